What follows belongs to an exercise in optimizing a design on an open flow for small area, a short achievable clock period and few clock cycles; a production flow would make more cautious choices. Where RTL was checked, it was by simulation tests only, not by an equivalence proof against the original. Order is by start time. A run may have started before the one above it ended, and the first run may already hold edits. Some runs may be left out. An edit can pass the tests and still lose a function that they never use. No functional check of the RTL was part of runs 2 to 7, 12, 16 to 18, 27 and 32. Power and IR drop assume default switching activity.

==> flow/design.v <==
`default_nettype none
package lenet_pkg;
    typedef struct packed {
        logic               en;
        logic [6-1:0] addr;
        logic [8-1:0] data;
    } mem_wr_t;
    typedef struct packed {
        logic               en;
        logic [6-1:0] addr;
    } mem_rd_t;
    typedef struct packed {
        logic [0:3*3-1][8-1:0] weight;
        logic signed [8-1:0]             bias;
    } kernel_t;
    typedef struct packed {
        logic [0:3*3-1][8-1:0] value;
    } pool_result_t;
endpackage
`default_nettype wire
`default_nettype none
module line_buffer_mem
#(
    parameter int depth = 64
)
(
    input  wire                     clk,
    input  wire lenet_pkg::mem_wr_t wr,
    input  wire lenet_pkg::mem_rd_t rd,
    output logic [8-1:0]      rd_data
);
    logic [8-1:0] mem [depth];
    always_ff @(posedge clk)
    begin
        if (wr.en)
        begin
            mem[wr.addr] <= wr.data;
        end
    end
    always_ff @(posedge clk)
    begin
        if (rd.en)
        begin
            rd_data <= mem[rd.addr];
        end
    end
endmodule
`default_nettype wire
`default_nettype none
module conv_engine
(
    input  wire                     clk,
    input  wire                     rst,
    input  wire                     conv_start,
    input  wire lenet_pkg::kernel_t kernel,
    output lenet_pkg::mem_rd_t      img_rd,
    input  wire [8-1:0]       img_data,
    output lenet_pkg::mem_wr_t      map_wr,
    output logic                    conv_done
);
    localparam int pos_w   = $clog2(6);
    localparam int ki_w    = $clog2(3);
    localparam int tap_w   = $clog2(3 * 3);
    localparam int sat_max = 2 ** (8 - 1) - 1;
    localparam int sat_min = -(2 ** (8 - 1));
    lenet_pkg::kernel_t kernel_q;
    logic               running;
    logic [pos_w-1:0]   row;
    logic [pos_w-1:0]   col;
    logic [ki_w-1:0]    kr;
    logic [ki_w-1:0]    kc;
    logic               rd_vld;
    logic [tap_w-1:0]   tap_q;
    logic [6-1:0] out_addr_q;
    logic               wr_en;
    logic [6-1:0] wr_addr;
    logic [8-1:0] wr_data;
    logic signed [20-1:0]  acc;
    logic signed [20-1:0]  prod;
    logic signed [20-1:0]  bias_term;
    logic signed [20-1:0]  sum_next;
    logic signed [20-1:0]  shifted;
    logic signed [8-1:0] sat_val;
    always_ff @(posedge clk)
    begin
        if (rst)
        begin
            running <= 1'b0;
            row     <= '0;
            col     <= '0;
            kr      <= '0;
            kc      <= '0;
        end
        else if (!running)
        begin
            running <= conv_start;
        end
        else
        begin
            kc <= kc + 1'b1;
            if (kc == ki_w'(3 - 1))
            begin
                kc <= '0;
                kr <= kr + 1'b1;
                if (kr == ki_w'(3 - 1))
                begin
                    kr  <= '0;
                    col <= col + 1'b1;
                    if (col == pos_w'(6 - 1))
                    begin
                        col <= '0;
                        row <= row + 1'b1;
                        if (row == pos_w'(6 - 1))
                        begin
                            row     <= '0;
                            running <= 1'b0;
                        end
                    end
                end
            end
        end
    end
    always_comb
    begin
        img_rd.en   = running;
        img_rd.addr = 6'((row + kr) * 8 + col + kc);
        prod      = $signed({1'b0, img_data}) * $signed(kernel_q.weight[tap_q]);
        bias_term = kernel_q.bias <<< 4;
        sum_next  = ((tap_q == '0) ? bias_term : acc) + prod;
        shifted   = sum_next >>> 4;
        if (shifted > sat_max)
            sat_val = 8'(sat_max);
        else if (shifted < sat_min)
            sat_val = 8'(sat_min);
        else
            sat_val = shifted[8-1:0];
        map_wr.en   = wr_en;
        map_wr.addr = wr_addr;
        map_wr.data = wr_data;
    end
    always_ff @(posedge clk)
    begin
        if (rst)
        begin
            rd_vld    <= 1'b0;
            wr_en     <= 1'b0;
            conv_done <= 1'b0;
        end
        else
        begin
            rd_vld    <= running;
            wr_en     <= rd_vld && (tap_q == tap_w'(3 * 3 - 1));
            conv_done <= wr_en && (wr_addr == 6'(6 * 6 - 1));
        end
    end
    always_ff @(posedge clk)
    begin
        if (conv_start && !running)
            kernel_q <= kernel;
        tap_q      <= tap_w'(kr * 3 + kc);
        out_addr_q <= 6'(row * 6 + col);
        if (rd_vld)
            acc <= sum_next;
        wr_addr <= out_addr_q;
        wr_data <= sat_val;
    end
endmodule
`default_nettype wire
`default_nettype none
module pool_engine
(
    input  wire                      clk,
    input  wire                      rst,
    input  wire                      pool_start,
    output lenet_pkg::mem_rd_t       map_rd,
    input  wire [8-1:0]        map_data,
    output lenet_pkg::pool_result_t  result,
    output logic                     pool_done
);
    localparam int blk_w  = $clog2(3);
    localparam int slot_w = $clog2(3 * 3);
    logic              running;
    logic [blk_w-1:0]  br;
    logic [blk_w-1:0]  bc;
    logic [1:0]        quad;
    logic              rd_vld;
    logic [1:0]        quad_q;
    logic [slot_w-1:0] slot_q;
    logic signed [8-1:0] cur;
    logic signed [8-1:0] mx;
    logic signed [8-1:0] mx_next;
    always_ff @(posedge clk)
    begin
        if (rst)
        begin
            running <= 1'b0;
            br      <= '0;
            bc      <= '0;
            quad    <= '0;
        end
        else if (!running)
        begin
            running <= pool_start;
        end
        else
        begin
            quad <= quad + 1'b1;
            if (quad == 2'd3)
            begin
                bc <= bc + 1'b1;
                if (bc == blk_w'(3 - 1))
                begin
                    bc <= '0;
                    br <= br + 1'b1;
                    if (br == blk_w'(3 - 1))
                    begin
                        br      <= '0;
                        running <= 1'b0;
                    end
                end
            end
        end
    end
    always_comb
    begin
        map_rd.en   = running;
        map_rd.addr = 6'((br * 2 + quad[1]) * 6 + bc * 2 + quad[0]);
        cur         = $signed(map_data);
        mx_next     = (quad_q == 2'd0 || cur > mx) ? cur : mx;
    end
    always_ff @(posedge clk)
    begin
        if (rst)
        begin
            rd_vld    <= 1'b0;
            pool_done <= 1'b0;
            result    <= '0;
        end
        else
        begin
            rd_vld    <= running;
            pool_done <= 1'b0;
            if (rd_vld && quad_q == 2'd3)
            begin
                result.value[slot_q] <= mx_next[8-1] ? '0 : mx_next;
                pool_done <= (slot_q == slot_w'(3 * 3 - 1));
            end
        end
    end
    always_ff @(posedge clk)
    begin
        quad_q <= quad;
        slot_q <= slot_w'(br * 3 + bc);
        if (rd_vld)
            mx <= mx_next;
    end
endmodule
`default_nettype wire
`default_nettype none
module layer_sequencer
(
    input  wire  clk,
    input  wire  rst,
    input  wire  start,
    input  wire  conv_done,
    input  wire  pool_done,
    output logic conv_start,
    output logic pool_start,
    output logic busy,
    output logic finish
);
    typedef enum logic [1:0] {
        idle_st,
        conv_st,
        pool_st
    } state_t;
    state_t state;
    always_ff @(posedge clk)
    begin
        if (rst)
        begin
            state      <= idle_st;
            conv_start <= 1'b0;
            pool_start <= 1'b0;
            finish     <= 1'b0;
        end
        else
        begin
            conv_start <= 1'b0;
            pool_start <= 1'b0;
            finish     <= 1'b0;
            case (state)
                idle_st:
                begin
                    if (start)
                    begin
                        state      <= conv_st;
                        conv_start <= 1'b1;
                    end
                end
                conv_st:
                begin
                    if (conv_done)
                    begin
                        state      <= pool_st;
                        pool_start <= 1'b1;
                    end
                end
                pool_st:
                begin
                    if (pool_done)
                    begin
                        state  <= idle_st;
                        finish <= 1'b1;
                    end
                end
                default:
                begin
                    state <= idle_st;
                end
            endcase
        end
    end
    assign busy = (state != idle_st);
endmodule
`default_nettype wire
`default_nettype none
module lenet_top
(
    input  wire                     clk,
    input  wire                     rst,
    input  wire lenet_pkg::mem_wr_t img_wr,
    input  wire lenet_pkg::kernel_t kernel,
    input  wire                     start,
    output logic                    busy,
    output logic                    finish,
    output lenet_pkg::pool_result_t result
);
    lenet_pkg::mem_rd_t img_rd;
    lenet_pkg::mem_wr_t map_wr;
    lenet_pkg::mem_rd_t map_rd;
    logic [8-1:0] img_data;
    logic [8-1:0] map_data;
    logic               conv_start;
    logic               conv_done;
    logic               pool_start;
    logic               pool_done;
    layer_sequencer seq_i (
        .clk        (clk),
        .rst        (rst),
        .start      (start),
        .conv_done  (conv_done),
        .pool_done  (pool_done),
        .conv_start (conv_start),
        .pool_start (pool_start),
        .busy       (busy),
        .finish     (finish)
    );
    line_buffer_mem #(.depth(8 * 8)) image_mem (
        .clk     (clk),
        .wr      (img_wr),
        .rd      (img_rd),
        .rd_data (img_data)
    );
    conv_engine conv_i (
        .clk        (clk),
        .rst        (rst),
        .conv_start (conv_start),
        .kernel     (kernel),
        .img_rd     (img_rd),
        .img_data   (img_data),
        .map_wr     (map_wr),
        .conv_done  (conv_done)
    );
    line_buffer_mem #(.depth(6 * 6)) feature_mem (
        .clk     (clk),
        .wr      (map_wr),
        .rd      (map_rd),
        .rd_data (map_data)
    );
    pool_engine pool_i (
        .clk        (clk),
        .rst        (rst),
        .pool_start (pool_start),
        .map_rd     (map_rd),
        .map_data   (map_data),
        .result     (result),
        .pool_done  (pool_done)
    );
endmodule
`default_nettype wire
==> flow/run.sh <==
#!/bin/bash
# synth_recipe.tcl (not shown) runs the flow's synth.tcl, then flattens the netlist and writes it again
# the make line also repeats each setting of config.mk as NAME=value (left out here)
make -C /OpenROAD-flow-scripts/flow DESIGN_CONFIG=/design/flow/config.mk WORK_HOME=/design/flow/orfs CLKGATE_MAP_FILE= SYNTH_SCRIPT=/design/flow/synth_recipe.tcl finish
==> flow/config.mk <==
export PLATFORM = sky130hd
export DESIGN_NAME = lenet_top
export DESIGN_NICKNAME = lenet_top
export VERILOG_FILES = /design/flow/design.v
export SDC_FILE = /design/flow/constraint.sdc
export NUM_CORES = 4
export LEC_CHECK = 0
export CAP_MARGIN = 20
export CORE_MARGIN = 2
export CORE_UTILIZATION = 40
export SLEW_MARGIN = 20
==> flow/constraint.sdc <==
create_clock -name core_clock -period 10.0 [get_ports {clk}]
set_input_delay 2.0000 -clock core_clock [delete_from_list [all_inputs] [get_ports {clk}]]
set_output_delay 2.0000 -clock core_clock [all_outputs]
set_load 0.01 [all_outputs]
==> implementation parameters, run 1 <==
Parameter                              Value

Worst setup path
  Type of the worst setup path    register to register
  Max Fanout on Critical Path    19
  Sort of element at the end of the critical path    register
  Launching element type of the critical path    register
  Required time of the worst setup path    10.60 ns
  Data arrival time of the critical path    8.51 ns

Finish
  Nets    2,985
  Fraction of layout instances using a drive strength above 1    0.182
  Filler cells    9,257
  P&R area growth vs syn    15.5%
  Ant diodes    0
  Cell Count, Final, Fillers Out    4,305

Place
  Half-perimeter wire length of the detailed placement result    64,200 um
  Count of buffers from port buffering    171
  Post-placement cell count    4,103
  Routability-driven placement congestion ratio    0.843

Logic synthesis
  Number of distinct library cells after synthesis    70
  Post-synth EDFFs    924
  Share of async-settable or async-resettable flops after synthesis    0
  Synth Cell Area    44,400 um2
  Register bit total from synthesis    1,054
  Main flop type after synthesis    sky130_fd_sc_hd__edfxtp_1
  Synth warnings    5
  Mean instance size in the synthesized netlist    17.7 um2
  Gate count after technology mapping    2,507
  Portion of the post-synthesis area used by sequential elements    0.684

Clocking
  Worst-skew pair later-pin latency    0.68 ns
  CTS sink cnt    1,054
  Clock tree buffer depth    3
  TritonCTS clock tree    built
  Num CTS Buffers    108
  CTS HTree Levels    3
  Setup Fix Bufs, Post-CTS    0
  Number of buffers added to fix hold violations after cts    0
  CTS root buffer    sky130_fd_sc_hd__clkbuf_16
  Count of cells resized by post-cts repair    0
  Register clock-pin slew on the reported worst setup and hold paths    0.06 ns

STA
  Post-route clock skew    0.0287 ns
  Crit path time final    7.90 ns
  Slew at the pin with the worst max-slew slack    1.11 ns
  Worst max-slew margin expressed relative to the limit    0.261
  Min Hold Slack    0.326 ns
  Highest attainable clock frequency    0.127 GHz
  Setup repair after global routing missed its margin    no
  Final number of max-transition violations    0
  Period utilization    0.790
  Accumulated negative setup slack    0 ns
  Number of hold violations in the final report    0
  Final Setup Violations    0

Floorplanning
  Core Area    110,000 um2
  Site Rows    122
  Vertical extent of the die    337 um
  Io pins    172
  Initial Utilization    0.402
  Die footprint    114,000 um2
  Horizontal die dimension    337 um

Drt
  Vias/cell    5.38
  TritonRoute pass-1 iters    7
  Via count    23,170
  Post-route DRC    0
  Post-Route WL    99,300 um
  Post-detailed-route wirelength per cell    23.1 um
  Antenna-violating nets left    0
  DRC violation total after the first TritonRoute iteration    1,839

Global route
  Total gr overflow    0
  Number of antenna violations at the first check in global routing    1
  Global-route wire length before repair    152,000 um
  Tot GR Track Use    0.177
  Largest net degree at the start of global routing    88
  Vias in the first global route    24,299

Run status
  Run status    complete, no violations

Hold path
  Hold crit path type    register to register

Flow run
  Number of violations of the max-capacitance limit    0

Pwr
  Pleak    16.7 nW
  Worst supply voltage drop on vdd    0.207 mV
  Pwr Density    214 nW/um2
[area by class of cell]
| type | count | area (um2) | share of cell area |
|---|---|---|---|
| Clock buffer | 131 | 2870 | 0.0561 |
| Tap cell | 1488 | 1860 | 0.0363 |
| Multi-Input combinational cell | 1234 | 13200 | 0.258 |
| Clock inverter | 71 | 547 | 0.0107 |
| Timing Repair Buffer | 209 | 1950 | 0.0381 |
| Sequential cell | 1054 | 30400 | 0.592 |
| Inverter | 118 | 443 | 0.00864 |
[path summary, 6_finish.rpt]
path                                            from                end  depth (start not counted)  slack (ns)
worst max-delay path                 conv_i.tap_q[0]  conv_i.wr_data[6]                         23        2.10
worst min-delay path            conv_i.out_addr_q[3]  conv_i.wr_addr[3]                          0        0.33
worst max register to register       conv_i.tap_q[0]  conv_i.wr_data[6]                         23        2.10
worst min register to register  conv_i.out_addr_q[3]  conv_i.wr_addr[3]                          0        0.33
[where the power goes]
part / switching (mW) / total (mW) / internal, mW
Sequential: 0.0301 / 5.12 / 5.09
Combinational: 1.22 / 1.96 / 0.736
Clock: 1.65 / 3.88 / 2.22
[cells in the mapped netlist, drive strengths merged (35+ instances only)]
cell type / count / area (um2)
mux4: 264 / 5950
nand2: 141 / 529
nor2: 164 / 616
inv: 118 / 443
and2: 40 / 250
a21oi: 85 / 425
edfxtp: 924 / 27700
o21ai: 47 / 235
buf: 48 / 260
dfxtp: 130 / 2600
fa: 62 / 1240
a211oi: 42 / 315
ha: 100 / 1250
mux2i: 35 / 350
clkbuf: 53 / 199
[registers in the layout, summed over array words and instances (netlist names), 2 cells and up]
register / flops
pool_i.mx: 8
pool_i.slot_q: 4
conv_i.kr: 2
conv_i.acc: 20
image_mem.rd_data: 8
feature_mem.mem: 288
conv_i.wr_data: 8
pool_i.result: 72
conv_i.out_addr_q: 6
pool_i.br: 2
pool_i.bc: 2
conv_i.kernel_q: 80
feature_mem.rd_data: 8
conv_i.row: 3
pool_i.quad_q: 2
image_mem.mem: 512
pool_i.quad: 2
conv_i.kc: 2
conv_i.col: 3
conv_i.wr_addr: 6
seq_i.state: 2
conv_i.tap_q: 4
[per-layer routing]
layer,share of wire,global-route usage
met1,0.41,0.230
met2,0.52,0.308
met3,0.050,0.0267
met4,0.023,0.0486
met5,0.000091,0
[stage by stage]
| stage | util | power, mW | cell area, um2 | setup WS [ns] |
|---|---|---|---|---|
| CTS | 0.464 | 11.1 | 51300 | 2.03 |
| global route | 0.465 | 11.5 | 51300 | 1.48 |
| detailed placement | 0.433 | 7.19 | 47800 | 2.06 |
| finish | 0.465 | 11.0 | 51300 | 2.10 |
| floorplan | - | 6.59 | 44400 | 3.00 |
| global placement | 0.433 | 7.13 | 47800 | 2.27 |
[cells in the final DEF (no fill, tap or decap), drive strengths merged, types with 6 or more instances in the layout]
cell type | Yosys | routed
and2 | 40 | 40
dfxtp | 130 | 130
or2 | 13 | 13
nor2 | 164 | 164
nand2b | 11 | 11
xnor2 | 24 | 24
nor3b | 11 | 11
ha | 100 | 100
xor2 | 11 | 11
bufinv | 0 | 7
edfxtp | 924 | 924
nand4 | 6 | 6
mux2i | 35 | 35
o211ai | 15 | 15
o21ai | 47 | 47
clkbuf | 53 | 131
o2111ai | 11 | 11
clkdlybuf4s50 | 0 | 162
o2bb2ai | 7 | 7
clkinv | 0 | 55
fa | 62 | 62
nor4 | 6 | 6
a21boi | 8 | 8
nor3 | 32 | 32
a211oi | 42 | 42
nand3 | 17 | 17
nor2b | 24 | 24
buf | 48 | 47
a21oi | 85 | 85
inv | 118 | 123
mux4 | 264 | 264
nand2 | 141 | 141
[worst max-delay path, cell delays in order, from the launching register on]
cell	delay [ns]
sky130_fd_sc_hd__dfxtp_1	0.30
sky130_fd_sc_hd__buf_4	0.31
sky130_fd_sc_hd__inv_1	0.08
sky130_fd_sc_hd__ha_1	0.81
sky130_fd_sc_hd__mux4_2	0.41
sky130_fd_sc_hd__mux2i_1	0.20
sky130_fd_sc_hd__a2bb2oi_2	0.65
sky130_fd_sc_hd__or2_2	0.25
sky130_fd_sc_hd__fa_1	0.42
sky130_fd_sc_hd__fa_1	0.56
sky130_fd_sc_hd__inv_1	0.06
sky130_fd_sc_hd__fa_1	0.50
sky130_fd_sc_hd__fa_1	0.55
sky130_fd_sc_hd__inv_1	0.05
sky130_fd_sc_hd__fa_1	0.50
sky130_fd_sc_hd__inv_1	0.04
sky130_fd_sc_hd__ha_1	0.33
sky130_fd_sc_hd__o211ai_1	0.13
sky130_fd_sc_hd__o211ai_1	0.31
sky130_fd_sc_hd__a41oi_1	0.19
sky130_fd_sc_hd__xnor2_1	0.31
sky130_fd_sc_hd__nand4_1	0.15
sky130_fd_sc_hd__o41a_2	0.53
sky130_fd_sc_hd__o21ai_1	0.15
[kinds of logic (layout without fill, tap and decap cells)]
| family | count (synthesis) | after routing | synth area share |
|---|---|---|---|
| and+or+nand+nor | 492 | 492 | 0.0543 |
| xor gates and xnor gates | 35 | 35 | 0.00750 |
| adders and majority gates | 162 | 162 | 0.0561 |
| buffers and inverters | 219 | 529 | 0.0203 |
| muxes | 300 | 300 | 0.142 |
| AOI/OAI and AO/OA | 245 | 245 | 0.0360 |
| DFF | 1054 | 1054 | 0.684 |
Testbench counts, summed over its fixed seeds: cycles 109,056.
==> inputs of run 2 (changes only) <==
==> flow/design.v (replaced) <==
`default_nettype none
package lenet_pkg;
    typedef struct packed {
        logic               en;
        logic [6-1:0] addr;
        logic [8-1:0] data;
    } mem_wr_t;
    typedef struct packed {
        logic               en;
        logic [6-1:0] addr;
    } mem_rd_t;
    typedef struct packed {
        logic [0:3*3-1][8-1:0] weight;
        logic signed [8-1:0]             bias;
    } kernel_t;
    typedef struct packed {
        logic [0:3*3-1][8-1:0] value;
    } pool_result_t;
endpackage
`default_nettype wire
`default_nettype none
module fa_cell
(
    input  wire  a,
    input  wire  b,
    input  wire  c,
    output logic s,
    output logic co
);
    assign s  = a ^ b ^ c;
    assign co = (a & b) | (a & c) | (b & c);
endmodule
module ha_cell
(
    input  wire  a,
    input  wire  b,
    output logic s,
    output logic co
);
    assign s  = a ^ b;
    assign co = a & b;
endmodule
module mac_b
(
    input  wire [8:0][7:0] p,
    input  wire [8:0][3:0] one,
    input  wire [8:0][3:0] two,
    input  wire [8:0][3:0] neg,
    input  wire [19:0]     k,
    output logic [84:0]     r
);
    logic x1, x2, x3, x4, x5, x6, x7, x8, x9, x10, x11, x12;
    logic x13, x14, x15, x16, x17, x18, x19, x20, x21, x22, x23, x24;
    logic x25, x26, x27, x28, x29, x30, x31, x32, x33, x34, x35, x36;
    logic x37, x38, x39, x40, x41, x42, x43, x44, x45, x46, x47, x48;
    logic x49, x50, x51, x52, x53, x54, x55, x56, x57, x58, x59, x60;
    logic x61, x62, x63, x64, x65, x66, x67, x68, x69, x70, x71, x72;
    logic x73, x74, x75, x76, x77, x78, x79, x80, x81, x82, x83, x84;
    logic x85, x86, x87, x88, x89, x90, x91, x92, x93, x94, x95, x96;
    logic x97, x98, x99, x100, x101, x102, x103, x104, x105, x106, x107, x108;
    logic x109, x110, x111, x112, x113, x114, x115, x116, x117, x118, x119, x120;
    logic x121, x122, x123, x124, x125, x126, x127, x128, x129, x130, x131, x132;
    logic x133, x134, x135, x136, x137, x138, x139, x140, x141, x142, x143, x144;
    logic x145, x146, x147, x148, x149, x150, x151, x152, x153, x154, x155, x156;
    logic x157, x158, x159, x160, x161, x162, x163, x164, x165, x166, x167, x168;
    logic x169, x170, x171, x172, x173, x174, x175, x176, x177, x178, x179, x180;
    logic x181, x182, x183, x184, x185, x186, x187, x188, x189, x190, x191, x192;
    logic x193, x194, x195, x196, x197, x198, x199, x200, x201, x202, x203, x204;
    logic x205, x206, x207, x208, x209, x210, x211, x212, x213, x214, x215, x216;
    logic x217, x218, x219, x220, x221, x222, x223, x224, x225, x226, x227, x228;
    logic x229, x230, x231, x232, x233, x234, x235, x236, x237, x238, x239, x240;
    logic x241, x242, x243, x244, x245, x246, x247, x248, x249, x250, x251, x252;
    logic x253, x254, x255, x256, x257, x258, x259, x260, x261, x262, x263, x264;
    logic x265, x266, x267, x268, x269, x270, x271, x272, x273, x274, x275, x276;
    logic x277, x278, x279, x280, x281, x282, x283, x284, x285, x286, x287, x288;
    logic x289, x290, x291, x292, x293, x294, x295, x296, x297, x298, x299, x300;
    logic x301, x302, x303, x304, x305, x306, x307, x308, x309, x310, x311, x312;
    logic x313, x314, x315, x316, x317, x318, x319, x320, x321, x322, x323, x324;
    logic s325, c326, s327, c328, s329, c330, s331, c332, s333, c334, s335, c336;
    logic s337, c338, s339, c340, s341, c342, s343, c344, s345, c346, s347, c348;
    logic s349, c350, s351, c352, s353, c354, s355, c356, s357, c358, s359, c360;
    logic s361, c362, s363, c364, s365, c366, s367, c368, s369, c370, s371, c372;
    logic s373, c374, s375, c376, s377, c378, s379, c380, s381, c382, s383, c384;
    logic s385, c386, s387, c388, s389, c390, s391, c392, s393, c394, s395, c396;
    logic s397, c398, s399, c400, s401, c402, s403, c404, s405, c406, s407, c408;
    logic s409, c410, s411, c412, s413, c414, s415, c416, s417, c418, s419, c420;
    logic s421, c422, s423, c424, s425, c426, s427, c428, s429, c430, s431, c432;
    logic s433, c434, s435, c436, s437, c438, s439, c440, s441, c442, s443, c444;
    logic s445, c446, s447, c448, s449, c450, s451, c452, s453, c454, s455, c456;
    logic s457, c458, s459, c460, s461, c462, s463, c464, s465, c466, s467, c468;
    logic s469, c470, s471, c472, s473, c474, s475, c476, s477, c478, s479, c480;
    logic s481, c482, s483, c484, s485, c486, s487, c488, s489, c490, s491, c492;
    logic s493, c494, s495, c496, s497, c498, s499, c500, s501, c502, s503, c504;
    logic s505, c506, s507, c508, s509, c510, s511, c512, s513, c514, s515, c516;
    logic s517, c518, s519, c520, s521, c522, s523, c524, s525, c526, s527, c528;
    logic s529, c530, s531, c532, s533, c534, s535, c536, s537, c538, s539, c540;
    logic s541, c542, s543, c544, s545, c546, s547, c548, s549, c550, s551, c552;
    logic s553, c554, s555, c556, s557, c558, s559, c560, s561, c562, s563, c564;
    logic s565, c566, s567, c568, s569, c570, s571, c572, s573, c574, s575, c576;
    logic s577, c578, s579, c580, s581, c582, s583, c584, s585, c586, s587, c588;
    logic s589, c590, s591, c592, s593, c594, s595, c596, s597, c598, s599, c600;
    logic s601, c602, s603, c604, s605, c606, s607, c608, s609, c610, s611, c612;
    logic s613, c614, s615, c616, s617, c618, s619, c620, s621, c622, s623, c624;
    logic s625, c626, s627, c628, s629, c630, s631, c632, s633, c634, s635, c636;
    logic s637, c638, s639, c640, s641, c642, s643, c644, s645, c646, s647, c648;
    logic s649, c650, s651, c652, s653, c654, s655, c656, s657, c658, s659, c660;
    logic s661, c662, s663, c664, s665, c666, s667, c668, s669, c670, s671, c672;
    logic s673, c674, s675, c676, s677, c678, s679, c680, s681, c682, s683, c684;
    logic s685, c686, s687, c688, s689, c690, s691, c692, s693, c694, s695, c696;
    logic s697, c698, s699, c700, s701, c702, s703, c704, s705, c706, s707, c708;
    logic s709, c710, s711, c712, s713, c714, s715, c716, s717, c718, s719, c720;
    logic s721, c722, s723, c724, s725, c726, s727, c728, s729, c730, s731, c732;
    logic s733, c734, s735, c736, s737, c738, s739, c740, s741, c742, s743, c744;
    logic s745, c746, s747, c748, s749, c750, s751, c752, s753, c754, s755, c756;
    logic s757, c758, s759, c760, s761, c762, s763, c764, s765, c766, s767, c768;
    logic s769, c770, s771, c772, s773, c774, s775, c776, s777, c778, s779, c780;
    logic s781, c782, s783, c784, s785, c786, s787, c788, s789, c790, s791, c792;
    logic s793, c794, s795, c796, s797, c798, s799, c800, s801, c802, s803, c804;
    logic s805, c806, s807, c808, s809, c810, s811, c812, s813, c814, s815, c816;
    logic s817, c818, s819, c820, s821, c822, s823, c824, s825, c826, s827, c828;
    logic s829, c830, s831, c832, s833, c834, s835, c836, s837, c838, s839, c840;
    logic s841, c842;
    assign x1 = ((one[0][0] & p[0][0])) ^ neg[0][0];
    assign x2 = ((one[0][0] & p[0][1]) | (two[0][0] & p[0][0])) ^ neg[0][0];
    assign x3 = ((one[0][0] & p[0][2]) | (two[0][0] & p[0][1])) ^ neg[0][0];
    assign x4 = ((one[0][0] & p[0][3]) | (two[0][0] & p[0][2])) ^ neg[0][0];
    assign x5 = ((one[0][0] & p[0][4]) | (two[0][0] & p[0][3])) ^ neg[0][0];
    assign x6 = ((one[0][0] & p[0][5]) | (two[0][0] & p[0][4])) ^ neg[0][0];
    assign x7 = ((one[0][0] & p[0][6]) | (two[0][0] & p[0][5])) ^ neg[0][0];
    assign x8 = ((one[0][0] & p[0][7]) | (two[0][0] & p[0][6])) ^ neg[0][0];
    assign x9 = ((two[0][0] & p[0][7])) ^ neg[0][0];
    assign x10 = ((one[0][1] & p[0][0])) ^ neg[0][1];
    assign x11 = ((one[0][1] & p[0][1]) | (two[0][1] & p[0][0])) ^ neg[0][1];
    assign x12 = ((one[0][1] & p[0][2]) | (two[0][1] & p[0][1])) ^ neg[0][1];
    assign x13 = ((one[0][1] & p[0][3]) | (two[0][1] & p[0][2])) ^ neg[0][1];
    assign x14 = ((one[0][1] & p[0][4]) | (two[0][1] & p[0][3])) ^ neg[0][1];
    assign x15 = ((one[0][1] & p[0][5]) | (two[0][1] & p[0][4])) ^ neg[0][1];
    assign x16 = ((one[0][1] & p[0][6]) | (two[0][1] & p[0][5])) ^ neg[0][1];
    assign x17 = ((one[0][1] & p[0][7]) | (two[0][1] & p[0][6])) ^ neg[0][1];
    assign x18 = ((two[0][1] & p[0][7])) ^ neg[0][1];
    assign x19 = ((one[0][2] & p[0][0])) ^ neg[0][2];
    assign x20 = ((one[0][2] & p[0][1]) | (two[0][2] & p[0][0])) ^ neg[0][2];
    assign x21 = ((one[0][2] & p[0][2]) | (two[0][2] & p[0][1])) ^ neg[0][2];
    assign x22 = ((one[0][2] & p[0][3]) | (two[0][2] & p[0][2])) ^ neg[0][2];
    assign x23 = ((one[0][2] & p[0][4]) | (two[0][2] & p[0][3])) ^ neg[0][2];
    assign x24 = ((one[0][2] & p[0][5]) | (two[0][2] & p[0][4])) ^ neg[0][2];
    assign x25 = ((one[0][2] & p[0][6]) | (two[0][2] & p[0][5])) ^ neg[0][2];
    assign x26 = ((one[0][2] & p[0][7]) | (two[0][2] & p[0][6])) ^ neg[0][2];
    assign x27 = ((two[0][2] & p[0][7])) ^ neg[0][2];
    assign x28 = ((one[0][3] & p[0][0])) ^ neg[0][3];
    assign x29 = ((one[0][3] & p[0][1]) | (two[0][3] & p[0][0])) ^ neg[0][3];
    assign x30 = ((one[0][3] & p[0][2]) | (two[0][3] & p[0][1])) ^ neg[0][3];
    assign x31 = ((one[0][3] & p[0][3]) | (two[0][3] & p[0][2])) ^ neg[0][3];
    assign x32 = ((one[0][3] & p[0][4]) | (two[0][3] & p[0][3])) ^ neg[0][3];
    assign x33 = ((one[0][3] & p[0][5]) | (two[0][3] & p[0][4])) ^ neg[0][3];
    assign x34 = ((one[0][3] & p[0][6]) | (two[0][3] & p[0][5])) ^ neg[0][3];
    assign x35 = ((one[0][3] & p[0][7]) | (two[0][3] & p[0][6])) ^ neg[0][3];
    assign x36 = ((two[0][3] & p[0][7])) ^ neg[0][3];
    assign x37 = ((one[1][0] & p[1][0])) ^ neg[1][0];
    assign x38 = ((one[1][0] & p[1][1]) | (two[1][0] & p[1][0])) ^ neg[1][0];
    assign x39 = ((one[1][0] & p[1][2]) | (two[1][0] & p[1][1])) ^ neg[1][0];
    assign x40 = ((one[1][0] & p[1][3]) | (two[1][0] & p[1][2])) ^ neg[1][0];
    assign x41 = ((one[1][0] & p[1][4]) | (two[1][0] & p[1][3])) ^ neg[1][0];
    assign x42 = ((one[1][0] & p[1][5]) | (two[1][0] & p[1][4])) ^ neg[1][0];
    assign x43 = ((one[1][0] & p[1][6]) | (two[1][0] & p[1][5])) ^ neg[1][0];
    assign x44 = ((one[1][0] & p[1][7]) | (two[1][0] & p[1][6])) ^ neg[1][0];
    assign x45 = ((two[1][0] & p[1][7])) ^ neg[1][0];
    assign x46 = ((one[1][1] & p[1][0])) ^ neg[1][1];
    assign x47 = ((one[1][1] & p[1][1]) | (two[1][1] & p[1][0])) ^ neg[1][1];
    assign x48 = ((one[1][1] & p[1][2]) | (two[1][1] & p[1][1])) ^ neg[1][1];
    assign x49 = ((one[1][1] & p[1][3]) | (two[1][1] & p[1][2])) ^ neg[1][1];
    assign x50 = ((one[1][1] & p[1][4]) | (two[1][1] & p[1][3])) ^ neg[1][1];
    assign x51 = ((one[1][1] & p[1][5]) | (two[1][1] & p[1][4])) ^ neg[1][1];
    assign x52 = ((one[1][1] & p[1][6]) | (two[1][1] & p[1][5])) ^ neg[1][1];
    assign x53 = ((one[1][1] & p[1][7]) | (two[1][1] & p[1][6])) ^ neg[1][1];
    assign x54 = ((two[1][1] & p[1][7])) ^ neg[1][1];
    assign x55 = ((one[1][2] & p[1][0])) ^ neg[1][2];
    assign x56 = ((one[1][2] & p[1][1]) | (two[1][2] & p[1][0])) ^ neg[1][2];
    assign x57 = ((one[1][2] & p[1][2]) | (two[1][2] & p[1][1])) ^ neg[1][2];
    assign x58 = ((one[1][2] & p[1][3]) | (two[1][2] & p[1][2])) ^ neg[1][2];
    assign x59 = ((one[1][2] & p[1][4]) | (two[1][2] & p[1][3])) ^ neg[1][2];
    assign x60 = ((one[1][2] & p[1][5]) | (two[1][2] & p[1][4])) ^ neg[1][2];
    assign x61 = ((one[1][2] & p[1][6]) | (two[1][2] & p[1][5])) ^ neg[1][2];
    assign x62 = ((one[1][2] & p[1][7]) | (two[1][2] & p[1][6])) ^ neg[1][2];
    assign x63 = ((two[1][2] & p[1][7])) ^ neg[1][2];
    assign x64 = ((one[1][3] & p[1][0])) ^ neg[1][3];
    assign x65 = ((one[1][3] & p[1][1]) | (two[1][3] & p[1][0])) ^ neg[1][3];
    assign x66 = ((one[1][3] & p[1][2]) | (two[1][3] & p[1][1])) ^ neg[1][3];
    assign x67 = ((one[1][3] & p[1][3]) | (two[1][3] & p[1][2])) ^ neg[1][3];
    assign x68 = ((one[1][3] & p[1][4]) | (two[1][3] & p[1][3])) ^ neg[1][3];
    assign x69 = ((one[1][3] & p[1][5]) | (two[1][3] & p[1][4])) ^ neg[1][3];
    assign x70 = ((one[1][3] & p[1][6]) | (two[1][3] & p[1][5])) ^ neg[1][3];
    assign x71 = ((one[1][3] & p[1][7]) | (two[1][3] & p[1][6])) ^ neg[1][3];
    assign x72 = ((two[1][3] & p[1][7])) ^ neg[1][3];
    assign x73 = ((one[2][0] & p[2][0])) ^ neg[2][0];
    assign x74 = ((one[2][0] & p[2][1]) | (two[2][0] & p[2][0])) ^ neg[2][0];
    assign x75 = ((one[2][0] & p[2][2]) | (two[2][0] & p[2][1])) ^ neg[2][0];
    assign x76 = ((one[2][0] & p[2][3]) | (two[2][0] & p[2][2])) ^ neg[2][0];
    assign x77 = ((one[2][0] & p[2][4]) | (two[2][0] & p[2][3])) ^ neg[2][0];
    assign x78 = ((one[2][0] & p[2][5]) | (two[2][0] & p[2][4])) ^ neg[2][0];
    assign x79 = ((one[2][0] & p[2][6]) | (two[2][0] & p[2][5])) ^ neg[2][0];
    assign x80 = ((one[2][0] & p[2][7]) | (two[2][0] & p[2][6])) ^ neg[2][0];
    assign x81 = ((two[2][0] & p[2][7])) ^ neg[2][0];
    assign x82 = ((one[2][1] & p[2][0])) ^ neg[2][1];
    assign x83 = ((one[2][1] & p[2][1]) | (two[2][1] & p[2][0])) ^ neg[2][1];
    assign x84 = ((one[2][1] & p[2][2]) | (two[2][1] & p[2][1])) ^ neg[2][1];
    assign x85 = ((one[2][1] & p[2][3]) | (two[2][1] & p[2][2])) ^ neg[2][1];
    assign x86 = ((one[2][1] & p[2][4]) | (two[2][1] & p[2][3])) ^ neg[2][1];
    assign x87 = ((one[2][1] & p[2][5]) | (two[2][1] & p[2][4])) ^ neg[2][1];
    assign x88 = ((one[2][1] & p[2][6]) | (two[2][1] & p[2][5])) ^ neg[2][1];
    assign x89 = ((one[2][1] & p[2][7]) | (two[2][1] & p[2][6])) ^ neg[2][1];
    assign x90 = ((two[2][1] & p[2][7])) ^ neg[2][1];
    assign x91 = ((one[2][2] & p[2][0])) ^ neg[2][2];
    assign x92 = ((one[2][2] & p[2][1]) | (two[2][2] & p[2][0])) ^ neg[2][2];
    assign x93 = ((one[2][2] & p[2][2]) | (two[2][2] & p[2][1])) ^ neg[2][2];
    assign x94 = ((one[2][2] & p[2][3]) | (two[2][2] & p[2][2])) ^ neg[2][2];
    assign x95 = ((one[2][2] & p[2][4]) | (two[2][2] & p[2][3])) ^ neg[2][2];
    assign x96 = ((one[2][2] & p[2][5]) | (two[2][2] & p[2][4])) ^ neg[2][2];
    assign x97 = ((one[2][2] & p[2][6]) | (two[2][2] & p[2][5])) ^ neg[2][2];
    assign x98 = ((one[2][2] & p[2][7]) | (two[2][2] & p[2][6])) ^ neg[2][2];
    assign x99 = ((two[2][2] & p[2][7])) ^ neg[2][2];
    assign x100 = ((one[2][3] & p[2][0])) ^ neg[2][3];
    assign x101 = ((one[2][3] & p[2][1]) | (two[2][3] & p[2][0])) ^ neg[2][3];
    assign x102 = ((one[2][3] & p[2][2]) | (two[2][3] & p[2][1])) ^ neg[2][3];
    assign x103 = ((one[2][3] & p[2][3]) | (two[2][3] & p[2][2])) ^ neg[2][3];
    assign x104 = ((one[2][3] & p[2][4]) | (two[2][3] & p[2][3])) ^ neg[2][3];
    assign x105 = ((one[2][3] & p[2][5]) | (two[2][3] & p[2][4])) ^ neg[2][3];
    assign x106 = ((one[2][3] & p[2][6]) | (two[2][3] & p[2][5])) ^ neg[2][3];
    assign x107 = ((one[2][3] & p[2][7]) | (two[2][3] & p[2][6])) ^ neg[2][3];
    assign x108 = ((two[2][3] & p[2][7])) ^ neg[2][3];
    assign x109 = ((one[3][0] & p[3][0])) ^ neg[3][0];
    assign x110 = ((one[3][0] & p[3][1]) | (two[3][0] & p[3][0])) ^ neg[3][0];
    assign x111 = ((one[3][0] & p[3][2]) | (two[3][0] & p[3][1])) ^ neg[3][0];
    assign x112 = ((one[3][0] & p[3][3]) | (two[3][0] & p[3][2])) ^ neg[3][0];
    assign x113 = ((one[3][0] & p[3][4]) | (two[3][0] & p[3][3])) ^ neg[3][0];
    assign x114 = ((one[3][0] & p[3][5]) | (two[3][0] & p[3][4])) ^ neg[3][0];
    assign x115 = ((one[3][0] & p[3][6]) | (two[3][0] & p[3][5])) ^ neg[3][0];
    assign x116 = ((one[3][0] & p[3][7]) | (two[3][0] & p[3][6])) ^ neg[3][0];
    assign x117 = ((two[3][0] & p[3][7])) ^ neg[3][0];
    assign x118 = ((one[3][1] & p[3][0])) ^ neg[3][1];
    assign x119 = ((one[3][1] & p[3][1]) | (two[3][1] & p[3][0])) ^ neg[3][1];
    assign x120 = ((one[3][1] & p[3][2]) | (two[3][1] & p[3][1])) ^ neg[3][1];
    assign x121 = ((one[3][1] & p[3][3]) | (two[3][1] & p[3][2])) ^ neg[3][1];
    assign x122 = ((one[3][1] & p[3][4]) | (two[3][1] & p[3][3])) ^ neg[3][1];
    assign x123 = ((one[3][1] & p[3][5]) | (two[3][1] & p[3][4])) ^ neg[3][1];
    assign x124 = ((one[3][1] & p[3][6]) | (two[3][1] & p[3][5])) ^ neg[3][1];
    assign x125 = ((one[3][1] & p[3][7]) | (two[3][1] & p[3][6])) ^ neg[3][1];
    assign x126 = ((two[3][1] & p[3][7])) ^ neg[3][1];
    assign x127 = ((one[3][2] & p[3][0])) ^ neg[3][2];
    assign x128 = ((one[3][2] & p[3][1]) | (two[3][2] & p[3][0])) ^ neg[3][2];
    assign x129 = ((one[3][2] & p[3][2]) | (two[3][2] & p[3][1])) ^ neg[3][2];
    assign x130 = ((one[3][2] & p[3][3]) | (two[3][2] & p[3][2])) ^ neg[3][2];
    assign x131 = ((one[3][2] & p[3][4]) | (two[3][2] & p[3][3])) ^ neg[3][2];
    assign x132 = ((one[3][2] & p[3][5]) | (two[3][2] & p[3][4])) ^ neg[3][2];
    assign x133 = ((one[3][2] & p[3][6]) | (two[3][2] & p[3][5])) ^ neg[3][2];
    assign x134 = ((one[3][2] & p[3][7]) | (two[3][2] & p[3][6])) ^ neg[3][2];
    assign x135 = ((two[3][2] & p[3][7])) ^ neg[3][2];
    assign x136 = ((one[3][3] & p[3][0])) ^ neg[3][3];
    assign x137 = ((one[3][3] & p[3][1]) | (two[3][3] & p[3][0])) ^ neg[3][3];
    assign x138 = ((one[3][3] & p[3][2]) | (two[3][3] & p[3][1])) ^ neg[3][3];
    assign x139 = ((one[3][3] & p[3][3]) | (two[3][3] & p[3][2])) ^ neg[3][3];
    assign x140 = ((one[3][3] & p[3][4]) | (two[3][3] & p[3][3])) ^ neg[3][3];
    assign x141 = ((one[3][3] & p[3][5]) | (two[3][3] & p[3][4])) ^ neg[3][3];
    assign x142 = ((one[3][3] & p[3][6]) | (two[3][3] & p[3][5])) ^ neg[3][3];
    assign x143 = ((one[3][3] & p[3][7]) | (two[3][3] & p[3][6])) ^ neg[3][3];
    assign x144 = ((two[3][3] & p[3][7])) ^ neg[3][3];
    assign x145 = ((one[4][0] & p[4][0])) ^ neg[4][0];
    assign x146 = ((one[4][0] & p[4][1]) | (two[4][0] & p[4][0])) ^ neg[4][0];
    assign x147 = ((one[4][0] & p[4][2]) | (two[4][0] & p[4][1])) ^ neg[4][0];
    assign x148 = ((one[4][0] & p[4][3]) | (two[4][0] & p[4][2])) ^ neg[4][0];
    assign x149 = ((one[4][0] & p[4][4]) | (two[4][0] & p[4][3])) ^ neg[4][0];
    assign x150 = ((one[4][0] & p[4][5]) | (two[4][0] & p[4][4])) ^ neg[4][0];
    assign x151 = ((one[4][0] & p[4][6]) | (two[4][0] & p[4][5])) ^ neg[4][0];
    assign x152 = ((one[4][0] & p[4][7]) | (two[4][0] & p[4][6])) ^ neg[4][0];
    assign x153 = ((two[4][0] & p[4][7])) ^ neg[4][0];
    assign x154 = ((one[4][1] & p[4][0])) ^ neg[4][1];
    assign x155 = ((one[4][1] & p[4][1]) | (two[4][1] & p[4][0])) ^ neg[4][1];
    assign x156 = ((one[4][1] & p[4][2]) | (two[4][1] & p[4][1])) ^ neg[4][1];
    assign x157 = ((one[4][1] & p[4][3]) | (two[4][1] & p[4][2])) ^ neg[4][1];
    assign x158 = ((one[4][1] & p[4][4]) | (two[4][1] & p[4][3])) ^ neg[4][1];
    assign x159 = ((one[4][1] & p[4][5]) | (two[4][1] & p[4][4])) ^ neg[4][1];
    assign x160 = ((one[4][1] & p[4][6]) | (two[4][1] & p[4][5])) ^ neg[4][1];
    assign x161 = ((one[4][1] & p[4][7]) | (two[4][1] & p[4][6])) ^ neg[4][1];
    assign x162 = ((two[4][1] & p[4][7])) ^ neg[4][1];
    assign x163 = ((one[4][2] & p[4][0])) ^ neg[4][2];
    assign x164 = ((one[4][2] & p[4][1]) | (two[4][2] & p[4][0])) ^ neg[4][2];
    assign x165 = ((one[4][2] & p[4][2]) | (two[4][2] & p[4][1])) ^ neg[4][2];
    assign x166 = ((one[4][2] & p[4][3]) | (two[4][2] & p[4][2])) ^ neg[4][2];
    assign x167 = ((one[4][2] & p[4][4]) | (two[4][2] & p[4][3])) ^ neg[4][2];
    assign x168 = ((one[4][2] & p[4][5]) | (two[4][2] & p[4][4])) ^ neg[4][2];
    assign x169 = ((one[4][2] & p[4][6]) | (two[4][2] & p[4][5])) ^ neg[4][2];
    assign x170 = ((one[4][2] & p[4][7]) | (two[4][2] & p[4][6])) ^ neg[4][2];
    assign x171 = ((two[4][2] & p[4][7])) ^ neg[4][2];
    assign x172 = ((one[4][3] & p[4][0])) ^ neg[4][3];
    assign x173 = ((one[4][3] & p[4][1]) | (two[4][3] & p[4][0])) ^ neg[4][3];
    assign x174 = ((one[4][3] & p[4][2]) | (two[4][3] & p[4][1])) ^ neg[4][3];
    assign x175 = ((one[4][3] & p[4][3]) | (two[4][3] & p[4][2])) ^ neg[4][3];
    assign x176 = ((one[4][3] & p[4][4]) | (two[4][3] & p[4][3])) ^ neg[4][3];
    assign x177 = ((one[4][3] & p[4][5]) | (two[4][3] & p[4][4])) ^ neg[4][3];
    assign x178 = ((one[4][3] & p[4][6]) | (two[4][3] & p[4][5])) ^ neg[4][3];
    assign x179 = ((one[4][3] & p[4][7]) | (two[4][3] & p[4][6])) ^ neg[4][3];
    assign x180 = ((two[4][3] & p[4][7])) ^ neg[4][3];
    assign x181 = ((one[5][0] & p[5][0])) ^ neg[5][0];
    assign x182 = ((one[5][0] & p[5][1]) | (two[5][0] & p[5][0])) ^ neg[5][0];
    assign x183 = ((one[5][0] & p[5][2]) | (two[5][0] & p[5][1])) ^ neg[5][0];
    assign x184 = ((one[5][0] & p[5][3]) | (two[5][0] & p[5][2])) ^ neg[5][0];
    assign x185 = ((one[5][0] & p[5][4]) | (two[5][0] & p[5][3])) ^ neg[5][0];
    assign x186 = ((one[5][0] & p[5][5]) | (two[5][0] & p[5][4])) ^ neg[5][0];
    assign x187 = ((one[5][0] & p[5][6]) | (two[5][0] & p[5][5])) ^ neg[5][0];
    assign x188 = ((one[5][0] & p[5][7]) | (two[5][0] & p[5][6])) ^ neg[5][0];
    assign x189 = ((two[5][0] & p[5][7])) ^ neg[5][0];
    assign x190 = ((one[5][1] & p[5][0])) ^ neg[5][1];
    assign x191 = ((one[5][1] & p[5][1]) | (two[5][1] & p[5][0])) ^ neg[5][1];
    assign x192 = ((one[5][1] & p[5][2]) | (two[5][1] & p[5][1])) ^ neg[5][1];
    assign x193 = ((one[5][1] & p[5][3]) | (two[5][1] & p[5][2])) ^ neg[5][1];
    assign x194 = ((one[5][1] & p[5][4]) | (two[5][1] & p[5][3])) ^ neg[5][1];
    assign x195 = ((one[5][1] & p[5][5]) | (two[5][1] & p[5][4])) ^ neg[5][1];
    assign x196 = ((one[5][1] & p[5][6]) | (two[5][1] & p[5][5])) ^ neg[5][1];
    assign x197 = ((one[5][1] & p[5][7]) | (two[5][1] & p[5][6])) ^ neg[5][1];
    assign x198 = ((two[5][1] & p[5][7])) ^ neg[5][1];
    assign x199 = ((one[5][2] & p[5][0])) ^ neg[5][2];
    assign x200 = ((one[5][2] & p[5][1]) | (two[5][2] & p[5][0])) ^ neg[5][2];
    assign x201 = ((one[5][2] & p[5][2]) | (two[5][2] & p[5][1])) ^ neg[5][2];
    assign x202 = ((one[5][2] & p[5][3]) | (two[5][2] & p[5][2])) ^ neg[5][2];
    assign x203 = ((one[5][2] & p[5][4]) | (two[5][2] & p[5][3])) ^ neg[5][2];
    assign x204 = ((one[5][2] & p[5][5]) | (two[5][2] & p[5][4])) ^ neg[5][2];
    assign x205 = ((one[5][2] & p[5][6]) | (two[5][2] & p[5][5])) ^ neg[5][2];
    assign x206 = ((one[5][2] & p[5][7]) | (two[5][2] & p[5][6])) ^ neg[5][2];
    assign x207 = ((two[5][2] & p[5][7])) ^ neg[5][2];
    assign x208 = ((one[5][3] & p[5][0])) ^ neg[5][3];
    assign x209 = ((one[5][3] & p[5][1]) | (two[5][3] & p[5][0])) ^ neg[5][3];
    assign x210 = ((one[5][3] & p[5][2]) | (two[5][3] & p[5][1])) ^ neg[5][3];
    assign x211 = ((one[5][3] & p[5][3]) | (two[5][3] & p[5][2])) ^ neg[5][3];
    assign x212 = ((one[5][3] & p[5][4]) | (two[5][3] & p[5][3])) ^ neg[5][3];
    assign x213 = ((one[5][3] & p[5][5]) | (two[5][3] & p[5][4])) ^ neg[5][3];
    assign x214 = ((one[5][3] & p[5][6]) | (two[5][3] & p[5][5])) ^ neg[5][3];
    assign x215 = ((one[5][3] & p[5][7]) | (two[5][3] & p[5][6])) ^ neg[5][3];
    assign x216 = ((two[5][3] & p[5][7])) ^ neg[5][3];
    assign x217 = ((one[6][0] & p[6][0])) ^ neg[6][0];
    assign x218 = ((one[6][0] & p[6][1]) | (two[6][0] & p[6][0])) ^ neg[6][0];
    assign x219 = ((one[6][0] & p[6][2]) | (two[6][0] & p[6][1])) ^ neg[6][0];
    assign x220 = ((one[6][0] & p[6][3]) | (two[6][0] & p[6][2])) ^ neg[6][0];
    assign x221 = ((one[6][0] & p[6][4]) | (two[6][0] & p[6][3])) ^ neg[6][0];
    assign x222 = ((one[6][0] & p[6][5]) | (two[6][0] & p[6][4])) ^ neg[6][0];
    assign x223 = ((one[6][0] & p[6][6]) | (two[6][0] & p[6][5])) ^ neg[6][0];
    assign x224 = ((one[6][0] & p[6][7]) | (two[6][0] & p[6][6])) ^ neg[6][0];
    assign x225 = ((two[6][0] & p[6][7])) ^ neg[6][0];
    assign x226 = ((one[6][1] & p[6][0])) ^ neg[6][1];
    assign x227 = ((one[6][1] & p[6][1]) | (two[6][1] & p[6][0])) ^ neg[6][1];
    assign x228 = ((one[6][1] & p[6][2]) | (two[6][1] & p[6][1])) ^ neg[6][1];
    assign x229 = ((one[6][1] & p[6][3]) | (two[6][1] & p[6][2])) ^ neg[6][1];
    assign x230 = ((one[6][1] & p[6][4]) | (two[6][1] & p[6][3])) ^ neg[6][1];
    assign x231 = ((one[6][1] & p[6][5]) | (two[6][1] & p[6][4])) ^ neg[6][1];
    assign x232 = ((one[6][1] & p[6][6]) | (two[6][1] & p[6][5])) ^ neg[6][1];
    assign x233 = ((one[6][1] & p[6][7]) | (two[6][1] & p[6][6])) ^ neg[6][1];
    assign x234 = ((two[6][1] & p[6][7])) ^ neg[6][1];
    assign x235 = ((one[6][2] & p[6][0])) ^ neg[6][2];
    assign x236 = ((one[6][2] & p[6][1]) | (two[6][2] & p[6][0])) ^ neg[6][2];
    assign x237 = ((one[6][2] & p[6][2]) | (two[6][2] & p[6][1])) ^ neg[6][2];
    assign x238 = ((one[6][2] & p[6][3]) | (two[6][2] & p[6][2])) ^ neg[6][2];
    assign x239 = ((one[6][2] & p[6][4]) | (two[6][2] & p[6][3])) ^ neg[6][2];
    assign x240 = ((one[6][2] & p[6][5]) | (two[6][2] & p[6][4])) ^ neg[6][2];
    assign x241 = ((one[6][2] & p[6][6]) | (two[6][2] & p[6][5])) ^ neg[6][2];
    assign x242 = ((one[6][2] & p[6][7]) | (two[6][2] & p[6][6])) ^ neg[6][2];
    assign x243 = ((two[6][2] & p[6][7])) ^ neg[6][2];
    assign x244 = ((one[6][3] & p[6][0])) ^ neg[6][3];
    assign x245 = ((one[6][3] & p[6][1]) | (two[6][3] & p[6][0])) ^ neg[6][3];
    assign x246 = ((one[6][3] & p[6][2]) | (two[6][3] & p[6][1])) ^ neg[6][3];
    assign x247 = ((one[6][3] & p[6][3]) | (two[6][3] & p[6][2])) ^ neg[6][3];
    assign x248 = ((one[6][3] & p[6][4]) | (two[6][3] & p[6][3])) ^ neg[6][3];
    assign x249 = ((one[6][3] & p[6][5]) | (two[6][3] & p[6][4])) ^ neg[6][3];
    assign x250 = ((one[6][3] & p[6][6]) | (two[6][3] & p[6][5])) ^ neg[6][3];
    assign x251 = ((one[6][3] & p[6][7]) | (two[6][3] & p[6][6])) ^ neg[6][3];
    assign x252 = ((two[6][3] & p[6][7])) ^ neg[6][3];
    assign x253 = ((one[7][0] & p[7][0])) ^ neg[7][0];
    assign x254 = ((one[7][0] & p[7][1]) | (two[7][0] & p[7][0])) ^ neg[7][0];
    assign x255 = ((one[7][0] & p[7][2]) | (two[7][0] & p[7][1])) ^ neg[7][0];
    assign x256 = ((one[7][0] & p[7][3]) | (two[7][0] & p[7][2])) ^ neg[7][0];
    assign x257 = ((one[7][0] & p[7][4]) | (two[7][0] & p[7][3])) ^ neg[7][0];
    assign x258 = ((one[7][0] & p[7][5]) | (two[7][0] & p[7][4])) ^ neg[7][0];
    assign x259 = ((one[7][0] & p[7][6]) | (two[7][0] & p[7][5])) ^ neg[7][0];
    assign x260 = ((one[7][0] & p[7][7]) | (two[7][0] & p[7][6])) ^ neg[7][0];
    assign x261 = ((two[7][0] & p[7][7])) ^ neg[7][0];
    assign x262 = ((one[7][1] & p[7][0])) ^ neg[7][1];
    assign x263 = ((one[7][1] & p[7][1]) | (two[7][1] & p[7][0])) ^ neg[7][1];
    assign x264 = ((one[7][1] & p[7][2]) | (two[7][1] & p[7][1])) ^ neg[7][1];
    assign x265 = ((one[7][1] & p[7][3]) | (two[7][1] & p[7][2])) ^ neg[7][1];
    assign x266 = ((one[7][1] & p[7][4]) | (two[7][1] & p[7][3])) ^ neg[7][1];
    assign x267 = ((one[7][1] & p[7][5]) | (two[7][1] & p[7][4])) ^ neg[7][1];
    assign x268 = ((one[7][1] & p[7][6]) | (two[7][1] & p[7][5])) ^ neg[7][1];
    assign x269 = ((one[7][1] & p[7][7]) | (two[7][1] & p[7][6])) ^ neg[7][1];
    assign x270 = ((two[7][1] & p[7][7])) ^ neg[7][1];
    assign x271 = ((one[7][2] & p[7][0])) ^ neg[7][2];
    assign x272 = ((one[7][2] & p[7][1]) | (two[7][2] & p[7][0])) ^ neg[7][2];
    assign x273 = ((one[7][2] & p[7][2]) | (two[7][2] & p[7][1])) ^ neg[7][2];
    assign x274 = ((one[7][2] & p[7][3]) | (two[7][2] & p[7][2])) ^ neg[7][2];
    assign x275 = ((one[7][2] & p[7][4]) | (two[7][2] & p[7][3])) ^ neg[7][2];
    assign x276 = ((one[7][2] & p[7][5]) | (two[7][2] & p[7][4])) ^ neg[7][2];
    assign x277 = ((one[7][2] & p[7][6]) | (two[7][2] & p[7][5])) ^ neg[7][2];
    assign x278 = ((one[7][2] & p[7][7]) | (two[7][2] & p[7][6])) ^ neg[7][2];
    assign x279 = ((two[7][2] & p[7][7])) ^ neg[7][2];
    assign x280 = ((one[7][3] & p[7][0])) ^ neg[7][3];
    assign x281 = ((one[7][3] & p[7][1]) | (two[7][3] & p[7][0])) ^ neg[7][3];
    assign x282 = ((one[7][3] & p[7][2]) | (two[7][3] & p[7][1])) ^ neg[7][3];
    assign x283 = ((one[7][3] & p[7][3]) | (two[7][3] & p[7][2])) ^ neg[7][3];
    assign x284 = ((one[7][3] & p[7][4]) | (two[7][3] & p[7][3])) ^ neg[7][3];
    assign x285 = ((one[7][3] & p[7][5]) | (two[7][3] & p[7][4])) ^ neg[7][3];
    assign x286 = ((one[7][3] & p[7][6]) | (two[7][3] & p[7][5])) ^ neg[7][3];
    assign x287 = ((one[7][3] & p[7][7]) | (two[7][3] & p[7][6])) ^ neg[7][3];
    assign x288 = ((two[7][3] & p[7][7])) ^ neg[7][3];
    assign x289 = ((one[8][0] & p[8][0])) ^ neg[8][0];
    assign x290 = ((one[8][0] & p[8][1]) | (two[8][0] & p[8][0])) ^ neg[8][0];
    assign x291 = ((one[8][0] & p[8][2]) | (two[8][0] & p[8][1])) ^ neg[8][0];
    assign x292 = ((one[8][0] & p[8][3]) | (two[8][0] & p[8][2])) ^ neg[8][0];
    assign x293 = ((one[8][0] & p[8][4]) | (two[8][0] & p[8][3])) ^ neg[8][0];
    assign x294 = ((one[8][0] & p[8][5]) | (two[8][0] & p[8][4])) ^ neg[8][0];
    assign x295 = ((one[8][0] & p[8][6]) | (two[8][0] & p[8][5])) ^ neg[8][0];
    assign x296 = ((one[8][0] & p[8][7]) | (two[8][0] & p[8][6])) ^ neg[8][0];
    assign x297 = ((two[8][0] & p[8][7])) ^ neg[8][0];
    assign x298 = ((one[8][1] & p[8][0])) ^ neg[8][1];
    assign x299 = ((one[8][1] & p[8][1]) | (two[8][1] & p[8][0])) ^ neg[8][1];
    assign x300 = ((one[8][1] & p[8][2]) | (two[8][1] & p[8][1])) ^ neg[8][1];
    assign x301 = ((one[8][1] & p[8][3]) | (two[8][1] & p[8][2])) ^ neg[8][1];
    assign x302 = ((one[8][1] & p[8][4]) | (two[8][1] & p[8][3])) ^ neg[8][1];
    assign x303 = ((one[8][1] & p[8][5]) | (two[8][1] & p[8][4])) ^ neg[8][1];
    assign x304 = ((one[8][1] & p[8][6]) | (two[8][1] & p[8][5])) ^ neg[8][1];
    assign x305 = ((one[8][1] & p[8][7]) | (two[8][1] & p[8][6])) ^ neg[8][1];
    assign x306 = ((two[8][1] & p[8][7])) ^ neg[8][1];
    assign x307 = ((one[8][2] & p[8][0])) ^ neg[8][2];
    assign x308 = ((one[8][2] & p[8][1]) | (two[8][2] & p[8][0])) ^ neg[8][2];
    assign x309 = ((one[8][2] & p[8][2]) | (two[8][2] & p[8][1])) ^ neg[8][2];
    assign x310 = ((one[8][2] & p[8][3]) | (two[8][2] & p[8][2])) ^ neg[8][2];
    assign x311 = ((one[8][2] & p[8][4]) | (two[8][2] & p[8][3])) ^ neg[8][2];
    assign x312 = ((one[8][2] & p[8][5]) | (two[8][2] & p[8][4])) ^ neg[8][2];
    assign x313 = ((one[8][2] & p[8][6]) | (two[8][2] & p[8][5])) ^ neg[8][2];
    assign x314 = ((one[8][2] & p[8][7]) | (two[8][2] & p[8][6])) ^ neg[8][2];
    assign x315 = ((two[8][2] & p[8][7])) ^ neg[8][2];
    assign x316 = ((one[8][3] & p[8][0])) ^ neg[8][3];
    assign x317 = ((one[8][3] & p[8][1]) | (two[8][3] & p[8][0])) ^ neg[8][3];
    assign x318 = ((one[8][3] & p[8][2]) | (two[8][3] & p[8][1])) ^ neg[8][3];
    assign x319 = ((one[8][3] & p[8][3]) | (two[8][3] & p[8][2])) ^ neg[8][3];
    assign x320 = ((one[8][3] & p[8][4]) | (two[8][3] & p[8][3])) ^ neg[8][3];
    assign x321 = ((one[8][3] & p[8][5]) | (two[8][3] & p[8][4])) ^ neg[8][3];
    assign x322 = ((one[8][3] & p[8][6]) | (two[8][3] & p[8][5])) ^ neg[8][3];
    assign x323 = ((one[8][3] & p[8][7]) | (two[8][3] & p[8][6])) ^ neg[8][3];
    assign x324 = ((two[8][3] & p[8][7])) ^ neg[8][3];
    fa_cell u_s325 (.a(x1), .b(x37), .c(x73), .s(s325), .co(c326));
    fa_cell u_s327 (.a(x109), .b(x145), .c(x181), .s(s327), .co(c328));
    fa_cell u_s329 (.a(x217), .b(x253), .c(x289), .s(s329), .co(c330));
    fa_cell u_s331 (.a(x2), .b(x38), .c(x74), .s(s331), .co(c332));
    fa_cell u_s333 (.a(x110), .b(x146), .c(x182), .s(s333), .co(c334));
    fa_cell u_s335 (.a(x218), .b(x254), .c(x290), .s(s335), .co(c336));
    fa_cell u_s337 (.a(x3), .b(x10), .c(x39), .s(s337), .co(c338));
    fa_cell u_s339 (.a(x46), .b(x75), .c(x82), .s(s339), .co(c340));
    fa_cell u_s341 (.a(x111), .b(x118), .c(x147), .s(s341), .co(c342));
    fa_cell u_s343 (.a(x154), .b(x183), .c(x190), .s(s343), .co(c344));
    fa_cell u_s345 (.a(x219), .b(x226), .c(x255), .s(s345), .co(c346));
    fa_cell u_s347 (.a(x262), .b(x291), .c(x298), .s(s347), .co(c348));
    fa_cell u_s349 (.a(x4), .b(x11), .c(x40), .s(s349), .co(c350));
    fa_cell u_s351 (.a(x47), .b(x76), .c(x83), .s(s351), .co(c352));
    fa_cell u_s353 (.a(x112), .b(x119), .c(x148), .s(s353), .co(c354));
    fa_cell u_s355 (.a(x155), .b(x184), .c(x191), .s(s355), .co(c356));
    fa_cell u_s357 (.a(x220), .b(x227), .c(x256), .s(s357), .co(c358));
    fa_cell u_s359 (.a(x263), .b(x292), .c(x299), .s(s359), .co(c360));
    fa_cell u_s361 (.a(x5), .b(x12), .c(x19), .s(s361), .co(c362));
    fa_cell u_s363 (.a(x41), .b(x48), .c(x55), .s(s363), .co(c364));
    fa_cell u_s365 (.a(x77), .b(x84), .c(x91), .s(s365), .co(c366));
    fa_cell u_s367 (.a(x113), .b(x120), .c(x127), .s(s367), .co(c368));
    fa_cell u_s369 (.a(x149), .b(x156), .c(x163), .s(s369), .co(c370));
    fa_cell u_s371 (.a(x185), .b(x192), .c(x199), .s(s371), .co(c372));
    fa_cell u_s373 (.a(x221), .b(x228), .c(x235), .s(s373), .co(c374));
    fa_cell u_s375 (.a(x257), .b(x264), .c(x271), .s(s375), .co(c376));
    fa_cell u_s377 (.a(x293), .b(x300), .c(x307), .s(s377), .co(c378));
    fa_cell u_s379 (.a(x6), .b(x13), .c(x20), .s(s379), .co(c380));
    fa_cell u_s381 (.a(x42), .b(x49), .c(x56), .s(s381), .co(c382));
    fa_cell u_s383 (.a(x78), .b(x85), .c(x92), .s(s383), .co(c384));
    fa_cell u_s385 (.a(x114), .b(x121), .c(x128), .s(s385), .co(c386));
    fa_cell u_s387 (.a(x150), .b(x157), .c(x164), .s(s387), .co(c388));
    fa_cell u_s389 (.a(x186), .b(x193), .c(x200), .s(s389), .co(c390));
    fa_cell u_s391 (.a(x222), .b(x229), .c(x236), .s(s391), .co(c392));
    fa_cell u_s393 (.a(x258), .b(x265), .c(x272), .s(s393), .co(c394));
    fa_cell u_s395 (.a(x294), .b(x301), .c(x308), .s(s395), .co(c396));
    fa_cell u_s397 (.a(x7), .b(x14), .c(x21), .s(s397), .co(c398));
    fa_cell u_s399 (.a(x28), .b(x43), .c(x50), .s(s399), .co(c400));
    fa_cell u_s401 (.a(x57), .b(x64), .c(x79), .s(s401), .co(c402));
    fa_cell u_s403 (.a(x86), .b(x93), .c(x100), .s(s403), .co(c404));
    fa_cell u_s405 (.a(x115), .b(x122), .c(x129), .s(s405), .co(c406));
    fa_cell u_s407 (.a(x136), .b(x151), .c(x158), .s(s407), .co(c408));
    fa_cell u_s409 (.a(x165), .b(x172), .c(x187), .s(s409), .co(c410));
    fa_cell u_s411 (.a(x194), .b(x201), .c(x208), .s(s411), .co(c412));
    fa_cell u_s413 (.a(x223), .b(x230), .c(x237), .s(s413), .co(c414));
    fa_cell u_s415 (.a(x244), .b(x259), .c(x266), .s(s415), .co(c416));
    fa_cell u_s417 (.a(x273), .b(x280), .c(x295), .s(s417), .co(c418));
    fa_cell u_s419 (.a(x302), .b(x309), .c(x316), .s(s419), .co(c420));
    fa_cell u_s421 (.a(x8), .b(x15), .c(x22), .s(s421), .co(c422));
    fa_cell u_s423 (.a(x29), .b(x44), .c(x51), .s(s423), .co(c424));
    fa_cell u_s425 (.a(x58), .b(x65), .c(x80), .s(s425), .co(c426));
    fa_cell u_s427 (.a(x87), .b(x94), .c(x101), .s(s427), .co(c428));
    fa_cell u_s429 (.a(x116), .b(x123), .c(x130), .s(s429), .co(c430));
    fa_cell u_s431 (.a(x137), .b(x152), .c(x159), .s(s431), .co(c432));
    fa_cell u_s433 (.a(x166), .b(x173), .c(x188), .s(s433), .co(c434));
    fa_cell u_s435 (.a(x195), .b(x202), .c(x209), .s(s435), .co(c436));
    fa_cell u_s437 (.a(x224), .b(x231), .c(x238), .s(s437), .co(c438));
    fa_cell u_s439 (.a(x245), .b(x260), .c(x267), .s(s439), .co(c440));
    fa_cell u_s441 (.a(x274), .b(x281), .c(x296), .s(s441), .co(c442));
    fa_cell u_s443 (.a(x303), .b(x310), .c(x317), .s(s443), .co(c444));
    fa_cell u_s445 (.a(x9), .b(x16), .c(x23), .s(s445), .co(c446));
    fa_cell u_s447 (.a(x30), .b(x45), .c(x52), .s(s447), .co(c448));
    fa_cell u_s449 (.a(x59), .b(x66), .c(x81), .s(s449), .co(c450));
    fa_cell u_s451 (.a(x88), .b(x95), .c(x102), .s(s451), .co(c452));
    fa_cell u_s453 (.a(x117), .b(x124), .c(x131), .s(s453), .co(c454));
    fa_cell u_s455 (.a(x138), .b(x153), .c(x160), .s(s455), .co(c456));
    fa_cell u_s457 (.a(x167), .b(x174), .c(x189), .s(s457), .co(c458));
    fa_cell u_s459 (.a(x196), .b(x203), .c(x210), .s(s459), .co(c460));
    fa_cell u_s461 (.a(x225), .b(x232), .c(x239), .s(s461), .co(c462));
    fa_cell u_s463 (.a(x246), .b(x261), .c(x268), .s(s463), .co(c464));
    fa_cell u_s465 (.a(x275), .b(x282), .c(x297), .s(s465), .co(c466));
    fa_cell u_s467 (.a(x304), .b(x311), .c(x318), .s(s467), .co(c468));
    fa_cell u_s469 (.a(x17), .b(x24), .c(x31), .s(s469), .co(c470));
    fa_cell u_s471 (.a(x53), .b(x60), .c(x67), .s(s471), .co(c472));
    fa_cell u_s473 (.a(x89), .b(x96), .c(x103), .s(s473), .co(c474));
    fa_cell u_s475 (.a(x125), .b(x132), .c(x139), .s(s475), .co(c476));
    fa_cell u_s477 (.a(x161), .b(x168), .c(x175), .s(s477), .co(c478));
    fa_cell u_s479 (.a(x197), .b(x204), .c(x211), .s(s479), .co(c480));
    fa_cell u_s481 (.a(x233), .b(x240), .c(x247), .s(s481), .co(c482));
    fa_cell u_s483 (.a(x269), .b(x276), .c(x283), .s(s483), .co(c484));
    fa_cell u_s485 (.a(x305), .b(x312), .c(x319), .s(s485), .co(c486));
    fa_cell u_s487 (.a(x18), .b(x25), .c(x32), .s(s487), .co(c488));
    fa_cell u_s489 (.a(x54), .b(x61), .c(x68), .s(s489), .co(c490));
    fa_cell u_s491 (.a(x90), .b(x97), .c(x104), .s(s491), .co(c492));
    fa_cell u_s493 (.a(x126), .b(x133), .c(x140), .s(s493), .co(c494));
    fa_cell u_s495 (.a(x162), .b(x169), .c(x176), .s(s495), .co(c496));
    fa_cell u_s497 (.a(x198), .b(x205), .c(x212), .s(s497), .co(c498));
    fa_cell u_s499 (.a(x234), .b(x241), .c(x248), .s(s499), .co(c500));
    fa_cell u_s501 (.a(x270), .b(x277), .c(x284), .s(s501), .co(c502));
    fa_cell u_s503 (.a(x306), .b(x313), .c(x320), .s(s503), .co(c504));
    fa_cell u_s505 (.a(x26), .b(x33), .c(x62), .s(s505), .co(c506));
    fa_cell u_s507 (.a(x69), .b(x98), .c(x105), .s(s507), .co(c508));
    fa_cell u_s509 (.a(x134), .b(x141), .c(x170), .s(s509), .co(c510));
    fa_cell u_s511 (.a(x177), .b(x206), .c(x213), .s(s511), .co(c512));
    fa_cell u_s513 (.a(x242), .b(x249), .c(x278), .s(s513), .co(c514));
    fa_cell u_s515 (.a(x285), .b(x314), .c(x321), .s(s515), .co(c516));
    fa_cell u_s517 (.a(x27), .b(x34), .c(x63), .s(s517), .co(c518));
    fa_cell u_s519 (.a(x70), .b(x99), .c(x106), .s(s519), .co(c520));
    fa_cell u_s521 (.a(x135), .b(x142), .c(x171), .s(s521), .co(c522));
    fa_cell u_s523 (.a(x178), .b(x207), .c(x214), .s(s523), .co(c524));
    fa_cell u_s525 (.a(x243), .b(x250), .c(x279), .s(s525), .co(c526));
    fa_cell u_s527 (.a(x286), .b(x315), .c(x322), .s(s527), .co(c528));
    fa_cell u_s529 (.a(x35), .b(x71), .c(x107), .s(s529), .co(c530));
    fa_cell u_s531 (.a(x143), .b(x179), .c(x215), .s(s531), .co(c532));
    fa_cell u_s533 (.a(x251), .b(x287), .c(x323), .s(s533), .co(c534));
    fa_cell u_s535 (.a(x36), .b(x72), .c(x108), .s(s535), .co(c536));
    fa_cell u_s537 (.a(x144), .b(x180), .c(x216), .s(s537), .co(c538));
    fa_cell u_s539 (.a(x252), .b(x288), .c(x324), .s(s539), .co(c540));
    fa_cell u_s541 (.a(s325), .b(s327), .c(s329), .s(s541), .co(c542));
    fa_cell u_s543 (.a(c326), .b(c328), .c(c330), .s(s543), .co(c544));
    fa_cell u_s545 (.a(s331), .b(s333), .c(s335), .s(s545), .co(c546));
    fa_cell u_s547 (.a(c332), .b(c334), .c(c336), .s(s547), .co(c548));
    fa_cell u_s549 (.a(s337), .b(s339), .c(s341), .s(s549), .co(c550));
    fa_cell u_s551 (.a(s343), .b(s345), .c(s347), .s(s551), .co(c552));
    fa_cell u_s553 (.a(c338), .b(c340), .c(c342), .s(s553), .co(c554));
    fa_cell u_s555 (.a(c344), .b(c346), .c(c348), .s(s555), .co(c556));
    fa_cell u_s557 (.a(s349), .b(s351), .c(s353), .s(s557), .co(c558));
    fa_cell u_s559 (.a(s355), .b(s357), .c(s359), .s(s559), .co(c560));
    fa_cell u_s561 (.a(c350), .b(c352), .c(c354), .s(s561), .co(c562));
    fa_cell u_s563 (.a(c356), .b(c358), .c(c360), .s(s563), .co(c564));
    fa_cell u_s565 (.a(s361), .b(s363), .c(s365), .s(s565), .co(c566));
    fa_cell u_s567 (.a(s367), .b(s369), .c(s371), .s(s567), .co(c568));
    fa_cell u_s569 (.a(s373), .b(s375), .c(s377), .s(s569), .co(c570));
    fa_cell u_s571 (.a(c362), .b(c364), .c(c366), .s(s571), .co(c572));
    fa_cell u_s573 (.a(c368), .b(c370), .c(c372), .s(s573), .co(c574));
    fa_cell u_s575 (.a(c374), .b(c376), .c(c378), .s(s575), .co(c576));
    fa_cell u_s577 (.a(s379), .b(s381), .c(s383), .s(s577), .co(c578));
    fa_cell u_s579 (.a(s385), .b(s387), .c(s389), .s(s579), .co(c580));
    fa_cell u_s581 (.a(s391), .b(s393), .c(s395), .s(s581), .co(c582));
    fa_cell u_s583 (.a(c380), .b(c382), .c(c384), .s(s583), .co(c584));
    fa_cell u_s585 (.a(c386), .b(c388), .c(c390), .s(s585), .co(c586));
    fa_cell u_s587 (.a(c392), .b(c394), .c(c396), .s(s587), .co(c588));
    fa_cell u_s589 (.a(s397), .b(s399), .c(s401), .s(s589), .co(c590));
    fa_cell u_s591 (.a(s403), .b(s405), .c(s407), .s(s591), .co(c592));
    fa_cell u_s593 (.a(s409), .b(s411), .c(s413), .s(s593), .co(c594));
    fa_cell u_s595 (.a(s415), .b(s417), .c(s419), .s(s595), .co(c596));
    fa_cell u_s597 (.a(c398), .b(c400), .c(c402), .s(s597), .co(c598));
    fa_cell u_s599 (.a(c404), .b(c406), .c(c408), .s(s599), .co(c600));
    fa_cell u_s601 (.a(c410), .b(c412), .c(c414), .s(s601), .co(c602));
    fa_cell u_s603 (.a(c416), .b(c418), .c(c420), .s(s603), .co(c604));
    fa_cell u_s605 (.a(s421), .b(s423), .c(s425), .s(s605), .co(c606));
    fa_cell u_s607 (.a(s427), .b(s429), .c(s431), .s(s607), .co(c608));
    fa_cell u_s609 (.a(s433), .b(s435), .c(s437), .s(s609), .co(c610));
    fa_cell u_s611 (.a(s439), .b(s441), .c(s443), .s(s611), .co(c612));
    fa_cell u_s613 (.a(c422), .b(c424), .c(c426), .s(s613), .co(c614));
    fa_cell u_s615 (.a(c428), .b(c430), .c(c432), .s(s615), .co(c616));
    fa_cell u_s617 (.a(c434), .b(c436), .c(c438), .s(s617), .co(c618));
    fa_cell u_s619 (.a(c440), .b(c442), .c(c444), .s(s619), .co(c620));
    fa_cell u_s621 (.a(s445), .b(s447), .c(s449), .s(s621), .co(c622));
    fa_cell u_s623 (.a(s451), .b(s453), .c(s455), .s(s623), .co(c624));
    fa_cell u_s625 (.a(s457), .b(s459), .c(s461), .s(s625), .co(c626));
    fa_cell u_s627 (.a(s463), .b(s465), .c(s467), .s(s627), .co(c628));
    fa_cell u_s629 (.a(c446), .b(c448), .c(c450), .s(s629), .co(c630));
    fa_cell u_s631 (.a(c452), .b(c454), .c(c456), .s(s631), .co(c632));
    fa_cell u_s633 (.a(c458), .b(c460), .c(c462), .s(s633), .co(c634));
    fa_cell u_s635 (.a(c464), .b(c466), .c(c468), .s(s635), .co(c636));
    fa_cell u_s637 (.a(s469), .b(s471), .c(s473), .s(s637), .co(c638));
    fa_cell u_s639 (.a(s475), .b(s477), .c(s479), .s(s639), .co(c640));
    fa_cell u_s641 (.a(s481), .b(s483), .c(s485), .s(s641), .co(c642));
    fa_cell u_s643 (.a(c470), .b(c472), .c(c474), .s(s643), .co(c644));
    fa_cell u_s645 (.a(c476), .b(c478), .c(c480), .s(s645), .co(c646));
    fa_cell u_s647 (.a(c482), .b(c484), .c(c486), .s(s647), .co(c648));
    fa_cell u_s649 (.a(s487), .b(s489), .c(s491), .s(s649), .co(c650));
    fa_cell u_s651 (.a(s493), .b(s495), .c(s497), .s(s651), .co(c652));
    fa_cell u_s653 (.a(s499), .b(s501), .c(s503), .s(s653), .co(c654));
    fa_cell u_s655 (.a(c488), .b(c490), .c(c492), .s(s655), .co(c656));
    fa_cell u_s657 (.a(c494), .b(c496), .c(c498), .s(s657), .co(c658));
    fa_cell u_s659 (.a(c500), .b(c502), .c(c504), .s(s659), .co(c660));
    fa_cell u_s661 (.a(s505), .b(s507), .c(s509), .s(s661), .co(c662));
    fa_cell u_s663 (.a(s511), .b(s513), .c(s515), .s(s663), .co(c664));
    fa_cell u_s665 (.a(c506), .b(c508), .c(c510), .s(s665), .co(c666));
    fa_cell u_s667 (.a(c512), .b(c514), .c(c516), .s(s667), .co(c668));
    fa_cell u_s669 (.a(s517), .b(s519), .c(s521), .s(s669), .co(c670));
    fa_cell u_s671 (.a(s523), .b(s525), .c(s527), .s(s671), .co(c672));
    fa_cell u_s673 (.a(c518), .b(c520), .c(c522), .s(s673), .co(c674));
    fa_cell u_s675 (.a(c524), .b(c526), .c(c528), .s(s675), .co(c676));
    fa_cell u_s677 (.a(s529), .b(s531), .c(s533), .s(s677), .co(c678));
    fa_cell u_s679 (.a(c530), .b(c532), .c(c534), .s(s679), .co(c680));
    fa_cell u_s681 (.a(s535), .b(s537), .c(s539), .s(s681), .co(c682));
    fa_cell u_s683 (.a(c536), .b(c538), .c(c540), .s(s683), .co(c684));
    fa_cell u_s685 (.a(c542), .b(s543), .c(s545), .s(s685), .co(c686));
    fa_cell u_s687 (.a(c544), .b(c546), .c(s547), .s(s687), .co(c688));
    fa_cell u_s689 (.a(s549), .b(s551), .c(k[2]), .s(s689), .co(c690));
    fa_cell u_s691 (.a(c548), .b(c550), .c(c552), .s(s691), .co(c692));
    fa_cell u_s693 (.a(s553), .b(s555), .c(s557), .s(s693), .co(c694));
    fa_cell u_s695 (.a(c554), .b(c556), .c(c558), .s(s695), .co(c696));
    fa_cell u_s697 (.a(c560), .b(s561), .c(s563), .s(s697), .co(c698));
    fa_cell u_s699 (.a(s565), .b(s567), .c(s569), .s(s699), .co(c700));
    fa_cell u_s701 (.a(c562), .b(c564), .c(c566), .s(s701), .co(c702));
    fa_cell u_s703 (.a(c568), .b(c570), .c(s571), .s(s703), .co(c704));
    fa_cell u_s705 (.a(s573), .b(s575), .c(s577), .s(s705), .co(c706));
    fa_cell u_s707 (.a(s579), .b(s581), .c(k[5]), .s(s707), .co(c708));
    fa_cell u_s709 (.a(c572), .b(c574), .c(c576), .s(s709), .co(c710));
    fa_cell u_s711 (.a(c578), .b(c580), .c(c582), .s(s711), .co(c712));
    fa_cell u_s713 (.a(s583), .b(s585), .c(s587), .s(s713), .co(c714));
    fa_cell u_s715 (.a(s589), .b(s591), .c(s593), .s(s715), .co(c716));
    fa_cell u_s717 (.a(c584), .b(c586), .c(c588), .s(s717), .co(c718));
    fa_cell u_s719 (.a(c590), .b(c592), .c(c594), .s(s719), .co(c720));
    fa_cell u_s721 (.a(c596), .b(s597), .c(s599), .s(s721), .co(c722));
    fa_cell u_s723 (.a(s601), .b(s603), .c(s605), .s(s723), .co(c724));
    fa_cell u_s725 (.a(s607), .b(s609), .c(s611), .s(s725), .co(c726));
    fa_cell u_s727 (.a(c598), .b(c600), .c(c602), .s(s727), .co(c728));
    fa_cell u_s729 (.a(c604), .b(c606), .c(c608), .s(s729), .co(c730));
    fa_cell u_s731 (.a(c610), .b(c612), .c(s613), .s(s731), .co(c732));
    fa_cell u_s733 (.a(s615), .b(s617), .c(s619), .s(s733), .co(c734));
    fa_cell u_s735 (.a(s621), .b(s623), .c(s625), .s(s735), .co(c736));
    fa_cell u_s737 (.a(c614), .b(c616), .c(c618), .s(s737), .co(c738));
    fa_cell u_s739 (.a(c620), .b(c622), .c(c624), .s(s739), .co(c740));
    fa_cell u_s741 (.a(c626), .b(c628), .c(s629), .s(s741), .co(c742));
    fa_cell u_s743 (.a(s631), .b(s633), .c(s635), .s(s743), .co(c744));
    fa_cell u_s745 (.a(s637), .b(s639), .c(s641), .s(s745), .co(c746));
    fa_cell u_s747 (.a(c630), .b(c632), .c(c634), .s(s747), .co(c748));
    fa_cell u_s749 (.a(c636), .b(c638), .c(c640), .s(s749), .co(c750));
    fa_cell u_s751 (.a(c642), .b(s643), .c(s645), .s(s751), .co(c752));
    fa_cell u_s753 (.a(s647), .b(s649), .c(s651), .s(s753), .co(c754));
    fa_cell u_s755 (.a(c644), .b(c646), .c(c648), .s(s755), .co(c756));
    fa_cell u_s757 (.a(c650), .b(c652), .c(c654), .s(s757), .co(c758));
    fa_cell u_s759 (.a(s655), .b(s657), .c(s659), .s(s759), .co(c760));
    fa_cell u_s761 (.a(s661), .b(s663), .c(k[11]), .s(s761), .co(c762));
    fa_cell u_s763 (.a(c656), .b(c658), .c(c660), .s(s763), .co(c764));
    fa_cell u_s765 (.a(c662), .b(c664), .c(s665), .s(s765), .co(c766));
    fa_cell u_s767 (.a(s667), .b(s669), .c(s671), .s(s767), .co(c768));
    fa_cell u_s769 (.a(c666), .b(c668), .c(c670), .s(s769), .co(c770));
    fa_cell u_s771 (.a(c672), .b(s673), .c(s675), .s(s771), .co(c772));
    fa_cell u_s773 (.a(c674), .b(c676), .c(c678), .s(s773), .co(c774));
    fa_cell u_s775 (.a(s679), .b(s681), .c(k[14]), .s(s775), .co(c776));
    fa_cell u_s777 (.a(c680), .b(c682), .c(s683), .s(s777), .co(c778));
    fa_cell u_s779 (.a(c686), .b(s687), .c(s689), .s(s779), .co(c780));
    fa_cell u_s781 (.a(c688), .b(c690), .c(s691), .s(s781), .co(c782));
    fa_cell u_s783 (.a(s693), .b(s559), .c(k[3]), .s(s783), .co(c784));
    fa_cell u_s785 (.a(c692), .b(c694), .c(s695), .s(s785), .co(c786));
    fa_cell u_s787 (.a(s697), .b(s699), .c(k[4]), .s(s787), .co(c788));
    fa_cell u_s789 (.a(c696), .b(c698), .c(c700), .s(s789), .co(c790));
    fa_cell u_s791 (.a(s701), .b(s703), .c(s705), .s(s791), .co(c792));
    fa_cell u_s793 (.a(c702), .b(c704), .c(c706), .s(s793), .co(c794));
    fa_cell u_s795 (.a(c708), .b(s709), .c(s711), .s(s795), .co(c796));
    fa_cell u_s797 (.a(s713), .b(s715), .c(s595), .s(s797), .co(c798));
    fa_cell u_s799 (.a(c710), .b(c712), .c(c714), .s(s799), .co(c800));
    fa_cell u_s801 (.a(c716), .b(s717), .c(s719), .s(s801), .co(c802));
    fa_cell u_s803 (.a(s721), .b(s723), .c(s725), .s(s803), .co(c804));
    fa_cell u_s805 (.a(c718), .b(c720), .c(c722), .s(s805), .co(c806));
    fa_cell u_s807 (.a(c724), .b(c726), .c(s727), .s(s807), .co(c808));
    fa_cell u_s809 (.a(s729), .b(s731), .c(s733), .s(s809), .co(c810));
    fa_cell u_s811 (.a(s735), .b(s627), .c(k[8]), .s(s811), .co(c812));
    fa_cell u_s813 (.a(c728), .b(c730), .c(c732), .s(s813), .co(c814));
    fa_cell u_s815 (.a(c734), .b(c736), .c(s737), .s(s815), .co(c816));
    fa_cell u_s817 (.a(s739), .b(s741), .c(s743), .s(s817), .co(c818));
    fa_cell u_s819 (.a(c738), .b(c740), .c(c742), .s(s819), .co(c820));
    fa_cell u_s821 (.a(c744), .b(c746), .c(s747), .s(s821), .co(c822));
    fa_cell u_s823 (.a(s749), .b(s751), .c(s753), .s(s823), .co(c824));
    fa_cell u_s825 (.a(c748), .b(c750), .c(c752), .s(s825), .co(c826));
    fa_cell u_s827 (.a(c754), .b(s755), .c(s757), .s(s827), .co(c828));
    fa_cell u_s829 (.a(c756), .b(c758), .c(c760), .s(s829), .co(c830));
    fa_cell u_s831 (.a(c762), .b(s763), .c(s765), .s(s831), .co(c832));
    fa_cell u_s833 (.a(c764), .b(c766), .c(c768), .s(s833), .co(c834));
    fa_cell u_s835 (.a(s769), .b(s771), .c(s677), .s(s835), .co(c836));
    fa_cell u_s837 (.a(c770), .b(c772), .c(s773), .s(s837), .co(c838));
    fa_cell u_s839 (.a(c774), .b(c776), .c(s777), .s(s839), .co(c840));
    fa_cell u_s841 (.a(c778), .b(c684), .c(k[16]), .s(s841), .co(c842));
    assign r = {k[19], k[18], k[17], c842, s841, c840, k[15], s839, c838, s775, s837, c836, c834, k[13], s835, s833, c832, c830, k[12], s767, s831, s829, c828, c826, s761, s759, s827, s825, c824, c822, c820, k[10], s653, s823, s821, s819, c818, c816, c814, k[9], s745, s817, s815, s813, c812, c810, c808, c806, s811, s809, s807, s805, c804, c802, c800, k[7], s803, s801, s799, c798, c796, c794, k[6], s797, s795, s793, c792, c790, s707, s791, s789, c788, c786, s787, s785, c784, c782, s783, s781, c780, s779, k[1], s685, k[0], s541};
endmodule
module mac_c
(
    input  wire [84:0]      r,
    output logic [19:0]     sa,
    output logic [19:0]     sb
);
    logic s1, c2, s3, c4, s5, c6, s7, c8, s9, c10, s11, c12;
    logic s13, c14, s15, c16, s17, c18, s19, c20, s21, c22, s23, c24;
    logic s25, c26, s27, c28, s29, c30, s31, c32, s33, c34, s35, c36;
    logic s37, c38, s39, c40, s41, c42, s43, c44, s45, c46, s47, c48;
    logic s49, c50, s51, c52, s53, c54, s55, c56, s57, c58, s59, c60;
    logic s61, c62, s63, c64, s65, c66, s67, c68, s69, c70, s71, c72;
    logic s73, c74, s75, c76, s77, c78, s79, c80, s81, c82, s83, c84;
    logic s85, c86, s87, c88, s89, c90, s91, c92, s93, c94, s95, c96;
    logic s97, c98, s99, c100, s101, c102, s103, c104, s105, c106, s107, c108;
    ha_cell u_s1 (.a(r[23]), .b(r[24]), .s(s1), .co(c2));
    fa_cell u_s3 (.a(r[30]), .b(r[31]), .c(r[32]), .s(s3), .co(c4));
    fa_cell u_s5 (.a(r[37]), .b(r[38]), .c(r[39]), .s(s5), .co(c6));
    fa_cell u_s7 (.a(r[40]), .b(r[41]), .c(r[42]), .s(s7), .co(c8));
    fa_cell u_s9 (.a(r[46]), .b(r[47]), .c(r[48]), .s(s9), .co(c10));
    fa_cell u_s11 (.a(r[49]), .b(r[50]), .c(r[51]), .s(s11), .co(c12));
    fa_cell u_s13 (.a(r[54]), .b(r[55]), .c(r[56]), .s(s13), .co(c14));
    ha_cell u_s15 (.a(r[57]), .b(r[58]), .s(s15), .co(c16));
    fa_cell u_s17 (.a(r[61]), .b(r[62]), .c(r[63]), .s(s17), .co(c18));
    ha_cell u_s19 (.a(r[12]), .b(r[13]), .s(s19), .co(c20));
    fa_cell u_s21 (.a(r[17]), .b(r[18]), .c(r[19]), .s(s21), .co(c22));
    ha_cell u_s23 (.a(r[20]), .b(r[21]), .s(s23), .co(c24));
    fa_cell u_s25 (.a(r[25]), .b(r[26]), .c(r[27]), .s(s25), .co(c26));
    fa_cell u_s27 (.a(r[28]), .b(r[29]), .c(s1), .s(s27), .co(c28));
    fa_cell u_s29 (.a(r[33]), .b(r[34]), .c(r[35]), .s(s29), .co(c30));
    fa_cell u_s31 (.a(r[36]), .b(s3), .c(c2), .s(s31), .co(c32));
    fa_cell u_s33 (.a(r[43]), .b(r[44]), .c(r[45]), .s(s33), .co(c34));
    fa_cell u_s35 (.a(s5), .b(s7), .c(c4), .s(s35), .co(c36));
    fa_cell u_s37 (.a(r[52]), .b(r[53]), .c(s9), .s(s37), .co(c38));
    fa_cell u_s39 (.a(s11), .b(c6), .c(c8), .s(s39), .co(c40));
    fa_cell u_s41 (.a(r[59]), .b(r[60]), .c(s13), .s(s41), .co(c42));
    fa_cell u_s43 (.a(s15), .b(c10), .c(c12), .s(s43), .co(c44));
    fa_cell u_s45 (.a(r[64]), .b(r[65]), .c(r[66]), .s(s45), .co(c46));
    fa_cell u_s47 (.a(s17), .b(c14), .c(c16), .s(s47), .co(c48));
    fa_cell u_s49 (.a(r[67]), .b(r[68]), .c(r[69]), .s(s49), .co(c50));
    fa_cell u_s51 (.a(r[70]), .b(r[71]), .c(c18), .s(s51), .co(c52));
    fa_cell u_s53 (.a(r[72]), .b(r[73]), .c(r[74]), .s(s53), .co(c54));
    ha_cell u_s55 (.a(r[8]), .b(r[9]), .s(s55), .co(c56));
    fa_cell u_s57 (.a(r[14]), .b(r[15]), .c(r[16]), .s(s57), .co(c58));
    fa_cell u_s59 (.a(r[22]), .b(s21), .c(s23), .s(s59), .co(c60));
    fa_cell u_s61 (.a(s25), .b(s27), .c(c22), .s(s61), .co(c62));
    fa_cell u_s63 (.a(s29), .b(s31), .c(c26), .s(s63), .co(c64));
    fa_cell u_s65 (.a(s33), .b(s35), .c(c30), .s(s65), .co(c66));
    fa_cell u_s67 (.a(s37), .b(s39), .c(c34), .s(s67), .co(c68));
    fa_cell u_s69 (.a(s41), .b(s43), .c(c38), .s(s69), .co(c70));
    fa_cell u_s71 (.a(s45), .b(s47), .c(c42), .s(s71), .co(c72));
    fa_cell u_s73 (.a(s49), .b(s51), .c(c46), .s(s73), .co(c74));
    fa_cell u_s75 (.a(r[75]), .b(s53), .c(c50), .s(s75), .co(c76));
    fa_cell u_s77 (.a(r[76]), .b(r[77]), .c(r[78]), .s(s77), .co(c78));
    ha_cell u_s79 (.a(r[5]), .b(r[6]), .s(s79), .co(c80));
    fa_cell u_s81 (.a(r[10]), .b(r[11]), .c(s55), .s(s81), .co(c82));
    fa_cell u_s83 (.a(s19), .b(s57), .c(c56), .s(s83), .co(c84));
    fa_cell u_s85 (.a(c20), .b(s59), .c(c58), .s(s85), .co(c86));
    fa_cell u_s87 (.a(c24), .b(s61), .c(c60), .s(s87), .co(c88));
    fa_cell u_s89 (.a(c28), .b(s63), .c(c62), .s(s89), .co(c90));
    fa_cell u_s91 (.a(c32), .b(s65), .c(c64), .s(s91), .co(c92));
    fa_cell u_s93 (.a(c36), .b(s67), .c(c66), .s(s93), .co(c94));
    fa_cell u_s95 (.a(c40), .b(s69), .c(c68), .s(s95), .co(c96));
    fa_cell u_s97 (.a(c44), .b(s71), .c(c70), .s(s97), .co(c98));
    fa_cell u_s99 (.a(c48), .b(s73), .c(c72), .s(s99), .co(c100));
    fa_cell u_s101 (.a(c52), .b(s75), .c(c74), .s(s101), .co(c102));
    fa_cell u_s103 (.a(c54), .b(s77), .c(c76), .s(s103), .co(c104));
    fa_cell u_s105 (.a(r[79]), .b(r[80]), .c(c78), .s(s105), .co(c106));
    ha_cell u_s107 (.a(r[81]), .b(r[82]), .s(s107), .co(c108));
    assign sa = {r[84], r[83], s107, s105, s103, s101, s99, s97, s95, s93, s91, s89, s87, s85, s83, s81, r[7], r[4], r[2], r[0]};
    assign sb = {1'b0, c108, c106, c104, c102, c100, c98, c96, c94, c92, c90, c88, c86, c84, c82, c80, s79, 1'b0, r[3], r[1]};
endmodule
`default_nettype wire
`default_nettype none
module lenet_top
(
    input  wire                     clk,
    input  wire                     rst,
    input  wire lenet_pkg::mem_wr_t img_wr,
    input  wire lenet_pkg::kernel_t kernel,
    input  wire                     start,
    output logic                    busy,
    output logic                    finish,
    output lenet_pkg::pool_result_t result
);
    localparam int ACC_W = 20;
    logic       running;
    logic       a_act;       
    logic [1:0] rp;          
    logic [2:0] col;         
    logic       a_last;
    logic       rest1;       
    logic       rest2;
    logic       shift;
    logic       b_vld, c_vld, d_vld;
    logic       b_last, c_last, d_last;
    logic [1:0] b_rp, c_rp, d_rp;
    logic [2:0] b_col, c_col, d_col;
    assign a_last = a_act && rp == 2'd2 && col == 3'd5;
    assign shift  = (a_act && rp == 2'd2) || rest1 || rest2;
    always_ff @(posedge clk)
    begin
        if (rst)
        begin
            running <= 1'b0;
            a_act   <= 1'b0;
            rest1   <= 1'b0;
            rest2   <= 1'b0;
            b_vld   <= 1'b0;
            c_vld   <= 1'b0;
            d_vld   <= 1'b0;
            b_last  <= 1'b0;
            c_last  <= 1'b0;
            d_last  <= 1'b0;
            finish  <= 1'b0;
        end
        else
        begin
            rest1  <= a_last;
            rest2  <= rest1;
            b_vld  <= a_act;
            c_vld  <= b_vld;
            d_vld  <= c_vld;
            b_last <= a_last;
            c_last <= b_last;
            d_last <= c_last;
            finish <= d_last;
            if (!running)
            begin
                running <= start;
                a_act   <= start;
            end
            else
            begin
                if (a_last)
                    a_act <= 1'b0;
                if (d_last)
                    running <= 1'b0;
            end
        end
    end
    always_ff @(posedge clk)
    begin
        if (!running)
        begin
            rp  <= '0;
            col <= '0;
        end
        else if (a_act)
        begin
            rp <= rp + 2'd1;
            if (rp == 2'd2)
            begin
                rp  <= '0;
                col <= col + 3'd1;
            end
        end
        b_rp  <= rp;
        c_rp  <= b_rp;
        d_rp  <= c_rp;
        b_col <= col;
        c_col <= b_col;
        d_col <= c_col;
    end
    assign busy = running;
    logic [8-1:0] img [64];
    genvar gi;
    generate
        for (gi = 0; gi < 64; gi++)
        begin : g_img
            always_ff @(posedge clk)
            begin
                if (img_wr.en && img_wr.addr == gi)
                    img[gi] <= img_wr.data;
                else if (shift)
                    img[gi] <= img[(gi & 56) | ((gi + 1) & 7)];
            end
        end
    endgenerate
    logic [8:0][3:0]   one_q, two_q, neg_q;
    logic [7:0]        bias_q;
    logic [ACC_W-1:0]  krow_q;
    logic [8:0][8:0]   wx;       
    always_comb
        for (int t = 0; t < 9; t++)
            wx[t] = {kernel.weight[t], 1'b0};
    always_ff @(posedge clk)
    begin
        for (int t = 0; t < 9; t++)
            for (int i = 0; i < 4; i++)
            begin
                one_q[t][i] <= wx[t][2 * i + 1] ^ wx[t][2 * i];
                two_q[t][i] <= (wx[t][2 * i + 2] & ~wx[t][2 * i + 1] & ~wx[t][2 * i])
                             | (~wx[t][2 * i + 2] & wx[t][2 * i + 1] & wx[t][2 * i]);
                neg_q[t][i] <= wx[t][2 * i + 2];
            end
        bias_q <= kernel.bias;
    end
    logic [3:0] ncnt [4];
    always_comb
    begin
        for (int i = 0; i < 4; i++)
        begin
            ncnt[i] = '0;
            for (int t = 0; t < 9; t++)
                ncnt[i] = ncnt[i] + 4'(neg_q[t][i]);
        end
    end
    always_ff @(posedge clk)
    begin
        krow_q <= ACC_W'({{(ACC_W - 12){bias_q[7]}}, bias_q, 4'b0})
                + ACC_W'(ncnt[0]) * ACC_W'(1 - 2 ** 9)
                + ACC_W'(ncnt[1]) * ACC_W'(4 - 2 ** 11)
                + ACC_W'(ncnt[2]) * ACC_W'(16 - 2 ** 13)
                + ACC_W'(ncnt[3]) * ACC_W'(64 - 2 ** 15);
    end
    logic [8-1:0] win [4][3];
    always_ff @(posedge clk)
    begin
        for (int i = 0; i < 4; i++)
            for (int k = 0; k < 3; k++)
                case (rp)
                    2'd0:    win[i][k] <= img[(i    ) * 8 + k];
                    2'd1:    win[i][k] <= img[(i + 2) * 8 + k];
                    default: win[i][k] <= img[(i + 4) * 8 + k];
                endcase
    end
    logic [8:0][7:0] p0, p1;
    always_comb
    begin
        for (int t = 0; t < 9; t++)
        begin
            p0[t] = win[t / 3][t % 3];
            p1[t] = win[t / 3 + 1][t % 3];
        end
    end
    logic [85-1:0] rb0, rb1, rb0_q, rb1_q;
    mac_b mb0_i (.p(p0), .one(one_q), .two(two_q), .neg(neg_q), .k(krow_q), .r(rb0));
    mac_b mb1_i (.p(p1), .one(one_q), .two(two_q), .neg(neg_q), .k(krow_q), .r(rb1));
    always_ff @(posedge clk)
    begin
        rb0_q <= rb0;
        rb1_q <= rb1;
    end
    logic [ACC_W-1:0] sa0, sb0, sa1, sb1;
    logic [ACC_W-1:4] sa0_q, sb0_q, sa1_q, sb1_q;
    logic             cy0_q, cy1_q;
    logic [4:0]       lo0, lo1;
    mac_c mc0_i (.r(rb0_q), .sa(sa0), .sb(sb0));
    mac_c mc1_i (.r(rb1_q), .sa(sa1), .sb(sb1));
    assign lo0 = 5'(sa0[3:0]) + 5'(sb0[3:0]);
    assign lo1 = 5'(sa1[3:0]) + 5'(sb1[3:0]);
    always_ff @(posedge clk)
    begin
        sa0_q <= sa0[ACC_W-1:4];
        sb0_q <= sb0[ACC_W-1:4];
        sa1_q <= sa1[ACC_W-1:4];
        sb1_q <= sb1[ACC_W-1:4];
        cy0_q <= lo0[4];
        cy1_q <= lo1[4];
    end
    function automatic logic [6:0] clamp(input logic [ACC_W-5:0] a);
        if (a[ACC_W-5])
            clamp = 7'd0;
        else if (|a[ACC_W-6:7])
            clamp = 7'd127;
        else
            clamp = a[6:0];
    endfunction
    logic [ACC_W-5:0] s0, s1;
    logic [6:0] c0, c1, pm, t0, t1, t2, bm;
    always_comb
    begin
        s0 = sa0_q + sb0_q + (ACC_W-4)'(cy0_q);
        s1 = sa1_q + sb1_q + (ACC_W-4)'(cy1_q);
        c0 = clamp(s0);
        c1 = clamp(s1);
        pm = (c0 > c1) ? c0 : c1;
        bm = (t2 > pm) ? t2 : pm;
    end
    always_ff @(posedge clk)
    begin
        t0 <= pm;
        t1 <= t0;
        t2 <= t1;
    end
    logic [6:0] res [9];
    generate
        for (gi = 0; gi < 9; gi++)
        begin : g_res
            always_ff @(posedge clk)
            begin
                if (d_vld && d_col[0] && d_rp == gi / 3 && d_col[2:1] == gi % 3)
                    res[gi] <= bm;
            end
            assign result.value[gi] = {1'b0, res[gi]};
        end
    endgenerate
endmodule
`default_nettype wire
--- a/flow/config.mk
+++ b/flow/config.mk
@@ -9,3 +9,5 @@
 export CORE_MARGIN = 2
 export CORE_UTILIZATION = 40
 export SLEW_MARGIN = 20
+export SYNTH_HIERARCHICAL = 1
+export SYNTH_MINIMUM_KEEP_SIZE = 0
==> run 2 against run 1 <==
Still clean. Wire length up 130%. Clock power rose by 15%. Clock-buffer cell count up 32. Register-to-register slack worse by 0.31 ns. Design area is 50% higher. Sequential cell count up 39. Combinational power increased to 10 times the previous value. Global-route usage rose by 6.9 points. Final cell count is 80% higher. First-iteration DRC count increased to 2.6 times the previous value. Largest power group is now combinational logic. Highest routed layer is now met4.
==> implementation parameters, run 2 <==
Parameter                              Value

Run status
  Run status    complete, no violations

Clocking
  Num CTS Buffers    118
  CTS HTree Levels    3
  Worst-skew pair later-pin latency    0.81 ns
  Setup Fix Bufs, Post-CTS    0
  TritonCTS clock tree    built
  Number of buffers added to fix hold violations after cts    0
  Register clock-pin slew on the reported worst setup and hold paths    0.06 ns
  Count of cells resized by post-cts repair    0
  CTS root buffer    sky130_fd_sc_hd__clkbuf_16
  CTS sink cnt    1,093
  Clock tree buffer depth    3

Pwr
  Worst supply voltage drop on vdd    1.46 mV
  Pleak    26.5 nW
  Tot Pwr    31.2 mW
  Pwr Density    406 nW/um2

Logic synthesis
  Synth Cell Area    73,000 um2
  Cell types occupying the most area after synthesis    sky130_fd_sc_hd__edfxtp_1 24%, sky130_fd_sc_hd__fa_1 18%, sky130_fd_sc_hd__dfxtp_1 14%, sky130_fd_sc_hd__a22oi_2 8.6%, sky130_fd_sc_hd__xnor2_1 8.2%
  Gate count after technology mapping    5,588
  Yosys top cell by area    sky130_fd_sc_hd__edfxtp_1
  Register bit total from synthesis    1,093
  Mean instance size in the synthesized netlist    13.1 um2
  Main flop type after synthesis    sky130_fd_sc_hd__edfxtp_1
  Synth warnings    11
  Fraction of post-synthesis cell area in the top cell type by area    0.237
  Post-synth EDFFs    575
  Synth cell count leaders    682 x sky130_fd_sc_hd__xnor2_1, 669 x sky130_fd_sc_hd__fa_1, 575 x sky130_fd_sc_hd__edfxtp_1, 518 x sky130_fd_sc_hd__dfxtp_1, 512 x sky130_fd_sc_hd__mux2_2
  Share of async-settable or async-resettable flops after synthesis    0
  Portion of the post-synthesis area used by sequential elements    0.379
  Library cell with the highest instance count after synthesis    sky130_fd_sc_hd__xnor2_1
  Number of distinct library cells after synthesis    65

Worst setup path
  Sort of element at the end of the critical path    register
  Master of the slowest instance on the critical path    sky130_fd_sc_hd__fa_1
  Max Fanout on Critical Path    19
  Type of the worst setup path    register to register
  Launching element type of the critical path    register
  Start of the worst register-to-register path    neg_q[4]
  Required time of the worst setup path    10.68 ns
  Worst path most repeated cell    sky130_fd_sc_hd__fa_1
  Biggest cell delay along the critical path    0.58 ns
  Data arrival time of the critical path    8.89 ns
  Critical Path Start    neg_q[4]

STA
  Final Setup Violations    0
  Post-route clock skew    0.0748 ns
  Setup repair after global routing missed its margin    no
  Period utilization    0.821
  Slew at the pin with the worst max-slew slack    1.24 ns
  Number of hold violations in the final report    0
  Highest attainable clock frequency    0.122 GHz
  Accumulated negative setup slack    0 ns
  Worst max-slew margin expressed relative to the limit    0.174
  Crit path time final    8.21 ns
  Final number of max-transition violations    0

Floorplanning
  Io pins    172
  Initial Utilization    0.403
  Vertical extent of the die    431 um
  Horizontal die dimension    431 um
  Die footprint    186,000 um2
  Core Area    181,000 um2
  Site Rows    156

Drt
  Via count    43,248
  Post-Route WL    230,000 um
  Post-detailed-route wirelength per cell    29.8 um
  TritonRoute pass-1 iters    5
  Post-route DRC    0
  Antenna-violating nets left    0
  Vias/cell    5.60
  DRC violation total after the first TritonRoute iteration    4,726

Finish
  Commonest non-fill, non-tap cells in the layout    682 x sky130_fd_sc_hd__xnor2_1, 669 x sky130_fd_sc_hd__fa_1, 575 x sky130_fd_sc_hd__edfxtp_1
  Register ranked first by flip-flop count    img
  Cell Count, Final, Fillers Out    7,729
  Filler cells    16,719
  Nets    6,150
  Fin area    76,900 um2
  Largest registers    img: 512 flops, win: 96 flops
  Most common cell after layout, fill and taps aside    sky130_fd_sc_hd__xnor2_1
  Fraction of layout instances using a drive strength above 1    0.255
  Sequential Area    27,700 um2
  Multi-input gate area    39,300 um2
  P&R area growth vs syn    5.40%
  Number of flip-flops under the largest register name    512

Flow run
  Number of violations of the max-capacitance limit    0

Global route
  Total gr overflow    0
  Largest net degree at the start of global routing    96
  Number of antenna violations at the first check in global routing    2
  Global-route wire length before repair    329,000 um
  Global Route met3 Usage    0.0554
  Global routing usage on met1    0.330
  Vias in the first global route    44,242
  GR Util met2    0.381
  Layer carrying the most global-route usage    met2
  Tot GR Track Use    0.246

Place
  Routability-driven placement congestion ratio    0.968
  Count of buffers from port buffering    162
  Post-placement cell count    7,505
  Half-perimeter wire length of the detailed placement result    173,000 um
  Dpl cell area    72,900 um2

Hold path
  Hold crit path type    register to register
  Startpoint of the worst hold path    rb0_q[84]
==> run 2: final cells by class <==
type                    count  share of cell area
multi-input cells        3621               0.511
repair buffers            280              0.0320
clock buffers             163              0.0427
diodes                      1           0.0000325
well taps                2370              0.0386
inverters                 142             0.00693
flip-flops and latches   1093               0.360
clock inverters            59             0.00906
==> run 2: cells by family (layout without fill, tap and decap cells) <==
group | Yosys count | after routing | synth area share
buffers and inverters | 884 | 644 | 0.0836
XOR/XNOR | 726 | 726 | 0.0871
flip-flops | 1093 | 1093 | 0.379
multiplexers | 612 | 612 | 0.0927
other | 3 | 14 | 0.000154
AND/OR/NAND/NOR | 641 | 641 | 0.0386
AO/OA/AOI/OAI | 833 | 833 | 0.114
adder cells (fa/ha/maj) | 796 | 796 | 0.205
==> run 2: where the power goes <==
part           leakage, nW  internal [mW]  switching (mW)
clock network         1.93           2.53            1.93
registers             9.53           6.46           0.597
logic                 15.0           8.48            11.2
==> run 2: through the flow <==
step                      worst slack, ns  utilization  hold slack (ns)
after floorplan                      2.74            -            0.310
after global placement               1.89        0.403            0.310
after detailed placement             1.96        0.403            0.312
after CTS                            1.87        0.425            0.296
after global routing                 1.32        0.425            0.313
final                                1.79        0.425            0.300
==> run 2: worst max-delay path: cells and delay by family, from the launching register on <==
| kind | cells | cell delay, ns |
|---|---|---|
| xor gates and xnor gates | 7 | 1.28 |
| AOI/OAI and AO/OA | 2 | 0.37 |
| buffers and inverters | 9 | 1.12 |
| DFF | 1 | 0.31 |
| adders and majority gates | 11 | 4.98 |
==> run 2: path summary, 6_finish.rpt <==
kind,cells after the start,end,slack (ns)
worst max-delay path,29,krow_q[19],1.79
worst max register to register,29,krow_q[19],1.79
worst min register to register,0,sa0_q[19],0.30
worst min-delay path,0,sa0_q[19],0.30
==> run 2: Yosys stat by module, one instance, submodules excluded <==
module / cells inside / flip-flops and latches
fa_cell: 1 / 0
ha_cell: 1 / 0
lenet_top: 3054 / 1093
mac_b: 913 / 0
mac_c: 41 / 0
==> run 2: metal layers <==
| metal | share of wire | vias to the layer above |
|---|---|---|
| li1 | - | 18272 |
| met1 | 0.42 | 22382 |
| met2 | 0.45 | 2068 |
| met3 | 0.087 | 526 |
| met4 | 0.048 | 0 |
| met5 | 0 | - |
## Run 3: large edit since run 2, in outline
flow/design.v: 1007 -> 1016 lines; modules unchanged: 2
  bsel_cell: new, 11 lines
  mac_b: edited, 665 -> 674 lines, shown in part
  mac_c: edited, 72 -> 63 lines
  lenet_top: edited, 225 -> 223 lines
==> module bsel_cell as of run 3 <==
module bsel_cell
(
    input  wire  one,
    input  wire  two,
    input  wire  neg,
    input  wire  pj,
    input  wire  pk,
    output logic x
);
    assign x = ((one & pj) | (two & pk)) ^ neg;
endmodule
==> module mac_b, changes in run 3, first 28 of 765 lines <==
@@ -4,8 +4,7 @@
     input  wire [8:0][3:0] one,
     input  wire [8:0][3:0] two,
     input  wire [8:0][3:0] neg,
-    input  wire [19:0]     k,
-    output logic [84:0]     r
+    output logic [55:0]     r
 );
     logic x1, x2, x3, x4, x5, x6, x7, x8, x9, x10, x11, x12;
     logic x13, x14, x15, x16, x17, x18, x19, x20, x21, x22, x23, x24;
@@ -77,330 +76,331 @@
     logic s805, c806, s807, c808, s809, c810, s811, c812, s813, c814, s815, c816;
     logic s817, c818, s819, c820, s821, c822, s823, c824, s825, c826, s827, c828;
     logic s829, c830, s831, c832, s833, c834, s835, c836, s837, c838, s839, c840;
-    logic s841, c842;
+    logic s841, c842, s843, c844, s845, c846, s847, c848, s849, c850, s851, c852;
+    logic s853, c854, s855, c856, s857, c858, s859, c860;
     assign x1 = ((one[0][0] & p[0][0])) ^ neg[0][0];
-    assign x2 = ((one[0][0] & p[0][1]) | (two[0][0] & p[0][0])) ^ neg[0][0];
-    assign x3 = ((one[0][0] & p[0][2]) | (two[0][0] & p[0][1])) ^ neg[0][0];
-    assign x4 = ((one[0][0] & p[0][3]) | (two[0][0] & p[0][2])) ^ neg[0][0];
-    assign x5 = ((one[0][0] & p[0][4]) | (two[0][0] & p[0][3])) ^ neg[0][0];
-    assign x6 = ((one[0][0] & p[0][5]) | (two[0][0] & p[0][4])) ^ neg[0][0];
-    assign x7 = ((one[0][0] & p[0][6]) | (two[0][0] & p[0][5])) ^ neg[0][0];
-    assign x8 = ((one[0][0] & p[0][7]) | (two[0][0] & p[0][6])) ^ neg[0][0];
+    bsel_cell u_x2 (.one(one[0][0]), .two(two[0][0]), .neg(neg[0][0]), .pj(p[0][1]), .pk(p[0][0]), .x(x2));
+    bsel_cell u_x3 (.one(one[0][0]), .two(two[0][0]), .neg(neg[0][0]), .pj(p[0][2]), .pk(p[0][1]), .x(x3));
+    bsel_cell u_x4 (.one(one[0][0]), .two(two[0][0]), .neg(neg[0][0]), .pj(p[0][3]), .pk(p[0][2]), .x(x4));
==> module mac_c as of run 3 <==
module mac_c
(
    input  wire [55:0]      r,
    input  wire [19:0]     k,
    output logic [19:0]     sa,
    output logic [19:0]     sb
);
    logic s1, c2, s3, c4, s5, c6, s7, c8, s9, c10, s11, c12;
    logic s13, c14, s15, c16, s17, c18, s19, c20, s21, c22, s23, c24;
    logic s25, c26, s27, c28, s29, c30, s31, c32, s33, c34, s35, c36;
    logic s37, c38, s39, c40, s41, c42, s43, c44, s45, c46, s47, c48;
    logic s49, c50, s51, c52, s53, c54, s55, c56, s57, c58, s59, c60;
    logic s61, c62, s63, c64, s65, c66, s67, c68, s69, c70, s71, c72;
    logic s73, c74, s75, c76, s77, c78, s79, c80, s81, c82, s83, c84;
    logic s85, c86, s87, c88, s89, c90;
    ha_cell u_s1 (.a(r[8]), .b(r[9]), .s(s1), .co(c2));
    ha_cell u_s3 (.a(r[12]), .b(r[13]), .s(s3), .co(c4));
    fa_cell u_s5 (.a(r[15]), .b(r[16]), .c(r[17]), .s(s5), .co(c6));
    ha_cell u_s7 (.a(r[18]), .b(r[19]), .s(s7), .co(c8));
    fa_cell u_s9 (.a(r[20]), .b(r[21]), .c(r[22]), .s(s9), .co(c10));
    fa_cell u_s11 (.a(r[23]), .b(r[24]), .c(k[8]), .s(s11), .co(c12));
    fa_cell u_s13 (.a(r[25]), .b(r[26]), .c(r[27]), .s(s13), .co(c14));
    fa_cell u_s15 (.a(r[28]), .b(r[29]), .c(k[9]), .s(s15), .co(c16));
    fa_cell u_s17 (.a(r[30]), .b(r[31]), .c(r[32]), .s(s17), .co(c18));
    fa_cell u_s19 (.a(r[33]), .b(r[34]), .c(k[10]), .s(s19), .co(c20));
    fa_cell u_s21 (.a(r[35]), .b(r[36]), .c(r[37]), .s(s21), .co(c22));
    ha_cell u_s23 (.a(r[38]), .b(k[11]), .s(s23), .co(c24));
    fa_cell u_s25 (.a(r[39]), .b(r[40]), .c(r[41]), .s(s25), .co(c26));
    fa_cell u_s27 (.a(r[42]), .b(r[43]), .c(k[12]), .s(s27), .co(c28));
    fa_cell u_s29 (.a(r[44]), .b(r[45]), .c(r[46]), .s(s29), .co(c30));
    fa_cell u_s31 (.a(r[47]), .b(r[48]), .c(r[49]), .s(s31), .co(c32));
    ha_cell u_s33 (.a(r[5]), .b(r[6]), .s(s33), .co(c34));
    fa_cell u_s35 (.a(r[10]), .b(r[11]), .c(k[5]), .s(s35), .co(c36));
    fa_cell u_s37 (.a(r[14]), .b(k[6]), .c(s3), .s(s37), .co(c38));
    fa_cell u_s39 (.a(k[7]), .b(s5), .c(s7), .s(s39), .co(c40));
    fa_cell u_s41 (.a(s9), .b(s11), .c(c6), .s(s41), .co(c42));
    fa_cell u_s43 (.a(s13), .b(s15), .c(c10), .s(s43), .co(c44));
    fa_cell u_s45 (.a(s17), .b(s19), .c(c14), .s(s45), .co(c46));
    fa_cell u_s47 (.a(s21), .b(s23), .c(c18), .s(s47), .co(c48));
    fa_cell u_s49 (.a(s25), .b(s27), .c(c22), .s(s49), .co(c50));
    fa_cell u_s51 (.a(k[13]), .b(s29), .c(c26), .s(s51), .co(c52));
    fa_cell u_s53 (.a(r[50]), .b(k[14]), .c(s31), .s(s53), .co(c54));
    fa_cell u_s55 (.a(r[51]), .b(r[52]), .c(k[15]), .s(s55), .co(c56));
    fa_cell u_s57 (.a(r[53]), .b(r[54]), .c(r[55]), .s(s57), .co(c58));
    ha_cell u_s59 (.a(r[2]), .b(r[3]), .s(s59), .co(c60));
    ha_cell u_s61 (.a(r[4]), .b(k[3]), .s(s61), .co(c62));
    fa_cell u_s63 (.a(r[7]), .b(k[4]), .c(s33), .s(s63), .co(c64));
    fa_cell u_s65 (.a(s1), .b(s35), .c(c34), .s(s65), .co(c66));
    fa_cell u_s67 (.a(c2), .b(s37), .c(c36), .s(s67), .co(c68));
    fa_cell u_s69 (.a(c4), .b(s39), .c(c38), .s(s69), .co(c70));
    fa_cell u_s71 (.a(c8), .b(s41), .c(c40), .s(s71), .co(c72));
    fa_cell u_s73 (.a(c12), .b(s43), .c(c42), .s(s73), .co(c74));
    fa_cell u_s75 (.a(c16), .b(s45), .c(c44), .s(s75), .co(c76));
    fa_cell u_s77 (.a(c20), .b(s47), .c(c46), .s(s77), .co(c78));
    fa_cell u_s79 (.a(c24), .b(s49), .c(c48), .s(s79), .co(c80));
    fa_cell u_s81 (.a(c28), .b(s51), .c(c50), .s(s81), .co(c82));
    fa_cell u_s83 (.a(c30), .b(s53), .c(c52), .s(s83), .co(c84));
    fa_cell u_s85 (.a(c32), .b(s55), .c(c54), .s(s85), .co(c86));
    fa_cell u_s87 (.a(k[16]), .b(s57), .c(c56), .s(s87), .co(c88));
    ha_cell u_s89 (.a(k[17]), .b(c58), .s(s89), .co(c90));
    assign sa = {k[19], k[18], s89, s87, s85, s83, s81, s79, s77, s75, s73, s71, s69, s67, s65, s63, s61, k[2], r[1], r[0]};
    assign sb = {1'b0, c90, c88, c86, c84, c82, c80, c78, c76, c74, c72, c70, c68, c66, c64, c62, c60, s59, k[1], k[0]};
endmodule
==> module lenet_top as of run 3 <==
module lenet_top
(
    input  wire                     clk,
    input  wire                     rst,
    input  wire lenet_pkg::mem_wr_t img_wr,
    input  wire lenet_pkg::kernel_t kernel,
    input  wire                     start,
    output logic                    busy,
    output logic                    finish,
    output lenet_pkg::pool_result_t result
);
    localparam int ACC_W = 20;
    logic       running;
    logic       a_act;       
    logic [1:0] rp;          
    logic [2:0] col;         
    logic       a_last;
    logic       rest1;       
    logic       rest2;
    logic       shift;
    logic       b_vld, c_vld, d_vld;
    logic       b_last, c_last, d_last;
    logic [1:0] b_rp, c_rp, d_rp;
    logic [2:0] b_col, c_col, d_col;
    assign a_last = a_act && rp == 2'd2 && col == 3'd5;
    assign shift  = (a_act && rp == 2'd2) || rest1 || rest2;
    always_ff @(posedge clk)
    begin
        if (rst)
        begin
            running <= 1'b0;
            a_act   <= 1'b0;
            rest1   <= 1'b0;
            rest2   <= 1'b0;
            b_vld   <= 1'b0;
            c_vld   <= 1'b0;
            d_vld   <= 1'b0;
            b_last  <= 1'b0;
            c_last  <= 1'b0;
            d_last  <= 1'b0;
            finish  <= 1'b0;
        end
        else
        begin
            rest1  <= a_last;
            rest2  <= rest1;
            b_vld  <= a_act;
            c_vld  <= b_vld;
            d_vld  <= c_vld;
            b_last <= a_last;
            c_last <= b_last;
            d_last <= c_last;
            finish <= d_last;
            if (!running)
            begin
                running <= start;
                a_act   <= start;
            end
            else
            begin
                if (a_last)
                    a_act <= 1'b0;
                if (d_last)
                    running <= 1'b0;
            end
        end
    end
    always_ff @(posedge clk)
    begin
        if (!running)
        begin
            rp  <= '0;
            col <= '0;
        end
        else if (a_act)
        begin
            rp <= rp + 2'd1;
            if (rp == 2'd2)
            begin
                rp  <= '0;
                col <= col + 3'd1;
            end
        end
        b_rp  <= rp;
        c_rp  <= b_rp;
        d_rp  <= c_rp;
        b_col <= col;
        c_col <= b_col;
        d_col <= c_col;
    end
    assign busy = running;
    logic [8-1:0] img [64];
    lenet_pkg::mem_wr_t wr_q;    
    always_ff @(posedge clk)
        wr_q <= img_wr;
    genvar gi;
    generate
        for (gi = 0; gi < 64; gi++)
        begin : g_img
            always_ff @(posedge clk)
            begin
                if (wr_q.en && wr_q.addr == gi)
                    img[gi] <= wr_q.data;
                else if (shift)
                    img[gi] <= img[(gi & 56) | ((gi + 1) & 7)];
            end
        end
    endgenerate
    logic [8:0][3:0]   one_q, two_q, neg_q;
    logic [7:0]        bias_q;
    logic [ACC_W-1:0]  krow_q;
    logic [8:0][8:0]   wx;       
    always_comb
        for (int t = 0; t < 9; t++)
            wx[t] = {kernel.weight[t], 1'b0};
    always_ff @(posedge clk)
    begin
        for (int t = 0; t < 9; t++)
            for (int i = 0; i < 4; i++)
            begin
                one_q[t][i] <= wx[t][2 * i + 1] ^ wx[t][2 * i];
                two_q[t][i] <= (wx[t][2 * i + 2] & ~wx[t][2 * i + 1] & ~wx[t][2 * i])
                             | (~wx[t][2 * i + 2] & wx[t][2 * i + 1] & wx[t][2 * i]);
                neg_q[t][i] <= wx[t][2 * i + 2];
            end
        bias_q <= kernel.bias;
    end
    logic [11:0]       nsum_q;
    logic [7:0]        bias2_q;
    always_ff @(posedge clk)
    begin
        nsum_q  <= 12'(neg_q[0][3] * 64 + neg_q[0][2] * 16 + neg_q[0][1] * 4 + neg_q[0][0])
                 + 12'(neg_q[1][3] * 64 + neg_q[1][2] * 16 + neg_q[1][1] * 4 + neg_q[1][0])
                 + 12'(neg_q[2][3] * 64 + neg_q[2][2] * 16 + neg_q[2][1] * 4 + neg_q[2][0])
                 + 12'(neg_q[3][3] * 64 + neg_q[3][2] * 16 + neg_q[3][1] * 4 + neg_q[3][0])
                 + 12'(neg_q[4][3] * 64 + neg_q[4][2] * 16 + neg_q[4][1] * 4 + neg_q[4][0])
                 + 12'(neg_q[5][3] * 64 + neg_q[5][2] * 16 + neg_q[5][1] * 4 + neg_q[5][0])
                 + 12'(neg_q[6][3] * 64 + neg_q[6][2] * 16 + neg_q[6][1] * 4 + neg_q[6][0])
                 + 12'(neg_q[7][3] * 64 + neg_q[7][2] * 16 + neg_q[7][1] * 4 + neg_q[7][0])
                 + 12'(neg_q[8][3] * 64 + neg_q[8][2] * 16 + neg_q[8][1] * 4 + neg_q[8][0]);
        bias2_q <= bias_q;
        krow_q  <= ACC_W'({{(ACC_W - 12){bias2_q[7]}}, bias2_q, 4'b0})
                 + ACC_W'(nsum_q) - (ACC_W'(nsum_q) << 9);
    end
    logic [8-1:0] win [4][3];
    always_ff @(posedge clk)
    begin
        for (int i = 0; i < 4; i++)
            for (int k = 0; k < 3; k++)
                case (rp)
                    2'd0:    win[i][k] <= img[(i    ) * 8 + k];
                    2'd1:    win[i][k] <= img[(i + 2) * 8 + k];
                    default: win[i][k] <= img[(i + 4) * 8 + k];
                endcase
    end
    logic [8:0][7:0] p0, p1;
    always_comb
    begin
        for (int t = 0; t < 9; t++)
        begin
            p0[t] = win[t / 3][t % 3];
            p1[t] = win[t / 3 + 1][t % 3];
        end
    end
    logic [56-1:0] rb0, rb1, rb0_q, rb1_q;
    mac_b mb0_i (.p(p0), .one(one_q), .two(two_q), .neg(neg_q), .r(rb0));
    mac_b mb1_i (.p(p1), .one(one_q), .two(two_q), .neg(neg_q), .r(rb1));
    always_ff @(posedge clk)
    begin
        rb0_q <= rb0;
        rb1_q <= rb1;
    end
    function automatic logic [6:0] clamp(input logic [ACC_W-1:0] a);
        if (a[ACC_W-1])
            clamp = 7'd0;
        else if (|a[ACC_W-2:4+7])
            clamp = 7'd127;
        else
            clamp = a[4+6:4];
    endfunction
    logic [ACC_W-1:0] sa0, sb0, sa1, sb1;
    logic [6:0]       c0_q, c1_q;
    mac_c mc0_i (.r(rb0_q), .k(krow_q), .sa(sa0), .sb(sb0));
    mac_c mc1_i (.r(rb1_q), .k(krow_q), .sa(sa1), .sb(sb1));
    always_ff @(posedge clk)
    begin
        c0_q <= clamp(sa0 + sb0);
        c1_q <= clamp(sa1 + sb1);
    end
    logic [6:0] pm, t0, t1, t2, bm;
    logic       g01, g0t, g1t;
    always_comb
    begin
        g01 = c0_q > c1_q;
        g0t = c0_q > t2;
        g1t = c1_q > t2;
        pm  = g01 ? c0_q : c1_q;
        if (g01 && g0t)
            bm = c0_q;
        else if (!g01 && g1t)
            bm = c1_q;
        else
            bm = t2;
    end
    always_ff @(posedge clk)
    begin
        t0 <= pm;
        t1 <= t0;
        t2 <= t1;
    end
    logic [6:0] res [9];
    generate
        for (gi = 0; gi < 9; gi++)
        begin : g_res
            always_ff @(posedge clk)
            begin
                if (d_vld && d_col[0] && d_rp == gi / 3 && d_col[2:1] == gi % 3)
                    res[gi] <= bm;
            end
            assign result.value[gi] = {1'b0, res[gi]};
        end
    endgenerate
endmodule
==> run 3 against run 2 <==
Utilization increased by 2.3 points. Largest cell class unchanged. Via count decreased by 5.2%. Maximum frequency increased by 78%. Design area decreased by 3.8%. Clock-buffer cell count decreased by 19. Highest routed layer is now met5. Total power decreased by 13%. Critical path type unchanged. Clock power about the same. Synthesized area decreased by 8.8%. Combinational power decreased by 14%. Largest power group unchanged.
==> implementation parameters, run 3 <==
Parameter                              Value

Global route
  Global-route wire length before repair    303,000 um
  Total gr overflow    0
  Vias in the first global route    42,129
  Tot GR Track Use    0.248
  Largest net degree at the start of global routing    130
  Number of antenna violations at the first check in global routing    11

Finish
  Most common cell after layout, fill and taps aside    sky130_fd_sc_hd__xnor2_1
  Commonest non-fill, non-tap cells in the layout    673 x sky130_fd_sc_hd__xnor2_1, 632 x sky130_fd_sc_hd__fa_1, 575 x sky130_fd_sc_hd__edfxtp_1
  P&R area growth vs syn    11.2%
  Fin area    74,000 um2
  Register ranked first by flip-flop count    img
  Nets    5,850
  Fraction of layout instances using a drive strength above 1    0.274
  Largest registers    img: 512 flops, win: 96 flops, res: 63 flops
  Number of flip-flops under the largest register name    512

Worst setup path
  Sort of element at the end of the critical path    register
  R2r endpoint    c1_q[4]
  Setup slack, reg-to-reg    5.38 ns
  Start of the worst register-to-register path    krow_q[10]
  Required time of the worst setup path    10.58 ns
  Worst setup endpoint    c1_q[4]
  Worst Reg2Reg Path Length in Cells    12
  Type of the worst setup path    register to register
  Critical Path Start    krow_q[10]
  Launching element type of the critical path    register
  Max Fanout on Critical Path    7
  Data arrival time of the critical path    5.20 ns

Drt
  DRC violation total after the first TritonRoute iteration    4,241
  Vias/cell    5.62
  Post-detailed-route wirelength per cell    28.9 um
  TritonRoute pass-1 iters    6
  Via count    41,007
  Antenna-violating nets left    0
  Post-route DRC    0
  Post-Route WL    211,000 um

Run status
  Run status    complete, no violations

Clocking
  CTS sink cnt    1,017
  TritonCTS clock tree    built
  Num CTS Buffers    112
  Register clock-pin slew on the reported worst setup and hold paths    0.06 ns
  CTS HTree Levels    3
  Number of buffers added to fix hold violations after cts    0
  Setup Fix Bufs, Post-CTS    0
  CTS root buffer    sky130_fd_sc_hd__clkbuf_16
  Clock tree buffer depth    3
  Count of cells resized by post-cts repair    0
  Worst-skew pair later-pin latency    0.78 ns

Floorplanning
  Vertical extent of the die    412 um
  Io pins    172
  Core Area    165,000 um2
  Die footprint    170,000 um2
  Site Rows    149
  Horizontal die dimension    412 um
  Initial Utilization    0.403

Pwr
  Clock share of power    0.165
  Portion of total power attributed to sequential cells    0.210
  Relative contribution of combinational cells to total power    0.624
  Pleak    25.0 nW
  Tot Pwr    27.2 mW
  Net Sw Power    12.2 mW
  Cell internal power dissipation    14.9 mW
  Worst supply voltage drop on vdd    0.642 mV
  Pwr Density    367 nW/um2
  Share of total power consumed by net switching    0.450

Place
  Dpl cell area    69,900 um2
  Half-perimeter wire length of the detailed placement result    152,000 um
  Worst slack after detailed placement    5.41 ns
  Routability-driven placement congestion ratio    0.948
  Count of buffers from port buffering    162

STA
  Final number of max-transition violations    0
  Final Setup Violations    0
  Setup repair after global routing missed its margin    no
  Highest attainable clock frequency    0.217 GHz
  Period utilization    0.462
  Min Hold Slack    0.324 ns
  Slew at the pin with the worst max-slew slack    1.25 ns
  Worst max-slew margin expressed relative to the limit    0.168
  Crit path time final    4.62 ns
  Post-route clock skew    0.0745 ns
  Post-route setup slack    5.38 ns
  Accumulated negative setup slack    0 ns
  Number of hold violations in the final report    0

Logic synthesis
  Share of async-settable or async-resettable flops after synthesis    0
  Cell types occupying the most area after synthesis    sky130_fd_sc_hd__edfxtp_1 26%, sky130_fd_sc_hd__fa_1 19%, sky130_fd_sc_hd__dfxtp_1 13%, sky130_fd_sc_hd__a22oi_2 9.5%, sky130_fd_sc_hd__mux2_2 8.9%
  Synth cell count leaders    673 x sky130_fd_sc_hd__xnor2_1, 632 x sky130_fd_sc_hd__fa_1, 575 x sky130_fd_sc_hd__edfxtp_1, 524 x sky130_fd_sc_hd__mux2_2, 504 x sky130_fd_sc_hd__a22oi_2
  Yosys top cell by area    sky130_fd_sc_hd__edfxtp_1
  Main flop type after synthesis    sky130_fd_sc_hd__edfxtp_1
  Portion of the post-synthesis area used by sequential elements    0.392
  Mean instance size in the synthesized netlist    13.5 um2
  Fraction of post-synthesis cell area in the top cell type by area    0.259
  Library cell with the highest instance count after synthesis    sky130_fd_sc_hd__xnor2_1
  Gate count after technology mapping    4,918
  Register bit total from synthesis    1,017
  Synth Cell Area    66,500 um2
  Synth warnings    10
  Number of distinct library cells after synthesis    76
  Post-synth EDFFs    575

Flow run
  Number of violations of the max-capacitance limit    0

Hold path
  Hold crit path type    register to register
[run 3: cell count changes in the layout (fill, tap and decap cells not counted), moves of 14 or more]
cell and change:
sky130_fd_sc_hd__a21oi_1 +15, sky130_fd_sc_hd__fa_1 -37, sky130_fd_sc_hd__nor2_1 -21, sky130_fd_sc_hd__dfxtp_1 -80, sky130_fd_sc_hd__inv_1 -64, sky130_fd_sc_hd__clkbuf_1 -15
sky130_fd_sc_hd__a21o_1 -14
[run 3: cell type report]
class | instances | area (um2)
Timing Repair Buffer | 279 | 2500
Clock inverter | 70 | 937
Multi-Input combinational cell | 3516 | 38200
Clock buffer | 144 | 3110
Inverter | 78 | 293
Sequential cell | 1017 | 26200
Antenna cell | 2 | 5.00
Tap cell | 2189 | 2740
Fill cell | 14784 | 91000
[run 3: kinds of logic after synthesis]
| logic type | after synthesis | share of synthesized area |
|---|---|---|
| DFF | 1017 | 0.392 |
| and+or+nand+nor | 611 | 0.0408 |
| buffers and inverters | 393 | 0.0338 |
| adders and majority gates | 748 | 0.212 |
| AOI/OAI and AO/OA | 801 | 0.122 |
| xor gates and xnor gates | 716 | 0.0945 |
| other | 3 | 0.000169 |
| muxes | 629 | 0.104 |
[run 3: how the worst min path moves through the flow]
stage,from,end,slack (ns),depth (start not counted)
5_1_grt,t1[1],t2[1],0.33,0
6_report,b_rp[0],c_rp[0],0.32,0
3_5_place_dp,b_rp[0],c_rp[0],0.31,0
2_1_floorplan,bias_q[0],bias2_q[0],0.31,0
3_3_place_gp,b_col[0],c_col[0],0.31,0
4_1_cts,c_col[1],d_col[1],0.32,0
[run 3: routing by layer]
metal  GRT usage  part of all wire  vias up
met5           0           0.00028        -
met3      0.0533             0.083      462
met1       0.331              0.41    20911
met4       0.117             0.054       10
li1            -                 -    17534
met2       0.384              0.45     2090
[run 3: power by group through the flow]
stage / sequential, mW / combinational [mW] / clock [mW]
after floorplan: 5.68 / 15.5 / 0
after global placement: 5.80 / 16.5 / 0
after detailed placement: 5.80 / 16.7 / 0
after CTS: 5.72 / 16.8 / 4.57
after global routing: 5.75 / 18.7 / 4.72
final: 5.72 / 17.0 / 4.49
[run 3: per-stage QoR]
stage / utilization / instances
6_report: 0.448 / 7295
5_1_grt: 0.448 / 7294
2_1_floorplan: - / 4926
3_5_place_dp: 0.424 / 7079
4_1_cts: 0.448 / 7293
3_3_place_gp: 0.424 / 7079
[run 3: worst max-delay path: stages (launching register included)]
cell and delay (ns):
sky130_fd_sc_hd__dfxtp_1 0.58, sky130_fd_sc_hd__fa_1 0.53, sky130_fd_sc_hd__fa_1 0.56, sky130_fd_sc_hd__fa_1 0.43
sky130_fd_sc_hd__ha_1 0.43, sky130_fd_sc_hd__a21oi_1 0.32, sky130_fd_sc_hd__o211ai_1 0.21, sky130_fd_sc_hd__a21oi_1 0.15
sky130_fd_sc_hd__o21ai_0 0.12, sky130_fd_sc_hd__a41oi_1 0.42, sky130_fd_sc_hd__a21oi_1 0.15, sky130_fd_sc_hd__xnor2_1 0.47
sky130_fd_sc_hd__a31oi_1 0.10
[run 3: Yosys stat by module, one instance, submodules excluded]
module     flip-flops and latches  cells inside
lenet_top                    1017          2802
mac_b                           0           200
mac_c                           0            41
bsel_cell                       0             2
fa_cell                         0             1
ha_cell                         0             1
==> inputs of run 4 (changes only) <==
--- a/flow/config.mk
+++ b/flow/config.mk
@@ -8,6 +8,7 @@
 export CAP_MARGIN = 20
 export CORE_MARGIN = 2
 export CORE_UTILIZATION = 40
+export SETUP_SLACK_MARGIN = 5
 export SLEW_MARGIN = 20
 export SYNTH_HIERARCHICAL = 1
 export SYNTH_MINIMUM_KEEP_SIZE = 0
==> run 4 against run 3 <==
Highest routed layer unchanged. Critical path type unchanged. Synthesized area did not move. Design area did not move. First-iteration DRC count did not move. Wire length is the same. Final cell count unchanged. Synthesized cell count unchanged.
==> implementation parameters, run 4 <==
Parameter                              Value

Finish
  Number of flip-flops under the largest register name    512
  Fraction of layout instances using a drive strength above 1    0.274
  Largest registers    img: 512 flops, win: 96 flops, res: 63 flops
  P&R area growth vs syn    11.2%
  Most common cell after layout, fill and taps aside    sky130_fd_sc_hd__xnor2_1
  Commonest non-fill, non-tap cells in the layout    673 x sky130_fd_sc_hd__xnor2_1, 632 x sky130_fd_sc_hd__fa_1, 575 x sky130_fd_sc_hd__edfxtp_1
  Nets    5,850
  Register ranked first by flip-flop count    img

Pwr
  Clock share of power    0.165
  Relative contribution of combinational cells to total power    0.624
  Worst supply voltage drop on vdd    0.642 mV
  Pleak    25.0 nW
  Cell internal power dissipation    14.9 mW
  Pwr Density    367 nW/um2
  Net Sw Power    12.2 mW
  Share of total power consumed by net switching    0.450
  Portion of total power attributed to sequential cells    0.210

STA
  Crit path time final    4.62 ns
  Post-route setup slack    5.38 ns
  Slew at the pin with the worst max-slew slack    1.25 ns
  Post-route clock skew    0.0745 ns
  Final Setup Violations    0
  Highest attainable clock frequency    0.217 GHz
  Number of hold violations in the final report    0
  Accumulated negative setup slack    0 ns
  Period utilization    0.462
  Setup repair after global routing missed its margin    no
  Final number of max-transition violations    0
  Worst max-slew margin expressed relative to the limit    0.168

Logic synthesis
  Synth cell count leaders    673 x sky130_fd_sc_hd__xnor2_1, 632 x sky130_fd_sc_hd__fa_1, 575 x sky130_fd_sc_hd__edfxtp_1, 524 x sky130_fd_sc_hd__mux2_2, 504 x sky130_fd_sc_hd__a22oi_2
  Share of async-settable or async-resettable flops after synthesis    0
  Synth Cell Area    66,500 um2
  Cell types occupying the most area after synthesis    sky130_fd_sc_hd__edfxtp_1 26%, sky130_fd_sc_hd__fa_1 19%, sky130_fd_sc_hd__dfxtp_1 13%, sky130_fd_sc_hd__a22oi_2 9.5%, sky130_fd_sc_hd__mux2_2 8.9%
  Gate count after technology mapping    4,918
  Synth warnings    10
  Library cell with the highest instance count after synthesis    sky130_fd_sc_hd__xnor2_1
  Portion of the post-synthesis area used by sequential elements    0.392
  Fraction of post-synthesis cell area in the top cell type by area    0.259
  Post-synth EDFFs    575
  Number of distinct library cells after synthesis    76
  Register bit total from synthesis    1,017
  Yosys top cell by area    sky130_fd_sc_hd__edfxtp_1
  Mean instance size in the synthesized netlist    13.5 um2
  Main flop type after synthesis    sky130_fd_sc_hd__edfxtp_1

Floorplanning
  Site Rows    149
  Vertical extent of the die    412 um
  Core Area    165,000 um2
  Initial Utilization    0.403
  Horizontal die dimension    412 um
  Io pins    172
  Die footprint    170,000 um2

Hold path
  Hold crit path type    register to register

Global route
  Largest net degree at the start of global routing    130
  Global-route wire length before repair    303,000 um
  Total gr overflow    0
  Vias in the first global route    42,129
  Tot GR Track Use    0.248
  Number of antenna violations at the first check in global routing    11

Clocking
  Num CTS Buffers    112
  CTS root buffer    sky130_fd_sc_hd__clkbuf_16
  CTS sink cnt    1,017
  Clock tree buffer depth    3
  Count of cells resized by post-cts repair    0
  TritonCTS clock tree    built
  Worst-skew pair later-pin latency    0.78 ns
  Register clock-pin slew on the reported worst setup and hold paths    0.06 ns
  Number of buffers added to fix hold violations after cts    0
  CTS HTree Levels    3
  Setup Fix Bufs, Post-CTS    0

Drt
  Via count    41,007
  TritonRoute pass-1 iters    6
  DRC violation total after the first TritonRoute iteration    4,241
  Post-Route WL    211,000 um
  Antenna-violating nets left    0
  Post-detailed-route wirelength per cell    28.9 um
  Post-route DRC    0
  Vias/cell    5.62

Worst setup path
  Master of the slowest instance on the critical path    sky130_fd_sc_hd__dfxtp_1
  Type of the worst setup path    register to register
  Biggest cell delay along the critical path    0.58 ns
  Required time of the worst setup path    10.58 ns
  Ordered cell list for the critical path    fa_1 > fa_1 > fa_1 > ha_1 > a21oi_1 > o211ai_1 > a21oi_1 > o21ai_0 > a41oi_1 > a21oi_1 > xnor2_1 > a31oi_1
  Sort of element at the end of the critical path    register
  Launching element type of the critical path    register
  Data arrival time of the critical path    5.20 ns
  Max Fanout on Critical Path    7

Flow run
  Number of violations of the max-capacitance limit    0

Place
  Routability-driven placement congestion ratio    0.948
  Half-perimeter wire length of the detailed placement result    152,000 um
  Count of buffers from port buffering    162
  Worst slack after detailed placement    5.41 ns

Run status
  Run status    complete, no violations
==> run 4: cell counts after synthesis <==
No cell type changed its count.
==> run 4: Yosys stat by module, one instance, submodules excluded <==
module / flip-flops and latches / cell area, um2
ha_cell: 0 / 12.5
fa_cell: 0 / 20.0
mac_b: 0 / 1320
mac_c: 0 / 304
lenet_top: 1017 / 40200
bsel_cell: 0 / 21.3
==> run 4: worst max-delay path: cells and delay by family, from the launching register on <==
kind            cells  cell delay (ns)
compound gates      7             1.47
fa+ha+maj           4             1.95
flops               1             0.58
xor+xnor            1             0.47
==> run 4: layout make-up <==
cell class / instances / area (um2)
clock inverter: 70 / 937
clock buffer: 144 / 3110
fill: 14784 / 91000
inverter: 78 / 293
tap: 2189 / 2740
sequential: 1017 / 26200
timing repair buffer: 279 / 2500
antenna: 2 / 5.00
multi-input combinational: 3516 / 38200
==> run 4: kinds of logic after synthesis <==
group / synth area share
AOI/OAI and AO/OA: 0.122
xor gates and xnor gates: 0.0945
adders and majority gates: 0.212
buffers and inverters: 0.0338
DFF: 0.392
muxes: 0.104
other: 0.000169
and+or+nand+nor: 0.0408
==> run 4: metrics by stage <==
step / area (um2) / utilization / total power, mW / instances / hold slack (ns)
finish: 74000 / 0.448 / 27.2 / 7295 / 0.324
global route: 74000 / 0.448 / 29.2 / 7294 / 0.332
CTS: 73900 / 0.448 / 27.1 / 7293 / 0.315
detailed placement: 69900 / 0.424 / 22.5 / 7079 / 0.312
global placement: 69900 / 0.424 / 22.3 / 7079 / 0.310
floorplan: 66600 / - / 21.2 / 4926 / 0.310
==> run 4: routing by layer <==
metal | wire (um) | GRT usage | share of wire | vias to the layer above
met4 | 11400 | 0.117 | 0.054 | 10
met3 | 17400 | 0.0533 | 0.083 | 462
li1 | - | - | - | 17534
met1 | 86300 | 0.331 | 0.41 | 20911
met2 | 95800 | 0.384 | 0.45 | 2090
met5 | 60 | 0 | 0.00028 | -
==> run 4: power groups by stage <==
stage / clock, mW / combinational (mW) / sequential, mW
5_1_grt: 4.72 / 18.7 / 5.75
4_1_cts: 4.57 / 16.8 / 5.72
3_5_place_dp: 0 / 16.7 / 5.80
2_1_floorplan: 0 / 15.5 / 5.68
3_3_place_gp: 0 / 16.5 / 5.80
6_report: 4.49 / 17.0 / 5.72
==> run 4: path summary, 6_finish.rpt <==
| kind | start | to | slack [ns] | cells past startpoint |
|---|---|---|---|---|
| setup / recovery | krow_q[10] | c1_q[4] | 5.38 | 12 |
| hold / removal | b_rp[0] | c_rp[0] | 0.32 | 0 |
| setup reg to reg | krow_q[10] | c1_q[4] | 5.38 | 12 |
| hold reg to reg | b_rp[0] | c_rp[0] | 0.32 | 0 |
==> inputs of run 5 (changes only) <==
==> flow/flow/run.sh (new file) <==
#!/bin/bash
set -euo pipefail
MARGIN=6.5
sed "s/\"\${@:-finish}\"/SETUP_SLACK_MARGIN=${MARGIN} \"\${@:-finish}\"/" standard.sh > standard_margin.sh
grep -q "SETUP_SLACK_MARGIN=${MARGIN}" standard_margin.sh
bash standard_margin.sh > standard_margin.log 2>&1
==> flow/standard.sh (new file) <==
#!/bin/bash
# synth_recipe.tcl (not shown) runs the flow's synth.tcl, then flattens the netlist and writes it again
# the make line also repeats each setting of config.mk as NAME=value (left out here)
make -C /OpenROAD-flow-scripts/flow DESIGN_CONFIG=/design/flow/config.mk WORK_HOME=/design/flow/orfs CLKGATE_MAP_FILE= SYNTH_SCRIPT=/design/flow/synth_recipe.tcl "${@:-finish}"
--- a/flow/config.mk
+++ b/flow/config.mk
@@ -8,7 +8,6 @@
 export CAP_MARGIN = 20
 export CORE_MARGIN = 2
 export CORE_UTILIZATION = 40
-export SETUP_SLACK_MARGIN = 5
 export SLEW_MARGIN = 20
 export SYNTH_HIERARCHICAL = 1
 export SYNTH_MINIMUM_KEEP_SIZE = 0
removed: flow/run.sh
==> run 5 against run 4 <==
Clock power decreased by 3%. Die area unchanged. Clock skew decreased by 0.011 ns. Synthesized area unchanged. Still clean on timing, DRC and antenna. Design area increased by 11%.
==> implementation parameters, run 5 <==
Parameter                              Value

Run status
  Run status    complete, no violations

Place
  Half-perimeter wire length of the detailed placement result    158,000 um
  Routability-driven placement congestion ratio    0.936
  Count of buffers from port buffering    162
  Post-placement cell count    6,979

Finish
  Commonest non-fill, non-tap cells in the layout    579 x sky130_fd_sc_hd__xnor2_1, 575 x sky130_fd_sc_hd__edfxtp_1, 524 x sky130_fd_sc_hd__mux2_2
  Number of flip-flops under the largest register name    512
  P&R area growth vs syn    23.7%
  Largest registers    img: 512 flops, win: 96 flops, res: 63 flops
  Register ranked first by flip-flop count    img
  Most common cell after layout, fill and taps aside    sky130_fd_sc_hd__xnor2_1
  Fraction of layout instances using a drive strength above 1    0.446
  Sequential Area    26,900 um2
  Nets    6,330
  Fraction of the core area covered by cells at the end of the flow    0.499
  Ant diodes    0
  Multi-input gate area    40,200 um2
  Filler cells    14,100
  Cell Count, Final, Fillers Out    7,774

STA
  Min Hold Slack    0.323 ns
  Final number of max-transition violations    0
  Crit path time final    3.89 ns
  Number of hold violations in the final report    0
  Accumulated negative setup slack    0 ns
  Final Setup Violations    0
  Slew at the pin with the worst max-slew slack    1.07 ns
  Highest attainable clock frequency    0.257 GHz
  Worst max-slew margin expressed relative to the limit    0.289
  Setup repair after global routing missed its margin    yes
  Post-route clock skew    0.0635 ns
  Period utilization    0.389

Logic synthesis
  Fraction of post-synthesis cell area in the top cell type by area    0.259
  Yosys top cell by area    sky130_fd_sc_hd__edfxtp_1
  Number of distinct library cells after synthesis    76
  Library cell with the highest instance count after synthesis    sky130_fd_sc_hd__xnor2_1
  Share of async-settable or async-resettable flops after synthesis    0
  Synth cell count leaders    673 x sky130_fd_sc_hd__xnor2_1, 632 x sky130_fd_sc_hd__fa_1, 575 x sky130_fd_sc_hd__edfxtp_1, 524 x sky130_fd_sc_hd__mux2_2, 504 x sky130_fd_sc_hd__a22oi_2
  Gate count after technology mapping    4,918
  Register bit total from synthesis    1,017
  Synth Cell Area    66,500 um2
  Cell types occupying the most area after synthesis    sky130_fd_sc_hd__edfxtp_1 26%, sky130_fd_sc_hd__fa_1 19%, sky130_fd_sc_hd__dfxtp_1 13%, sky130_fd_sc_hd__a22oi_2 9.5%, sky130_fd_sc_hd__mux2_2 8.9%
  Synth warnings    10
  Mean instance size in the synthesized netlist    13.5 um2
  Post-synth EDFFs    575
  Portion of the post-synthesis area used by sequential elements    0.392
  Main flop type after synthesis    sky130_fd_sc_hd__edfxtp_1

Hold path
  Startpoint of the worst hold path    t1[4]
  Hold crit path type    register to register

Worst setup path
  Ordered cell list for the critical path    fa_2 > fa_1 > fa_1 > ha_4 > nand4_4 > or3_4 > o211a_4 > nor2_4 > mux2i_2 > a2111oi_4 > buf_4 > a31oi_1
  Launching element type of the critical path    register
  Required time of the worst setup path    10.61 ns
  Worst path most repeated cell    sky130_fd_sc_hd__fa_1
  Data arrival time of the critical path    4.51 ns
  Max Fanout on Critical Path    7
  Biggest cell delay along the critical path    0.61 ns
  Start of the worst register-to-register path    rb1_q[31]
  Type of the worst setup path    register to register
  Critical Path Start    rb1_q[31]
  Sort of element at the end of the critical path    register
  Master of the slowest instance on the critical path    sky130_fd_sc_hd__fa_2

Floorplanning
  Horizontal die dimension    412 um
  Io pins    172
  Initial Utilization    0.403
  Die footprint    170,000 um2
  Vertical extent of the die    412 um
  Site Rows    149
  Core Area    165,000 um2

Drt
  Post-detailed-route wirelength per cell    29.6 um
  DRC violation total after the first TritonRoute iteration    5,067
  TritonRoute pass-1 iters    5
  Antenna-violating nets left    0
  Via count    43,641
  Post-route DRC    0
  Post-Route WL    230,000 um
  Vias/cell    5.61

Clocking
  CTS sink cnt    1,017
  Register clock-pin slew on the reported worst setup and hold paths    0.07 ns
  CTS root buffer    sky130_fd_sc_hd__clkbuf_16
  Num CTS Buffers    113
  Number of buffers added to fix hold violations after cts    0
  TritonCTS clock tree    built
  Worst-skew pair later-pin latency    0.81 ns
  Clock tree buffer depth    3
  CTS HTree Levels    3

Global route
  Total gr overflow    0
  Largest net degree at the start of global routing    123
  Vias in the first global route    45,104
  Global-route wire length before repair    327,000 um
  Number of antenna violations at the first check in global routing    16
  Tot GR Track Use    0.269

Pwr
  Share of total power consumed by net switching    0.451
  Pwr Density    411 nW/um2
  Pleak    28.6 nW
  Clock share of power    0.129
  Worst supply voltage drop on vdd    0.705 mV
  Portion of total power attributed to sequential cells    0.169
  Net Sw Power    15.3 mW
  Cell internal power dissipation    18.6 mW
  Relative contribution of combinational cells to total power    0.702

Flow run
  Number of violations of the max-capacitance limit    0
==> run 5: Yosys stat by module, one instance, submodules excluded <==
module | area [um2] | flip-flops and latches | cells inside
bsel_cell | 21.3 | 0 | 2
ha_cell | 12.5 | 0 | 1
lenet_top | 40200 | 1017 | 2802
mac_c | 304 | 0 | 41
mac_b | 1320 | 0 | 200
fa_cell | 20.0 | 0 | 1
==> run 5: repair_timing <==
action,4_1_cts,5_1_grt
cloned,3,0
setup buffers,446,128
pin swaps,245,216
gates resized for setup,589,216
endpoints found under the hold margin,0,0
setup endpoints to repair,190,88
==> run 5: power groups by stage <==
stage | registers (mW) | logic [mW] | clock network [mW]
after floorplan | 5.68 | 16.4 | 0
after global placement | 6.03 | 18.7 | 0
after detailed placement | 6.03 | 18.8 | 0
after CTS | 5.73 | 22.1 | 4.43
after global routing | 5.76 | 25.4 | 4.58
final | 5.72 | 23.8 | 4.35
==> run 5: cells by family after synthesis <==
group,synth area share
flops,0.392
compound gates,0.122
fa+ha+maj,0.212
xor+xnor,0.0945
mux,0.104
simple gates,0.0408
buf+inv,0.0338
other cells,0.000169
==> run 5: routing by layer <==
layer  wire [um]  up-vias  track usage  share of wire
met4       16900       10        0.165          0.073
met1       92300    22319        0.357           0.40
met5          69        -            0        0.00030
met2      103000     2239        0.409           0.45
li1            -    18515            -              -
met3       18200      558       0.0478          0.079
==> run 5: worst paths after layout <==
check                                to  cells after the start  slack (ns)
worst max-delay path            c1_q[0]                     12        6.11
worst min-delay path              t2[4]                      0        0.32
worst max register to register  c1_q[0]                     12        6.11
worst min register to register    t2[4]                      0        0.32
==> run 5: layout make-up <==
class                           instances  share of cell area
Multi-Input combinational cell       3516               0.488
Sequential cell                      1017               0.326
Timing Repair Buffer                  758               0.101
Clock buffer                          155              0.0388
Tap cell                             2189              0.0333
Clock inverter                         61             0.00860
Inverter                               78             0.00359
==> run 5: stage by stage <==
step	setup WS [ns]	power, mW	area (um2)
2_1_floorplan	6.21	22.0	67000
3_3_place_gp	5.72	24.7	69500
3_5_place_dp	5.76	24.8	69500
4_1_cts	6.11	32.2	80100
5_1_grt	5.93	35.8	82300
6_report	6.11	33.9	82300
==> run 5: worst max-delay path, delay by kind of cell, from the launching register on <==
kind | cells | cell delay [ns]
adders and majority gates | 4 | 1.95
muxes | 1 | 0.09
and+or+nand+nor | 3 | 0.55
AOI/OAI and AO/OA | 3 | 0.62
DFF | 1 | 0.34
buffers and inverters | 1 | 0.19
==> inputs of run 6 (changes only) <==
==> flow/flow/run.sh (replaced) <==
#!/bin/bash
set -euo pipefail
MARGIN=6.0
sed "s/\"\${@:-finish}\"/SETUP_SLACK_MARGIN=${MARGIN} \"\${@:-finish}\"/" standard.sh > standard_margin.sh
grep -q "SETUP_SLACK_MARGIN=${MARGIN}" standard_margin.sh
bash standard_margin.sh > standard_margin.log 2>&1
==> run 6 against run 5 <==
Final cell count decreased by 5.9%. Synthesized area unchanged. Clock power decreased by 5%. Highest routed layer unchanged.
==> implementation parameters, run 6 <==
Parameter                              Value

Clocking
  Register clock-pin slew on the reported worst setup and hold paths    0.07 ns
  CTS sink cnt    1,017
  Worst-skew pair later-pin latency    0.79 ns
  CTS HTree Levels    3
  TritonCTS clock tree    built
  Num CTS Buffers    112
  CTS root buffer    sky130_fd_sc_hd__clkbuf_16
  Number of buffers added to fix hold violations after cts    0
  Clock tree buffer depth    3

Global route
  Vias in the first global route    42,384
  GR Util met2    0.396
  Layer carrying the most global-route usage    met2
  Global-route wire length before repair    308,000 um
  Global routing usage on met1    0.334
  Number of antenna violations at the first check in global routing    10
  Tot GR Track Use    0.252
  Largest net degree at the start of global routing    117
  Total gr overflow    0
  Global Route met3 Usage    0.0532

Logic synthesis
  Synth warnings    10
  Synth Cell Area    66,500 um2
  Number of distinct library cells after synthesis    76
  Fraction of post-synthesis cell area in the top cell type by area    0.259
  Portion of the post-synthesis area used by sequential elements    0.392
  Cell types occupying the most area after synthesis    sky130_fd_sc_hd__edfxtp_1 26%, sky130_fd_sc_hd__fa_1 19%, sky130_fd_sc_hd__dfxtp_1 13%, sky130_fd_sc_hd__a22oi_2 9.5%, sky130_fd_sc_hd__mux2_2 8.9%
  Gate count after technology mapping    4,918
  Yosys top cell by area    sky130_fd_sc_hd__edfxtp_1
  Mean instance size in the synthesized netlist    13.5 um2
  Library cell with the highest instance count after synthesis    sky130_fd_sc_hd__xnor2_1
  Register bit total from synthesis    1,017
  Post-synth EDFFs    575
  Main flop type after synthesis    sky130_fd_sc_hd__edfxtp_1
  Share of async-settable or async-resettable flops after synthesis    0
  Synth cell count leaders    673 x sky130_fd_sc_hd__xnor2_1, 632 x sky130_fd_sc_hd__fa_1, 575 x sky130_fd_sc_hd__edfxtp_1, 524 x sky130_fd_sc_hd__mux2_2, 504 x sky130_fd_sc_hd__a22oi_2

STA
  Crit path time final    3.98 ns
  Period utilization    0.398
  Final number of max-transition violations    0
  Worst max-slew margin expressed relative to the limit    0.182
  Slew at the pin with the worst max-slew slack    1.22 ns
  Number of hold violations in the final report    0
  Min Hold Slack    0.323 ns
  Accumulated negative setup slack    0 ns
  Highest attainable clock frequency    0.251 GHz
  Post-route clock skew    0.0729 ns
  Setup repair after global routing missed its margin    yes
  Final Setup Violations    0

Drt
  Post-detailed-route wirelength per cell    29.3 um
  Post-Route WL    215,000 um
  Vias/cell    5.66
  TritonRoute pass-1 iters    5
  Post-route DRC    0
  Via count    41,370
  DRC violation total after the first TritonRoute iteration    4,182
  Antenna-violating nets left    0

Finish
  Register ranked first by flip-flop count    img
  Nets    5,876
  Most common cell after layout, fill and taps aside    sky130_fd_sc_hd__xnor2_1
  Ant diodes    0
  Commonest non-fill, non-tap cells in the layout    669 x sky130_fd_sc_hd__xnor2_1, 620 x sky130_fd_sc_hd__fa_1, 575 x sky130_fd_sc_hd__edfxtp_1
  Filler cells    14,825
  Largest registers    img: 512 flops, win: 96 flops, res: 63 flops
  Fraction of layout instances using a drive strength above 1    0.299
  Number of flip-flops under the largest register name    512
  P&R area growth vs syn    11.9%

Floorplanning
  Initial Utilization    0.403
  Vertical extent of the die    412 um
  Core Area    165,000 um2
  Site Rows    149
  Horizontal die dimension    412 um
  Die footprint    170,000 um2
  Io pins    172

Worst setup path
  Sort of element at the end of the critical path    register
  R2r endpoint    c0_q[2]
  Max Fanout on Critical Path    3
  Required time of the worst setup path    10.63 ns
  Launching element type of the critical path    register
  Setup slack, reg-to-reg    6.02 ns
  Data arrival time of the critical path    4.61 ns
  Worst Reg2Reg Path Length in Cells    15
  Type of the worst setup path    register to register
  Start of the worst register-to-register path    rb0_q[48]

Pwr
  Pleak    25.0 nW
  Worst supply voltage drop on vdd    0.828 mV
  Portion of total power attributed to sequential cells    0.188
  Net Sw Power    13.8 mW
  Pwr Density    410 nW/um2
  Share of total power consumed by net switching    0.452
  Cell internal power dissipation    16.7 mW
  Clock share of power    0.136
  Relative contribution of combinational cells to total power    0.676

Run status
  Run status    complete, no violations

Flow run
  Number of violations of the max-capacitance limit    0

Hold path
  Startpoint of the worst hold path    t0[2]
  Hold crit path type    register to register
  Worst-case hold path end point    t1[2]
  WHS Path Cells    0

Place
  Routability-driven placement congestion ratio    0.949
  Count of buffers from port buffering    162
  Half-perimeter wire length of the detailed placement result    154,000 um
## run 6: cell count changes in the layout (fill, tap and decap cells not counted), moves of 65 or more
cell / previous run / this run
sky130_fd_sc_hd__buf_4: 380 / 125
sky130_fd_sc_hd__xnor2_1: 579 / 669
sky130_fd_sc_hd__buf_12: 164 / 1
sky130_fd_sc_hd__dfxtp_4: 190 / 25
sky130_fd_sc_hd__fa_1: 380 / 620
sky130_fd_sc_hd__clkdlybuf4s50_1: 97 / 162
sky130_fd_sc_hd__xnor2_2: 94 / 4
sky130_fd_sc_hd__fa_2: 252 / 12
sky130_fd_sc_hd__dfxtp_1: 214 / 354
## run 6: worst max-delay path: stages (launching register included)
cell and delay [ns]:
sky130_fd_sc_hd__dfxtp_4 0.39, sky130_fd_sc_hd__fa_2 0.49, sky130_fd_sc_hd__fa_1 0.58, sky130_fd_sc_hd__fa_1 0.46, sky130_fd_sc_hd__ha_4 0.30, sky130_fd_sc_hd__and2_4 0.14, sky130_fd_sc_hd__and3_4 0.17, sky130_fd_sc_hd__buf_4 0.10
sky130_fd_sc_hd__nand3_1 0.08, sky130_fd_sc_hd__o21ai_2 0.19, sky130_fd_sc_hd__buf_4 0.14, sky130_fd_sc_hd__and3_1 0.16, sky130_fd_sc_hd__o2111ai_2 0.16, sky130_fd_sc_hd__nor3_4 0.25, sky130_fd_sc_hd__buf_6 0.14, sky130_fd_sc_hd__a21oi_2 0.05
## run 6: cell type report
class	instances	area, um2	area share
Clock buffer	139	2930	0.0394
Clock inverter	71	743	0.00998
Inverter	78	295	0.00397
Multi-Input combinational cell	3516	38700	0.519
Sequential cell	1017	26300	0.353
Tap cell	2189	2740	0.0368
Timing Repair Buffer	305	2790	0.0375
## run 6: timing repair
action,CTS,global route
resized for setup,114,96
endpoints found under the setup margin,86,55
setup buffers,9,26
pin swaps,24,43
## run 6: through the flow
| step | area (um2) | worst slack (ns) | total power, mW | instances | utilization |
|---|---|---|---|---|---|
| 6_report | 74500 | 6.02 | 30.5 | 7315 | 0.451 |
| 5_1_grt | 74500 | 5.87 | 32.4 | 7315 | 0.451 |
| 4_1_cts | 73900 | 5.92 | 28.8 | 7289 | 0.448 |
| 3_5_place_dp | 69800 | 5.63 | 23.0 | 7070 | 0.423 |
| 3_3_place_gp | 69800 | 5.58 | 22.7 | 7070 | 0.423 |
| 2_1_floorplan | 66600 | 6.00 | 21.2 | 4926 | - |
## run 6: power by group through the flow
stage | Combinational, mW | Sequential (mW) | Clock (mW)
2_1_floorplan | 15.5 | 5.68 | 0
3_3_place_gp | 16.9 | 5.81 | 0
3_5_place_dp | 17.2 | 5.82 | 0
4_1_cts | 18.8 | 5.74 | 4.24
5_1_grt | 22.2 | 5.77 | 4.42
6_report | 20.6 | 5.73 | 4.15
## run 6: worst max-delay path by stage
stage                           from  slack (ns)         end  cells after the start
after CTS                  rb0_q[48]        5.92     c0_q[2]                     12
after detailed placement  krow_q[10]        5.63     c1_q[5]                     12
after floorplan             neg_q[5]        6.00  nsum_q[10]                     13
after global placement     neg_q[12]        5.58  nsum_q[10]                     17
after global routing       rb0_q[41]        5.87     c0_q[2]                     13
final                      rb0_q[48]        6.02     c0_q[2]                     15
## run 6: cell families (layout without fill, tap and decap cells)
kind of cell	after synthesis	in the layout	synth area share
flops	1017	1017	0.392
compound gates	801	801	0.122
fa+ha+maj	748	748	0.212
xor+xnor	716	716	0.0945
mux	629	629	0.104
simple gates	611	611	0.0408
buf+inv	393	593	0.0338
other cells	3	11	0.000169
## run 6: metal layers
layer	share of wire	wire (um)	vias to the layer above
met2	0.46	98300	1981
met4	0.053	11400	6
met3	0.082	17500	462
met1	0.41	87300	21320
li1	-	-	17601
met5	0.00021	46	-
## run 6: Yosys stat by module (local to each module, per instance)
module	cells	copies in the design	cell area (um2)
lenet_top	2802	1	40200
mac_b	200	2	1320
mac_c	41	2	304
bsel_cell	2	504	21.3
fa_cell	1	610	20.0
ha_cell	1	16	12.5
==> inputs of run 7 (changes only) <==
--- a/flow/design.v
+++ b/flow/design.v
@@ -57,7 +57,7 @@
     input  wire [8:0][3:0] one,
     input  wire [8:0][3:0] two,
     input  wire [8:0][3:0] neg,
-    output logic [55:0]     r
+    output logic [73:0]     r
 );
     logic x1, x2, x3, x4, x5, x6, x7, x8, x9, x10, x11, x12;
     logic x13, x14, x15, x16, x17, x18, x19, x20, x21, x22, x23, x24;
@@ -127,10 +127,7 @@
     logic s781, c782, s783, c784, s785, c786, s787, c788, s789, c790, s791, c792;
     logic s793, c794, s795, c796, s797, c798, s799, c800, s801, c802, s803, c804;
     logic s805, c806, s807, c808, s809, c810, s811, c812, s813, c814, s815, c816;
-    logic s817, c818, s819, c820, s821, c822, s823, c824, s825, c826, s827, c828;
-    logic s829, c830, s831, c832, s833, c834, s835, c836, s837, c838, s839, c840;
-    logic s841, c842, s843, c844, s845, c846, s847, c848, s849, c850, s851, c852;
-    logic s853, c854, s855, c856, s857, c858, s859, c860;
+    logic s817, c818, s819, c820, s821, c822, s823, c824;
     assign x1 = ((one[0][0] & p[0][0])) ^ neg[0][0];
     bsel_cell u_x2 (.one(one[0][0]), .two(two[0][0]), .neg(neg[0][0]), .pj(p[0][1]), .pk(p[0][0]), .x(x2));
     bsel_cell u_x3 (.one(one[0][0]), .two(two[0][0]), .neg(neg[0][0]), .pj(p[0][2]), .pk(p[0][1]), .x(x3));
@@ -705,29 +702,11 @@
     fa_cell u_s819 (.a(c758), .b(c760), .c(c762), .s(s819), .co(c820));
     fa_cell u_s821 (.a(s763), .b(s765), .c(s677), .s(s821), .co(c822));
     fa_cell u_s823 (.a(c764), .b(c766), .c(s767), .s(s823), .co(c824));
-    fa_cell u_s825 (.a(c772), .b(s773), .c(s559), .s(s825), .co(c826));
-    fa_cell u_s827 (.a(c774), .b(s775), .c(s695), .s(s827), .co(c828));
-    fa_cell u_s829 (.a(c776), .b(s777), .c(s779), .s(s829), .co(c830));
-    fa_cell u_s831 (.a(c778), .b(c780), .c(s781), .s(s831), .co(c832));
-    fa_cell u_s833 (.a(s783), .b(s711), .c(s595), .s(s833), .co(c834));
-    fa_cell u_s835 (.a(c782), .b(c784), .c(s785), .s(s835), .co(c836));
-    fa_cell u_s837 (.a(c786), .b(c788), .c(c790), .s(s837), .co(c838));
-    fa_cell u_s839 (.a(s791), .b(s793), .c(s795), .s(s839), .co(c840));
-    fa_cell u_s841 (.a(c792), .b(c794), .c(c796), .s(s841), .co(c842));
-    fa_cell u_s843 (.a(s797), .b(s799), .c(s801), .s(s843), .co(c844));
-    fa_cell u_s845 (.a(c798), .b(c800), .c(c802), .s(s845), .co(c846));
-    fa_cell u_s847 (.a(s803), .b(s805), .c(s807), .s(s847), .co(c848));
-    fa_cell u_s849 (.a(c804), .b(c806), .c(c808), .s(s849), .co(c850));
-    fa_cell u_s851 (.a(s809), .b(s811), .c(s813), .s(s851), .co(c852));
-    fa_cell u_s853 (.a(c810), .b(c812), .c(c814), .s(s853), .co(c854));
-    fa_cell u_s855 (.a(c816), .b(c818), .c(s819), .s(s855), .co(c856));
-    fa_cell u_s857 (.a(c820), .b(c822), .c(s823), .s(s857), .co(c858));
-    fa_cell u_s859 (.a(c824), .b(c768), .c(s769), .s(s859), .co(c860));
-    assign r = {c684, c770, c860, s859, c858, s681, s679, s857, c856, s821, s855, c854, s817, s815, s853, c852, c850, s851, s849, c848, c846, s653, s847, s845, c844, c842, s741, s843, s841, c840, c838, s627, s731, s839, s837, c836, s789, s787, s835, c834, c832, s833, s831, c830, s581, s579, s829, c828, s697, s827, c826, s825, s551, s771, s685, s541};
+    assign r = {c684, c770, s769, c768, c824, s681, s679, s823, c822, c820, s821, s819, c818, c816, s817, s815, c814, c812, c810, s813, s811, s809, c808, c806, c804, s653, s807, s805, s803, c802, c800, c798, s741, s801, s799, s797, c796, c794, c792, s627, s731, s795, s793, s791, c790, c788, c786, s789, s787, s785, c784, c782, s595, s711, s783, s781, c780, c778, s581, s579, s779, s777, c776, s697, s695, s775, c774, s559, s773, c772, s551, s771, s685, s541};
 endmodule
 module mac_c
 (
-    input  wire [55:0]      r,
+    input  wire [73:0]      r,
     input  wire [19:0]     k,
     output logic [19:0]     sa,
     output logic [19:0]     sb
@@ -739,54 +718,75 @@
     logic s49, c50, s51, c52, s53, c54, s55, c56, s57, c58, s59, c60;
     logic s61, c62, s63, c64, s65, c66, s67, c68, s69, c70, s71, c72;
     logic s73, c74, s75, c76, s77, c78, s79, c80, s81, c82, s83, c84;
-    logic s85, c86, s87, c88, s89, c90;
-    ha_cell u_s1 (.a(r[8]), .b(r[9]), .s(s1), .co(c2));
-    ha_cell u_s3 (.a(r[12]), .b(r[13]), .s(s3), .co(c4));
-    fa_cell u_s5 (.a(r[15]), .b(r[16]), .c(r[17]), .s(s5), .co(c6));
-    ha_cell u_s7 (.a(r[18]), .b(r[19]), .s(s7), .co(c8));
-    fa_cell u_s9 (.a(r[20]), .b(r[21]), .c(r[22]), .s(s9), .co(c10));
-    fa_cell u_s11 (.a(r[23]), .b(r[24]), .c(k[8]), .s(s11), .co(c12));
-    fa_cell u_s13 (.a(r[25]), .b(r[26]), .c(r[27]), .s(s13), .co(c14));
-    fa_cell u_s15 (.a(r[28]), .b(r[29]), .c(k[9]), .s(s15), .co(c16));
-    fa_cell u_s17 (.a(r[30]), .b(r[31]), .c(r[32]), .s(s17), .co(c18));
-    fa_cell u_s19 (.a(r[33]), .b(r[34]), .c(k[10]), .s(s19), .co(c20));
-    fa_cell u_s21 (.a(r[35]), .b(r[36]), .c(r[37]), .s(s21), .co(c22));
-    ha_cell u_s23 (.a(r[38]), .b(k[11]), .s(s23), .co(c24));
-    fa_cell u_s25 (.a(r[39]), .b(r[40]), .c(r[41]), .s(s25), .co(c26));
-    fa_cell u_s27 (.a(r[42]), .b(r[43]), .c(k[12]), .s(s27), .co(c28));
-    fa_cell u_s29 (.a(r[44]), .b(r[45]), .c(r[46]), .s(s29), .co(c30));
-    fa_cell u_s31 (.a(r[47]), .b(r[48]), .c(r[49]), .s(s31), .co(c32));
-    ha_cell u_s33 (.a(r[5]), .b(r[6]), .s(s33), .co(c34));
-    fa_cell u_s35 (.a(r[10]), .b(r[11]), .c(k[5]), .s(s35), .co(c36));
-    fa_cell u_s37 (.a(r[14]), .b(k[6]), .c(s3), .s(s37), .co(c38));
-    fa_cell u_s39 (.a(k[7]), .b(s5), .c(s7), .s(s39), .co(c40));
-    fa_cell u_s41 (.a(s9), .b(s11), .c(c6), .s(s41), .co(c42));
-    fa_cell u_s43 (.a(s13), .b(s15), .c(c10), .s(s43), .co(c44));
-    fa_cell u_s45 (.a(s17), .b(s19), .c(c14), .s(s45), .co(c46));
-    fa_cell u_s47 (.a(s21), .b(s23), .c(c18), .s(s47), .co(c48));
-    fa_cell u_s49 (.a(s25), .b(s27), .c(c22), .s(s49), .co(c50));
-    fa_cell u_s51 (.a(k[13]), .b(s29), .c(c26), .s(s51), .co(c52));
-    fa_cell u_s53 (.a(r[50]), .b(k[14]), .c(s31), .s(s53), .co(c54));
-    fa_cell u_s55 (.a(r[51]), .b(r[52]), .c(k[15]), .s(s55), .co(c56));
-    fa_cell u_s57 (.a(r[53]), .b(r[54]), .c(r[55]), .s(s57), .co(c58));
-    ha_cell u_s59 (.a(r[2]), .b(r[3]), .s(s59), .co(c60));
-    ha_cell u_s61 (.a(r[4]), .b(k[3]), .s(s61), .co(c62));
-    fa_cell u_s63 (.a(r[7]), .b(k[4]), .c(s33), .s(s63), .co(c64));
-    fa_cell u_s65 (.a(s1), .b(s35), .c(c34), .s(s65), .co(c66));
-    fa_cell u_s67 (.a(c2), .b(s37), .c(c36), .s(s67), .co(c68));
-    fa_cell u_s69 (.a(c4), .b(s39), .c(c38), .s(s69), .co(c70));
-    fa_cell u_s71 (.a(c8), .b(s41), .c(c40), .s(s71), .co(c72));
-    fa_cell u_s73 (.a(c12), .b(s43), .c(c42), .s(s73), .co(c74));
-    fa_cell u_s75 (.a(c16), .b(s45), .c(c44), .s(s75), .co(c76));
-    fa_cell u_s77 (.a(c20), .b(s47), .c(c46), .s(s77), .co(c78));
-    fa_cell u_s79 (.a(c24), .b(s49), .c(c48), .s(s79), .co(c80));
-    fa_cell u_s81 (.a(c28), .b(s51), .c(c50), .s(s81), .co(c82));
-    fa_cell u_s83 (.a(c30), .b(s53), .c(c52), .s(s83), .co(c84));
-    fa_cell u_s85 (.a(c32), .b(s55), .c(c54), .s(s85), .co(c86));
-    fa_cell u_s87 (.a(k[16]), .b(s57), .c(c56), .s(s87), .co(c88));
-    ha_cell u_s89 (.a(k[17]), .b(c58), .s(s89), .co(c90));
-    assign sa = {k[19], k[18], s89, s87, s85, s83, s81, s79, s77, s75, s73, s71, s69, s67, s65, s63, s61, k[2], r[1], r[0]};
-    assign sb = {1'b0, c90, c88, c86, c84, c82, c80, c78, c76, c74, c72, c70, c68, c66, c64, c62, c60, s59, k[1], k[0]};
+    logic s85, c86, s87, c88, s89, c90, s91, c92, s93, c94, s95, c96;
+    logic s97, c98, s99, c100, s101, c102, s103, c104, s105, c106, s107, c108;
+    logic s109, c110, s111, c112, s113, c114, s115, c116, s117, c118, s119, c120;
+    logic s121, c122, s123, c124, s125, c126;
+    ha_cell u_s1 (.a(r[16]), .b(r[17]), .s(s1), .co(c2));
+    ha_cell u_s3 (.a(r[22]), .b(r[23]), .s(s3), .co(c4));
+    fa_cell u_s5 (.a(r[27]), .b(r[28]), .c(r[29]), .s(s5), .co(c6));
+    fa_cell u_s7 (.a(r[30]), .b(r[31]), .c(r[32]), .s(s7), .co(c8));
+    fa_cell u_s9 (.a(r[35]), .b(r[36]), .c(r[37]), .s(s9), .co(c10));
+    fa_cell u_s11 (.a(r[38]), .b(r[39]), .c(r[40]), .s(s11), .co(c12));
+    fa_cell u_s13 (.a(r[42]), .b(r[43]), .c(r[44]), .s(s13), .co(c14));
+    fa_cell u_s15 (.a(r[45]), .b(r[46]), .c(r[47]), .s(s15), .co(c16));
+    fa_cell u_s17 (.a(r[49]), .b(r[50]), .c(r[51]), .s(s17), .co(c18));
+    ha_cell u_s19 (.a(r[52]), .b(r[53]), .s(s19), .co(c20));
+    fa_cell u_s21 (.a(r[55]), .b(r[56]), .c(r[57]), .s(s21), .co(c22));
+    ha_cell u_s23 (.a(r[7]), .b(r[8]), .s(s23), .co(c24));
+    fa_cell u_s25 (.a(r[11]), .b(r[12]), .c(r[13]), .s(s25), .co(c26));
+    ha_cell u_s27 (.a(r[14]), .b(r[15]), .s(s27), .co(c28));
+    fa_cell u_s29 (.a(r[18]), .b(r[19]), .c(r[20]), .s(s29), .co(c30));
+    fa_cell u_s31 (.a(r[21]), .b(k[6]), .c(s1), .s(s31), .co(c32));
+    fa_cell u_s33 (.a(r[24]), .b(r[25]), .c(r[26]), .s(s33), .co(c34));
+    fa_cell u_s35 (.a(k[7]), .b(s3), .c(c2), .s(s35), .co(c36));
+    fa_cell u_s37 (.a(r[33]), .b(r[34]), .c(k[8]), .s(s37), .co(c38));
+    fa_cell u_s39 (.a(s5), .b(s7), .c(c4), .s(s39), .co(c40));
+    fa_cell u_s41 (.a(r[41]), .b(k[9]), .c(s9), .s(s41), .co(c42));
+    fa_cell u_s43 (.a(s11), .b(c6), .c(c8), .s(s43), .co(c44));
+    fa_cell u_s45 (.a(r[48]), .b(k[10]), .c(s13), .s(s45), .co(c46));
+    fa_cell u_s47 (.a(s15), .b(c10), .c(c12), .s(s47), .co(c48));
+    fa_cell u_s49 (.a(r[54]), .b(k[11]), .c(s17), .s(s49), .co(c50));
+    fa_cell u_s51 (.a(s19), .b(c14), .c(c16), .s(s51), .co(c52));
+    fa_cell u_s53 (.a(r[58]), .b(r[59]), .c(k[12]), .s(s53), .co(c54));
+    fa_cell u_s55 (.a(s21), .b(c18), .c(c20), .s(s55), .co(c56));
+    fa_cell u_s57 (.a(r[60]), .b(r[61]), .c(r[62]), .s(s57), .co(c58));
+    fa_cell u_s59 (.a(r[63]), .b(k[13]), .c(c22), .s(s59), .co(c60));
+    fa_cell u_s61 (.a(r[64]), .b(r[65]), .c(r[66]), .s(s61), .co(c62));
+    fa_cell u_s63 (.a(r[67]), .b(r[68]), .c(k[14]), .s(s63), .co(c64));
+    fa_cell u_s65 (.a(r[69]), .b(r[70]), .c(r[71]), .s(s65), .co(c66));
+    ha_cell u_s67 (.a(r[4]), .b(r[5]), .s(s67), .co(c68));
+    fa_cell u_s69 (.a(r[9]), .b(r[10]), .c(k[4]), .s(s69), .co(c70));
+    fa_cell u_s71 (.a(k[5]), .b(s25), .c(s27), .s(s71), .co(c72));
+    fa_cell u_s73 (.a(s29), .b(s31), .c(c26), .s(s73), .co(c74));
+    fa_cell u_s75 (.a(s33), .b(s35), .c(c30), .s(s75), .co(c76));
+    fa_cell u_s77 (.a(s37), .b(s39), .c(c34), .s(s77), .co(c78));
+    fa_cell u_s79 (.a(s41), .b(s43), .c(c38), .s(s79), .co(c80));
+    fa_cell u_s81 (.a(s45), .b(s47), .c(c42), .s(s81), .co(c82));
+    fa_cell u_s83 (.a(s49), .b(s51), .c(c46), .s(s83), .co(c84));
+    fa_cell u_s85 (.a(s53), .b(s55), .c(c50), .s(s85), .co(c86));
+    fa_cell u_s87 (.a(s57), .b(s59), .c(c54), .s(s87), .co(c88));
+    fa_cell u_s89 (.a(s61), .b(s63), .c(c58), .s(s89), .co(c90));
+    fa_cell u_s91 (.a(k[15]), .b(s65), .c(c62), .s(s91), .co(c92));
+    fa_cell u_s93 (.a(r[72]), .b(r[73]), .c(k[16]), .s(s93), .co(c94));
+    ha_cell u_s95 (.a(r[2]), .b(r[3]), .s(s95), .co(c96));
+    fa_cell u_s97 (.a(r[6]), .b(k[3]), .c(s67), .s(s97), .co(c98));
+    fa_cell u_s99 (.a(s23), .b(s69), .c(c68), .s(s99), .co(c100));
+    fa_cell u_s101 (.a(c24), .b(s71), .c(c70), .s(s101), .co(c102));
+    fa_cell u_s103 (.a(c28), .b(s73), .c(c72), .s(s103), .co(c104));
+    fa_cell u_s105 (.a(c32), .b(s75), .c(c74), .s(s105), .co(c106));
+    fa_cell u_s107 (.a(c36), .b(s77), .c(c76), .s(s107), .co(c108));
+    fa_cell u_s109 (.a(c40), .b(s79), .c(c78), .s(s109), .co(c110));
+    fa_cell u_s111 (.a(c44), .b(s81), .c(c80), .s(s111), .co(c112));
+    fa_cell u_s113 (.a(c48), .b(s83), .c(c82), .s(s113), .co(c114));
+    fa_cell u_s115 (.a(c52), .b(s85), .c(c84), .s(s115), .co(c116));
+    fa_cell u_s117 (.a(c56), .b(s87), .c(c86), .s(s117), .co(c118));
+    fa_cell u_s119 (.a(c60), .b(s89), .c(c88), .s(s119), .co(c120));
+    fa_cell u_s121 (.a(c64), .b(s91), .c(c90), .s(s121), .co(c122));
+    fa_cell u_s123 (.a(c66), .b(s93), .c(c92), .s(s123), .co(c124));
+    ha_cell u_s125 (.a(k[17]), .b(c94), .s(s125), .co(c126));
+    assign sa = {k[19], k[18], s125, s123, s121, s119, s117, s115, s113, s111, s109, s107, s105, s103, s101, s99, s97, k[2], r[1], r[0]};
+    assign sb = {1'b0, c126, c124, c122, c120, c118, c116, c114, c112, c110, c108, c106, c104, c102, c100, c98, c96, s95, k[1], k[0]};
 endmodule
 `default_nettype wire
 `default_nettype none
@@ -917,22 +917,20 @@
             end
         bias_q <= kernel.bias;
     end
-    logic [11:0]       nsum_q;
+    logic [9:0]        nsa_q, nsb_q;
     logic [7:0]        bias2_q;
+    logic [9:0]        nw [9];
+    always_comb
+        for (int t = 0; t < 9; t++)
+            nw[t] = {3'b0, neg_q[t][3], 1'b0, neg_q[t][2], 1'b0, neg_q[t][1], 1'b0, neg_q[t][0]};
     always_ff @(posedge clk)
     begin
-        nsum_q  <= 12'(neg_q[0][3] * 64 + neg_q[0][2] * 16 + neg_q[0][1] * 4 + neg_q[0][0])
-                 + 12'(neg_q[1][3] * 64 + neg_q[1][2] * 16 + neg_q[1][1] * 4 + neg_q[1][0])
-                 + 12'(neg_q[2][3] * 64 + neg_q[2][2] * 16 + neg_q[2][1] * 4 + neg_q[2][0])
-                 + 12'(neg_q[3][3] * 64 + neg_q[3][2] * 16 + neg_q[3][1] * 4 + neg_q[3][0])
-                 + 12'(neg_q[4][3] * 64 + neg_q[4][2] * 16 + neg_q[4][1] * 4 + neg_q[4][0])
-                 + 12'(neg_q[5][3] * 64 + neg_q[5][2] * 16 + neg_q[5][1] * 4 + neg_q[5][0])
-                 + 12'(neg_q[6][3] * 64 + neg_q[6][2] * 16 + neg_q[6][1] * 4 + neg_q[6][0])
-                 + 12'(neg_q[7][3] * 64 + neg_q[7][2] * 16 + neg_q[7][1] * 4 + neg_q[7][0])
-                 + 12'(neg_q[8][3] * 64 + neg_q[8][2] * 16 + neg_q[8][1] * 4 + neg_q[8][0]);
+        nsa_q   <= nw[0] + nw[1] + nw[2] + nw[3] + nw[4];
+        nsb_q   <= nw[5] + nw[6] + nw[7] + nw[8];
         bias2_q <= bias_q;
         krow_q  <= ACC_W'({{(ACC_W - 12){bias2_q[7]}}, bias2_q, 4'b0})
-                 + ACC_W'(nsum_q) - (ACC_W'(nsum_q) << 9);
+                 + ACC_W'(nsa_q) + ACC_W'(nsb_q)
+                 - (ACC_W'(nsa_q) << 9) - (ACC_W'(nsb_q) << 9);
     end
     logic [8-1:0] win [4][3];
     always_ff @(posedge clk)
@@ -954,7 +952,7 @@
             p1[t] = win[t / 3 + 1][t % 3];
         end
     end
-    logic [56-1:0] rb0, rb1, rb0_q, rb1_q;
+    logic [74-1:0] rb0, rb1, rb0_q, rb1_q;
     mac_b mb0_i (.p(p0), .one(one_q), .two(two_q), .neg(neg_q), .r(rb0));
     mac_b mb1_i (.p(p1), .one(one_q), .two(two_q), .neg(neg_q), .r(rb1));
     always_ff @(posedge clk)
@@ -962,35 +960,48 @@
         rb0_q <= rb0;
         rb1_q <= rb1;
     end
-    function automatic logic [6:0] clamp(input logic [ACC_W-1:0] a);
-        if (a[ACC_W-1])
-            clamp = 7'd0;
-        else if (|a[ACC_W-2:4+7])
-            clamp = 7'd127;
-        else
-            clamp = a[4+6:4];
-    endfunction
     logic [ACC_W-1:0] sa0, sb0, sa1, sb1;
-    logic [6:0]       c0_q, c1_q;
+    logic [ACC_W-1:4] sa0_q, sb0_q, sa1_q, sb1_q;
+    logic             cy0_q, cy1_q;
+    logic [4:0]       lo0, lo1;
     mac_c mc0_i (.r(rb0_q), .k(krow_q), .sa(sa0), .sb(sb0));
     mac_c mc1_i (.r(rb1_q), .k(krow_q), .sa(sa1), .sb(sb1));
+    assign lo0 = 5'(sa0[3:0]) + 5'(sb0[3:0]);
+    assign lo1 = 5'(sa1[3:0]) + 5'(sb1[3:0]);
     always_ff @(posedge clk)
     begin
-        c0_q <= clamp(sa0 + sb0);
-        c1_q <= clamp(sa1 + sb1);
+        sa0_q <= sa0[ACC_W-1:4];
+        sb0_q <= sb0[ACC_W-1:4];
+        sa1_q <= sa1[ACC_W-1:4];
+        sb1_q <= sb1[ACC_W-1:4];
+        cy0_q <= lo0[4];
+        cy1_q <= lo1[4];
     end
-    logic [6:0] pm, t0, t1, t2, bm;
+    function automatic logic [6:0] clamp(input logic [ACC_W-5:0] a);
+        if (a[ACC_W-5])
+            clamp = 7'd0;
+        else if (|a[ACC_W-6:7])
+            clamp = 7'd127;
+        else
+            clamp = a[6:0];
+    endfunction
+    logic [ACC_W-4:0] e0, e1;
+    logic [6:0] c0, c1, pm, t0, t1, t2, bm;
     logic       g01, g0t, g1t;
     always_comb
     begin
-        g01 = c0_q > c1_q;
-        g0t = c0_q > t2;
-        g1t = c1_q > t2;
-        pm  = g01 ? c0_q : c1_q;
+        e0  = {sa0_q, cy0_q} + {sb0_q, cy0_q};
+        e1  = {sa1_q, cy1_q} + {sb1_q, cy1_q};
+        c0  = clamp(e0[ACC_W-4:1]);
+        c1  = clamp(e1[ACC_W-4:1]);
+        g01 = c0 > c1;
+        g0t = c0 > t2;
+        g1t = c1 > t2;
+        pm  = g01 ? c0 : c1;
         if (g01 && g0t)
-            bm = c0_q;
+            bm = c0;
         else if (!g01 && g1t)
-            bm = c1_q;
+            bm = c1;
         else
             bm = t2;
     end
==> flow/flow/run.sh (replaced) <==
#!/bin/bash
set -euo pipefail
MARGIN=6.5
sed "s/\"\${@:-finish}\"/SETUP_SLACK_MARGIN=${MARGIN} \"\${@:-finish}\"/" standard.sh > standard_margin.sh
grep -q "SETUP_SLACK_MARGIN=${MARGIN}" standard_margin.sh
bash standard_margin.sh > standard_margin.log 2>&1
==> run 7 against run 6 <==
Critical path depth grew 9. Hold slack gained 0.0029 ns. Clock skew shrank 0.033 ns. Wire length grew 5.2%. Sequential share of layout area grew 0.19 points. Combinational power shrank 25%.
==> implementation parameters, run 7 <==
Parameter                              Value

Run status
  Run status    complete, no violations

STA
  Number of hold violations in the final report    0
  Slew at the pin with the worst max-slew slack    1.11 ns
  Setup repair after global routing missed its margin    yes
  Post-route setup slack    5.11 ns
  Final Setup Violations    0
  Worst max-slew margin expressed relative to the limit    0.252
  Post-route clock skew    0.0399 ns
  Crit path time final    4.89 ns
  Accumulated negative setup slack    0 ns
  Final number of max-transition violations    0
  Period utilization    0.489
  Highest attainable clock frequency    0.205 GHz

Logic synthesis
  Gate count after technology mapping    5,106
  Register bit total from synthesis    1,113
  Main flop type after synthesis    sky130_fd_sc_hd__edfxtp_1
  Synth warnings    11
  Library cell with the highest instance count after synthesis    sky130_fd_sc_hd__xnor2_1
  Fraction of post-synthesis cell area in the top cell type by area    0.250
  Synth cell count leaders    674 x sky130_fd_sc_hd__xnor2_1, 636 x sky130_fd_sc_hd__fa_1, 575 x sky130_fd_sc_hd__edfxtp_1, 538 x sky130_fd_sc_hd__dfxtp_1, 514 x sky130_fd_sc_hd__mux2_2
  Number of distinct library cells after synthesis    66
  Mean instance size in the synthesized netlist    13.5 um2
  Portion of the post-synthesis area used by sequential elements    0.406
  Synth Cell Area    69,100 um2
  Yosys top cell by area    sky130_fd_sc_hd__edfxtp_1
  Share of async-settable or async-resettable flops after synthesis    0
  Cell types occupying the most area after synthesis    sky130_fd_sc_hd__edfxtp_1 25%, sky130_fd_sc_hd__fa_1 18%, sky130_fd_sc_hd__dfxtp_1 16%, sky130_fd_sc_hd__a22oi_2 9.1%, sky130_fd_sc_hd__xnor2_1 8.5%
  Post-synth EDFFs    575

Worst setup path
  Instance count on the critical path    24
  Worst Reg2Reg Path Length in Cells    24
  Sort of element at the end of the critical path    register
  Data arrival time of the critical path    5.54 ns
  Worst path most repeated cell    sky130_fd_sc_hd__o21a_1
  Ordered cell list for the critical path    inv_2 > ha_4 > ha_4 > inv_2 > fa_2 > nor2b_2 > o21ai_2 > a21boi_2 > o21ai_2 > a21oi_2 > o21a_2 > nor4_4 > a311oi_4 > fa_1 > inv_2 > ha_4 > o21a_1 > o21a_1 > o21a_1 > o21a_1 > o31a_1 > or3_1 > a31oi_2 > xnor2_1
  Master of the slowest instance on the critical path    sky130_fd_sc_hd__fa_1
  Biggest cell delay along the critical path    0.48 ns
  Max Fanout on Critical Path    3
  Required time of the worst setup path    10.65 ns
  Type of the worst setup path    register to register
  Launching element type of the critical path    register
  Crit path max-delay family    compound AO/OA/AOI/OAI gates
  Combined buffer and inverter count along the critical path    3

Pwr
  Worst supply voltage drop on vdd    0.626 mV
  Relative contribution of combinational cells to total power    0.576
  Tot Pwr    26.9 mW
  Pwr Density    339 nW/um2
  Net Sw Power    11.0 mW
  Clock share of power    0.177
  Portion of total power attributed to sequential cells    0.247
  Share of total power consumed by net switching    0.410
  Pleak    27.2 nW
  Cell internal power dissipation    15.8 mW

Clocking
  CTS sink cnt    1,113
  CTS root buffer    sky130_fd_sc_hd__clkbuf_16
  Clock tree buffer depth    3
  Register clock-pin slew on the reported worst setup and hold paths    0.06 ns
  TritonCTS clock tree    built
  Worst-skew pair later-pin latency    0.77 ns
  Num CTS Buffers    121
  CTS HTree Levels    3

Drt
  Via count    43,207
  Post-detailed-route wirelength per cell    29.2 um
  Post-route DRC    0
  TritonRoute pass-1 iters    6
  Post-Route WL    226,000 um
  Antenna-violating nets left    0
  Vias/cell    5.58
  DRC violation total after the first TritonRoute iteration    4,053

Global route
  Vias in the first global route    44,878
  Tot GR Track Use    0.254
  Global-route wire length before repair    322,000 um
  Number of antenna violations at the first check in global routing    12
  Largest net degree at the start of global routing    107
  Total gr overflow    0

Finish
  Fraction of layout instances using a drive strength above 1    0.314
  Largest registers    img: 512 flops, win: 96 flops
  Most common cell after layout, fill and taps aside    sky130_fd_sc_hd__xnor2_1
  P&R area growth vs syn    14.7%
  Register ranked first by flip-flop count    img
  Number of flip-flops under the largest register name    512
  Filler cells    15,227
  Commonest non-fill, non-tap cells in the layout    671 x sky130_fd_sc_hd__xnor2_1, 634 x sky130_fd_sc_hd__fa_1, 575 x sky130_fd_sc_hd__edfxtp_1
  Nets    6,186

Place
  Routability-driven placement congestion ratio    0.930
  Half-perimeter wire length of the detailed placement result    157,000 um
  Count of buffers from port buffering    162
  Worst slack after detailed placement    4.82 ns

Floorplanning
  Die footprint    176,000 um2
  Core Area    172,000 um2
  Initial Utilization    0.403
  Site Rows    152
  Io pins    172
  Vertical extent of the die    420 um
  Horizontal die dimension    420 um

Flow run
  Number of violations of the max-capacitance limit    0

Hold path
  WHS Path Cells    0
  Hold crit path type    register to register
run 7: cell types whose count changed in the layout (fill, tap and decap cells not counted), sizes merged, moves of 22 or more:
| cell | previous run | this run |
|---|---|---|
| buf | 141 | 268 |
| nor2 | 78 | 104 |
| clkbuf | 141 | 163 |
| dlygate4sd2 | 0 | 33 |
| clkdlybuf4s15 | 0 | 31 |
| clkdlybuf4s50 | 162 | 97 |
| dfxtp | 442 | 538 |
run 7: cells by family (layout without fill, tap and decap cells):
group,count (synthesis),count (layout),share of synthesized area
buffers and inverters,412,715,0.0353
adders and majority gates,768,768,0.208
xor gates and xnor gates,715,715,0.0907
DFF,1113,1113,0.406
muxes,614,614,0.0983
other,3,16,0.000163
and+or+nand+nor,662,662,0.0429
AOI/OAI and AO/OA,819,826,0.118
run 7: per-layer routing:
metal  GRT usage  vias up  wire length, um
met5           0        -               19
met4       0.127        2            13200
met3      0.0486      552            17100
met2       0.400     2036           103000
met1       0.334    22194            92000
li1            -    18423                -
run 7: repair_timing:
item                                    CTS  global route
hold buffers                              0             0
setup buffers                            72            40
endpoints found under the setup margin  258            99
cloned                                    7             0
pin swaps                                52            79
gates resized for setup                 222           143
run 7: path summary, 6_finish.rpt:
kind             from  slack [ns]          to
max          nsa_q[1]        5.11  krow_q[19]
min          c_col[0]        0.33    d_col[0]
max reg2reg  nsa_q[1]        5.11  krow_q[19]
min reg2reg  c_col[0]        0.33    d_col[0]
run 7: modules after synthesis, one instance, submodules excluded:
module,cells inside,cell area (um2),copies in the design
lenet_top,2954,42400,1
mac_c,41,304,2
bsel_cell,2,21.3,504
fa_cell,1,20.0,610
ha_cell,1,12.5,16
mac_b,218,1460,2
run 7: cell type report:
cell class                      count  area (um2)  area share
Clock buffer                      162        3440      0.0434
Inverter                           58         218     0.00275
Sequential cell                  1113       28100       0.355
Timing Repair Buffer              430        3870      0.0488
Antenna cell                        5        12.5    0.000158
Tap cell                         2310        2890      0.0365
Clock inverter                     65         822      0.0104
Multi-Input combinational cell   3596       39900       0.503
run 7: stage by stage:
stage | cell area (um2) | utilization | cells | hold slack (ns)
2_1_floorplan | 69300 | - | 5114 | 0.310
3_3_place_gp | 72800 | 0.424 | 7386 | 0.310
3_5_place_dp | 72800 | 0.424 | 7387 | 0.312
4_1_cts | 78300 | 0.456 | 7693 | 0.327
5_1_grt | 79200 | 0.462 | 7734 | 0.331
6_report | 79200 | 0.462 | 7739 | 0.326
run 7: power groups by stage:
stage                     Sequential [mW]  Clock, mW  Combinational [mW]
after floorplan                      6.67          0                11.1
after global placement               6.70          0                12.2
after detailed placement             6.72          0                12.3
after CTS                            6.62       4.83                14.1
after global routing                 6.69       5.02                16.6
final                                6.64       4.75                15.5
==> inputs of run 8 (changes only) <==
--- a/flow/design.v
+++ b/flow/design.v
@@ -810,10 +810,10 @@
     logic       rest1;       
     logic       rest2;
     logic       shift;
-    logic       b_vld, c_vld, d_vld;
-    logic       b_last, c_last, d_last;
-    logic [1:0] b_rp, c_rp, d_rp;
-    logic [2:0] b_col, c_col, d_col;
+    logic       b_vld, c_vld, d_vld, e_vld;
+    logic       b_last, c_last, d_last, e_last;
+    logic [1:0] b_rp, c_rp, d_rp, e_rp;
+    logic [2:0] b_col, c_col, d_col, e_col;
     assign a_last = a_act && rp == 2'd2 && col == 3'd5;
     assign shift  = (a_act && rp == 2'd2) || rest1 || rest2;
     always_ff @(posedge clk)
@@ -827,9 +827,11 @@
             b_vld   <= 1'b0;
             c_vld   <= 1'b0;
             d_vld   <= 1'b0;
+            e_vld   <= 1'b0;
             b_last  <= 1'b0;
             c_last  <= 1'b0;
             d_last  <= 1'b0;
+            e_last  <= 1'b0;
             finish  <= 1'b0;
         end
         else
@@ -839,10 +841,12 @@
             b_vld  <= a_act;
             c_vld  <= b_vld;
             d_vld  <= c_vld;
+            e_vld  <= d_vld;
             b_last <= a_last;
             c_last <= b_last;
             d_last <= c_last;
-            finish <= d_last;
+            e_last <= d_last;
+            finish <= e_last;
             if (!running)
             begin
                 running <= start;
@@ -852,7 +856,7 @@
             begin
                 if (a_last)
                     a_act <= 1'b0;
-                if (d_last)
+                if (e_last)
                     running <= 1'b0;
             end
         end
@@ -876,9 +880,11 @@
         b_rp  <= rp;
         c_rp  <= b_rp;
         d_rp  <= c_rp;
+        e_rp  <= d_rp;
         b_col <= col;
         c_col <= b_col;
         d_col <= c_col;
+        e_col <= d_col;
     end
     assign busy = running;
     logic [8-1:0] img [64];
@@ -917,20 +923,25 @@
             end
         bias_q <= kernel.bias;
     end
-    logic [9:0]        nsa_q, nsb_q;
-    logic [7:0]        bias2_q;
-    logic [9:0]        nw [9];
+    logic [10:0]       n_q;
+    logic [8:0]        bias32_q;
+    logic [10:0]       nw [9];
+    logic [ACC_W-1:0]  kx, ky, kz, ks, kc;
     always_comb
+    begin
         for (int t = 0; t < 9; t++)
-            nw[t] = {3'b0, neg_q[t][3], 1'b0, neg_q[t][2], 1'b0, neg_q[t][1], 1'b0, neg_q[t][0]};
+            nw[t] = {4'b0, neg_q[t][3], 1'b0, neg_q[t][2], 1'b0, neg_q[t][1], 1'b0, neg_q[t][0]};
+        kx = ACC_W'({{(ACC_W - 13){bias32_q[8]}}, bias32_q, 4'b0});
+        ky = ACC_W'(n_q);
+        kz = {~n_q, 9'b0};
+        ks = kx ^ ky ^ kz;
+        kc = ((kx & ky) | (kx & kz) | (ky & kz)) << 1;
+    end
     always_ff @(posedge clk)
     begin
-        nsa_q   <= nw[0] + nw[1] + nw[2] + nw[3] + nw[4];
-        nsb_q   <= nw[5] + nw[6] + nw[7] + nw[8];
-        bias2_q <= bias_q;
-        krow_q  <= ACC_W'({{(ACC_W - 12){bias2_q[7]}}, bias2_q, 4'b0})
-                 + ACC_W'(nsa_q) + ACC_W'(nsb_q)
-                 - (ACC_W'(nsa_q) << 9) - (ACC_W'(nsb_q) << 9);
+        n_q      <= nw[0] + nw[1] + nw[2] + nw[3] + nw[4] + nw[5] + nw[6] + nw[7] + nw[8];
+        bias32_q <= {bias_q[7], bias_q} + 9'd32;
+        krow_q   <= ks + kc;
     end
     logic [8-1:0] win [4][3];
     always_ff @(posedge clk)
@@ -986,22 +997,26 @@
             clamp = a[6:0];
     endfunction
     logic [ACC_W-4:0] e0, e1;
-    logic [6:0] c0, c1, pm, t0, t1, t2, bm;
+    logic [6:0]       c0_q, c1_q;
+    assign e0 = {sa0_q, cy0_q} + {sb0_q, cy0_q};
+    assign e1 = {sa1_q, cy1_q} + {sb1_q, cy1_q};
+    always_ff @(posedge clk)
+    begin
+        c0_q <= clamp(e0[ACC_W-4:1]);
+        c1_q <= clamp(e1[ACC_W-4:1]);
+    end
+    logic [6:0] pm, t0, t1, t2, bm;
     logic       g01, g0t, g1t;
     always_comb
     begin
-        e0  = {sa0_q, cy0_q} + {sb0_q, cy0_q};
-        e1  = {sa1_q, cy1_q} + {sb1_q, cy1_q};
-        c0  = clamp(e0[ACC_W-4:1]);
-        c1  = clamp(e1[ACC_W-4:1]);
-        g01 = c0 > c1;
-        g0t = c0 > t2;
-        g1t = c1 > t2;
-        pm  = g01 ? c0 : c1;
+        g01 = c0_q > c1_q;
+        g0t = c0_q > t2;
+        g1t = c1_q > t2;
+        pm  = g01 ? c0_q : c1_q;
         if (g01 && g0t)
-            bm = c0;
+            bm = c0_q;
         else if (!g01 && g1t)
-            bm = c1;
+            bm = c1_q;
         else
             bm = t2;
     end
@@ -1017,7 +1032,7 @@
         begin : g_res
             always_ff @(posedge clk)
             begin
-                if (d_vld && d_col[0] && d_rp == gi / 3 && d_col[2:1] == gi % 3)
+                if (e_vld && e_col[0] && e_rp == gi / 3 && e_col[2:1] == gi % 3)
                     res[gi] <= bm;
             end
             assign result.value[gi] = {1'b0, res[gi]};
==> flow/flow/run.sh (replaced) <==
#!/bin/bash
set -euo pipefail
MARGIN=6.3
sed "s/\"\${@:-finish}\"/SETUP_SLACK_MARGIN=${MARGIN} \"\${@:-finish}\"/" standard.sh > standard_margin.sh
grep -q "SETUP_SLACK_MARGIN=${MARGIN}" standard_margin.sh
bash standard_margin.sh > standard_margin.log 2>&1
==> run 8 against run 7 <==
First-iteration DRC count is 10% higher. Combinational power down 28%. Critical endpoint is now rb0_q[44]. Hold slack worse by 0.0080 ns. Utilization decreased by 1.4 points. Synthesized cell count shrank 0.78%. Register-to-register slack improved by 1.2 ns. Critical path type unchanged. Maximum frequency grew 33%. Clock skew up 0.0094 ns.
==> implementation parameters, run 8 <==
Parameter                              Value

Worst setup path
  Max Fanout on Critical Path    16
  Data arrival time of the critical path    4.30 ns
  Setup slack, reg-to-reg    6.34 ns
  Launching element type of the critical path    register
  Sort of element at the end of the critical path    register
  Required time of the worst setup path    10.64 ns
  Type of the worst setup path    register to register

Finish
  Commonest non-fill, non-tap cells in the layout    668 x sky130_fd_sc_hd__xnor2_1, 633 x sky130_fd_sc_hd__fa_1, 575 x sky130_fd_sc_hd__edfxtp_1
  Largest registers    img: 512 flops, win: 96 flops
  Fin area    77,000 um2
  Register ranked first by flip-flop count    img
  Most common cell after layout, fill and taps aside    sky130_fd_sc_hd__xnor2_1
  Nets    6,014
  Fraction of the core area covered by cells at the end of the flow    0.448
  P&R area growth vs syn    11.3%
  Filler cells    15,385
  Number of flip-flops under the largest register name    512
  Fraction of layout instances using a drive strength above 1    0.284

STA
  Crit path time final    3.66 ns
  Final number of max-transition violations    0
  Slew at the pin with the worst max-slew slack    1.08 ns
  Number of hold violations in the final report    0
  Accumulated negative setup slack    0 ns
  Worst max-slew margin expressed relative to the limit    0.279
  Highest attainable clock frequency    0.273 GHz
  Min Hold Slack    0.318 ns
  Setup repair after global routing missed its margin    yes
  Period utilization    0.366
  Final Setup Violations    0
  Post-route clock skew    0.0493 ns

Floorplanning
  Initial Utilization    0.403
  Io pins    172
  Vertical extent of the die    420 um
  Site Rows    152
  Die footprint    176,000 um2
  Horizontal die dimension    420 um
  Core Area    172,000 um2

Pwr
  Net Sw Power    9.11 mW
  Relative contribution of combinational cells to total power    0.496
  Clock share of power    0.214
  Portion of total power attributed to sequential cells    0.290
  Worst supply voltage drop on vdd    0.192 mV
  Tot Pwr    22.6 mW
  Pwr Density    293 nW/um2
  Share of total power consumed by net switching    0.404
  Pleak    26.5 nW
  Cell internal power dissipation    13.5 mW

Drt
  Antenna-violating nets left    0
  Vias/cell    5.53
  DRC violation total after the first TritonRoute iteration    4,462
  Post-route DRC    0
  TritonRoute pass-1 iters    5
  Via count    41,892
  Post-detailed-route wirelength per cell    29.6 um
  Post-Route WL    224,000 um

Place
  Dpl cell area    72,300 um2
  Half-perimeter wire length of the detailed placement result    164,000 um
  Count of buffers from port buffering    162
  Routability-driven placement congestion ratio    0.983

Logic synthesis
  Synth Cell Area    69,200 um2
  XOR/XNOR Fraction of Synth Area    0.0908
  Share of async-settable or async-resettable flops after synthesis    0
  Number of distinct library cells after synthesis    70
  Fraction of post-synthesis cell area in the top cell type by area    0.250
  Mux share of post-synthesis cell area    0.101
  Gate count after technology mapping    5,066
  Cell types occupying the most area after synthesis    sky130_fd_sc_hd__edfxtp_1 25%, sky130_fd_sc_hd__fa_1 18%, sky130_fd_sc_hd__dfxtp_1 16%, sky130_fd_sc_hd__a22oi_2 9.1%, sky130_fd_sc_hd__mux2_2 8.5%
  Register bit total from synthesis    1,127
  Mean instance size in the synthesized netlist    13.7 um2
  Yosys top cell by area    sky130_fd_sc_hd__edfxtp_1
  Largest family of logic cells by synthesized area    adder cells
  Portion of the post-synthesis area used by sequential elements    0.409
  Main flop type after synthesis    sky130_fd_sc_hd__edfxtp_1
  Synth warnings    11
  Adder-cell area share of the yosys netlist    0.207
  Library cell with the highest instance count after synthesis    sky130_fd_sc_hd__xnor2_1
  Synth cell count leaders    669 x sky130_fd_sc_hd__xnor2_1, 635 x sky130_fd_sc_hd__fa_1, 575 x sky130_fd_sc_hd__edfxtp_1, 552 x sky130_fd_sc_hd__dfxtp_1, 525 x sky130_fd_sc_hd__mux2_2
  Post-synth EDFFs    575
  Area fraction in and, or, nand and nor cells after synthesis    0.0373
  Share of the synthesized area in compound gates (AO/OA/AOI/OAI)    0.119

Global route
  Number of antenna violations at the first check in global routing    19
  Total gr overflow    0
  Tot GR Track Use    0.255
  Vias in the first global route    43,103
  Global-route wire length before repair    319,000 um
  Largest net degree at the start of global routing    95

Flow run
  Number of violations of the max-capacitance limit    0

Clocking
  CTS HTree Levels    4
  Num CTS Buffers    132
  Worst-skew pair later-pin latency    0.81 ns
  CTS root buffer    sky130_fd_sc_hd__clkbuf_16
  Register clock-pin slew on the reported worst setup and hold paths    0.06 ns
  Clock tree buffer depth    3
  Number of buffers added to fix hold violations after cts    0
  CTS sink cnt    1,127
  TritonCTS clock tree    built

Run status
  Run status    complete, no violations

Hold path
  Hold crit path type    register to register
[run 8: cell count changes in the layout (fill, tap and decap cells not counted), sizes merged, moves of 9 or more]
cell and delta:
a31oi +10, nor2 -43, mux2 +11, clkdlybuf4s15 -31, dfxtp +14, inv +16, nand2 -10, clkbuf +9
buf -136, o221ai -14, dlygate4sd2 +21, or2 -9
[run 8: critical path: stages (launching register included)]
cell and delay [ns]:
sky130_fd_sc_hd__dfxtp_1 1.03, sky130_fd_sc_hd__nand2_1 0.18, sky130_fd_sc_hd__xnor2_1 0.27, sky130_fd_sc_hd__fa_1 0.48, sky130_fd_sc_hd__fa_1 0.51, sky130_fd_sc_hd__fa_1 0.52, sky130_fd_sc_hd__fa_1 0.53
[run 8: area by class of cell]
| cell class | instances | area (um2) | area share |
|---|---|---|---|
| Timing Repair Buffer | 294 | 2580 | 0.0335 |
| Clock buffer | 172 | 3610 | 0.0468 |
| Inverter | 76 | 285 | 0.00370 |
| Tap cell | 2310 | 2890 | 0.0375 |
| Clock inverter | 66 | 703 | 0.00913 |
| Sequential cell | 1127 | 28500 | 0.370 |
| Multi-Input combinational cell | 3523 | 38500 | 0.499 |
| Antenna cell | 2 | 5.00 | 0.0000650 |
[run 8: per-stage QoR]
stage / instances / setup WS, ns
after floorplan: 5074 / 6.30
after global placement: 7292 / 5.78
after detailed placement: 7293 / 5.78
after CTS: 7544 / 6.17
after global routing: 7568 / 6.25
final: 7570 / 6.34
[run 8: layer usage]
metal | track usage | wire (um)
met4 | 0.132 | 13000
met3 | 0.0457 | 16000
met5 | 0 | 24
met2 | 0.406 | 104000
met1 | 0.332 | 90600
[run 8: kinds of logic after synthesis]
logic type	after synthesis
XOR/XNOR	717
AND/OR/NAND/NOR	578
other	3
flip-flops	1127
buffers and inverters	424
AO/OA/AOI/OAI	825
multiplexers	630
adder cells (fa/ha/maj)	762
[run 8: path summary, 6_finish.rpt]
kind              depth (start not counted)  startpoint         to
setup / recovery                          6   two_q[32]  rb0_q[44]
hold / removal                            0       t1[0]      t2[0]
setup reg to reg                          6   two_q[32]  rb0_q[44]
hold reg to reg                           0       t1[0]      t2[0]
[run 8: per-module statistics from Yosys, one instance, submodules excluded]
module | cells inside | area (um2) | flops+latches
mac_b | 218 | 1460 | 0
mac_c | 41 | 304 | 0
bsel_cell | 2 | 21.3 | 0
lenet_top | 2914 | 42500 | 1127
ha_cell | 1 | 12.5 | 0
fa_cell | 1 | 20.0 | 0
[run 8: power by group through the flow]
stage / Sequential [mW] / Clock (mW) / Combinational [mW]
floorplan: 6.47 / 0 / 10.2
global route: 6.60 / 5.11 / 12.2
global placement: 6.65 / 0 / 10.8
finish: 6.54 / 4.84 / 11.2
CTS: 6.56 / 4.94 / 11.1
detailed placement: 6.68 / 0 / 11.0
[run 8: what timing repair did]
action	4_1_cts	5_1_grt
gates resized for setup	92	39
endpoints found under the setup margin	117	83
setup buffers	13	24
pin swaps	0	2
endpoints found under the hold margin	0	0
Testbench counts for the RTL of run 8, summed over its fixed seeds: cycles 9,696.
==> inputs of run 9 (changes only) <==
==> flow/flow/run.sh (replaced) <==
#!/bin/bash
set -euo pipefail
MARGIN=6.6
sed "s/\"\${@:-finish}\"/SETUP_SLACK_MARGIN=${MARGIN} \"\${@:-finish}\"/" standard.sh > standard_margin.sh
grep -q "SETUP_SLACK_MARGIN=${MARGIN}" standard_margin.sh
bash standard_margin.sh > standard_margin.log 2>&1
==> run 9 against run 8 <==
Still clean. Worst setup slack better by 0.18 ns. Sequential cell count unchanged. Clock power up 2%. Clock-buffer cell count up 9. Clock skew down 0.014 ns. Design area about the same. Sequential share of layout area up 0.20 points. Final cell count down 0.36%. Sequential power up 1%. Critical path depth up 8. Global-route usage up 0.18 points. Critical endpoint is now n_q[10].
==> implementation parameters, run 9 <==
Parameter                              Value

Run status
  Run status    complete, no violations

Global route
  Tot GR Track Use    0.257
  Total gr overflow    0
  Largest net degree at the start of global routing    106
  Global-route wire length before repair    320,000 um
  Number of antenna violations at the first check in global routing    14
  Vias in the first global route    42,713

Clocking
  Clock tree buffer depth    3
  TritonCTS clock tree    built
  Num CTS Buffers    132
  Number of buffers added to fix hold violations after cts    0
  CTS sink cnt    1,127
  Register clock-pin slew on the reported worst setup and hold paths    0.06 ns
  CTS HTree Levels    4
  Worst-skew pair later-pin latency    0.81 ns
  CTS root buffer    sky130_fd_sc_hd__clkbuf_16

Floorplanning
  Vertical extent of the die    420 um
  Die footprint    176,000 um2
  Horizontal die dimension    420 um
  Initial Utilization    0.403
  Io pins    172
  Site Rows    152
  Core Area    172,000 um2

STA
  Setup repair after global routing missed its margin    yes
  Number of hold violations in the final report    0
  Worst max-slew margin expressed relative to the limit    0.251
  Crit path time final    3.48 ns
  Highest attainable clock frequency    0.287 GHz
  Post-route clock skew    0.0351 ns
  Final Setup Violations    0
  Min Hold Slack    0.320 ns
  Final number of max-transition violations    0
  Period utilization    0.348
  Slew at the pin with the worst max-slew slack    1.11 ns
  Accumulated negative setup slack    0 ns

Hold path
  Hold crit path type    register to register
  WHS Path Cells    0

Finish
  Fin area    77,100 um2
  Number of flip-flops under the largest register name    512
  Largest registers    img: 512 flops, win: 96 flops
  Register ranked first by flip-flop count    img
  Fraction of the core area covered by cells at the end of the flow    0.449
  Nets    5,988
  Commonest non-fill, non-tap cells in the layout    658 x sky130_fd_sc_hd__xnor2_1, 625 x sky130_fd_sc_hd__fa_1, 575 x sky130_fd_sc_hd__edfxtp_1
  Most common cell after layout, fill and taps aside    sky130_fd_sc_hd__xnor2_1
  Fraction of layout instances using a drive strength above 1    0.308
  P&R area growth vs syn    11.4%

Logic synthesis
  Synth cell count leaders    669 x sky130_fd_sc_hd__xnor2_1, 635 x sky130_fd_sc_hd__fa_1, 575 x sky130_fd_sc_hd__edfxtp_1, 552 x sky130_fd_sc_hd__dfxtp_1, 525 x sky130_fd_sc_hd__mux2_2
  Area fraction in and, or, nand and nor cells after synthesis    0.0373
  Number of distinct library cells after synthesis    70
  Synth Cell Area    69,200 um2
  Share of async-settable or async-resettable flops after synthesis    0
  Mux share of post-synthesis cell area    0.101
  Yosys top cell by area    sky130_fd_sc_hd__edfxtp_1
  Main flop type after synthesis    sky130_fd_sc_hd__edfxtp_1
  Portion of the post-synthesis area used by sequential elements    0.409
  Cell types occupying the most area after synthesis    sky130_fd_sc_hd__edfxtp_1 25%, sky130_fd_sc_hd__fa_1 18%, sky130_fd_sc_hd__dfxtp_1 16%, sky130_fd_sc_hd__a22oi_2 9.1%, sky130_fd_sc_hd__mux2_2 8.5%
  Mean instance size in the synthesized netlist    13.7 um2
  Largest family of logic cells by synthesized area    adder cells
  Gate count after technology mapping    5,066
  Post-synth EDFFs    575
  Register bit total from synthesis    1,127
  Fraction of post-synthesis cell area in the top cell type by area    0.250
  Synth warnings    11
  Adder-cell area share of the yosys netlist    0.207
  XOR/XNOR Fraction of Synth Area    0.0908
  Share of the synthesized area in compound gates (AO/OA/AOI/OAI)    0.119
  Library cell with the highest instance count after synthesis    sky130_fd_sc_hd__xnor2_1

Drt
  Post-detailed-route wirelength per cell    29.9 um
  Antenna-violating nets left    0
  Vias/cell    5.51
  Via count    41,587
  Post-route DRC    0
  Post-Route WL    225,000 um
  DRC violation total after the first TritonRoute iteration    4,132
  TritonRoute pass-1 iters    6

Pwr
  Relative contribution of combinational cells to total power    0.480
  Pleak    26.5 nW
  Pwr Density    288 nW/um2
  Worst supply voltage drop on vdd    0.193 mV
  Portion of total power attributed to sequential cells    0.298
  Cell internal power dissipation    13.4 mW
  Tot Pwr    22.2 mW
  Clock share of power    0.222
  Share of total power consumed by net switching    0.395
  Net Sw Power    8.76 mW

Worst setup path
  Worst Reg2Reg Path Length in Cells    14
  Required time of the worst setup path    10.69 ns
  Sort of element at the end of the critical path    register
  Data arrival time of the critical path    4.17 ns
  Launching element type of the critical path    register
  Type of the worst setup path    register to register
  Max Fanout on Critical Path    2

Place
  Count of buffers from port buffering    162
  Dpl cell area    72,200 um2
  Routability-driven placement congestion ratio    0.953
  Half-perimeter wire length of the detailed placement result    165,000 um

Flow run
  Number of violations of the max-capacitance limit    0
[run 9: power by group through the flow]
stage	Combinational (mW)	Sequential, mW	Clock [mW]
floorplan	10.2	6.47	0
global placement	10.2	6.73	0
detailed placement	10.4	6.74	0
CTS	10.6	6.61	5.04
global route	11.8	6.65	5.21
finish	10.7	6.61	4.93
[run 9: routing by layer]
layer,track usage,part of all wire
met1,0.336,0.41
met2,0.409,0.47
met3,0.0457,0.068
met4,0.129,0.057
met5,0,0.00018
[run 9: per-module statistics from Yosys (local to each module, per instance)]
| module | copies in the design | cells inside |
|---|---|---|
| mac_b | 2 | 218 |
| bsel_cell | 504 | 2 |
| ha_cell | 16 | 1 |
| mac_c | 2 | 41 |
| fa_cell | 610 | 1 |
| lenet_top | 1 | 2914 |
[run 9: worst paths after layout]
kind,to,slack (ns),startpoint
max,n_q[10],6.52,neg_q[8]
min,t2[0],0.32,t1[0]
max reg2reg,n_q[10],6.52,neg_q[8]
min reg2reg,t2[0],0.32,t1[0]
[run 9: cells by family (layout without fill, tap and decap cells)]
family | Yosys count | in the layout
DFF | 1127 | 1127
other | 3 | 12
adders and majority gates | 762 | 762
xor gates and xnor gates | 717 | 717
muxes | 630 | 630
AOI/OAI and AO/OA | 825 | 825
buffers and inverters | 424 | 582
and+or+nand+nor | 578 | 578
[run 9: cell type report]
type                            instances  area, um2
Fill cell                           15324      94700
Antenna cell                            1       2.50
Sequential cell                      1127      28600
Multi-Input combinational cell       3523      38600
Tap cell                             2310       2890
Inverter                               76        285
Clock inverter                         57        589
Timing Repair Buffer                  268       2190
Clock buffer                          181       3820
[run 9: per-stage QoR]
step | setup slack, ns | cells
global route | 6.39 | 7542
global placement | 5.99 | 7271
finish | 6.52 | 7543
detailed placement | 6.06 | 7272
CTS | 6.39 | 7536
floorplan | 6.48 | 5074
[run 9: critical path, cell delays in order (launching register included)]
cell	delay (ns)
sky130_fd_sc_hd__dfxtp_4	0.37
sky130_fd_sc_hd__fa_2	0.63
sky130_fd_sc_hd__ha_2	0.19
sky130_fd_sc_hd__inv_2	0.04
sky130_fd_sc_hd__fa_2	0.34
sky130_fd_sc_hd__inv_2	0.06
sky130_fd_sc_hd__fa_2	0.42
sky130_fd_sc_hd__ha_2	0.20
sky130_fd_sc_hd__fa_2	0.36
sky130_fd_sc_hd__a21o_1	0.18
sky130_fd_sc_hd__a21oi_2	0.13
sky130_fd_sc_hd__o21bai_1	0.09
sky130_fd_sc_hd__a21oi_2	0.14
sky130_fd_sc_hd__nor2b_1	0.07
sky130_fd_sc_hd__o21a_1	0.16
[run 9: repair_timing]
| item | in CTS | in global routing |
|---|---|---|
| setup buffers | 26 | 6 |
| pin swaps | 7 | 11 |
| endpoints found under the hold margin | 0 | 0 |
| gates cloned | 0 | 0 |
| resized for setup | 378 | 83 |
| setup endpoints to repair | 193 | 130 |
==> inputs of run 10 (changes only) <==
==> flow/flow/run.sh (replaced) <==
#!/bin/bash
set -euo pipefail
MARGIN=6.8
sed "s/\"\${@:-finish}\"/SETUP_SLACK_MARGIN=${MARGIN} \"\${@:-finish}\"/" standard.sh > standard_margin.sh
grep -q "SETUP_SLACK_MARGIN=${MARGIN}" standard_margin.sh
bash standard_margin.sh > standard_margin.log 2>&1
==> run 10 against run 9 <==
Combinational power about the same. Total power increased by 1.1%. Non-clock buffer count is 159 higher. Still clean on timing, DRC and antenna. Die area did not move. Largest power group unchanged. Clock-buffer cell count grew 7. Synthesized area unchanged. Utilization rose by 1.3 points. Highest routed layer unchanged. Clock skew increased by 0.00098 ns. Wire length up 1.2%. Sequential power barely moved. Largest cell class unchanged. Critical path depth unchanged.
==> implementation parameters, run 10 <==
Parameter                              Value

Run status
  Run status    complete, no violations

STA
  Post-route clock skew    0.0361 ns
  Number of hold violations in the final report    0
  Highest attainable clock frequency    0.284 GHz
  Post-route setup slack    6.48 ns
  Crit path time final    3.52 ns
  Worst max-slew margin expressed relative to the limit    0.250
  Setup repair after global routing missed its margin    yes
  Accumulated negative setup slack    0 ns
  Period utilization    0.352
  Final Setup Violations    0
  Final number of max-transition violations    0
  Slew at the pin with the worst max-slew slack    1.11 ns

Pwr
  Net Sw Power    8.90 mW
  Share of total power consumed by net switching    0.396
  Pleak    27.5 nW
  Clock share of power    0.218
  Cell internal power dissipation    13.5 mW
  Worst supply voltage drop on vdd    0.208 mV
  Pwr Density    283 nW/um2
  Portion of total power attributed to sequential cells    0.295
  Relative contribution of combinational cells to total power    0.487

Worst setup path
  Worst Reg2Reg Path Length in Cells    14
  Max Fanout on Critical Path    2
  Launching element type of the critical path    register
  Setup slack, reg-to-reg    6.48 ns
  Sort of element at the end of the critical path    register
  R2r endpoint    n_q[10]
  Data arrival time of the critical path    4.19 ns
  Start of the worst register-to-register path    neg_q[13]
  Type of the worst setup path    register to register
  Required time of the worst setup path    10.67 ns

Logic synthesis
  Fraction of post-synthesis cell area in the top cell type by area    0.250
  Mean instance size in the synthesized netlist    13.7 um2
  Number of distinct library cells after synthesis    70
  Gate count after technology mapping    5,066
  Post-synth EDFFs    575
  Cell types occupying the most area after synthesis    sky130_fd_sc_hd__edfxtp_1 25%, sky130_fd_sc_hd__fa_1 18%, sky130_fd_sc_hd__dfxtp_1 16%, sky130_fd_sc_hd__a22oi_2 9.1%, sky130_fd_sc_hd__mux2_2 8.5%
  Yosys top cell by area    sky130_fd_sc_hd__edfxtp_1
  Share of async-settable or async-resettable flops after synthesis    0
  Portion of the post-synthesis area used by sequential elements    0.409
  Synth cell count leaders    669 x sky130_fd_sc_hd__xnor2_1, 635 x sky130_fd_sc_hd__fa_1, 575 x sky130_fd_sc_hd__edfxtp_1, 552 x sky130_fd_sc_hd__dfxtp_1, 525 x sky130_fd_sc_hd__mux2_2
  Synth warnings    11
  Synth Cell Area    69,200 um2
  Register bit total from synthesis    1,127
  Library cell with the highest instance count after synthesis    sky130_fd_sc_hd__xnor2_1
  Main flop type after synthesis    sky130_fd_sc_hd__edfxtp_1

Finish
  Multi-input gate area    38,800 um2
  Fraction of the core area covered by cells at the end of the flow    0.462
  Sequential Area    28,900 um2
  Fraction of layout instances using a drive strength above 1    0.347
  Most common cell after layout, fill and taps aside    sky130_fd_sc_hd__xnor2_1
  Fin area    79,300 um2
  P&R area growth vs syn    14.6%
  Register ranked first by flip-flop count    img
  Largest registers    img: 512 flops, win: 96 flops
  Nets    6,148
  Filler cells    15,189
  Commonest non-fill, non-tap cells in the layout    648 x sky130_fd_sc_hd__xnor2_1, 601 x sky130_fd_sc_hd__fa_1, 575 x sky130_fd_sc_hd__edfxtp_1
  Number of flip-flops under the largest register name    512
  Cell Count, Final, Fillers Out    7,706

Global route
  Number of antenna violations at the first check in global routing    15
  Global-route wire length before repair    322,000 um
  Tot GR Track Use    0.258
  Vias in the first global route    43,657
  Total gr overflow    0
  Largest net degree at the start of global routing    121

Drt
  Antenna-violating nets left    0
  Vias/cell    5.54
  Post-Route WL    228,000 um
  DRC violation total after the first TritonRoute iteration    4,414
  Via count    42,726
  Post-route DRC    0
  TritonRoute pass-1 iters    6
  Post-detailed-route wirelength per cell    29.6 um

Place
  Post-placement cell count    7,237
  Dpl cell area    72,000 um2
  Count of buffers from port buffering    162
  Worst slack after detailed placement    6.05 ns
  Half-perimeter wire length of the detailed placement result    161,000 um
  Routability-driven placement congestion ratio    1.04

Floorplanning
  Core Area    172,000 um2
  Io pins    172
  Initial Utilization    0.403
  Horizontal die dimension    420 um
  Vertical extent of the die    420 um
  Site Rows    152
  Die footprint    176,000 um2

Clocking
  Clock tree buffer depth    3
  CTS root buffer    sky130_fd_sc_hd__clkbuf_16
  CTS sink cnt    1,127
  TritonCTS clock tree    built
  Register clock-pin slew on the reported worst setup and hold paths    0.06 ns
  Number of buffers added to fix hold violations after cts    0
  Num CTS Buffers    133
  CTS HTree Levels    4
  Worst-skew pair later-pin latency    0.81 ns

Hold path
  Startpoint of the worst hold path    t1[2]
  Worst-case hold path end point    t2[2]
  Hold crit path type    register to register
  WHS Path Cells    0

Flow run
  Number of violations of the max-capacitance limit    0
==> run 10: cell count changes in the layout (fill, tap and decap cells not counted), sizes merged <==
cell / delta
clkinv: +2
buf: +161
inv: -4
clkinvlp: +3
bufinv: -4
clkbuf: +7
clkdlybuf4s15: -2
==> run 10: cell type report <==
cell class / instances / area share
Timing Repair Buffer: 427 / 0.0508
Inverter: 76 / 0.00360
Multi-Input combinational cell: 3523 / 0.489
Tap cell: 2310 / 0.0364
Clock buffer: 188 / 0.0494
Sequential cell: 1127 / 0.364
Clock inverter: 54 / 0.00642
Antenna cell: 1 / 0.0000316
==> run 10: worst max-delay path, cell delays in order, from the launching register on <==
cell and delay (ns):
sky130_fd_sc_hd__dfxtp_4 0.41, sky130_fd_sc_hd__inv_2 0.05, sky130_fd_sc_hd__fa_1 0.53, sky130_fd_sc_hd__inv_1 0.04, sky130_fd_sc_hd__ha_1 0.30, sky130_fd_sc_hd__ha_4 0.28, sky130_fd_sc_hd__fa_2 0.46, sky130_fd_sc_hd__ha_4 0.18
sky130_fd_sc_hd__fa_2 0.34, sky130_fd_sc_hd__a21o_1 0.18, sky130_fd_sc_hd__a21oi_2 0.15, sky130_fd_sc_hd__o21bai_1 0.10, sky130_fd_sc_hd__a21oi_2 0.14, sky130_fd_sc_hd__nor2b_1 0.06, sky130_fd_sc_hd__o21a_1 0.16
==> run 10: power by group through the flow <==
stage,Combinational (mW),Sequential [mW],Clock (mW)
finish,10.9,6.63,4.88
global route,12.0,6.67,5.16
CTS,10.7,6.65,4.98
detailed placement,10.4,6.83,0
global placement,10.2,6.81,0
floorplan,10.2,6.47,0
==> run 10: what timing repair did <==
action                                  in CTS  in global routing
pin swaps                                    2                  5
endpoints found under the setup margin     353                238
gates cloned                                 0                  0
gates resized for setup                    492                 78
setup buffers                              104                121
==> run 10: per-layer routing <==
| layer | global-route usage | vias up | routed length (um) |
|---|---|---|---|
| li1 | - | 18291 | - |
| met2 | 0.402 | 1976 | 104000 |
| met5 | 0 | - | 62 |
| met4 | 0.137 | 10 | 14000 |
| met1 | 0.335 | 21963 | 91900 |
| met3 | 0.0548 | 486 | 18400 |
==> run 10: worst max-delay path by stage <==
| stage | from | to | slack, ns | cells past startpoint |
|---|---|---|---|---|
| floorplan | neg_q[13] | n_q[10] | 6.50 | 14 |
| global placement | neg_q[1] | n_q[10] | 6.02 | 12 |
| detailed placement | neg_q[1] | n_q[10] | 6.05 | 12 |
| CTS | neg_q[0] | n_q[10] | 6.51 | 14 |
| global route | neg_q[0] | n_q[10] | 6.36 | 14 |
| finish | neg_q[13] | n_q[10] | 6.48 | 14 |
==> run 10: modules after synthesis (local to each module, per instance) <==
module,times used,flip-flops and latches,cells
ha_cell,16,0,1
bsel_cell,504,0,2
lenet_top,1,1127,2914
mac_b,2,0,218
mac_c,2,0,41
fa_cell,610,0,1
==> run 10: kinds of logic after synthesis <==
group	Yosys count	synth area share
buffers and inverters	424	0.0359
DFF	1127	0.409
other	3	0.000163
and+or+nand+nor	578	0.0373
xor gates and xnor gates	717	0.0908
AOI/OAI and AO/OA	825	0.119
muxes	630	0.101
adders and majority gates	762	0.207
==> run 10: through the flow <==
stage | power, mW | hold slack (ns)
2_1_floorplan | 16.7 | 0.310
3_3_place_gp | 17.0 | 0.311
3_5_place_dp | 17.2 | 0.312
4_1_cts | 22.3 | 0.322
5_1_grt | 23.8 | 0.327
6_report | 22.4 | 0.322
==> inputs of run 11 (changes only) <==
==> flow/flow/run.sh (replaced) <==
#!/bin/bash
set -euo pipefail
MARGIN=6.6
sed "s/\"\${@:-finish}\"/SETUP_SLACK_MARGIN=${MARGIN} \"\${@:-finish}\"/" standard.sh > standard_margin.sh
grep -q "SETUP_SLACK_MARGIN=${MARGIN}" standard_margin.sh
bash standard_margin.sh > standard_margin.log 2>&1
--- a/flow/config.mk
+++ b/flow/config.mk
@@ -8,6 +8,7 @@
 export CAP_MARGIN = 20
 export CORE_MARGIN = 2
 export CORE_UTILIZATION = 40
+export CTS_BUF_LIST = sky130_fd_sc_hd__clkbuf_4 sky130_fd_sc_hd__clkbuf_8
 export SLEW_MARGIN = 20
 export SYNTH_HIERARCHICAL = 1
 export SYNTH_MINIMUM_KEEP_SIZE = 0
==> run 11 against run 10 <==
Clock-buffer cell count increased by 94. Synthesized cell count unchanged. Largest cell class unchanged. Hold slack got worse by 0.0081 ns. Critical path type is now register to output port. Synthesized area unchanged. Sequential share of layout area increased by 0.75 points. Maximum frequency increased by 1.5%. Largest power group unchanged. Still clean. Critical endpoint is now result[3]. Wire length decreased by 0.75%. Combinational power about the same.
==> implementation parameters, run 11 <==
Parameter                              Value

Run status
  Run status    complete, no violations

Worst setup path
  Launching element type of the critical path    register
  Crit path max-delay family    flip-flops
  Data arrival time of the critical path    1.47 ns
  Combined buffer and inverter count along the critical path    1
  Master of the slowest instance on the critical path    sky130_fd_sc_hd__edfxtp_1
  Required time of the worst setup path    8.00 ns
  Sort of element at the end of the critical path    output port
  Setup slack, reg-to-reg    6.56 ns
  Biggest cell delay along the critical path    0.39 ns
  Max Fanout on Critical Path    1
  Type of the worst setup path    register to output port
  Ordered cell list for the critical path    buf_2

Global route
  Total gr overflow    0
  Vias in the first global route    43,426
  Largest net degree at the start of global routing    106
  Global-route wire length before repair    322,000 um
  Number of antenna violations at the first check in global routing    12
  Tot GR Track Use    0.258

Finish
  Sequential Area    28,600 um2
  Multi-input gate area    38,600 um2
  Cell Count, Final, Fillers Out    7,684
  Largest registers    img: 512 flops, win: 96 flops
  Nets    6,061
  Fraction of layout instances using a drive strength above 1    0.327
  Most common cell after layout, fill and taps aside    sky130_fd_sc_hd__xnor2_1
  Number of flip-flops under the largest register name    512
  Commonest non-fill, non-tap cells in the layout    659 x sky130_fd_sc_hd__xnor2_1, 627 x sky130_fd_sc_hd__fa_1, 575 x sky130_fd_sc_hd__edfxtp_1
  Filler cells    15,460
  Register ranked first by flip-flop count    img
  P&R area growth vs syn    11.3%

Hold path
  Hold crit path type    register to register

Logic synthesis
  Gate count after technology mapping    5,066
  Library cell with the highest instance count after synthesis    sky130_fd_sc_hd__xnor2_1
  Portion of the post-synthesis area used by sequential elements    0.409
  Synth cell count leaders    669 x sky130_fd_sc_hd__xnor2_1, 635 x sky130_fd_sc_hd__fa_1, 575 x sky130_fd_sc_hd__edfxtp_1, 552 x sky130_fd_sc_hd__dfxtp_1, 525 x sky130_fd_sc_hd__mux2_2
  XOR/XNOR Fraction of Synth Area    0.0908
  Mean instance size in the synthesized netlist    13.7 um2
  Number of distinct library cells after synthesis    70
  Synth warnings    11
  Fraction of post-synthesis cell area in the top cell type by area    0.250
  Cell types occupying the most area after synthesis    sky130_fd_sc_hd__edfxtp_1 25%, sky130_fd_sc_hd__fa_1 18%, sky130_fd_sc_hd__dfxtp_1 16%, sky130_fd_sc_hd__a22oi_2 9.1%, sky130_fd_sc_hd__mux2_2 8.5%
  Area fraction in and, or, nand and nor cells after synthesis    0.0373
  Yosys top cell by area    sky130_fd_sc_hd__edfxtp_1
  Main flop type after synthesis    sky130_fd_sc_hd__edfxtp_1
  Register bit total from synthesis    1,127
  Share of async-settable or async-resettable flops after synthesis    0
  Adder-cell area share of the yosys netlist    0.207
  Synth Cell Area    69,200 um2
  Post-synth EDFFs    575
  Largest family of logic cells by synthesized area    adder cells
  Mux share of post-synthesis cell area    0.101
  Share of the synthesized area in compound gates (AO/OA/AOI/OAI)    0.119

Clocking
  Clock tree buffer depth    3
  Num CTS Buffers    199
  Worst-skew pair later-pin latency    0.99 ns
  CTS HTree Levels    4
  CTS root buffer    sky130_fd_sc_hd__clkbuf_8
  CTS sink cnt    1,127
  Register clock-pin slew on the reported worst setup and hold paths    0.06 ns
  TritonCTS clock tree    built

STA
  Min Hold Slack    0.314 ns
  Post-route clock skew    0.0620 ns
  Highest attainable clock frequency    0.288 GHz
  Slew at the pin with the worst max-slew slack    1.14 ns
  Worst max-slew margin expressed relative to the limit    0.231
  Number of hold violations in the final report    0
  Final Setup Violations    0
  Setup repair after global routing missed its margin    yes
  Final number of max-transition violations    0
  Post-route setup slack    6.53 ns
  Period utilization    0.347
  Accumulated negative setup slack    0 ns
  Crit path time final    3.47 ns

Place
  Half-perimeter wire length of the detailed placement result    165,000 um
  Count of buffers from port buffering    162
  Worst slack after detailed placement    6.06 ns
  Post-placement cell count    7,272
  Routability-driven placement congestion ratio    0.953

Drt
  Top Metal Used    met4
  Amount of wire on met2 after detailed routing    105,000 um
  TritonRoute pass-1 iters    5
  WL met1    91,700 um
  Post-Route WL    226,000 um
  Post-route DRC    0
  Via count    41,952
  Antenna-violating nets left    0
  Length of routed met3 wiring    16,400 um
  Vias/cell    5.46
  Post-detailed-route wirelength per cell    29.4 um
  DRC violation total after the first TritonRoute iteration    4,221

Pwr
  Worst supply voltage drop on vdd    0.201 mV
  Pleak    26.6 nW
  Tot Pwr    21.9 mW
  Pwr Density    284 nW/um2

Floorplanning
  Horizontal die dimension    420 um
  Die footprint    176,000 um2
  Site Rows    152
  Initial Utilization    0.403
  Core Area    172,000 um2
  Vertical extent of the die    420 um
  Io pins    172

Flow run
  Number of violations of the max-capacitance limit    0
## run 11: metal layers
| layer | vias to the layer above | global-route usage |
|---|---|---|
| met2 | 1823 | 0.410 |
| met1 | 21574 | 0.335 |
| li1 | 18141 | - |
| met3 | 414 | 0.0489 |
| met5 | - | 0 |
| met4 | 0 | 0.132 |
## run 11: modules after synthesis (local to each module, per instance)
module	area, um2	flip-flops and latches
bsel_cell	21.3	0
lenet_top	42500	1127
fa_cell	20.0	0
mac_b	1460	0
ha_cell	12.5	0
mac_c	304	0
## run 11: worst reg2reg max path, stage by stage, from the launching register on
cell	delay (ns)
sky130_fd_sc_hd__dfxtp_2	0.74
sky130_fd_sc_hd__a22oi_2	0.16
sky130_fd_sc_hd__xnor2_1	0.33
sky130_fd_sc_hd__fa_1	0.53
sky130_fd_sc_hd__fa_1	0.50
sky130_fd_sc_hd__fa_1	0.58
sky130_fd_sc_hd__fa_1	0.46
## run 11: logic make-up (layout without fill, tap and decap cells)
kind of cell	Yosys count	count (layout)
AO/OA/AOI/OAI	825	825
XOR/XNOR	717	717
adder cells (fa/ha/maj)	762	762
buffers and inverters	424	719
flip-flops	1127	1127
multiplexers	630	630
other	3	16
AND/OR/NAND/NOR	578	578
## run 11: stage by stage
stage,util,instance area (um2)
2_1_floorplan,-,69300
3_3_place_gp,0.420,72200
3_5_place_dp,0.420,72200
4_1_cts,0.446,76700
5_1_grt,0.448,77000
6_report,0.448,77000
## run 11: power breakdown
part	leakage, nW	switching, mW	total (mW)	internal (mW)
Sequential	9.84	0.700	6.60	5.90
Combinational	14.5	6.03	10.6	4.62
Clock	2.28	2.04	4.63	2.59
## run 11: final timing paths
check | start | to | cells after the start
max reg2reg | two_q[22] | rb0_q[19] | 6
min | t1[0] | t2[0] | 0
max | res[8][3] | result[3] | 1
min reg2reg | t1[0] | t2[0] | 0
## run 11: final cells by class
cell class	count	share of cell area
antenna	5	0.000162
timing repair buffer	274	0.0293
multi-input combinational	3523	0.501
inverter	76	0.00370
sequential	1127	0.372
clock inverter	87	0.00998
tap	2310	0.0375
clock buffer	282	0.0462
## run 11: timing repair
action                                 in CTS  in global routing
pin swaps                                   7                  3
resized for setup                         379                 78
setup buffers                              30                  8
hold buffers                                0                  0
endpoints found under the hold margin       0                  0
setup endpoints to repair                 193                173
==> inputs of run 12 (changes only) <==
--- a/flow/design.v
+++ b/flow/design.v
@@ -923,14 +923,17 @@
             end
         bias_q <= kernel.bias;
     end
+    logic [3:0]        cnt_q [4];
     logic [10:0]       n_q;
     logic [8:0]        bias32_q;
-    logic [10:0]       nw [9];
     logic [ACC_W-1:0]  kx, ky, kz, ks, kc;
+    always_ff @(posedge clk)
+        for (int i = 0; i < 4; i++)
+            cnt_q[i] <= 4'(wx[0][2 * i + 2]) + 4'(wx[1][2 * i + 2]) + 4'(wx[2][2 * i + 2])
+                      + 4'(wx[3][2 * i + 2]) + 4'(wx[4][2 * i + 2]) + 4'(wx[5][2 * i + 2])
+                      + 4'(wx[6][2 * i + 2]) + 4'(wx[7][2 * i + 2]) + 4'(wx[8][2 * i + 2]);
     always_comb
     begin
-        for (int t = 0; t < 9; t++)
-            nw[t] = {4'b0, neg_q[t][3], 1'b0, neg_q[t][2], 1'b0, neg_q[t][1], 1'b0, neg_q[t][0]};
         kx = ACC_W'({{(ACC_W - 13){bias32_q[8]}}, bias32_q, 4'b0});
         ky = ACC_W'(n_q);
         kz = {~n_q, 9'b0};
@@ -939,7 +942,7 @@
     end
     always_ff @(posedge clk)
     begin
-        n_q      <= nw[0] + nw[1] + nw[2] + nw[3] + nw[4] + nw[5] + nw[6] + nw[7] + nw[8];
+        n_q      <= 11'(cnt_q[0]) + (11'(cnt_q[1]) << 2) + (11'(cnt_q[2]) << 4) + (11'(cnt_q[3]) << 6);
         bias32_q <= {bias_q[7], bias_q} + 9'd32;
         krow_q   <= ks + kc;
     end
==> run 12 against run 11 <==
Still clean on timing, DRC and antenna. Sequential share of layout area barely moved. Sequential cell count increased by 16. Die area up 0.41%. Wire length down 1.0%. Clock-buffer cell count grew 13. Sequential power barely moved. Utilization increased by 0.18 points.
==> implementation parameters, run 12 <==
Parameter                              Value

Run status
  Run status    complete, no violations

Finish
  Largest registers    img: 512 flops, win: 96 flops
  Most common cell after layout, fill and taps aside    sky130_fd_sc_hd__xnor2_1
  Nets    6,112
  Filler cells    15,517
  Commonest non-fill, non-tap cells in the layout    678 x sky130_fd_sc_hd__xnor2_1, 625 x sky130_fd_sc_hd__fa_1, 575 x sky130_fd_sc_hd__edfxtp_1
  Number of flip-flops under the largest register name    512
  P&R area growth vs syn    11.5%
  Fraction of the core area covered by cells at the end of the flow    0.450
  Cell Count, Final, Fillers Out    7,745
  Sequential Area    28,800 um2
  Register ranked first by flip-flop count    img
  Fraction of layout instances using a drive strength above 1    0.316
  Multi-input gate area    38,500 um2

Drt
  DRC violation total after the first TritonRoute iteration    4,236
  Vias/cell    5.56
  Post-Route WL    224,000 um
  Post-route DRC    0
  Post-detailed-route wirelength per cell    28.9 um
  Via count    43,071
  TritonRoute pass-1 iters    5
  Antenna-violating nets left    0

Global route
  Total gr overflow    0
  Number of antenna violations at the first check in global routing    12
  Vias in the first global route    45,296
  Largest net degree at the start of global routing    106
  Global-route wire length before repair    320,000 um
  Tot GR Track Use    0.253

Floorplanning
  Vertical extent of the die    421 um
  Core Area    172,000 um2
  Io pins    172
  Site Rows    152
  Die footprint    177,000 um2
  Horizontal die dimension    421 um
  Initial Utilization    0.404

STA
  Number of hold violations in the final report    0
  Slew at the pin with the worst max-slew slack    1.23 ns
  Worst max-slew margin expressed relative to the limit    0.174
  Post-route setup slack    5.91 ns
  Final number of max-transition violations    0
  Crit path time final    4.09 ns
  Accumulated negative setup slack    0 ns
  Highest attainable clock frequency    0.245 GHz
  Setup repair after global routing missed its margin    yes
  Final Setup Violations    0
  Post-route clock skew    0.108 ns
  Period utilization    0.409

Logic synthesis
  Main flop type after synthesis    sky130_fd_sc_hd__edfxtp_1
  Register bit total from synthesis    1,143
  Gate count after technology mapping    5,111
  Cell types occupying the most area after synthesis    sky130_fd_sc_hd__edfxtp_1 25%, sky130_fd_sc_hd__fa_1 18%, sky130_fd_sc_hd__dfxtp_1 16%, sky130_fd_sc_hd__a22oi_2 9.1%, sky130_fd_sc_hd__xnor2_1 8.6%
  Library cell with the highest instance count after synthesis    sky130_fd_sc_hd__xnor2_1
  Post-synth EDFFs    575
  Fraction of post-synthesis cell area in the top cell type by area    0.249
  Number of distinct library cells after synthesis    65
  Synth cell count leaders    679 x sky130_fd_sc_hd__xnor2_1, 636 x sky130_fd_sc_hd__fa_1, 575 x sky130_fd_sc_hd__edfxtp_1, 568 x sky130_fd_sc_hd__dfxtp_1, 517 x sky130_fd_sc_hd__mux2_2
  Share of async-settable or async-resettable flops after synthesis    0
  Synth warnings    11
  Yosys top cell by area    sky130_fd_sc_hd__edfxtp_1
  Synth Cell Area    69,500 um2
  Mean instance size in the synthesized netlist    13.6 um2
  Portion of the post-synthesis area used by sequential elements    0.412

Worst setup path
  Required time of the worst setup path    10.83 ns
  Worst path most repeated cell    sky130_fd_sc_hd__fa_1
  Master of the slowest instance on the critical path    sky130_fd_sc_hd__fa_1
  Combined buffer and inverter count along the critical path    3
  Sort of element at the end of the critical path    register
  Type of the worst setup path    input port to register
  Biggest cell delay along the critical path    0.57 ns
  Max Fanout on Critical Path    2
  Crit path max-delay family    adder cells
  Worst Reg2Reg Path Length in Cells    5
  Data arrival time of the critical path    4.92 ns
  Launching element type of the critical path    input port
  Ordered cell list for the critical path    buf_8 > fa_1 > clkinvlp_4 > fa_1 > fa_1 > inv_1 > fa_2 > fa_2 > xor2_1
  Instance count on the critical path    9

Pwr
  Pwr Density    285 nW/um2
  Pleak    26.8 nW
  Worst supply voltage drop on vdd    0.261 mV
  Tot Pwr    22.1 mW

Place
  Worst slack after detailed placement    4.34 ns
  Count of buffers from port buffering    162
  Half-perimeter wire length of the detailed placement result    158,000 um
  Routability-driven placement congestion ratio    0.952
  Post-placement cell count    7,365

Clocking
  CTS sink cnt    1,143
  CTS root buffer    sky130_fd_sc_hd__clkbuf_8
  Worst-skew pair later-pin latency    1.00 ns
  Num CTS Buffers    194
  TritonCTS clock tree    built
  Number of buffers added to fix hold violations after cts    0
  Register clock-pin slew on the reported worst setup and hold paths    0.06 ns
  CTS HTree Levels    4
  Clock tree buffer depth    3

Hold path
  WHS Path Cells    0
  Hold crit path type    register to register

Flow run
  Number of violations of the max-capacitance limit    0
## run 12: cell type report
class,count,area share
Clock buffer,295,0.0471
Timing Repair Buffer,298,0.0314
Multi-Input combinational cell,3534,0.497
Clock inverter,69,0.0109
Sequential cell,1143,0.372
Tap cell,2310,0.0373
Antenna cell,6,0.000194
Inverter,90,0.00446
## run 12: metal layers
metal | wire, um | vias up | track usage
li1 | - | 18288 | -
met4 | 14500 | 4 | 0.148
met5 | 34 | - | 0
met3 | 18900 | 530 | 0.0627
met2 | 101000 | 2168 | 0.392
met1 | 89500 | 22081 | 0.322
## run 12: power breakdown
part / leakage, nW / internal, mW / switching [mW] / total (mW)
combinational: 14.5 / 4.58 / 6.05 / 10.6
sequential: 9.96 / 6.00 / 0.617 / 6.61
clock: 2.35 / 2.79 / 2.03 / 4.81
## run 12: path summary, 6_finish.rpt
kind                    from     endpoint  slack [ns]
hold reg to reg        t0[0]        t1[0]        0.31
hold / removal         t0[0]        t1[0]        0.31
setup / recovery  kernel[19]  cnt_q[1][2]        5.91
setup reg to reg   neg_q[17]    rb1_q[54]        6.58
## run 12: stage by stage
| step | hold WS [ns] | cell area (um2) |
|---|---|---|
| floorplan | 0.310 | 69500 |
| global placement | 0.310 | 72800 |
| detailed placement | 0.312 | 72800 |
| CTS | 0.322 | 77200 |
| global route | 0.331 | 77500 |
| finish | 0.314 | 77500 |
## run 12: kinds of logic after synthesis
logic type,after synthesis,synth area share
flip-flops,1143,0.412
AO/OA/AOI/OAI,839,0.119
adder cells (fa/ha/maj),753,0.204
XOR/XNOR,718,0.0905
multiplexers,622,0.0989
AND/OR/NAND/NOR,591,0.0376
buffers and inverters,442,0.0367
other,3,0.000162
## run 12: repair_timing
| action | CTS | global route |
|---|---|---|
| setup buffers | 6 | 4 |
| endpoints found under the setup margin | 411 | 163 |
| gates resized for setup | 388 | 63 |
| hold endpoints to repair | 0 | 0 |
| pin swaps | 13 | 9 |
## run 12: per-module statistics from Yosys (local to each module, per instance)
module | cell area, um2 | times used | flip-flops and latches
fa_cell | 20.0 | 610 | 0
mac_c | 304 | 2 | 0
bsel_cell | 21.3 | 504 | 0
mac_b | 1460 | 2 | 0
lenet_top | 42800 | 1 | 1143
ha_cell | 12.5 | 16 | 0
==> inputs of run 13 (changes only) <==
--- a/flow/design.v
+++ b/flow/design.v
@@ -927,11 +927,26 @@
     logic [10:0]       n_q;
     logic [8:0]        bias32_q;
     logic [ACC_W-1:0]  kx, ky, kz, ks, kc;
-    always_ff @(posedge clk)
-        for (int i = 0; i < 4; i++)
-            cnt_q[i] <= 4'(wx[0][2 * i + 2]) + 4'(wx[1][2 * i + 2]) + 4'(wx[2][2 * i + 2])
-                      + 4'(wx[3][2 * i + 2]) + 4'(wx[4][2 * i + 2]) + 4'(wx[5][2 * i + 2])
-                      + 4'(wx[6][2 * i + 2]) + 4'(wx[7][2 * i + 2]) + 4'(wx[8][2 * i + 2]);
+    genvar gd;
+    generate
+        for (gd = 0; gd < 4; gd++)
+        begin : g_cnt
+            logic [8:0] b;
+            logic       s0, s1, s2, c0, c1, c2, s3, c3, s4, c4, h1, hc, h2, h3;
+            always_comb
+                for (int t = 0; t < 9; t++)
+                    b[t] = wx[t][2 * gd + 2];
+            fa_cell f0_i (.a(b[0]), .b(b[1]), .c(b[2]), .s(s0), .co(c0));
+            fa_cell f1_i (.a(b[3]), .b(b[4]), .c(b[5]), .s(s1), .co(c1));
+            fa_cell f2_i (.a(b[6]), .b(b[7]), .c(b[8]), .s(s2), .co(c2));
+            fa_cell f3_i (.a(s0), .b(s1), .c(s2), .s(s3), .co(c3));
+            fa_cell f4_i (.a(c0), .b(c1), .c(c2), .s(s4), .co(c4));
+            ha_cell h0_i (.a(c3), .b(s4), .s(h1), .co(hc));
+            ha_cell h1_i (.a(c4), .b(hc), .s(h2), .co(h3));
+            always_ff @(posedge clk)
+                cnt_q[gd] <= {h3, h2, h1, s3};
+        end
+    endgenerate
     always_comb
     begin
         kx = ACC_W'({{(ACC_W - 13){bias32_q[8]}}, bias32_q, 4'b0});
==> run 13 against run 12 <==
Still clean. Final cell count is 0.88% lower. Combinational power hardly changed. Utilization is 0.39 points lower. Critical path type is now register to output port.
==> implementation parameters, run 13 <==
Parameter                              Value

Clocking
  CTS root buffer    sky130_fd_sc_hd__clkbuf_8
  CTS HTree Levels    4
  Worst-skew pair later-pin latency    0.98 ns
  CTS sink cnt    1,143
  Num CTS Buffers    192
  Number of buffers added to fix hold violations after cts    0
  TritonCTS clock tree    built
  Register clock-pin slew on the reported worst setup and hold paths    0.06 ns
  Clock tree buffer depth    3

Flow run
  Number of violations of the max-capacitance limit    0

Logic synthesis
  Area fraction in and, or, nand and nor cells after synthesis    0.0372
  Synth cell count leaders    678 x sky130_fd_sc_hd__xnor2_1, 636 x sky130_fd_sc_hd__fa_1, 575 x sky130_fd_sc_hd__edfxtp_1, 568 x sky130_fd_sc_hd__dfxtp_1, 522 x sky130_fd_sc_hd__mux2_2
  Library cell with the highest instance count after synthesis    sky130_fd_sc_hd__xnor2_1
  Post-synth EDFFs    575
  Synth warnings    11
  XOR/XNOR Fraction of Synth Area    0.0909
  Main flop type after synthesis    sky130_fd_sc_hd__edfxtp_1
  Synth Cell Area    69,300 um2
  Number of distinct library cells after synthesis    63
  Fraction of post-synthesis cell area in the top cell type by area    0.249
  Adder-cell area share of the yosys netlist    0.205
  Gate count after technology mapping    5,064
  Share of async-settable or async-resettable flops after synthesis    0
  Largest family of logic cells by synthesized area    adder cells
  Yosys top cell by area    sky130_fd_sc_hd__edfxtp_1
  Portion of the post-synthesis area used by sequential elements    0.413
  Register bit total from synthesis    1,143
  Share of the synthesized area in compound gates (AO/OA/AOI/OAI)    0.118
  Cell types occupying the most area after synthesis    sky130_fd_sc_hd__edfxtp_1 25%, sky130_fd_sc_hd__fa_1 18%, sky130_fd_sc_hd__dfxtp_1 16%, sky130_fd_sc_hd__a22oi_2 9.1%, sky130_fd_sc_hd__xnor2_1 8.6%
  Mux share of post-synthesis cell area    0.100
  Mean instance size in the synthesized netlist    13.7 um2

Worst setup path
  Ordered cell list for the critical path    buf_2
  Combined buffer and inverter count along the critical path    1
  Start of the worst register-to-register path    win[7][3]
  Crit path max-delay family    flip-flops
  R2r endpoint    rb0_q[26]
  Required time of the worst setup path    8.00 ns
  Master of the slowest instance on the critical path    sky130_fd_sc_hd__edfxtp_1
  Critical Path Start    res[3][1]
  Worst setup endpoint    result[41]
  Setup slack, reg-to-reg    6.62 ns
  Type of the worst setup path    register to output port
  Instance count on the critical path    1
  Worst Reg2Reg Path Length in Cells    6
  Data arrival time of the critical path    1.49 ns
  Max Fanout on Critical Path    1
  Launching element type of the critical path    register
  Biggest cell delay along the critical path    0.38 ns
  Sort of element at the end of the critical path    output port

Place
  Half-perimeter wire length of the detailed placement result    158,000 um
  Worst slack after detailed placement    5.49 ns
  Routability-driven placement congestion ratio    0.920
  Count of buffers from port buffering    162

Finish
  Register ranked first by flip-flop count    img
  Fraction of layout instances using a drive strength above 1    0.306
  Fraction of the core area covered by cells at the end of the flow    0.446
  Number of flip-flops under the largest register name    512
  Nets    6,060
  Commonest non-fill, non-tap cells in the layout    678 x sky130_fd_sc_hd__xnor2_1, 621 x sky130_fd_sc_hd__fa_1, 575 x sky130_fd_sc_hd__edfxtp_1
  Largest registers    img: 512 flops, win: 96 flops
  P&R area growth vs syn    10.6%
  Filler cells    15,440
  Most common cell after layout, fill and taps aside    sky130_fd_sc_hd__xnor2_1

STA
  Number of hold violations in the final report    0
  Post-route setup slack    6.51 ns
  Worst max-slew margin expressed relative to the limit    0.264
  Slew at the pin with the worst max-slew slack    1.09 ns
  Post-route clock skew    0.0781 ns
  Crit path time final    3.49 ns
  Highest attainable clock frequency    0.287 GHz
  Period utilization    0.349
  Accumulated negative setup slack    0 ns
  Final number of max-transition violations    0
  Min Hold Slack    0.322 ns
  Final Setup Violations    0
  Setup repair after global routing missed its margin    yes

Global route
  Vias in the first global route    43,322
  Global-route wire length before repair    316,000 um
  Total gr overflow    0
  Number of antenna violations at the first check in global routing    6
  Tot GR Track Use    0.251
  Largest net degree at the start of global routing    102

Floorplanning
  Vertical extent of the die    420 um
  Horizontal die dimension    420 um
  Die footprint    177,000 um2
  Io pins    172
  Site Rows    152
  Initial Utilization    0.403
  Core Area    172,000 um2

Drt
  Antenna-violating nets left    0
  DRC violation total after the first TritonRoute iteration    4,254
  Post-route DRC    0
  Post-Route WL    221,000 um
  Via count    42,545
  TritonRoute pass-1 iters    5
  Post-detailed-route wirelength per cell    28.8 um
  Vias/cell    5.54

Pwr
  Tot Pwr    21.7 mW
  Worst supply voltage drop on vdd    0.332 mV
  Pwr Density    283 nW/um2
  Pleak    26.4 nW

Run status
  Run status    complete, no violations

Hold path
  Hold crit path type    register to register
-- run 13: changes by cell type after synthesis, moves of 4 or more --
| cell | before | now |
|---|---|---|
| sky130_fd_sc_hd__nand2b_1 | 30 | 34 |
| sky130_fd_sc_hd__o21ai_0 | 175 | 180 |
| sky130_fd_sc_hd__nor2_1 | 58 | 66 |
| sky130_fd_sc_hd__nor3_1 | 24 | 20 |
| sky130_fd_sc_hd__mux2_2 | 517 | 522 |
| sky130_fd_sc_hd__o21ai_1 | 5 | 1 |
| sky130_fd_sc_hd__or3_1 | 6 | 2 |
| sky130_fd_sc_hd__nand3_1 | 23 | 8 |
| sky130_fd_sc_hd__o221ai_1 | 0 | 4 |
| sky130_fd_sc_hd__a21oi_1 | 66 | 62 |
| sky130_fd_sc_hd__nand3b_1 | 14 | 20 |
| sky130_fd_sc_hd__inv_1 | 90 | 51 |
| sky130_fd_sc_hd__nand4_1 | 7 | 12 |
-- run 13: power breakdown --
| part | total [mW] | switching (mW) | leakage, nW | internal (mW) |
|---|---|---|---|---|
| logic | 10.5 | 5.99 | 14.3 | 4.52 |
| registers | 6.60 | 0.618 | 9.96 | 5.99 |
| clock network | 4.56 | 2.00 | 2.20 | 2.56 |
-- run 13: final cells by class --
class	instances	area (um2)	area share
Multi-Input combinational cell	3524	38300	0.500
Antenna cell	4	10.0	0.000131
Clock inverter	68	707	0.00922
Inverter	51	191	0.00250
Timing Repair Buffer	297	2320	0.0303
Sequential cell	1143	28800	0.375
Clock buffer	280	3450	0.0451
Tap cell	2310	2890	0.0377
-- run 13: cell families after synthesis --
kind of cell | Yosys count
flip-flops | 1143
AO/OA/AOI/OAI | 826
adder cells (fa/ha/maj) | 753
XOR/XNOR | 719
multiplexers | 630
AND/OR/NAND/NOR | 585
buffers and inverters | 405
other | 3
-- run 13: how the worst min path moves through the flow --
| stage | from | to | slack, ns | cells past startpoint |
|---|---|---|---|---|
| final | c_col[1] | d_col[1] | 0.32 | 0 |
| after global routing | b_col[0] | c_col[0] | 0.33 | 0 |
| after CTS | t1[6] | t2[6] | 0.32 | 0 |
| after detailed placement | bias_q[2] | bias32_q[2] | 0.31 | 0 |
| after global placement | b_col[0] | c_col[0] | 0.31 | 0 |
| after floorplan | bias_q[0] | bias32_q[0] | 0.31 | 0 |
-- run 13: timing repair --
action | 4_1_cts | 5_1_grt
endpoints found under the setup margin | 193 | 108
resized for setup | 298 | 25
setup buffers | 1 | 0
-- run 13: through the flow --
step / cell area (um2) / std cells
after CTS: 76500 / 7672
after floorplan: 69300 / 5072
final: 76600 / 7677
after global routing: 76600 / 7674
after detailed placement: 72600 / 7323
after global placement: 72600 / 7322
-- run 13: layer usage --
| metal | global-route usage | share of wire | up-vias |
|---|---|---|---|
| met1 | 0.333 | 0.41 | 21871 |
| met4 | 0.122 | 0.054 | 0 |
| met5 | 0.000834 | 0 | - |
| met3 | 0.0575 | 0.083 | 450 |
| li1 | - | - | 18129 |
| met2 | 0.386 | 0.45 | 2095 |
-- run 13: per-module statistics from Yosys, one instance, submodules excluded --
module	cells inside	times used	flops+latches	cell area, um2
mac_b	218	2	0	1460
bsel_cell	2	504	0	21.3
lenet_top	2884	1	1143	42100
mac_c	41	2	0	304
ha_cell	1	24	0	12.5
fa_cell	1	630	0	20.0
Testbench counts for the RTL of run 13, summed over its fixed seeds: cycles 9,696.
==> inputs of run 14 (changes only) <==
--- a/flow/config.mk
+++ b/flow/config.mk
@@ -8,7 +8,6 @@
 export CAP_MARGIN = 20
 export CORE_MARGIN = 2
 export CORE_UTILIZATION = 40
-export CTS_BUF_LIST = sky130_fd_sc_hd__clkbuf_4 sky130_fd_sc_hd__clkbuf_8
 export SLEW_MARGIN = 20
 export SYNTH_HIERARCHICAL = 1
 export SYNTH_MINIMUM_KEEP_SIZE = 0
==> run 14 against run 13 <==
Combinational power is essentially flat. Wire length is 0.21% lower. First-iteration DRC count rose by 1.7%. Maximum frequency rose by 2.8%. Design area increased by 0.38%. Critical path type is now input port to register. Critical path depth increased by 4. Via count decreased by 0.54%. Clock skew shrank 0.038 ns. Hold slack got worse by 0.0015 ns. Die area unchanged. Register-to-register slack is essentially flat. Sequential power hardly changed.
==> implementation parameters, run 14 <==
Parameter                              Value

Clocking
  Clock tree buffer depth    3
  Register clock-pin slew on the reported worst setup and hold paths    0.06 ns
  TritonCTS clock tree    built
  Setup Fix Bufs, Post-CTS    0
  Num CTS Buffers    132
  CTS HTree Levels    4
  CTS root buffer    sky130_fd_sc_hd__clkbuf_16
  Worst-skew pair later-pin latency    0.79 ns
  CTS sink cnt    1,143

Logic synthesis
  Cell types occupying the most area after synthesis    sky130_fd_sc_hd__edfxtp_1 25%, sky130_fd_sc_hd__fa_1 18%, sky130_fd_sc_hd__dfxtp_1 16%, sky130_fd_sc_hd__a22oi_2 9.1%, sky130_fd_sc_hd__xnor2_1 8.6%
  Library cell with the highest instance count after synthesis    sky130_fd_sc_hd__xnor2_1
  Gate count after technology mapping    5,064
  Register bit total from synthesis    1,143
  Post-synth EDFFs    575
  Synth warnings    11
  Synth Cell Area    69,300 um2
  Share of async-settable or async-resettable flops after synthesis    0
  Yosys top cell by area    sky130_fd_sc_hd__edfxtp_1
  Mean instance size in the synthesized netlist    13.7 um2
  Synth cell count leaders    678 x sky130_fd_sc_hd__xnor2_1, 636 x sky130_fd_sc_hd__fa_1, 575 x sky130_fd_sc_hd__edfxtp_1, 568 x sky130_fd_sc_hd__dfxtp_1, 522 x sky130_fd_sc_hd__mux2_2
  Main flop type after synthesis    sky130_fd_sc_hd__edfxtp_1
  Portion of the post-synthesis area used by sequential elements    0.413
  Number of distinct library cells after synthesis    63
  Fraction of post-synthesis cell area in the top cell type by area    0.249

Hold path
  Hold crit path type    register to register
  Startpoint of the worst hold path    t0[2]

STA
  Accumulated negative setup slack    0 ns
  Worst max-slew margin expressed relative to the limit    0.260
  Highest attainable clock frequency    0.295 GHz
  Slew at the pin with the worst max-slew slack    1.10 ns
  Crit path time final    3.39 ns
  Setup repair after global routing missed its margin    yes
  Final number of max-transition violations    0
  Post-route clock skew    0.0396 ns
  Number of hold violations in the final report    0
  Final Setup Violations    0
  Period utilization    0.339

Drt
  Vias/cell    5.59
  DRC violation total after the first TritonRoute iteration    4,328
  Via count    42,317
  Post-detailed-route wirelength per cell    29.2 um
  Antenna-violating nets left    0
  Post-Route WL    221,000 um
  Post-route DRC    0
  TritonRoute pass-1 iters    5

Floorplanning
  Horizontal die dimension    420 um
  Io pins    172
  Die footprint    177,000 um2
  Initial Utilization    0.403
  Vertical extent of the die    420 um
  Core Area    172,000 um2
  Site Rows    152

Pwr
  Net Sw Power    8.62 mW
  Relative contribution of combinational cells to total power    0.476
  Cell internal power dissipation    13.4 mW
  Portion of total power attributed to sequential cells    0.299
  Share of total power consumed by net switching    0.391
  Clock share of power    0.225
  Pleak    26.5 nW
  Pwr Density    287 nW/um2
  Worst supply voltage drop on vdd    0.332 mV

Worst setup path
  Worst setup endpoint    cnt_q[1][2]
  Required time of the worst setup path    10.66 ns
  R2r endpoint    rb0_q[26]
  Critical Path Start    kernel[67]
  Start of the worst register-to-register path    win[7][3]
  Worst Reg2Reg Path Length in Cells    6
  Setup slack, reg-to-reg    6.62 ns
  Sort of element at the end of the critical path    register
  Launching element type of the critical path    input port
  Max Fanout on Critical Path    7
  Type of the worst setup path    input port to register
  Data arrival time of the critical path    4.06 ns

Finish
  Largest registers    img: 512 flops, win: 96 flops
  Fraction of layout instances using a drive strength above 1    0.291
  Most common cell after layout, fill and taps aside    sky130_fd_sc_hd__xnor2_1
  Commonest non-fill, non-tap cells in the layout    678 x sky130_fd_sc_hd__xnor2_1, 620 x sky130_fd_sc_hd__fa_1, 575 x sky130_fd_sc_hd__edfxtp_1
  Register ranked first by flip-flop count    img
  Nets    6,001
  Cell Count, Final, Fillers Out    7,567
  P&R area growth vs syn    11.1%
  Number of flip-flops under the largest register name    512

Place
  Routability-driven placement congestion ratio    0.920
  Half-perimeter wire length of the detailed placement result    158,000 um
  Count of buffers from port buffering    162
  Post-placement cell count    7,323

Global route
  Vias in the first global route    42,721
  Global-route wire length before repair    315,000 um
  Number of antenna violations at the first check in global routing    7
  Largest net degree at the start of global routing    102
  Tot GR Track Use    0.250
  Total gr overflow    0

Run status
  Run status    complete, no violations

Flow run
  Number of violations of the max-capacitance limit    0
## run 14: cell counts after synthesis
Identical to the previous run, type by type.
## run 14: how the worst min path moves through the flow
stage               slack [ns]          end  depth (start not counted)
floorplan                 0.31  bias32_q[0]                          0
global placement          0.31     c_col[0]                          0
detailed placement        0.31  bias32_q[2]                          0
CTS                       0.32  bias32_q[4]                          0
global route              0.32     c_col[0]                          0
finish                    0.32        t1[2]                          0
## run 14: per-module statistics from Yosys, one instance, submodules excluded
module | copies in the design | cell area (um2) | flops+latches
mac_c | 2 | 304 | 0
lenet_top | 1 | 42100 | 1143
ha_cell | 24 | 12.5 | 0
mac_b | 2 | 1460 | 0
fa_cell | 630 | 20.0 | 0
bsel_cell | 504 | 21.3 | 0
## run 14: layer usage
layer,track usage,up-vias,wire length (um)
met1,0.334,21743,91100
li1,-,17976,-
met2,0.388,2157,99800
met4,0.119,4,11700
met3,0.0532,437,18300
met5,0.000834,-,36
## run 14: kinds of logic after synthesis
family          Yosys count  share of synthesized area
compound gates          826                      0.118
xor+xnor                719                     0.0909
other cells               3                   0.000163
simple gates            585                     0.0372
buf+inv                 405                     0.0350
flops                  1143                      0.413
mux                     630                      0.100
fa+ha+maj               753                      0.205
## run 14: layout make-up
class                      count  area [um2]
sequential                  1143       28800
antenna                        1        2.50
timing repair buffer         298        2320
tap                         2310        2890
multi-input combinational   3524       38300
inverter                      51         191
clock buffer                 178        3780
fill                       15369       94800
clock inverter                62         692
## run 14: critical path: stages
cell and delay (ns):
sky130_fd_sc_hd__clkdlybuf4s50_1 0.68, sky130_fd_sc_hd__fa_2 0.53, sky130_fd_sc_hd__fa_2 0.39, sky130_fd_sc_hd__ha_1 0.20
sky130_fd_sc_hd__ha_1 0.26
## run 14: power by group through the flow
stage,Clock [mW],Combinational (mW),Sequential (mW)
2_1_floorplan,0,10.1,6.56
6_report,4.96,10.5,6.61
3_3_place_gp,0,10.3,6.69
4_1_cts,5.05,10.5,6.60
3_5_place_dp,0,10.4,6.70
5_1_grt,5.21,11.5,6.66
## run 14: metrics by stage
stage	total power, mW	worst slack (ns)	area [um2]	hold slack (ns)	util
2_1_floorplan	16.7	6.59	69300	0.310	-
3_3_place_gp	17.0	5.49	72600	0.310	0.423
3_5_place_dp	17.1	5.49	72600	0.312	0.423
4_1_cts	22.2	6.51	76900	0.319	0.448
5_1_grt	23.4	6.56	76900	0.319	0.448
6_report	22.1	6.61	76900	0.320	0.448
## run 14: repair_timing
action	4_1_cts	5_1_grt
endpoints found under the setup margin	199	34
resized for setup	305	31
pin swaps	2	2
hold buffers	0	0
==> inputs of run 15 (changes only) <==
==> flow/flow/run.sh (replaced) <==
#!/bin/bash
set -euo pipefail
MARGIN=6.6
sed "s/\"\${@:-finish}\"/SETUP_SLACK_MARGIN=${MARGIN} \"\${@:-finish}\"/" standard.sh > standard_margin.sh
grep -q "SETUP_SLACK_MARGIN=${MARGIN}" standard_margin.sh
bash standard_margin.sh synth > standard_synth.log 2>&1
RES=orfs/results/${FLOW_PLATFORM}/lenet_top/base
openroad -no_init -exit flow/downsize.tcl > downsize.log 2>&1
bash standard_margin.sh > standard_margin.log 2>&1
==> flow/flow/downsize.tcl (new file) <==
# swap oversized combinational cells of the synthesized netlist for their
# smallest drive strength (same function); registers are not touched
set res orfs/results/$::env(FLOW_PLATFORM)/lenet_top/base
read_liberty $::env(FLOW_HOME)/platforms/$::env(FLOW_PLATFORM)/lib/sky130_fd_sc_hd__tt_025C_1v80.lib
read_db $res/1_synth.odb
set swaps {sky130_fd_sc_hd__a22oi_2 sky130_fd_sc_hd__a22oi_1}
set n 0
foreach inst [get_cells *] {
  set master [get_property [get_lib_cells -of_objects $inst] name]
  if {[dict exists $swaps $master]} {
    replace_cell $inst [dict get $swaps $master]
    incr n
  }
}
puts "downsized $n cells"
write_db $res/1_synth.odb
--- a/flow/config.mk
+++ b/flow/config.mk
@@ -8,6 +8,7 @@
 export CAP_MARGIN = 20
 export CORE_MARGIN = 2
 export CORE_UTILIZATION = 40
+export CTS_BUF_LIST = sky130_fd_sc_hd__clkbuf_4 sky130_fd_sc_hd__clkbuf_8
 export SLEW_MARGIN = 20
 export SYNTH_HIERARCHICAL = 1
 export SYNTH_MINIMUM_KEEP_SIZE = 0
==> run 15 against run 14 <==
Still clean on timing, DRC and antenna. Hold slack got worse by 0.029 ns. Clock-buffer cell count increased by 90. Combinational power is 4% lower. Non-clock buffer count is 66 lower. First-iteration DRC count up 21%. Worst setup slack worse by 0.054 ns. Synthesized area shrank 3.6%. Via count is 2.1% higher. Critical endpoint is now result[65]. Largest cell class unchanged.
==> implementation parameters, run 15 <==
Parameter                              Value

Drt
  Via count    43,203
  TritonRoute pass-1 iters    7
  Length of routed met3 wiring    24,800 um
  Top Metal Used    met5
  Vias/cell    5.77
  Amount of wire on met2 after detailed routing    98,600 um
  Post-detailed-route wirelength per cell    29.7 um
  WL met1    86,100 um
  Post-route DRC    0
  Antenna-violating nets left    0
  Post-Route WL    223,000 um
  DRC violation total after the first TritonRoute iteration    5,256

Floorplanning
  Vertical extent of the die    412 um
  Site Rows    149
  Horizontal die dimension    412 um
  Initial Utilization    0.404
  Io pins    172
  Core Area    165,000 um2
  Die footprint    170,000 um2

Worst setup path
  Biggest cell delay along the critical path    0.38 ns
  Combined buffer and inverter count along the critical path    1
  Launching element type of the critical path    register
  R2r endpoint    rb0_q[46]
  Setup slack, reg-to-reg    6.58 ns
  Critical Path Start    res[0][1]
  Ordered cell list for the critical path    buf_2
  Type of the worst setup path    register to output port
  Required time of the worst setup path    8.00 ns
  Worst Reg2Reg Path Length in Cells    6
  Sort of element at the end of the critical path    output port
  Master of the slowest instance on the critical path    sky130_fd_sc_hd__edfxtp_1
  Max Fanout on Critical Path    1
  Instance count on the critical path    1
  Data arrival time of the critical path    1.45 ns
  Crit path max-delay family    flip-flops
  Start of the worst register-to-register path    one_q[3]

Place
  Routability-driven placement congestion ratio    0.993
  Count of buffers from port buffering    162
  Half-perimeter wire length of the detailed placement result    158,000 um
  Post-placement cell count    7,136
  Worst slack after detailed placement    5.43 ns

Run status
  Run status    complete, no violations

Clocking
  Worst-skew pair later-pin latency    0.97 ns
  CTS sink cnt    1,143
  TritonCTS clock tree    built
  Clock tree buffer depth    3
  Num CTS Buffers    188
  Number of buffers added to fix hold violations after cts    0
  Register clock-pin slew on the reported worst setup and hold paths    0.06 ns
  CTS HTree Levels    4
  CTS root buffer    sky130_fd_sc_hd__clkbuf_8

Global route
  Largest net degree at the start of global routing    98
  Global-route wire length before repair    319,000 um
  Total gr overflow    0
  Tot GR Track Use    0.261
  Number of antenna violations at the first check in global routing    7
  Vias in the first global route    44,994

Finish
  Most common cell after layout, fill and taps aside    sky130_fd_sc_hd__xnor2_1
  Nets    5,991
  Commonest non-fill, non-tap cells in the layout    672 x sky130_fd_sc_hd__xnor2_1, 621 x sky130_fd_sc_hd__fa_1, 575 x sky130_fd_sc_hd__edfxtp_1
  P&R area growth vs syn    10.2%
  Largest registers    img: 512 flops, win: 96 flops
  Cell Count, Final, Fillers Out    7,490
  Number of flip-flops under the largest register name    512
  Fraction of layout instances using a drive strength above 1    0.219
  Register ranked first by flip-flop count    img

STA
  Post-route clock skew    0.0833 ns
  Final number of max-transition violations    0
  Number of hold violations in the final report    0
  Highest attainable clock frequency    0.290 GHz
  Setup repair after global routing missed its margin    yes
  Post-route setup slack    6.55 ns
  Accumulated negative setup slack    0 ns
  Crit path time final    3.45 ns
  Period utilization    0.345
  Worst max-slew margin expressed relative to the limit    0.270
  Final Setup Violations    0
  Slew at the pin with the worst max-slew slack    1.08 ns

Logic synthesis
  Gate count after technology mapping    5,064
  Synth warnings    11
  Synth Cell Area    66,700 um2
  Mean instance size in the synthesized netlist    13.2 um2

Hold path
  WHS Path Cells    0
  Worst-case hold path end point    e_col[0]
  Startpoint of the worst hold path    d_col[0]
  Hold crit path type    register to register

Pwr
  Pleak    25.9 nW
  Worst supply voltage drop on vdd    0.211 mV
  Pwr Density    287 nW/um2

Flow run
  Number of violations of the max-capacitance limit    0
[run 15: changes by cell type in the layout (fill, tap and decap cells not counted), sizes merged]
cell           previous run  this run
diode                     1         3
clkinvlp                  5         6
dlygate4sd2              10         2
dlymetal6s2s              9         0
clkbuf                  181       268
buf                     198       135
bufinv                   11         6
clkdlybuf4s15             1         0
clkinv                   36        58
clkdlybuf4s50            77        95
[run 15: worst max-delay path by stage]
stage	endpoint
finish	result[65]
global route	result[65]
CTS	busy
detailed placement	cnt_q[1][2]
global placement	cnt_q[1][2]
floorplan	cnt_q[0][2]
[run 15: final cells by class]
class,count,area [um2]
flip-flops and latches,1143,29000
repair buffers,232,1850
clock buffers,268,3350
well taps,2189,2740
fillers,14940,91800
clock inverters,80,611
multi-input cells,3524,35800
diodes,3,7.51
inverters,51,191
[run 15: metrics by stage]
| step | cell area [um2] | utilization | hold slack (ns) | power, mW |
|---|---|---|---|---|
| 6_report | 73500 | 0.445 | 0.291 | 21.1 |
| 5_1_grt | 73500 | 0.445 | 0.320 | 22.6 |
| 4_1_cts | 73300 | 0.443 | 0.301 | 21.1 |
| 3_5_place_dp | 69500 | 0.420 | 0.312 | 16.8 |
| 3_3_place_gp | 69500 | 0.420 | 0.310 | 16.5 |
| 2_1_floorplan | 66800 | - | 0.310 | 16.5 |
[run 15: layer usage]
layer / vias to the layer above / track usage
met5: - / 0
met4: 10 / 0.137
met3: 792 / 0.0874
met2: 2654 / 0.398
met1: 21763 / 0.329
li1: 17984 / -
[run 15: where the power goes]
group          internal, mW  switching [mW]  total (mW)
Sequential             5.98           0.712        6.70
Clock                  2.33            1.96        4.30
Combinational          4.43            5.71        10.1
[run 15: what timing repair did]
item | in CTS | in global routing
gates resized for setup | 368 | 86
setup buffers | 2 | 0
pin swaps | 0 | 0
endpoints found under the setup margin | 312 | 151
==> inputs of run 16 (changes only) <==
--- a/flow/design.v
+++ b/flow/design.v
@@ -57,7 +57,7 @@
     input  wire [8:0][3:0] one,
     input  wire [8:0][3:0] two,
     input  wire [8:0][3:0] neg,
-    output logic [73:0]     r
+    output logic [100:0]     r
 );
     logic x1, x2, x3, x4, x5, x6, x7, x8, x9, x10, x11, x12;
     logic x13, x14, x15, x16, x17, x18, x19, x20, x21, x22, x23, x24;
@@ -123,11 +123,7 @@
     logic s733, c734, s735, c736, s737, c738, s739, c740, s741, c742, s743, c744;
     logic s745, c746, s747, c748, s749, c750, s751, c752, s753, c754, s755, c756;
     logic s757, c758, s759, c760, s761, c762, s763, c764, s765, c766, s767, c768;
-    logic s769, c770, s771, c772, s773, c774, s775, c776, s777, c778, s779, c780;
-    logic s781, c782, s783, c784, s785, c786, s787, c788, s789, c790, s791, c792;
-    logic s793, c794, s795, c796, s797, c798, s799, c800, s801, c802, s803, c804;
-    logic s805, c806, s807, c808, s809, c810, s811, c812, s813, c814, s815, c816;
-    logic s817, c818, s819, c820, s821, c822, s823, c824;
+    logic s769, c770;
     assign x1 = ((one[0][0] & p[0][0])) ^ neg[0][0];
     bsel_cell u_x2 (.one(one[0][0]), .two(two[0][0]), .neg(neg[0][0]), .pj(p[0][1]), .pk(p[0][0]), .x(x2));
     bsel_cell u_x3 (.one(one[0][0]), .two(two[0][0]), .neg(neg[0][0]), .pj(p[0][2]), .pk(p[0][1]), .x(x3));
@@ -675,38 +671,11 @@
     fa_cell u_s765 (.a(c672), .b(s673), .c(s675), .s(s765), .co(c766));
     fa_cell u_s767 (.a(c674), .b(c676), .c(c678), .s(s767), .co(c768));
     fa_cell u_s769 (.a(c680), .b(c682), .c(s683), .s(s769), .co(c770));
-    fa_cell u_s771 (.a(c686), .b(s687), .c(s549), .s(s771), .co(c772));
-    fa_cell u_s773 (.a(c688), .b(s689), .c(s691), .s(s773), .co(c774));
-    fa_cell u_s775 (.a(c690), .b(c692), .c(s693), .s(s775), .co(c776));
-    fa_cell u_s777 (.a(c694), .b(c696), .c(c698), .s(s777), .co(c778));
-    fa_cell u_s779 (.a(s699), .b(s701), .c(s703), .s(s779), .co(c780));
-    fa_cell u_s781 (.a(c700), .b(c702), .c(c704), .s(s781), .co(c782));
-    fa_cell u_s783 (.a(s705), .b(s707), .c(s709), .s(s783), .co(c784));
-    fa_cell u_s785 (.a(c706), .b(c708), .c(c710), .s(s785), .co(c786));
-    fa_cell u_s787 (.a(c712), .b(s713), .c(s715), .s(s787), .co(c788));
-    fa_cell u_s789 (.a(s717), .b(s719), .c(s721), .s(s789), .co(c790));
-    fa_cell u_s791 (.a(c714), .b(c716), .c(c718), .s(s791), .co(c792));
-    fa_cell u_s793 (.a(c720), .b(c722), .c(s723), .s(s793), .co(c794));
-    fa_cell u_s795 (.a(s725), .b(s727), .c(s729), .s(s795), .co(c796));
-    fa_cell u_s797 (.a(c724), .b(c726), .c(c728), .s(s797), .co(c798));
-    fa_cell u_s799 (.a(c730), .b(c732), .c(s733), .s(s799), .co(c800));
-    fa_cell u_s801 (.a(s735), .b(s737), .c(s739), .s(s801), .co(c802));
-    fa_cell u_s803 (.a(c734), .b(c736), .c(c738), .s(s803), .co(c804));
-    fa_cell u_s805 (.a(c740), .b(c742), .c(s743), .s(s805), .co(c806));
-    fa_cell u_s807 (.a(s745), .b(s747), .c(s749), .s(s807), .co(c808));
-    fa_cell u_s809 (.a(c744), .b(c746), .c(c748), .s(s809), .co(c810));
-    fa_cell u_s811 (.a(c750), .b(s751), .c(s753), .s(s811), .co(c812));
-    fa_cell u_s813 (.a(s755), .b(s661), .c(s663), .s(s813), .co(c814));
-    fa_cell u_s815 (.a(c752), .b(c754), .c(c756), .s(s815), .co(c816));
-    fa_cell u_s817 (.a(s757), .b(s759), .c(s761), .s(s817), .co(c818));
-    fa_cell u_s819 (.a(c758), .b(c760), .c(c762), .s(s819), .co(c820));
-    fa_cell u_s821 (.a(s763), .b(s765), .c(s677), .s(s821), .co(c822));
-    fa_cell u_s823 (.a(c764), .b(c766), .c(s767), .s(s823), .co(c824));
-    assign r = {c684, c770, s769, c768, c824, s681, s679, s823, c822, c820, s821, s819, c818, c816, s817, s815, c814, c812, c810, s813, s811, s809, c808, c806, c804, s653, s807, s805, s803, c802, c800, c798, s741, s801, s799, s797, c796, c794, c792, s627, s731, s795, s793, s791, c790, c788, c786, s789, s787, s785, c784, c782, s595, s711, s783, s781, c780, c778, s581, s579, s779, s777, c776, s697, s695, s775, c774, s559, s773, c772, s551, s771, s685, s541};
+    assign r = {c684, c770, s769, c768, s681, s679, s767, c766, c764, s677, s765, s763, c762, c760, c758, s761, s759, s757, c756, c754, c752, s663, s661, s755, s753, s751, c750, c748, c746, c744, s653, s749, s747, s745, s743, c742, c740, c738, c736, c734, s741, s739, s737, s735, s733, c732, c730, c728, c726, c724, s627, s731, s729, s727, s725, s723, c722, c720, c718, c716, c714, s721, s719, s717, s715, s713, c712, c710, c708, c706, s595, s711, s709, s707, s705, c704, c702, c700, s581, s579, s703, s701, s699, c698, c696, c694, s697, s695, s693, c692, c690, s559, s691, s689, c688, s551, s549, s687, c686, s685, s541};
 endmodule
 module mac_c
 (
-    input  wire [73:0]      r,
+    input  wire [100:0]      r,
     input  wire [19:0]     k,
     output logic [19:0]     sa,
     output logic [19:0]     sb
@@ -721,72 +690,105 @@
     logic s85, c86, s87, c88, s89, c90, s91, c92, s93, c94, s95, c96;
     logic s97, c98, s99, c100, s101, c102, s103, c104, s105, c106, s107, c108;
     logic s109, c110, s111, c112, s113, c114, s115, c116, s117, c118, s119, c120;
-    logic s121, c122, s123, c124, s125, c126;
-    ha_cell u_s1 (.a(r[16]), .b(r[17]), .s(s1), .co(c2));
-    ha_cell u_s3 (.a(r[22]), .b(r[23]), .s(s3), .co(c4));
-    fa_cell u_s5 (.a(r[27]), .b(r[28]), .c(r[29]), .s(s5), .co(c6));
-    fa_cell u_s7 (.a(r[30]), .b(r[31]), .c(r[32]), .s(s7), .co(c8));
-    fa_cell u_s9 (.a(r[35]), .b(r[36]), .c(r[37]), .s(s9), .co(c10));
-    fa_cell u_s11 (.a(r[38]), .b(r[39]), .c(r[40]), .s(s11), .co(c12));
-    fa_cell u_s13 (.a(r[42]), .b(r[43]), .c(r[44]), .s(s13), .co(c14));
-    fa_cell u_s15 (.a(r[45]), .b(r[46]), .c(r[47]), .s(s15), .co(c16));
-    fa_cell u_s17 (.a(r[49]), .b(r[50]), .c(r[51]), .s(s17), .co(c18));
-    ha_cell u_s19 (.a(r[52]), .b(r[53]), .s(s19), .co(c20));
-    fa_cell u_s21 (.a(r[55]), .b(r[56]), .c(r[57]), .s(s21), .co(c22));
-    ha_cell u_s23 (.a(r[7]), .b(r[8]), .s(s23), .co(c24));
-    fa_cell u_s25 (.a(r[11]), .b(r[12]), .c(r[13]), .s(s25), .co(c26));
-    ha_cell u_s27 (.a(r[14]), .b(r[15]), .s(s27), .co(c28));
-    fa_cell u_s29 (.a(r[18]), .b(r[19]), .c(r[20]), .s(s29), .co(c30));
-    fa_cell u_s31 (.a(r[21]), .b(k[6]), .c(s1), .s(s31), .co(c32));
-    fa_cell u_s33 (.a(r[24]), .b(r[25]), .c(r[26]), .s(s33), .co(c34));
-    fa_cell u_s35 (.a(k[7]), .b(s3), .c(c2), .s(s35), .co(c36));
-    fa_cell u_s37 (.a(r[33]), .b(r[34]), .c(k[8]), .s(s37), .co(c38));
-    fa_cell u_s39 (.a(s5), .b(s7), .c(c4), .s(s39), .co(c40));
-    fa_cell u_s41 (.a(r[41]), .b(k[9]), .c(s9), .s(s41), .co(c42));
-    fa_cell u_s43 (.a(s11), .b(c6), .c(c8), .s(s43), .co(c44));
-    fa_cell u_s45 (.a(r[48]), .b(k[10]), .c(s13), .s(s45), .co(c46));
-    fa_cell u_s47 (.a(s15), .b(c10), .c(c12), .s(s47), .co(c48));
-    fa_cell u_s49 (.a(r[54]), .b(k[11]), .c(s17), .s(s49), .co(c50));
-    fa_cell u_s51 (.a(s19), .b(c14), .c(c16), .s(s51), .co(c52));
-    fa_cell u_s53 (.a(r[58]), .b(r[59]), .c(k[12]), .s(s53), .co(c54));
-    fa_cell u_s55 (.a(s21), .b(c18), .c(c20), .s(s55), .co(c56));
-    fa_cell u_s57 (.a(r[60]), .b(r[61]), .c(r[62]), .s(s57), .co(c58));
-    fa_cell u_s59 (.a(r[63]), .b(k[13]), .c(c22), .s(s59), .co(c60));
-    fa_cell u_s61 (.a(r[64]), .b(r[65]), .c(r[66]), .s(s61), .co(c62));
-    fa_cell u_s63 (.a(r[67]), .b(r[68]), .c(k[14]), .s(s63), .co(c64));
-    fa_cell u_s65 (.a(r[69]), .b(r[70]), .c(r[71]), .s(s65), .co(c66));
-    ha_cell u_s67 (.a(r[4]), .b(r[5]), .s(s67), .co(c68));
-    fa_cell u_s69 (.a(r[9]), .b(r[10]), .c(k[4]), .s(s69), .co(c70));
-    fa_cell u_s71 (.a(k[5]), .b(s25), .c(s27), .s(s71), .co(c72));
-    fa_cell u_s73 (.a(s29), .b(s31), .c(c26), .s(s73), .co(c74));
-    fa_cell u_s75 (.a(s33), .b(s35), .c(c30), .s(s75), .co(c76));
-    fa_cell u_s77 (.a(s37), .b(s39), .c(c34), .s(s77), .co(c78));
-    fa_cell u_s79 (.a(s41), .b(s43), .c(c38), .s(s79), .co(c80));
-    fa_cell u_s81 (.a(s45), .b(s47), .c(c42), .s(s81), .co(c82));
-    fa_cell u_s83 (.a(s49), .b(s51), .c(c46), .s(s83), .co(c84));
-    fa_cell u_s85 (.a(s53), .b(s55), .c(c50), .s(s85), .co(c86));
-    fa_cell u_s87 (.a(s57), .b(s59), .c(c54), .s(s87), .co(c88));
-    fa_cell u_s89 (.a(s61), .b(s63), .c(c58), .s(s89), .co(c90));
-    fa_cell u_s91 (.a(k[15]), .b(s65), .c(c62), .s(s91), .co(c92));
-    fa_cell u_s93 (.a(r[72]), .b(r[73]), .c(k[16]), .s(s93), .co(c94));
-    ha_cell u_s95 (.a(r[2]), .b(r[3]), .s(s95), .co(c96));
-    fa_cell u_s97 (.a(r[6]), .b(k[3]), .c(s67), .s(s97), .co(c98));
-    fa_cell u_s99 (.a(s23), .b(s69), .c(c68), .s(s99), .co(c100));
-    fa_cell u_s101 (.a(c24), .b(s71), .c(c70), .s(s101), .co(c102));
-    fa_cell u_s103 (.a(c28), .b(s73), .c(c72), .s(s103), .co(c104));
-    fa_cell u_s105 (.a(c32), .b(s75), .c(c74), .s(s105), .co(c106));
-    fa_cell u_s107 (.a(c36), .b(s77), .c(c76), .s(s107), .co(c108));
-    fa_cell u_s109 (.a(c40), .b(s79), .c(c78), .s(s109), .co(c110));
-    fa_cell u_s111 (.a(c44), .b(s81), .c(c80), .s(s111), .co(c112));
-    fa_cell u_s113 (.a(c48), .b(s83), .c(c82), .s(s113), .co(c114));
-    fa_cell u_s115 (.a(c52), .b(s85), .c(c84), .s(s115), .co(c116));
-    fa_cell u_s117 (.a(c56), .b(s87), .c(c86), .s(s117), .co(c118));
-    fa_cell u_s119 (.a(c60), .b(s89), .c(c88), .s(s119), .co(c120));
-    fa_cell u_s121 (.a(c64), .b(s91), .c(c90), .s(s121), .co(c122));
-    fa_cell u_s123 (.a(c66), .b(s93), .c(c92), .s(s123), .co(c124));
-    ha_cell u_s125 (.a(k[17]), .b(c94), .s(s125), .co(c126));
-    assign sa = {k[19], k[18], s125, s123, s121, s119, s117, s115, s113, s111, s109, s107, s105, s103, s101, s99, s97, k[2], r[1], r[0]};
-    assign sb = {1'b0, c126, c124, c122, c120, c118, c116, c114, c112, c110, c108, c106, c104, c102, c100, c98, c96, s95, k[1], k[0]};
+    logic s121, c122, s123, c124, s125, c126, s127, c128, s129, c130, s131, c132;
+    logic s133, c134, s135, c136, s137, c138, s139, c140, s141, c142, s143, c144;
+    logic s145, c146, s147, c148, s149, c150, s151, c152, s153, c154, s155, c156;
+    logic s157, c158, s159, c160, s161, c162, s163, c164, s165, c166, s167, c168;
+    logic s169, c170, s171, c172, s173, c174, s175, c176, s177, c178, s179, c180;
+    logic s181, c182;
+    ha_cell u_s1 (.a(r[31]), .b(r[32]), .s(s1), .co(c2));
+    fa_cell u_s3 (.a(r[40]), .b(r[41]), .c(r[42]), .s(s3), .co(c4));
+    fa_cell u_s5 (.a(r[43]), .b(r[44]), .c(r[45]), .s(s5), .co(c6));
+    fa_cell u_s7 (.a(r[51]), .b(r[52]), .c(r[53]), .s(s7), .co(c8));
+    fa_cell u_s9 (.a(r[54]), .b(r[55]), .c(r[56]), .s(s9), .co(c10));
+    fa_cell u_s11 (.a(r[61]), .b(r[62]), .c(r[63]), .s(s11), .co(c12));
+    fa_cell u_s13 (.a(r[64]), .b(r[65]), .c(r[66]), .s(s13), .co(c14));
+    fa_cell u_s15 (.a(r[71]), .b(r[72]), .c(r[73]), .s(s15), .co(c16));
+    ha_cell u_s17 (.a(r[74]), .b(r[75]), .s(s17), .co(c18));
+    fa_cell u_s19 (.a(r[15]), .b(r[16]), .c(r[17]), .s(s19), .co(c20));
+    ha_cell u_s21 (.a(r[18]), .b(r[19]), .s(s21), .co(c22));
+    fa_cell u_s23 (.a(r[23]), .b(r[24]), .c(r[25]), .s(s23), .co(c24));
+    fa_cell u_s25 (.a(r[26]), .b(r[27]), .c(r[28]), .s(s25), .co(c26));
+    ha_cell u_s27 (.a(r[29]), .b(r[30]), .s(s27), .co(c28));
+    fa_cell u_s29 (.a(r[33]), .b(r[34]), .c(r[35]), .s(s29), .co(c30));
+    fa_cell u_s31 (.a(r[36]), .b(r[37]), .c(r[38]), .s(s31), .co(c32));
+    fa_cell u_s33 (.a(r[39]), .b(k[7]), .c(s1), .s(s33), .co(c34));
+    fa_cell u_s35 (.a(r[46]), .b(r[47]), .c(r[48]), .s(s35), .co(c36));
+    fa_cell u_s37 (.a(r[49]), .b(r[50]), .c(k[8]), .s(s37), .co(c38));
+    fa_cell u_s39 (.a(s3), .b(s5), .c(c2), .s(s39), .co(c40));
+    fa_cell u_s41 (.a(r[57]), .b(r[58]), .c(r[59]), .s(s41), .co(c42));
+    fa_cell u_s43 (.a(r[60]), .b(k[9]), .c(s7), .s(s43), .co(c44));
+    fa_cell u_s45 (.a(s9), .b(c4), .c(c6), .s(s45), .co(c46));
+    fa_cell u_s47 (.a(r[67]), .b(r[68]), .c(r[69]), .s(s47), .co(c48));
+    fa_cell u_s49 (.a(r[70]), .b(k[10]), .c(s11), .s(s49), .co(c50));
+    fa_cell u_s51 (.a(s13), .b(c8), .c(c10), .s(s51), .co(c52));
+    fa_cell u_s53 (.a(r[76]), .b(r[77]), .c(r[78]), .s(s53), .co(c54));
+    fa_cell u_s55 (.a(r[79]), .b(k[11]), .c(s15), .s(s55), .co(c56));
+    fa_cell u_s57 (.a(s17), .b(c12), .c(c14), .s(s57), .co(c58));
+    fa_cell u_s59 (.a(r[80]), .b(r[81]), .c(r[82]), .s(s59), .co(c60));
+    fa_cell u_s61 (.a(r[83]), .b(r[84]), .c(r[85]), .s(s61), .co(c62));
+    fa_cell u_s63 (.a(k[12]), .b(c16), .c(c18), .s(s63), .co(c64));
+    fa_cell u_s65 (.a(r[86]), .b(r[87]), .c(r[88]), .s(s65), .co(c66));
+    fa_cell u_s67 (.a(r[89]), .b(r[90]), .c(r[91]), .s(s67), .co(c68));
+    fa_cell u_s69 (.a(r[92]), .b(r[93]), .c(r[94]), .s(s69), .co(c70));
+    ha_cell u_s71 (.a(r[2]), .b(r[3]), .s(s71), .co(c72));
+    fa_cell u_s73 (.a(r[6]), .b(r[7]), .c(r[8]), .s(s73), .co(c74));
+    fa_cell u_s75 (.a(r[10]), .b(r[11]), .c(r[12]), .s(s75), .co(c76));
+    ha_cell u_s77 (.a(r[13]), .b(r[14]), .s(s77), .co(c78));
+    fa_cell u_s79 (.a(r[20]), .b(r[21]), .c(r[22]), .s(s79), .co(c80));
+    fa_cell u_s81 (.a(k[5]), .b(s19), .c(s21), .s(s81), .co(c82));
+    fa_cell u_s83 (.a(k[6]), .b(s23), .c(s25), .s(s83), .co(c84));
+    fa_cell u_s85 (.a(s27), .b(c20), .c(c22), .s(s85), .co(c86));
+    fa_cell u_s87 (.a(s29), .b(s31), .c(s33), .s(s87), .co(c88));
+    fa_cell u_s89 (.a(c24), .b(c26), .c(c28), .s(s89), .co(c90));
+    fa_cell u_s91 (.a(s35), .b(s37), .c(s39), .s(s91), .co(c92));
+    fa_cell u_s93 (.a(c30), .b(c32), .c(c34), .s(s93), .co(c94));
+    fa_cell u_s95 (.a(s41), .b(s43), .c(s45), .s(s95), .co(c96));
+    fa_cell u_s97 (.a(c36), .b(c38), .c(c40), .s(s97), .co(c98));
+    fa_cell u_s99 (.a(s47), .b(s49), .c(s51), .s(s99), .co(c100));
+    fa_cell u_s101 (.a(c42), .b(c44), .c(c46), .s(s101), .co(c102));
+    fa_cell u_s103 (.a(s53), .b(s55), .c(s57), .s(s103), .co(c104));
+    fa_cell u_s105 (.a(c48), .b(c50), .c(c52), .s(s105), .co(c106));
+    fa_cell u_s107 (.a(s59), .b(s61), .c(s63), .s(s107), .co(c108));
+    fa_cell u_s109 (.a(c54), .b(c56), .c(c58), .s(s109), .co(c110));
+    fa_cell u_s111 (.a(k[13]), .b(s65), .c(s67), .s(s111), .co(c112));
+    fa_cell u_s113 (.a(c60), .b(c62), .c(c64), .s(s113), .co(c114));
+    fa_cell u_s115 (.a(r[95]), .b(r[96]), .c(k[14]), .s(s115), .co(c116));
+    fa_cell u_s117 (.a(s69), .b(c66), .c(c68), .s(s117), .co(c118));
+    fa_cell u_s119 (.a(r[97]), .b(r[98]), .c(k[15]), .s(s119), .co(c120));
+    ha_cell u_s121 (.a(r[4]), .b(r[5]), .s(s121), .co(c122));
+    fa_cell u_s123 (.a(r[9]), .b(k[3]), .c(s73), .s(s123), .co(c124));
+    fa_cell u_s125 (.a(k[4]), .b(s75), .c(s77), .s(s125), .co(c126));
+    fa_cell u_s127 (.a(s79), .b(s81), .c(c76), .s(s127), .co(c128));
+    fa_cell u_s129 (.a(s83), .b(s85), .c(c80), .s(s129), .co(c130));
+    fa_cell u_s131 (.a(s87), .b(s89), .c(c84), .s(s131), .co(c132));
+    fa_cell u_s133 (.a(s91), .b(s93), .c(c88), .s(s133), .co(c134));
+    fa_cell u_s135 (.a(s95), .b(s97), .c(c92), .s(s135), .co(c136));
+    fa_cell u_s137 (.a(s99), .b(s101), .c(c96), .s(s137), .co(c138));
+    fa_cell u_s139 (.a(s103), .b(s105), .c(c100), .s(s139), .co(c140));
+    fa_cell u_s141 (.a(s107), .b(s109), .c(c104), .s(s141), .co(c142));
+    fa_cell u_s143 (.a(s111), .b(s113), .c(c108), .s(s143), .co(c144));
+    fa_cell u_s145 (.a(s115), .b(s117), .c(c112), .s(s145), .co(c146));
+    fa_cell u_s147 (.a(c70), .b(s119), .c(c116), .s(s147), .co(c148));
+    fa_cell u_s149 (.a(r[99]), .b(r[100]), .c(k[16]), .s(s149), .co(c150));
+    ha_cell u_s151 (.a(k[2]), .b(s71), .s(s151), .co(c152));
+    fa_cell u_s153 (.a(c72), .b(s123), .c(c122), .s(s153), .co(c154));
+    fa_cell u_s155 (.a(c74), .b(s125), .c(c124), .s(s155), .co(c156));
+    fa_cell u_s157 (.a(c78), .b(s127), .c(c126), .s(s157), .co(c158));
+    fa_cell u_s159 (.a(c82), .b(s129), .c(c128), .s(s159), .co(c160));
+    fa_cell u_s161 (.a(c86), .b(s131), .c(c130), .s(s161), .co(c162));
+    fa_cell u_s163 (.a(c90), .b(s133), .c(c132), .s(s163), .co(c164));
+    fa_cell u_s165 (.a(c94), .b(s135), .c(c134), .s(s165), .co(c166));
+    fa_cell u_s167 (.a(c98), .b(s137), .c(c136), .s(s167), .co(c168));
+    fa_cell u_s169 (.a(c102), .b(s139), .c(c138), .s(s169), .co(c170));
+    fa_cell u_s171 (.a(c106), .b(s141), .c(c140), .s(s171), .co(c172));
+    fa_cell u_s173 (.a(c110), .b(s143), .c(c142), .s(s173), .co(c174));
+    fa_cell u_s175 (.a(c114), .b(s145), .c(c144), .s(s175), .co(c176));
+    fa_cell u_s177 (.a(c118), .b(s147), .c(c146), .s(s177), .co(c178));
+    fa_cell u_s179 (.a(c120), .b(s149), .c(c148), .s(s179), .co(c180));
+    ha_cell u_s181 (.a(k[17]), .b(c150), .s(s181), .co(c182));
+    assign sa = {k[19], k[18], s181, s179, s177, s175, s173, s171, s169, s167, s165, s163, s161, s159, s157, s155, s153, s121, r[1], r[0]};
+    assign sb = {1'b0, c182, c180, c178, c176, c174, c172, c170, c168, c166, c164, c162, c160, c158, c156, c154, c152, s151, k[1], k[0]};
 endmodule
 `default_nettype wire
 `default_nettype none
@@ -803,32 +805,30 @@
 );
     localparam int ACC_W = 20;
     logic       running;
-    logic       a_act;       
+    logic       b_act;       
     logic [1:0] rp;          
     logic [2:0] col;         
-    logic       a_last;
+    logic       b_last;
     logic       rest1;       
     logic       rest2;
     logic       shift;
-    logic       b_vld, c_vld, d_vld, e_vld;
-    logic       b_last, c_last, d_last, e_last;
-    logic [1:0] b_rp, c_rp, d_rp, e_rp;
-    logic [2:0] b_col, c_col, d_col, e_col;
-    assign a_last = a_act && rp == 2'd2 && col == 3'd5;
-    assign shift  = (a_act && rp == 2'd2) || rest1 || rest2;
+    logic       c_vld, d_vld, e_vld;
+    logic       c_last, d_last, e_last;
+    logic [1:0] c_rp, d_rp, e_rp;
+    logic [2:0] c_col, d_col, e_col;
+    assign b_last = b_act && rp == 2'd2 && col == 3'd5;
+    assign shift  = (b_act && rp == 2'd2) || rest1 || rest2;
     always_ff @(posedge clk)
     begin
         if (rst)
         begin
             running <= 1'b0;
-            a_act   <= 1'b0;
+            b_act   <= 1'b0;
             rest1   <= 1'b0;
             rest2   <= 1'b0;
-            b_vld   <= 1'b0;
             c_vld   <= 1'b0;
             d_vld   <= 1'b0;
             e_vld   <= 1'b0;
-            b_last  <= 1'b0;
             c_last  <= 1'b0;
             d_last  <= 1'b0;
             e_last  <= 1'b0;
@@ -836,13 +836,11 @@
         end
         else
         begin
-            rest1  <= a_last;
+            rest1  <= b_last;
             rest2  <= rest1;
-            b_vld  <= a_act;
-            c_vld  <= b_vld;
+            c_vld  <= b_act;
             d_vld  <= c_vld;
             e_vld  <= d_vld;
-            b_last <= a_last;
             c_last <= b_last;
             d_last <= c_last;
             e_last <= d_last;
@@ -850,12 +848,12 @@
             if (!running)
             begin
                 running <= start;
-                a_act   <= start;
+                b_act   <= start;
             end
             else
             begin
-                if (a_last)
-                    a_act <= 1'b0;
+                if (b_last)
+                    b_act <= 1'b0;
                 if (e_last)
                     running <= 1'b0;
             end
@@ -868,7 +866,7 @@
             rp  <= '0;
             col <= '0;
         end
-        else if (a_act)
+        else if (b_act)
         begin
             rp <= rp + 2'd1;
             if (rp == 2'd2)
@@ -877,12 +875,10 @@
                 col <= col + 3'd1;
             end
         end
-        b_rp  <= rp;
-        c_rp  <= b_rp;
+        c_rp  <= rp;
         d_rp  <= c_rp;
         e_rp  <= d_rp;
-        b_col <= col;
-        c_col <= b_col;
+        c_col <= col;
         d_col <= c_col;
         e_col <= d_col;
     end
@@ -905,8 +901,6 @@
         end
     endgenerate
     logic [8:0][3:0]   one_q, two_q, neg_q;
-    logic [7:0]        bias_q;
-    logic [ACC_W-1:0]  krow_q;
     logic [8:0][8:0]   wx;       
     always_comb
         for (int t = 0; t < 9; t++)
@@ -921,12 +915,13 @@
                              | (~wx[t][2 * i + 2] & wx[t][2 * i + 1] & wx[t][2 * i]);
                 neg_q[t][i] <= wx[t][2 * i + 2];
             end
-        bias_q <= kernel.bias;
     end
+    localparam logic [ACC_W-1:0] KCONST = ACC_W'(-15 * (2 ** 9 + 2 ** 11 + 2 ** 13 + 2 ** 15));
     logic [3:0]        cnt_q [4];
-    logic [10:0]       n_q;
-    logic [8:0]        bias32_q;
-    logic [ACC_W-1:0]  kx, ky, kz, ks, kc;
+    logic [ACC_W-1:0]  kx_q;
+    logic [ACC_W-1:0]  krow_q;
+    always_ff @(posedge clk)
+        kx_q <= ACC_W'({{(ACC_W - 12){kernel.bias[7]}}, kernel.bias, 4'b0}) + KCONST;
     genvar gd;
     generate
         for (gd = 0; gd < 4; gd++)
@@ -947,41 +942,34 @@
                 cnt_q[gd] <= {h3, h2, h1, s3};
         end
     endgenerate
+    logic [3:0] ncnt [4];
     always_comb
-    begin
-        kx = ACC_W'({{(ACC_W - 13){bias32_q[8]}}, bias32_q, 4'b0});
-        ky = ACC_W'(n_q);
-        kz = {~n_q, 9'b0};
-        ks = kx ^ ky ^ kz;
-        kc = ((kx & ky) | (kx & kz) | (ky & kz)) << 1;
-    end
+        for (int i = 0; i < 4; i++)
+            ncnt[i] = ~cnt_q[i];
     always_ff @(posedge clk)
-    begin
-        n_q      <= 11'(cnt_q[0]) + (11'(cnt_q[1]) << 2) + (11'(cnt_q[2]) << 4) + (11'(cnt_q[3]) << 6);
-        bias32_q <= {bias_q[7], bias_q} + 9'd32;
-        krow_q   <= ks + kc;
-    end
+        krow_q <= kx_q
+                + (ACC_W'(cnt_q[0]))       + (ACC_W'(cnt_q[1]) << 2)
+                + (ACC_W'(cnt_q[2]) << 4)  + (ACC_W'(cnt_q[3]) << 6)
+                + (ACC_W'(ncnt[0]) << 9)   + (ACC_W'(ncnt[1]) << 11)
+                + (ACC_W'(ncnt[2]) << 13)  + (ACC_W'(ncnt[3]) << 15);
     logic [8-1:0] win [4][3];
-    always_ff @(posedge clk)
+    logic [8:0][7:0]    p0, p1;
+    always_comb
     begin
         for (int i = 0; i < 4; i++)
             for (int k = 0; k < 3; k++)
                 case (rp)
-                    2'd0:    win[i][k] <= img[(i    ) * 8 + k];
-                    2'd1:    win[i][k] <= img[(i + 2) * 8 + k];
-                    default: win[i][k] <= img[(i + 4) * 8 + k];
+                    2'd0:    win[i][k] = img[(i    ) * 8 + k];
+                    2'd1:    win[i][k] = img[(i + 2) * 8 + k];
+                    default: win[i][k] = img[(i + 4) * 8 + k];
                 endcase
-    end
-    logic [8:0][7:0] p0, p1;
-    always_comb
-    begin
         for (int t = 0; t < 9; t++)
         begin
             p0[t] = win[t / 3][t % 3];
             p1[t] = win[t / 3 + 1][t % 3];
         end
     end
-    logic [74-1:0] rb0, rb1, rb0_q, rb1_q;
+    logic [101-1:0] rb0, rb1, rb0_q, rb1_q;
     mac_b mb0_i (.p(p0), .one(one_q), .two(two_q), .neg(neg_q), .r(rb0));
     mac_b mb1_i (.p(p1), .one(one_q), .two(two_q), .neg(neg_q), .r(rb1));
     always_ff @(posedge clk)
==> flow/flow/run.sh (replaced) <==
#!/bin/bash
set -euo pipefail
MARGIN=6.6
sed "s/\"\${@:-finish}\"/SETUP_SLACK_MARGIN=${MARGIN} \"\${@:-finish}\"/" standard.sh > standard_margin.sh
grep -q "SETUP_SLACK_MARGIN=${MARGIN}" standard_margin.sh
bash standard_margin.sh > standard_margin.log 2>&1
--- a/flow/config.mk
+++ b/flow/config.mk
@@ -8,7 +8,6 @@
 export CAP_MARGIN = 20
 export CORE_MARGIN = 2
 export CORE_UTILIZATION = 40
-export CTS_BUF_LIST = sky130_fd_sc_hd__clkbuf_4 sky130_fd_sc_hd__clkbuf_8
 export SLEW_MARGIN = 20
 export SYNTH_HIERARCHICAL = 1
 export SYNTH_MINIMUM_KEEP_SIZE = 0
removed: flow/flow/downsize.tcl
==> run 16 against run 15 <==
Non-clock buffer count grew 332. Clock power grew 2%. Utilization grew 3.5 points. Register-to-register slack lost 0.12 ns. Worst setup slack lost 0.096 ns. Combinational power grew 33%. Critical path type is now register to register. Largest power group unchanged.
==> implementation parameters, run 16 <==
Parameter                              Value

Logic synthesis
  Number of distinct library cells after synthesis    74
  Share of async-settable or async-resettable flops after synthesis    0
  Portion of the post-synthesis area used by sequential elements    0.400
  Synth Cell Area    68,400 um2
  Gate count after technology mapping    5,055
  Synth cell count leaders    669 x sky130_fd_sc_hd__xnor2_1, 642 x sky130_fd_sc_hd__fa_1, 575 x sky130_fd_sc_hd__edfxtp_1, 510 x sky130_fd_sc_hd__mux2_2, 504 x sky130_fd_sc_hd__a22oi_2
  Fraction of post-synthesis cell area in the top cell type by area    0.253
  Yosys top cell by area    sky130_fd_sc_hd__edfxtp_1
  Library cell with the highest instance count after synthesis    sky130_fd_sc_hd__xnor2_1
  Mean instance size in the synthesized netlist    13.5 um2
  Cell types occupying the most area after synthesis    sky130_fd_sc_hd__edfxtp_1 25%, sky130_fd_sc_hd__fa_1 19%, sky130_fd_sc_hd__dfxtp_1 15%, sky130_fd_sc_hd__a22oi_2 9.2%, sky130_fd_sc_hd__xnor2_1 8.6%
  Register bit total from synthesis    1,077
  Synth warnings    12
  Main flop type after synthesis    sky130_fd_sc_hd__edfxtp_1
  Post-synth EDFFs    575

Place
  Half-perimeter wire length of the detailed placement result    163,000 um
  Post-placement cell count    7,143
  Routability-driven placement congestion ratio    0.924
  Count of buffers from port buffering    162

STA
  Post-route clock skew    0.0593 ns
  Highest attainable clock frequency    0.282 GHz
  Final Setup Violations    0
  Final number of max-transition violations    0
  Worst max-slew margin expressed relative to the limit    0.204
  Setup repair after global routing missed its margin    yes
  Crit path time final    3.54 ns
  Slew at the pin with the worst max-slew slack    1.19 ns
  Min Hold Slack    0.318 ns
  Number of hold violations in the final report    0
  Period utilization    0.354
  Accumulated negative setup slack    0 ns

Finish
  Fraction of the core area covered by cells at the end of the flow    0.480
  Commonest non-fill, non-tap cells in the layout    590 x sky130_fd_sc_hd__xnor2_1, 575 x sky130_fd_sc_hd__edfxtp_1, 517 x sky130_fd_sc_hd__fa_1
  Fraction of layout instances using a drive strength above 1    0.391
  Nets    6,187
  Number of flip-flops under the largest register name    512
  Filler cells    14,603
  Register ranked first by flip-flop count    img
  Cell Count, Final, Fillers Out    7,660
  Most common cell after layout, fill and taps aside    sky130_fd_sc_hd__xnor2_1
  P&R area growth vs syn    19.0%
  Largest registers    img: 512 flops, rb0_q: 101 flops, rb1_q: 101 flops

Pwr
  Cell internal power dissipation    14.1 mW
  Share of total power consumed by net switching    0.420
  Relative contribution of combinational cells to total power    0.551
  Clock share of power    0.181
  Pwr Density    299 nW/um2
  Worst supply voltage drop on vdd    0.590 mV
  Net Sw Power    10.2 mW
  Pleak    28.3 nW
  Portion of total power attributed to sequential cells    0.268
  Tot Pwr    24.3 mW

Drt
  Post-route DRC    0
  Post-detailed-route wirelength per cell    30.9 um
  Post-Route WL    237,000 um
  Antenna-violating nets left    0
  Via count    44,677
  DRC violation total after the first TritonRoute iteration    4,444
  TritonRoute pass-1 iters    6
  Vias/cell    5.83

Worst setup path
  Required time of the worst setup path    10.68 ns
  Data arrival time of the critical path    4.22 ns
  Critical Path Start    rp[0]
  Launching element type of the critical path    register
  Start of the worst register-to-register path    rp[0]
  Max Fanout on Critical Path    7
  Type of the worst setup path    register to register
  Sort of element at the end of the critical path    register

Flow run
  Number of violations of the max-capacitance limit    0

Clocking
  Worst-skew pair later-pin latency    0.80 ns
  Clock tree buffer depth    3
  Num CTS Buffers    116
  CTS root buffer    sky130_fd_sc_hd__clkbuf_16
  CTS HTree Levels    3
  TritonCTS clock tree    built
  CTS sink cnt    1,077
  Register clock-pin slew on the reported worst setup and hold paths    0.07 ns

Global route
  Number of antenna violations at the first check in global routing    11
  Largest net degree at the start of global routing    65
  Vias in the first global route    45,691
  Tot GR Track Use    0.264
  Global-route wire length before repair    330,000 um
  Total gr overflow    0

Floorplanning
  Site Rows    151
  Io pins    172
  Horizontal die dimension    417 um
  Die footprint    174,000 um2
  Core Area    170,000 um2
  Initial Utilization    0.403
  Vertical extent of the die    417 um

Hold path
  Hold crit path type    register to register
  Startpoint of the worst hold path    t1[2]

Run status
  Run status    complete, no violations
run 16: cell count changes in the layout (fill, tap and decap cells not counted), sizes merged, moves of 12 or more:
cell           before  now
buf               135  436
clkbuf            268  155
dfxtp             568  502
clkdlybuf4s50      95   73
clkinv             58   42
nor3               20   34
dlygate4sd2         2   15
clkdlybuf4s15       0   12
run 16: metrics by stage:
stage / setup slack, ns / instance area (um2)
global placement: 5.05 / 71700
global route: 6.43 / 81400
detailed placement: 5.02 / 71700
finish: 6.46 / 81400
floorplan: 6.59 / 69100
CTS: 6.56 / 79000
run 16: metal layers:
metal	GRT usage	share of wire
met1	0.348	0.40
met3	0.0636	0.099
met4	0.126	0.058
met5	0	0.00024
met2	0.410	0.45
run 16: layout make-up:
cell class / instances / area (um2) / share of cell area
Antenna cell: 2 / 5.00 / 0.0000615
Clock buffer: 136 / 3080 / 0.0379
Clock inverter: 83 / 795 / 0.00976
Inverter: 54 / 203 / 0.00249
Multi-Input combinational cell: 3526 / 41000 / 0.504
Sequential cell: 1077 / 27400 / 0.336
Tap cell: 2218 / 2780 / 0.0341
Timing Repair Buffer: 564 / 6140 / 0.0755
run 16: cell families (layout without fill, tap and decap cells):
kind of cell | Yosys count | after routing | share of synthesized area
adders and majority gates | 750 | 750 | 0.208
AOI/OAI and AO/OA | 818 | 818 | 0.119
muxes | 622 | 622 | 0.101
DFF | 1077 | 1077 | 0.400
xor gates and xnor gates | 711 | 711 | 0.0911
buffers and inverters | 462 | 837 | 0.0419
other | 3 | 15 | 0.000165
and+or+nand+nor | 612 | 612 | 0.0401
run 16: critical path, cell delays in order, from the launching register on:
cell and delay, ns:
sky130_fd_sc_hd__dfxtp_4 0.39, sky130_fd_sc_hd__buf_12 0.13, sky130_fd_sc_hd__clkbuf_16 0.17, sky130_fd_sc_hd__clkbuf_16 0.22
sky130_fd_sc_hd__mux2i_4 0.28, sky130_fd_sc_hd__o21ai_4 0.09, sky130_fd_sc_hd__buf_12 0.15, sky130_fd_sc_hd__buf_12 0.13
sky130_fd_sc_hd__a22oi_2 0.13, sky130_fd_sc_hd__xnor2_1 0.18, sky130_fd_sc_hd__fa_1 0.48, sky130_fd_sc_hd__fa_2 0.62
sky130_fd_sc_hd__fa_2 0.45
run 16: modules after synthesis, one instance, submodules excluded:
module / flip-flops and latches / cells / copies in the design
fa_cell: 0 / 1 / 630
mac_c: 0 / 41 / 2
lenet_top: 1077 / 2819 / 1
ha_cell: 0 / 1 / 26
bsel_cell: 0 / 2 / 504
mac_b: 0 / 245 / 2
run 16: worst paths after layout:
path	end	slack (ns)	cells after the start
worst max-delay path	rb0_q[69]	6.46	12
worst min-delay path	t2[2]	0.32	0
worst max register to register	rb0_q[69]	6.46	12
worst min register to register	t2[2]	0.32	0
run 16: what timing repair did:
item,CTS,global route
hold buffers,0,0
resized for setup,368,337
cloned,7,11
endpoints found under the hold margin,0,0
pin swaps,76,82
setup endpoints to repair,272,228
setup buffers,218,60
run 16: power by group through the flow:
stage                     sequential (mW)  clock [mW]  combinational [mW]
final                                6.51        4.40                13.4
after global routing                 6.57        4.63                14.5
after detailed placement             6.59           0                12.9
after floorplan                      6.43           0                12.0
after CTS                            6.50        4.47                13.0
after global placement               6.60           0                12.6
==> inputs of run 17 (changes only) <==
--- a/flow/config.mk
+++ b/flow/config.mk
@@ -8,6 +8,8 @@
 export CAP_MARGIN = 20
 export CORE_MARGIN = 2
 export CORE_UTILIZATION = 40
+export CTS_CLUSTER_DIAMETER = 100
+export CTS_CLUSTER_SIZE = 30
 export SLEW_MARGIN = 20
 export SYNTH_HIERARCHICAL = 1
 export SYNTH_MINIMUM_KEEP_SIZE = 0
==> run 17 against run 16 <==
Non-clock buffer count grew 45. Synthesized area stayed put. Synthesized cell count stayed put. Total power is 6.2% lower. Maximum frequency decreased by 2.5%. Final cell count fell by 1.1%. Sequential power barely moved. Clock skew decreased by 0.0079 ns. Via count down 0.11%. Register-to-register slack worse by 0.09 ns. Critical path type unchanged. Highest routed layer unchanged.
==> implementation parameters, run 17 <==
Parameter                              Value

Drt
  DRC violation total after the first TritonRoute iteration    4,719
  Antenna-violating nets left    0
  Post-route DRC    0
  TritonRoute pass-1 iters    5
  Post-detailed-route wirelength per cell    31.5 um
  Vias/cell    5.89
  Post-Route WL    239,000 um
  Via count    44,629

Logic synthesis
  Main flop type after synthesis    sky130_fd_sc_hd__edfxtp_1
  Share of async-settable or async-resettable flops after synthesis    0
  Register bit total from synthesis    1,077
  Cell types occupying the most area after synthesis    sky130_fd_sc_hd__edfxtp_1 25%, sky130_fd_sc_hd__fa_1 19%, sky130_fd_sc_hd__dfxtp_1 15%, sky130_fd_sc_hd__a22oi_2 9.2%, sky130_fd_sc_hd__xnor2_1 8.6%
  Post-synth EDFFs    575
  Synth Cell Area    68,400 um2
  Mean instance size in the synthesized netlist    13.5 um2
  Yosys top cell by area    sky130_fd_sc_hd__edfxtp_1
  Fraction of post-synthesis cell area in the top cell type by area    0.253
  Portion of the post-synthesis area used by sequential elements    0.400
  Synth warnings    12
  Synth cell count leaders    669 x sky130_fd_sc_hd__xnor2_1, 642 x sky130_fd_sc_hd__fa_1, 575 x sky130_fd_sc_hd__edfxtp_1, 510 x sky130_fd_sc_hd__mux2_2, 504 x sky130_fd_sc_hd__a22oi_2
  Gate count after technology mapping    5,055
  Number of distinct library cells after synthesis    74
  Library cell with the highest instance count after synthesis    sky130_fd_sc_hd__xnor2_1

Run status
  Run status    complete, no violations

Worst setup path
  Biggest cell delay along the critical path    0.68 ns
  Crit path max-delay family    adder cells
  Combined buffer and inverter count along the critical path    5
  Sort of element at the end of the critical path    register
  Start of the worst register-to-register path    rp[0]
  Worst path most repeated cell    sky130_fd_sc_hd__fa_2
  Ordered cell list for the critical path    buf_12 > buf_16 > buf_16 > buf_8 > mux2i_4 > o21ai_4 > buf_12 > a22oi_2 > xnor2_2 > fa_2 > fa_2 > fa_2
  Max Fanout on Critical Path    7
  Required time of the worst setup path    10.60 ns
  Critical Path Start    rp[0]
  Data arrival time of the critical path    4.23 ns
  Type of the worst setup path    register to register
  Master of the slowest instance on the critical path    sky130_fd_sc_hd__fa_2
  Launching element type of the critical path    register

Global route
  Number of antenna violations at the first check in global routing    6
  Tot GR Track Use    0.268
  Global-route wire length before repair    334,000 um
  Vias in the first global route    45,677
  Total gr overflow    0
  Largest net degree at the start of global routing    65

Finish
  Largest registers    img: 512 flops, rb0_q: 101 flops, rb1_q: 101 flops
  Nets    6,166
  Commonest non-fill, non-tap cells in the layout    575 x sky130_fd_sc_hd__edfxtp_1, 554 x sky130_fd_sc_hd__xnor2_1, 510 x sky130_fd_sc_hd__mux2_2
  Fraction of layout instances using a drive strength above 1    0.403
  P&R area growth vs syn    18.0%
  Register ranked first by flip-flop count    img
  Number of flip-flops under the largest register name    512
  Most common cell after layout, fill and taps aside    sky130_fd_sc_hd__edfxtp_1

Floorplanning
  Site Rows    151
  Initial Utilization    0.403
  Core Area    170,000 um2
  Horizontal die dimension    417 um
  Io pins    172
  Vertical extent of the die    417 um
  Die footprint    174,000 um2

Pwr
  Pwr Density    283 nW/um2
  Tot Pwr    22.8 mW
  Share of total power consumed by net switching    0.437
  Net Sw Power    9.96 mW
  Clock share of power    0.119
  Cell internal power dissipation    12.8 mW
  Relative contribution of combinational cells to total power    0.596
  Pleak    27.8 nW
  Worst supply voltage drop on vdd    0.621 mV
  Portion of total power attributed to sequential cells    0.285

Place
  Worst slack after detailed placement    5.02 ns
  Routability-driven placement congestion ratio    0.924
  Half-perimeter wire length of the detailed placement result    163,000 um
  Count of buffers from port buffering    162

STA
  Slew at the pin with the worst max-slew slack    1.23 ns
  Final number of max-transition violations    0
  Number of hold violations in the final report    0
  Period utilization    0.363
  Highest attainable clock frequency    0.275 GHz
  Worst max-slew margin expressed relative to the limit    0.181
  Accumulated negative setup slack    0 ns
  Crit path time final    3.63 ns
  Final Setup Violations    0
  Post-route setup slack    6.37 ns
  Setup repair after global routing missed its margin    yes
  Post-route clock skew    0.0514 ns
  Min Hold Slack    0.338 ns

Clocking
  Num CTS Buffers    50
  Worst-skew pair later-pin latency    0.73 ns
  CTS root buffer    sky130_fd_sc_hd__clkbuf_16
  Clock tree buffer depth    3
  CTS sink cnt    1,077
  CTS HTree Levels    2
  TritonCTS clock tree    built
  Register clock-pin slew on the reported worst setup and hold paths    0.11 ns

Hold path
  Startpoint of the worst hold path    d_col[0]
  Hold crit path type    register to register

Flow run
  Number of violations of the max-capacitance limit    0
-- run 17: cell families after synthesis --
kind of cell               synth area share
buffers and inverters                0.0419
muxes                                 0.101
AOI/OAI and AO/OA                     0.119
xor gates and xnor gates             0.0911
and+or+nand+nor                      0.0401
adders and majority gates             0.208
DFF                                   0.400
other                              0.000165
-- run 17: layer usage --
layer  global-route usage  routed length, um
met4                0.131              14500
met5                    0                 58
met3               0.0704              24300
met2                0.417             107000
met1                0.347              92600
-- run 17: final cells by class --
cell class                 count  area (um2)
inverter                      54         203
antenna                        1        2.50
sequential                  1077       27400
timing repair buffer         609        6970
clock buffer                  64        1360
fill                       14615       89000
tap                         2218        2780
clock inverter                24         407
multi-input combinational   3526       41600
-- run 17: timing repair --
| action | CTS | global route |
|---|---|---|
| gates cloned | 18 | 3 |
| hold buffers | 0 | 0 |
| gates resized for setup | 512 | 315 |
| pin swaps | 141 | 142 |
| setup buffers | 273 | 47 |
| setup endpoints to repair | 279 | 231 |
-- run 17: final timing paths --
check / cells after the start / end / slack (ns)
worst min register to register: 0 / e_col[0] / 0.34
worst max-delay path: 12 / rb0_q[14] / 6.37
worst max register to register: 12 / rb0_q[14] / 6.37
worst min-delay path: 0 / e_col[0] / 0.34
-- run 17: stage by stage --
| step | utilization | instances | instance area, um2 |
|---|---|---|---|
| floorplan | - | 5065 | 69100 |
| global placement | 0.422 | 7143 | 71700 |
| detailed placement | 0.422 | 7143 | 71700 |
| CTS | 0.464 | 7522 | 78700 |
| global route | 0.475 | 7572 | 80700 |
| finish | 0.475 | 7573 | 80700 |
-- run 17: Yosys stat by module, one instance, submodules excluded --
module     times used  area (um2)  flip-flops and latches
mac_c               2         304                       0
ha_cell            26        12.5                       0
fa_cell           630        20.0                       0
lenet_top           1       40800                    1077
mac_b               2        1660                       0
bsel_cell         504        21.3                       0
-- run 17: power by group through the flow --
| stage | Sequential, mW | Clock [mW] | Combinational, mW |
|---|---|---|---|
| 2_1_floorplan | 6.43 | 0 | 12.0 |
| 5_1_grt | 6.56 | 2.90 | 14.6 |
| 6_report | 6.50 | 2.70 | 13.6 |
| 3_3_place_gp | 6.60 | 0 | 12.6 |
| 4_1_cts | 6.49 | 2.75 | 13.1 |
| 3_5_place_dp | 6.59 | 0 | 12.9 |
==> inputs of run 18 (changes only) <==
--- a/flow/design.v
+++ b/flow/design.v
@@ -805,30 +805,32 @@
 );
     localparam int ACC_W = 20;
     logic       running;
-    logic       b_act;       
+    logic       a_act;       
     logic [1:0] rp;          
     logic [2:0] col;         
-    logic       b_last;
+    logic       a_last;
     logic       rest1;       
     logic       rest2;
     logic       shift;
-    logic       c_vld, d_vld, e_vld;
-    logic       c_last, d_last, e_last;
-    logic [1:0] c_rp, d_rp, e_rp;
-    logic [2:0] c_col, d_col, e_col;
-    assign b_last = b_act && rp == 2'd2 && col == 3'd5;
-    assign shift  = (b_act && rp == 2'd2) || rest1 || rest2;
+    logic       b_vld, c_vld, d_vld, e_vld;
+    logic       b_last, c_last, d_last, e_last;
+    logic [1:0] b_rp, c_rp, d_rp, e_rp;
+    logic [2:0] b_col, c_col, d_col, e_col;
+    assign a_last = a_act && rp == 2'd2 && col == 3'd5;
+    assign shift  = (a_act && rp == 2'd2) || rest1 || rest2;
     always_ff @(posedge clk)
     begin
         if (rst)
         begin
             running <= 1'b0;
-            b_act   <= 1'b0;
+            a_act   <= 1'b0;
             rest1   <= 1'b0;
             rest2   <= 1'b0;
+            b_vld   <= 1'b0;
             c_vld   <= 1'b0;
             d_vld   <= 1'b0;
             e_vld   <= 1'b0;
+            b_last  <= 1'b0;
             c_last  <= 1'b0;
             d_last  <= 1'b0;
             e_last  <= 1'b0;
@@ -836,11 +838,13 @@
         end
         else
         begin
-            rest1  <= b_last;
+            rest1  <= a_last;
             rest2  <= rest1;
-            c_vld  <= b_act;
+            b_vld  <= a_act;
+            c_vld  <= b_vld;
             d_vld  <= c_vld;
             e_vld  <= d_vld;
+            b_last <= a_last;
             c_last <= b_last;
             d_last <= c_last;
             e_last <= d_last;
@@ -848,12 +852,12 @@
             if (!running)
             begin
                 running <= start;
-                b_act   <= start;
+                a_act   <= start;
             end
             else
             begin
-                if (b_last)
-                    b_act <= 1'b0;
+                if (a_last)
+                    a_act <= 1'b0;
                 if (e_last)
                     running <= 1'b0;
             end
@@ -866,7 +870,7 @@
             rp  <= '0;
             col <= '0;
         end
-        else if (b_act)
+        else if (a_act)
         begin
             rp <= rp + 2'd1;
             if (rp == 2'd2)
@@ -875,10 +879,12 @@
                 col <= col + 3'd1;
             end
         end
-        c_rp  <= rp;
+        b_rp  <= rp;
+        c_rp  <= b_rp;
         d_rp  <= c_rp;
         e_rp  <= d_rp;
-        c_col <= col;
+        b_col <= col;
+        c_col <= b_col;
         d_col <= c_col;
         e_col <= d_col;
     end
@@ -901,6 +907,8 @@
         end
     endgenerate
     logic [8:0][3:0]   one_q, two_q, neg_q;
+    logic [7:0]        bias_q;
+    logic [ACC_W-1:0]  krow_q;
     logic [8:0][8:0]   wx;       
     always_comb
         for (int t = 0; t < 9; t++)
@@ -915,13 +923,12 @@
                              | (~wx[t][2 * i + 2] & wx[t][2 * i + 1] & wx[t][2 * i]);
                 neg_q[t][i] <= wx[t][2 * i + 2];
             end
+        bias_q <= kernel.bias;
     end
-    localparam logic [ACC_W-1:0] KCONST = ACC_W'(-15 * (2 ** 9 + 2 ** 11 + 2 ** 13 + 2 ** 15));
     logic [3:0]        cnt_q [4];
-    logic [ACC_W-1:0]  kx_q;
-    logic [ACC_W-1:0]  krow_q;
-    always_ff @(posedge clk)
-        kx_q <= ACC_W'({{(ACC_W - 12){kernel.bias[7]}}, kernel.bias, 4'b0}) + KCONST;
+    logic [10:0]       n_q;
+    logic [8:0]        bias32_q;
+    logic [ACC_W-1:0]  kx, ky, kz, ks, kc;
     genvar gd;
     generate
         for (gd = 0; gd < 4; gd++)
@@ -942,27 +949,34 @@
                 cnt_q[gd] <= {h3, h2, h1, s3};
         end
     endgenerate
-    logic [3:0] ncnt [4];
     always_comb
-        for (int i = 0; i < 4; i++)
-            ncnt[i] = ~cnt_q[i];
+    begin
+        kx = ACC_W'({{(ACC_W - 13){bias32_q[8]}}, bias32_q, 4'b0});
+        ky = ACC_W'(n_q);
+        kz = {~n_q, 9'b0};
+        ks = kx ^ ky ^ kz;
+        kc = ((kx & ky) | (kx & kz) | (ky & kz)) << 1;
+    end
     always_ff @(posedge clk)
-        krow_q <= kx_q
-                + (ACC_W'(cnt_q[0]))       + (ACC_W'(cnt_q[1]) << 2)
-                + (ACC_W'(cnt_q[2]) << 4)  + (ACC_W'(cnt_q[3]) << 6)
-                + (ACC_W'(ncnt[0]) << 9)   + (ACC_W'(ncnt[1]) << 11)
-                + (ACC_W'(ncnt[2]) << 13)  + (ACC_W'(ncnt[3]) << 15);
+    begin
+        n_q      <= 11'(cnt_q[0]) + (11'(cnt_q[1]) << 2) + (11'(cnt_q[2]) << 4) + (11'(cnt_q[3]) << 6);
+        bias32_q <= {bias_q[7], bias_q} + 9'd32;
+        krow_q   <= ks + kc;
+    end
     logic [8-1:0] win [4][3];
-    logic [8:0][7:0]    p0, p1;
-    always_comb
+    always_ff @(posedge clk)
     begin
         for (int i = 0; i < 4; i++)
             for (int k = 0; k < 3; k++)
                 case (rp)
-                    2'd0:    win[i][k] = img[(i    ) * 8 + k];
-                    2'd1:    win[i][k] = img[(i + 2) * 8 + k];
-                    default: win[i][k] = img[(i + 4) * 8 + k];
+                    2'd0:    win[i][k] <= img[(i    ) * 8 + k];
+                    2'd1:    win[i][k] <= img[(i + 2) * 8 + k];
+                    default: win[i][k] <= img[(i + 4) * 8 + k];
                 endcase
+    end
+    logic [8:0][7:0] p0, p1;
+    always_comb
+    begin
         for (int t = 0; t < 9; t++)
         begin
             p0[t] = win[t / 3][t % 3];
==> flow/flow/run.sh (replaced) <==
#!/bin/bash
set -euo pipefail
MARGIN=6.7
sed "s/\"\${@:-finish}\"/SETUP_SLACK_MARGIN=${MARGIN} BUFFER_PORTS_ARGS='-buffer_cell sky130_fd_sc_hd__buf_2' \"\${@:-finish}\"/" standard.sh > standard_margin.sh
grep -q "SETUP_SLACK_MARGIN=${MARGIN}" standard_margin.sh
bash standard_margin.sh synth > standard_synth.log 2>&1
openroad -no_init -exit flow/downsize.tcl > downsize.log 2>&1
bash standard_margin.sh > standard_margin.log 2>&1
==> flow/flow/downsize.tcl (new file) <==
# swap oversized combinational cells of the synthesized netlist for their
# smallest drive strength (same function); registers are not touched
set res orfs/results/$::env(FLOW_PLATFORM)/lenet_top/base
read_liberty $::env(FLOW_HOME)/platforms/$::env(FLOW_PLATFORM)/lib/sky130_fd_sc_hd__tt_025C_1v80.lib
read_db $res/1_synth.odb
set swaps {sky130_fd_sc_hd__a22oi_2 sky130_fd_sc_hd__a22oi_1}
set n 0
foreach inst [get_cells *] {
  set master [get_property [get_lib_cells -of_objects $inst] name]
  if {[dict exists $swaps $master]} {
    replace_cell $inst [dict get $swaps $master]
    incr n
  }
}
puts "downsized $n cells"
write_db $res/1_synth.odb
--- a/flow/config.mk
+++ b/flow/config.mk
@@ -8,8 +8,6 @@
 export CAP_MARGIN = 20
 export CORE_MARGIN = 2
 export CORE_UTILIZATION = 40
-export CTS_CLUSTER_DIAMETER = 100
-export CTS_CLUSTER_SIZE = 30
 export SLEW_MARGIN = 20
 export SYNTH_HIERARCHICAL = 1
 export SYNTH_MINIMUM_KEEP_SIZE = 0
==> run 18 against run 17 <==
Still clean. Worst setup slack gained 0.24 ns. Hold slack lost 0.013 ns. Final cell count shrank 1.4%. Global-route usage shrank 1.1 points.
==> implementation parameters, run 18 <==
Parameter                              Value

Clocking
  Worst-skew pair later-pin latency    0.83 ns
  Clock tree buffer depth    3
  CTS HTree Levels    4
  CTS sink cnt    1,197
  Num CTS Buffers    133
  Number of buffers added to fix hold violations after cts    0
  Register clock-pin slew on the reported worst setup and hold paths    0.05 ns
  CTS root buffer    sky130_fd_sc_hd__clkbuf_16
  TritonCTS clock tree    built

Place
  Routability-driven placement congestion ratio    0.991
  Half-perimeter wire length of the detailed placement result    166,000 um
  Count of buffers from port buffering    162
  Post-placement cell count    7,213

Global route
  Total gr overflow    0
  Tot GR Track Use    0.257
  Global-route wire length before repair    321,000 um
  Vias in the first global route    44,663
  Number of antenna violations at the first check in global routing    9
  Largest net degree at the start of global routing    104

Finish
  Most common cell after layout, fill and taps aside    sky130_fd_sc_hd__xnor2_1
  Number of flip-flops under the largest register name    512
  Register ranked first by flip-flop count    img
  Nets    5,989
  Commonest non-fill, non-tap cells in the layout    675 x sky130_fd_sc_hd__xnor2_1, 620 x sky130_fd_sc_hd__fa_1, 575 x sky130_fd_sc_hd__edfxtp_1
  Fraction of layout instances using a drive strength above 1    0.206
  Cell Count, Final, Fillers Out    7,464
  P&R area growth vs syn    9.30%
  Filler cells    15,346
  Fraction of the core area covered by cells at the end of the flow    0.440
  Largest registers    img: 512 flops, rb0_q: 101 flops, rb1_q: 101 flops

Pwr
  Pwr Density    322 nW/um2
  Relative contribution of combinational cells to total power    0.489
  Share of total power consumed by net switching    0.395
  Cell internal power dissipation    14.5 mW
  Pleak    26.4 nW
  Portion of total power attributed to sequential cells    0.299
  Worst supply voltage drop on vdd    0.388 mV
  Net Sw Power    9.47 mW
  Clock share of power    0.212
  Tot Pwr    24.0 mW

Floorplanning
  Core Area    169,000 um2
  Horizontal die dimension    417 um
  Die footprint    174,000 um2
  Vertical extent of the die    417 um
  Initial Utilization    0.403
  Io pins    172
  Site Rows    151

Hold path
  Startpoint of the worst hold path    t0[3]
  Hold crit path type    register to register
  Worst-case hold path end point    t1[3]
  WHS Path Cells    0

STA
  Final Setup Violations    0
  Period utilization    0.339
  Highest attainable clock frequency    0.295 GHz
  Worst max-slew margin expressed relative to the limit    0.150
  Slew at the pin with the worst max-slew slack    1.27 ns
  Post-route clock skew    0.0429 ns
  Accumulated negative setup slack    0 ns
  Setup repair after global routing missed its margin    yes
  Crit path time final    3.39 ns
  Final number of max-transition violations    0
  Number of hold violations in the final report    0

Worst setup path
  Start of the worst register-to-register path    win[4][0]
  Type of the worst setup path    register to register
  Sort of element at the end of the critical path    register
  Setup slack, reg-to-reg    6.61 ns
  Critical Path Start    win[4][0]
  Launching element type of the critical path    register
  Worst Reg2Reg Path Length in Cells    5
  R2r endpoint    rb1_q[38]
  Max Fanout on Critical Path    16
  Data arrival time of the critical path    4.08 ns
  Required time of the worst setup path    10.69 ns

Drt
  Vias/cell    5.80
  Antenna-violating nets left    0
  Post-Route WL    226,000 um
  Via count    43,299
  DRC violation total after the first TritonRoute iteration    5,663
  Post-route DRC    0
  Post-detailed-route wirelength per cell    30.2 um
  TritonRoute pass-1 iters    7

Run status
  Run status    complete, no violations

Logic synthesis
  Gate count after technology mapping    5,168
  Synth Cell Area    68,200 um2
  Mean instance size in the synthesized netlist    13.2 um2
  Synth warnings    11

Flow run
  Number of violations of the max-capacitance limit    0
-- run 18: cell type report --
type                    count  area, um2  area share
multi-input cells        3525      35900       0.482
flip-flops and latches   1197      29800       0.400
clock buffers             175       3740      0.0501
well taps                2218       2780      0.0372
repair buffers            230       1350      0.0181
clock inverters            67        806      0.0108
inverters                  49        184     0.00247
diodes                      3       7.51    0.000101
-- run 18: power by group through the flow --
| stage | registers (mW) | clock network, mW | logic [mW] |
|---|---|---|---|
| floorplan | 6.94 | 0 | 11.9 |
| global placement | 7.25 | 0 | 11.2 |
| detailed placement | 7.27 | 0 | 11.5 |
| CTS | 7.17 | 5.16 | 11.6 |
| global route | 7.23 | 5.36 | 13.0 |
| finish | 7.17 | 5.09 | 11.7 |
-- run 18: what timing repair did --
| item | 4_1_cts | 5_1_grt |
|---|---|---|
| endpoints found under the setup margin | 217 | 266 |
| setup buffers | 4 | 1 |
| pin swaps | 1 | 0 |
| gates resized for setup | 20 | 47 |
-- run 18: how the worst max path moves through the flow --
stage                   to  slack [ns]
6_report         rb1_q[38]        6.61
5_1_grt          res[0][4]        6.59
4_1_cts          result[9]        6.60
3_5_place_dp   cnt_q[1][2]        6.22
3_3_place_gp   cnt_q[1][2]        6.19
2_1_floorplan  cnt_q[0][2]        6.60
-- run 18: per-stage QoR --
| stage | worst slack (ns) | instance area [um2] | hold slack, ns |
|---|---|---|---|
| after floorplan | 6.60 | 68300 | 0.310 |
| after global placement | 6.19 | 69800 | 0.310 |
| after detailed placement | 6.22 | 69800 | 0.313 |
| after CTS | 6.60 | 74400 | 0.326 |
| after global routing | 6.59 | 74600 | 0.328 |
| final | 6.61 | 74600 | 0.325 |
-- run 18: critical path: stages, from the launching register on --
cell                      delay (ns)
sky130_fd_sc_hd__dfxtp_1        1.16
sky130_fd_sc_hd__a22oi_1        0.21
sky130_fd_sc_hd__xnor2_1        0.36
sky130_fd_sc_hd__fa_1           0.49
sky130_fd_sc_hd__fa_1           0.59
sky130_fd_sc_hd__fa_1           0.45
-- run 18: metal layers --
layer  vias to the layer above  global-route usage  share of wire
li1                      18025                   -              -
met1                     22023               0.331           0.40
met2                      2536               0.400           0.45
met3                       713              0.0721           0.10
met4                         2               0.122          0.054
met5                         -                   0       0.000049
==> inputs of run 19 (changes only) <==
==> flow/design.v: back to that of run 13 <==
==> run 19 against run 18 <==
Final cell count is 1.2% lower. Critical path depth shrank 4. Via count down 1.6%. Maximum frequency is 0.26% higher. Clock-buffer cell count shrank 21. Clock skew rose by 0.0013 ns. Total power fell by 11%. Still clean on timing, DRC and antenna. Critical endpoint is now result[20]. Combinational power shrank 15%. Critical path type is now register to output port. Global-route usage is 0.095 points lower. Sequential share of layout area shrank 0.43 points. Synthesized cell count fell by 2.0%.
==> implementation parameters, run 19 <==
Parameter                              Value

Logic synthesis
  Synth Cell Area    66,700 um2
  Gate count after technology mapping    5,064
  Mean instance size in the synthesized netlist    13.2 um2
  Synth warnings    11

Finish
  P&R area growth vs syn    10.0%
  Multi-input gate area    35,900 um2
  Cell Count, Final, Fillers Out    7,373
  Filler cells    14,880
  Number of flip-flops under the largest register name    512
  Largest registers    img: 512 flops, win: 96 flops
  Fin area    73,400 um2
  Commonest non-fill, non-tap cells in the layout    675 x sky130_fd_sc_hd__xnor2_1, 617 x sky130_fd_sc_hd__fa_1, 575 x sky130_fd_sc_hd__edfxtp_1
  Fraction of layout instances using a drive strength above 1    0.224
  Register ranked first by flip-flop count    img
  Most common cell after layout, fill and taps aside    sky130_fd_sc_hd__xnor2_1
  Sequential Area    29,000 um2
  Fraction of the core area covered by cells at the end of the flow    0.444
  Nets    5,928

Global route
  Tot GR Track Use    0.256
  Global-route wire length before repair    313,000 um
  Vias in the first global route    43,914
  Total gr overflow    0
  Number of antenna violations at the first check in global routing    11
  Largest net degree at the start of global routing    97

Floorplanning
  Die footprint    170,000 um2
  Core Area    165,000 um2
  Horizontal die dimension    412 um
  Vertical extent of the die    412 um
  Initial Utilization    0.404
  Site Rows    149
  Io pins    172

Pwr
  Worst supply voltage drop on vdd    0.285 mV
  Relative contribution of combinational cells to total power    0.470
  Share of total power consumed by net switching    0.390
  Pwr Density    291 nW/um2
  Pleak    25.9 nW
  Net Sw Power    8.34 mW
  Clock share of power    0.218
  Tot Pwr    21.4 mW
  Cell internal power dissipation    13.0 mW
  Portion of total power attributed to sequential cells    0.312

STA
  Highest attainable clock frequency    0.296 GHz
  Post-route setup slack    6.62 ns
  Post-route clock skew    0.0442 ns
  Crit path time final    3.38 ns
  Setup repair after global routing missed its margin    yes
  Min Hold Slack    0.326 ns
  Final Setup Violations    0
  Worst max-slew margin expressed relative to the limit    0.248
  Slew at the pin with the worst max-slew slack    1.12 ns
  Accumulated negative setup slack    0 ns
  Final number of max-transition violations    0
  Number of hold violations in the final report    0
  Period utilization    0.338

Worst setup path
  Max Fanout on Critical Path    1
  Crit path max-delay family    flip-flops
  Master of the slowest instance on the critical path    sky130_fd_sc_hd__edfxtp_1
  Biggest cell delay along the critical path    0.44 ns
  Worst Reg2Reg Path Length in Cells    6
  Combined buffer and inverter count along the critical path    1
  Type of the worst setup path    register to output port
  Sort of element at the end of the critical path    output port
  Required time of the worst setup path    8.00 ns
  Launching element type of the critical path    register
  Setup slack, reg-to-reg    6.68 ns
  Ordered cell list for the critical path    buf_2
  Data arrival time of the critical path    1.38 ns
  Start of the worst register-to-register path    two_q[8]
  R2r endpoint    rb1_q[39]

Clocking
  CTS HTree Levels    3
  Number of buffers added to fix hold violations after cts    0
  Num CTS Buffers    121
  CTS sink cnt    1,143
  Worst-skew pair later-pin latency    0.78 ns
  CTS root buffer    sky130_fd_sc_hd__clkbuf_16
  Register clock-pin slew on the reported worst setup and hold paths    0.06 ns
  TritonCTS clock tree    built
  Clock tree buffer depth    3

Place
  Routability-driven placement congestion ratio    1.01
  Half-perimeter wire length of the detailed placement result    157,000 um
  Dpl cell area    68,700 um2
  Post-placement cell count    7,139
  Worst slack after detailed placement    6.17 ns
  Count of buffers from port buffering    162

Run status
  Run status    complete, no violations

Hold path
  Hold crit path type    register to register
  Worst-case hold path end point    d_rp[0]
  Startpoint of the worst hold path    c_rp[0]
  WHS Path Cells    0

Drt
  Vias/cell    5.78
  Via count    42,589
  TritonRoute pass-1 iters    7
  Post-route DRC    0
  DRC violation total after the first TritonRoute iteration    4,739
  Post-detailed-route wirelength per cell    29.7 um
  Post-Route WL    219,000 um
  Antenna-violating nets left    0

Flow run
  Number of violations of the max-capacitance limit    0
==> run 19: changes by cell type in the layout (fill, tap and decap cells not counted), moves of 11 or more <==
cell                        change
sky130_fd_sc_hd__a31oi_1       -11
sky130_fd_sc_hd__buf_6         +14
sky130_fd_sc_hd__a21oi_1       +24
sky130_fd_sc_hd__dfxtp_4       +84
sky130_fd_sc_hd__dfxtp_1      -133
sky130_fd_sc_hd__clkbuf_16     -16
sky130_fd_sc_hd__buf_4         -12
sky130_fd_sc_hd__clkinv_2      +16
==> run 19: timing repair <==
action / in CTS / in global routing
setup buffers: 2 / 1
gates resized for setup: 139 / 106
hold endpoints to repair: 0 / 0
endpoints found under the setup margin: 271 / 209
pin swaps: 0 / 2
==> run 19: cell type report <==
class / count / share of cell area
multi-input combinational: 3524 / 0.488
antenna: 3 / 0.000102
clock buffer: 154 / 0.0452
sequential: 1143 / 0.395
timing repair buffer: 236 / 0.0200
inverter: 51 / 0.00261
clock inverter: 73 / 0.0111
tap: 2189 / 0.0373
==> run 19: worst max path at each step <==
stage	startpoint	endpoint	slack (ns)	depth (start not counted)
final	res[6][4]	result[20]	6.62	1
after global routing	res[6][4]	result[20]	6.54	1
after CTS	res[6][4]	result[20]	6.55	1
after detailed placement	kernel[19]	cnt_q[1][2]	6.17	5
after global placement	sa1_q[4]	c1_q[1]	6.18	9
after floorplan	kernel[57]	cnt_q[0][2]	6.60	4
==> run 19: routing by layer <==
layer / wire length, um / vias up / track usage / share of wire
li1: - / 17821 / - / -
met1: 86300 / 21635 / 0.332 / 0.39
met2: 98800 / 2457 / 0.400 / 0.45
met3: 23500 / 670 / 0.0767 / 0.11
met4: 10500 / 6 / 0.103 / 0.048
met5: 37 / - / 0 / 0.00017
==> run 19: power by group through the flow <==
stage	combinational (mW)	clock, mW	sequential [mW]
after detailed placement	9.85	0	6.76
after global placement	9.59	0	6.75
after CTS	9.91	4.74	6.67
after floorplan	10.0	0	6.49
after global routing	11.2	4.91	6.72
final	10.0	4.66	6.67
==> run 19: worst reg2reg max path, stage by stage (launching register included) <==
cell                      delay [ns]
sky130_fd_sc_hd__dfxtp_2        0.60
sky130_fd_sc_hd__nand2_1        0.14
sky130_fd_sc_hd__xnor2_1        0.46
sky130_fd_sc_hd__fa_1           0.52
sky130_fd_sc_hd__fa_1           0.50
sky130_fd_sc_hd__fa_1           0.47
sky130_fd_sc_hd__fa_1           0.49
Testbench counts for the RTL of run 19, summed over its fixed seeds: cycles 9,696.
==> inputs of run 20 (changes only) <==
--- a/flow/config.mk
+++ b/flow/config.mk
@@ -7,7 +7,8 @@
 export LEC_CHECK = 0
 export CAP_MARGIN = 20
 export CORE_MARGIN = 2
-export CORE_UTILIZATION = 40
+export CORE_UTILIZATION = 60
+export PLACE_DENSITY = 0.72
 export SLEW_MARGIN = 20
 export SYNTH_HIERARCHICAL = 1
 export SYNTH_MINIMUM_KEEP_SIZE = 0
==> run 20 against run 19 <==
Sequential share of layout area increased by 0.51 points. Largest power group unchanged. Final cell count decreased by 9.5%. Highest routed layer unchanged. Clock skew increased by 0.0028 ns. Largest cell class unchanged.
==> implementation parameters, run 20 <==
Parameter                              Value

STA
  Min Hold Slack    0.323 ns
  Accumulated negative setup slack    0 ns
  Post-route clock skew    0.0470 ns
  Crit path time final    3.28 ns
  Worst max-slew margin expressed relative to the limit    0.258
  Post-route setup slack    6.72 ns
  Number of hold violations in the final report    0
  Final Setup Violations    0
  Period utilization    0.328
  Slew at the pin with the worst max-slew slack    1.10 ns
  Highest attainable clock frequency    0.305 GHz
  Setup repair after global routing missed its margin    yes
  Final number of max-transition violations    0

Finish
  Largest registers    img: 512 flops, win: 96 flops
  Commonest non-fill, non-tap cells in the layout    669 x sky130_fd_sc_hd__xnor2_1, 617 x sky130_fd_sc_hd__fa_1, 575 x sky130_fd_sc_hd__edfxtp_1
  Filler cells    8,222
  Register ranked first by flip-flop count    img
  Fraction of the core area covered by cells at the end of the flow    0.657
  Sequential Area    29,100 um2
  Multi-input gate area    35,900 um2
  Most common cell after layout, fill and taps aside    sky130_fd_sc_hd__xnor2_1
  Fraction of layout instances using a drive strength above 1    0.226
  P&R area growth vs syn    8.81%
  Nets    5,928
  Number of flip-flops under the largest register name    512

Place
  Worst slack after detailed placement    6.15 ns
  Routability-driven placement congestion ratio    1.07
  Count of buffers from port buffering    162
  Half-perimeter wire length of the detailed placement result    154,000 um

Worst setup path
  Ordered cell list for the critical path    a22oi_2 > xnor2_2 > fa_1 > fa_1 > fa_1 > fa_1
  Worst path most repeated cell    sky130_fd_sc_hd__fa_1
  Master of the slowest instance on the critical path    sky130_fd_sc_hd__fa_1
  Biggest cell delay along the critical path    0.59 ns
  Type of the worst setup path    register to register
  Max Fanout on Critical Path    16
  Launching element type of the critical path    register
  Setup slack, reg-to-reg    6.72 ns
  Required time of the worst setup path    10.59 ns
  Data arrival time of the critical path    3.87 ns
  Sort of element at the end of the critical path    register

Pwr
  Pleak    25.8 nW
  Tot Pwr    21.2 mW
  Worst supply voltage drop on vdd    0.218 mV
  Pwr Density    292 nW/um2

Drt
  Post-detailed-route wirelength per cell    33.2 um
  Antenna-violating nets left    0
  Via count    44,048
  Post-route DRC    0
  Post-Route WL    222,000 um
  TritonRoute pass-1 iters    8
  DRC violation total after the first TritonRoute iteration    6,099
  Vias/cell    6.60

Floorplanning
  Die footprint    114,000 um2
  Initial Utilization    0.604
  Io pins    172
  Horizontal die dimension    338 um
  Vertical extent of the die    338 um
  Core Area    111,000 um2
  Site Rows    122

Clocking
  TritonCTS clock tree    built
  CTS root buffer    sky130_fd_sc_hd__clkbuf_16
  Worst-skew pair later-pin latency    0.75 ns
  Clock tree buffer depth    3
  Num CTS Buffers    117
  CTS sink cnt    1,143
  Register clock-pin slew on the reported worst setup and hold paths    0.06 ns
  Number of buffers added to fix hold violations after cts    0
  CTS HTree Levels    3

Global route
  Largest net degree at the start of global routing    103
  Global-route wire length before repair    315,000 um
  Number of antenna violations at the first check in global routing    12
  Vias in the first global route    44,580
  Tot GR Track Use    0.392
  Total gr overflow    0

Logic synthesis
  Mean instance size in the synthesized netlist    13.2 um2
  Synth warnings    11
  Synth Cell Area    66,700 um2
  Gate count after technology mapping    5,064

Flow run
  Number of violations of the max-capacitance limit    0

Hold path
  Hold crit path type    register to register

Run status
  Run status    complete, no violations
run 20: what timing repair did:
action,in CTS,in global routing
resized for setup,148,143
setup buffers,0,8
setup endpoints to repair,287,124
pin swaps,0,5
cloned,0,0
run 20: routing by layer:
metal / routed length (um) / GRT usage / vias up
li1: - / - / 17827
met1: 79900 / 0.486 / 22099
met2: 96100 / 0.587 / 3177
met3: 27600 / 0.141 / 925
met4: 18000 / 0.244 / 20
met5: 190 / 0 / -
run 20: per-stage QoR:
stage / std cells / cell area, um2
global route: 6670 / 72600
floorplan: 5072 / 66800
detailed placement: 6437 / 67800
CTS: 6661 / 72100
finish: 6671 / 72600
global placement: 6436 / 67800
run 20: cell type report:
class,count,share of cell area
diodes,1,0.0000345
well taps,1488,0.0256
flip-flops and latches,1143,0.401
multi-input cells,3524,0.495
repair buffers,240,0.0211
clock buffers,153,0.0447
inverters,51,0.00264
clock inverters,71,0.0104
run 20: worst paths after layout:
path / endpoint / cells after the start / startpoint
min: t2[1] / 0 / t1[1]
min reg2reg: t2[1] / 0 / t1[1]
max reg2reg: rb1_q[26] / 6 / two_q[15]
max: rb1_q[26] / 6 / two_q[15]
run 20: power by group:
part           internal (mW)  leakage (nW)  switching [mW]
combinational           4.35          13.9            5.60
clock                   2.58          1.94            1.94
sequential              5.98          9.99           0.741
run 20: critical path, delay by kind of cell (launching register included):
| family | cells | cell delay [ns] |
|---|---|---|
| xor gates and xnor gates | 1 | 0.13 |
| DFF | 1 | 0.46 |
| adders and majority gates | 4 | 2.03 |
| AOI/OAI and AO/OA | 1 | 0.52 |
==> inputs of run 21 (changes only) <==
--- a/flow/design.v
+++ b/flow/design.v
@@ -810,6 +810,7 @@
     logic       rest1;       
     logic       rest2;
     logic       shift;
+    lenet_pkg::mem_wr_t wr_q;    
     logic       b_vld, c_vld, d_vld, e_vld;
     logic       b_last, c_last, d_last, e_last;
     logic [1:0] b_rp, c_rp, d_rp, e_rp;
@@ -851,6 +852,7 @@
             begin
                 running <= start;
                 a_act   <= start;
+                b_vld   <= start && !wr_q.en;
             end
             else
             begin
@@ -863,9 +865,9 @@
     end
     always_ff @(posedge clk)
     begin
-        if (!running)
+        if (rst || !running)
         begin
-            rp  <= '0;
+            rp  <= (!rst && !running && start && !wr_q.en) ? 2'd1 : 2'd0;
             col <= '0;
         end
         else if (a_act)
@@ -888,7 +890,6 @@
     end
     assign busy = running;
     logic [8-1:0] img [64];
-    lenet_pkg::mem_wr_t wr_q;    
     always_ff @(posedge clk)
         wr_q <= img_wr;
     genvar gi;
@@ -905,7 +906,6 @@
         end
     endgenerate
     logic [8:0][3:0]   one_q, two_q, neg_q;
-    logic [7:0]        bias_q;
     logic [ACC_W-1:0]  krow_q;
     logic [8:0][8:0]   wx;       
     always_comb
@@ -921,12 +921,13 @@
                              | (~wx[t][2 * i + 2] & wx[t][2 * i + 1] & wx[t][2 * i]);
                 neg_q[t][i] <= wx[t][2 * i + 2];
             end
-        bias_q <= kernel.bias;
     end
+    localparam logic [ACC_W-1:0] KCONST = ACC_W'(-15 * (2 ** 9 + 2 ** 11 + 2 ** 13 + 2 ** 15));
     logic [3:0]        cnt_q [4];
-    logic [10:0]       n_q;
-    logic [8:0]        bias32_q;
-    logic [ACC_W-1:0]  kx, ky, kz, ks, kc;
+    logic [3:0]        ncnt [4];
+    logic [ACC_W-1:0]  kx_q;
+    always_ff @(posedge clk)
+        kx_q <= ACC_W'({{(ACC_W - 12){kernel.bias[7]}}, kernel.bias, 4'b0}) + KCONST;
     genvar gd;
     generate
         for (gd = 0; gd < 4; gd++)
@@ -945,22 +946,15 @@
             ha_cell h1_i (.a(c4), .b(hc), .s(h2), .co(h3));
             always_ff @(posedge clk)
                 cnt_q[gd] <= {h3, h2, h1, s3};
+            assign ncnt[gd] = ~cnt_q[gd];
         end
     endgenerate
-    always_comb
-    begin
-        kx = ACC_W'({{(ACC_W - 13){bias32_q[8]}}, bias32_q, 4'b0});
-        ky = ACC_W'(n_q);
-        kz = {~n_q, 9'b0};
-        ks = kx ^ ky ^ kz;
-        kc = ((kx & ky) | (kx & kz) | (ky & kz)) << 1;
-    end
     always_ff @(posedge clk)
-    begin
-        n_q      <= 11'(cnt_q[0]) + (11'(cnt_q[1]) << 2) + (11'(cnt_q[2]) << 4) + (11'(cnt_q[3]) << 6);
-        bias32_q <= {bias_q[7], bias_q} + 9'd32;
-        krow_q   <= ks + kc;
-    end
+        krow_q <= kx_q
+                + (ACC_W'(cnt_q[0]))       + (ACC_W'(cnt_q[1]) << 2)
+                + (ACC_W'(cnt_q[2]) << 4)  + (ACC_W'(cnt_q[3]) << 6)
+                + (ACC_W'(ncnt[0]) << 9)   + (ACC_W'(ncnt[1]) << 11)
+                + (ACC_W'(ncnt[2]) << 13)  + (ACC_W'(ncnt[3]) << 15);
     logic [8-1:0] win [4][3];
     always_ff @(posedge clk)
     begin
==> run 21 against run 20 <==
Critical path type unchanged. Total power grew 15%. Critical endpoint is now rb1_q[32]. Global-route usage shrank 2.0 points. Die area shrank 1.3%. Critical path depth is the same. Largest power group unchanged. Clock skew shrank 0.0011 ns.
==> implementation parameters, run 21 <==
Parameter                              Value

Run status
  Run status    complete, no violations

Pwr
  Worst supply voltage drop on vdd    0.358 mV
  Pwr Density    342 nW/um2
  Pleak    25.7 nW

Worst setup path
  Worst setup endpoint    rb1_q[32]
  Start of the worst register-to-register path    win[8][1]
  Max Fanout on Critical Path    16
  R2r endpoint    rb1_q[32]
  Setup slack, reg-to-reg    6.70 ns
  Launching element type of the critical path    register
  Data arrival time of the critical path    3.90 ns
  Worst Reg2Reg Path Length in Cells    6
  Required time of the worst setup path    10.60 ns
  Type of the worst setup path    register to register
  Critical Path Start    win[8][1]
  Sort of element at the end of the critical path    register

Finish
  Nets    5,861
  Cell Count, Final, Fillers Out    6,530
  Commonest non-fill, non-tap cells in the layout    660 x sky130_fd_sc_hd__xnor2_1, 625 x sky130_fd_sc_hd__fa_1, 601 x sky130_fd_sc_hd__a22oi_1
  Largest registers    img: 512 flops, win: 96 flops
  Register ranked first by flip-flop count    img
  Most common cell after layout, fill and taps aside    sky130_fd_sc_hd__xnor2_1
  P&R area growth vs syn    8.37%
  Number of flip-flops under the largest register name    512
  Fraction of layout instances using a drive strength above 1    0.223

STA
  Slew at the pin with the worst max-slew slack    1.10 ns
  Period utilization    0.330
  Accumulated negative setup slack    0 ns
  Crit path time final    3.30 ns
  Post-route clock skew    0.0458 ns
  Final Setup Violations    0
  Number of hold violations in the final report    0
  Final number of max-transition violations    0
  Worst max-slew margin expressed relative to the limit    0.269
  Highest attainable clock frequency    0.303 GHz
  Setup repair after global routing missed its margin    yes

Drt
  Post-detailed-route wirelength per cell    31.9 um
  Post-Route WL    208,000 um
  Via count    42,984
  Post-route DRC    0
  TritonRoute pass-1 iters    9
  Antenna-violating nets left    0
  Vias/cell    6.58
  DRC violation total after the first TritonRoute iteration    5,721

Floorplanning
  Horizontal die dimension    335 um
  Core Area    109,000 um2
  Site Rows    121
  Die footprint    112,000 um2
  Initial Utilization    0.605
  Vertical extent of the die    335 um
  Io pins    172

Place
  Half-perimeter wire length of the detailed placement result    148,000 um
  Post-placement cell count    6,306
  Routability-driven placement congestion ratio    1.01
  Count of buffers from port buffering    162

Logic synthesis
  Mean instance size in the synthesized netlist    13.1 um2
  Synth Cell Area    65,800 um2
  Gate count after technology mapping    5,028
  Synth warnings    12

Global route
  Global-route wire length before repair    301,000 um
  Vias in the first global route    44,009
  Number of antenna violations at the first check in global routing    7
  Largest net degree at the start of global routing    99
  Total gr overflow    0
  Tot GR Track Use    0.372

Clocking
  Register clock-pin slew on the reported worst setup and hold paths    0.06 ns
  Num CTS Buffers    114
  TritonCTS clock tree    built
  CTS sink cnt    1,126
  Number of buffers added to fix hold violations after cts    0
  CTS HTree Levels    3
  Worst-skew pair later-pin latency    0.73 ns
  CTS root buffer    sky130_fd_sc_hd__clkbuf_16
  Clock tree buffer depth    3

Flow run
  Number of violations of the max-capacitance limit    0

Hold path
  Hold crit path type    register to register
==> run 21: metal layers <==
layer / track usage / wire (um) / vias to the layer above
met5: 0 / 0 / -
met4: 0.216 / 15100 / 0
met3: 0.0996 / 23500 / 886
met2: 0.573 / 94000 / 2955
met1: 0.475 / 75800 / 21540
li1: - / - / 17603
==> run 21: final cells by class <==
cell class                 instances  area (um2)
tap                             1414        1770
antenna                            4        10.0
clock inverter                    64         817
clock buffer                     152        3260
fill                            8033       37500
sequential                      1126       28800
inverter                          54         203
multi-input combinational       3505       35400
timing repair buffer             211        1200
==> run 21: what timing repair did <==
| action | CTS | global route |
|---|---|---|
| resized for setup | 140 | 121 |
| setup endpoints to repair | 138 | 157 |
| setup buffers | 2 | 1 |
| pin swaps | 1 | 2 |
| hold endpoints to repair | 0 | 0 |
==> run 21: worst min path at each step <==
stage | start | end | slack [ns] | depth (start not counted)
2_1_floorplan | b_col[0] | c_col[0] | 0.31 | 0
3_3_place_gp | c_col[2] | d_col[2] | 0.31 | 0
3_5_place_dp | b_rp[0] | c_rp[0] | 0.31 | 0
4_1_cts | t1[2] | t2[2] | 0.33 | 0
5_1_grt | c_col[2] | d_col[2] | 0.33 | 0
6_report | c_col[2] | d_col[2] | 0.33 | 0
==> run 21: worst max-delay path, cell delays in order (launching register included) <==
cell,delay (ns)
sky130_fd_sc_hd__dfxtp_2,0.71
sky130_fd_sc_hd__a22oi_1,0.21
sky130_fd_sc_hd__xnor2_1,0.23
sky130_fd_sc_hd__fa_1,0.47
sky130_fd_sc_hd__fa_1,0.46
sky130_fd_sc_hd__fa_1,0.62
sky130_fd_sc_hd__fa_1,0.44
==> run 21: through the flow <==
stage | area, um2 | setup WS [ns] | power [mW] | utilization | hold slack (ns)
global placement | 66700 | 6.21 | 19.0 | 0.613 | 0.310
global route | 71400 | 6.42 | 25.8 | 0.656 | 0.328
CTS | 71000 | 6.69 | 24.1 | 0.652 | 0.326
finish | 71400 | 6.70 | 24.4 | 0.656 | 0.325
floorplan | 65900 | 6.60 | 19.3 | - | 0.310
detailed placement | 66700 | 6.19 | 19.4 | 0.613 | 0.312
==> run 21: power breakdown <==
part / switching (mW) / total [mW] / internal, mW / leakage, nW
Combinational: 7.21 / 12.7 / 5.44 / 13.9
Clock: 1.90 / 4.59 / 2.69 / 1.97
Sequential: 1.06 / 7.16 / 6.11 / 9.87
Testbench counts for the RTL of run 21, summed over its fixed seeds: cycles 9,456.
==> inputs of run 22 (changes only) <==
--- a/flow/config.mk
+++ b/flow/config.mk
@@ -7,8 +7,8 @@
 export LEC_CHECK = 0
 export CAP_MARGIN = 20
 export CORE_MARGIN = 2
-export CORE_UTILIZATION = 60
-export PLACE_DENSITY = 0.72
+export CORE_UTILIZATION = 70
+export PLACE_DENSITY = 0.8
 export SLEW_MARGIN = 20
 export SYNTH_HIERARCHICAL = 1
 export SYNTH_MINIMUM_KEEP_SIZE = 0
==> run 22 against run 21 <==
Still clean. Sequential power rose by 0.6%. Synthesized area did not move. Total power fell by 1.5%. Via count up 3.0%. Critical path depth stayed put. Clock skew grew 0.0094 ns.
==> implementation parameters, run 22 <==
Parameter                              Value

Run status
  Run status    complete, no violations

Pwr
  Pleak    25.6 nW
  Relative contribution of combinational cells to total power    0.520
  Clock share of power    0.181
  Tot Pwr    24.1 mW
  Share of total power consumed by net switching    0.418
  Cell internal power dissipation    14.0 mW
  Net Sw Power    10.1 mW
  Pwr Density    339 nW/um2
  Portion of total power attributed to sequential cells    0.299
  Worst supply voltage drop on vdd    0.258 mV

Place
  Half-perimeter wire length of the detailed placement result    144,000 um
  Routability-driven placement congestion ratio    1.04
  Count of buffers from port buffering    162

Floorplanning
  Io pins    172
  Site Rows    112
  Die footprint    96,500 um2
  Core Area    93,300 um2
  Horizontal die dimension    311 um
  Initial Utilization    0.706
  Vertical extent of the die    311 um

Worst setup path
  Ordered cell list for the critical path    a22oi_1 > xnor2_1 > fa_1 > fa_1 > fa_1 > fa_1
  Crit path max-delay family    adder cells
  Worst Reg2Reg Path Length in Cells    6
  Setup slack, reg-to-reg    6.64 ns
  Type of the worst setup path    register to register
  Instance count on the critical path    6
  Data arrival time of the critical path    3.95 ns
  Worst path most repeated cell    sky130_fd_sc_hd__fa_1
  Biggest cell delay along the critical path    0.71 ns
  Master of the slowest instance on the critical path    sky130_fd_sc_hd__dfxtp_2
  Sort of element at the end of the critical path    register
  Required time of the worst setup path    10.60 ns
  Combined buffer and inverter count along the critical path    0
  Max Fanout on Critical Path    16
  Launching element type of the critical path    register

Clocking
  CTS HTree Levels    3
  TritonCTS clock tree    built
  CTS sink cnt    1,126
  CTS root buffer    sky130_fd_sc_hd__clkbuf_16
  Worst-skew pair later-pin latency    0.76 ns
  Num CTS Buffers    111
  Register clock-pin slew on the reported worst setup and hold paths    0.07 ns
  Clock tree buffer depth    3

Hold path
  WHS Path Cells    0
  Hold crit path type    register to register

Logic synthesis
  Synth Cell Area    65,800 um2
  Gate count after technology mapping    5,028
  Mean instance size in the synthesized netlist    13.1 um2
  Synth warnings    12

Finish
  Register ranked first by flip-flop count    img
  P&R area growth vs syn    7.68%
  Number of flip-flops under the largest register name    512
  Most common cell after layout, fill and taps aside    sky130_fd_sc_hd__xnor2_1
  Commonest non-fill, non-tap cells in the layout    661 x sky130_fd_sc_hd__xnor2_1, 626 x sky130_fd_sc_hd__fa_1, 599 x sky130_fd_sc_hd__a22oi_1
  Fraction of layout instances using a drive strength above 1    0.222
  Largest registers    img: 512 flops, win: 96 flops
  Nets    5,858

STA
  Period utilization    0.336
  Slew at the pin with the worst max-slew slack    1.09 ns
  Min Hold Slack    0.316 ns
  Accumulated negative setup slack    0 ns
  Highest attainable clock frequency    0.298 GHz
  Setup repair after global routing missed its margin    yes
  Final Setup Violations    0
  Final number of max-transition violations    0
  Post-route clock skew    0.0553 ns
  Number of hold violations in the final report    0
  Crit path time final    3.36 ns
  Worst max-slew margin expressed relative to the limit    0.271

Drt
  Vias/cell    6.95
  WL met1    68,900 um
  Via count    44,262
  Post-detailed-route wirelength per cell    32.3 um
  Amount of wire on met2 after detailed routing    89,900 um
  DRC violation total after the first TritonRoute iteration    6,626
  Post-route DRC    0
  Length of routed met3 wiring    29,800 um
  Antenna-violating nets left    0
  TritonRoute pass-1 iters    9
  Top Metal Used    met5
  Post-Route WL    206,000 um

Global route
  Largest net degree at the start of global routing    77
  Tot GR Track Use    0.426
  Total gr overflow    0
  Global-route wire length before repair    300,000 um
  Number of antenna violations at the first check in global routing    9
  Vias in the first global route    45,414

Flow run
  Number of violations of the max-capacitance limit    0
[run 22: routing by layer]
layer | global-route usage | up-vias
met4 | 0.279 | 8
met5 | 0.00148 | -
met1 | 0.523 | 21775
met3 | 0.158 | 1121
li1 | - | 17594
met2 | 0.637 | 3764
[run 22: timing repair]
item,4_1_cts,5_1_grt
gates resized for setup,129,128
setup buffers,0,4
pin swaps,0,3
endpoints found under the hold margin,0,0
setup endpoints to repair,118,176
hold buffers,0,0
[run 22: worst reg2reg max path: stages, from the launching register on]
cell and delay (ns):
sky130_fd_sc_hd__dfxtp_2 0.71, sky130_fd_sc_hd__a22oi_1 0.27, sky130_fd_sc_hd__xnor2_1 0.28, sky130_fd_sc_hd__fa_1 0.49, sky130_fd_sc_hd__fa_1 0.47, sky130_fd_sc_hd__fa_1 0.57, sky130_fd_sc_hd__fa_1 0.44
[run 22: final timing paths]
kind                   from       end
hold / removal     b_col[2]  c_col[2]
setup reg to reg  win[5][2]  rb1_q[5]
setup / recovery  win[5][2]  rb1_q[5]
hold reg to reg    b_col[2]  c_col[2]
[run 22: metrics by stage]
| stage | std cells | util | cell area (um2) | setup WS (ns) |
|---|---|---|---|---|
| after floorplan | 5038 | - | 65900 | 6.60 |
| after global placement | 6145 | 0.712 | 66500 | 6.24 |
| after detailed placement | 6145 | 0.712 | 66500 | 6.22 |
| after CTS | 6357 | 0.756 | 70500 | 6.69 |
| after global routing | 6363 | 0.760 | 70900 | 6.50 |
| final | 6365 | 0.760 | 70900 | 6.64 |
[run 22: power by group through the flow]
| stage | clock network (mW) | logic, mW | registers [mW] |
|---|---|---|---|
| final | 4.35 | 12.5 | 7.20 |
| after global routing | 4.54 | 13.7 | 7.20 |
| after CTS | 4.36 | 12.1 | 7.10 |
| after detailed placement | 0 | 11.9 | 7.18 |
| after global placement | 0 | 11.4 | 7.16 |
| after floorplan | 0 | 12.6 | 6.71 |
[run 22: final cells by class]
cell class | instances | area (um2)
Multi-Input combinational cell | 3505 | 35400
Sequential cell | 1126 | 28700
Fill cell | 5890 | 22400
Clock buffer | 153 | 3220
Tap cell | 1254 | 1570
Timing Repair Buffer | 211 | 1200
Clock inverter | 59 | 608
Inverter | 54 | 203
Antenna cell | 3 | 7.51
==> inputs of run 23 (changes only) <==
--- a/flow/config.mk
+++ b/flow/config.mk
@@ -7,8 +7,7 @@
 export LEC_CHECK = 0
 export CAP_MARGIN = 20
 export CORE_MARGIN = 2
-export CORE_UTILIZATION = 70
-export PLACE_DENSITY = 0.8
+export CORE_UTILIZATION = 40
 export SLEW_MARGIN = 20
 export SYNTH_HIERARCHICAL = 1
 export SYNTH_MINIMUM_KEEP_SIZE = 0
==> run 23 against run 22 <==
Combinational power about the same. Critical path depth increased by 2. Synthesized area unchanged. Sequential cell count unchanged. Highest routed layer unchanged. Clock skew decreased by 0.029 ns. Clock-buffer cell count increased by 15. Critical endpoint is now c0_q[5]. Largest cell class unchanged.
==> implementation parameters, run 23 <==
Parameter                              Value

Clocking
  Worst-skew pair later-pin latency    0.78 ns
  CTS root buffer    sky130_fd_sc_hd__clkbuf_16
  Register clock-pin slew on the reported worst setup and hold paths    0.06 ns
  TritonCTS clock tree    built
  Number of buffers added to fix hold violations after cts    0
  CTS sink cnt    1,126
  CTS HTree Levels    4
  Clock tree buffer depth    3
  Num CTS Buffers    130

Global route
  Largest net degree at the start of global routing    89
  Total gr overflow    0
  Number of antenna violations at the first check in global routing    15
  Vias in the first global route    44,066
  Tot GR Track Use    0.259
  Global-route wire length before repair    312,000 um

Floorplanning
  Die footprint    168,000 um2
  Initial Utilization    0.404
  Vertical extent of the die    410 um
  Io pins    172
  Horizontal die dimension    410 um
  Core Area    163,000 um2
  Site Rows    148

Worst setup path
  Launching element type of the critical path    register
  Sort of element at the end of the critical path    register
  Worst Reg2Reg Path Length in Cells    8
  Start of the worst register-to-register path    sa0_q[6]
  Biggest cell delay along the critical path    0.91 ns
  Ordered cell list for the critical path    ha_1 > o21ai_0 > a21oi_1 > o21bai_1 > o21ai_0 > mux2i_1 > nor3_4 > a21oi_1
  Master of the slowest instance on the critical path    sky130_fd_sc_hd__o21bai_1
  Critical Path Start    sa0_q[6]
  R2r endpoint    c0_q[5]
  Required time of the worst setup path    10.61 ns
  Type of the worst setup path    register to register
  Setup slack, reg-to-reg    6.68 ns
  Data arrival time of the critical path    3.93 ns
  Max Fanout on Critical Path    7

Finish
  Register ranked first by flip-flop count    img
  Nets    5,884
  Filler cells    14,705
  Cell Count, Final, Fillers Out    7,316
  Most common cell after layout, fill and taps aside    sky130_fd_sc_hd__xnor2_1
  Fraction of layout instances using a drive strength above 1    0.221
  Largest registers    img: 512 flops, win: 96 flops
  Commonest non-fill, non-tap cells in the layout    666 x sky130_fd_sc_hd__xnor2_1, 626 x sky130_fd_sc_hd__fa_1, 601 x sky130_fd_sc_hd__a22oi_1
  P&R area growth vs syn    10.2%
  Number of flip-flops under the largest register name    512

Logic synthesis
  Synth Cell Area    65,800 um2
  Gate count after technology mapping    5,028
  Synth warnings    12
  Mean instance size in the synthesized netlist    13.1 um2

STA
  Slew at the pin with the worst max-slew slack    1.16 ns
  Accumulated negative setup slack    0 ns
  Highest attainable clock frequency    0.301 GHz
  Crit path time final    3.32 ns
  Period utilization    0.332
  Number of hold violations in the final report    0
  Final number of max-transition violations    0
  Post-route clock skew    0.0259 ns
  Setup repair after global routing missed its margin    yes
  Worst max-slew margin expressed relative to the limit    0.225
  Final Setup Violations    0

Hold path
  Startpoint of the worst hold path    t1[2]
  Hold crit path type    register to register
  WHS Path Cells    0
  Worst-case hold path end point    t2[2]

Flow run
  Number of violations of the max-capacitance limit    0

Place
  Post-placement cell count    7,075
  Count of buffers from port buffering    162
  Half-perimeter wire length of the detailed placement result    155,000 um
  Routability-driven placement congestion ratio    0.928

Run status
  Run status    complete, no violations

Pwr
  Pleak    25.9 nW
  Worst supply voltage drop on vdd    0.215 mV
  Pwr Density    334 nW/um2

Drt
  Post-Route WL    220,000 um
  DRC violation total after the first TritonRoute iteration    5,332
  Post-route DRC    0
  Antenna-violating nets left    0
  Via count    42,797
  TritonRoute pass-1 iters    6
  Vias/cell    5.85
  Post-detailed-route wirelength per cell    30.1 um
run 23: power breakdown:
part | internal (mW) | total, mW | switching, mW | leakage [nW]
Combinational | 5.41 | 12.3 | 6.90 | 13.9
Sequential | 6.10 | 7.18 | 1.08 | 9.87
Clock | 2.76 | 4.74 | 1.98 | 2.07
run 23: cell type report:
cell class                      instances  area, um2  area share
Antenna cell                           11       27.5    0.000379
Clock buffer                          168       3630      0.0501
Clock inverter                         59        587     0.00809
Inverter                               54        203     0.00279
Multi-Input combinational cell       3505      35300       0.487
Sequential cell                      1126      28800       0.396
Tap cell                             2175       2720      0.0375
Timing Repair Buffer                  218       1280      0.0177
run 23: worst max path at each step:
stage / endpoint / depth (start not counted) / slack [ns]
global route: result[6] / 1 / 6.65
CTS: res[7][3] / 10 / 6.49
global placement: cnt_q[1][2] / 5 / 6.18
floorplan: cnt_q[0][2] / 4 / 6.60
detailed placement: cnt_q[1][2] / 5 / 6.20
finish: c0_q[5] / 8 / 6.68
run 23: timing repair:
action | in CTS | in global routing
setup buffers | 1 | 1
pin swaps | 1 | 1
setup endpoints to repair | 242 | 208
resized for setup | 142 | 116
run 23: critical path, delay by kind of cell (launching register included):
| kind | cells | cell delay [ns] |
|---|---|---|
| AO/OA/AOI/OAI | 5 | 1.69 |
| adder cells (fa/ha/maj) | 1 | 0.33 |
| flip-flops | 1 | 0.31 |
| multiplexers | 1 | 0.21 |
| AND/OR/NAND/NOR | 1 | 0.62 |
run 23: metrics by stage:
step	hold WS (ns)	instance area (um2)	setup slack [ns]	total power [mW]	utilization
6_report	0.324	72500	6.68	24.2	0.445
5_1_grt	0.329	72500	6.65	25.8	0.445
4_1_cts	0.309	72200	6.49	24.1	0.442
3_5_place_dp	0.312	67800	6.20	19.3	0.415
3_3_place_gp	0.310	67700	6.18	18.9	0.415
2_1_floorplan	0.310	65900	6.60	19.3	-
run 23: per-layer routing:
layer | routed length (um) | global-route usage | up-vias
met4 | 11000 | 0.116 | 2
met2 | 99000 | 0.399 | 2643
met3 | 23300 | 0.0676 | 702
met1 | 86700 | 0.341 | 21808
li1 | - | - | 17642
met5 | 18 | 0 | -
==> inputs of run 24 (changes only) <==
--- a/flow/design.v
+++ b/flow/design.v
@@ -813,8 +813,8 @@
     lenet_pkg::mem_wr_t wr_q;    
     logic       b_vld, c_vld, d_vld, e_vld;
     logic       b_last, c_last, d_last, e_last;
-    logic [1:0] b_rp, c_rp, d_rp, e_rp;
-    logic [2:0] b_col, c_col, d_col, e_col;
+    logic [1:0] e_rp;        
+    logic [2:0] e_col;
     assign a_last = a_act && rp == 2'd2 && col == 3'd5;
     assign shift  = (a_act && rp == 2'd2) || rest1 || rest2;
     always_ff @(posedge clk)
@@ -879,14 +879,23 @@
                 col <= col + 3'd1;
             end
         end
-        b_rp  <= rp;
-        c_rp  <= b_rp;
-        d_rp  <= c_rp;
-        e_rp  <= d_rp;
-        b_col <= col;
-        c_col <= b_col;
-        d_col <= c_col;
-        e_col <= d_col;
+    end
+    always_ff @(posedge clk)
+    begin
+        if (!running)
+        begin
+            e_rp  <= '0;
+            e_col <= '0;
+        end
+        else if (e_vld)
+        begin
+            e_rp <= e_rp + 2'd1;
+            if (e_rp == 2'd2)
+            begin
+                e_rp  <= '0;
+                e_col <= e_col + 3'd1;
+            end
+        end
     end
     assign busy = running;
     logic [8-1:0] img [64];
@@ -958,13 +967,17 @@
     logic [8-1:0] win [4][3];
     always_ff @(posedge clk)
     begin
-        for (int i = 0; i < 4; i++)
-            for (int k = 0; k < 3; k++)
+        for (int k = 0; k < 3; k++)
+        begin
+            for (int i = 0; i < 2; i++)
+                win[i][k] <= (rp == 2'd0) ? img[i * 8 + k] : win[i + 2][k];
+            for (int i = 2; i < 4; i++)
                 case (rp)
                     2'd0:    win[i][k] <= img[(i    ) * 8 + k];
                     2'd1:    win[i][k] <= img[(i + 2) * 8 + k];
                     default: win[i][k] <= img[(i + 4) * 8 + k];
                 endcase
+        end
     end
     logic [8:0][7:0] p0, p1;
     always_comb
==> run 24 against run 23 <==
Critical path type is now register to output port. Clock skew is 0.039 ns higher. Largest cell class unchanged. Worst setup slack better by 0.0075 ns. Total power is 2.5% higher. Wire length is 3.0% lower. Sequential share of layout area is 0.35 points lower. Synthesized area is 0.23% lower. Die area is 0.23% lower. Design area hardly changed. Synthesized cell count is 1.8% lower. Critical path depth is 7 lower.
==> implementation parameters, run 24 <==
Parameter                              Value

Run status
  Run status    complete, no violations

Clocking
  Clock tree buffer depth    3
  CTS root buffer    sky130_fd_sc_hd__clkbuf_16
  TritonCTS clock tree    built
  Num CTS Buffers    120
  CTS HTree Levels    3
  CTS sink cnt    1,111
  Number of buffers added to fix hold violations after cts    0
  Worst-skew pair later-pin latency    0.78 ns
  Register clock-pin slew on the reported worst setup and hold paths    0.06 ns

Worst setup path
  Data arrival time of the critical path    1.32 ns
  Start of the worst register-to-register path    two_q[15]
  R2r endpoint    rb0_q[65]
  Crit path max-delay family    flip-flops
  Worst Reg2Reg Path Length in Cells    6
  Setup slack, reg-to-reg    6.69 ns
  Max Fanout on Critical Path    1
  Sort of element at the end of the critical path    output port
  Biggest cell delay along the critical path    0.40 ns
  Combined buffer and inverter count along the critical path    1
  Critical Path Start    res[6][2]
  Type of the worst setup path    register to output port
  Required time of the worst setup path    8.00 ns
  Launching element type of the critical path    register
  Ordered cell list for the critical path    buf_2
  Master of the slowest instance on the critical path    sky130_fd_sc_hd__edfxtp_1

Drt
  DRC violation total after the first TritonRoute iteration    4,911
  Vias/cell    5.79
  Antenna-violating nets left    0
  Post-detailed-route wirelength per cell    29.5 um
  Post-Route WL    213,000 um
  Post-route DRC    0
  Via count    41,916
  TritonRoute pass-1 iters    7

Finish
  Largest registers    img: 512 flops, win: 96 flops
  Number of flip-flops under the largest register name    512
  Register ranked first by flip-flop count    img
  P&R area growth vs syn    10.5%
  Fin area    72,600 um2
  Fraction of layout instances using a drive strength above 1    0.243
  Most common cell after layout, fill and taps aside    sky130_fd_sc_hd__xnor2_1
  Commonest non-fill, non-tap cells in the layout    669 x sky130_fd_sc_hd__xnor2_1, 619 x sky130_fd_sc_hd__fa_1, 577 x sky130_fd_sc_hd__edfxtp_1
  Fraction of the core area covered by cells at the end of the flow    0.446
  Nets    5,808

Global route
  Total gr overflow    0
  Number of antenna violations at the first check in global routing    14
  Largest net degree at the start of global routing    74
  Tot GR Track Use    0.252
  Vias in the first global route    43,495
  Global-route wire length before repair    307,000 um

STA
  Post-route clock skew    0.0646 ns
  Final Setup Violations    0
  Highest attainable clock frequency    0.302 GHz
  Slew at the pin with the worst max-slew slack    1.13 ns
  Period utilization    0.332
  Number of hold violations in the final report    0
  Final number of max-transition violations    0
  Setup repair after global routing missed its margin    yes
  Worst max-slew margin expressed relative to the limit    0.244
  Crit path time final    3.32 ns
  Accumulated negative setup slack    0 ns

Hold path
  WHS Path Cells    0
  Startpoint of the worst hold path    t1[5]
  Hold crit path type    register to register
  Worst-case hold path end point    t2[5]

Pwr
  Pleak    25.7 nW
  Tot Pwr    24.8 mW
  Worst supply voltage drop on vdd    0.250 mV
  Pwr Density    342 nW/um2

Logic synthesis
  Synth warnings    12
  Gate count after technology mapping    4,940
  Mean instance size in the synthesized netlist    13.3 um2
  Synth Cell Area    65,700 um2

Floorplanning
  Io pins    172
  Initial Utilization    0.403
  Vertical extent of the die    409 um
  Die footprint    167,000 um2
  Horizontal die dimension    409 um
  Core Area    163,000 um2
  Site Rows    148

Place
  Dpl cell area    67,500 um2
  Count of buffers from port buffering    162
  Routability-driven placement congestion ratio    0.987
  Half-perimeter wire length of the detailed placement result    153,000 um

Flow run
  Number of violations of the max-capacitance limit    0
run 24: cell types whose count changed in the layout (fill, tap and decap cells not counted), sizes merged, moves of 15 or more:
cell / previous run / this run
mux2: 517 / 565
dfxtp: 549 / 534
nor2: 79 / 62
buf: 218 / 233
a21oi: 65 / 50
nand2: 476 / 377
a22oi: 601 / 553
run 24: where the power goes:
part           internal (mW)  switching (mW)
Combinational           5.63            7.47
Sequential              6.03            1.01
Clock                   2.73            1.97
Total                   14.4            10.4
run 24: worst max-delay path by stage:
stage	to	slack, ns	depth (start not counted)
4_1_cts	res[5][4]	6.60	10
6_report	result[18]	6.68	1
3_3_place_gp	rb0_q[54]	6.23	5
2_1_floorplan	cnt_q[0][2]	6.60	4
5_1_grt	result[18]	6.62	1
3_5_place_dp	rb0_q[25]	6.22	6
run 24: cell type report:
cell class	count	area [um2]
Antenna cell	7	17.5
Clock buffer	158	3320
Clock inverter	69	895
Fill cell	14741	90300
Inverter	48	180
Multi-Input combinational cell	3444	35500
Sequential cell	1111	28500
Tap cell	2175	2720
Timing Repair Buffer	233	1440
run 24: routing by layer:
| layer | routed length, um | GRT usage |
|---|---|---|
| met4 | 9930 | 0.0998 |
| met2 | 95400 | 0.387 |
| met1 | 84200 | 0.327 |
| met5 | 68 | 0 |
| met3 | 23900 | 0.0831 |
run 24: what timing repair did:
item / in CTS / in global routing
pin swaps: 0 / 2
gates resized for setup: 194 / 110
gates cloned: 0 / 0
setup buffers: 1 / 21
endpoints found under the setup margin: 217 / 191
run 24: stage by stage:
step	instances	setup slack (ns)	hold slack, ns
3_5_place_dp	6989	6.22	0.312
6_report	7245	6.68	0.310
3_3_place_gp	6989	6.23	0.310
2_1_floorplan	4950	6.60	0.310
5_1_grt	7238	6.62	0.318
4_1_cts	7217	6.60	0.316
Testbench counts for the RTL of run 24, summed over its fixed seeds: cycles 9,456.
==> inputs of run 25 (changes only) <==
--- a/flow/flow/run.sh
+++ b/flow/flow/run.sh
@@ -1,6 +1,6 @@
 #!/bin/bash
 set -euo pipefail
-MARGIN=6.7
+MARGIN=6.9
 sed "s/\"\${@:-finish}\"/SETUP_SLACK_MARGIN=${MARGIN} BUFFER_PORTS_ARGS='-buffer_cell sky130_fd_sc_hd__buf_2' \"\${@:-finish}\"/" standard.sh > standard_margin.sh
 grep -q "SETUP_SLACK_MARGIN=${MARGIN}" standard_margin.sh
 bash standard_margin.sh synth > standard_synth.log 2>&1
==> run 25 against run 24 <==
Clock skew fell by 0.028 ns. Sequential share of layout area down 2.3 points. Clock power increased by 3%. Via count rose by 5.1%. Final cell count increased by 4.1%. Design area up 6.9%. Global-route usage increased by 0.072 points. Clock-buffer cell count up 20. Combinational power rose by 5%. Hold slack better by 0.014 ns. Critical path type unchanged. Worst setup slack worse by 0.0096 ns. Die area is the same.
==> implementation parameters, run 25 <==
Parameter                              Value

Run status
  Run status    complete, no violations

STA
  Min Hold Slack    0.324 ns
  Worst max-slew margin expressed relative to the limit    0.250
  Highest attainable clock frequency    0.301 GHz
  Slew at the pin with the worst max-slew slack    1.12 ns
  Period utilization    0.332
  Final Setup Violations    0
  Crit path time final    3.32 ns
  Post-route setup slack    6.68 ns
  Post-route clock skew    0.0366 ns
  Setup repair after global routing missed its margin    yes
  Final number of max-transition violations    0
  Accumulated negative setup slack    0 ns
  Number of hold violations in the final report    0

Drt
  Vias/cell    5.84
  DRC violation total after the first TritonRoute iteration    5,016
  Via count    44,049
  Post-Route WL    227,000 um
  Post-route DRC    0
  Antenna-violating nets left    0
  Post-detailed-route wirelength per cell    30.2 um
  TritonRoute pass-1 iters    7

Global route
  Total gr overflow    0
  Vias in the first global route    43,980
  Largest net degree at the start of global routing    68
  Tot GR Track Use    0.252
  Global-route wire length before repair    306,000 um
  Number of antenna violations at the first check in global routing    19

Worst setup path
  Required time of the worst setup path    8.00 ns
  Biggest cell delay along the critical path    0.40 ns
  Data arrival time of the critical path    1.32 ns
  Max Fanout on Critical Path    1
  Combined buffer and inverter count along the critical path    1
  Launching element type of the critical path    register
  Crit path max-delay family    flip-flops
  Type of the worst setup path    register to output port
  Setup slack, reg-to-reg    6.82 ns
  Start of the worst register-to-register path    win[9][5]
  Critical Path Start    res[7][3]
  Master of the slowest instance on the critical path    sky130_fd_sc_hd__edfxtp_1
  Sort of element at the end of the critical path    output port
  Ordered cell list for the critical path    buf_2

Floorplanning
  Die footprint    167,000 um2
  Horizontal die dimension    409 um
  Vertical extent of the die    409 um
  Core Area    163,000 um2
  Io pins    172
  Initial Utilization    0.403
  Site Rows    148

Finish
  Sequential Area    28,700 um2
  Multi-input gate area    36,600 um2
  Register ranked first by flip-flop count    img
  Nets    6,103
  Number of flip-flops under the largest register name    512
  Largest registers    img: 512 flops, win: 96 flops
  Filler cells    14,289
  P&R area growth vs syn    18.2%
  Commonest non-fill, non-tap cells in the layout    640 x sky130_fd_sc_hd__xnor2_1, 577 x sky130_fd_sc_hd__edfxtp_1, 565 x sky130_fd_sc_hd__mux2_2
  Fraction of layout instances using a drive strength above 1    0.336
  Most common cell after layout, fill and taps aside    sky130_fd_sc_hd__xnor2_1

Place
  Worst slack after detailed placement    6.14 ns
  Count of buffers from port buffering    162
  Half-perimeter wire length of the detailed placement result    150,000 um
  Routability-driven placement congestion ratio    0.952

Flow run
  Number of violations of the max-capacitance limit    0

Clocking
  CTS root buffer    sky130_fd_sc_hd__clkbuf_16
  Register clock-pin slew on the reported worst setup and hold paths    0.06 ns
  TritonCTS clock tree    built
  Clock tree buffer depth    3
  CTS HTree Levels    4
  Num CTS Buffers    131
  CTS sink cnt    1,111
  Worst-skew pair later-pin latency    0.80 ns

Logic synthesis
  Mean instance size in the synthesized netlist    13.3 um2
  Gate count after technology mapping    4,940
  Synth Cell Area    65,700 um2
  Synth warnings    12

Pwr
  Worst supply voltage drop on vdd    0.277 mV
  Tot Pwr    25.5 mW
  Pwr Density    329 nW/um2
  Pleak    27.9 nW

Hold path
  Startpoint of the worst hold path    t0[6]
  Hold crit path type    register to register
-- run 25: through the flow --
step,std cells,utilization,instance area (um2)
after global routing,7537,0.476,77600
after floorplan,4950,-,65800
final,7539,0.476,77600
after global placement,6963,0.413,67400
after detailed placement,6963,0.413,67400
after CTS,7260,0.449,73200
-- run 25: metal layers --
layer,up-vias,track usage,wire length [um]
met5,-,0,88
met4,16,0.130,18000
met3,1038,0.0804,26400
met2,2823,0.396,101000
met1,22075,0.311,82200
li1,18097,-,-
-- run 25: area by class of cell --
type                    instances  share of cell area
multi-input cells            3444               0.471
flip-flops and latches       1111               0.370
repair buffers                517              0.0658
clock buffers                 178              0.0474
well taps                    2175              0.0351
clock inverters                64             0.00878
inverters                      48             0.00232
diodes                          2           0.0000645
-- run 25: path summary, 6_finish.rpt --
kind / endpoint / cells after the start
setup reg to reg: rb1_q[59] / 6
hold reg to reg: t1[6] / 0
hold / removal: t1[6] / 0
setup / recovery: result[11] / 1
-- run 25: repair_timing --
action,in CTS,in global routing
hold buffers,0,0
setup buffers,55,276
gates cloned,0,0
endpoints found under the setup margin,279,252
resized for setup,349,327
pin swaps,4,213
-- run 25: power breakdown --
part	switching (mW)	internal [mW]	total (mW)
Sequential	0.875	6.03	6.91
Clock	2.05	2.80	4.85
Combinational	7.68	6.07	13.8
==> inputs of run 26 (changes only) <==
--- a/flow/flow/run.sh
+++ b/flow/flow/run.sh
@@ -1,6 +1,6 @@
 #!/bin/bash
 set -euo pipefail
-MARGIN=6.9
+MARGIN=6.7
 sed "s/\"\${@:-finish}\"/SETUP_SLACK_MARGIN=${MARGIN} BUFFER_PORTS_ARGS='-buffer_cell sky130_fd_sc_hd__buf_2' \"\${@:-finish}\"/" standard.sh > standard_margin.sh
 grep -q "SETUP_SLACK_MARGIN=${MARGIN}" standard_margin.sh
 bash standard_margin.sh synth > standard_synth.log 2>&1
--- a/flow/config.mk
+++ b/flow/config.mk
@@ -5,6 +5,7 @@
 export SDC_FILE = /design/flow/constraint.sdc
 export NUM_CORES = 4
 export LEC_CHECK = 0
+export ABC_CLOCK_PERIOD_IN_PS = 3300
 export CAP_MARGIN = 20
 export CORE_MARGIN = 2
 export CORE_UTILIZATION = 40
==> run 26 against run 25 <==
Global-route usage is 0.072 points lower. Largest power group unchanged. Critical path type unchanged. Maximum frequency grew 0.29%. Clock skew rose by 0.028 ns. Register-to-register slack worse by 0.13 ns.
==> implementation parameters, run 26 <==
Parameter                              Value

Clocking
  CTS root buffer    sky130_fd_sc_hd__clkbuf_16
  TritonCTS clock tree    built
  Worst-skew pair later-pin latency    0.78 ns
  CTS sink cnt    1,111
  Num CTS Buffers    120
  Register clock-pin slew on the reported worst setup and hold paths    0.06 ns
  Clock tree buffer depth    3
  Number of buffers added to fix hold violations after cts    0
  CTS HTree Levels    3

Global route
  Number of antenna violations at the first check in global routing    14
  Global-route wire length before repair    307,000 um
  Total gr overflow    0
  Vias in the first global route    43,495
  Tot GR Track Use    0.252
  Largest net degree at the start of global routing    74

Worst setup path
  Max Fanout on Critical Path    1
  Ordered cell list for the critical path    buf_2
  Data arrival time of the critical path    1.32 ns
  Required time of the worst setup path    8.00 ns
  Biggest cell delay along the critical path    0.40 ns
  Combined buffer and inverter count along the critical path    1
  Master of the slowest instance on the critical path    sky130_fd_sc_hd__edfxtp_1
  Crit path max-delay family    flip-flops
  Launching element type of the critical path    register
  Type of the worst setup path    register to output port
  Sort of element at the end of the critical path    output port

Finish
  Cell Count, Final, Fillers Out    7,245
  Commonest non-fill, non-tap cells in the layout    669 x sky130_fd_sc_hd__xnor2_1, 619 x sky130_fd_sc_hd__fa_1, 577 x sky130_fd_sc_hd__edfxtp_1
  Fin area    72,600 um2
  Register ranked first by flip-flop count    img
  Nets    5,808
  Largest registers    img: 512 flops, win: 96 flops
  Fraction of layout instances using a drive strength above 1    0.243
  Sequential Area    28,500 um2
  Most common cell after layout, fill and taps aside    sky130_fd_sc_hd__xnor2_1
  P&R area growth vs syn    10.5%
  Multi-input gate area    35,500 um2
  Filler cells    14,741
  Number of flip-flops under the largest register name    512

Drt
  Via count    41,916
  Post-route DRC    0
  Post-detailed-route wirelength per cell    29.5 um
  DRC violation total after the first TritonRoute iteration    4,911
  TritonRoute pass-1 iters    7
  Vias/cell    5.79
  Post-Route WL    213,000 um
  Antenna-violating nets left    0

STA
  Crit path time final    3.32 ns
  Worst max-slew margin expressed relative to the limit    0.244
  Post-route clock skew    0.0646 ns
  Slew at the pin with the worst max-slew slack    1.13 ns
  Setup repair after global routing missed its margin    yes
  Highest attainable clock frequency    0.302 GHz
  Final Setup Violations    0
  Number of hold violations in the final report    0
  Final number of max-transition violations    0
  Accumulated negative setup slack    0 ns
  Period utilization    0.332

Logic synthesis
  Synth warnings    12
  Synth Cell Area    65,700 um2
  Gate count after technology mapping    4,940
  Mean instance size in the synthesized netlist    13.3 um2

Floorplanning
  Horizontal die dimension    409 um
  Core Area    163,000 um2
  Io pins    172
  Site Rows    148
  Vertical extent of the die    409 um
  Die footprint    167,000 um2
  Initial Utilization    0.403

Pwr
  Tot Pwr    24.8 mW
  Pwr Density    342 nW/um2
  Pleak    25.7 nW
  Worst supply voltage drop on vdd    0.250 mV

Place
  Half-perimeter wire length of the detailed placement result    153,000 um
  Dpl cell area    67,500 um2
  Routability-driven placement congestion ratio    0.987
  Count of buffers from port buffering    162
  Post-placement cell count    6,989

Run status
  Run status    complete, no violations

Hold path
  Hold crit path type    register to register

Flow run
  Number of violations of the max-capacitance limit    0
-- run 26: worst paths after layout --
check | start | slack (ns) | cells past startpoint | endpoint
setup reg to reg | two_q[15] | 6.69 | 6 | rb0_q[65]
hold reg to reg | t1[5] | 0.31 | 0 | t2[5]
setup / recovery | res[6][2] | 6.68 | 1 | result[18]
hold / removal | t1[5] | 0.31 | 0 | t2[5]
-- run 26: layout make-up --
cell class / count / share of cell area
Antenna cell: 7 / 0.000241
Clock inverter: 69 / 0.0123
Tap cell: 2175 / 0.0375
Timing Repair Buffer: 233 / 0.0199
Multi-Input combinational cell: 3444 / 0.489
Sequential cell: 1111 / 0.393
Inverter: 48 / 0.00248
Clock buffer: 158 / 0.0457
-- run 26: per-stage QoR --
step                utilization  hold WS (ns)  setup slack, ns
floorplan                     -         0.310             6.60
global placement          0.414         0.310             6.23
detailed placement        0.414         0.312             6.22
CTS                       0.442         0.316             6.60
global route              0.446         0.318             6.62
finish                    0.446         0.310             6.68
-- run 26: power breakdown --
| part | total, mW | internal, mW | switching [mW] |
|---|---|---|---|
| Sequential | 7.03 | 6.03 | 1.01 |
| Clock | 4.70 | 2.73 | 1.97 |
| Combinational | 13.1 | 5.63 | 7.47 |
-- run 26: what timing repair did --
item | 4_1_cts | 5_1_grt
pin swaps | 0 | 2
endpoints found under the setup margin | 217 | 191
gates resized for setup | 194 | 110
setup buffers | 1 | 21
gates cloned | 0 | 0
-- run 26: metal layers --
layer  GRT usage  wire length [um]  vias up
li1            -                 -    17464
met1       0.327             84200    21460
met2       0.387             95400     2349
met3      0.0831             23900      633
met4      0.0998              9930       10
met5           0                68        -
==> inputs of run 27 (changes only) <==
--- a/flow/design.v
+++ b/flow/design.v
@@ -810,7 +810,6 @@
     logic       rest1;       
     logic       rest2;
     logic       shift;
-    lenet_pkg::mem_wr_t wr_q;    
     logic       b_vld, c_vld, d_vld, e_vld;
     logic       b_last, c_last, d_last, e_last;
     logic [1:0] e_rp;        
@@ -852,7 +851,7 @@
             begin
                 running <= start;
                 a_act   <= start;
-                b_vld   <= start && !wr_q.en;
+                b_vld   <= start;
             end
             else
             begin
@@ -867,7 +866,7 @@
     begin
         if (rst || !running)
         begin
-            rp  <= (!rst && !running && start && !wr_q.en) ? 2'd1 : 2'd0;
+            rp  <= (!rst && !running && start) ? 2'd1 : 2'd0;
             col <= '0;
         end
         else if (a_act)
@@ -899,16 +898,14 @@
     end
     assign busy = running;
     logic [8-1:0] img [64];
-    always_ff @(posedge clk)
-        wr_q <= img_wr;
     genvar gi;
     generate
         for (gi = 0; gi < 64; gi++)
         begin : g_img
             always_ff @(posedge clk)
             begin
-                if (wr_q.en && wr_q.addr == gi)
-                    img[gi] <= wr_q.data;
+                if (img_wr.en && img_wr.addr == gi)
+                    img[gi] <= img_wr.data;
                 else if (shift)
                     img[gi] <= img[(gi & 56) | ((gi + 1) & 7)];
             end
--- a/flow/config.mk
+++ b/flow/config.mk
@@ -5,7 +5,6 @@
 export SDC_FILE = /design/flow/constraint.sdc
 export NUM_CORES = 4
 export LEC_CHECK = 0
-export ABC_CLOCK_PERIOD_IN_PS = 3300
 export CAP_MARGIN = 20
 export CORE_MARGIN = 2
 export CORE_UTILIZATION = 40
==> run 27 against run 26 <==
Clock-buffer cell count increased by 15. Total power increased by 0.67%. Worst setup slack got worse by 0.027 ns. Utilization increased by 0.48 points. Sequential share of layout area decreased by 0.81 points. Highest routed layer unchanged.
==> implementation parameters, run 27 <==
Parameter                              Value

Place
  Routability-driven placement congestion ratio    0.979
  Count of buffers from port buffering    162
  Half-perimeter wire length of the detailed placement result    147,000 um
  Dpl cell area    68,000 um2

Drt
  DRC violation total after the first TritonRoute iteration    4,702
  Via count    41,823
  Post-Route WL    209,000 um
  Antenna-violating nets left    0
  Post-route DRC    0
  TritonRoute pass-1 iters    6
  Vias/cell    5.77
  Post-detailed-route wirelength per cell    28.8 um

STA
  Period utilization    0.334
  Slew at the pin with the worst max-slew slack    1.03 ns
  Worst max-slew margin expressed relative to the limit    0.308
  Accumulated negative setup slack    0 ns
  Highest attainable clock frequency    0.299 GHz
  Setup repair after global routing missed its margin    yes
  Number of hold violations in the final report    0
  Final number of max-transition violations    0
  Post-route clock skew    0.0777 ns
  Final Setup Violations    0
  Crit path time final    3.34 ns

Floorplanning
  Horizontal die dimension    408 um
  Site Rows    148
  Vertical extent of the die    408 um
  Initial Utilization    0.402
  Die footprint    167,000 um2
  Core Area    162,000 um2
  Io pins    172

Global route
  Global-route wire length before repair    297,000 um
  Vias in the first global route    43,567
  Number of antenna violations at the first check in global routing    14
  Largest net degree at the start of global routing    75
  Total gr overflow    0
  Tot GR Track Use    0.246

Worst setup path
  Launching element type of the critical path    register
  Required time of the worst setup path    10.68 ns
  Biggest cell delay along the critical path    0.63 ns
  Worst Reg2Reg Path Length in Cells    6
  Sort of element at the end of the critical path    register
  Ordered cell list for the critical path    a22oi_1 > xnor2_1 > fa_1 > fa_1 > fa_1 > fa_2
  Data arrival time of the critical path    4.02 ns
  Type of the worst setup path    register to register
  Max Fanout on Critical Path    16
  Master of the slowest instance on the critical path    sky130_fd_sc_hd__fa_1
  Worst path most repeated cell    sky130_fd_sc_hd__fa_1

Finish
  Number of flip-flops under the largest register name    512
  Fraction of layout instances using a drive strength above 1    0.265
  Commonest non-fill, non-tap cells in the layout    664 x sky130_fd_sc_hd__xnor2_1, 613 x sky130_fd_sc_hd__fa_1, 577 x sky130_fd_sc_hd__edfxtp_1
  Most common cell after layout, fill and taps aside    sky130_fd_sc_hd__xnor2_1
  Nets    5,818
  Register ranked first by flip-flop count    img
  Fin area    73,100 um2
  Largest registers    img: 512 flops, win: 96 flops
  Filler cells    14,561
  P&R area growth vs syn    12.0%

Clocking
  CTS root buffer    sky130_fd_sc_hd__clkbuf_16
  Number of buffers added to fix hold violations after cts    0
  CTS HTree Levels    3
  Register clock-pin slew on the reported worst setup and hold paths    0.06 ns
  CTS sink cnt    1,096
  TritonCTS clock tree    built
  Clock tree buffer depth    3
  Worst-skew pair later-pin latency    0.81 ns
  Num CTS Buffers    121

Pwr
  Net Sw Power    10.5 mW
  Clock share of power    0.185
  Cell internal power dissipation    14.5 mW
  Pleak    26.1 nW
  Relative contribution of combinational cells to total power    0.537
  Worst supply voltage drop on vdd    0.245 mV
  Portion of total power attributed to sequential cells    0.278
  Pwr Density    342 nW/um2
  Share of total power consumed by net switching    0.421

Flow run
  Number of violations of the max-capacitance limit    0

Logic synthesis
  Mean instance size in the synthesized netlist    13.2 um2
  Gate count after technology mapping    4,931
  Synth Cell Area    65,300 um2
  Synth warnings    12

Run status
  Run status    complete, no violations

Hold path
  Hold crit path type    register to register
  WHS Path Cells    0
[run 27: cell count changes in the layout (fill, tap and decap cells not counted), sizes merged, moves of 7 or more]
cell and delta:
dfxtp -15, nand2 +13, o21ai +7, clkbuf +15
o21a +7, buf +15
[run 27: power groups by stage]
| stage | sequential, mW | clock (mW) | combinational [mW] |
|---|---|---|---|
| 5_1_grt | 6.98 | 4.90 | 14.6 |
| 3_3_place_gp | 6.98 | 0 | 12.7 |
| 6_report | 6.94 | 4.63 | 13.4 |
| 3_5_place_dp | 6.99 | 0 | 12.9 |
| 4_1_cts | 6.92 | 4.71 | 13.0 |
| 2_1_floorplan | 6.57 | 0 | 12.7 |
[run 27: area by class of cell]
type / instances / area, um2 / area share
clock inverter: 57 / 684 / 0.00936
sequential: 1096 / 28100 / 0.385
timing repair buffer: 248 / 1580 / 0.0216
tap: 2175 / 2720 / 0.0372
antenna: 4 / 10.0 / 0.000137
clock buffer: 173 / 3560 / 0.0487
multi-input combinational: 3451 / 36300 / 0.496
inverter: 50 / 188 / 0.00257
[run 27: final timing paths]
check,end,from,slack (ns)
max,rb1_q[26],two_q[32],6.66
max reg2reg,rb1_q[26],two_q[32],6.66
min,t1[5],t0[5],0.32
min reg2reg,t1[5],t0[5],0.32
[run 27: critical path, delay by kind of cell (launching register included)]
| family | cells | cell delay [ns] |
|---|---|---|
| adders and majority gates | 4 | 2.21 |
| DFF | 1 | 0.62 |
| xor gates and xnor gates | 1 | 0.24 |
| AOI/OAI and AO/OA | 1 | 0.15 |
[run 27: what timing repair did]
action                     in CTS  in global routing
setup endpoints to repair     439                243
resized for setup             195                100
setup buffers                  11                 17
hold endpoints to repair        0                  0
pin swaps                       2                  2
[run 27: layer usage]
metal | global-route usage | vias to the layer above | wire length [um]
li1 | - | 17460 | -
met1 | 0.313 | 21306 | 81900
met2 | 0.377 | 2308 | 93800
met3 | 0.0790 | 737 | 22200
met4 | 0.120 | 12 | 10600
met5 | 0.00230 | - | 111
[run 27: per-stage QoR]
stage                     std cells  hold slack (ns)  power, mW  worst slack (ns)   util
after floorplan                4941            0.310       19.3              6.43      -
after global placement         6991            0.310       19.6              5.65  0.419
after detailed placement       6991            0.312       19.9              5.65  0.419
after CTS                      7232            0.325       24.6              6.64  0.448
after global routing           7252            0.332       26.5              6.64  0.450
final                          7254            0.325       25.0              6.66  0.450
==> inputs of run 28 (changes only) <==
--- a/flow/design.v
+++ b/flow/design.v
@@ -810,6 +810,7 @@
     logic       rest1;       
     logic       rest2;
     logic       shift;
+    lenet_pkg::mem_wr_t wr_q;    
     logic       b_vld, c_vld, d_vld, e_vld;
     logic       b_last, c_last, d_last, e_last;
     logic [1:0] e_rp;        
@@ -851,7 +852,7 @@
             begin
                 running <= start;
                 a_act   <= start;
-                b_vld   <= start;
+                b_vld   <= start && !wr_q.en;
             end
             else
             begin
@@ -866,7 +867,7 @@
     begin
         if (rst || !running)
         begin
-            rp  <= (!rst && !running && start) ? 2'd1 : 2'd0;
+            rp  <= (!rst && !running && start && !wr_q.en) ? 2'd1 : 2'd0;
             col <= '0;
         end
         else if (a_act)
@@ -898,14 +899,16 @@
     end
     assign busy = running;
     logic [8-1:0] img [64];
+    always_ff @(posedge clk)
+        wr_q <= img_wr;
     genvar gi;
     generate
         for (gi = 0; gi < 64; gi++)
         begin : g_img
             always_ff @(posedge clk)
             begin
-                if (img_wr.en && img_wr.addr == gi)
-                    img[gi] <= img_wr.data;
+                if (wr_q.en && wr_q.addr == gi)
+                    img[gi] <= wr_q.data;
                 else if (shift)
                     img[gi] <= img[(gi & 56) | ((gi + 1) & 7)];
             end
--- a/flow/config.mk
+++ b/flow/config.mk
@@ -8,6 +8,8 @@
 export CAP_MARGIN = 20
 export CORE_MARGIN = 2
 export CORE_UTILIZATION = 40
+export CTS_CLUSTER_DIAMETER = 80
+export CTS_CLUSTER_SIZE = 30
 export SLEW_MARGIN = 20
 export SYNTH_HIERARCHICAL = 1
 export SYNTH_MINIMUM_KEEP_SIZE = 0
==> run 28 against run 27 <==
Non-clock buffer count fell by 28. First-iteration DRC count rose by 12%. Still clean. Design area fell by 2.7%. Synthesized cell count rose by 0.18%. Maximum frequency rose by 0.85%. Worst setup slack improved by 0.028 ns.
==> implementation parameters, run 28 <==
Parameter                              Value

Global route
  Largest net degree at the start of global routing    74
  Global-route wire length before repair    305,000 um
  Number of antenna violations at the first check in global routing    15
  Vias in the first global route    43,197
  Tot GR Track Use    0.250
  Total gr overflow    0

Finish
  Fraction of layout instances using a drive strength above 1    0.232
  Commonest non-fill, non-tap cells in the layout    669 x sky130_fd_sc_hd__xnor2_1, 624 x sky130_fd_sc_hd__fa_1, 577 x sky130_fd_sc_hd__edfxtp_1
  Filler cells    14,846
  Register ranked first by flip-flop count    img
  Number of flip-flops under the largest register name    512
  P&R area growth vs syn    8.34%
  Most common cell after layout, fill and taps aside    sky130_fd_sc_hd__xnor2_1
  Nets    5,751
  Largest registers    img: 512 flops, win: 96 flops

Drt
  Post-Route WL    212,000 um
  Post-route DRC    0
  Vias/cell    5.81
  Post-detailed-route wirelength per cell    29.7 um
  Antenna-violating nets left    0
  Via count    41,460
  DRC violation total after the first TritonRoute iteration    5,275
  TritonRoute pass-1 iters    6

Floorplanning
  Horizontal die dimension    409 um
  Initial Utilization    0.403
  Core Area    163,000 um2
  Die footprint    167,000 um2
  Vertical extent of the die    409 um
  Site Rows    148
  Io pins    172

Worst setup path
  Type of the worst setup path    register to register
  Sort of element at the end of the critical path    register
  Required time of the worst setup path    10.62 ns
  Max Fanout on Critical Path    16
  Launching element type of the critical path    register
  Data arrival time of the critical path    3.93 ns

Logic synthesis
  Synth Cell Area    65,700 um2
  Synth warnings    12
  Mean instance size in the synthesized netlist    13.3 um2
  Gate count after technology mapping    4,940

Flow run
  Number of violations of the max-capacitance limit    0

Clocking
  CTS root buffer    sky130_fd_sc_hd__clkbuf_16
  Worst-skew pair later-pin latency    0.75 ns
  TritonCTS clock tree    built
  CTS HTree Levels    3
  Num CTS Buffers    76
  Clock tree buffer depth    3
  Register clock-pin slew on the reported worst setup and hold paths    0.09 ns
  CTS sink cnt    1,111

STA
  Final Setup Violations    0
  Period utilization    0.331
  Accumulated negative setup slack    0 ns
  Setup repair after global routing missed its margin    yes
  Slew at the pin with the worst max-slew slack    1.11 ns
  Final number of max-transition violations    0
  Highest attainable clock frequency    0.302 GHz
  Min Hold Slack    0.334 ns
  Crit path time final    3.31 ns
  Worst max-slew margin expressed relative to the limit    0.263
  Number of hold violations in the final report    0
  Post-route clock skew    0.0672 ns

Pwr
  Pleak    25.0 nW
  Pwr Density    333 nW/um2
  Worst supply voltage drop on vdd    0.208 mV

Place
  Half-perimeter wire length of the detailed placement result    153,000 um
  Routability-driven placement congestion ratio    0.987
  Count of buffers from port buffering    162

Hold path
  Hold crit path type    register to register

Run status
  Run status    complete, no violations
run 28: changes by cell type in the layout (fill, tap and decap cells not counted), sizes merged, moves of 6 or more:
cell and change:
nand3 +6, nor2 -6, buf -28, clkinv -8, o21ai -7, bufinv -8
dfxtp +15, nand2 -13, clkbuf -92, xnor2 +6, o21a -7, a21o +6
inv +21
run 28: power by group:
group	leakage [nW]	total (mW)	switching, mW	internal (mW)
logic	13.9	13.0	7.42	5.59
registers	9.75	7.03	1.01	6.02
clock network	1.41	3.68	2.03	1.66
total	25.0	23.7	10.5	13.3
run 28: what timing repair did:
item | CTS | global route
gates cloned | 0 | 0
pin swaps | 0 | 1
hold buffers | 0 | 0
resized for setup | 154 | 130
setup endpoints to repair | 202 | 180
setup buffers | 1 | 8
run 28: final cells by class:
cell class	instances	area, um2	area share
Antenna cell	2	5.00	0.0000703
Clock inverter	61	988	0.0139
Clock buffer	81	1970	0.0277
Tap cell	2175	2720	0.0382
Timing Repair Buffer	220	1310	0.0184
Multi-Input combinational cell	3444	35500	0.499
Inverter	48	180	0.00253
Sequential cell	1111	28500	0.401
run 28: layer usage:
layer	vias up	global-route usage	wire length, um
met5	-	0	54
met4	8	0.101	9650
met3	616	0.0781	23700
met2	2329	0.386	95200
met1	21180	0.328	83700
li1	17327	-	-
run 28: path summary, 6_finish.rpt:
kind / slack, ns / from / endpoint / cells past startpoint
worst max-delay path: 6.69 / two_q[8] / rb1_q[25] / 6
worst min-delay path: 0.33 / t0[3] / t1[3] / 0
worst max register to register: 6.69 / two_q[8] / rb1_q[25] / 6
worst min register to register: 0.33 / t0[3] / t1[3] / 0
run 28: critical path: stages, from the launching register on:
cell and delay [ns]:
sky130_fd_sc_hd__dfxtp_2 0.69, sky130_fd_sc_hd__a22oi_1 0.18, sky130_fd_sc_hd__xnor2_1 0.31, sky130_fd_sc_hd__fa_1 0.50
sky130_fd_sc_hd__fa_1 0.55, sky130_fd_sc_hd__fa_1 0.48, sky130_fd_sc_hd__fa_1 0.48
run 28: through the flow:
stage / utilization / instances / power [mW] / cell area (um2) / setup slack (ns)
finish: 0.437 / 7142 / 23.7 / 71200 / 6.69
floorplan: - / 4950 / 19.3 / 65800 / 6.60
global route: 0.437 / 7140 / 25.3 / 71200 / 6.66
CTS: 0.434 / 7132 / 23.4 / 70700 / 6.57
global placement: 0.414 / 6989 / 19.4 / 67500 / 6.23
detailed placement: 0.414 / 6989 / 19.7 / 67500 / 6.22
Testbench counts for the RTL of run 28, summed over its fixed seeds: cycles 9,456.
==> inputs of run 29 (changes only) <==
==> flow/flow/downsize.tcl (replaced) <==
# Resize cells of the synthesized netlist before the layout (same functions,
# other drive strengths); the timing repair steps resize further as needed.
#  - the Booth-select gates that synthesis sized _2 get their _1 size
#  - the kernel-encoding and window registers, which each drive about 16
#    Booth-select gates, get the strongest flip-flop of their type
set res orfs/results/$::env(FLOW_PLATFORM)/lenet_top/base
read_liberty $::env(FLOW_HOME)/platforms/$::env(FLOW_PLATFORM)/lib/sky130_fd_sc_hd__tt_025C_1v80.lib
read_db $res/1_synth.odb
set n 0
set m 0
foreach inst [get_cells *] {
  set master [get_property [get_lib_cells -of_objects $inst] name]
  if {$master eq "sky130_fd_sc_hd__a22oi_2"} {
    replace_cell $inst sky130_fd_sc_hd__a22oi_1
    incr n
  } elseif {$master eq "sky130_fd_sc_hd__dfxtp_1" &&
            [regexp {^(one_q|two_q|neg_q|win)\[} [get_full_name $inst]]} {
    replace_cell $inst sky130_fd_sc_hd__dfxtp_4
    incr m
  }
}
puts "downsized $n Booth-select gates, upsized $m registers"
write_db $res/1_synth.odb
==> run 29 against run 28 <==
First-iteration DRC count down 18%. Highest routed layer unchanged. Worst setup slack better by 0.030 ns. Critical path depth unchanged. Sequential power up 1%. Largest power group unchanged. Critical endpoint is now rb0_q[47]. Clock-buffer cell count down 6. Sequential cell count unchanged.
==> implementation parameters, run 29 <==
Parameter                              Value

Run status
  Run status    complete, no violations

Finish
  Fraction of the core area covered by cells at the end of the flow    0.431
  Most common cell after layout, fill and taps aside    sky130_fd_sc_hd__xnor2_1
  Cell Count, Final, Fillers Out    7,123
  Commonest non-fill, non-tap cells in the layout    670 x sky130_fd_sc_hd__xnor2_1, 622 x sky130_fd_sc_hd__fa_1, 577 x sky130_fd_sc_hd__edfxtp_1
  Largest registers    img: 512 flops, win: 96 flops
  Register ranked first by flip-flop count    img
  Number of flip-flops under the largest register name    512
  P&R area growth vs syn    6.93%
  Fraction of layout instances using a drive strength above 1    0.237
  Nets    5,727

Logic synthesis
  Synth Cell Area    66,500 um2
  Mean instance size in the synthesized netlist    13.5 um2
  Synth warnings    12
  Gate count after technology mapping    4,940

Drt
  Via count    41,368
  Post-Route WL    208,000 um
  DRC violation total after the first TritonRoute iteration    4,318
  Post-detailed-route wirelength per cell    29.2 um
  TritonRoute pass-1 iters    7
  Vias/cell    5.81
  Antenna-violating nets left    0
  Post-route DRC    0

STA
  Highest attainable clock frequency    0.305 GHz
  Accumulated negative setup slack    0 ns
  Slew at the pin with the worst max-slew slack    1.09 ns
  Final Setup Violations    0
  Number of hold violations in the final report    0
  Worst max-slew margin expressed relative to the limit    0.263
  Post-route clock skew    0.0568 ns
  Final number of max-transition violations    0
  Crit path time final    3.28 ns
  Setup repair after global routing missed its margin    yes
  Period utilization    0.328

Worst setup path
  Launching element type of the critical path    register
  Sort of element at the end of the critical path    register
  Data arrival time of the critical path    3.87 ns
  Type of the worst setup path    register to register
  Required time of the worst setup path    10.59 ns
  Max Fanout on Critical Path    15
  Setup slack, reg-to-reg    6.72 ns

Pwr
  Tot Pwr    23.3 mW
  Worst supply voltage drop on vdd    0.194 mV
  Pleak    24.8 nW
  Pwr Density    328 nW/um2

Clocking
  CTS HTree Levels    3
  Number of buffers added to fix hold violations after cts    0
  CTS root buffer    sky130_fd_sc_hd__clkbuf_16
  CTS sink cnt    1,111
  Clock tree buffer depth    3
  TritonCTS clock tree    built
  Worst-skew pair later-pin latency    0.75 ns
  Num CTS Buffers    68
  Register clock-pin slew on the reported worst setup and hold paths    0.09 ns

Global route
  Vias in the first global route    42,730
  Global-route wire length before repair    296,000 um
  Tot GR Track Use    0.242
  Number of antenna violations at the first check in global routing    11
  Total gr overflow    0
  Largest net degree at the start of global routing    73

Hold path
  Hold crit path type    register to register

Place
  Post-placement cell count    6,975
  Count of buffers from port buffering    162
  Half-perimeter wire length of the detailed placement result    149,000 um
  Routability-driven placement congestion ratio    0.954

Flow run
  Number of violations of the max-capacitance limit    0

Floorplanning
  Core Area    165,000 um2
  Io pins    172
  Die footprint    169,000 um2
  Site Rows    149
  Vertical extent of the die    412 um
  Horizontal die dimension    412 um
  Initial Utilization    0.403
## run 29: report_power, final
part	leakage [nW]	internal (mW)	switching, mW	total (mW)
clock network	1.25	1.50	1.88	3.38
registers	9.78	6.02	1.07	7.10
logic	13.8	5.54	7.31	12.8
total	24.8	13.1	10.3	23.3
## run 29: layer usage
| layer | global-route usage | vias to the layer above | routed length [um] |
|---|---|---|---|
| met5 | 0 | - | 44 |
| met4 | 0.108 | 6 | 10300 |
| met3 | 0.0662 | 689 | 20900 |
| met2 | 0.382 | 2255 | 95600 |
| met1 | 0.310 | 21168 | 80800 |
| li1 | - | 17250 | - |
## run 29: path summary, 6_finish.rpt
| check | cells after the start | from | end |
|---|---|---|---|
| min reg2reg | 0 | t0[6] | t1[6] |
| max | 6 | win[6][7] | rb0_q[47] |
| max reg2reg | 6 | win[6][7] | rb0_q[47] |
| min | 0 | t0[6] | t1[6] |
## run 29: final cells by class
cell class,count,area (um2)
Fill cell,15048,93900
Multi-Input combinational cell,3444,35500
Sequential cell,1111,28800
Tap cell,2189,2740
Clock buffer,75,1760
Timing Repair Buffer,204,1200
Clock inverter,50,897
Inverter,48,180
Antenna cell,2,5.00
## run 29: timing repair
action	CTS	global route
pin swaps	0	1
setup endpoints to repair	15	107
resized for setup	3	16
setup buffers	1	20
## run 29: per-stage QoR
stage / cell area, um2 / hold slack, ns / setup WS, ns
6_report: 71100 / 0.333 / 6.72
5_1_grt: 71100 / 0.342 / 6.67
4_1_cts: 70800 / 0.333 / 6.67
3_5_place_dp: 68100 / 0.312 / 6.35
3_3_place_gp: 68100 / 0.311 / 6.36
2_1_floorplan: 66500 / 0.310 / 6.60
## run 29: critical path, stage by stage, from the launching register on
cell and delay (ns):
sky130_fd_sc_hd__dfxtp_4 0.56, sky130_fd_sc_hd__a22oi_1 0.18, sky130_fd_sc_hd__xnor2_1 0.18, sky130_fd_sc_hd__fa_1 0.53, sky130_fd_sc_hd__fa_1 0.60, sky130_fd_sc_hd__fa_1 0.64
sky130_fd_sc_hd__fa_1 0.42
==> inputs of run 30 (changes only) <==
--- a/flow/config.mk
+++ b/flow/config.mk
@@ -7,9 +7,10 @@
 export LEC_CHECK = 0
 export CAP_MARGIN = 20
 export CORE_MARGIN = 2
-export CORE_UTILIZATION = 40
+export CORE_UTILIZATION = 55
 export CTS_CLUSTER_DIAMETER = 80
 export CTS_CLUSTER_SIZE = 30
+export PLACE_DENSITY = 0.68
 export SLEW_MARGIN = 20
 export SYNTH_HIERARCHICAL = 1
 export SYNTH_MINIMUM_KEEP_SIZE = 0
==> run 30 against run 29 <==
Design area down 1.9%. Largest cell class unchanged. Synthesized cell count unchanged. Via count hardly changed. Clock-buffer cell count is 7 lower. Clock skew is 0.013 ns lower. Highest routed layer unchanged.
==> implementation parameters, run 30 <==
Parameter                              Value

Drt
  DRC violation total after the first TritonRoute iteration    4,536
  Post-detailed-route wirelength per cell    30.6 um
  Vias/cell    6.34
  TritonRoute pass-1 iters    8
  Post-route DRC    0
  Antenna-violating nets left    0
  Via count    41,347
  Post-Route WL    200,000 um

Flow run
  Number of violations of the max-capacitance limit    0

Floorplanning
  Die footprint    124,000 um2
  Horizontal die dimension    352 um
  Site Rows    127
  Initial Utilization    0.554
  Io pins    172
  Core Area    120,000 um2
  Vertical extent of the die    352 um

Global route
  Global-route wire length before repair    287,000 um
  Layer carrying the most global-route usage    met2
  Largest net degree at the start of global routing    65
  Total gr overflow    0
  Number of antenna violations at the first check in global routing    10
  Global Route met3 Usage    0.0980
  Vias in the first global route    42,959
  Global routing usage on met1    0.410
  Tot GR Track Use    0.323
  GR Util met2    0.505

STA
  Period utilization    0.334
  Accumulated negative setup slack    0 ns
  Number of hold violations in the final report    0
  Crit path time final    3.34 ns
  Final number of max-transition violations    0
  Post-route setup slack    6.66 ns
  Post-route clock skew    0.0437 ns
  Setup repair after global routing missed its margin    yes
  Final Setup Violations    0
  Slew at the pin with the worst max-slew slack    1.09 ns
  Highest attainable clock frequency    0.300 GHz
  Worst max-slew margin expressed relative to the limit    0.271

Clocking
  Register clock-pin slew on the reported worst setup and hold paths    0.11 ns
  Clock tree buffer depth    3
  CTS HTree Levels    2
  TritonCTS clock tree    built
  Num CTS Buffers    58
  CTS sink cnt    1,111
  CTS root buffer    sky130_fd_sc_hd__clkbuf_16
  Worst-skew pair later-pin latency    0.73 ns

Logic synthesis
  Synth Cell Area    66,500 um2
  Synth warnings    12
  Gate count after technology mapping    4,940
  Mean instance size in the synthesized netlist    13.5 um2

Worst setup path
  Required time of the worst setup path    10.40 ns
  Critical Path Start    c1_q[1]
  Sort of element at the end of the critical path    register
  Launching element type of the critical path    register
  Max Fanout on Critical Path    15
  Type of the worst setup path    register to register
  Start of the worst register-to-register path    c1_q[1]
  Data arrival time of the critical path    3.74 ns
  Worst Reg2Reg Path Length in Cells    10

Hold path
  Startpoint of the worst hold path    t0[4]
  Hold crit path type    register to register
  WHS Path Cells    0

Finish
  Most common cell after layout, fill and taps aside    sky130_fd_sc_hd__xnor2_1
  Number of flip-flops under the largest register name    512
  Sequential Area    28,800 um2
  Filler cells    9,522
  Commonest non-fill, non-tap cells in the layout    669 x sky130_fd_sc_hd__xnor2_1, 626 x sky130_fd_sc_hd__fa_1, 577 x sky130_fd_sc_hd__edfxtp_1
  Fraction of layout instances using a drive strength above 1    0.229
  Cell Count, Final, Fillers Out    6,520
  Register ranked first by flip-flop count    img
  Multi-input gate area    35,500 um2
  Largest registers    img: 512 flops, win: 96 flops
  P&R area growth vs syn    4.89%
  Nets    5,707

Place
  Post-placement cell count    6,396
  Count of buffers from port buffering    162
  Worst slack after detailed placement    6.34 ns
  Half-perimeter wire length of the detailed placement result    143,000 um
  Routability-driven placement congestion ratio    0.994

Run status
  Run status    complete, no violations

Pwr
  Worst supply voltage drop on vdd    0.215 mV
  Pleak    24.5 nW
  Pwr Density    326 nW/um2
[run 30: power breakdown]
part / switching, mW / internal [mW] / total, mW
clock: 1.72 / 1.25 / 2.98
combinational: 7.15 / 5.51 / 12.7
sequential: 1.08 / 6.02 / 7.11
[run 30: critical path, stage by stage, from the launching register on]
cell and delay (ns):
sky130_fd_sc_hd__dfxtp_1 0.40, sky130_fd_sc_hd__inv_1 0.06, sky130_fd_sc_hd__ha_1 0.29, sky130_fd_sc_hd__nor2b_1 0.12, sky130_fd_sc_hd__o21ai_0 0.07, sky130_fd_sc_hd__nand2b_1 0.07
sky130_fd_sc_hd__a21oi_1 0.06, sky130_fd_sc_hd__o21ai_0 0.34, sky130_fd_sc_hd__nand2_1 0.41, sky130_fd_sc_hd__or2_2 0.50, sky130_fd_sc_hd__a21oi_1 0.69
[run 30: cell type report]
type	count	share of cell area
diodes	4	0.000144
clock inverters	39	0.00923
repair buffers	194	0.0157
inverters	48	0.00258
multi-input cells	3444	0.509
well taps	1612	0.0289
clock buffers	68	0.0217
flip-flops and latches	1111	0.413
[run 30: final timing paths]
kind | endpoint | slack [ns]
setup / recovery | res[2][6] | 6.66
hold / removal | t1[4] | 0.34
setup reg to reg | res[2][6] | 6.66
hold reg to reg | t1[4] | 0.34
[run 30: routing by layer]
layer	part of all wire	vias to the layer above
met5	0.0015	-
met4	0.058	12
met3	0.11	812
met2	0.46	2414
met1	0.37	20906
li1	-	17203
[run 30: metrics by stage]
stage / instance area (um2) / util / hold slack, ns / total power, mW
detailed placement: 67400 / 0.561 / 0.312 / 19.4
floorplan: 66500 / - / 0.310 / 19.3
global route: 69700 / 0.581 / 0.342 / 24.2
finish: 69700 / 0.581 / 0.336 / 22.7
CTS: 69500 / 0.579 / 0.336 / 22.4
global placement: 67400 / 0.561 / 0.310 / 19.1
[run 30: timing repair]
item                                    CTS  global route
resized for setup                         3             8
pin swaps                                 0             1
endpoints found under the setup margin  112           100
hold buffers                              0             0
setup buffers                             0            13
==> inputs of run 31 (changes only) <==
--- a/flow/flow/run.sh
+++ b/flow/flow/run.sh
@@ -1,6 +1,6 @@
 #!/bin/bash
 set -euo pipefail
-MARGIN=6.7
+MARGIN=6.76
 sed "s/\"\${@:-finish}\"/SETUP_SLACK_MARGIN=${MARGIN} BUFFER_PORTS_ARGS='-buffer_cell sky130_fd_sc_hd__buf_2' \"\${@:-finish}\"/" standard.sh > standard_margin.sh
 grep -q "SETUP_SLACK_MARGIN=${MARGIN}" standard_margin.sh
 bash standard_margin.sh synth > standard_synth.log 2>&1
--- a/flow/config.mk
+++ b/flow/config.mk
@@ -7,10 +7,9 @@
 export LEC_CHECK = 0
 export CAP_MARGIN = 20
 export CORE_MARGIN = 2
-export CORE_UTILIZATION = 55
+export CORE_UTILIZATION = 40
 export CTS_CLUSTER_DIAMETER = 80
 export CTS_CLUSTER_SIZE = 30
-export PLACE_DENSITY = 0.68
 export SLEW_MARGIN = 20
 export SYNTH_HIERARCHICAL = 1
 export SYNTH_MINIMUM_KEEP_SIZE = 0
==> run 31 against run 30 <==
Sequential power down 1%. Total power rose by 3.5%. Clock skew grew 0.013 ns. Clock power up 14%. Design area grew 3.4%. Hold slack worse by 0.0032 ns.
==> implementation parameters, run 31 <==
Parameter                              Value

Run status
  Run status    complete, no violations

Drt
  Post-Route WL    211,000 um
  TritonRoute pass-1 iters    9
  Via count    41,623
  Post-detailed-route wirelength per cell    29.2 um
  Antenna-violating nets left    0
  Vias/cell    5.77
  Post-route DRC    0
  DRC violation total after the first TritonRoute iteration    4,259

Clocking
  CTS root buffer    sky130_fd_sc_hd__clkbuf_16
  Register clock-pin slew on the reported worst setup and hold paths    0.10 ns
  Num CTS Buffers    68
  CTS HTree Levels    3
  Clock tree buffer depth    3
  TritonCTS clock tree    built
  Number of buffers added to fix hold violations after cts    0
  CTS sink cnt    1,111
  Worst-skew pair later-pin latency    0.75 ns

Finish
  Number of flip-flops under the largest register name    512
  Most common cell after layout, fill and taps aside    sky130_fd_sc_hd__xnor2_1
  Largest registers    img: 512 flops, win: 96 flops
  Register ranked first by flip-flop count    img
  Ant diodes    0
  P&R area growth vs syn    8.46%
  Filler cells    14,978
  Fraction of the core area covered by cells at the end of the flow    0.437
  Multi-input gate area    35,500 um2
  Commonest non-fill, non-tap cells in the layout    670 x sky130_fd_sc_hd__xnor2_1, 610 x sky130_fd_sc_hd__fa_1, 577 x sky130_fd_sc_hd__edfxtp_1
  Fraction of layout instances using a drive strength above 1    0.253
  Sequential Area    28,800 um2
  Nets    5,819

STA
  Final Setup Violations    0
  Highest attainable clock frequency    0.302 GHz
  Setup repair after global routing missed its margin    yes
  Post-route clock skew    0.0569 ns
  Number of hold violations in the final report    0
  Final number of max-transition violations    0
  Slew at the pin with the worst max-slew slack    1.09 ns
  Accumulated negative setup slack    0 ns
  Period utilization    0.331
  Crit path time final    3.31 ns
  Worst max-slew margin expressed relative to the limit    0.263

Pwr
  Pleak    25.4 nW
  Worst supply voltage drop on vdd    0.211 mV
  Pwr Density    326 nW/um2

Place
  Count of buffers from port buffering    162
  Routability-driven placement congestion ratio    0.954
  Half-perimeter wire length of the detailed placement result    149,000 um

Worst setup path
  Ordered cell list for the critical path    buf_6 > a22oi_1 > xnor2_1 > fa_1 > fa_1 > fa_1 > fa_1
  Type of the worst setup path    register to register
  Biggest cell delay along the critical path    0.71 ns
  Required time of the worst setup path    10.61 ns
  Sort of element at the end of the critical path    register
  Combined buffer and inverter count along the critical path    1
  Master of the slowest instance on the critical path    sky130_fd_sc_hd__fa_1
  Max Fanout on Critical Path    9
  Data arrival time of the critical path    3.92 ns
  Worst path most repeated cell    sky130_fd_sc_hd__fa_1
  Launching element type of the critical path    register
  Crit path max-delay family    adder cells

Floorplanning
  Site Rows    149
  Die footprint    169,000 um2
  Horizontal die dimension    412 um
  Core Area    165,000 um2
  Io pins    172
  Initial Utilization    0.403
  Vertical extent of the die    412 um

Logic synthesis
  Gate count after technology mapping    4,940
  Synth warnings    12
  Synth Cell Area    66,500 um2
  Mean instance size in the synthesized netlist    13.5 um2

Global route
  Vias in the first global route    42,751
  Largest net degree at the start of global routing    73
  Number of antenna violations at the first check in global routing    12
  Total gr overflow    0
  Global-route wire length before repair    296,000 um
  Tot GR Track Use    0.242

Hold path
  Hold crit path type    register to register

Flow run
  Number of violations of the max-capacitance limit    0
-- run 31: changes by cell type in the layout (fill, tap and decap cells not counted), moves of 9 or more --
cell / previous run / this run
sky130_fd_sc_hd__buf_12: 3 / 25
sky130_fd_sc_hd__buf_4: 28 / 95
sky130_fd_sc_hd__buf_6: 1 / 13
sky130_fd_sc_hd__clkbuf_16: 59 / 68
sky130_fd_sc_hd__fa_1: 626 / 610
sky130_fd_sc_hd__fa_2: 16 / 32
-- run 31: metrics by stage --
step	hold slack (ns)	cell area (um2)	total power [mW]	instances	setup slack, ns
2_1_floorplan	0.310	66500	19.3	4950	6.60
3_3_place_gp	0.311	68100	19.4	6973	6.36
3_5_place_dp	0.312	68100	19.6	6975	6.35
4_1_cts	0.333	70800	23.0	7104	6.67
5_1_grt	0.342	72100	25.1	7213	6.67
6_report	0.333	72100	23.5	7213	6.69
-- run 31: layer usage --
metal  GRT usage  wire length (um)  up-vias
li1            -                 -    17434
met1       0.310             81500    21208
met2       0.382             96500     2260
met3      0.0664             21600      711
met4       0.108             11100       10
met5           0                71        -
-- run 31: worst paths after layout --
| check | cells past startpoint | to | startpoint | slack [ns] |
|---|---|---|---|---|
| max | 7 | rb1_q[58] | win[3][4] | 6.69 |
| min | 0 | t1[6] | t0[6] | 0.33 |
| max reg2reg | 7 | rb1_q[58] | win[3][4] | 6.69 |
| min reg2reg | 0 | t1[6] | t0[6] | 0.33 |
-- run 31: report_power, final --
part | total, mW | switching, mW | internal, mW
registers | 7.02 | 1.00 | 6.02
logic | 13.1 | 7.43 | 5.69
clock network | 3.39 | 1.89 | 1.50
total | 23.5 | 10.3 | 13.2
-- run 31: final cells by class --
| type | instances | area share |
|---|---|---|
| flip-flops and latches | 1111 | 0.400 |
| well taps | 2189 | 0.0380 |
| multi-input cells | 3444 | 0.493 |
| inverters | 48 | 0.00250 |
| repair buffers | 296 | 0.0302 |
| clock inverters | 50 | 0.0124 |
| clock buffers | 75 | 0.0244 |
-- run 31: what timing repair did --
action	4_1_cts	5_1_grt
resized for setup	5	29
pin swaps	1	7
setup buffers	4	109
setup endpoints to repair	71	169
==> inputs of run 32 (changes only) <==
--- a/flow/design.v
+++ b/flow/design.v
@@ -810,7 +810,6 @@
     logic       rest1;       
     logic       rest2;
     logic       shift;
-    lenet_pkg::mem_wr_t wr_q;    
     logic       b_vld, c_vld, d_vld, e_vld;
     logic       b_last, c_last, d_last, e_last;
     logic [1:0] e_rp;        
@@ -852,7 +851,7 @@
             begin
                 running <= start;
                 a_act   <= start;
-                b_vld   <= start && !wr_q.en;
+                b_vld   <= start;
             end
             else
             begin
@@ -867,7 +866,7 @@
     begin
         if (rst || !running)
         begin
-            rp  <= (!rst && !running && start && !wr_q.en) ? 2'd1 : 2'd0;
+            rp  <= (!rst && !running && start) ? 2'd1 : 2'd0;
             col <= '0;
         end
         else if (a_act)
@@ -899,16 +898,14 @@
     end
     assign busy = running;
     logic [8-1:0] img [64];
-    always_ff @(posedge clk)
-        wr_q <= img_wr;
     genvar gi;
     generate
         for (gi = 0; gi < 64; gi++)
         begin : g_img
             always_ff @(posedge clk)
             begin
-                if (wr_q.en && wr_q.addr == gi)
-                    img[gi] <= wr_q.data;
+                if (img_wr.en && img_wr.addr == gi)
+                    img[gi] <= img_wr.data;
                 else if (shift)
                     img[gi] <= img[(gi & 56) | ((gi + 1) & 7)];
             end
--- a/flow/flow/run.sh
+++ b/flow/flow/run.sh
@@ -1,6 +1,6 @@
 #!/bin/bash
 set -euo pipefail
-MARGIN=6.76
+MARGIN=6.7
 sed "s/\"\${@:-finish}\"/SETUP_SLACK_MARGIN=${MARGIN} BUFFER_PORTS_ARGS='-buffer_cell sky130_fd_sc_hd__buf_2' \"\${@:-finish}\"/" standard.sh > standard_margin.sh
 grep -q "SETUP_SLACK_MARGIN=${MARGIN}" standard_margin.sh
 bash standard_margin.sh synth > standard_synth.log 2>&1
==> run 32 against run 31 <==
Die area decreased by 0.54%. Via count decreased by 0.87%. Global-route usage increased by 0.081 points. Clock skew increased by 0.016 ns. Largest cell class unchanged. Design area decreased by 0.34%. Still clean. Synthesized area decreased by 0.54%. Clock power increased by 5%. Total power increased by 1.4%. Critical path type is now input port to register.
==> implementation parameters, run 32 <==
Parameter                              Value

Run status
  Run status    complete, no violations

Floorplanning
  Initial Utilization    0.402
  Die footprint    169,000 um2
  Site Rows    149
  Vertical extent of the die    411 um
  Core Area    165,000 um2
  Io pins    172
  Horizontal die dimension    411 um

Drt
  Antenna-violating nets left    0
  TritonRoute pass-1 iters    6
  Post-route DRC    0
  Via count    41,261
  Post-detailed-route wirelength per cell    29.2 um
  DRC violation total after the first TritonRoute iteration    4,522
  Vias/cell    5.78
  Post-Route WL    208,000 um

Worst setup path
  Biggest cell delay along the critical path    0.51 ns
  Data arrival time of the critical path    3.69 ns
  Type of the worst setup path    input port to register
  Max Fanout on Critical Path    9
  Crit path max-delay family    simple AND/OR/NAND/NOR gates
  Start of the worst register-to-register path    win[7][4]
  Required time of the worst setup path    10.37 ns
  Sort of element at the end of the critical path    register
  Worst Reg2Reg Path Length in Cells    7
  R2r endpoint    rb1_q[13]
  Worst path most repeated cell    sky130_fd_sc_hd__nand2_1
  Ordered cell list for the critical path    buf_2 > nand2b_4 > nor2_1 > nand2_1 > nand2_1
  Setup slack, reg-to-reg    6.70 ns
  Master of the slowest instance on the critical path    sky130_fd_sc_hd__nor2_1
  Launching element type of the critical path    input port
  Combined buffer and inverter count along the critical path    1

Finish
  Largest registers    img: 512 flops, win: 96 flops
  Number of flip-flops under the largest register name    512
  Fraction of layout instances using a drive strength above 1    0.257
  P&R area growth vs syn    8.68%
  Cell Count, Final, Fillers Out    7,139
  Register ranked first by flip-flop count    img
  Fraction of the core area covered by cells at the end of the flow    0.436
  Most common cell after layout, fill and taps aside    sky130_fd_sc_hd__xnor2_1
  Commonest non-fill, non-tap cells in the layout    664 x sky130_fd_sc_hd__xnor2_1, 621 x sky130_fd_sc_hd__fa_1, 577 x sky130_fd_sc_hd__edfxtp_1
  Nets    5,737
  Filler cells    14,800
  Multi-input gate area    36,200 um2
  Sequential Area    28,500 um2

Hold path
  Hold crit path type    register to register
  WHS Path Cells    0
  Worst-case hold path end point    t1[3]
  Startpoint of the worst hold path    t0[3]

Clocking
  Clock tree buffer depth    3
  Num CTS Buffers    75
  CTS root buffer    sky130_fd_sc_hd__clkbuf_16
  Worst-skew pair later-pin latency    0.75 ns
  TritonCTS clock tree    built
  CTS sink cnt    1,096
  CTS HTree Levels    3
  Register clock-pin slew on the reported worst setup and hold paths    0.09 ns
  Number of buffers added to fix hold violations after cts    0

STA
  Number of hold violations in the final report    0
  Worst max-slew margin expressed relative to the limit    0.277
  Min Hold Slack    0.334 ns
  Post-route clock skew    0.0726 ns
  Highest attainable clock frequency    0.302 GHz
  Slew at the pin with the worst max-slew slack    1.08 ns
  Accumulated negative setup slack    0 ns
  Final number of max-transition violations    0
  Final Setup Violations    0
  Setup repair after global routing missed its margin    yes
  Crit path time final    3.31 ns
  Period utilization    0.331

Logic synthesis
  Synth Cell Area    66,100 um2
  Gate count after technology mapping    4,931
  Mean instance size in the synthesized netlist    13.4 um2
  Synth warnings    12

Global route
  Largest net degree at the start of global routing    68
  Number of antenna violations at the first check in global routing    15
  Vias in the first global route    42,187
  Global-route wire length before repair    296,000 um
  Tot GR Track Use    0.243
  Total gr overflow    0

Flow run
  Number of violations of the max-capacitance limit    0

Pwr
  Pleak    25.2 nW
  Tot Pwr    23.9 mW
  Pwr Density    332 nW/um2
  Worst supply voltage drop on vdd    0.216 mV

Place
  Post-placement cell count    6,967
  Count of buffers from port buffering    162
  Half-perimeter wire length of the detailed placement result    149,000 um
  Routability-driven placement congestion ratio    1.01
## run 32: cell type report
type	count	share of cell area
Multi-Input combinational cell	3451	0.504
Sequential cell	1096	0.397
Tap cell	2189	0.0381
Clock buffer	80	0.0264
Timing Repair Buffer	213	0.0183
Clock inverter	58	0.0137
Inverter	50	0.00261
Antenna cell	2	0.0000697
## run 32: timing repair
action | 4_1_cts | 5_1_grt
pin swaps | 2 | 0
hold endpoints to repair | 0 | 0
setup buffers | 6 | 25
resized for setup | 11 | 15
endpoints found under the setup margin | 463 | 344
## run 32: power by group
group          internal, mW  switching (mW)
sequential             5.97            1.08
combinational          5.73            7.53
clock                  1.59            1.96
total                  13.3            10.6
## run 32: worst max-delay path by stage
stage / from / end / slack, ns / cells after the start
3_5_place_dp: img_wr[9] / img[47][2] / 5.66 / 4
4_1_cts: img_wr[8] / img[0][7] / 6.50 / 4
3_3_place_gp: img_wr[13] / img[6][4] / 5.67 / 4
6_report: img_wr[9] / img[25][4] / 6.69 / 5
2_1_floorplan: img_wr[10] / img[11][3] / 6.43 / 6
5_1_grt: res[3][3] / result[43] / 6.67 / 1
## run 32: worst reg2reg max path, delay by kind of cell (launching register included)
| family | cells | cell delay [ns] |
|---|---|---|
| AO/OA/AOI/OAI | 1 | 0.14 |
| XOR/XNOR | 1 | 0.27 |
| adder cells (fa/ha/maj) | 4 | 2.00 |
| buffers and inverters | 1 | 0.22 |
| flip-flops | 1 | 0.50 |
## run 32: stage by stage
stage / cell area [um2] / setup WS, ns
CTS: 71500 / 6.50
detailed placement: 68500 / 5.66
finish: 71800 / 6.69
floorplan: 67100 / 6.43
global placement: 68500 / 5.67
global route: 71800 / 6.67
## run 32: routing by layer
layer  vias to the layer above  global-route usage  wire length, um
met5                         -                   0               93
met4                        14               0.107             9670
met3                       651              0.0719            22300
met2                      2249               0.380            94900
met1                     21098               0.311            81400
li1                      17249                   -                -

-- separate check: timing with driven ports --
Ports are ideal in the flow. The routed layouts listed here were re-timed in OpenROAD. Step 1 assumes that a clkbuf_16 drives the clock port and a buf_2 every other input. Step 2 also shifts input and output timing later by t, the mid clock arrival at the registers, as if the neighbouring blocks saw the same clock. Slacks: no drivers / after step 1 / after step 2; pairs: no drivers / after step 1.
run	t, ns	setup WS [ns]	clock arrival spread, ns
run 1	0.731	2.097 / 2.097 / 2.097	0.032 / 0.032
run 2	0.873	1.791 / 1.791 / 1.791	0.084 / 0.083
run 3	0.824	5.384 / 5.384 / 5.384	0.081 / 0.081
run 4	0.824	5.384 / 5.384 / 5.384	0.081 / 0.081
run 5	0.856	6.108 / 6.108 / 6.108	0.069 / 0.070
run 6	0.843	6.017 / 6.017 / 6.017	0.075 / 0.075
run 7	0.839	5.114 / 5.114 / 5.114	0.048 / 0.047
run 8	0.865	6.337 / 6.300 / 6.337	0.049 / 0.049
run 9	0.873	6.521 / 6.437 / 6.521	0.042 / 0.042
run 10	0.867	6.475 / 6.475 / 6.475	0.043 / 0.043
run 11	1.035	6.527 / 6.449 / 6.555	0.070 / 0.071
run 12	1.017	5.911 / 5.939 / 4.922	0.110 / 0.110
run 13	1.022	6.514 / 6.435 / 5.698	0.079 / 0.078
run 14	0.855	6.609 / 6.588 / 5.784	0.042 / 0.042
run 15	1.005	6.555 / 6.477 / 5.668	0.084 / 0.084
run 16	0.853	6.458 / 6.458 / 5.754	0.066 / 0.065
run 17	0.794	6.369 / 6.369 / 5.775	0.057 / 0.056
run 18	0.895	6.608 / 6.570 / 6.199	0.048 / 0.048
run 19	0.845	6.617 / 6.534 / 6.103	0.046 / 0.046
run 20	0.806	6.716 / 6.635 / 6.194	0.048 / 0.048
run 21	0.784	6.699 / 6.645 / 6.200	0.048 / 0.048
run 22	0.804	6.642 / 6.642 / 6.134	0.056 / 0.056
run 23	0.853	6.677 / 6.619 / 6.144	0.027 / 0.026
run 24	0.839	6.685 / 6.596 / 6.254	0.064 / 0.064
run 25	0.870	6.675 / 6.588 / 6.150	0.040 / 0.040
run 26	0.839	6.685 / 6.596 / 6.254	0.064 / 0.064
run 27	0.853	6.658 / 6.631 / 5.835	0.087 / 0.086
run 28	0.808	6.686 / 6.627 / 6.270	0.071 / 0.071
run 29	0.807	6.716 / 6.632 / 6.340	0.060 / 0.061
run 30	0.787	6.662 / 6.650 / 6.343	0.045 / 0.046
run 31	0.809	6.690 / 6.635 / 6.337	0.066 / 0.066
run 32	0.796	6.688 / 6.631 / 5.905	0.073 / 0.074
After both steps every run listed still meets setup and hold. The setup slack of run 12, which loses most, moves by +0.028 ns with the drivers and by -0.989 ns with both steps.
